This design comes from an exercise in tuning for small area, a short achievable clock period and few clock cycles per item on the open sky130 flow, not from production work.
Where RTL was checked, it was by simulation tests only, not by an equivalence proof against the original.
Order is by start time. A run may have started before the one above it ended, and the first run may already hold edits.
Not every run is shown, and edits may drop behaviour that the tests do not exercise.
Only the layout flow was run in runs 2 to 10, 14 to 21, 23 to 25, 27, 28, 34 and 35; the RTL was not checked for function there.
No activity file was given, so power comes from the tool's default toggle rates.

[flow/config.mk]
export PLATFORM = sky130hd
export DESIGN_NAME = rolling_hash_substring_counter_top
export DESIGN_NICKNAME = rolling_hash_substring_counter_top
export VERILOG_FILES = /design/flow/design.v
export SDC_FILE = /design/flow/constraint.sdc
export NUM_CORES = 4
export LEC_CHECK = 0
export CAP_MARGIN = 20
export CORE_MARGIN = 2
export CORE_UTILIZATION = 40
export SLEW_MARGIN = 20
[flow/constraint.sdc]
create_clock -name core_clock -period 7.0 [get_ports {clk}]
set_input_delay 1.4000 -clock core_clock [delete_from_list [all_inputs] [get_ports {clk}]]
set_output_delay 1.4000 -clock core_clock [all_outputs]
set_load 0.01 [all_outputs]
[flow/design.v]
package rhsc_pkg;
  localparam int MAX_KEY_LEN = 64;
  localparam int KLEN_W      = $clog2(MAX_KEY_LEN + 1);
  localparam int ADDR_W      = (MAX_KEY_LEN > 1) ? $clog2(MAX_KEY_LEN) : 1;
  localparam int HASH_W      = 32;
  localparam int POS_W       = 16;
  localparam int CHAR_W      = 8;
  localparam int OP_W        = 2;
  localparam int Q_DEPTH     = 4;
  localparam int Q_AW        = $clog2(Q_DEPTH);
  localparam int Q_CW        = $clog2(Q_DEPTH + 1);
  typedef logic [OP_W-1:0]     op_t;
  typedef logic [CHAR_W-1:0]   chr_t;
  typedef logic [HASH_W-1:0]   hash_t;
  typedef logic [POS_W-1:0]    pos_t;
  typedef logic [POS_W:0]      posx_t;
  typedef logic [KLEN_W-1:0]   klen_t;
  typedef logic [KLEN_W:0]     klenx_t;
  typedef logic [ADDR_W-1:0]   addr_t;
  typedef logic [Q_AW-1:0]     qptr_t;
  typedef logic [Q_CW-1:0]     qcnt_t;
  localparam op_t OP_KEY   = 2'd0;
  localparam op_t OP_TEXT  = 2'd1;
  localparam op_t OP_CLEAR = 2'd2;
  localparam pos_t  POS_MAX  = '1;
  localparam hash_t HASH_ONE = hash_t'(1);
  typedef enum logic [1:0] {
    KIND_KEY,
    KIND_TEXT,
    KIND_CLEAR
  } kind_t;
  typedef struct packed {
    kind_t kind;
    chr_t  chr;
  } cmd_t;
  function automatic hash_t mul31(input hash_t x);
    mul31 = (x << 5) - x;
  endfunction
endpackage
module rhsc_front (
  input  logic             clk,
  input  logic             rst_n,
  input  logic             in_valid,
  input  rhsc_pkg::op_t    in_op,
  input  rhsc_pkg::chr_t   in_char,
  output logic             in_ready,
  output logic             fe_valid,
  output rhsc_pkg::cmd_t   fe_cmd,
  input  logic             fe_ready
);
  logic           fe_valid_r;
  logic           fe_valid_nxt;
  rhsc_pkg::cmd_t fe_cmd_r;
  rhsc_pkg::cmd_t fe_cmd_nxt;
  logic           dec_ok;
  logic           load;
  assign in_ready      = !fe_valid_r || fe_ready;
  assign load          = in_valid && in_ready;
  always_comb begin
    dec_ok          = 1'b1;
    fe_cmd_nxt.chr  = in_char;
    fe_cmd_nxt.kind = rhsc_pkg::KIND_TEXT;
    case (in_op)
      rhsc_pkg::OP_KEY:   fe_cmd_nxt.kind = rhsc_pkg::KIND_KEY;
      rhsc_pkg::OP_TEXT:  fe_cmd_nxt.kind = rhsc_pkg::KIND_TEXT;
      rhsc_pkg::OP_CLEAR: fe_cmd_nxt.kind = rhsc_pkg::KIND_CLEAR;
      default:            dec_ok = 1'b0;
    endcase
  end
  always_comb begin
    if (load) begin
      fe_valid_nxt = dec_ok;
    end else begin
      fe_valid_nxt = fe_valid_r && !fe_ready;
    end
  end
  always_ff @(posedge clk) begin
    if (!rst_n) begin
      fe_valid_r <= 1'b0;
    end else begin
      fe_valid_r <= fe_valid_nxt;
    end
  end
  always_ff @(posedge clk) begin
    if (load) begin
      fe_cmd_r <= fe_cmd_nxt;
    end
  end
  assign fe_valid = fe_valid_r;
  assign fe_cmd   = fe_cmd_r;
endmodule
module rhsc_queue (
  input  logic             clk,
  input  logic             rst_n,
  input  logic             in_valid,
  input  rhsc_pkg::cmd_t   in_cmd,
  output logic             in_ready,
  output logic             out_valid,
  output rhsc_pkg::cmd_t   out_cmd,
  input  logic             out_ready
);
  logic [rhsc_pkg::CHAR_W+1:0] q_mem [rhsc_pkg::Q_DEPTH];   
  rhsc_pkg::qptr_t wp_r;
  rhsc_pkg::qptr_t wp_nxt;
  rhsc_pkg::qptr_t rp_r;
  rhsc_pkg::qptr_t rp_nxt;
  rhsc_pkg::qcnt_t cnt_r;
  rhsc_pkg::qcnt_t cnt_nxt;
  logic            push;
  logic            pop;
  assign in_ready  = cnt_r != rhsc_pkg::qcnt_t'(rhsc_pkg::Q_DEPTH);
  assign out_valid = cnt_r != '0;
  assign out_cmd   = q_mem[rp_r];
  assign push      = in_valid && in_ready;
  assign pop       = out_valid && out_ready;
  always_comb begin
    wp_nxt  = push ? wp_r + 1'b1 : wp_r;
    rp_nxt  = pop ? rp_r + 1'b1 : rp_r;
    cnt_nxt = cnt_r;
    if (push && !pop) begin
      cnt_nxt = cnt_r + 1'b1;
    end else if (pop && !push) begin
      cnt_nxt = cnt_r - 1'b1;
    end
  end
  always_ff @(posedge clk) begin
    if (!rst_n) begin
      wp_r  <= '0;
      rp_r  <= '0;
      cnt_r <= '0;
    end else begin
      wp_r  <= wp_nxt;
      rp_r  <= rp_nxt;
      cnt_r <= cnt_nxt;
    end
  end
  always_ff @(posedge clk) begin
    if (push) begin
      q_mem[wp_r] <= in_cmd;
    end
  end
endmodule
module rhsc_back (
  input  logic             clk,
  input  logic             rst_n,
  input  logic             q_valid,
  input  rhsc_pkg::cmd_t   q_cmd,
  output logic             q_ready,
  output logic             out_valid,
  input  logic             out_ready,
  output logic             out_match,
  output rhsc_pkg::pos_t   out_start,
  output rhsc_pkg::pos_t   out_count
);
  typedef struct packed {
    logic            valid;
    logic            text;
    logic            clr;
    logic            leave;
    logic            elig;
    rhsc_pkg::pos_t  start;
    rhsc_pkg::hash_t cp;
    rhsc_pkg::hash_t khash;
  } s1_t;
  typedef struct packed {
    logic            valid;
    logic            text;
    logic            clr;
    logic            elig;
    rhsc_pkg::pos_t  start;
    rhsc_pkg::hash_t cp;
    rhsc_pkg::hash_t lp;
  } s2_t;
  logic adv;
  rhsc_pkg::klen_t  klen_r, klen_nxt;
  rhsc_pkg::hash_t  khash_r, khash_nxt;
  rhsc_pkg::hash_t  kpow_r, kpow_nxt;
  rhsc_pkg::pos_t   idx_r, idx_nxt;
  rhsc_pkg::hash_t  pw_r, pw_nxt;
  rhsc_pkg::addr_t  wr_r, wr_nxt;
  rhsc_pkg::chr_t   ring_mem [rhsc_pkg::MAX_KEY_LEN];
  rhsc_pkg::chr_t   lv_chr_r;
  rhsc_pkg::addr_t  raddr;
  rhsc_pkg::klenx_t wr_ext;
  rhsc_pkg::klenx_t kl_ext;
  rhsc_pkg::posx_t  idx_inc;
  logic             text_go;
  s1_t              s1_r, s1_nxt;
  rhsc_pkg::hash_t  pl_r, pl_nxt;
  rhsc_pkg::hash_t  kp_r, kp_nxt;
  rhsc_pkg::hash_t  lv_ext;
  s2_t              s2_r, s2_nxt;
  rhsc_pkg::hash_t  w_r, w_nxt;
  rhsc_pkg::pos_t   hit_r, hit_nxt;
  rhsc_pkg::hash_t  w_sum;
  logic             hit;
  logic             out_valid_r;
  logic             match_r;
  rhsc_pkg::pos_t   start_r;
  rhsc_pkg::pos_t   cnt_r;
  assign adv     = !out_valid_r || out_ready;
  assign q_ready = adv;
  assign text_go = adv && q_valid && (q_cmd.kind == rhsc_pkg::KIND_TEXT);
  always_comb begin
    wr_ext = rhsc_pkg::klenx_t'(wr_r);
    kl_ext = rhsc_pkg::klenx_t'(klen_r);
    if (wr_ext >= kl_ext) begin
      raddr = rhsc_pkg::addr_t'(wr_ext - kl_ext);
    end else begin
      raddr = rhsc_pkg::addr_t'(wr_ext + rhsc_pkg::klenx_t'(rhsc_pkg::MAX_KEY_LEN) - kl_ext);
    end
  end
  always_comb begin
    klen_nxt  = klen_r;
    khash_nxt = khash_r;
    kpow_nxt  = kpow_r;
    idx_nxt   = idx_r;
    pw_nxt    = pw_r;
    wr_nxt    = wr_r;
    s1_nxt    = '0;
    idx_inc   = rhsc_pkg::posx_t'(idx_r) + 1'b1;
    if (q_valid) begin
      case (q_cmd.kind)
        rhsc_pkg::KIND_KEY: begin
          if (klen_r < rhsc_pkg::klen_t'(rhsc_pkg::MAX_KEY_LEN)) begin
            khash_nxt    = khash_r + rhsc_pkg::hash_t'(rhsc_pkg::hash_t'(q_cmd.chr) * kpow_r);
            kpow_nxt     = rhsc_pkg::mul31(kpow_r);
            klen_nxt     = klen_r + 1'b1;
            idx_nxt      = '0;
            pw_nxt       = rhsc_pkg::HASH_ONE;
            s1_nxt.valid = 1'b1;
            s1_nxt.clr   = 1'b1;
            s1_nxt.khash = khash_nxt;
          end
        end
        rhsc_pkg::KIND_CLEAR: begin
          klen_nxt     = '0;
          khash_nxt    = '0;
          kpow_nxt     = rhsc_pkg::HASH_ONE;
          idx_nxt      = '0;
          pw_nxt       = rhsc_pkg::HASH_ONE;
          s1_nxt.valid = 1'b1;
          s1_nxt.clr   = 1'b1;
        end
        rhsc_pkg::KIND_TEXT: begin
          s1_nxt.valid = 1'b1;
          s1_nxt.text  = 1'b1;
          s1_nxt.leave = (klen_r != '0) && (idx_r >= rhsc_pkg::pos_t'(klen_r));
          s1_nxt.elig  = (klen_r != '0) && (idx_inc >= rhsc_pkg::posx_t'(klen_r));
          s1_nxt.start = rhsc_pkg::pos_t'(idx_inc - rhsc_pkg::posx_t'(klen_r));
          s1_nxt.cp    = rhsc_pkg::hash_t'(rhsc_pkg::hash_t'(q_cmd.chr) * pw_r);
          pw_nxt       = rhsc_pkg::mul31(pw_r);
          if (idx_r != rhsc_pkg::POS_MAX) begin
            idx_nxt = idx_r + 1'b1;
          end
          if (wr_r == rhsc_pkg::addr_t'(rhsc_pkg::MAX_KEY_LEN - 1)) begin
            wr_nxt = '0;
          end else begin
            wr_nxt = wr_r + 1'b1;
          end
        end
        default: ;
      endcase
    end
  end
  always_ff @(posedge clk) begin
    if (text_go) begin
      ring_mem[wr_r] <= q_cmd.chr;
      lv_chr_r       <= ring_mem[raddr];
    end
  end
  always_comb begin
    pl_nxt = pl_r;
    kp_nxt = kp_r;
    lv_ext = s1_r.leave ? rhsc_pkg::hash_t'(lv_chr_r) : '0;
    s2_nxt.valid = s1_r.valid;
    s2_nxt.text  = s1_r.text;
    s2_nxt.clr   = s1_r.clr;
    s2_nxt.elig  = s1_r.elig;
    s2_nxt.start = s1_r.start;
    s2_nxt.cp    = s1_r.cp;
    s2_nxt.lp    = rhsc_pkg::hash_t'(lv_ext * pl_r);
    if (s1_r.valid) begin
      if (s1_r.clr) begin
        pl_nxt = rhsc_pkg::HASH_ONE;
        kp_nxt = s1_r.khash;
      end else if (s1_r.text && s1_r.leave) begin
        pl_nxt = rhsc_pkg::mul31(pl_r);
        kp_nxt = rhsc_pkg::mul31(kp_r);
      end
    end
  end
  always_comb begin
    w_nxt   = w_r;
    hit_nxt = hit_r;
    w_sum   = (w_r - s2_r.lp) + s2_r.cp;
    hit     = s2_r.valid && s2_r.text && s2_r.elig && (w_sum == kp_r);
    if (s2_r.valid) begin
      if (s2_r.clr) begin
        w_nxt   = '0;
        hit_nxt = '0;
      end else if (s2_r.text) begin
        w_nxt = w_sum;
        if (hit && hit_r != rhsc_pkg::POS_MAX) begin
          hit_nxt = hit_r + 1'b1;
        end
      end
    end
  end
  always_ff @(posedge clk) begin
    if (!rst_n) begin
      klen_r      <= '0;
      khash_r     <= '0;
      kpow_r      <= rhsc_pkg::HASH_ONE;
      idx_r       <= '0;
      pw_r        <= rhsc_pkg::HASH_ONE;
      wr_r        <= '0;
      s1_r        <= '0;
      pl_r        <= rhsc_pkg::HASH_ONE;
      kp_r        <= '0;
      s2_r        <= '0;
      w_r         <= '0;
      hit_r       <= '0;
      out_valid_r <= 1'b0;
    end else if (adv) begin
      klen_r      <= klen_nxt;
      khash_r     <= khash_nxt;
      kpow_r      <= kpow_nxt;
      idx_r       <= idx_nxt;
      pw_r        <= pw_nxt;
      wr_r        <= wr_nxt;
      s1_r        <= s1_nxt;
      pl_r        <= pl_nxt;
      kp_r        <= kp_nxt;
      s2_r        <= s2_nxt;
      w_r         <= w_nxt;
      hit_r       <= hit_nxt;
      out_valid_r <= s2_r.valid && s2_r.text;
    end
  end
  always_ff @(posedge clk) begin
    if (adv) begin
      match_r <= hit;
      start_r <= hit ? s2_r.start : '0;
      cnt_r   <= hit_nxt;
    end
  end
  assign out_valid = out_valid_r;
  assign out_match = match_r;
  assign out_start = start_r;
  assign out_count = cnt_r;
endmodule
module rolling_hash_substring_counter_top (
  input  logic        clk,
  input  logic        rst_n,
  input  logic        in_valid,
  output logic        in_ready,
  input  logic [1:0]  in_op,
  input  logic [7:0]  in_char,
  output logic        out_valid,
  input  logic        out_ready,
  output logic        out_match,
  output logic [15:0] out_start,
  output logic [15:0] out_count
);
  logic           fe_valid;
  rhsc_pkg::cmd_t fe_cmd;
  logic           fe_ready;
  logic           q_valid;
  rhsc_pkg::cmd_t q_cmd;
  logic           q_ready;
  rhsc_front u_front (
    .clk      (clk),
    .rst_n    (rst_n),
    .in_valid (in_valid),
    .in_op    (in_op),
    .in_char  (in_char),
    .in_ready (in_ready),
    .fe_valid (fe_valid),
    .fe_cmd   (fe_cmd),
    .fe_ready (fe_ready)
  );
  rhsc_queue u_queue (
    .clk       (clk),
    .rst_n     (rst_n),
    .in_valid  (fe_valid),
    .in_cmd    (fe_cmd),
    .in_ready  (fe_ready),
    .out_valid (q_valid),
    .out_cmd   (q_cmd),
    .out_ready (q_ready)
  );
  rhsc_back u_back (
    .clk       (clk),
    .rst_n     (rst_n),
    .q_valid   (q_valid),
    .q_cmd     (q_cmd),
    .q_ready   (q_ready),
    .out_valid (out_valid),
    .out_ready (out_ready),
    .out_match (out_match),
    .out_start (out_start),
    .out_count (out_count)
  );
endmodule
[flow/run.sh]
#!/bin/bash
# synth_recipe.tcl (not shown) runs the flow's synth.tcl, then flattens the netlist and writes it again
# the make line also repeats each setting of config.mk as NAME=value (left out here)
make -C /OpenROAD-flow-scripts/flow DESIGN_CONFIG=/design/flow/config.mk WORK_HOME=/design/flow/orfs CLKGATE_MAP_FILE= SYNTH_SCRIPT=/design/flow/synth_recipe.tcl finish
==> results of run 1 <==
per-layer routing:
metal,up-vias,routed length [um]
li1,22400,-
met1,24000,80000
met2,1250,83200
met3,280,8990
met4,0,5570
met5,-,0
state kept, by name (all words and copies together), names as in the netlist, 3 cells and up, named ones only:
register / cells
u_back.ring_mem: 512
u_back.s1_r: 85
u_back.s2_r: 84
u_queue.q_mem: 40
u_back.khash_r: 32
u_back.kp_r: 32
u_back.kpow_r: 32
u_back.pl_r: 32
u_back.pw_r: 32
u_back.w_r: 32
u_back.cnt_r: 16
u_back.hit_r: 16
u_back.idx_r: 16
u_back.start_r: 16
u_front.fe_cmd_r: 10
u_back.lv_chr_r: 8
u_back.klen_r: 7
u_back.wr_r: 6
u_queue.cnt_r: 3
report_power, final:
group          switching, mW  internal (mW)
clock                   2.61           3.23
sequential             0.623           7.14
combinational           9.45           6.67
cells by family after synthesis:
kind of cell | share of synthesized area
and+or+nand+nor | 0.142
buffers and inverters | 0.0647
AOI/OAI and AO/OA | 0.104
muxes | 0.0587
adders and majority gates | 0.207
xor gates and xnor gates | 0.0410
DFF | 0.382
worst max path at each step:
stage / endpoint / start / cells after the start
finish: u_back.khash_r[24]$_SDFFE_PN0P_ / register / 20
floorplan: u_back.s1_r[62]$_SDFFE_PN0N_ / register / 22
detailed placement: u_back.khash_r[31]$_SDFFE_PN0P_ / register / 21
CTS: u_back.khash_r[31]$_SDFFE_PN0P_ / register / 21
global route: u_back.khash_r[30]$_SDFFE_PN0P_ / register / 21
global placement: u_back.khash_r[30]$_SDFFE_PN0P_ / register / 23
stage by stage:
stage / setup slack (ns) / utilization / power, mW
3_3_place_gp: 0.371 / 0.419 / 23.7
4_1_cts: 0.230 / 0.440 / 29.9
3_5_place_dp: 0.271 / 0.419 / 23.9
5_1_grt: 0.00953 / 0.440 / 31.9
6_report: 0.333 / 0.440 / 29.7
2_1_floorplan: 0.262 / - / 19.5
cell type report:
class                      count  area [um^2]  area share
multi-input combinational   4424        38400       0.508
inverter                     797         3000      0.0397
clock inverter                59          627     0.00829
sequential                  1020        26500       0.350
tap                         2310         2890      0.0382
timing repair buffer         132         1210      0.0160
clock buffer                 146         3030      0.0400
Yosys cell counts, types with 25 or more instances:
cell type  count
xor2_1        81
a211oi_1      28
dfxtp_1      417
a31oi_1       37
nand2_1      629
nor2b_1       39
mux4_2       170
and2_1       334
inv_1        796
o21ai_0      145
clkbuf_1     324
nand2b_1      32
o21bai_1      29
a21o_1        87
nand4_1       31
a21oi_1      320
and3_1       142
nor2_1       481
or3_1         39
fa_1         532
xnor2_1      204
a22oi_1      176
o21a_1        34
buf_1         36
nor4_1        26
a222oi_1      25
nand3_1       99
edfxtp_1     603
nor3_1        78
ha_1         294
critical path, cell delays in order (launching register included):
cell     delay (ns)
dfxtp_1        0.30
buf_4          0.18
mux4_4         0.75
buf_12         0.23
and2_1         0.23
fa_1           0.50
fa_1           0.51
fa_1           0.51
inv_1          0.06
fa_1           0.48
inv_1          0.04
ha_1           0.20
or4_1          0.57
a21o_1         0.21
nor4b_1        0.18
o311a_1        0.44
a21oi_2        0.20
o21ai_0        0.15
a21o_1         0.25
and3b_1        0.19
o31a_1         0.28
timing repair:
action                                  CTS  global route
gates resized for setup                   0             6
setup buffers                             0             0
endpoints found under the setup margin    0             6
==> out/summary.log, run 1 <==
INFO  placed_design  dpl.hpwl=127mm
INFO  detailed_routing dr.first_iter.drc_count=4006
INFO  timing         report.final.slew_viol_count=0
INFO  synthesis      async_reset_ff_frac=0
INFO  synthesis      synth-main-ff-cell=edfxtp_1
INFO  global_routing global_route.peak_usage_layer=met2
INFO  global_routing routing_usage_on_met3=0.0274
INFO  clock_network  cts-hold-fix-buffers=0
INFO  timing         final.setup_skew=0.0830ns
INFO  floorplan      die_height=420um
INFO  clock_network  insertion_delay=0.78ns
INFO  timing         final_min_period_over_clock_period=0.952
INFO  timing         grt_setup_unrepaired=false
INFO  timing         hold-worst-slack=0.440ns
INFO  cells_and_area final_cell_area=75600um^2
INFO  floorplan      placementRows=152
INFO  synthesis      synth_cells=6622
INFO  critical_path  worst-path-max-fanout=60
INFO  critical_path  worst_ep_required_time=7.63ns
INFO  detailed_routing postRouteAntennaNets=0
INFO  floorplan      num_io_pins=49
INFO  pwr            power.density_cell_area=393nW/um^2
INFO  floorplan      initial_utilization=0.403
INFO  job            maxCapViolCount=0
INFO  cells_and_area layout_common_cells=inv_1 (794), nand2_1 (629), edfxtp_1 (603)
INFO  synthesis      synth-edff-count=603
INFO  detailed_routing drt-total-wl=178mm
INFO  timing         timing.final.crit_period=6.67ns
INFO  clock_network  cts-buffers-inserted=110
INFO  worst_hold_path min_path_type=reg2reg
INFO  worst_hold_path worst_hold_startpoint=u_back.s1_r[53]$_SDFFE_PN0N_
INFO  critical_path  reg2reg_to=u_back.khash_r[24]$_SDFFE_PN0P_
INFO  global_routing globalRouteMet2Util=0.333
INFO  global_routing routing_usage_on_met1=0.282
INFO  cells_and_area finalNonFillerCells=8888
INFO  cells_and_area antennaDiodeCount=0
INFO  synthesis      synth_top_cells_by_area=edfxtp_1 (26%), fa_1 (15%), dfxtp_1 (12%)
INFO  detailed_routing overall_via_count_from_detail_route=48000
INFO  clock_network  clock_tree.buffer_depth=3
INFO  floorplan      fp.dieW=420um
INFO  critical_path  reg2reg_setup_slack=0.33ns
INFO  placed_design  placement.io_buffers=48
INFO  placed_design  place_area=71900um^2
INFO  global_routing grt_pass1_vias=48800
INFO  clock_network  clk_pin_slew_worst_paths=0.07ns
INFO  timing         timing.setup.tns=0ns
INFO  synthesis      synth.yosys.seq_area_share=0.382
INFO  cells_and_area fillCellCount=16100
INFO  timing         worst_pin_slew=1.10ns
INFO  status         run_status=finished clean
INFO  clock_network  numClockSinks=1020
INFO  cells_and_area layout_commonest_cell=inv_1
INFO  detailed_routing routed_wire_length_per_instance=20.0um
INFO  timing         timing.slew.headroom=0.259
INFO  global_routing grt_antenna_before_repair=5
INFO  critical_path  timing.critical_path.from_type=register
INFO  cells_and_area layout.nets=7325
INFO  critical_path  worst-endpoint-arrival=7.29ns
INFO  placed_design  dp.cells=8683
INFO  synthesis      synthesis.area=69200um^2
INFO  global_routing maximum_number_of_pins_on_one_net_before_global_route_repair=140
INFO  floorplan      die_area=176000um^2
INFO  critical_path  worst-setup-path-type=reg2reg
INFO  cells_and_area drive_above_1_share=0.0768
INFO  clock_network  htree_num_levels=3
INFO  synthesis      ys.warnings.count=3
INFO  global_routing leftover_overflow_at_the_end_of_global_routing=0
INFO  synthesis      synthDistinctLibCells=99
INFO  timing         max_freq=0.150GHz
INFO  timing         setup_viol=0
INFO  pwr            vdd_ir_drop_max=293uV
INFO  clock_network  clock_tree.root_cell=clkbuf_16
INFO  worst_hold_path holdPathEnd=u_back.s2_r[53]$_SDFFE_PN0N_
INFO  global_routing grt_pass1_wl=282mm
INFO  worst_hold_path min_path_cells=2
INFO  critical_path  worst_r2r_path_depth=20
INFO  placed_design  place.gp.congestion=0.913
INFO  critical_path  cp-end-kind=register
INFO  synthesis      netlist.top_cell.by_area=edfxtp_1
INFO  pwr            static-leakage-power=29.5nW
INFO  cells_and_area synthToLayoutAreaGrowth=9.27%
INFO  floorplan      core_area=172000um^2
INFO  synthesis      synth.avg_cell_area=10.5um^2
INFO  clock_network  cts_tree=built
INFO  detailed_routing dr.pass1.iters=8
INFO  detailed_routing vias_per_cell=5.40
INFO  global_routing global_route.usage.total=0.204
INFO  timing         report.final.hold_viol_count=0
INFO  synthesis      ys_seq_elements=1020
INFO  detailed_routing number_of_remaining_drc_errors=0
INFO  synthesis      synth_top_area_frac=0.262
Testbench counts, summed over its fixed seeds: cycles 24,804, items 22,232.
--- run 2: outline of the changes from run 1 ---
flow/design.v: 405 -> 2640 lines; modules unchanged: 0
  rhsc_front: edited, 52 -> 44 lines, not shown
  rhsc_queue: edited, 51 -> 89 lines, not shown
  rhsc_back: edited, 210 -> 2435 lines, shown in part
  rolling_hash_substring_counter_top: edited, 53 -> 60 lines, not shown
  code outside the modules changed too, not shown
==> module rhsc_back, changes in run 2, first 45 of 2633 lines <==
@@ -1,210 +1,2435 @@
 module rhsc_back (
-  input  logic             clk,
-  input  logic             rst_n,
-  input  logic             q_valid,
-  input  rhsc_pkg::cmd_t   q_cmd,
-  output logic             q_ready,
-  output logic             out_valid,
-  input  logic             out_ready,
-  output logic             out_match,
-  output rhsc_pkg::pos_t   out_start,
-  output rhsc_pkg::pos_t   out_count
+  input  logic       clk,
+  input  logic       rst_n,
+  input  logic       s0_valid,
+  input  logic       s0_text,
+  input  logic [1:0] s0_op,
+  input  logic [7:0] s0_chr,
+  output logic       r_push,
+  output logic       r_match,
+  output logic       r_restart,
+  output logic [6:0] r_klen
 );
-  typedef struct packed {
-    logic            valid;
-    logic            text;
-    logic            clr;
-    logic            leave;
-    logic            elig;
-    rhsc_pkg::pos_t  start;
-    rhsc_pkg::hash_t cp;
-    rhsc_pkg::hash_t khash;
-  } s1_t;
-  typedef struct packed {
-    logic            valid;
-    logic            text;
-    logic            clr;
-    logic            elig;
-    rhsc_pkg::pos_t  start;
-    rhsc_pkg::hash_t cp;
-    rhsc_pkg::hash_t lp;
-  } s2_t;
-  logic adv;
-  rhsc_pkg::klen_t  klen_r, klen_nxt;
-  rhsc_pkg::hash_t  khash_r, khash_nxt;
--- a/flow/config.mk
+++ b/flow/config.mk
@@ -5,7 +5,9 @@
 export SDC_FILE = /design/flow/constraint.sdc
 export NUM_CORES = 4
 export LEC_CHECK = 0
+export ABC_CLOCK_PERIOD_IN_PS = 3500
 export CAP_MARGIN = 20
 export CORE_MARGIN = 2
-export CORE_UTILIZATION = 40
+export CORE_UTILIZATION = 50
+export SETUP_SLACK_MARGIN = 3.5
 export SLEW_MARGIN = 20
==> run 2 against run 1 <==
Effect of this change:
- clock power down 13%
- non-clock buffer count down 27
- combinational power down 53%
- synthesized area down 33%
- via count down 45%
- die area down 46%
- routed wire length down 41%
- core utilization up 13 points
- sequential share of layout area up 11 points
- global-route usage up 2.2 points
- fmax up 73%
==> out/summary.log, run 2 <==
INFO  status         run_status=finished clean
INFO  placed_design  dpl.hpwl=75.0mm [-41%]
INFO  placed_design  place.gp.congestion=0.964 [+5.6%]
INFO  clock_network  clk_pin_slew_worst_paths=0.06ns [about the same]
INFO  floorplan      num_io_pins=49 [unchanged]
INFO  detailed_routing routed_wire_length_per_instance=21.1um [+5.5%]
INFO  cells_and_area finish.utilization=0.570 [+0.129]
INFO  floorplan      die_area=95300um^2 [-46%]
INFO  synthesis      synth_compound_area_frac=0.0446 [-0.0599]
INFO  detailed_routing number_of_remaining_drc_errors=0 [unchanged]
INFO  global_routing maximum_number_of_pins_on_one_net_before_global_route_repair=184 [+31%]
INFO  synthesis      synth-main-ff-cell=edfxtp_1
INFO  timing         report.final.slew_viol_count=0 [unchanged]
INFO  clock_network  cts-buffers-inserted=92 [-16%]
INFO  job            maxCapViolCount=0 [unchanged]
INFO  timing         final.setup_skew=0.0305ns [-0.0525 ns]
INFO  critical_path  worst-endpoint-arrival=4.36ns [-2.93 ns]
INFO  timing         final_min_period_over_clock_period=0.550 [-0.402]
INFO  clock_network  insertion_delay=0.68ns [-0.10 ns]
INFO  critical_path  worst_ep_required_time=7.51ns [-0.12 ns]
INFO  floorplan      die_height=309um [-26%]
INFO  timing         setup_slack=3.15ns [+2.81 ns]
INFO  synthesis      most_used_standard_cells_in_the_synthesized_netlist=inv_1 (600), edfxtp_1 (599), fa_1 (479), dfxtp_1 (286), nor2_1 (247)
INFO  synthesis      synth.avg_cell_area=13.0um^2 [+24%]
INFO  placed_design  dp.cells=4790 [-45%]
INFO  critical_path  cpMostUsedCell=xnor2_1
INFO  synthesis      ys.warnings.count=9 [+6]
INFO  cells_and_area synthToLayoutAreaGrowth=12.7%
INFO  pwr            power.density_cell_area=365nW/um^2 [-7.0%]
INFO  synthesis      ys_seq_elements=885 [-13%]
INFO  pwr            overall_power=19.1mW [-36%]
INFO  timing         setup_viol=0 [unchanged]
INFO  pwr            static-leakage-power=20.3nW [-31%]
INFO  critical_path  slowest_library_cell_on_the_worst_path=fa_1
INFO  synthesis      post_synth_mux_area_share=0.0370 [-0.0218]
INFO  placed_design  placement.io_buffers=48 [unchanged]
INFO  timing         timing.final.crit_period=3.85ns [-2.81 ns]
INFO  detailed_routing drt-total-wl=105mm [-41%]
INFO  global_routing grt_pass1_vias=27500 [-44%]
INFO  placed_design  place_area=48400um^2 [-33%]
INFO  critical_path  worst-path-max-fanout=2 [-97%]
INFO  placed_design  post-place-ws=2.50ns [+2.23 ns]
INFO  cells_and_area layout.nets=4296 [-41%]
INFO  synthesis      synth_top_area_frac=0.388 [+0.126]
INFO  synthesis      dominant_combinational_cell_family_by_area_after_synthesis=adder cells
INFO  clock_network  clock_tree.buffer_depth=3 [unchanged]
INFO  synthesis      synth_cells=3567 [-46%]
INFO  synthesis      synthDistinctLibCells=81 [-18%]
INFO  synthesis      post_synth_xor_area_fraction=0.0323 [-0.00868]
INFO  global_routing global_route.usage.total=0.226 [+0.0221]
INFO  clock_network  htree_num_levels=3 [unchanged]
INFO  global_routing grt_antenna_before_repair=0 [-5]
INFO  cells_and_area antennaDiodeCount=0 [unchanged]
INFO  synthesis      synth.most_common_cell=inv_1
INFO  timing         timing.slew.headroom=0.266 [+0.00724]
INFO  detailed_routing postRouteAntennaNets=0 [unchanged]
INFO  synthesis      async_reset_ff_frac=0 [unchanged]
INFO  detailed_routing overall_via_count_from_detail_route=26200 [-45%]
INFO  cells_and_area drive_above_1_share=0.112 [+0.0355]
INFO  clock_network  cts-hold-fix-buffers=0 [unchanged]
INFO  clock_network  clock_tree.root_cell=clkbuf_16
INFO  synthesis      synth_top_cells_by_area=edfxtp_1 (39%), fa_1 (21%), dfxtp_1 (12%)
INFO  global_routing grt_pass1_wl=162mm [-43%]
INFO  cells_and_area layout_commonest_cell=edfxtp_1
INFO  detailed_routing dr.first_iter.drc_count=1675 [-58%]
INFO  pwr            vdd_ir_drop_max=218uV [-26%]
INFO  timing         hold-worst-slack=0.332ns [-0.108 ns]
INFO  synthesis      netlist.top_cell.by_area=edfxtp_1
INFO  synthesis      post_synth_fa_ha_maj_area_fraction=0.242 [+0.0346]
INFO  cells_and_area largest_registers=u_back.seg32 (256), u_back.seg16 (128), u_back.seg8 (64)
INFO  timing         report.final.hold_viol_count=0 [unchanged]
INFO  floorplan      core_area=91800um^2 [-47%]
INFO  detailed_routing dr.pass1.iters=7 [-1]
INFO  synthesis      synth.yosys.seq_area_share=0.511 [+0.129]
INFO  timing         worst_pin_slew=1.10ns [-0.00612 ns]
INFO  timing         grt_setup_unrepaired=true
INFO  synthesis      synth-simple-area-share=0.0764 [-0.0653]
INFO  critical_path  crit_path_max_incr_delay=0.56ns [-0.19 ns]
INFO  cells_and_area final_cell_area=52300um^2 [-31%]
INFO  global_routing leftover_overflow_at_the_end_of_global_routing=0 [unchanged]
INFO  cells_and_area layout_common_cells=edfxtp_1 (599), inv_1 (581), fa_1 (463)
INFO  critical_path  timing.critical_path.from_type=register
INFO  clock_network  cts_tree=built
INFO  synthesis      synth-edff-count=599 [-0.66%]
INFO  critical_path  worstPathCellList=inv_2, fa_1, inv_1, fa_1, fa_2, fa_2, fa_2, xor2_2, xnor2_1, xnor2_1, xnor2_1, xnor2_1, nand2_1, xor2_1, nor2_1
INFO  critical_path  worst-setup-path-type=reg2reg
INFO  timing         max_freq=0.260GHz [+73%]
INFO  detailed_routing vias_per_cell=5.25 [-2.7%]
INFO  worst_hold_path min_path_type=reg2reg
INFO  cells_and_area fillCellCount=7440 [-54%]
INFO  cells_and_area largest_reg_flops=256 [-50%]
INFO  cells_and_area registers.top_by_ff_count=u_back.seg32
INFO  synthesis      synthesis.area=46400um^2 [-33%]
INFO  cells_and_area finalNonFillerCells=4994 [-44%]
INFO  clock_network  numClockSinks=885 [-13%]
INFO  timing         timing.setup.tns=0ns [unchanged]
INFO  critical_path  cp-end-kind=register
INFO  floorplan      initial_utilization=0.506 [+0.103]
INFO  floorplan      placementRows=111 [-27%]
INFO  floorplan      fp.dieW=309um [-26%]
## run 2: worst max-delay path, delay by kind of cell (launching register included)
kind / cells / cell delay, ns
fa+ha+maj: 5 / 2.17
xor+xnor: 6 / 0.97
flops: 1 / 0.34
simple gates: 2 / 0.13
buf+inv: 2 / 0.10
## run 2: path summary, 6_finish.rpt
path | startpoint | to | slack, ns | cells past startpoint
max reg2reg | u_back.ya_r[28]$_SDFFE_PP0P_ | u_back.yb_r[31]$_SDFFE_PP0P_ | 3.15 | 15
min | u_back.s2_elig$_DFF_P_ | u_back.s3_elig$_DFF_P_ | 0.33 | 0
max | u_back.ya_r[28]$_SDFFE_PP0P_ | u_back.yb_r[31]$_SDFFE_PP0P_ | 3.15 | 15
min reg2reg | u_back.s2_elig$_DFF_P_ | u_back.s3_elig$_DFF_P_ | 0.33 | 0
## run 2: what timing repair did
action / in CTS / in global routing
setup endpoints to repair: 118 / 70
pin swaps: 26 / 16
resized for setup: 70 / 99
cloned: 2 / 2
setup buffers: 8 / 20
## run 2: area by class of cell
| cell class | count | area [um^2] | area share |
|---|---|---|---|
| inverter | 601 | 2280 | 0.0436 |
| clock buffer | 114 | 2530 | 0.0484 |
| sequential | 885 | 23800 | 0.456 |
| tap | 1243 | 1560 | 0.0297 |
| clock inverter | 58 | 671 | 0.0128 |
| multi-input combinational | 1988 | 20400 | 0.390 |
| timing repair buffer | 105 | 1040 | 0.0198 |
## run 2: cells by family after synthesis
group | count (synthesis)
buf+inv | 697
simple gates | 726
fa+ha+maj | 609
xor+xnor | 171
flops | 885
mux | 160
compound gates | 319
## run 2: where the power goes
part           total, mW  switching, mW  internal (mW)
Sequential          6.55          0.442           6.11
Combinational       7.49           4.29           3.21
Clock               5.06           2.12           2.94
## run 2: routing by layer
layer  GRT usage  vias to the layer above  share of wire  wire length (um)
li1            -                    12000              -                 -
met1       0.313                    13400           0.45             47000
met2       0.365                      655           0.47             49800
met3      0.0332                      204          0.045              4760
met4      0.0850                        0          0.036              3780
met5           0                        -              0                 0
--- run 3: outline of the changes from run 2 ---
flow/design.v: 2640 -> 2498 lines; modules unchanged: 3
  rhsc_back: edited, 2435 -> 2293 lines, shown in part
==> module rhsc_back as of run 3, first 44 of 2293 lines <==
module rhsc_back (
  input  logic       clk,
  input  logic       rst_n,
  input  logic       s0_valid,
  input  logic       s0_text,
  input  logic [1:0] s0_op,
  input  logic [7:0] s0_chr,
  output logic       r_push,
  output logic       r_match,
  output logic       r_restart,
  output logic [6:0] r_klen
);
  logic [6:0]  klen_r;       
  logic [31:0] kpow_r;       
  logic [6:0]  fill_r;       
  logic [7:0]  lv_r;         
  logic s1_text, s1_key, s1_clr, s1_key_ok;
  assign s1_text   = s0_valid && (s0_op == rhsc_pkg::OP_TEXT);
  assign s1_key    = s0_valid && (s0_op == rhsc_pkg::OP_KEY);
  assign s1_clr    = s0_valid && (s0_op == rhsc_pkg::OP_CLEAR);
  assign s1_key_ok = s1_key && (klen_r != 7'd64);
  logic leave_r, elig_r;
  always_ff @(posedge clk) begin
    if (!rst_n || s1_clr) begin
      klen_r  <= '0;
      kpow_r  <= rhsc_pkg::INV31;
      fill_r  <= '0;
      leave_r <= 1'b0;
      elig_r  <= 1'b0;
    end else if (s1_key_ok) begin
      klen_r  <= klen_r + 1'b1;
      kpow_r  <= (kpow_r << 5) - kpow_r;
      fill_r  <= klen_r + 1'b1;
      leave_r <= 1'b0;
      elig_r  <= (klen_r == 7'd0);
    end else if (s1_text) begin
      if (fill_r != 7'd0) fill_r <= fill_r - 1'b1;
      leave_r <= elig_r;
      elig_r  <= (klen_r != 7'd0) && (fill_r <= 7'd2);
    end
  end
  logic [5:0] dsel;
  assign dsel = 6'(klen_r - 7'd1);
  logic [7:0] seg1  [1];
--- a/flow/config.mk
+++ b/flow/config.mk
@@ -5,9 +5,9 @@
 export SDC_FILE = /design/flow/constraint.sdc
 export NUM_CORES = 4
 export LEC_CHECK = 0
-export ABC_CLOCK_PERIOD_IN_PS = 3500
+export ABC_CLOCK_PERIOD_IN_PS = 3000
 export CAP_MARGIN = 20
 export CORE_MARGIN = 2
 export CORE_UTILIZATION = 50
-export SETUP_SLACK_MARGIN = 3.5
+export SETUP_SLACK_MARGIN = 4.0
 export SLEW_MARGIN = 20
==> run 3 against run 2 <==
Effect of this change:
- sequential share of layout area down 2.1 points
- flip-flop and latch count unchanged
- cell count up 1.6%
- fmax is 7.8% higher
- final area is 6.1% higher
- routed wire length increased by 6.0%
- critical endpoint is now u_back.ya_r[31]$_SDFFE_PP0P_
==> out/summary.log, run 3 <==
INFO  pwr            vdd_ir_drop_max=217uV [-0.37%]
INFO  status         run_status=finished clean
INFO  synthesis      ys_seq_elements=885 [unchanged]
INFO  cells_and_area registers.top_by_ff_count=u_back.seg32
INFO  global_routing routing_usage_on_met3=0.0367 [+0.00351]
INFO  clock_network  htree_num_levels=3 [unchanged]
INFO  cells_and_area layout_common_cells=edfxtp_1 (599), inv_1 (414), fa_1 (281)
INFO  critical_path  worst-path-max-fanout=2 [unchanged]
INFO  placed_design  place.gp.congestion=0.957 [-0.66%]
INFO  pwr            power.density_cell_area=335nW/um^2 [-8.2%]
INFO  global_routing grt_antenna_before_repair=2 [+2]
INFO  synthesis      synthDistinctLibCells=77 [-4.9%]
INFO  clock_network  cts_tree=built
INFO  synthesis      netlist.top_cell.by_area=edfxtp_1
INFO  cells_and_area layout_commonest_cell=edfxtp_1
INFO  global_routing global_route.usage.total=0.241 [+0.0153]
INFO  global_routing maximum_number_of_pins_on_one_net_before_global_route_repair=153 [-17%]
INFO  detailed_routing vias_per_cell=5.34 [+1.7%]
INFO  cells_and_area synthToLayoutAreaGrowth=21.1%
INFO  detailed_routing dr.first_iter.drc_count=1989 [+19%]
INFO  synthesis      synth_top_cells_by_area=edfxtp_1 (39%), fa_1 (21%), dfxtp_1 (12%)
INFO  cells_and_area largest_registers=u_back.seg32 (256), u_back.seg16 (128), u_back.seg8 (64)
INFO  global_routing routing_usage_on_met1=0.326 [+0.0124]
INFO  clock_network  cts-hold-fix-buffers=0 [unchanged]
INFO  detailed_routing overall_via_count_from_detail_route=27100 [+3.3%]
INFO  synthesis      synth-main-ff-cell=edfxtp_1
INFO  synthesis      async_reset_ff_frac=0 [unchanged]
INFO  critical_path  worst-setup-path-type=reg2reg
INFO  timing         setup_viol=0 [unchanged]
INFO  cells_and_area layout.nets=4400 [+2.4%]
INFO  global_routing grt_pass1_vias=28400 [+3.1%]
INFO  floorplan      core_area=91200um^2 [-0.61%]
INFO  global_routing globalRouteMet2Util=0.395 [+0.0305]
INFO  synthesis      synthesis.area=45800um^2 [-1.3%]
INFO  placed_design  placement.io_buffers=48 [unchanged]
INFO  global_routing global_route.peak_usage_layer=met2
INFO  timing         final.setup_skew=0.0390ns [+0.00853 ns]
INFO  timing         max_freq=0.280GHz [+7.8%]
INFO  global_routing leftover_overflow_at_the_end_of_global_routing=0 [unchanged]
INFO  global_routing grt_pass1_wl=172mm [+6.0%]
INFO  synthesis      synth.yosys.seq_area_share=0.518 [+0.00667]
INFO  detailed_routing dr.pass1.iters=5 [-2]
INFO  job            maxCapViolCount=0 [unchanged]
INFO  floorplan      placementRows=111 [unchanged]
INFO  synthesis      most_used_standard_cells_in_the_synthesized_netlist=edfxtp_1 (599), inv_1 (525), fa_1 (478), dfxtp_1 (286), nor2_1 (261)
INFO  detailed_routing number_of_remaining_drc_errors=0 [unchanged]
INFO  synthesis      synth.avg_cell_area=13.0um^2 [about the same]
INFO  synthesis      synth-edff-count=599 [unchanged]
INFO  worst_hold_path min_path_type=reg2reg
INFO  detailed_routing routed_wire_length_per_instance=22.0um [+4.4%]
INFO  clock_network  clock_tree.buffer_depth=3 [unchanged]
INFO  detailed_routing drt-total-wl=112mm [+6.0%]
INFO  floorplan      die_area=94100um^2 [-1.3%]
INFO  floorplan      num_io_pins=49 [unchanged]
INFO  timing         report.final.hold_viol_count=0 [unchanged]
INFO  timing         report.final.slew_viol_count=0 [unchanged]
INFO  placed_design  dp.cells=4668 [-2.5%]
INFO  placed_design  dpl.hpwl=74.6mm [-0.57%]
INFO  floorplan      fp.dieW=307um [-0.64%]
INFO  cells_and_area largest_reg_flops=256 [unchanged]
INFO  critical_path  worst_ep_required_time=7.53ns [+0.02 ns]
INFO  synthesis      synth_cells=3524 [-1.2%]
INFO  timing         timing.slew.headroom=0.324 [+0.0572]
INFO  detailed_routing postRouteAntennaNets=0 [unchanged]
INFO  clock_network  clock_tree.root_cell=clkbuf_16
INFO  floorplan      initial_utilization=0.502 [-0.00348]
INFO  cells_and_area drive_above_1_share=0.288 [+0.176]
INFO  critical_path  timing.critical_path.from_type=register
INFO  critical_path  cp-end-kind=register
INFO  timing         timing.setup.tns=0ns [unchanged]
INFO  clock_network  cts-buffers-inserted=93 [+1.1%]
INFO  timing         worst_pin_slew=1.01ns [-0.0869 ns]
INFO  synthesis      synth.most_common_cell=edfxtp_1
INFO  synthesis      synth_top_area_frac=0.393 [+0.00506]
INFO  timing         grt_setup_unrepaired=true
INFO  clock_network  insertion_delay=0.68ns [about the same]
INFO  critical_path  worst-endpoint-arrival=4.10ns [-0.26 ns]
INFO  clock_network  clk_pin_slew_worst_paths=0.06ns [about the same]
INFO  floorplan      die_height=307um [-0.64%]
INFO  timing         final_min_period_over_clock_period=0.510 [-0.0400]
INFO  timing         timing.final.crit_period=3.57ns [-0.280 ns]
INFO  cells_and_area finalNonFillerCells=5075 [+1.6%]
INFO  clock_network  numClockSinks=885 [unchanged]
INFO  synthesis      ys.warnings.count=9 [unchanged]
INFO  pwr            static-leakage-power=21.3nW [+4.7%]
run 3: path summary, 6_finish.rpt:
| check | start | slack [ns] | depth (start not counted) | endpoint |
|---|---|---|---|---|
| hold / removal | u_back.s2_elig$_DFF_P_ | 0.33 | 0 | u_back.s3_elig$_DFF_P_ |
| setup / recovery | u_back.ya_r[7]$_SDFFE_PP0P_ | 3.43 | 17 | u_back.ya_r[31]$_SDFFE_PP0P_ |
| setup reg to reg | u_back.ya_r[7]$_SDFFE_PP0P_ | 3.43 | 17 | u_back.ya_r[31]$_SDFFE_PP0P_ |
| hold reg to reg | u_back.s2_elig$_DFF_P_ | 0.33 | 0 | u_back.s3_elig$_DFF_P_ |
run 3: report_power, final:
| group | internal, mW | switching, mW |
|---|---|---|
| combinational | 3.10 | 3.82 |
| clock | 3.04 | 2.11 |
| sequential | 6.08 | 0.439 |
run 3: area by class of cell:
type | instances | area, um^2
clock buffer | 122 | 2590
sequential | 885 | 24100
antenna | 1 | 2.50
timing repair buffer | 296 | 2970
inverter | 527 | 2060
clock inverter | 54 | 652
multi-input combinational | 2004 | 21600
tap | 1186 | 1480
fill | 7022 | 35800
run 3: cells by family (layout without fill, tap and decap cells):
logic type                 count (synthesis)  in the layout  share of synthesized area
DFF                                      885            885                      0.518
and+or+nand+nor                          789            790                     0.0801
buffers and inverters                    637            999                     0.0526
AOI/OAI and AO/OA                        324            324                     0.0466
xor gates and xnor gates                 173            173                     0.0331
adders and majority gates                580            580                      0.237
other                                      0              1                          0
muxes                                    136            137                     0.0333
run 3: stage by stage:
step | util | total power [mW] | hold WS (ns) | setup WS [ns] | instance area, um^2
2_1_floorplan | - | 10.7 | 0.310 | 3.56 | 46600
3_3_place_gp | 0.527 | 12.3 | 0.315 | 2.50 | 48100
3_5_place_dp | 0.527 | 12.4 | 0.318 | 2.40 | 48100
4_1_cts | 0.592 | 18.3 | 0.333 | 3.40 | 54100
5_1_grt | 0.608 | 19.8 | 0.340 | 3.28 | 55500
6_report | 0.608 | 18.6 | 0.331 | 3.43 | 55500
run 3: layer usage:
layer | routed length [um] | vias up | part of all wire
met3 | 4690 | 266 | 0.042
met2 | 53900 | 730 | 0.48
met4 | 4830 | 0 | 0.043
met5 | 0 | - | 0
li1 | - | 12200 | -
met1 | 48300 | 13900 | 0.43
run 3: critical path, cell delays in order (launching register included):
cell and delay [ns]:
dfxtp_4 0.38, inv_4 0.04, fa_2 0.44, fa_1 0.50
inv_1 0.05, fa_2 0.33, inv_2 0.06, fa_2 0.18
inv_2 0.04, fa_2 0.33, xor2_1 0.16, xnor2_1 0.18
xnor2_1 0.15, xnor2_1 0.16, xnor2_1 0.14, nand2_1 0.09
xor2_1 0.16, nor2_1 0.05
run 3: what timing repair did:
item	in CTS	in global routing
resized for setup	445	259
setup endpoints to repair	555	405
pin swaps	138	141
cloned	3	3
setup buffers	151	73
--- run 4: outline of the changes from run 3 ---
flow/design.v: 2498 -> 2015 lines; modules unchanged: 3
  rhsc_back: edited, 2293 -> 1800 lines, not shown
  rhsc_fa: new, 10 lines
==> module rhsc_fa as of run 4 <==
module rhsc_fa (
  input  logic a,
  input  logic b,
  input  logic c,
  output logic s,
  output logic co
);
  assign s  = a ^ b ^ c;
  assign co = (a & b) | (a & c) | (b & c);
endmodule
--- a/flow/config.mk
+++ b/flow/config.mk
@@ -11,3 +11,5 @@
 export CORE_UTILIZATION = 50
 export SETUP_SLACK_MARGIN = 4.0
 export SLEW_MARGIN = 20
+export SYNTH_HIERARCHICAL = 1
+export SYNTH_MINIMUM_KEEP_SIZE = 0
==> run 4 against run 3 <==
Effect of this change:
- clock skew about the same
- count of clock-buffer cells in the layout decreased by 4
- flip-flop and latch count decreased by 1
- routed wire length decreased by 3.2%
==> out/summary.log, run 4 <==
INFO  worst_hold_path min_path_type=reg2reg
INFO  detailed_routing vias_per_cell=5.52 [+3.3%]
INFO  timing         setup_viol=0 [unchanged]
INFO  detailed_routing postRouteAntennaNets=0 [unchanged]
INFO  synthesis      synth_top_area_frac=0.395 [+0.00281]
INFO  pwr            static-leakage-power=19.3nW [-9.2%]
INFO  worst_hold_path worst_hold_startpoint=u_back.seg16[8][6]$_DFFE_PP_
INFO  cells_and_area drive_above_1_share=0.302 [+0.0143]
INFO  timing         final_min_period_over_clock_period=0.488 [-0.0226]
INFO  critical_path  worst-endpoint-arrival=4.01ns [-0.09 ns]
INFO  timing         report.final.hold_viol_count=0 [unchanged]
INFO  global_routing leftover_overflow_at_the_end_of_global_routing=0 [unchanged]
INFO  clock_network  cts_tree=built
INFO  floorplan      die_area=93400um^2 [-0.70%]
INFO  synthesis      netlist.top_cell.by_area=edfxtp_1
INFO  critical_path  crit_path_max_incr_delay=0.47ns [-0.03 ns]
INFO  clock_network  numClockSinks=884 [-0.11%]
INFO  synthesis      ys_seq_elements=884 [-0.11%]
INFO  worst_hold_path min_path_cells=0 [unchanged]
INFO  critical_path  worstPathCellList=inv_1, fa_1, fa_2, fa_2, fa_2, fa_2, xor2_1, xnor2_1, xnor2_1, xnor2_1, xnor2_1, a211oi_2
INFO  critical_path  worst_ep_required_time=7.60ns [+0.07 ns]
INFO  synthesis      synth-main-ff-cell=edfxtp_1
INFO  critical_path  timing.critical_path.from_type=register
INFO  detailed_routing dr.first_iter.drc_count=2102 [+5.7%]
INFO  synthesis      most_used_standard_cells_in_the_synthesized_netlist=edfxtp_1 (599), fa_1 (496), dfxtp_1 (285), and2_1 (237), inv_1 (187)
INFO  pwr            overall_power=18.7mW [+0.36%]
INFO  cells_and_area registers.top_by_ff_count=u_back.seg32
INFO  status         run_status=finished clean
INFO  synthesis      synth.most_common_cell=edfxtp_1
INFO  cells_and_area layout_commonest_cell=edfxtp_1
INFO  placed_design  place.gp.congestion=0.908 [-5.2%]
INFO  critical_path  reg2reg_setup_slack=3.59ns [+0.16 ns]
INFO  timing         final.setup_skew=0.0388ns [-0.000281 ns]
INFO  detailed_routing number_of_remaining_drc_errors=0 [unchanged]
INFO  critical_path  worstReg2RegStart=u_back.ya_r[27]$_SDFFE_PP0P_
INFO  clock_network  clock_tree.root_cell=clkbuf_16
INFO  pwr            vdd_ir_drop_max=224uV [+3.3%]
INFO  synthesis      synth.yosys.seq_area_share=0.521 [+0.00326]
INFO  critical_path  slowest_library_cell_on_the_worst_path=fa_1
INFO  clock_network  cts-buffers-inserted=94 [+1.1%]
INFO  detailed_routing routed_wire_length_per_instance=22.7um [+3.3%]
INFO  cells_and_area layout_common_cells=edfxtp_1 (599), fa_1 (260), fa_2 (236)
INFO  synthesis      async_reset_ff_frac=0 [unchanged]
INFO  floorplan      core_area=90100um^2 [-1.2%]
INFO  cells_and_area layout.nets=4110 [-6.6%]
INFO  clock_network  insertion_delay=0.68ns [about the same]
INFO  synthesis      synth.avg_cell_area=14.3um^2 [+9.7%]
INFO  critical_path  worst_r2r_path_depth=12 [-5]
INFO  timing         worst_pin_slew=1.08ns [+0.0670 ns]
INFO  cells_and_area largest_registers=u_back.seg32 (256), u_back.seg16 (128), u_back.seg8 (64)
INFO  global_routing grt_pass1_vias=27400 [-3.4%]
INFO  pwr            pwr-share-comb=0.383 [+0.011]
INFO  synthesis      synthDistinctLibCells=87 [+13%]
INFO  detailed_routing overall_via_count_from_detail_route=26200 [-3.2%]
INFO  synthesis      synthesis.area=45500um^2 [-0.71%]
INFO  cells_and_area synthToLayoutAreaGrowth=21.4%
INFO  synthesis      synth_top_cells_by_area=edfxtp_1 (40%), fa_1 (22%), dfxtp_1 (13%)
INFO  pwr            power.switching_fraction=0.340 [-0.00267]
INFO  synthesis      ys.warnings.count=15 [+6]
INFO  cells_and_area largest_reg_flops=256 [unchanged]
INFO  timing         timing.setup.tns=0ns [unchanged]
INFO  critical_path  reg2reg_to=u_back.ya_r[31]$_SDFFE_PP0P_
INFO  global_routing grt_antenna_before_repair=1 [-1]
INFO  critical_path  worst-setup-path-type=reg2reg
INFO  global_routing global_route.usage.total=0.231 [-0.0107]
INFO  placed_design  post-place-ws=2.67ns [+0.263 ns]
INFO  clock_network  htree_num_levels=3 [unchanged]
INFO  clock_network  clock_tree.buffer_depth=3 [unchanged]
INFO  pwr            power.density_cell_area=338nW/um^2 [+0.79%]
INFO  cells_and_area antennaDiodeCount=0 [-1]
INFO  global_routing maximum_number_of_pins_on_one_net_before_global_route_repair=209 [+37%]
INFO  timing         setup_slack=3.59ns [+0.158 ns]
INFO  synthesis      synth-edff-count=599 [unchanged]
INFO  placed_design  placement.io_buffers=48 [unchanged]
INFO  critical_path  cp-end-kind=register
INFO  synthesis      synth_cells=3191 [-9.4%]
INFO  pwr            p_clk_frac=0.265 [-0.012]
INFO  pwr            power.share.sequential=0.352 [about the same]
INFO  cells_and_area final_cell_area=55200um^2 [-0.43%]
INFO  job            maxCapViolCount=0 [unchanged]
INFO  timing         timing.final.crit_period=3.41ns [-0.158 ns]
INFO  floorplan      fp.dieW=306um [-0.35%]
INFO  worst_hold_path holdPathEnd=u_back.seg16[9][6]$_DFFE_PP_
INFO  timing         timing.slew.headroom=0.282 [-0.0421]
INFO  timing         report.final.slew_viol_count=0 [unchanged]
INFO  detailed_routing drt-total-wl=108mm [-3.2%]
INFO  floorplan      num_io_pins=49 [unchanged]
INFO  floorplan      placementRows=110 [-0.90%]
INFO  timing         hold-worst-slack=0.411ns [+0.0800 ns]
INFO  global_routing grt_pass1_wl=164mm [-4.6%]
INFO  pwr            p_int=12.3mW [+0.77%]
INFO  pwr            switchingPower=6.35mW [-0.42%]
INFO  floorplan      initial_utilization=0.505 [+0.00250]
INFO  critical_path  worst-path-max-fanout=3 [+1]
INFO  timing         grt_setup_unrepaired=true
INFO  timing         max_freq=0.293GHz [+4.6%]
INFO  floorplan      die_height=306um [-0.35%]
INFO  placed_design  place_area=47600um^2 [-1.0%]
INFO  clock_network  cts-hold-fix-buffers=0 [unchanged]
INFO  placed_design  dpl.hpwl=68.5mm [-8.1%]
INFO  detailed_routing dr.pass1.iters=6 [+1]
INFO  clock_network  clk_pin_slew_worst_paths=0.06ns [about the same]
## run 4: changes by cell type after synthesis, sizes merged, moves of 16 or more
cell / previous run / this run
and3: 12 / 28
nor2: 261 / 186
clkbuf: 93 / 69
a211oi: 36 / 17
mux2i: 83 / 106
nand2: 237 / 138
inv: 525 / 187
and2: 107 / 238
fa: 478 / 496
## run 4: final cells by class
class / instances / area [um^2]
clock buffer: 118 / 2490
clock inverter: 53 / 612
fill: 6746 / 34900
inverter: 189 / 868
multi-input combinational: 2032 / 22500
sequential: 884 / 24100
tap: 1176 / 1470
timing repair buffer: 302 / 3260
## run 4: critical path, delay by kind of cell, from the launching register on
family	cells	cell delay (ns)
adder cells (fa/ha/maj)	5	1.94
buffers and inverters	1	0.06
AO/OA/AOI/OAI	1	0.21
flip-flops	1	0.39
XOR/XNOR	5	0.77
## run 4: per-module statistics from Yosys (local to each module, per instance), excerpt
module	cells	area, um^2	flip-flops and latches	times used
rhsc_front	53	596	17	1
rhsc_back	2087	28600	734	1
rhsc_queue	558	6370	133	1
rhsc_fa	1	20.0	0	493
## run 4: kinds of logic (layout without fill, tap and decap cells)
| family | count (synthesis) | after routing | share of synthesized area |
|---|---|---|---|
| multiplexers | 163 | 164 | 0.0403 |
| buffers and inverters | 283 | 662 | 0.0241 |
| adder cells (fa/ha/maj) | 593 | 593 | 0.245 |
| flip-flops | 884 | 884 | 0.521 |
| AND/OR/NAND/NOR | 771 | 771 | 0.0881 |
| AO/OA/AOI/OAI | 315 | 315 | 0.0468 |
| XOR/XNOR | 180 | 180 | 0.0347 |
| other | 2 | 9 | 0.000165 |
## run 4: stage by stage
step	std cells	util
finish	4754	0.613
floorplan	3198	-
detailed placement	4352	0.528
global placement	4352	0.528
global route	4754	0.613
CTS	4669	0.597
## run 4: worst max-delay path by stage
stage	startpoint	endpoint	slack, ns	cells after the start
detailed placement	register	u_queue.b_r[10]$_DFFE_PP_	2.67	12
global placement	register	u_queue.b_r[10]$_DFFE_PP_	2.75	12
CTS	u_back.yb_r[17]$_SDFFE_PP0P_	u_back.ya_r[31]$_SDFFE_PP0P_	3.55	12
finish	u_back.ya_r[27]$_SDFFE_PP0P_	u_back.ya_r[31]$_SDFFE_PP0P_	3.59	12
global route	u_back.ya_r[27]$_SDFFE_PP0P_	u_back.ya_r[31]$_SDFFE_PP0P_	3.44	12
floorplan	u_front.s0_valid$_SDFF_PN0_	u_back.lv_r[0]$_DFFE_PP_	-1.63	3
## run 4: layer usage
| layer | vias to the layer above | GRT usage | part of all wire |
|---|---|---|---|
| met2 | 714 | 0.363 | 0.47 |
| li1 | 11700 | - | - |
| met4 | 0 | 0.0782 | 0.036 |
| met1 | 13600 | 0.331 | 0.45 |
| met3 | 213 | 0.0349 | 0.046 |
| met5 | - | 0 | 0 |
## run 4: power by group through the flow
stage | clock, mW | combinational [mW] | sequential [mW]
final | 4.95 | 7.15 | 6.57
after global routing | 5.30 | 7.90 | 6.61
after CTS | 5.09 | 6.57 | 6.56
after detailed placement | 0 | 5.67 | 6.68
after global placement | 0 | 5.49 | 6.67
after floorplan | 0 | 4.31 | 6.48
## run 4: what timing repair did
action,4_1_cts,5_1_grt
resized for setup,588,193
setup buffers,130,81
endpoints found under the setup margin,283,133
cloned,16,3
hold endpoints to repair,0,0
pin swaps,187,163
==> run 5, diff against run 4 <==
--- a/flow/config.mk
+++ b/flow/config.mk
@@ -5,11 +5,11 @@
 export SDC_FILE = /design/flow/constraint.sdc
 export NUM_CORES = 4
 export LEC_CHECK = 0
-export ABC_CLOCK_PERIOD_IN_PS = 3000
+export ABC_CLOCK_PERIOD_IN_PS = 3400
 export CAP_MARGIN = 20
 export CORE_MARGIN = 2
-export CORE_UTILIZATION = 50
-export SETUP_SLACK_MARGIN = 4.0
+export CORE_UTILIZATION = 60
+export SETUP_SLACK_MARGIN = 3.6
 export SLEW_MARGIN = 20
 export SYNTH_HIERARCHICAL = 1
 export SYNTH_MINIMUM_KEEP_SIZE = 0
==> run 5 against run 4 <==
Effect of this change:
- die area fell by 16%
- largest cell class unchanged
- critical endpoint unchanged
- highest routed layer unchanged
- final area shrank 6.1%
- non-clock buffer count shrank 155
- critical path depth is the same
==> out/summary.log, run 5 <==
INFO  status         run_status=finished clean
INFO  critical_path  worstReg2RegStart=u_back.yb_r[9]$_SDFFE_PP0P_
INFO  cells_and_area largest_reg_flops=256 [unchanged]
INFO  cells_and_area registers.top_by_ff_count=u_back.seg32
INFO  global_routing grt_pass1_wl=152mm [-7.4%]
INFO  critical_path  slowest_library_cell_on_the_worst_path=fa_1
INFO  detailed_routing dr.first_iter.drc_count=1887 [-10%]
INFO  detailed_routing number_of_remaining_drc_errors=0 [unchanged]
INFO  clock_network  htree_num_levels=3 [unchanged]
INFO  timing         timing.slew.headroom=0.243 [-0.0382]
INFO  timing         worst_pin_slew=1.14ns [+0.0573 ns]
INFO  timing         final.setup_skew=0.0397ns [+0.000977 ns]
INFO  global_routing grt_pass1_vias=26500 [-3.2%]
INFO  cells_and_area finalNonFillerCells=4388 [-7.7%]
INFO  synthesis      synth_cells=3191 [unchanged]
INFO  critical_path  critical_path_launch_point=u_back.yb_r[9]$_SDFFE_PP0P_
INFO  timing         final_min_period_over_clock_period=0.494 [+0.00612]
INFO  detailed_routing vias_per_cell=5.70 [+3.4%]
INFO  synthesis      synthDistinctLibCells=87 [unchanged]
INFO  global_routing leftover_overflow_at_the_end_of_global_routing=0 [unchanged]
INFO  timing         max_freq=0.289GHz [-1.2%]
INFO  critical_path  crit_family=adder cells
INFO  critical_path  setup.worst_path.end=u_back.ya_r[31]$_SDFFE_PP0P_
INFO  clock_network  clk_pin_slew_worst_paths=0.06ns [about the same]
INFO  synthesis      synth_top_cells_by_area=edfxtp_1 (40%), fa_1 (22%), dfxtp_1 (13%)
INFO  worst_hold_path min_path_type=reg2reg
INFO  detailed_routing postRouteAntennaNets=0 [unchanged]
INFO  critical_path  crit_path_max_incr_delay=0.51ns [+0.04 ns]
INFO  timing         setup_slack=3.54ns [-0.0428 ns]
INFO  global_routing maximum_number_of_pins_on_one_net_before_global_route_repair=218 [+4.3%]
INFO  floorplan      die_height=279um [-8.6%]
INFO  pwr            vdd_ir_drop_max=246uV [+9.6%]
INFO  detailed_routing drt-total-wl=96.5mm [-11%]
INFO  critical_path  worst-path-max-fanout=3 [unchanged]
INFO  synthesis      synth.yosys.seq_area_share=0.521 [unchanged]
INFO  critical_path  crit_buf_inv=2 [+1]
INFO  floorplan      num_io_pins=49 [unchanged]
INFO  timing         grt_setup_unrepaired=true
INFO  synthesis      synth-edff-count=599 [unchanged]
INFO  critical_path  worst_ep_required_time=7.50ns [-0.10 ns]
INFO  synthesis      ys_seq_elements=884 [unchanged]
INFO  synthesis      async_reset_ff_frac=0 [unchanged]
INFO  synthesis      synth-main-ff-cell=edfxtp_1
INFO  clock_network  insertion_delay=0.67ns [about the same]
INFO  critical_path  critical_path_stages=12 [unchanged]
INFO  pwr            static-leakage-power=18.1nW [-6.3%]
INFO  floorplan      die_area=78000um^2 [-16%]
INFO  detailed_routing routed_wire_length_per_instance=22.0um [-3.3%]
INFO  clock_network  cts-buffers-inserted=91 [-3.2%]
INFO  clock_network  clock_tree.buffer_depth=3 [unchanged]
INFO  clock_network  cts-hold-fix-buffers=0 [unchanged]
INFO  synthesis      synth_top_area_frac=0.395 [unchanged]
INFO  placed_design  dpl.hpwl=66.3mm [-3.3%]
INFO  critical_path  reg2reg_to=u_back.ya_r[31]$_SDFFE_PP0P_
INFO  clock_network  numClockSinks=884 [unchanged]
INFO  floorplan      initial_utilization=0.609 [+0.104]
INFO  clock_network  cts_tree=built
INFO  placed_design  dp.cells=4144 [-4.8%]
INFO  critical_path  worstPathCellList=clkinvlp_4, buf_6, fa_2, fa_1, fa_1, fa_2, xor2_2, xnor2_2, xnor2_2, xnor2_1, xnor2_1, a211oi_1
INFO  critical_path  worst_r2r_path_depth=12 [unchanged]
INFO  placed_design  post-place-ws=2.15ns [-0.515 ns]
INFO  synthesis      most_used_standard_cells_in_the_synthesized_netlist=edfxtp_1 (599), fa_1 (496), dfxtp_1 (285), and2_1 (237), inv_1 (187)
INFO  cells_and_area antennaDiodeCount=0 [unchanged]
INFO  global_routing grt_antenna_before_repair=0 [-1]
INFO  job            maxCapViolCount=0 [unchanged]
INFO  placed_design  place.gp.congestion=0.969 [+6.8%]
INFO  critical_path  cp-end-kind=register
INFO  clock_network  clock_tree.root_cell=clkbuf_16
INFO  cells_and_area largest_registers=u_back.seg32 (256), u_back.seg16 (128), u_back.seg8 (64)
INFO  synthesis      ys.warnings.count=15 [unchanged]
INFO  timing         setup_viol=0 [unchanged]
INFO  global_routing global_route.usage.total=0.255 [+0.0241]
INFO  synthesis      netlist.top_cell.by_area=edfxtp_1
INFO  floorplan      core_area=74700um^2 [-17%]
INFO  synthesis      synth.avg_cell_area=14.3um^2 [unchanged]
INFO  detailed_routing overall_via_count_from_detail_route=25000 [-4.6%]
INFO  cells_and_area drive_above_1_share=0.170 [-0.132]
INFO  critical_path  timing.critical_path.from_type=register
INFO  detailed_routing dr.pass1.iters=7 [+1]
INFO  floorplan      placementRows=100 [-9.1%]
INFO  placed_design  placement.io_buffers=48 [unchanged]
INFO  cells_and_area layout.nets=3951 [-3.9%]
INFO  floorplan      fp.dieW=279um [-8.6%]
INFO  cells_and_area layout_common_cells=edfxtp_1 (599), fa_1 (438), and2_1 (236)
INFO  synthesis      synthesis.area=45500um^2 [unchanged]
INFO  timing         report.final.slew_viol_count=0 [unchanged]
INFO  pwr            power.density_cell_area=342nW/um^2 [+1.3%]
INFO  critical_path  worst-setup-path-type=reg2reg
INFO  critical_path  reg2reg_setup_slack=3.54ns [-0.04 ns]
INFO  synthesis      synth.most_common_cell=edfxtp_1
INFO  cells_and_area layout_commonest_cell=edfxtp_1
INFO  critical_path  worst-endpoint-arrival=3.96ns [-0.05 ns]
INFO  timing         timing.final.crit_period=3.46ns [+0.0428 ns]
INFO  cells_and_area synthToLayoutAreaGrowth=14.0%
INFO  timing         report.final.hold_viol_count=0 [unchanged]
==> run 5: cell counts after synthesis <==
Identical to the previous run, type by type.
==> run 5: power by group <==
part	total [mW]	switching [mW]	internal, mW
sequential	6.57	0.488	6.08
combinational	6.07	3.28	2.79
clock	5.12	2.10	3.02
total	17.8	5.87	11.9
==> run 5: worst min-delay path by stage <==
stage	cells past startpoint	startpoint	to	slack [ns]
global placement	0	u_back.elig_r$_SDFFE_PP0P_	u_back.s2_elig$_DFF_P_	0.37
finish	0	u_back.elig_r$_SDFFE_PP0P_	u_back.s2_elig$_DFF_P_	0.39
CTS	0	u_back.elig_r$_SDFFE_PP0P_	u_back.s2_elig$_DFF_P_	0.38
detailed placement	0	u_back.elig_r$_SDFFE_PP0P_	u_back.s2_elig$_DFF_P_	0.38
floorplan	0	u_back.s2_elig$_DFF_P_	u_back.s3_elig$_DFF_P_	0.31
global route	0	u_back.elig_r$_SDFFE_PP0P_	u_back.s2_elig$_DFF_P_	0.40
==> run 5: through the flow <==
step                hold slack [ns]  TNS, ns  total power [mW]   util  area [um^2]
finish                        0.385        0              17.8  0.694        51900
global route                  0.398        0              18.9  0.694        51900
CTS                           0.385        0              17.6  0.685        51100
floorplan                     0.310  -841.31              10.7      -        45700
detailed placement            0.376        0              12.3  0.631        47100
global placement              0.372        0              12.1  0.631        47100
==> run 5: per-layer routing <==
layer,track usage,part of all wire,vias to the layer above
li1,-,-,11300
met1,0.370,0.45,12900
met2,0.400,0.46,664
met3,0.0354,0.051,186
met4,0.0910,0.038,0
met5,0,0,-
==> run 5: cell families (layout without fill, tap and decap cells) <==
kind of cell,count (synthesis),after routing,synth area share
buffers and inverters,283,504,0.0241
XOR/XNOR,180,180,0.0347
AND/OR/NAND/NOR,771,771,0.0881
adder cells (fa/ha/maj),593,593,0.245
multiplexers,163,163,0.0403
AO/OA/AOI/OAI,315,315,0.0468
flip-flops,884,884,0.521
other,2,9,0.000165
==> run 5: final cells by class <==
class | instances | area (um^2)
Timing Repair Buffer | 147 | 1430
Multi-Input combinational cell | 2031 | 21300
Inverter | 189 | 810
Clock inverter | 56 | 763
Tap cell | 969 | 1210
Fill cell | 5111 | 22800
Sequential cell | 884 | 23900
Clock buffer | 112 | 2470
==> run 5: modules after synthesis (local to each module, per instance), a selection <==
module / area (um^2) / flip-flops and latches
rhsc_queue: 6370 / 133
rhsc_fa: 20.0 / 0
rhsc_front: 596 / 17
rhsc_back: 28600 / 734
==> run 5: what timing repair did <==
action | 4_1_cts | 5_1_grt
setup buffers | 32 | 42
resized for setup | 184 | 121
cloned | 0 | 2
pin swaps | 29 | 43
setup endpoints to repair | 116 | 68
==> run 6, diff against run 5 <==
--- a/flow/config.mk
+++ b/flow/config.mk
@@ -9,7 +9,7 @@
 export CAP_MARGIN = 20
 export CORE_MARGIN = 2
 export CORE_UTILIZATION = 60
-export SETUP_SLACK_MARGIN = 3.6
+export SETUP_SLACK_MARGIN = 3.2
 export SLEW_MARGIN = 20
 export SYNTH_HIERARCHICAL = 1
 export SYNTH_MINIMUM_KEEP_SIZE = 0
==> run 6 against run 5 <==
Effect of this change:
- still clean
- fmax shrank 6.8%
- first-iteration DRC count increased by 3.5%
- register-to-register slack lost 0.25 ns
- non-clock buffer count is 43 lower
- largest cell class unchanged
- largest power group unchanged
==> out/summary.log, run 6 <==
INFO  status         run_status=finished clean
INFO  clock_network  cts-hold-fix-buffers=0 [unchanged]
INFO  cells_and_area largest_registers=u_back.seg32 (256), u_back.seg16 (128), u_back.seg8 (64)
INFO  pwr            p_clk_frac=0.280 [-0.008]
INFO  pwr            vdd_ir_drop_max=316uV [+28%]
INFO  synthesis      synth_top_area_frac=0.395 [unchanged]
INFO  synthesis      synthesis.area=45500um^2 [unchanged]
INFO  synthesis      synth.most_common_cell=edfxtp_1
INFO  detailed_routing drt-total-wl=96.5mm [about the same]
INFO  clock_network  clk_pin_slew_worst_paths=0.06ns [about the same]
INFO  synthesis      synth_compound_area_frac=0.0468 [unchanged]
INFO  placed_design  placement.io_buffers=48 [unchanged]
INFO  pwr            pwr-share-comb=0.339 [-0.003]
INFO  detailed_routing routed_wire_length_per_instance=22.2um [+0.97%]
INFO  global_routing grt_pass1_vias=26000 [-2.2%]
INFO  placed_design  dpl.hpwl=66.9mm [+0.92%]
INFO  synthesis      synth_cells=3191 [unchanged]
INFO  timing         timing.setup.tns=0ns [unchanged]
INFO  timing         report.final.hold_viol_count=0 [unchanged]
INFO  pwr            power.switching_fraction=0.336 [+0.00600]
INFO  clock_network  htree_num_levels=3 [unchanged]
INFO  timing         grt_setup_unrepaired=true
INFO  cells_and_area largest_reg_flops=256 [unchanged]
INFO  detailed_routing postRouteAntennaNets=0 [unchanged]
INFO  synthesis      ys.warnings.count=15 [unchanged]
INFO  critical_path  worst-setup-path-type=reg2reg
INFO  cells_and_area final_cell_area=50600um^2 [-2.5%]
INFO  critical_path  cp-end-kind=register
INFO  critical_path  worst_ep_required_time=7.32ns [-0.18 ns]
INFO  critical_path  worst-endpoint-arrival=4.03ns [+0.07 ns]
INFO  cells_and_area synthToLayoutAreaGrowth=11.2%
INFO  synthesis      most_used_standard_cells_in_the_synthesized_netlist=edfxtp_1 (599), fa_1 (496), dfxtp_1 (285), and2_1 (237), inv_1 (187)
INFO  cells_and_area registers.top_by_ff_count=u_back.seg32
INFO  cells_and_area layout_commonest_cell=edfxtp_1
INFO  detailed_routing dr.first_iter.drc_count=1953 [+3.5%]
INFO  global_routing global_route.usage.total=0.255 [about the same]
INFO  clock_network  clock_tree.buffer_depth=3 [unchanged]
INFO  timing         final_min_period_over_clock_period=0.530 [+0.0358]
INFO  cells_and_area layout_common_cells=edfxtp_1 (599), fa_1 (492), dfxtp_1 (245)
INFO  synthesis      synth-simple-area-share=0.0881 [unchanged]
INFO  synthesis      ys_seq_elements=884 [unchanged]
INFO  synthesis      synthDistinctLibCells=87 [unchanged]
INFO  synthesis      netlist.top_cell.by_area=edfxtp_1
INFO  detailed_routing vias_per_cell=5.73 [+0.43%]
INFO  floorplan      die_height=279um [unchanged]
INFO  critical_path  worst-path-max-fanout=6 [+3]
INFO  job            maxCapViolCount=0 [unchanged]
INFO  detailed_routing overall_via_count_from_detail_route=24900 [-0.53%]
INFO  pwr            static-leakage-power=17.6nW [-2.7%]
INFO  pwr            power.density_cell_area=340nW/um^2 [-0.69%]
INFO  clock_network  insertion_delay=0.70ns [+0.03 ns]
INFO  floorplan      die_area=78000um^2 [unchanged]
INFO  global_routing maximum_number_of_pins_on_one_net_before_global_route_repair=201 [-7.8%]
INFO  synthesis      synth.yosys.seq_area_share=0.521 [unchanged]
INFO  cells_and_area drive_above_1_share=0.107 [-0.0633]
INFO  global_routing grt_pass1_wl=151mm [-0.49%]
INFO  pwr            switchingPower=5.78mW [-1.4%]
INFO  floorplan      initial_utilization=0.609 [unchanged]
INFO  cells_and_area finish.utilization=0.677 [-0.0173]
INFO  cells_and_area layout.nets=3909 [-1.1%]
INFO  synthesis      synth-main-ff-cell=edfxtp_1
INFO  timing         worst_pin_slew=1.09ns [-0.0497 ns]
INFO  floorplan      core_area=74700um^2 [unchanged]
INFO  synthesis      synth.avg_cell_area=14.3um^2 [unchanged]
INFO  clock_network  cts_tree=built
INFO  synthesis      async_reset_ff_frac=0 [unchanged]
INFO  worst_hold_path min_path_type=reg2reg
INFO  detailed_routing dr.pass1.iters=5 [-2]
INFO  timing         timing.slew.headroom=0.276 [+0.0331]
INFO  critical_path  timing.critical_path.from_type=register
INFO  global_routing leftover_overflow_at_the_end_of_global_routing=0 [unchanged]
INFO  cells_and_area antennaDiodeCount=0 [unchanged]
INFO  timing         final.setup_skew=0.0829ns [+0.0432 ns]
INFO  floorplan      fp.dieW=279um [unchanged]
INFO  clock_network  cts-buffers-inserted=90 [-1.1%]
INFO  global_routing grt_antenna_before_repair=0 [unchanged]
INFO  synthesis      synth-edff-count=599 [unchanged]
INFO  clock_network  numClockSinks=884 [unchanged]
INFO  detailed_routing number_of_remaining_drc_errors=0 [unchanged]
INFO  placed_design  place.gp.congestion=0.920 [-5.0%]
INFO  timing         report.final.slew_viol_count=0 [unchanged]
INFO  timing         max_freq=0.270GHz [-6.8%]
INFO  synthesis      post_synth_fa_ha_maj_area_fraction=0.245 [unchanged]
INFO  floorplan      placementRows=100 [unchanged]
INFO  synthesis      post_synth_xor_area_fraction=0.0347 [unchanged]
INFO  synthesis      post_synth_mux_area_share=0.0403 [unchanged]
INFO  pwr            power.share.sequential=0.381 [+0.011]
INFO  synthesis      dominant_combinational_cell_family_by_area_after_synthesis=adder cells
INFO  cells_and_area finalNonFillerCells=4346 [-0.96%]
INFO  placed_design  place_area=47100um^2 [-0.13%]
INFO  floorplan      num_io_pins=49 [unchanged]
INFO  timing         setup_viol=0 [unchanged]
INFO  clock_network  clock_tree.root_cell=clkbuf_16
INFO  synthesis      synth_top_cells_by_area=edfxtp_1 (40%), fa_1 (22%), dfxtp_1 (13%)
INFO  placed_design  dp.cells=4145 [+0.024%]
INFO  pwr            p_int=11.4mW [-4.0%]
INFO  timing         timing.final.crit_period=3.71ns [+0.251 ns]
run 6: worst max-delay path, cell delays in order, from the launching register on:
cell and delay [ns]:
dfxtp_1 0.43, fa_1 0.49, fa_1 0.52, xor2_1 0.37, nand4_1 0.18, or4_1 0.54
nor3_1 0.82
run 6: worst paths after layout:
check                                             startpoint                             to  slack [ns]  cells past startpoint
worst max-delay path            u_back.yb_r[30]$_SDFFE_PP0P_  u_queue.q_mem[1][8]$_DFFE_PP_        3.29                      6
worst max register to register  u_back.yb_r[30]$_SDFFE_PP0P_  u_queue.q_mem[1][8]$_DFFE_PP_        3.29                      6
worst min-delay path             u_back.seg8[2][0]$_DFFE_PP_    u_back.seg8[3][0]$_DFFE_PP_        0.41                      0
worst min register to register   u_back.seg8[2][0]$_DFFE_PP_    u_back.seg8[3][0]$_DFFE_PP_        0.41                      0
run 6: cell families (layout without fill, tap and decap cells):
group                    after synthesis  after routing
AO/OA/AOI/OAI                        315            315
XOR/XNOR                             180            180
adder cells (fa/ha/maj)              593            593
multiplexers                         163            165
flip-flops                           884            884
buffers and inverters                283            460
other                                  2              9
AND/OR/NAND/NOR                      771            771
run 6: power by group through the flow:
stage                     combinational (mW)  sequential (mW)  clock (mW)
after CTS                               5.75             6.55        4.94
after floorplan                         4.22             6.47           0
final                                   5.83             6.55        4.82
after detailed placement                5.68             6.66           0
after global placement                  5.53             6.65           0
after global routing                    6.55             6.60        5.13
run 6: area by class of cell:
| class | count | area, um^2 |
|---|---|---|
| multi-input cells | 2033 | 20900 |
| well taps | 969 | 1210 |
| clock inverters | 51 | 603 |
| repair buffers | 104 | 932 |
| flip-flops and latches | 884 | 23800 |
| fillers | 5289 | 24100 |
| inverters | 189 | 759 |
| clock buffers | 116 | 2430 |
run 6: what timing repair did:
action,4_1_cts,5_1_grt
resized for setup,24,54
setup endpoints to repair,48,38
gates cloned,2,0
setup buffers,8,24
pin swaps,0,2
run 6: metrics by stage:
stage          setup slack [ns]  power (mW)  hold slack [ns]
2_1_floorplan             -1.63        10.7            0.310
3_3_place_gp               2.58        12.2            0.400
3_5_place_dp               2.42        12.3            0.403
4_1_cts                    3.20        17.2            0.406
5_1_grt                    3.15        18.3            0.412
6_report                   3.29        17.2            0.407
run 6: per-module statistics from Yosys (local to each module, per instance), excerpt:
| module | cells | flops+latches | times used |
|---|---|---|---|
| rhsc_queue | 558 | 133 | 1 |
| rhsc_fa | 1 | 0 | 493 |
| rhsc_back | 2087 | 734 | 1 |
| rhsc_front | 53 | 17 | 1 |
run 6: layer usage:
layer	track usage	vias to the layer above	part of all wire
met5	0	-	0
met4	0.0692	0	0.027
met3	0.0391	139	0.052
met2	0.396	640	0.46
met1	0.381	12900	0.46
li1	-	11200	-
--- run 7: outline of the changes from run 6 ---
flow/design.v: 2015 -> 2150 lines; modules unchanged: 3
  rhsc_queue: edited, 89 -> 95 lines, not shown
  rhsc_back: edited, 1800 -> 1929 lines, not shown
--- a/flow/config.mk
+++ b/flow/config.mk
@@ -9,7 +9,7 @@
 export CAP_MARGIN = 20
 export CORE_MARGIN = 2
 export CORE_UTILIZATION = 60
-export SETUP_SLACK_MARGIN = 3.2
+export SETUP_SLACK_MARGIN = 3.6
 export SLEW_MARGIN = 20
 export SYNTH_HIERARCHICAL = 1
 export SYNTH_MINIMUM_KEEP_SIZE = 0
==> run 7 against run 6 <==
Effect of this change:
- still clean on timing, DRC and antenna
- final area grew 2.4%
- count of clock-buffer cells in the layout decreased by 8
- via count rose by 1.8%
- largest power group is now combinational logic
- highest routed layer unchanged
==> out/summary.log, run 7 <==
INFO  critical_path  worst-path-max-fanout=2 [-4]
INFO  detailed_routing overall_via_count_from_detail_route=25300 [+1.8%]
INFO  cells_and_area largest_reg_flops=256 [unchanged]
INFO  detailed_routing dr.first_iter.drc_count=1894 [-3.0%]
INFO  timing         final_min_period_over_clock_period=0.553 [+0.0234]
INFO  detailed_routing dr.pass1.iters=18 [+13]
INFO  placed_design  dpl.hpwl=64.9mm [-2.9%]
INFO  cells_and_area largest_registers=u_back.seg32 (256), u_back.seg16 (128), u_back.seg8 (64)
INFO  job            maxCapViolCount=0 [unchanged]
INFO  synthesis      synth.avg_cell_area=14.3um^2 [about the same]
INFO  critical_path  cpMostUsedCell=xnor2_1
INFO  floorplan      fp.dieW=276um [-1.2%]
INFO  synthesis      dominant_combinational_cell_family_by_area_after_synthesis=adder cells
INFO  synthesis      synthesis.area=44400um^2 [-2.4%]
INFO  floorplan      initial_utilization=0.608 [-0.00138]
INFO  pwr            power.density_cell_area=369nW/um^2 [+8.6%]
INFO  critical_path  worst_ep_required_time=7.50ns [+0.18 ns]
INFO  critical_path  slowest_library_cell_on_the_worst_path=fa_1
INFO  critical_path  worst-setup-path-type=reg2reg
INFO  pwr            overall_power=19.1mW [+11%]
INFO  synthesis      post_synth_xor_area_fraction=0.0365 [+0.00183]
INFO  synthesis      netlist.top_cell.by_area=edfxtp_1
INFO  cells_and_area layout.nets=3972 [+1.6%]
INFO  detailed_routing postRouteAntennaNets=0 [unchanged]
INFO  synthesis      post_synth_mux_area_share=0.0226 [-0.0177]
INFO  synthesis      synth.yosys.seq_area_share=0.521 [+0.000538]
INFO  clock_network  cts_tree=built
INFO  timing         grt_setup_unrepaired=true
INFO  timing         final.setup_skew=0.0497ns [-0.0332 ns]
INFO  timing         report.final.slew_viol_count=0 [unchanged]
INFO  synthesis      synth_top_area_frac=0.405 [+0.00965]
INFO  timing         timing.slew.headroom=0.322 [+0.0453]
INFO  global_routing grt_antenna_before_repair=2 [+2]
INFO  clock_network  numClockSinks=857 [-3.1%]
INFO  placed_design  place.gp.congestion=0.900 [-2.2%]
INFO  synthesis      synth_compound_area_frac=0.0558 [+0.00906]
INFO  timing         timing.setup.tns=0ns [unchanged]
INFO  floorplan      die_height=276um [-1.2%]
INFO  synthesis      synth_cells=3112 [-2.5%]
INFO  timing         worst_pin_slew=1.02ns [-0.0679 ns]
INFO  synthesis      ys_seq_elements=857 [-3.1%]
INFO  synthesis      synth-edff-count=599 [unchanged]
INFO  clock_network  cts-hold-fix-buffers=0 [unchanged]
INFO  timing         setup_viol=0 [unchanged]
INFO  synthesis      synth-main-ff-cell=edfxtp_1
INFO  pwr            static-leakage-power=19.1nW [+8.6%]
INFO  detailed_routing routed_wire_length_per_instance=22.6um [+1.8%]
INFO  placed_design  dp.cells=4089 [-1.4%]
INFO  global_routing maximum_number_of_pins_on_one_net_before_global_route_repair=200 [-0.50%]
INFO  status         run_status=finished clean
INFO  global_routing grt_pass1_wl=152mm [+0.73%]
INFO  synthesis      async_reset_ff_frac=0 [unchanged]
INFO  synthesis      synthDistinctLibCells=86 [-1.1%]
INFO  pwr            vdd_ir_drop_max=272uV [-14%]
INFO  critical_path  worst-endpoint-arrival=4.37ns [+0.34 ns]
INFO  cells_and_area finalNonFillerCells=4360 [+0.32%]
INFO  timing         max_freq=0.258GHz [-4.2%]
INFO  detailed_routing drt-total-wl=98.5mm [+2.1%]
INFO  clock_network  insertion_delay=0.67ns [-0.03 ns]
INFO  cells_and_area registers.top_by_ff_count=u_back.seg32
INFO  clock_network  htree_num_levels=3 [unchanged]
INFO  cells_and_area drive_above_1_share=0.218 [+0.112]
INFO  clock_network  clk_pin_slew_worst_paths=0.05ns [about the same]
INFO  cells_and_area layout_commonest_cell=edfxtp_1
INFO  cells_and_area fillCellCount=4890 [-7.5%]
INFO  detailed_routing vias_per_cell=5.81 [+1.4%]
INFO  critical_path  crit_path_max_incr_delay=0.51ns [-0.31 ns]
INFO  global_routing leftover_overflow_at_the_end_of_global_routing=0 [unchanged]
INFO  floorplan      core_area=73100um^2 [-2.2%]
INFO  clock_network  cts-buffers-inserted=89 [-1.1%]
INFO  clock_network  clock_tree.root_cell=clkbuf_16
INFO  critical_path  timing.critical_path.from_type=register
INFO  global_routing global_route.usage.total=0.261 [+0.00627]
INFO  global_routing grt_pass1_vias=26500 [+2.0%]
INFO  cells_and_area finish.utilization=0.708 [+0.0313]
INFO  cells_and_area antennaDiodeCount=0 [unchanged]
INFO  critical_path  cp-end-kind=register
INFO  synthesis      synth-simple-area-share=0.0749 [-0.0132]
INFO  synthesis      synth.most_common_cell=edfxtp_1
INFO  synthesis      post_synth_fa_ha_maj_area_fraction=0.266 [+0.0211]
INFO  worst_hold_path min_path_type=reg2reg
INFO  synthesis      most_used_standard_cells_in_the_synthesized_netlist=edfxtp_1 (599), fa_1 (527), nand2_1 (361), dfxtp_1 (258), nor2_1 (150)
INFO  floorplan      placementRows=99 [-1.0%]
INFO  placed_design  placement.io_buffers=48 [unchanged]
INFO  cells_and_area layout_common_cells=edfxtp_1 (599), fa_1 (347), nand2_1 (318)
INFO  floorplan      num_io_pins=49 [unchanged]
INFO  critical_path  worstPathCellList=fa_1, fa_2, fa_1, fa_2, fa_2, fa_2, xnor2_1, xnor2_1, xnor2_1, xnor2_1, xnor2_1, mux2i_1, nor2_1
INFO  synthesis      synth_top_cells_by_area=edfxtp_1 (41%), fa_1 (24%), dfxtp_1 (12%)
INFO  cells_and_area synthToLayoutAreaGrowth=16.6%
INFO  detailed_routing number_of_remaining_drc_errors=0 [unchanged]
INFO  timing         timing.final.crit_period=3.87ns [+0.164 ns]
INFO  synthesis      ys.warnings.count=15 [unchanged]
INFO  clock_network  clock_tree.buffer_depth=3 [unchanged]
INFO  timing         report.final.hold_viol_count=0 [unchanged]
INFO  floorplan      die_area=76200um^2 [-2.3%]
==> run 7: cell types whose count changed after synthesis, moves of 31 or more <==
| cell | change |
|---|---|
| and2_1 | -217 |
| fa_1 | +31 |
| nand2_1 | +223 |
| nor2_1 | -36 |
| a211oi_1 | +53 |
| mux2i_1 | -69 |
| inv_1 | -65 |
==> run 7: routing by layer <==
metal	wire length (um)	track usage
met5	0	0
met4	3260	0.0870
met3	6990	0.0515
met2	45000	0.402
met1	43200	0.379
==> run 7: modules after synthesis, one instance, submodules excluded, excerpt <==
module      area, um^2  cells inside  flip-flops and latches
rhsc_back        27200          2025                     707
rhsc_fa           20.0             1                       0
rhsc_front         604            51                      17
rhsc_queue        6060           512                     133
==> run 7: worst paths after layout <==
path | from | to | slack, ns | depth (start not counted)
min | u_back.s2_elig$_DFF_P_ | u_back.s3_elig$_DFF_P_ | 0.35 | 0
max | u_back.nxa_r[26]$_DFF_P_ | u_back.ya_r[31]$_SDFFE_PP0P_ | 3.13 | 13
max reg2reg | u_back.nxa_r[26]$_DFF_P_ | u_back.ya_r[31]$_SDFFE_PP0P_ | 3.13 | 13
min reg2reg | u_back.s2_elig$_DFF_P_ | u_back.s3_elig$_DFF_P_ | 0.35 | 0
==> run 7: report_power, final <==
group | switching, mW | total (mW) | internal [mW]
combinational | 4.10 | 7.90 | 3.79
clock | 1.99 | 4.79 | 2.80
sequential | 0.527 | 6.43 | 5.90
total | 6.62 | 19.1 | 12.5
==> run 7: cells by family (layout without fill, tap and decap cells) <==
| kind of cell | count (synthesis) | after routing |
|---|---|---|
| xor+xnor | 185 | 185 |
| buf+inv | 249 | 466 |
| compound gates | 364 | 364 |
| flops | 857 | 857 |
| other cells | 2 | 72 |
| fa+ha+maj | 628 | 628 |
| simple gates | 741 | 743 |
| mux | 86 | 86 |
==> run 7: repair_timing <==
action / 4_1_cts / 5_1_grt
gates cloned: 6 / 5
resized for setup: 269 / 100
pin swaps: 53 / 70
endpoints found under the setup margin: 216 / 427
hold endpoints to repair: 0 / 0
setup buffers: 73 / 25
==> run 7: area by class of cell <==
cell class                 count  area [um^2]  share of cell area
clock buffer                 108         2320              0.0448
clock inverter                54          712              0.0138
inverter                     122          462             0.00892
multi-input combinational   2078        21600               0.417
sequential                   857        23500               0.454
tap                          959         1200              0.0232
timing repair buffer         181         1960              0.0379
timing repair inverter         1         5.00           0.0000967
==> run 7: metrics by stage <==
stage	area, um^2	hold WS [ns]	worst slack [ns]
2_1_floorplan	45400	0.310	3.17
3_3_place_gp	46600	0.317	2.54
3_5_place_dp	46600	0.330	2.52
4_1_cts	51200	0.345	3.06
5_1_grt	51800	0.357	3.01
6_report	51800	0.354	3.13
==> run 7: critical path: cells and delay by family, from the launching register on <==
family / cells / cell delay (ns)
muxes: 1 / 0.14
and+or+nand+nor: 1 / 0.05
xor gates and xnor gates: 5 / 0.74
DFF: 1 / 0.37
adders and majority gates: 6 / 2.44
==> run 8, diff against run 7 <==
--- a/flow/config.mk
+++ b/flow/config.mk
@@ -8,7 +8,7 @@
 export ABC_CLOCK_PERIOD_IN_PS = 3400
 export CAP_MARGIN = 20
 export CORE_MARGIN = 2
-export CORE_UTILIZATION = 60
+export CORE_UTILIZATION = 70
 export SETUP_SLACK_MARGIN = 3.6
 export SLEW_MARGIN = 20
 export SYNTH_HIERARCHICAL = 1
==> run 8 against run 7 <==
Effect of this change:
- global-route usage up 8.3 points
- total power up 1.4%
- final area down 0.34%
- hold slack worse by 0.021 ns
- highest routed layer is now met5
- count of clock-buffer cells in the layout up 5
- flip-flop and latch count unchanged
- register-to-register slack worse by 0.098 ns
- first-iteration DRC count up 59%
- clock power down 3%
- setup slack worse by 0.098 ns
- combinational power up 5.3%
- largest cell class unchanged
- sequential power about the same
==> out/summary.log, run 8 <==
INFO  status         run_status=finished clean
INFO  floorplan      die_area=65500um^2 [-14%]
INFO  timing         hold-worst-slack=0.332ns [-0.0213 ns]
INFO  critical_path  worst-path-max-fanout=6 [+4]
INFO  floorplan      core_area=62900um^2 [-14%]
INFO  clock_network  clock_tree.root_cell=clkbuf_16
INFO  critical_path  reg2reg_setup_slack=3.03ns [-0.10 ns]
INFO  placed_design  placement.io_buffers=48 [unchanged]
INFO  timing         report.final.slew_viol_count=0 [unchanged]
INFO  placed_design  place.gp.congestion=0.951 [+5.7%]
INFO  global_routing maximum_number_of_pins_on_one_net_before_global_route_repair=219 [+9.5%]
INFO  detailed_routing postRouteAntennaNets=0 [unchanged]
INFO  pwr            power.share.sequential=0.332 [-0.004]
INFO  cells_and_area multi_input_gate_area_in_the_final_layout=21700um^2 [+0.27%]
INFO  global_routing global_route.usage.total=0.345 [+0.0835]
INFO  timing         report.final.hold_viol_count=0 [unchanged]
INFO  floorplan      placementRows=92 [-7.1%]
INFO  cells_and_area layout_common_cells=edfxtp_1 (599), fa_1 (336), nand2_1 (315)
INFO  job            maxCapViolCount=0 [unchanged]
INFO  synthesis      synth_cells=3112 [unchanged]
INFO  floorplan      die_height=256um [-7.3%]
INFO  pwr            switchingPower=6.99mW [+5.6%]
INFO  synthesis      ys_seq_elements=857 [unchanged]
INFO  pwr            p_clk_frac=0.239 [-0.012]
INFO  synthesis      post_synth_xor_area_fraction=0.0365 [unchanged]
INFO  floorplan      num_io_pins=49 [unchanged]
INFO  clock_network  cts-buffers-inserted=86 [-3.4%]
INFO  pwr            p_int=12.4mW [-0.80%]
INFO  detailed_routing dr.first_iter.drc_count=3007 [+59%]
INFO  cells_and_area registers.top_by_ff_count=u_back.seg32
INFO  global_routing grt_pass1_vias=28300 [+6.8%]
INFO  cells_and_area largest_reg_flops=256 [unchanged]
INFO  cells_and_area ff_latch_area=23500um^2 [-0.12%]
INFO  timing         worst_pin_slew=0.991ns [-0.0261 ns]
INFO  synthesis      synthesis.area=44400um^2 [unchanged]
INFO  critical_path  timing.critical_path.from_type=register
INFO  timing         grt_setup_unrepaired=true
INFO  synthesis      synthDistinctLibCells=86 [unchanged]
INFO  worst_hold_path holdPathEnd=u_back.s3_elig$_DFF_P_
INFO  synthesis      synth.most_common_cell=edfxtp_1
INFO  critical_path  worst-endpoint-arrival=4.46ns [+0.09 ns]
INFO  detailed_routing overall_via_count_from_detail_route=27000 [+6.7%]
INFO  synthesis      dominant_combinational_cell_family_by_area_after_synthesis=adder cells
INFO  clock_network  cts_tree=built
INFO  cells_and_area layout_commonest_cell=edfxtp_1
INFO  floorplan      initial_utilization=0.706 [+0.0989]
INFO  placed_design  dpl.hpwl=65.4mm [+0.80%]
INFO  pwr            power.density_cell_area=376nW/um^2 [+1.8%]
INFO  critical_path  worstReg2RegStart=u_back.ya_r[14]$_SDFFE_PP0P_
INFO  worst_hold_path min_path_cells=0 [unchanged]
INFO  floorplan      fp.dieW=256um [-7.3%]
INFO  timing         final_min_period_over_clock_period=0.567 [+0.0140]
INFO  timing         timing.final.crit_period=3.97ns [+0.0983 ns]
INFO  detailed_routing vias_per_cell=6.35 [+9.4%]
INFO  cells_and_area synthToLayoutAreaGrowth=16.2%
INFO  critical_path  worst-setup-path-type=reg2reg
INFO  synthesis      most_used_standard_cells_in_the_synthesized_netlist=edfxtp_1 (599), fa_1 (527), nand2_1 (361), dfxtp_1 (258), nor2_1 (150)
INFO  synthesis      synth-edff-count=599 [unchanged]
INFO  critical_path  worst_r2r_path_depth=12 [-1]
INFO  placed_design  place_area=46400um^2 [-0.33%]
INFO  clock_network  htree_num_levels=3 [unchanged]
INFO  worst_hold_path worst_hold_startpoint=u_back.s2_elig$_DFF_P_
INFO  timing         max_freq=0.252GHz [-2.5%]
INFO  critical_path  critical_path_launch_point=u_back.ya_r[14]$_SDFFE_PP0P_
INFO  cells_and_area drive_above_1_share=0.223 [+0.00470]
INFO  cells_and_area layout.nets=3981 [+0.23%]
INFO  detailed_routing routed_wire_length_per_instance=26.7um [+18%]
INFO  pwr            vdd_ir_drop_max=315uV [+16%]
INFO  cells_and_area largest_registers=u_back.seg32 (256), u_back.seg16 (128), u_back.seg8 (64)
INFO  detailed_routing drt-total-wl=114mm [+15%]
INFO  global_routing leftover_overflow_at_the_end_of_global_routing=0 [unchanged]
INFO  synthesis      synth.yosys.seq_area_share=0.521 [unchanged]
INFO  synthesis      synth-main-ff-cell=edfxtp_1
INFO  clock_network  clk_pin_slew_worst_paths=0.06ns [about the same]
INFO  critical_path  cp-end-kind=register
INFO  synthesis      post_synth_fa_ha_maj_area_fraction=0.266 [unchanged]
INFO  worst_hold_path min_path_type=reg2reg
INFO  synthesis      synth_compound_area_frac=0.0558 [unchanged]
INFO  synthesis      synth.avg_cell_area=14.3um^2 [unchanged]
INFO  cells_and_area final_cell_area=51600um^2 [-0.34%]
INFO  timing         setup_viol=0 [unchanged]
INFO  timing         timing.slew.headroom=0.336 [+0.0138]
INFO  synthesis      netlist.top_cell.by_area=edfxtp_1
INFO  pwr            pwr-share-comb=0.429 [+0.016]
INFO  clock_network  numClockSinks=857 [unchanged]
INFO  synthesis      post_synth_mux_area_share=0.0226 [unchanged]
INFO  global_routing grt_antenna_before_repair=3 [+1]
INFO  critical_path  reg2reg_to=u_back.ya_r[31]$_SDFFE_PP0P_
INFO  pwr            power.switching_fraction=0.361 [+0.0144]
INFO  timing         timing.setup.tns=0ns [unchanged]
INFO  detailed_routing number_of_remaining_drc_errors=0 [unchanged]
INFO  cells_and_area antennaDiodeCount=0 [unchanged]
INFO  pwr            static-leakage-power=19.1nW [-0.15%]
INFO  synthesis      async_reset_ff_frac=0 [unchanged]
INFO  critical_path  worst_ep_required_time=7.49ns [about the same]
INFO  clock_network  insertion_delay=0.68ns [about the same]
INFO  cells_and_area fillCellCount=3190 [-35%]
INFO  clock_network  clock_tree.buffer_depth=3 [unchanged]
INFO  global_routing grt_pass1_wl=168mm [+10%]
INFO  synthesis      synth_top_cells_by_area=edfxtp_1 (41%), fa_1 (24%), dfxtp_1 (12%)
INFO  synthesis      ys.warnings.count=15 [unchanged]
INFO  synthesis      synth_top_area_frac=0.405 [unchanged]
INFO  detailed_routing dr.pass1.iters=7 [-11]
INFO  timing         final.setup_skew=0.0478ns [-0.00191 ns]
INFO  synthesis      synth-simple-area-share=0.0749 [unchanged]
## run 8: cells by family after synthesis
group,after synthesis
other,2
and+or+nand+nor,741
buffers and inverters,249
AOI/OAI and AO/OA,364
muxes,86
xor gates and xnor gates,185
adders and majority gates,628
DFF,857
## run 8: per-stage QoR
stage                     std cells   util  setup slack (ns)  power [mW]
after floorplan                3182      -              3.17        11.7
after global placement         3974  0.738              2.54        13.2
after detailed placement       3974  0.739              2.50        13.6
after CTS                      4224  0.811              2.98        18.8
after global routing           4256  0.821              2.96        20.4
final                          4256  0.821              3.03        19.4
## run 8: power by group through the flow
stage          Sequential [mW]  Clock, mW  Combinational [mW]
2_1_floorplan             6.27          0                5.46
3_3_place_gp              6.51          0                6.74
3_5_place_dp              6.53          0                7.04
4_1_cts                   6.41       4.67                7.70
5_1_grt                   6.47       4.90                9.02
6_report                  6.44       4.64                8.32
## run 8: repair_timing
| item | 4_1_cts | 5_1_grt |
|---|---|---|
| setup buffers | 84 | 28 |
| setup endpoints to repair | 225 | 139 |
| pin swaps | 65 | 68 |
| resized for setup | 278 | 110 |
| cloned | 7 | 3 |
| hold buffers | 0 | 0 |
## run 8: how the worst max path moves through the flow
stage	depth (start not counted)	to
finish	12	u_back.ya_r[31]$_SDFFE_PP0P_
global route	13	u_back.ya_r[31]$_SDFFE_PP0P_
CTS	13	u_back.ya_r[31]$_SDFFE_PP0P_
detailed placement	8	u_queue.pn_r[13]$_SDFFE_PN0P_
global placement	11	u_back.nxa_r[31]$_DFF_P_
floorplan	13	u_back.ya_r[31]$_SDFFE_PP0P_
## run 8: critical path, stage by stage, from the launching register on
cell and delay, ns:
dfxtp_2 0.49, fa_1 0.52, fa_1 0.43, fa_1 0.58
fa_1 0.44, fa_2 0.37, xnor2_2 0.15, xnor2_1 0.19
xnor2_1 0.16, xnor2_1 0.16, xnor2_1 0.09, mux2i_1 0.14
nor2_1 0.06
## run 8: per-module statistics from Yosys (local to each module, per instance), excerpt
module / cells / area (um^2) / flip-flops and latches / times used
rhsc_back: 2025 / 27200 / 707 / 1
rhsc_fa: 1 / 20.0 / 0 / 524
rhsc_front: 51 / 604 / 17 / 1
rhsc_queue: 512 / 6060 / 133 / 1
## run 8: area by class of cell
cell class	count	share of cell area
inverter	122	0.00895
timing repair inverter	1	0.0000970
sequential	857	0.455
clock buffer	113	0.0461
tap	846	0.0205
clock inverter	46	0.00858
timing repair buffer	194	0.0409
multi-input combinational	2077	0.420
## run 8: metal layers
layer	routed length, um	track usage	vias up
li1	-	-	11200
met1	42000	0.457	13600
met2	53200	0.544	1722
met3	11600	0.0828	490
met4	6760	0.168	4
met5	26	0	-
==> run 9: too many edits to list; what changed since run 8 <==
flow/design.v: 2150 -> 2021 lines; modules unchanged: 4
  rhsc_back: edited, 1929 -> 1800 lines, shown in part
==> module rhsc_back, changes in run 9, first 50 of 1301 lines <==
@@ -71,8 +71,17 @@
     end
   end
   logic [7:0]  lvm;
-  logic [31:0] nxa_nxt, nxb_nxt;
+  logic [31:0] pp0, pp1, pp2, pp3, pp4, pp5, pp6, pp7;
+  logic [31:0] xa_nxt, xb_nxt;
   assign lvm = (s0_text && leave_r) ? lv_r : 8'd0;
+  assign pp0 = s0_chr[0] ? kpow_r : 32'd0;
+  assign pp1 = s0_chr[1] ? kpow_r : 32'd0;
+  assign pp2 = s0_chr[2] ? kpow_r : 32'd0;
+  assign pp3 = s0_chr[3] ? kpow_r : 32'd0;
+  assign pp4 = s0_chr[4] ? kpow_r : 32'd0;
+  assign pp5 = s0_chr[5] ? kpow_r : 32'd0;
+  assign pp6 = s0_chr[6] ? kpow_r : 32'd0;
+  assign pp7 = s0_chr[7] ? kpow_r : 32'd0;
   logic mt_w1;
   logic mt_w2;
   logic mt_w3;
@@ -501,272 +510,241 @@
   logic mt_w426;
   logic mt_w427;
   logic mt_w428;
-  logic mt_w429;
-  logic mt_w430;
-  logic mt_w431;
-  logic mt_w432;
-  logic mt_w433;
-  logic mt_w434;
-  logic mt_w435;
-  logic mt_w436;
-  logic mt_w437;
-  logic mt_w438;
-  logic mt_w439;
-  logic mt_w440;
-  logic mt_w441;
-  logic mt_w442;
-  logic mt_w443;
-  logic mt_w444;
-  logic mt_w445;
-  logic mt_w446;
-  logic mt_w447;
-  logic mt_w448;
-  logic mt_w449;
-  logic mt_w450;
-  logic mt_w451;
-  logic mt_w452;
-  logic mt_w453;
-  assign mt_w1 = 1'b0 ^ ~(s0_chr[0] & kpow_r[1]) ^ ~(s0_chr[1] & kpow_r[0]);
-  assign mt_w2 = (1'b0 & ~(s0_chr[0] & kpow_r[1])) | (1'b0 & ~(s0_chr[1] & kpow_r[0])) | (~(s0_chr[0] & kpow_r[1]) & ~(s0_chr[1] & kpow_r[0]));
--- a/flow/config.mk
+++ b/flow/config.mk
@@ -8,7 +8,7 @@
 export ABC_CLOCK_PERIOD_IN_PS = 3400
 export CAP_MARGIN = 20
 export CORE_MARGIN = 2
-export CORE_UTILIZATION = 70
+export CORE_UTILIZATION = 60
 export SETUP_SLACK_MARGIN = 3.6
 export SLEW_MARGIN = 20
 export SYNTH_HIERARCHICAL = 1
==> run 9 against run 8 <==
Effect of this change:
- clock power grew 9.9%
- synthesized area up 1.9%
- die area is 19% higher
- total power fell by 8.9%
- final area decreased by 0.34%
- hold slack improved by 0.00094 ns
- via count decreased by 8.8%
- routed wire length decreased by 14%
- cell count increased by 1.8%
- sequential share of layout area is 1.0 points higher
- global-route usage fell by 8.8 points
==> out/summary.log, run 9 <==
INFO  clock_network  clock_tree.root_cell=clkbuf_16
INFO  global_routing grt_pass1_wl=151mm [-9.9%]
INFO  timing         setup_slack=3.54ns [+0.506 ns]
INFO  placed_design  place.gp.congestion=0.917 [-3.6%]
INFO  detailed_routing dr.first_iter.drc_count=1900 [-37%]
INFO  critical_path  worst-path-max-fanout=3 [-3]
INFO  cells_and_area synthToLayoutAreaGrowth=13.7%
INFO  synthesis      synth_top_cells_by_area=edfxtp_1 (40%), fa_1 (22%), dfxtp_1 (13%)
INFO  synthesis      synth_top_area_frac=0.398 [-0.00745]
INFO  cells_and_area multi_input_gate_area_in_the_final_layout=21000um^2 [-3.2%]
INFO  detailed_routing postRouteAntennaNets=0 [unchanged]
INFO  synthesis      synth.most_common_cell=edfxtp_1
INFO  cells_and_area drive_above_1_share=0.160 [-0.0635]
INFO  synthesis      netlist.top_cell.by_area=edfxtp_1
INFO  synthesis      synthesis.area=45200um^2 [+1.9%]
INFO  placed_design  post-place-ws=2.46ns [-0.0357 ns]
INFO  timing         timing.slew.headroom=0.293 [-0.0420]
INFO  clock_network  numClockSinks=884 [+3.2%]
INFO  worst_hold_path min_path_type=reg2reg
INFO  pwr            vdd_ir_drop_max=456uV [+45%]
INFO  clock_network  insertion_delay=0.68ns [about the same]
INFO  detailed_routing drt-total-wl=97.7mm [-14%]
INFO  detailed_routing dr.pass1.iters=5 [-2]
INFO  global_routing grt_pass1_vias=26000 [-8.0%]
INFO  timing         timing.final.crit_period=3.46ns [-0.506 ns]
INFO  pwr            power.density_cell_area=344nW/um^2 [-8.5%]
INFO  cells_and_area registers.top_by_ff_count=u_back.seg32
INFO  job            maxCapViolCount=0 [unchanged]
INFO  detailed_routing number_of_remaining_drc_errors=0 [unchanged]
INFO  placed_design  dpl.hpwl=66.4mm [+1.5%]
INFO  synthesis      synth_cells=3146 [+1.1%]
INFO  timing         setup_viol=0 [unchanged]
INFO  detailed_routing overall_via_count_from_detail_route=24700 [-8.8%]
INFO  timing         grt_setup_unrepaired=true
INFO  placed_design  placement.io_buffers=48 [unchanged]
INFO  floorplan      initial_utilization=0.607 [-0.0999]
INFO  cells_and_area finish.utilization=0.690 [-0.131]
INFO  clock_network  cts_tree=built
INFO  clock_network  cts-buffers-inserted=90 [+4.7%]
INFO  clock_network  htree_num_levels=3 [unchanged]
INFO  status         run_status=finished clean
INFO  global_routing maximum_number_of_pins_on_one_net_before_global_route_repair=214 [-2.3%]
INFO  global_routing leftover_overflow_at_the_end_of_global_routing=0 [unchanged]
INFO  critical_path  timing.critical_path.from_type=register
INFO  global_routing grt_antenna_before_repair=0 [-3]
INFO  critical_path  cp-end-kind=register
INFO  synthesis      ys.warnings.count=15 [unchanged]
INFO  critical_path  worst-setup-path-type=reg2reg
INFO  global_routing global_route.usage.total=0.257 [-0.0875]
INFO  cells_and_area largest_registers=u_back.seg32 (256), u_back.seg16 (128), u_back.seg8 (64)
INFO  floorplan      placementRows=100 [+8.7%]
INFO  floorplan      fp.dieW=279um [+8.9%]
INFO  detailed_routing vias_per_cell=5.69 [-10%]
INFO  floorplan      die_area=77600um^2 [+19%]
INFO  synthesis      most_used_standard_cells_in_the_synthesized_netlist=edfxtp_1 (599), fa_1 (496), dfxtp_1 (285), and2_1 (219), inv_1 (186)
INFO  cells_and_area fillCellCount=5146 [+61%]
INFO  timing         final.setup_skew=0.0690ns [+0.0211 ns]
INFO  clock_network  clk_pin_slew_worst_paths=0.06ns [about the same]
INFO  synthesis      synth.yosys.seq_area_share=0.524 [+0.00236]
INFO  cells_and_area layout.nets=3897 [-2.1%]
INFO  timing         worst_pin_slew=1.06ns [+0.0684 ns]
INFO  cells_and_area layout_commonest_cell=edfxtp_1
INFO  detailed_routing routed_wire_length_per_instance=22.5um [-16%]
INFO  placed_design  dp.cells=4111 [+3.4%]
INFO  cells_and_area layout_common_cells=edfxtp_1 (599), fa_1 (442), and2_1 (217)
INFO  floorplan      core_area=74600um^2 [+19%]
INFO  cells_and_area ff_latch_area=23900um^2 [+1.9%]
INFO  synthesis      synth-edff-count=599 [unchanged]
INFO  timing         report.final.slew_viol_count=0 [unchanged]
INFO  timing         max_freq=0.289GHz [+15%]
INFO  clock_network  clock_tree.buffer_depth=3 [unchanged]
INFO  cells_and_area finalNonFillerCells=4333 [+1.8%]
INFO  synthesis      async_reset_ff_frac=0 [unchanged]
INFO  synthesis      synth-main-ff-cell=edfxtp_1
INFO  timing         report.final.hold_viol_count=0 [unchanged]
INFO  pwr            static-leakage-power=17.8nW [-6.8%]
INFO  critical_path  reg2reg_setup_slack=3.54ns [+0.51 ns]
INFO  floorplan      die_height=279um [+8.9%]
INFO  clock_network  cts-hold-fix-buffers=0 [unchanged]
INFO  synthesis      synthDistinctLibCells=84 [-2.3%]
INFO  cells_and_area largest_reg_flops=256 [unchanged]
INFO  synthesis      synth.avg_cell_area=14.4um^2 [+0.77%]
INFO  synthesis      ys_seq_elements=884 [+3.2%]
INFO  critical_path  worst_ep_required_time=7.54ns [+0.05 ns]
INFO  floorplan      num_io_pins=49 [unchanged]
INFO  timing         final_min_period_over_clock_period=0.495 [-0.0723]
INFO  critical_path  worst-endpoint-arrival=4.01ns [-0.45 ns]
[run 9: cell type report]
class                      instances  area share
clock buffer                     110      0.0472
antenna                            1   0.0000487
timing repair buffer             126      0.0249
sequential                       884       0.465
inverter                         187      0.0154
clock inverter                    57      0.0156
tap                              969      0.0236
multi-input combinational       1999       0.408
[run 9: repair_timing]
action | 4_1_cts | 5_1_grt
pin swaps | 31 | 41
gates cloned | 1 | 2
hold endpoints to repair | 0 | 0
setup buffers | 24 | 26
endpoints found under the setup margin | 105 | 47
gates resized for setup | 163 | 125
[run 9: layer usage]
layer / vias to the layer above / part of all wire / wire length [um] / global-route usage
met4: 0 / 0.030 / 2940 / 0.0812
met1: 12700 / 0.45 / 44400 / 0.378
met3: 163 / 0.050 / 4890 / 0.0358
li1: 11100 / - / - / -
met2: 635 / 0.47 / 45500 / 0.403
met5: - / 0 / 0 / 0
[run 9: cell families (layout without fill, tap and decap cells)]
family | after synthesis | count (layout) | synth area share
xor gates and xnor gates | 200 | 200 | 0.0387
other | 2 | 10 | 0.000166
muxes | 149 | 149 | 0.0363
DFF | 884 | 884 | 0.524
and+or+nand+nor | 726 | 726 | 0.0838
buffers and inverters | 270 | 480 | 0.0230
AOI/OAI and AO/OA | 320 | 320 | 0.0472
adders and majority gates | 595 | 595 | 0.247
[run 9: final timing paths]
| path | from | cells after the start | to |
|---|---|---|---|
| setup / recovery | u_back.yb_r[9]$_SDFFE_PP0P_ | 12 | u_back.ya_r[31]$_SDFFE_PP0P_ |
| hold / removal | u_back.s2_elig$_DFF_P_ | 0 | u_back.s3_elig$_DFF_P_ |
| hold reg to reg | u_back.s2_elig$_DFF_P_ | 0 | u_back.s3_elig$_DFF_P_ |
| setup reg to reg | u_back.yb_r[9]$_SDFFE_PP0P_ | 12 | u_back.ya_r[31]$_SDFFE_PP0P_ |
[run 9: power by group]
part | switching, mW | internal [mW]
combinational | 3.24 | 2.72
sequential | 0.535 | 6.08
clock | 2.11 | 2.99
total | 5.88 | 11.8
[run 9: stage by stage]
step	cell area (um^2)	TNS (ns)	hold slack (ns)	power (mW)
floorplan	45300	-841.74	0.310	10.7
global placement	46900	0	0.320	12.1
detailed placement	46900	0	0.317	12.3
CTS	50700	0	0.343	17.6
global route	51400	0	0.361	18.8
finish	51400	0	0.333	17.7
[run 9: modules after synthesis, one instance, submodules excluded, excerpt]
module	cell area, um^2	flops+latches
rhsc_front	596	17
rhsc_queue	6040	133
rhsc_back	28700	734
rhsc_fa	20.0	0
[run 9: critical path: stages (launching register included)]
cell	delay [ns]
dfxtp_4	0.37
clkinvlp_4	0.19
buf_6	0.17
fa_2	0.34
fa_1	0.53
fa_1	0.44
fa_2	0.37
xor2_1	0.15
xnor2_1	0.14
xnor2_1	0.21
xnor2_1	0.16
xnor2_1	0.09
a211oi_1	0.19
==> run 10, diff against run 9 <==
--- a/flow/config.mk
+++ b/flow/config.mk
@@ -13,3 +13,4 @@
 export SLEW_MARGIN = 20
 export SYNTH_HIERARCHICAL = 1
 export SYNTH_MINIMUM_KEEP_SIZE = 0
+export TNS_END_PERCENT = 10
==> run 10 against run 9 <==
Effect of this change:
- routed wire length decreased by 1.0%
- sequential share of layout area increased by 0.32 points
- core utilization down 0.64 points
- still clean
- largest cell class unchanged
- register-to-register slack got worse by 0.18 ns
- sequential power hardly changed
- via count is 0.14% lower
- fmax fell by 4.9%
- first-iteration DRC count shrank 17%
- non-clock buffer count decreased by 23
- synthesized area stayed put
- combinational power decreased by 1%
- clock power grew 2%
==> out/summary.log, run 10 <==
INFO  status         run_status=finished clean
INFO  clock_network  htree_num_levels=3 [unchanged]
INFO  critical_path  worst_ep_required_time=7.50ns [-0.04 ns]
INFO  pwr            vdd_ir_drop_max=268uV [-41%]
INFO  critical_path  worstPathCellList=clkinvlp_4, buf_4, fa_2, fa_1, fa_2, fa_1, fa_2, fa_1, mux2i_1, nor2_1
INFO  detailed_routing postRouteAntennaNets=0 [unchanged]
INFO  synthesis      async_reset_ff_frac=0 [unchanged]
INFO  global_routing global_route.usage.total=0.257 [about the same]
INFO  placed_design  placement.io_buffers=48 [unchanged]
INFO  cells_and_area finish.utilization=0.683 [-0.00643]
INFO  clock_network  insertion_delay=0.68ns [about the same]
INFO  pwr            static-leakage-power=17.6nW [-1.0%]
INFO  timing         report.final.hold_viol_count=0 [unchanged]
INFO  job            maxCapViolCount=0 [unchanged]
INFO  critical_path  timing.critical_path.from_type=register
INFO  synthesis      netlist.top_cell.by_area=edfxtp_1
INFO  timing         timing.final.crit_period=3.64ns [+0.179 ns]
INFO  synthesis      synth-simple-area-share=0.0838 [unchanged]
INFO  cells_and_area drive_above_1_share=0.135 [-0.0245]
INFO  detailed_routing vias_per_cell=5.71 [+0.34%]
INFO  synthesis      synth_cells=3146 [unchanged]
INFO  cells_and_area layout.nets=3874 [-0.59%]
INFO  timing         report.final.slew_viol_count=0 [unchanged]
INFO  global_routing maximum_number_of_pins_on_one_net_before_global_route_repair=216 [+0.93%]
INFO  worst_hold_path worst_hold_startpoint=u_back.seg32[26][0]$_DFFE_PP_
INFO  floorplan      initial_utilization=0.607 [unchanged]
INFO  critical_path  worst-setup-path-type=reg2reg
INFO  placed_design  dpl.hpwl=67.5mm [+1.7%]
INFO  clock_network  clock_tree.root_cell=clkbuf_16
INFO  critical_path  critical_path_launch_point=u_back.ya_r[9]$_SDFFE_PP0P_
INFO  global_routing grt_pass1_wl=151mm [+0.20%]
INFO  synthesis      synth.yosys.seq_area_share=0.524 [unchanged]
INFO  detailed_routing routed_wire_length_per_instance=22.4um [-0.51%]
INFO  critical_path  crit_path_max_incr_delay=0.54ns [about the same]
INFO  synthesis      post_synth_xor_area_fraction=0.0387 [unchanged]
INFO  critical_path  slowest_library_cell_on_the_worst_path=fa_2
INFO  timing         timing.setup.tns=0ns [unchanged]
INFO  worst_hold_path min_path_type=reg2reg
INFO  synthesis      synth_top_area_frac=0.398 [unchanged]
INFO  timing         setup_viol=0 [unchanged]
INFO  floorplan      fp.dieW=279um [unchanged]
INFO  timing         final_min_period_over_clock_period=0.520 [+0.0256]
INFO  cells_and_area multi_input_gate_area_in_the_final_layout=20800um^2 [-0.64%]
INFO  detailed_routing dr.first_iter.drc_count=1584 [-17%]
INFO  timing         timing.slew.headroom=0.301 [+0.00749]
INFO  synthesis      synth.most_common_cell=edfxtp_1
INFO  floorplan      die_height=279um [unchanged]
INFO  synthesis      post_synth_fa_ha_maj_area_fraction=0.247 [unchanged]
INFO  floorplan      num_io_pins=49 [unchanged]
INFO  synthesis      ys.warnings.count=15 [unchanged]
INFO  synthesis      ys_seq_elements=884 [unchanged]
INFO  cells_and_area ff_latch_area=23900um^2 [-0.25%]
INFO  critical_path  crit_buf_inv=2 [unchanged]
INFO  synthesis      dominant_combinational_cell_family_by_area_after_synthesis=adder cells
INFO  detailed_routing dr.pass1.iters=5 [unchanged]
INFO  placed_design  dp.cells=4112 [+0.024%]
INFO  synthesis      post_synth_mux_area_share=0.0363 [unchanged]
INFO  timing         worst_pin_slew=1.05ns [-0.0112 ns]
INFO  cells_and_area largest_reg_flops=256 [unchanged]
INFO  placed_design  post-place-ws=2.39ns [-0.0658 ns]
INFO  detailed_routing drt-total-wl=96.7mm [-1.0%]
INFO  timing         max_freq=0.274GHz [-4.9%]
INFO  synthesis      synth-edff-count=599 [unchanged]
INFO  critical_path  worst-endpoint-arrival=4.14ns [+0.13 ns]
INFO  detailed_routing number_of_remaining_drc_errors=0 [unchanged]
INFO  timing         hold-worst-slack=0.400ns [+0.0665 ns]
INFO  synthesis      synthesis.area=45200um^2 [unchanged]
INFO  floorplan      die_area=77600um^2 [unchanged]
INFO  floorplan      core_area=74600um^2 [unchanged]
INFO  global_routing leftover_overflow_at_the_end_of_global_routing=0 [unchanged]
INFO  global_routing grt_pass1_vias=26000 [-0.17%]
INFO  timing         setup_slack=3.36ns [-0.179 ns]
INFO  synthesis      synth-main-ff-cell=edfxtp_1
INFO  global_routing grt_antenna_before_repair=0 [unchanged]
INFO  cells_and_area antennaDiodeCount=0 [-1]
INFO  cells_and_area largest_registers=u_back.seg32 (256), u_back.seg16 (128), u_back.seg8 (64)
INFO  clock_network  cts_tree=built
INFO  cells_and_area fillCellCount=5149 [+0.058%]
INFO  synthesis      most_used_standard_cells_in_the_synthesized_netlist=edfxtp_1 (599), fa_1 (496), dfxtp_1 (285), and2_1 (219), inv_1 (186)
INFO  cells_and_area registers.top_by_ff_count=u_back.seg32
INFO  clock_network  cts-buffers-inserted=90 [unchanged]
INFO  synthesis      synth_top_cells_by_area=edfxtp_1 (40%), fa_1 (22%), dfxtp_1 (13%)
INFO  cells_and_area final_cell_area=50900um^2 [-0.93%]
INFO  cells_and_area layout_common_cells=edfxtp_1 (599), fa_1 (469), and2_1 (219)
INFO  timing         grt_setup_unrepaired=true
INFO  synthesis      synthDistinctLibCells=84 [unchanged]
INFO  cells_and_area layout_commonest_cell=edfxtp_1
INFO  critical_path  cp-end-kind=register
INFO  cells_and_area synthToLayoutAreaGrowth=12.6%
INFO  placed_design  place_area=46900um^2 [about the same]
INFO  placed_design  place.gp.congestion=0.915 [-0.23%]
INFO  clock_network  numClockSinks=884 [unchanged]
INFO  pwr            overall_power=17.7mW [+0.16%]
INFO  critical_path  crit_family=adder cells
INFO  critical_path  worstReg2RegStart=u_back.ya_r[9]$_SDFFE_PP0P_
INFO  clock_network  clock_tree.buffer_depth=3 [unchanged]
INFO  critical_path  worst-path-max-fanout=3 [unchanged]
INFO  detailed_routing overall_via_count_from_detail_route=24600 [-0.14%]
INFO  floorplan      placementRows=100 [unchanged]
INFO  pwr            power.density_cell_area=348nW/um^2 [+1.1%]
INFO  clock_network  clk_pin_slew_worst_paths=0.06ns [about the same]
INFO  timing         final.setup_skew=0.0513ns [-0.0177 ns]
INFO  synthesis      synth.avg_cell_area=14.4um^2 [unchanged]
INFO  synthesis      synth_compound_area_frac=0.0472 [unchanged]
INFO  cells_and_area finalNonFillerCells=4312 [-0.48%]
==> run 10: area by class of cell <==
type,instances,share of cell area
Sequential cell,884,0.468
Clock inverter,60,0.0173
Timing Repair Buffer,103,0.0191
Inverter,187,0.0149
Tap cell,969,0.0238
Clock buffer,110,0.0473
Multi-Input combinational cell,1999,0.409
==> run 10: repair_timing <==
action / in CTS / in global routing
setup buffers: 16 / 13
pin swaps: 11 / 29
resized for setup: 116 / 92
setup endpoints to repair: 100 / 91
gates cloned: 0 / 0
hold buffers: 0 / 0
==> run 10: final timing paths <==
| kind | to | slack (ns) | depth (start not counted) |
|---|---|---|---|
| worst min register to register | u_back.seg32[27][0]$_DFFE_PP_ | 0.40 | 0 |
| worst min-delay path | u_back.seg32[27][0]$_DFFE_PP_ | 0.40 | 0 |
| worst max register to register | u_back.yb_r[28]$_SDFFE_PP0P_ | 3.36 | 10 |
| worst max-delay path | u_back.yb_r[28]$_SDFFE_PP0P_ | 3.36 | 10 |
==> run 10: kinds of logic (layout without fill, tap and decap cells) <==
kind of cell	after synthesis	after routing
buffers and inverters	270	460
other	2	9
and+or+nand+nor	726	726
DFF	884	884
xor gates and xnor gates	200	200
muxes	149	149
adders and majority gates	595	595
AOI/OAI and AO/OA	320	320
==> run 10: power by group <==
part	switching, mW	internal, mW	total [mW]
Sequential	0.513	6.08	6.59
Clock	2.12	3.09	5.21
Combinational	3.24	2.66	5.90
Total	5.87	11.8	17.7
==> run 10: Yosys stat by module (local to each module, per instance), excerpt <==
module / flops+latches / copies in the design / cells inside / cell area (um^2)
rhsc_front: 17 / 1 / 53 / 596
rhsc_back: 734 / 1 / 2094 / 28700
rhsc_queue: 133 / 1 / 506 / 6040
rhsc_fa: 0 / 493 / 1 / 20.0
==> run 10: routing by layer <==
| metal | up-vias | share of wire | track usage |
|---|---|---|---|
| met3 | 171 | 0.057 | 0.0412 |
| met2 | 632 | 0.46 | 0.401 |
| met1 | 12700 | 0.45 | 0.378 |
| li1 | 11100 | - | - |
| met4 | 0 | 0.030 | 0.0783 |
| met5 | - | 0 | 0 |
--- run 11: outline of the changes from run 10 ---
flow/design.v: 2021 -> 2040 lines; modules unchanged: 4
  rhsc_back: edited, 1800 -> 1819 lines, not shown
--- a/flow/config.mk
+++ b/flow/config.mk
@@ -5,12 +5,11 @@
 export SDC_FILE = /design/flow/constraint.sdc
 export NUM_CORES = 4
 export LEC_CHECK = 0
-export ABC_CLOCK_PERIOD_IN_PS = 3400
+export ABC_CLOCK_PERIOD_IN_PS = 3200
 export CAP_MARGIN = 20
 export CORE_MARGIN = 2
 export CORE_UTILIZATION = 60
-export SETUP_SLACK_MARGIN = 3.6
+export SETUP_SLACK_MARGIN = 3.8
 export SLEW_MARGIN = 20
 export SYNTH_HIERARCHICAL = 1
 export SYNTH_MINIMUM_KEEP_SIZE = 0
-export TNS_END_PERCENT = 10
==> run 11 against run 10 <==
Effect of this change:
- register-to-register slack better by 0.25 ns
- clock power fell by 6.1%
- via count grew 3.2%
- cell count up 2.2%
- routed wire length up 3.9%
- non-clock buffer count is 64 higher
- global-route usage grew 0.40 points
- flip-flop and latch count increased by 3
- synthesized cell count is 1.1% higher
- critical path type unchanged
- critical endpoint unchanged
==> out/summary.log, run 11 <==
INFO  critical_path  worstPathCellList=clkinvlp_4, fa_2, fa_2, fa_2, fa_2, fa_2, fa_2, mux2i_1, nor2_1
INFO  timing         timing.slew.headroom=0.305 [+0.00363]
INFO  detailed_routing routed_wire_length_per_instance=22.8um [+1.7%]
INFO  timing         report.final.hold_viol_count=0 [unchanged]
INFO  status         run_status=finished clean
INFO  timing         report.final.slew_viol_count=0 [unchanged]
INFO  timing         grt_setup_unrepaired=true
INFO  timing         worst_pin_slew=1.04ns [-0.00898 ns]
INFO  critical_path  reg2reg_setup_slack=3.61ns [+0.25 ns]
INFO  timing         timing.setup.tns=0ns [unchanged]
INFO  floorplan      num_io_pins=49 [unchanged]
INFO  synthesis      synth.yosys.seq_area_share=0.523 [-0.000525]
INFO  synthesis      synth-edff-count=599 [unchanged]
INFO  cells_and_area antennaDiodeCount=0 [unchanged]
INFO  timing         final.setup_skew=0.0781ns [+0.0268 ns]
INFO  cells_and_area layout_commonest_cell=edfxtp_1
INFO  critical_path  worst-endpoint-arrival=3.90ns [-0.24 ns]
INFO  detailed_routing uppermost_layer_routed=met5
INFO  clock_network  cts-hold-fix-buffers=0 [unchanged]
INFO  synthesis      synth.most_common_cell=edfxtp_1
INFO  critical_path  cp-end-kind=register
INFO  cells_and_area synthToLayoutAreaGrowth=14.9%
INFO  job            maxCapViolCount=0 [unchanged]
INFO  critical_path  critical_path_stages=9 [-1]
INFO  critical_path  crit_family=adder cells
INFO  placed_design  dpl.hpwl=68.0mm [+0.73%]
INFO  cells_and_area fillCellCount=5098 [-0.99%]
INFO  synthesis      synth_top_cells_by_area=edfxtp_1 (40%), fa_1 (22%), dfxtp_1 (13%)
INFO  detailed_routing dr.first_iter.drc_count=1684 [+6.3%]
INFO  global_routing leftover_overflow_at_the_end_of_global_routing=0 [unchanged]
INFO  synthesis      synthesis.area=45400um^2 [+0.35%]
INFO  clock_network  cts-buffers-inserted=91 [+1.1%]
INFO  detailed_routing wl_met1=44.0mm [+1.3%]
INFO  floorplan      core_area=74700um^2 [+0.17%]
INFO  clock_network  clock_tree.buffer_depth=3 [unchanged]
INFO  detailed_routing met2RoutedLength=47.7mm [+6.2%]
INFO  worst_hold_path min_path_cells=0 [unchanged]
INFO  critical_path  timing.critical_path.from_type=register
INFO  synthesis      netlist.top_cell.by_area=edfxtp_1
INFO  global_routing grt_pass1_vias=26700 [+2.9%]
INFO  critical_path  crit_path_max_incr_delay=0.53ns [about the same]
INFO  timing         timing.final.crit_period=3.39ns [-0.249 ns]
INFO  cells_and_area layout_common_cells=edfxtp_1 (599), fa_1 (387), and2_1 (214)
INFO  synthesis      synth_cells=3180 [+1.1%]
INFO  detailed_routing overall_via_count_from_detail_route=25400 [+3.2%]
INFO  detailed_routing dr.pass1.iters=5 [unchanged]
INFO  synthesis      most_used_standard_cells_in_the_synthesized_netlist=edfxtp_1 (599), fa_1 (495), dfxtp_1 (288), and2_1 (217), inv_1 (188)
INFO  global_routing global_route.usage.total=0.261 [+0.00397]
INFO  worst_hold_path min_path_type=reg2reg
INFO  pwr            overall_power=18.0mW [+1.8%]
INFO  detailed_routing number_of_remaining_drc_errors=0 [unchanged]
INFO  synthesis      synth-main-ff-cell=edfxtp_1
INFO  detailed_routing vias_per_cell=5.77 [+0.97%]
INFO  critical_path  worst_r2r_path_depth=9 [-1]
INFO  placed_design  place_area=47100um^2 [+0.53%]
INFO  floorplan      die_height=279um [+0.17%]
INFO  global_routing grt_pass1_wl=154mm [+1.6%]
INFO  critical_path  worst-setup-path-type=reg2reg
INFO  floorplan      die_area=77900um^2 [+0.35%]
INFO  global_routing grt_antenna_before_repair=2 [+2]
INFO  synthesis      synthDistinctLibCells=88 [+4.8%]
INFO  critical_path  crit_buf_inv=1 [-1]
INFO  floorplan      initial_utilization=0.608 [+0.00113]
INFO  cells_and_area finish.utilization=0.698 [+0.0149]
INFO  timing         final_min_period_over_clock_period=0.485 [-0.0356]
INFO  synthesis      ys.warnings.count=15 [unchanged]
INFO  placed_design  place.gp.congestion=0.947 [+3.5%]
INFO  cells_and_area final_cell_area=52100um^2 [+2.3%]
INFO  critical_path  worst-path-max-fanout=2 [-1]
INFO  synthesis      ys_seq_elements=887 [+0.34%]
INFO  critical_path  cpMostUsedCell=fa_2
INFO  cells_and_area drive_above_1_share=0.194 [+0.0589]
INFO  detailed_routing dr_wl_met3=5.01mm [-8.6%]
INFO  clock_network  clock_tree.root_cell=clkbuf_16
INFO  clock_network  insertion_delay=0.69ns [about the same]
INFO  placed_design  placement.io_buffers=48 [unchanged]
INFO  cells_and_area largest_registers=u_back.seg32 (256), u_back.seg16 (128), u_back.seg8 (64)
INFO  pwr            static-leakage-power=18.2nW [+3.2%]
INFO  synthesis      async_reset_ff_frac=0 [unchanged]
INFO  detailed_routing postRouteAntennaNets=0 [unchanged]
INFO  clock_network  numClockSinks=887 [+0.34%]
INFO  critical_path  slowest_library_cell_on_the_worst_path=fa_2
INFO  clock_network  htree_num_levels=3 [unchanged]
INFO  clock_network  clk_pin_slew_worst_paths=0.06ns [about the same]
INFO  clock_network  cts_tree=built
INFO  detailed_routing drt-total-wl=101mm [+3.9%]
INFO  critical_path  worst_ep_required_time=7.51ns [about the same]
INFO  synthesis      synth_top_area_frac=0.396 [-0.00140]
INFO  timing         setup_viol=0 [unchanged]
INFO  cells_and_area largest_reg_flops=256 [unchanged]
INFO  floorplan      placementRows=100 [unchanged]
INFO  pwr            vdd_ir_drop_max=237uV [-12%]
INFO  pwr            power.density_cell_area=346nW/um^2 [-0.56%]
INFO  synthesis      synth.avg_cell_area=14.3um^2 [-0.72%]
INFO  cells_and_area layout.nets=3971 [+2.5%]
INFO  global_routing maximum_number_of_pins_on_one_net_before_global_route_repair=214 [-0.93%]
INFO  timing         max_freq=0.295GHz [+7.3%]
INFO  floorplan      fp.dieW=279um [+0.17%]
INFO  cells_and_area registers.top_by_ff_count=u_back.seg32
## run 11: kinds of logic after synthesis
group | count (synthesis) | share of synthesized area
adder cells (fa/ha/maj) | 597 | 0.246
XOR/XNOR | 196 | 0.0378
AND/OR/NAND/NOR | 735 | 0.0837
flip-flops | 887 | 0.523
AO/OA/AOI/OAI | 330 | 0.0467
multiplexers | 157 | 0.0379
other | 2 | 0.000165
buffers and inverters | 276 | 0.0240
## run 11: final cells by class
cell class	count	area, um^2	area share
Sequential cell	887	24000	0.461
Multi-Input combinational cell	2025	21300	0.409
Clock buffer	116	2470	0.0474
Timing Repair Buffer	167	1660	0.0318
Tap cell	969	1210	0.0233
Inverter	188	830	0.0159
Clock inverter	53	613	0.0118
## run 11: through the flow
stage	setup WS (ns)	hold WS [ns]	instances
2_1_floorplan	-1.63	0.310	3187
3_3_place_gp	3.01	0.313	4145
3_5_place_dp	2.92	0.325	4145
4_1_cts	3.61	0.332	4371
5_1_grt	3.56	0.339	4405
6_report	3.61	0.330	4405
## run 11: where the power goes
part / switching (mW) / total (mW) / internal, mW
logic: 3.51 / 6.56 / 3.05
registers: 0.472 / 6.57 / 6.10
clock network: 2.09 / 4.89 / 2.79
## run 11: worst register-to-register path: cells and delay by family (launching register included)
kind          cells  cell delay [ns]
flops             1             0.36
buf+inv           1             0.19
fa+ha+maj         6             2.50
simple gates      1             0.06
mux               1             0.16
## run 11: per-layer routing
layer | track usage | up-vias
met3 | 0.0346 | 209
li1 | - | 11300
met2 | 0.416 | 727
met5 | 0 | -
met4 | 0.0917 | 2
met1 | 0.375 | 13100
## run 11: path summary, 6_finish.rpt
path,from,endpoint
worst max register to register,u_back.yb_r[4]$_SDFFE_PP0P_,u_back.yb_r[28]$_SDFFE_PP0P_
worst min-delay path,u_back.s2_elig$_DFF_P_,u_back.s3_elig$_DFF_P_
worst min register to register,u_back.s2_elig$_DFF_P_,u_back.s3_elig$_DFF_P_
worst max-delay path,u_back.yb_r[4]$_SDFFE_PP0P_,u_back.yb_r[28]$_SDFFE_PP0P_
## run 11: Yosys stat by module, one instance, submodules excluded, a selection
module	cell area [um^2]	copies in the design	flops+latches	cells inside
rhsc_back	28900	1	737	2125
rhsc_queue	6020	1	133	510
rhsc_front	596	1	17	53
rhsc_fa	20.0	492	0	1
## run 11: what timing repair did
action,CTS,global route
gates cloned,2,5
gates resized for setup,256,127
setup buffers,55,28
pin swaps,43,61
setup endpoints to repair,119,111
Testbench counts for the RTL of run 11, summed over its fixed seeds: cycles 24,804, items 22,232.
==> run 12, diff against run 11 <==
--- a/flow/config.mk
+++ b/flow/config.mk
@@ -5,11 +5,11 @@
 export SDC_FILE = /design/flow/constraint.sdc
 export NUM_CORES = 4
 export LEC_CHECK = 0
-export ABC_CLOCK_PERIOD_IN_PS = 3200
+export ABC_CLOCK_PERIOD_IN_PS = 3400
 export CAP_MARGIN = 20
 export CORE_MARGIN = 2
 export CORE_UTILIZATION = 60
-export SETUP_SLACK_MARGIN = 3.8
+export SETUP_SLACK_MARGIN = 3.6
 export SLEW_MARGIN = 20
 export SYNTH_HIERARCHICAL = 1
 export SYNTH_MINIMUM_KEEP_SIZE = 0
==> run 12 against run 11 <==
Effect of this change:
- sequential share of layout area up 0.66 points
- combinational power down 5.6%
- flip-flop and latch count unchanged
- via count down 1.9%
- fmax about the same
- non-clock buffer count down 32
- cell count down 0.73%
- final area down 1.9%
- hold slack better by 0.022 ns
- total power down 3.1%
- global-route usage down 0.27 points
- largest power group unchanged
- highest routed layer is now met4
==> out/summary.log, run 12 <==
INFO  timing         report.final.hold_viol_count=0 [unchanged]
INFO  cells_and_area antennaDiodeCount=0 [unchanged]
INFO  cells_and_area registers.top_by_ff_count=u_back.seg32
INFO  floorplan      num_io_pins=49 [unchanged]
INFO  detailed_routing postRouteAntennaNets=0 [unchanged]
INFO  synthesis      post_synth_mux_area_share=0.0379 [unchanged]
INFO  critical_path  slowest_library_cell_on_the_worst_path=fa_2
INFO  timing         max_freq=0.295GHz [about the same]
INFO  placed_design  post-place-ws=2.97ns [+0.0507 ns]
INFO  cells_and_area layout_commonest_cell=edfxtp_1
INFO  pwr            overall_power=17.5mW [-3.1%]
INFO  detailed_routing number_of_remaining_drc_errors=0 [unchanged]
INFO  critical_path  cp-end-kind=register
INFO  synthesis      synth-main-ff-cell=edfxtp_1
INFO  synthesis      post_synth_xor_area_fraction=0.0378 [unchanged]
INFO  synthesis      ys_seq_elements=887 [unchanged]
INFO  synthesis      post_synth_fa_ha_maj_area_fraction=0.246 [unchanged]
INFO  critical_path  worst-endpoint-arrival=3.89ns [about the same]
INFO  critical_path  reg2reg_to=u_back.yb_r[29]$_SDFFE_PP0P_
INFO  worst_hold_path holdPathEnd=u_back.s3_elig$_DFF_P_
INFO  critical_path  worstReg2RegStart=u_back.yb_r[1]$_SDFFE_PP0P_
INFO  floorplan      initial_utilization=0.608 [unchanged]
INFO  cells_and_area largest_reg_flops=256 [unchanged]
INFO  timing         setup_viol=0 [unchanged]
INFO  timing         timing.slew.headroom=0.287 [-0.0174]
INFO  synthesis      synthesis.area=45400um^2 [unchanged]
INFO  worst_hold_path min_path_type=reg2reg
INFO  critical_path  worst-path-max-fanout=3 [+1]
INFO  detailed_routing routed_wire_length_per_instance=22.5um [-1.5%]
INFO  detailed_routing vias_per_cell=5.70 [-1.2%]
INFO  global_routing grt_pass1_vias=25900 [-3.0%]
INFO  clock_network  cts_tree=built
INFO  timing         final_min_period_over_clock_period=0.485 [about the same]
INFO  synthesis      dominant_combinational_cell_family_by_area_after_synthesis=adder cells
INFO  synthesis      synth.most_common_cell=edfxtp_1
INFO  global_routing grt_antenna_before_repair=2 [unchanged]
INFO  pwr            vdd_ir_drop_max=265uV [+12%]
INFO  synthesis      async_reset_ff_frac=0 [unchanged]
INFO  critical_path  worst_ep_required_time=7.50ns [about the same]
INFO  critical_path  worst-setup-path-type=reg2reg
INFO  floorplan      fp.dieW=279um [unchanged]
INFO  synthesis      synth_compound_area_frac=0.0467 [unchanged]
INFO  critical_path  cpMostUsedCell=fa_2
INFO  global_routing grt_pass1_wl=152mm [-1.1%]
INFO  synthesis      synth.avg_cell_area=14.3um^2 [unchanged]
INFO  floorplan      die_height=279um [unchanged]
INFO  timing         grt_setup_unrepaired=true
INFO  critical_path  timing.critical_path.from_type=register
INFO  floorplan      die_area=77900um^2 [unchanged]
INFO  critical_path  crit_buf_inv=1 [unchanged]
INFO  clock_network  htree_num_levels=3 [unchanged]
INFO  cells_and_area synthToLayoutAreaGrowth=12.7%
INFO  placed_design  placement.io_buffers=48 [unchanged]
INFO  placed_design  dpl.hpwl=67.6mm [-0.57%]
INFO  cells_and_area largest_registers=u_back.seg32 (256), u_back.seg16 (128), u_back.seg8 (64)
INFO  clock_network  clk_pin_slew_worst_paths=0.06ns [about the same]
INFO  global_routing maximum_number_of_pins_on_one_net_before_global_route_repair=196 [-8.4%]
INFO  clock_network  numClockSinks=887 [unchanged]
INFO  synthesis      ys.warnings.count=15 [unchanged]
INFO  critical_path  crit_family=adder cells
INFO  worst_hold_path worst_hold_startpoint=u_back.s2_elig$_DFF_P_
INFO  clock_network  cts-hold-fix-buffers=0 [unchanged]
INFO  synthesis      netlist.top_cell.by_area=edfxtp_1
INFO  clock_network  clock_tree.buffer_depth=3 [unchanged]
INFO  synthesis      most_used_standard_cells_in_the_synthesized_netlist=edfxtp_1 (599), fa_1 (495), dfxtp_1 (288), and2_1 (217), inv_1 (188)
INFO  timing         report.final.slew_viol_count=0 [unchanged]
INFO  synthesis      synth_cells=3180 [unchanged]
INFO  synthesis      synthDistinctLibCells=88 [unchanged]
INFO  synthesis      synth-edff-count=599 [unchanged]
INFO  global_routing leftover_overflow_at_the_end_of_global_routing=0 [unchanged]
INFO  timing         setup_slack=3.61ns [+0.000110 ns]
INFO  placed_design  place.gp.congestion=0.948 [+0.13%]
INFO  pwr            static-leakage-power=17.8nW [-2.0%]
INFO  clock_network  cts-buffers-inserted=90 [-1.1%]
INFO  critical_path  crit_path_max_incr_delay=0.53ns [about the same]
INFO  cells_and_area fillCellCount=5190 [+1.8%]
INFO  detailed_routing drt-total-wl=98.2mm [-2.3%]
INFO  timing         worst_pin_slew=1.07ns [+0.0296 ns]
INFO  cells_and_area layout.nets=3939 [-0.81%]
INFO  synthesis      synth_top_area_frac=0.396 [unchanged]
INFO  timing         final.setup_skew=0.0832ns [+0.00512 ns]
INFO  worst_hold_path min_path_cells=0 [unchanged]
INFO  floorplan      core_area=74700um^2 [unchanged]
INFO  detailed_routing overall_via_count_from_detail_route=24900 [-1.9%]
INFO  global_routing global_route.usage.total=0.258 [-0.00272]
INFO  synthesis      synth.yosys.seq_area_share=0.523 [unchanged]
INFO  critical_path  worstPathCellList=clkinvlp_4, fa_2, fa_2, fa_2, fa_2, fa_2, fa_1, mux2i_1, nor2_1
INFO  pwr            power.density_cell_area=341nW/um^2 [-1.3%]
INFO  detailed_routing dr.pass1.iters=6 [+1]
INFO  critical_path  reg2reg_setup_slack=3.61ns [about the same]
INFO  clock_network  clock_tree.root_cell=clkbuf_16
INFO  synthesis      synth-simple-area-share=0.0837 [unchanged]
INFO  cells_and_area drive_above_1_share=0.145 [-0.0490]
INFO  timing         timing.final.crit_period=3.39ns [-0.000110 ns]
INFO  floorplan      placementRows=100 [unchanged]
INFO  status         run_status=finished clean
INFO  synthesis      synth_top_cells_by_area=edfxtp_1 (40%), fa_1 (22%), dfxtp_1 (13%)
INFO  clock_network  insertion_delay=0.67ns [-0.02 ns]
INFO  cells_and_area layout_common_cells=edfxtp_1 (599), fa_1 (432), and2_1 (217)
INFO  detailed_routing dr.first_iter.drc_count=1631 [-3.1%]
INFO  job            maxCapViolCount=0 [unchanged]
INFO  critical_path  worst_r2r_path_depth=9 [unchanged]
## run 12: layout make-up
| cell class | count | area, um^2 | share of cell area |
|---|---|---|---|
| multi-input combinational | 2026 | 21000 | 0.411 |
| clock buffer | 123 | 2420 | 0.0472 |
| timing repair buffer | 135 | 1290 | 0.0251 |
| clock inverter | 45 | 505 | 0.00988 |
| inverter | 188 | 808 | 0.0158 |
| sequential | 887 | 23900 | 0.467 |
| tap | 969 | 1210 | 0.0237 |
## run 12: where the power goes
group / switching, mW / total (mW) / internal (mW)
Combinational: 3.37 / 6.19 / 2.82
Sequential: 0.486 / 6.58 / 6.09
Clock: 2.07 / 4.68 / 2.61
Total: 5.92 / 17.5 / 11.5
## run 12: kinds of logic after synthesis
family	after synthesis
xor+xnor	196
compound gates	330
simple gates	735
other cells	2
fa+ha+maj	597
flops	887
buf+inv	276
mux	157
## run 12: stage by stage
stage                     cells  utilization  TNS, ns  area (um^2)  hold WS, ns
final                      4373        0.685        0        51200        0.352
after global routing       4373        0.685        0        51200        0.374
after CTS                  4356        0.679        0        50700        0.362
after detailed placement   4144        0.630        0        47000        0.324
after global placement     4144        0.630        0        47000        0.321
after floorplan            3187            -  -841.31        45400        0.310
## run 12: how the worst max path moves through the flow
stage / depth (start not counted) / to / startpoint / slack [ns]
finish: 9 / u_back.yb_r[29]$_SDFFE_PP0P_ / u_back.yb_r[1]$_SDFFE_PP0P_ / 3.61
global route: 11 / u_back.j_r[31]$_SDFFE_PP0P_ / u_back.j_r[6]$_SDFFE_PP0P_ / 3.48
CTS: 9 / u_back.yb_r[29]$_SDFFE_PP0P_ / u_back.ya_r[5]$_SDFFE_PP0P_ / 3.52
detailed placement: 8 / u_queue.cnt_out_r[14]$_SDFFE_PN0P_ / out_ready / 2.97
global placement: 8 / u_queue.cnt_out_r[4]$_SDFFE_PN0P_ / out_ready / 2.99
floorplan: 3 / u_back.lv_r[0]$_DFFE_PP_ / u_front.s0_valid$_SDFF_PN0_ / -1.63
## run 12: what timing repair did
action | in CTS | in global routing
setup endpoints to repair | 62 | 92
cloned | 1 | 2
setup buffers | 43 | 14
gates resized for setup | 168 | 103
pin swaps | 24 | 19
## run 12: per-module statistics from Yosys (local to each module, per instance), a selection
module / cells / flip-flops and latches
rhsc_back: 2125 / 737
rhsc_fa: 1 / 0
rhsc_front: 53 / 17
rhsc_queue: 510 / 133
## run 12: layer usage
layer,vias to the layer above,share of wire,track usage
met5,-,0,0
met4,0,0.028,0.0789
met3,154,0.053,0.0408
met2,609,0.47,0.405
met1,12900,0.45,0.378
li1,11300,-,-
==> run 13, diff against run 12 <==
--- a/flow/config.mk
+++ b/flow/config.mk
@@ -9,6 +9,8 @@
 export CAP_MARGIN = 20
 export CORE_MARGIN = 2
 export CORE_UTILIZATION = 60
+export CTS_CLUSTER_DIAMETER = 80
+export CTS_CLUSTER_SIZE = 28
 export SETUP_SLACK_MARGIN = 3.6
 export SLEW_MARGIN = 20
 export SYNTH_HIERARCHICAL = 1
==> run 13 against run 12 <==
Effect of this change:
- critical path depth is 2 higher
- global-route usage decreased by 0.64 points
- still clean on timing, DRC and antenna
- hold slack got worse by 0.010 ns
- clock power fell by 34%
- highest routed layer unchanged
==> out/summary.log, run 13 <==
INFO  floorplan      die_height=279um [unchanged]
INFO  clock_network  htree_num_levels=2 [-1]
INFO  detailed_routing postRouteAntennaNets=0 [unchanged]
INFO  critical_path  timing.critical_path.from_type=register
INFO  global_routing global_route.usage.total=0.252 [-0.00644]
INFO  synthesis      synth.avg_cell_area=14.3um^2 [unchanged]
INFO  cells_and_area layout_commonest_cell=edfxtp_1
INFO  timing         timing.final.crit_period=3.40ns [+0.00893 ns]
INFO  global_routing leftover_overflow_at_the_end_of_global_routing=0 [unchanged]
INFO  clock_network  cts-hold-fix-buffers=0 [unchanged]
INFO  cells_and_area registers.top_by_ff_count=u_back.seg32
INFO  clock_network  clock_tree.root_cell=clkbuf_16
INFO  cells_and_area finalNonFillerCells=4287 [-2.0%]
INFO  status         run_status=finished clean
INFO  detailed_routing overall_via_count_from_detail_route=24500 [-1.9%]
INFO  cells_and_area layout.nets=3893 [-1.2%]
INFO  detailed_routing number_of_remaining_drc_errors=0 [unchanged]
INFO  detailed_routing routed_wire_length_per_instance=22.3um [-0.79%]
INFO  critical_path  worst_ep_required_time=7.51ns [about the same]
INFO  placed_design  dp.cells=4144 [unchanged]
INFO  clock_network  clk_pin_slew_worst_paths=0.10ns [+0.04 ns]
INFO  floorplan      core_area=74700um^2 [unchanged]
INFO  floorplan      initial_utilization=0.608 [unchanged]
INFO  pwr            static-leakage-power=17.1nW [-4.1%]
INFO  cells_and_area largest_reg_flops=256 [unchanged]
INFO  worst_hold_path min_path_type=reg2reg
INFO  critical_path  worst-endpoint-arrival=3.91ns [+0.02 ns]
INFO  placed_design  place.gp.congestion=0.948 [unchanged]
INFO  synthesis      netlist.top_cell.by_area=edfxtp_1
INFO  pwr            power.switching_fraction=0.353 [+0.0140]
INFO  synthesis      synthDistinctLibCells=88 [unchanged]
INFO  pwr            vdd_ir_drop_max=307uV [+16%]
INFO  placed_design  dpl.hpwl=67.6mm [unchanged]
INFO  synthesis      synth.yosys.seq_area_share=0.523 [unchanged]
INFO  timing         setup_viol=0 [unchanged]
INFO  global_routing grt_pass1_wl=149mm [-2.1%]
INFO  pwr            p_clk_frac=0.194 [-0.074]
INFO  cells_and_area layout_common_cells=edfxtp_1 (599), fa_1 (446), and2_1 (217)
INFO  global_routing maximum_number_of_pins_on_one_net_before_global_route_repair=196 [unchanged]
INFO  detailed_routing dr.first_iter.drc_count=1810 [+11%]
INFO  placed_design  placement.io_buffers=48 [unchanged]
INFO  detailed_routing drt-total-wl=95.5mm [-2.7%]
INFO  detailed_routing dr.pass1.iters=5 [-1]
INFO  job            maxCapViolCount=0 [unchanged]
INFO  cells_and_area synthToLayoutAreaGrowth=9.28%
INFO  synthesis      synth_top_area_frac=0.396 [unchanged]
INFO  global_routing grt_pass1_vias=25200 [-2.7%]
INFO  clock_network  cts-buffers-inserted=47 [-48%]
INFO  synthesis      ys.warnings.count=15 [unchanged]
INFO  synthesis      ys_seq_elements=887 [unchanged]
INFO  timing         final_min_period_over_clock_period=0.486 [+0.00128]
INFO  pwr            power.share.sequential=0.414 [+0.037]
INFO  global_routing grt_antenna_before_repair=1 [-1]
INFO  timing         timing.slew.headroom=0.293 [+0.00624]
INFO  synthesis      synth-edff-count=599 [unchanged]
INFO  timing         grt_setup_unrepaired=true
INFO  floorplan      placementRows=100 [unchanged]
INFO  timing         worst_pin_slew=1.06ns [-0.00935 ns]
INFO  synthesis      most_used_standard_cells_in_the_synthesized_netlist=edfxtp_1 (599), fa_1 (495), dfxtp_1 (288), and2_1 (217), inv_1 (188)
INFO  pwr            switchingPower=5.60mW [-5.3%]
INFO  clock_network  insertion_delay=0.63ns [-0.04 ns]
INFO  pwr            power.density_cell_area=320nW/um^2 [-6.2%]
INFO  timing         hold-worst-slack=0.342ns [-0.0102 ns]
INFO  cells_and_area largest_registers=u_back.seg32 (256), u_back.seg16 (128), u_back.seg8 (64)
INFO  synthesis      synth_top_cells_by_area=edfxtp_1 (40%), fa_1 (22%), dfxtp_1 (13%)
INFO  floorplan      num_io_pins=49 [unchanged]
INFO  cells_and_area drive_above_1_share=0.124 [-0.0207]
INFO  synthesis      synth_cells=3180 [unchanged]
INFO  clock_network  cts_tree=built
INFO  placed_design  post-place-ws=2.97ns [unchanged]
INFO  clock_network  clock_tree.buffer_depth=3 [unchanged]
INFO  synthesis      async_reset_ff_frac=0 [unchanged]
INFO  critical_path  cp-end-kind=register
INFO  floorplan      die_area=77900um^2 [unchanged]
INFO  synthesis      synth-main-ff-cell=edfxtp_1
INFO  synthesis      synthesis.area=45400um^2 [unchanged]
INFO  synthesis      synth.most_common_cell=edfxtp_1
INFO  pwr            overall_power=15.9mW [-9.1%]
INFO  timing         report.final.slew_viol_count=0 [unchanged]
INFO  clock_network  numClockSinks=887 [unchanged]
INFO  critical_path  worst-setup-path-type=reg2reg
INFO  detailed_routing vias_per_cell=5.70 [+0.11%]
INFO  timing         setup_slack=3.60ns [-0.00893 ns]
INFO  cells_and_area antennaDiodeCount=0 [unchanged]
INFO  timing         final.setup_skew=0.0243ns [-0.0589 ns]
INFO  pwr            p_int=10.3mW [-11%]
INFO  critical_path  worst-path-max-fanout=4 [+1]
INFO  timing         report.final.hold_viol_count=0 [unchanged]
INFO  timing         max_freq=0.294GHz [-0.26%]
INFO  floorplan      fp.dieW=279um [unchanged]
INFO  timing         timing.setup.tns=0ns [unchanged]
INFO  pwr            pwr-share-comb=0.392 [+0.037]
## run 13: cell counts after synthesis
No cell type changed its count.
## run 13: repair_timing
| item | in CTS | in global routing |
|---|---|---|
| endpoints found under the hold margin | 0 | 0 |
| setup buffers | 30 | 26 |
| setup endpoints to repair | 59 | 94 |
| gates cloned | 1 | 0 |
| pin swaps | 12 | 25 |
| resized for setup | 140 | 101 |
## run 13: cell families after synthesis
| group | Yosys count | synth area share |
|---|---|---|
| AND/OR/NAND/NOR | 735 | 0.0837 |
| AO/OA/AOI/OAI | 330 | 0.0467 |
| other | 2 | 0.000165 |
| multiplexers | 157 | 0.0379 |
| XOR/XNOR | 196 | 0.0378 |
| adder cells (fa/ha/maj) | 597 | 0.246 |
| flip-flops | 887 | 0.523 |
| buffers and inverters | 276 | 0.0240 |
## run 13: metrics by stage
| step | util | instance area [um^2] |
|---|---|---|
| floorplan | - | 45400 |
| global placement | 0.630 | 47000 |
| detailed placement | 0.630 | 47000 |
| CTS | 0.657 | 49100 |
| global route | 0.664 | 49600 |
| finish | 0.664 | 49600 |
## run 13: worst paths after layout
| kind | from | endpoint | slack (ns) | cells past startpoint |
|---|---|---|---|---|
| max | u_back.xa_r[7]$_DFF_P_ | u_back.j_r[31]$_SDFFE_PP0P_ | 3.60 | 11 |
| min | u_back.s2_elig$_DFF_P_ | u_back.s3_elig$_DFF_P_ | 0.34 | 0 |
| max reg2reg | u_back.xa_r[7]$_DFF_P_ | u_back.j_r[31]$_SDFFE_PP0P_ | 3.60 | 11 |
| min reg2reg | u_back.s2_elig$_DFF_P_ | u_back.s3_elig$_DFF_P_ | 0.34 | 0 |
## run 13: worst max-delay path: stages (launching register included)
cell	delay [ns]
dfxtp_2	0.43
fa_1	0.48
ha_4	0.31
nand3_1	0.10
or2_4	0.26
or3b_4	0.38
a2111o_1	0.49
a22oi_2	0.21
a41oi_2	0.18
mux2i_1	0.24
o21ai_1	0.07
nor3b_2	0.16
## run 13: area by class of cell
| class | count | area [um^2] |
|---|---|---|
| Sequential cell | 887 | 23900 |
| Inverter | 188 | 779 |
| Clock buffer | 63 | 1240 |
| Clock inverter | 22 | 255 |
| Timing Repair Buffer | 133 | 1230 |
| Fill cell | 5337 | 25100 |
| Tap cell | 969 | 1210 |
| Multi-Input combinational cell | 2025 | 21000 |
## run 13: power by group through the flow
stage	combinational (mW)	clock (mW)	sequential [mW]
after floorplan	4.22	0	6.52
after global placement	5.61	0	6.65
after detailed placement	5.77	0	6.67
after CTS	5.98	3.16	6.56
after global routing	6.91	3.34	6.63
final	6.22	3.07	6.57
## run 13: modules after synthesis (local to each module, per instance), excerpt
module	cells inside	cell area (um^2)	flip-flops and latches
rhsc_front	53	596	17
rhsc_queue	510	6020	133
rhsc_back	2125	28900	737
rhsc_fa	1	20.0	0
## run 13: per-layer routing
| layer | routed length [um] | up-vias | global-route usage |
|---|---|---|---|
| li1 | - | 11100 | - |
| met1 | 43700 | 12600 | 0.377 |
| met2 | 44500 | 563 | 0.400 |
| met3 | 4990 | 128 | 0.0296 |
| met4 | 2300 | 0 | 0.0626 |
| met5 | 0 | - | 0 |
--- run 14: outline of the changes from run 13 ---
flow/design.v: 2040 -> 2037 lines; modules unchanged: 4
  rhsc_back: edited, 1819 -> 1816 lines, not shown
--- a/flow/config.mk
+++ b/flow/config.mk
@@ -9,8 +9,6 @@
 export CAP_MARGIN = 20
 export CORE_MARGIN = 2
 export CORE_UTILIZATION = 60
-export CTS_CLUSTER_DIAMETER = 80
-export CTS_CLUSTER_SIZE = 28
 export SETUP_SLACK_MARGIN = 3.6
 export SLEW_MARGIN = 20
 export SYNTH_HIERARCHICAL = 1
==> run 14 against run 13 <==
Effect of this change:
- critical path type unchanged
- cell count up 1.5%
- register-to-register slack barely moved
- clock skew rose by 0.051 ns
- critical endpoint is now u_back.nyb_r[29]$_SDFFE_PP1P_
- sequential power up 1%
- still clean on timing, DRC and antenna
- flip-flop and latch count is the same
- die area down 0.17%
==> out/summary.log, run 14 <==
INFO  status         run_status=finished clean
INFO  clock_network  cts-buffers-inserted=90 [+91%]
INFO  clock_network  insertion_delay=0.68ns [+0.05 ns]
INFO  floorplan      core_area=74600um^2 [-0.17%]
INFO  clock_network  clk_pin_slew_worst_paths=0.06ns [-0.04 ns]
INFO  worst_hold_path worst_hold_startpoint=u_back.s2_elig$_DFF_P_
INFO  floorplan      initial_utilization=0.608 [about the same]
INFO  global_routing grt_pass1_wl=151mm [+1.3%]
INFO  clock_network  cts_tree=built
INFO  critical_path  worst_r2r_path_depth=9 [-2]
INFO  worst_hold_path holdPathEnd=u_back.s3_elig$_DFF_P_
INFO  cells_and_area fillCellCount=5237 [-1.9%]
INFO  cells_and_area layout_common_cells=edfxtp_1 (599), fa_1 (470), nand2_1 (264)
INFO  pwr            static-leakage-power=17.2nW [+0.72%]
INFO  clock_network  htree_num_levels=3 [+1]
INFO  timing         timing.setup.tns=0ns [unchanged]
INFO  critical_path  worst-setup-path-type=reg2reg
INFO  critical_path  worstReg2RegStart=u_back.nyb_r[6]$_SDFFE_PP1P_
INFO  critical_path  reg2reg_to=u_back.nyb_r[29]$_SDFFE_PP1P_
INFO  detailed_routing drt-total-wl=96.3mm [+0.82%]
INFO  detailed_routing vias_per_cell=5.76 [+0.98%]
INFO  timing         timing.slew.headroom=0.334 [+0.0409]
INFO  synthesis      synth_cells=3206 [+0.82%]
INFO  synthesis      synth_top_area_frac=0.397 [+0.000700]
INFO  critical_path  timing.critical_path.from_type=register
INFO  pwr            overall_power=16.9mW [+6.6%]
INFO  cells_and_area final_cell_area=50400um^2 [+1.5%]
INFO  timing         hold-worst-slack=0.373ns [+0.0307 ns]
INFO  cells_and_area drive_above_1_share=0.109 [-0.0151]
INFO  placed_design  placement.io_buffers=48 [unchanged]
INFO  global_routing grt_pass1_vias=26300 [+4.3%]
INFO  timing         final.setup_skew=0.0752ns [+0.0509 ns]
INFO  floorplan      die_area=77700um^2 [-0.17%]
INFO  clock_network  clock_tree.root_cell=clkbuf_16
INFO  synthesis      synth-main-ff-cell=edfxtp_1
INFO  timing         report.final.slew_viol_count=0 [unchanged]
INFO  synthesis      ys.warnings.count=15 [unchanged]
INFO  critical_path  worst-path-max-fanout=8 [+4]
INFO  cells_and_area largest_reg_flops=256 [unchanged]
INFO  critical_path  crit_path_max_incr_delay=0.50ns [about the same]
INFO  critical_path  slowest_library_cell_on_the_worst_path=fa_1
INFO  critical_path  cp-end-kind=register
INFO  pwr            vdd_ir_drop_max=282uV [-8.1%]
INFO  placed_design  place.gp.congestion=0.921 [-2.9%]
INFO  critical_path  critical_path_stages=9 [-2]
INFO  worst_hold_path min_path_type=reg2reg
INFO  critical_path  worst-endpoint-arrival=3.91ns [about the same]
INFO  critical_path  crit_buf_inv=0 [unchanged]
INFO  timing         grt_setup_unrepaired=true
INFO  critical_path  critical_path_launch_point=u_back.nyb_r[6]$_SDFFE_PP1P_
INFO  critical_path  crit_family=adder cells
INFO  pwr            power.density_cell_area=336nW/um^2 [+5.0%]
INFO  critical_path  worst_ep_required_time=7.50ns [about the same]
INFO  cells_and_area layout_commonest_cell=edfxtp_1
INFO  synthesis      ys_seq_elements=887 [unchanged]
INFO  timing         worst_pin_slew=0.994ns [-0.0658 ns]
INFO  timing         report.final.hold_viol_count=0 [unchanged]
INFO  synthesis      async_reset_ff_frac=0 [unchanged]
INFO  cells_and_area antennaDiodeCount=0 [unchanged]
INFO  cells_and_area finish.utilization=0.675 [+0.0114]
INFO  global_routing grt_antenna_before_repair=2 [+1]
INFO  clock_network  numClockSinks=887 [unchanged]
INFO  floorplan      placementRows=100 [unchanged]
INFO  synthesis      synthesis.area=45300um^2 [-0.18%]
INFO  cells_and_area largest_registers=u_back.seg32 (256), u_back.seg16 (128), u_back.seg8 (64)
INFO  clock_network  clock_tree.buffer_depth=3 [unchanged]
INFO  clock_network  cts-hold-fix-buffers=0 [unchanged]
INFO  detailed_routing postRouteAntennaNets=0 [unchanged]
INFO  critical_path  worstPathCellList=fa_2, fa_2, fa_1, fa_2, fa_1, fa_1, nand2_1, o21ai_1, nand2_1
INFO  global_routing global_route.usage.total=0.255 [+0.00347]
INFO  placed_design  place_area=46900um^2 [-0.22%]
INFO  critical_path  reg2reg_setup_slack=3.59ns [about the same]
INFO  detailed_routing routed_wire_length_per_instance=22.1um [-0.71%]
INFO  synthesis      netlist.top_cell.by_area=edfxtp_1
INFO  synthesis      synth.most_common_cell=edfxtp_1
INFO  floorplan      num_io_pins=49 [unchanged]
INFO  detailed_routing dr.first_iter.drc_count=1605 [-11%]
INFO  worst_hold_path min_path_cells=0 [unchanged]
INFO  synthesis      synth_top_cells_by_area=edfxtp_1 (40%), fa_1 (22%), dfxtp_1 (13%)
INFO  synthesis      synthDistinctLibCells=93 [+5.7%]
INFO  cells_and_area synthToLayoutAreaGrowth=11.2%
INFO  synthesis      synth-edff-count=599 [unchanged]
INFO  cells_and_area layout.nets=3917 [+0.62%]
INFO  global_routing maximum_number_of_pins_on_one_net_before_global_route_repair=232 [+18%]
INFO  timing         setup_viol=0 [unchanged]
INFO  synthesis      most_used_standard_cells_in_the_synthesized_netlist=edfxtp_1 (599), fa_1 (495), dfxtp_1 (288), nand2_1 (265), and2_1 (219)
INFO  cells_and_area registers.top_by_ff_count=u_back.seg32
INFO  global_routing leftover_overflow_at_the_end_of_global_routing=0 [unchanged]
INFO  timing         max_freq=0.293GHz [-0.23%]
INFO  synthesis      synth.yosys.seq_area_share=0.524 [+0.000925]
INFO  detailed_routing dr.pass1.iters=5 [unchanged]
INFO  synthesis      synth.avg_cell_area=14.1um^2 [-0.99%]
INFO  timing         timing.final.crit_period=3.41ns [+0.00780 ns]
INFO  placed_design  dpl.hpwl=67.1mm [-0.84%]
INFO  floorplan      fp.dieW=279um [about the same]
INFO  timing         final_min_period_over_clock_period=0.487 [+0.00111]
INFO  job            maxCapViolCount=0 [unchanged]
INFO  detailed_routing number_of_remaining_drc_errors=0 [unchanged]
INFO  floorplan      die_height=279um [about the same]
INFO  detailed_routing overall_via_count_from_detail_route=25100 [+2.5%]
run 14: changes by cell type in the layout (fill, tap and decap cells not counted), moves of 32 or more:
cell and change:
nand2_1 +122, mux2i_1 -62, clkbuf_16 +43, nor2_1 -58, o21ai_0 +45, buf_4 -32
run 14: worst max-delay path by stage:
stage	slack (ns)	to
after floorplan	-1.81	u_back.elig_r$_SDFFE_PP0P_
after global placement	2.93	u_queue.cnt_out_r[4]$_SDFFE_PN0P_
after detailed placement	2.87	u_queue.cnt_out_r[4]$_SDFFE_PN0P_
after CTS	3.53	u_back.nyb_r[29]$_SDFFE_PP1P_
after global routing	3.47	u_back.nyb_r[29]$_SDFFE_PP1P_
final	3.59	u_back.nyb_r[29]$_SDFFE_PP1P_
run 14: report_power, final:
group          internal [mW]  switching [mW]  total [mW]
Sequential              6.10           0.558        6.65
Clock                   2.65            2.06        4.71
Combinational           2.46            3.09        5.55
run 14: area by class of cell:
cell class	count	area [um^2]	area share
well taps	969	1210	0.0241
flip-flops and latches	887	23900	0.475
inverters	132	503	0.00999
clock inverters	41	464	0.00922
clock buffers	129	2510	0.0498
repair buffers	99	962	0.0191
multi-input cells	2096	20800	0.413
run 14: kinds of logic (layout without fill, tap and decap cells):
| family | Yosys count | count (layout) | share of synthesized area |
|---|---|---|---|
| compound gates | 377 | 377 | 0.0529 |
| mux | 99 | 99 | 0.0264 |
| flops | 887 | 887 | 0.524 |
| simple gates | 825 | 825 | 0.0918 |
| buf+inv | 230 | 401 | 0.0207 |
| xor+xnor | 189 | 189 | 0.0370 |
| fa+ha+maj | 597 | 597 | 0.247 |
| other cells | 2 | 9 | 0.000166 |
run 14: layer usage:
| metal | wire length (um) | up-vias | track usage |
|---|---|---|---|
| li1 | - | 11300 | - |
| met1 | 43400 | 12900 | 0.368 |
| met2 | 44600 | 691 | 0.398 |
| met3 | 5650 | 159 | 0.0510 |
| met4 | 2690 | 0 | 0.0791 |
| met5 | 0 | - | 0 |
run 14: per-stage QoR:
stage / setup slack, ns / instances
after CTS: 3.53 / 4334
after floorplan: -1.81 / 3213
after detailed placement: 2.87 / 4162
final: 3.59 / 4353
after global placement: 2.93 / 4162
after global routing: 3.47 / 4353
run 14: worst register-to-register path, stage by stage (launching register included):
cell     delay, ns
dfxtp_4       0.43
fa_2          0.49
fa_2          0.41
fa_1          0.39
fa_2          0.35
fa_1          0.45
fa_1          0.50
nand2_1       0.07
o21ai_1       0.11
nand2_1       0.06
run 14: repair_timing:
action / 4_1_cts / 5_1_grt
endpoints found under the setup margin: 30 / 51
endpoints found under the hold margin: 0 / 0
pin swaps: 4 / 9
resized for setup: 79 / 61
setup buffers: 2 / 18
run 14: per-module statistics from Yosys, one instance, submodules excluded, excerpt:
module	cells inside	flip-flops and latches
rhsc_front	53	17
rhsc_fa	1	0
rhsc_queue	510	133
rhsc_back	2151	737
==> run 15, diff against run 14 <==
--- a/flow/design.v
+++ b/flow/design.v
@@ -916,11 +916,11 @@
     xa_r    <= xa_nxt;
     xb_r    <= xb_nxt;
   end
-  logic [30:0] nya_r, nyb_r;  
-  logic [4-1:0] p31_r;   
+  logic [24:0] nya_r, nyb_r;  
+  logic [14-1:0] a_r;       
   logic [31:0] j_r;           
-  logic [30:0] ya_nxt, yb_nxt;
-  logic [4-1:0] p31_nxt;
+  logic [24:0] ya_nxt, yb_nxt;
+  logic [14-1:0] a_nxt;
   logic [31:0] ja, jb;
   logic yt_w1;
   logic yt_w2;
@@ -1342,32 +1342,6 @@
   logic yt_w418;
   logic yt_w419;
   logic yt_w420;
-  logic yt_w421;
-  logic yt_w422;
-  logic yt_w423;
-  logic yt_w424;
-  logic yt_w425;
-  logic yt_w426;
-  logic yt_w427;
-  logic yt_w428;
-  logic yt_w429;
-  logic yt_w430;
-  logic yt_w431;
-  logic yt_w432;
-  logic yt_w433;
-  logic yt_w434;
-  logic yt_w435;
-  logic yt_w436;
-  logic yt_w437;
-  logic yt_w438;
-  logic yt_w439;
-  logic yt_w440;
-  logic yt_w441;
-  logic yt_w442;
-  logic yt_w443;
-  logic yt_w444;
-  logic yt_w445;
-  logic yt_w446;
   rhsc_fa u_yt_w1 (.a(xa_r[0]), .b(xb_r[0]), .c(nya_r[0]), .s(yt_w1), .co(yt_w2));
   assign yt_w3 = 1'b1 ^ xa_r[1] ^ xb_r[1];
   assign yt_w4 = (1'b1 & xa_r[1]) | (1'b1 & xb_r[1]) | (xa_r[1] & xb_r[1]);
@@ -1518,94 +1492,79 @@
   rhsc_fa u_yt_w285 (.a(yt_w262), .b(yt_w279), .c(yt_w281), .s(yt_w285), .co(yt_w286));
   rhsc_fa u_yt_w287 (.a(yt_w264), .b(yt_w283), .c(yt_w266), .s(yt_w287), .co(yt_w288));
   rhsc_fa u_yt_w289 (.a(yt_w285), .b(yt_w268), .c(yt_w287), .s(yt_w289), .co(yt_w290));
-  rhsc_fa u_yt_w291 (.a(xa_r[25]), .b(xb_r[25]), .c(nya_r[25]), .s(yt_w291), .co(yt_w292));
-  rhsc_fa u_yt_w293 (.a(nyb_r[25]), .b(nya_r[20]), .c(nyb_r[20]), .s(yt_w293), .co(yt_w294));
-  rhsc_fa u_yt_w295 (.a(nya_r[15]), .b(nyb_r[15]), .c(nya_r[10]), .s(yt_w295), .co(yt_w296));
-  rhsc_fa u_yt_w297 (.a(nyb_r[10]), .b(nya_r[5]), .c(nyb_r[5]), .s(yt_w297), .co(yt_w298));
-  rhsc_fa u_yt_w299 (.a(nya_r[0]), .b(nyb_r[0]), .c(yt_w272), .s(yt_w299), .co(yt_w300));
-  rhsc_fa u_yt_w301 (.a(yt_w274), .b(yt_w276), .c(yt_w278), .s(yt_w301), .co(yt_w302));
-  rhsc_fa u_yt_w303 (.a(yt_w291), .b(yt_w293), .c(yt_w295), .s(yt_w303), .co(yt_w304));
-  rhsc_fa u_yt_w305 (.a(yt_w297), .b(yt_w280), .c(yt_w282), .s(yt_w305), .co(yt_w306));
-  rhsc_fa u_yt_w307 (.a(yt_w299), .b(yt_w301), .c(yt_w303), .s(yt_w307), .co(yt_w308));
-  rhsc_fa u_yt_w309 (.a(yt_w284), .b(yt_w286), .c(yt_w305), .s(yt_w309), .co(yt_w310));
-  rhsc_fa u_yt_w311 (.a(yt_w307), .b(yt_w288), .c(yt_w309), .s(yt_w311), .co(yt_w312));
-  assign yt_w313 = 1'b1 ^ xa_r[26] ^ xb_r[26];
-  assign yt_w314 = (1'b1 & xa_r[26]) | (1'b1 & xb_r[26]) | (xa_r[26] & xb_r[26]);
-  rhsc_fa u_yt_w315 (.a(nya_r[26]), .b(nyb_r[26]), .c(nya_r[21]), .s(yt_w315), .co(yt_w316));
-  rhsc_fa u_yt_w317 (.a(nyb_r[21]), .b(nya_r[16]), .c(nyb_r[16]), .s(yt_w317), .co(yt_w318));
-  rhsc_fa u_yt_w319 (.a(nya_r[11]), .b(nyb_r[11]), .c(nya_r[6]), .s(yt_w319), .co(yt_w320));
-  rhsc_fa u_yt_w321 (.a(nyb_r[6]), .b(nya_r[1]), .c(nyb_r[1]), .s(yt_w321), .co(yt_w322));
-  rhsc_fa u_yt_w323 (.a(yt_w292), .b(yt_w294), .c(yt_w296), .s(yt_w323), .co(yt_w324));
-  rhsc_fa u_yt_w325 (.a(yt_w298), .b(yt_w313), .c(yt_w315), .s(yt_w325), .co(yt_w326));
-  rhsc_fa u_yt_w327 (.a(yt_w317), .b(yt_w319), .c(yt_w321), .s(yt_w327), .co(yt_w328));
-  rhsc_fa u_yt_w329 (.a(yt_w300), .b(yt_w302), .c(yt_w304), .s(yt_w329), .co(yt_w330));
-  rhsc_fa u_yt_w331 (.a(yt_w323), .b(yt_w325), .c(yt_w327), .s(yt_w331), .co(yt_w332));
-  rhsc_fa u_yt_w333 (.a(yt_w306), .b(yt_w308), .c(yt_w329), .s(yt_w333), .co(yt_w334));
-  rhsc_fa u_yt_w335 (.a(yt_w331), .b(yt_w310), .c(yt_w333), .s(yt_w335), .co(yt_w336));
-  rhsc_fa u_yt_w337 (.a(xa_r[27]), .b(xb_r[27]), .c(nya_r[27]), .s(yt_w337), .co(yt_w338));
-  rhsc_fa u_yt_w339 (.a(nyb_r[27]), .b(nya_r[22]), .c(nyb_r[22]), .s(yt_w339), .co(yt_w340));
-  rhsc_fa u_yt_w341 (.a(nya_r[17]), .b(nyb_r[17]), .c(nya_r[12]), .s(yt_w341), .co(yt_w342));
-  rhsc_fa u_yt_w343 (.a(nyb_r[12]), .b(nya_r[7]), .c(nyb_r[7]), .s(yt_w343), .co(yt_w344));
-  rhsc_fa u_yt_w345 (.a(nya_r[2]), .b(nyb_r[2]), .c(yt_w314), .s(yt_w345), .co(yt_w346));
-  rhsc_fa u_yt_w347 (.a(yt_w316), .b(yt_w318), .c(yt_w320), .s(yt_w347), .co(yt_w348));
-  rhsc_fa u_yt_w349 (.a(yt_w322), .b(yt_w337), .c(yt_w339), .s(yt_w349), .co(yt_w350));
-  rhsc_fa u_yt_w351 (.a(yt_w341), .b(yt_w343), .c(yt_w324), .s(yt_w351), .co(yt_w352));
-  rhsc_fa u_yt_w353 (.a(yt_w345), .b(yt_w326), .c(yt_w328), .s(yt_w353), .co(yt_w354));
-  rhsc_fa u_yt_w355 (.a(yt_w347), .b(yt_w349), .c(yt_w330), .s(yt_w355), .co(yt_w356));
-  rhsc_fa u_yt_w357 (.a(yt_w351), .b(yt_w332), .c(yt_w353), .s(yt_w357), .co(yt_w358));
-  rhsc_fa u_yt_w359 (.a(yt_w334), .b(yt_w355), .c(yt_w357), .s(yt_w359), .co(yt_w360));
-  rhsc_fa u_yt_w361 (.a(xa_r[28]), .b(xb_r[28]), .c(nya_r[28]), .s(yt_w361), .co(yt_w362));
-  rhsc_fa u_yt_w363 (.a(nyb_r[28]), .b(nya_r[23]), .c(nyb_r[23]), .s(yt_w363), .co(yt_w364));
-  rhsc_fa u_yt_w365 (.a(nya_r[18]), .b(nyb_r[18]), .c(nya_r[13]), .s(yt_w365), .co(yt_w366));
-  rhsc_fa u_yt_w367 (.a(nyb_r[13]), .b(nya_r[8]), .c(nyb_r[8]), .s(yt_w367), .co(yt_w368));
-  rhsc_fa u_yt_w369 (.a(nya_r[3]), .b(nyb_r[3]), .c(yt_w338), .s(yt_w369), .co(yt_w370));
-  rhsc_fa u_yt_w371 (.a(yt_w340), .b(yt_w342), .c(yt_w344), .s(yt_w371), .co(yt_w372));
-  rhsc_fa u_yt_w373 (.a(yt_w361), .b(yt_w363), .c(yt_w365), .s(yt_w373), .co(yt_w374));
-  rhsc_fa u_yt_w375 (.a(yt_w367), .b(yt_w346), .c(yt_w348), .s(yt_w375), .co(yt_w376));
-  rhsc_fa u_yt_w377 (.a(yt_w350), .b(yt_w369), .c(yt_w371), .s(yt_w377), .co(yt_w378));
-  rhsc_fa u_yt_w379 (.a(yt_w373), .b(yt_w352), .c(yt_w354), .s(yt_w379), .co(yt_w380));
-  rhsc_fa u_yt_w381 (.a(yt_w375), .b(yt_w377), .c(yt_w356), .s(yt_w381), .co(yt_w382));
-  rhsc_fa u_yt_w383 (.a(yt_w358), .b(yt_w379), .c(yt_w381), .s(yt_w383), .co(yt_w384));
-  rhsc_fa u_yt_w385 (.a(xa_r[29]), .b(xb_r[29]), .c(nya_r[29]), .s(yt_w385), .co(yt_w386));
-  rhsc_fa u_yt_w387 (.a(nyb_r[29]), .b(nya_r[24]), .c(nyb_r[24]), .s(yt_w387), .co(yt_w388));
-  rhsc_fa u_yt_w389 (.a(nya_r[19]), .b(nyb_r[19]), .c(nya_r[14]), .s(yt_w389), .co(yt_w390));
-  rhsc_fa u_yt_w391 (.a(nyb_r[14]), .b(nya_r[9]), .c(nyb_r[9]), .s(yt_w391), .co(yt_w392));
-  rhsc_fa u_yt_w393 (.a(nya_r[4]), .b(nyb_r[4]), .c(yt_w362), .s(yt_w393), .co(yt_w394));
-  rhsc_fa u_yt_w395 (.a(yt_w364), .b(yt_w366), .c(yt_w368), .s(yt_w395), .co(yt_w396));
-  rhsc_fa u_yt_w397 (.a(yt_w385), .b(yt_w387), .c(yt_w389), .s(yt_w397), .co(yt_w398));
-  rhsc_fa u_yt_w399 (.a(yt_w391), .b(yt_w370), .c(yt_w372), .s(yt_w399), .co(yt_w400));
-  rhsc_fa u_yt_w401 (.a(yt_w374), .b(yt_w393), .c(yt_w395), .s(yt_w401), .co(yt_w402));
-  rhsc_fa u_yt_w403 (.a(yt_w397), .b(yt_w376), .c(yt_w378), .s(yt_w403), .co(yt_w404));
-  rhsc_fa u_yt_w405 (.a(yt_w399), .b(yt_w401), .c(yt_w380), .s(yt_w405), .co(yt_w406));
-  rhsc_fa u_yt_w407 (.a(yt_w403), .b(yt_w382), .c(yt_w405), .s(yt_w407), .co(yt_w408));
-  rhsc_fa u_yt_w409 (.a(xa_r[30]), .b(xb_r[30]), .c(nya_r[30]), .s(yt_w409), .co(yt_w410));
-  rhsc_fa u_yt_w411 (.a(nyb_r[30]), .b(nya_r[25]), .c(nyb_r[25]), .s(yt_w411), .co(yt_w412));
-  rhsc_fa u_yt_w413 (.a(nya_r[20]), .b(nyb_r[20]), .c(nya_r[15]), .s(yt_w413), .co(yt_w414));
-  rhsc_fa u_yt_w415 (.a(nyb_r[15]), .b(nya_r[10]), .c(nyb_r[10]), .s(yt_w415), .co(yt_w416));
-  rhsc_fa u_yt_w417 (.a(nya_r[5]), .b(nyb_r[5]), .c(nya_r[0]), .s(yt_w417), .co(yt_w418));
-  rhsc_fa u_yt_w419 (.a(nyb_r[0]), .b(yt_w386), .c(yt_w388), .s(yt_w419), .co(yt_w420));
-  rhsc_fa u_yt_w421 (.a(yt_w390), .b(yt_w392), .c(yt_w409), .s(yt_w421), .co(yt_w422));
-  rhsc_fa u_yt_w423 (.a(yt_w411), .b(yt_w413), .c(yt_w415), .s(yt_w423), .co(yt_w424));
-  rhsc_fa u_yt_w425 (.a(yt_w417), .b(yt_w394), .c(yt_w396), .s(yt_w425), .co(yt_w426));
-  rhsc_fa u_yt_w427 (.a(yt_w398), .b(yt_w419), .c(yt_w421), .s(yt_w427), .co(yt_w428));
-  rhsc_fa u_yt_w429 (.a(yt_w423), .b(yt_w400), .c(yt_w402), .s(yt_w429), .co(yt_w430));
-  rhsc_fa u_yt_w431 (.a(yt_w425), .b(yt_w427), .c(yt_w404), .s(yt_w431), .co(yt_w432));
-  rhsc_fa u_yt_w433 (.a(yt_w429), .b(yt_w406), .c(yt_w431), .s(yt_w433), .co(yt_w434));
-  assign yt_w435 = 1'b1 ^ xa_r[31] ^ xb_r[31];
-  assign yt_w436 = nya_r[26] ^ nyb_r[26] ^ nya_r[21];
-  assign yt_w437 = nyb_r[21] ^ nya_r[16] ^ nyb_r[16];
-  assign yt_w438 = nya_r[11] ^ nyb_r[11] ^ nya_r[6];
-  assign yt_w439 = nyb_r[6] ^ nya_r[1] ^ nyb_r[1];
-  assign yt_w440 = yt_w435 ^ yt_w436 ^ yt_w437;
-  assign yt_w441 = yt_w438 ^ yt_w439 ^ yt_w410;
-  assign yt_w442 = yt_w412 ^ yt_w414 ^ yt_w416;
-  assign yt_w443 = yt_w418 ^ yt_w440 ^ yt_w441;
-  assign yt_w444 = yt_w442 ^ yt_w420 ^ yt_w422;
-  assign yt_w445 = yt_w424 ^ yt_w443 ^ yt_w426;
-  assign yt_w446 = yt_w444 ^ yt_w428 ^ yt_w445;
-  assign ya_nxt = {yt_w408, yt_w384, yt_w360, yt_w336, yt_w312, yt_w290, yt_w270, yt_w250, yt_w230, yt_w210, yt_w192, yt_w176, yt_w160, yt_w144, yt_w128, yt_w114, yt_w102, yt_w90, yt_w78, yt_w66, yt_w56, yt_w48, yt_w40, yt_w32, yt_w29, yt_w18, yt_w14, yt_w10, yt_w6, yt_w3, nyb_r[0]};
-  assign yb_nxt = {yt_w433, yt_w407, yt_w383, yt_w359, yt_w335, yt_w311, yt_w289, yt_w269, yt_w249, yt_w229, yt_w209, yt_w191, yt_w175, yt_w159, yt_w143, yt_w127, yt_w113, yt_w101, yt_w89, yt_w77, yt_w65, yt_w55, yt_w47, yt_w39, yt_w31, yt_w23, yt_w17, yt_w13, yt_w9, yt_w5, yt_w1};
-  assign p31_nxt = {yt_w434, yt_w432, yt_w446, yt_w430};
+  rhsc_fa u_yt_w291 (.a(xa_r[25]), .b(xb_r[25]), .c(nya_r[20]), .s(yt_w291), .co(yt_w292));
+  rhsc_fa u_yt_w293 (.a(nyb_r[20]), .b(nya_r[15]), .c(nyb_r[15]), .s(yt_w293), .co(yt_w294));
+  rhsc_fa u_yt_w295 (.a(nya_r[10]), .b(nyb_r[10]), .c(nya_r[5]), .s(yt_w295), .co(yt_w296));
+  rhsc_fa u_yt_w297 (.a(nyb_r[5]), .b(nya_r[0]), .c(nyb_r[0]), .s(yt_w297), .co(yt_w298));
+  rhsc_fa u_yt_w299 (.a(yt_w272), .b(yt_w274), .c(yt_w276), .s(yt_w299), .co(yt_w300));
+  rhsc_fa u_yt_w301 (.a(yt_w278), .b(yt_w291), .c(yt_w293), .s(yt_w301), .co(yt_w302));
+  rhsc_fa u_yt_w303 (.a(yt_w295), .b(yt_w297), .c(yt_w280), .s(yt_w303), .co(yt_w304));
+  rhsc_fa u_yt_w305 (.a(yt_w282), .b(yt_w299), .c(yt_w301), .s(yt_w305), .co(yt_w306));
+  rhsc_fa u_yt_w307 (.a(yt_w284), .b(yt_w303), .c(yt_w286), .s(yt_w307), .co(yt_w308));
+  rhsc_fa u_yt_w309 (.a(yt_w305), .b(yt_w288), .c(yt_w307), .s(yt_w309), .co(yt_w310));
+  rhsc_fa u_yt_w311 (.a(xa_r[26]), .b(xb_r[26]), .c(nya_r[21]), .s(yt_w311), .co(yt_w312));
+  rhsc_fa u_yt_w313 (.a(nyb_r[21]), .b(nya_r[16]), .c(nyb_r[16]), .s(yt_w313), .co(yt_w314));
+  rhsc_fa u_yt_w315 (.a(nya_r[11]), .b(nyb_r[11]), .c(nya_r[6]), .s(yt_w315), .co(yt_w316));
+  rhsc_fa u_yt_w317 (.a(nyb_r[6]), .b(nya_r[1]), .c(nyb_r[1]), .s(yt_w317), .co(yt_w318));
+  rhsc_fa u_yt_w319 (.a(yt_w292), .b(yt_w294), .c(yt_w296), .s(yt_w319), .co(yt_w320));
+  rhsc_fa u_yt_w321 (.a(yt_w298), .b(yt_w311), .c(yt_w313), .s(yt_w321), .co(yt_w322));
+  rhsc_fa u_yt_w323 (.a(yt_w315), .b(yt_w317), .c(yt_w300), .s(yt_w323), .co(yt_w324));
+  rhsc_fa u_yt_w325 (.a(yt_w302), .b(yt_w319), .c(yt_w321), .s(yt_w325), .co(yt_w326));
+  rhsc_fa u_yt_w327 (.a(yt_w304), .b(yt_w323), .c(yt_w306), .s(yt_w327), .co(yt_w328));
+  rhsc_fa u_yt_w329 (.a(yt_w325), .b(yt_w308), .c(yt_w327), .s(yt_w329), .co(yt_w330));
+  rhsc_fa u_yt_w331 (.a(xa_r[27]), .b(xb_r[27]), .c(nya_r[22]), .s(yt_w331), .co(yt_w332));
+  rhsc_fa u_yt_w333 (.a(nyb_r[22]), .b(nya_r[17]), .c(nyb_r[17]), .s(yt_w333), .co(yt_w334));
+  rhsc_fa u_yt_w335 (.a(nya_r[12]), .b(nyb_r[12]), .c(nya_r[7]), .s(yt_w335), .co(yt_w336));
+  rhsc_fa u_yt_w337 (.a(nyb_r[7]), .b(nya_r[2]), .c(nyb_r[2]), .s(yt_w337), .co(yt_w338));
+  rhsc_fa u_yt_w339 (.a(yt_w312), .b(yt_w314), .c(yt_w316), .s(yt_w339), .co(yt_w340));
+  rhsc_fa u_yt_w341 (.a(yt_w318), .b(yt_w331), .c(yt_w333), .s(yt_w341), .co(yt_w342));
+  rhsc_fa u_yt_w343 (.a(yt_w335), .b(yt_w337), .c(yt_w320), .s(yt_w343), .co(yt_w344));
+  rhsc_fa u_yt_w345 (.a(yt_w322), .b(yt_w339), .c(yt_w341), .s(yt_w345), .co(yt_w346));
+  rhsc_fa u_yt_w347 (.a(yt_w324), .b(yt_w343), .c(yt_w326), .s(yt_w347), .co(yt_w348));
+  rhsc_fa u_yt_w349 (.a(yt_w345), .b(yt_w328), .c(yt_w347), .s(yt_w349), .co(yt_w350));
+  rhsc_fa u_yt_w351 (.a(xa_r[28]), .b(xb_r[28]), .c(nya_r[23]), .s(yt_w351), .co(yt_w352));
+  rhsc_fa u_yt_w353 (.a(nyb_r[23]), .b(nya_r[18]), .c(nyb_r[18]), .s(yt_w353), .co(yt_w354));
+  rhsc_fa u_yt_w355 (.a(nya_r[13]), .b(nyb_r[13]), .c(nya_r[8]), .s(yt_w355), .co(yt_w356));
+  rhsc_fa u_yt_w357 (.a(nyb_r[8]), .b(nya_r[3]), .c(nyb_r[3]), .s(yt_w357), .co(yt_w358));
+  rhsc_fa u_yt_w359 (.a(yt_w332), .b(yt_w334), .c(yt_w336), .s(yt_w359), .co(yt_w360));
+  rhsc_fa u_yt_w361 (.a(yt_w338), .b(yt_w351), .c(yt_w353), .s(yt_w361), .co(yt_w362));
+  rhsc_fa u_yt_w363 (.a(yt_w355), .b(yt_w357), .c(yt_w340), .s(yt_w363), .co(yt_w364));
+  rhsc_fa u_yt_w365 (.a(yt_w342), .b(yt_w359), .c(yt_w361), .s(yt_w365), .co(yt_w366));
+  rhsc_fa u_yt_w367 (.a(yt_w344), .b(yt_w363), .c(yt_w346), .s(yt_w367), .co(yt_w368));
+  rhsc_fa u_yt_w369 (.a(yt_w365), .b(yt_w348), .c(yt_w367), .s(yt_w369), .co(yt_w370));
+  rhsc_fa u_yt_w371 (.a(xa_r[29]), .b(xb_r[29]), .c(nya_r[24]), .s(yt_w371), .co(yt_w372));
+  rhsc_fa u_yt_w373 (.a(nyb_r[24]), .b(nya_r[19]), .c(nyb_r[19]), .s(yt_w373), .co(yt_w374));
+  rhsc_fa u_yt_w375 (.a(nya_r[14]), .b(nyb_r[14]), .c(nya_r[9]), .s(yt_w375), .co(yt_w376));
+  rhsc_fa u_yt_w377 (.a(nyb_r[9]), .b(nya_r[4]), .c(nyb_r[4]), .s(yt_w377), .co(yt_w378));
+  rhsc_fa u_yt_w379 (.a(yt_w352), .b(yt_w354), .c(yt_w356), .s(yt_w379), .co(yt_w380));
+  rhsc_fa u_yt_w381 (.a(yt_w358), .b(yt_w371), .c(yt_w373), .s(yt_w381), .co(yt_w382));
+  rhsc_fa u_yt_w383 (.a(yt_w375), .b(yt_w377), .c(yt_w360), .s(yt_w383), .co(yt_w384));
+  rhsc_fa u_yt_w385 (.a(yt_w362), .b(yt_w379), .c(yt_w381), .s(yt_w385), .co(yt_w386));
+  rhsc_fa u_yt_w387 (.a(yt_w364), .b(yt_w383), .c(yt_w366), .s(yt_w387), .co(yt_w388));
+  rhsc_fa u_yt_w389 (.a(yt_w385), .b(yt_w368), .c(yt_w387), .s(yt_w389), .co(yt_w390));
+  rhsc_fa u_yt_w391 (.a(xa_r[30]), .b(xb_r[30]), .c(nya_r[20]), .s(yt_w391), .co(yt_w392));
+  rhsc_fa u_yt_w393 (.a(nyb_r[20]), .b(nya_r[15]), .c(nyb_r[15]), .s(yt_w393), .co(yt_w394));
+  rhsc_fa u_yt_w395 (.a(nya_r[10]), .b(nyb_r[10]), .c(nya_r[5]), .s(yt_w395), .co(yt_w396));
+  rhsc_fa u_yt_w397 (.a(nyb_r[5]), .b(nya_r[0]), .c(nyb_r[0]), .s(yt_w397), .co(yt_w398));
+  rhsc_fa u_yt_w399 (.a(yt_w372), .b(yt_w374), .c(yt_w376), .s(yt_w399), .co(yt_w400));
+  rhsc_fa u_yt_w401 (.a(yt_w378), .b(yt_w391), .c(yt_w393), .s(yt_w401), .co(yt_w402));
+  rhsc_fa u_yt_w403 (.a(yt_w395), .b(yt_w397), .c(yt_w380), .s(yt_w403), .co(yt_w404));
+  rhsc_fa u_yt_w405 (.a(yt_w382), .b(yt_w399), .c(yt_w401), .s(yt_w405), .co(yt_w406));
+  rhsc_fa u_yt_w407 (.a(yt_w384), .b(yt_w403), .c(yt_w386), .s(yt_w407), .co(yt_w408));
+  rhsc_fa u_yt_w409 (.a(yt_w405), .b(yt_w388), .c(yt_w407), .s(yt_w409), .co(yt_w410));
+  assign yt_w411 = xa_r[31] ^ xb_r[31] ^ nya_r[21];
+  assign yt_w412 = nyb_r[21] ^ nya_r[16] ^ nyb_r[16];
+  assign yt_w413 = nya_r[11] ^ nyb_r[11] ^ nya_r[6];
+  assign yt_w414 = nyb_r[6] ^ nya_r[1] ^ nyb_r[1];
+  assign yt_w415 = yt_w411 ^ yt_w412 ^ yt_w413;
+  assign yt_w416 = yt_w414 ^ yt_w392 ^ yt_w394;
+  assign yt_w417 = yt_w396 ^ yt_w398 ^ yt_w415;
+  assign yt_w418 = yt_w416 ^ yt_w400 ^ yt_w402;
+  assign yt_w419 = yt_w417 ^ yt_w404 ^ yt_w418;
+  assign yt_w420 = yt_w406 ^ yt_w419 ^ yt_w408;
+  assign ya_nxt = {yt_w270, yt_w250, yt_w230, yt_w210, yt_w192, yt_w176, yt_w160, yt_w144, yt_w128, yt_w114, yt_w102, yt_w90, yt_w78, yt_w66, yt_w56, yt_w48, yt_w40, yt_w32, yt_w29, yt_w18, yt_w14, yt_w10, yt_w6, yt_w3, nyb_r[0]};
+  assign yb_nxt = {yt_w289, yt_w269, yt_w249, yt_w229, yt_w209, yt_w191, yt_w175, yt_w159, yt_w143, yt_w127, yt_w113, yt_w101, yt_w89, yt_w77, yt_w65, yt_w55, yt_w47, yt_w39, yt_w31, yt_w23, yt_w17, yt_w13, yt_w9, yt_w5, yt_w1};
+  assign a_nxt = {yt_w410, yt_w420, yt_w409, yt_w390, yt_w389, yt_w370, yt_w369, yt_w350, yt_w349, yt_w330, yt_w329, yt_w310, yt_w309, yt_w290};
   logic jt_w1;
   logic jt_w2;
   logic jt_w3;
@@ -1708,13 +1667,12 @@
     if (!rst_n || s2_clr || s2_key) begin
       nya_r <= '1;
       nyb_r <= '1;
-      p31_r <= '0;
     end else if (s2_text) begin
       nya_r <= ~ya_nxt;
       nyb_r <= ~yb_nxt;
-      p31_r <= p31_nxt;
     end
   end
+  always_ff @(posedge clk) a_r <= a_nxt;
   always_ff @(posedge clk) begin
     if (!rst_n || s2_clr) begin
       j_r <= '0;
@@ -1735,13 +1693,13 @@
     end
   end
   always_ff @(posedge clk) s3_elig <= s2_elig;
-  logic y31_r, y31;
-  assign y31 = y31_r ^ (^p31_r);
+  logic [6:0] t_r, t_new;
+  assign t_new = {a_r[12], a_r[10], a_r[8], a_r[6], a_r[4], a_r[2], a_r[0]} + {a_r[13], a_r[11], a_r[9], a_r[7], a_r[5], a_r[3], a_r[1]} + (~t_r) + {~t_r[1:0], 5'd0} + 7'd33;
   always_ff @(posedge clk) begin
     if (!rst_n || s3_clr || s3_key) begin
-      y31_r <= 1'b0;
+      t_r <= '0;
     end else if (s3_text) begin
-      y31_r <= y31;
+      t_r <= t_new;
     end
   end
   logic [31:0] nj;
@@ -1873,6 +1831,20 @@
   logic ct_w124;
   logic ct_w125;
   logic ct_w126;
+  logic ct_w127;
+  logic ct_w128;
+  logic ct_w129;
+  logic ct_w130;
+  logic ct_w131;
+  logic ct_w132;
+  logic ct_w133;
+  logic ct_w134;
+  logic ct_w135;
+  logic ct_w136;
+  logic ct_w137;
+  logic ct_w138;
+  logic ct_w139;
+  logic ct_w140;
   assign ct_w1 = nya_r[0] ^ nyb_r[0];
   assign ct_w2 = nya_r[0] & nyb_r[0];
   assign ct_w3 = 1'b1 ^ nya_r[1] ^ nyb_r[1];
@@ -1928,25 +1900,33 @@
   rhsc_fa u_ct_w93 (.a(j_r[18]), .b(ct_w88), .c(ct_w91), .s(ct_w93), .co(ct_w94));
   rhsc_fa u_ct_w95 (.a(nya_r[24]), .b(nyb_r[24]), .c(nj[24]), .s(ct_w95), .co(ct_w96));
   rhsc_fa u_ct_w97 (.a(j_r[19]), .b(ct_w92), .c(ct_w95), .s(ct_w97), .co(ct_w98));
-  rhsc_fa u_ct_w99 (.a(nya_r[25]), .b(nyb_r[25]), .c(nj[25]), .s(ct_w99), .co(ct_w100));
-  rhsc_fa u_ct_w101 (.a(j_r[20]), .b(ct_w96), .c(ct_w99), .s(ct_w101), .co(ct_w102));
-  rhsc_fa u_ct_w103 (.a(nya_r[26]), .b(nyb_r[26]), .c(nj[26]), .s(ct_w103), .co(ct_w104));
-  rhsc_fa u_ct_w105 (.a(j_r[21]), .b(ct_w100), .c(ct_w103), .s(ct_w105), .co(ct_w106));
-  rhsc_fa u_ct_w107 (.a(nya_r[27]), .b(nyb_r[27]), .c(nj[27]), .s(ct_w107), .co(ct_w108));
-  rhsc_fa u_ct_w109 (.a(j_r[22]), .b(ct_w104), .c(ct_w107), .s(ct_w109), .co(ct_w110));
-  rhsc_fa u_ct_w111 (.a(nya_r[28]), .b(nyb_r[28]), .c(nj[28]), .s(ct_w111), .co(ct_w112));
-  rhsc_fa u_ct_w113 (.a(j_r[23]), .b(ct_w108), .c(ct_w111), .s(ct_w113), .co(ct_w114));
-  rhsc_fa u_ct_w115 (.a(nya_r[29]), .b(nyb_r[29]), .c(nj[29]), .s(ct_w115), .co(ct_w116));
-  rhsc_fa u_ct_w117 (.a(j_r[24]), .b(ct_w112), .c(ct_w115), .s(ct_w117), .co(ct_w118));
-  rhsc_fa u_ct_w119 (.a(nya_r[30]), .b(nyb_r[30]), .c(nj[30]), .s(ct_w119), .co(ct_w120));
-  assign ct_w121 = j_r[25] ^ ct_w116;
-  assign ct_w122 = j_r[25] & ct_w116;
-  assign ct_w123 = ct_w119 ^ ct_w121;
-  assign ct_w124 = ct_w119 & ct_w121;
-  assign ct_w125 = nj[31] ^ j_r[26] ^ y31;
-  assign ct_w126 = ct_w120 ^ ct_w122 ^ ct_w125;
-  assign ca = {ct_w124, ct_w118, ct_w114, ct_w110, ct_w106, ct_w102, ct_w98, ct_w94, ct_w90, ct_w86, ct_w82, ct_w78, ct_w74, ct_w70, ct_w66, ct_w62, ct_w58, ct_w54, ct_w50, ct_w46, ct_w42, ct_w38, ct_w34, ct_w30, ct_w26, ct_w22, ct_w18, ct_w14, ct_w10, ct_w7, ct_w5, nj[0]};
-  assign cb = {ct_w126, ct_w123, ct_w117, ct_w113, ct_w109, ct_w105, ct_w101, ct_w97, ct_w93, ct_w89, ct_w85, ct_w81, ct_w77, ct_w73, ct_w69, ct_w65, ct_w61, ct_w57, ct_w53, ct_w49, ct_w45, ct_w41, ct_w37, ct_w33, ct_w29, ct_w25, ct_w21, ct_w17, ct_w13, ct_w9, ct_w3, ct_w1};
+  rhsc_fa u_ct_w99 (.a(nj[25]), .b(j_r[20]), .c(~a_r[0]), .s(ct_w99), .co(ct_w100));
+  rhsc_fa u_ct_w101 (.a(~a_r[1]), .b(t_r[0]), .c(ct_w96), .s(ct_w101), .co(ct_w102));
+  assign ct_w103 = ct_w99 ^ ct_w98;
+  assign ct_w104 = ct_w99 & ct_w98;
+  rhsc_fa u_ct_w105 (.a(nj[26]), .b(j_r[21]), .c(~a_r[2]), .s(ct_w105), .co(ct_w106));
+  rhsc_fa u_ct_w107 (.a(~a_r[3]), .b(t_r[1]), .c(ct_w100), .s(ct_w107), .co(ct_w108));
+  rhsc_fa u_ct_w109 (.a(ct_w105), .b(ct_w102), .c(ct_w107), .s(ct_w109), .co(ct_w110));
+  rhsc_fa u_ct_w111 (.a(nj[27]), .b(j_r[22]), .c(~a_r[4]), .s(ct_w111), .co(ct_w112));
+  rhsc_fa u_ct_w113 (.a(~a_r[5]), .b(t_r[2]), .c(ct_w106), .s(ct_w113), .co(ct_w114));
+  rhsc_fa u_ct_w115 (.a(ct_w111), .b(ct_w108), .c(ct_w113), .s(ct_w115), .co(ct_w116));
+  rhsc_fa u_ct_w117 (.a(nj[28]), .b(j_r[23]), .c(~a_r[6]), .s(ct_w117), .co(ct_w118));
+  rhsc_fa u_ct_w119 (.a(~a_r[7]), .b(t_r[3]), .c(ct_w112), .s(ct_w119), .co(ct_w120));
+  rhsc_fa u_ct_w121 (.a(ct_w117), .b(ct_w114), .c(ct_w119), .s(ct_w121), .co(ct_w122));
+  rhsc_fa u_ct_w123 (.a(nj[29]), .b(j_r[24]), .c(~a_r[8]), .s(ct_w123), .co(ct_w124));
+  rhsc_fa u_ct_w125 (.a(~a_r[9]), .b(t_r[4]), .c(ct_w118), .s(ct_w125), .co(ct_w126));
+  rhsc_fa u_ct_w127 (.a(ct_w123), .b(ct_w120), .c(ct_w125), .s(ct_w127), .co(ct_w128));
+  rhsc_fa u_ct_w129 (.a(nj[30]), .b(j_r[25]), .c(~a_r[10]), .s(ct_w129), .co(ct_w130));
+  rhsc_fa u_ct_w131 (.a(~a_r[11]), .b(t_r[5]), .c(t_r[0]), .s(ct_w131), .co(ct_w132));
+  rhsc_fa u_ct_w133 (.a(ct_w124), .b(ct_w129), .c(ct_w131), .s(ct_w133), .co(ct_w134));
+  assign ct_w135 = ct_w126 ^ ct_w133;
+  assign ct_w136 = ct_w126 & ct_w133;
+  assign ct_w137 = nj[31] ^ j_r[26] ^ ~a_r[12];
+  assign ct_w138 = ~a_r[13] ^ t_r[6] ^ t_r[1];
+  assign ct_w139 = ct_w137 ^ ct_w138 ^ ct_w130;
+  assign ct_w140 = ct_w132 ^ ct_w139 ^ ct_w134;
+  assign ca = {ct_w136, ct_w135, ct_w122, ct_w116, ct_w110, ct_w104, ct_w101, ct_w94, ct_w90, ct_w86, ct_w82, ct_w78, ct_w74, ct_w70, ct_w66, ct_w62, ct_w58, ct_w54, ct_w50, ct_w46, ct_w42, ct_w38, ct_w34, ct_w30, ct_w26, ct_w22, ct_w18, ct_w14, ct_w10, ct_w7, ct_w5, nj[0]};
+  assign cb = {ct_w140, ct_w128, ct_w127, ct_w121, ct_w115, ct_w109, ct_w103, ct_w97, ct_w93, ct_w89, ct_w85, ct_w81, ct_w77, ct_w73, ct_w69, ct_w65, ct_w61, ct_w57, ct_w53, ct_w49, ct_w45, ct_w41, ct_w37, ct_w33, ct_w29, ct_w25, ct_w21, ct_w17, ct_w13, ct_w9, ct_w3, ct_w1};
   logic       restart_r;
   logic [6:0] klen3_r;
   always_ff @(posedge clk) begin
==> run 15 against run 14 <==
Effect of this change:
- synthesized area rose by 0.14%
- clock skew fell by 0.017 ns
- flip-flop and latch count rose by 5
- die area rose by 0.13%
- non-clock buffer count fell by 17
- fmax rose by 2.2%
- final area rose by 0.14%
- sequential power rose by 1%
- via count fell by 1.7%
- sequential share of layout area barely moved
- critical endpoint is now u_queue.q_mem[0][8]$_DFFE_PP_
==> out/summary.log, run 15 <==
INFO  detailed_routing number_of_remaining_drc_errors=0 [unchanged]
INFO  timing         timing.slew.headroom=0.292 [-0.0426]
INFO  synthesis      async_reset_ff_frac=0 [unchanged]
INFO  timing         report.final.hold_viol_count=0 [unchanged]
INFO  timing         max_freq=0.300GHz [+2.2%]
INFO  critical_path  crit_buf_inv=2 [+2]
INFO  clock_network  cts_tree=built
INFO  floorplan      placementRows=100 [unchanged]
INFO  synthesis      synthesis.area=45400um^2 [+0.14%]
INFO  cells_and_area antennaDiodeCount=0 [unchanged]
INFO  synthesis      ys_seq_elements=892 [+0.56%]
INFO  global_routing grt_pass1_wl=149mm [-1.6%]
INFO  cells_and_area largest_reg_flops=256 [unchanged]
INFO  pwr            vdd_ir_drop_max=248uV [-12%]
INFO  floorplan      core_area=74700um^2 [+0.17%]
INFO  floorplan      fp.dieW=279um [about the same]
INFO  synthesis      synthDistinctLibCells=83 [-11%]
INFO  timing         timing.final.crit_period=3.34ns [-0.0721 ns]
INFO  synthesis      synth-main-ff-cell=edfxtp_1
INFO  placed_design  dp.cells=4138 [-0.58%]
INFO  global_routing grt_pass1_vias=26000 [-1.3%]
INFO  clock_network  clk_pin_slew_worst_paths=0.06ns [about the same]
INFO  clock_network  numClockSinks=892 [+0.56%]
INFO  synthesis      synth_top_cells_by_area=edfxtp_1 (40%), fa_1 (22%), dfxtp_1 (13%)
INFO  global_routing maximum_number_of_pins_on_one_net_before_global_route_repair=189 [-19%]
INFO  timing         timing.setup.tns=0ns [unchanged]
INFO  clock_network  insertion_delay=0.67ns [about the same]
INFO  detailed_routing postRouteAntennaNets=0 [unchanged]
INFO  timing         grt_setup_unrepaired=true
INFO  detailed_routing dr.pass1.iters=7 [+2]
INFO  pwr            power.density_cell_area=356nW/um^2 [+6.0%]
INFO  pwr            static-leakage-power=17.4nW [+1.0%]
INFO  critical_path  worst-endpoint-arrival=3.86ns [-0.05 ns]
INFO  placed_design  place_area=47000um^2 [about the same]
INFO  timing         setup_viol=0 [unchanged]
INFO  cells_and_area layout.nets=3895 [-0.56%]
INFO  global_routing leftover_overflow_at_the_end_of_global_routing=0 [unchanged]
INFO  cells_and_area synthToLayoutAreaGrowth=11.2% [about the same]
INFO  placed_design  place.gp.congestion=0.921 [about the same]
INFO  synthesis      synth-edff-count=599 [unchanged]
INFO  status         run_status=finished clean
INFO  synthesis      synth.most_common_cell=edfxtp_1
INFO  cells_and_area largest_registers=u_back.seg32 (256), u_back.seg16 (128), u_back.seg8 (64)
INFO  timing         report.final.slew_viol_count=0 [unchanged]
INFO  floorplan      die_area=77800um^2 [+0.13%]
INFO  global_routing grt_antenna_before_repair=3 [+1]
INFO  critical_path  worst_ep_required_time=7.52ns [+0.02 ns]
INFO  critical_path  worstPathCellList=inv_1, fa_1, fa_1, fa_1, xor2_1, nand4_1, or4_1, nor3_4, buf_12
INFO  floorplan      initial_utilization=0.607 [about the same]
INFO  cells_and_area final_cell_area=50400um^2 [+0.14%]
INFO  detailed_routing drt-total-wl=94.2mm [-2.2%]
INFO  floorplan      num_io_pins=49 [unchanged]
INFO  synthesis      ys.warnings.count=15 [unchanged]
INFO  detailed_routing vias_per_cell=5.72 [-0.72%]
INFO  detailed_routing dr.first_iter.drc_count=1698 [+5.8%]
INFO  critical_path  slowest_library_cell_on_the_worst_path=or4_1
INFO  floorplan      die_height=279um [about the same]
INFO  clock_network  cts-buffers-inserted=91 [+1.1%]
INFO  critical_path  crit_family=adder cells
INFO  worst_hold_path min_path_type=reg2reg
INFO  critical_path  worst-path-max-fanout=6 [-2]
INFO  cells_and_area drive_above_1_share=0.106 [-0.00374]
INFO  pwr            overall_power=17.9mW [+6.1%]
INFO  synthesis      synth_top_area_frac=0.396 [-0.000536]
INFO  synthesis      synth_cells=3182 [-0.75%]
INFO  critical_path  cpMostUsedCell=fa_1
INFO  detailed_routing overall_via_count_from_detail_route=24700 [-1.7%]
INFO  cells_and_area layout_commonest_cell=edfxtp_1
INFO  detailed_routing routed_wire_length_per_instance=21.9um [-1.2%]
INFO  global_routing global_route.usage.total=0.251 [-0.00445]
INFO  critical_path  timing.critical_path.from_type=register
INFO  clock_network  clock_tree.root_cell=clkbuf_16
INFO  timing         final.setup_skew=0.0585ns [-0.0167 ns]
INFO  synthesis      most_used_standard_cells_in_the_synthesized_netlist=edfxtp_1 (599), fa_1 (496), dfxtp_1 (293), nand2_1 (233), and2_1 (225)
INFO  synthesis      synth.yosys.seq_area_share=0.526 [+0.00150]
INFO  cells_and_area layout_common_cells=edfxtp_1 (599), fa_1 (494), nand2_1 (232)
INFO  clock_network  clock_tree.buffer_depth=3 [unchanged]
INFO  synthesis      netlist.top_cell.by_area=edfxtp_1
INFO  placed_design  dpl.hpwl=66.2mm [-1.3%]
INFO  critical_path  crit_path_max_incr_delay=0.60ns [+0.10 ns]
INFO  timing         worst_pin_slew=1.06ns [+0.0658 ns]
INFO  cells_and_area registers.top_by_ff_count=u_back.seg32
INFO  critical_path  worst-setup-path-type=reg2reg
INFO  cells_and_area finalNonFillerCells=4312 [-0.94%]
INFO  critical_path  cp-end-kind=register
INFO  placed_design  placement.io_buffers=48 [unchanged]
INFO  job            maxCapViolCount=0 [unchanged]
INFO  synthesis      synth.avg_cell_area=14.3um^2 [+0.89%]
INFO  timing         final_min_period_over_clock_period=0.477 [-0.0103]
INFO  clock_network  htree_num_levels=3 [unchanged]
-- run 15: cell types whose count changed in the layout (fill, tap and decap cells not counted), moves of 15 or more --
cell	delta
o21ai_1	-18
fa_2	-23
buf_4	-17
dfxtp_4	-21
inv_1	+18
dfxtp_2	+27
mux2_2	+15
nand2_1	-32
fa_1	+24
-- run 15: layout make-up --
| cell class | count | area (um^2) |
|---|---|---|
| inverters | 148 | 562 |
| repair buffers | 82 | 818 |
| well taps | 969 | 1210 |
| flip-flops and latches | 892 | 24000 |
| clock buffers | 113 | 2430 |
| multi-input cells | 2054 | 20800 |
| fillers | 5251 | 24300 |
| clock inverters | 54 | 684 |
-- run 15: path summary, 6_finish.rpt --
path                                startpoint                       endpoint  slack, ns  cells past startpoint
setup / recovery   u_back.j_r[25]$_SDFFE_PP0P_  u_queue.q_mem[0][8]$_DFFE_PP_       3.66                      9
hold reg to reg   u_back.seg16[2][5]$_DFFE_PP_   u_back.seg16[3][5]$_DFFE_PP_       0.38                      0
hold / removal    u_back.seg16[2][5]$_DFFE_PP_   u_back.seg16[3][5]$_DFFE_PP_       0.38                      0
setup reg to reg   u_back.j_r[25]$_SDFFE_PP0P_  u_queue.q_mem[0][8]$_DFFE_PP_       3.66                      9
-- run 15: report_power, final --
group          internal [mW]  switching, mW
clock                   2.88           2.06
combinational           2.82           3.47
sequential              6.17          0.551
-- run 15: logic make-up (layout without fill, tap and decap cells) --
kind of cell             Yosys count  after routing  share of synthesized area
AO/OA/AOI/OAI                    356            356                     0.0506
XOR/XNOR                         199            199                     0.0384
adder cells (fa/ha/maj)          612            612                      0.251
buffers and inverters            236            397                     0.0210
flip-flops                       892            892                      0.526
multiplexers                     102            102                     0.0252
AND/OR/NAND/NOR                  785            785                     0.0882
-- run 15: modules after synthesis (local to each module, per instance), excerpt --
module | flip-flops and latches | cells
rhsc_back | 742 | 2131
rhsc_fa | 0 | 1
rhsc_front | 17 | 53
rhsc_queue | 133 | 511
-- run 15: per-layer routing --
layer / track usage / vias up / routed length [um]
li1: - / 11200 / -
met1: 0.366 / 12700 / 43100
met2: 0.392 / 645 / 43300
met3: 0.0424 / 181 / 5140
met4: 0.0779 / 4 / 2680
met5: 0 / - / 30
-- run 15: timing repair --
item | in CTS | in global routing
setup endpoints to repair | 56 | 62
gates resized for setup | 24 | 99
hold buffers | 0 | 0
setup buffers | 2 | 5
pin swaps | 5 | 8
-- run 15: stage by stage --
step,utilization,hold WS (ns),worst slack (ns)
floorplan,-,0.310,-1.63
global placement,0.629,0.386,2.82
detailed placement,0.629,0.387,2.69
CTS,0.672,0.381,3.58
global route,0.675,0.384,3.53
finish,0.675,0.382,3.66
## Run 16: large edit since run 15, in outline
flow/design.v: 2017 -> 2082 lines; modules unchanged: 4
  rhsc_back: edited, 1796 -> 1861 lines, not shown
--- a/flow/config.mk
+++ b/flow/config.mk
@@ -5,11 +5,13 @@
 export SDC_FILE = /design/flow/constraint.sdc
 export NUM_CORES = 4
 export LEC_CHECK = 0
-export ABC_CLOCK_PERIOD_IN_PS = 3400
+export ABC_CLOCK_PERIOD_IN_PS = 3300
 export CAP_MARGIN = 20
 export CORE_MARGIN = 2
 export CORE_UTILIZATION = 60
-export SETUP_SLACK_MARGIN = 3.6
+export CTS_CLUSTER_DIAMETER = 80
+export CTS_CLUSTER_SIZE = 28
+export SETUP_SLACK_MARGIN = 3.7
 export SLEW_MARGIN = 20
 export SYNTH_HIERARCHICAL = 1
 export SYNTH_MINIMUM_KEEP_SIZE = 0
==> run 16 against run 15 <==
Effect of this change:
- core utilization is 0.57 points lower
- sequential power about the same
- clock skew is 0.023 ns lower
- critical path type unchanged
- critical endpoint is now u_queue.q_mem[3][8]$_DFFE_PP_
- flip-flop and latch count is 7 higher
==> out/summary.log, run 16 <==
INFO  status         run_status=finished clean
INFO  pwr            vdd_ir_drop_max=208uV [-16%]
INFO  synthesis      synth_top_cells_by_area=edfxtp_1 (38%), fa_1 (19%), dfxtp_1 (13%)
INFO  critical_path  worst_ep_required_time=7.43ns [-0.09 ns]
INFO  cells_and_area drive_above_1_share=0.141 [+0.0352]
INFO  floorplan      initial_utilization=0.605 [-0.00272]
INFO  synthesis      synth.yosys.seq_area_share=0.513 [-0.0127]
INFO  detailed_routing postRouteAntennaNets=0 [unchanged]
INFO  detailed_routing overall_via_count_from_detail_route=27400 [+11%]
INFO  synthesis      synth-main-ff-cell=edfxtp_1
INFO  timing         timing.setup.tns=0ns [unchanged]
INFO  cells_and_area antennaDiodeCount=0 [unchanged]
INFO  detailed_routing vias_per_cell=5.94 [+3.8%]
INFO  floorplan      placementRows=102 [+2.0%]
INFO  timing         report.final.slew_viol_count=0 [unchanged]
INFO  global_routing routing_usage_on_met1=0.377 [+0.0106]
INFO  synthesis      synth_compound_area_frac=0.0762 [+0.0255]
INFO  critical_path  crit_path_max_incr_delay=0.52ns [-0.08 ns]
INFO  clock_network  htree_num_levels=2 [-1]
INFO  clock_network  cts-hold-fix-buffers=0 [unchanged]
INFO  detailed_routing drt-total-wl=106mm [+13%]
INFO  synthesis      most_used_standard_cells_in_the_synthesized_netlist=edfxtp_1 (599), fa_1 (442), dfxtp_1 (300), nor2_1 (286), nand2_1 (227)
INFO  synthesis      netlist.top_cell.by_area=edfxtp_1
INFO  detailed_routing routed_wire_length_per_instance=23.1um [+5.7%]
INFO  synthesis      synthesis.area=46800um^2 [+3.1%]
INFO  critical_path  critical_path_launch_point=u_back.a_r[6]$_DFF_P_
INFO  synthesis      synthDistinctLibCells=85 [+2.4%]
INFO  synthesis      post_synth_fa_ha_maj_area_fraction=0.236 [-0.0145]
INFO  synthesis      ys_seq_elements=899 [+0.78%]
INFO  timing         max_freq=0.276GHz [-7.8%]
INFO  cells_and_area synthToLayoutAreaGrowth=10.7%
INFO  clock_network  clock_tree.root_cell=clkbuf_16
INFO  synthesis      synth.most_common_cell=edfxtp_1
INFO  synthesis      synth.avg_cell_area=13.4um^2 [-6.0%]
INFO  global_routing globalRouteMet2Util=0.408 [+0.0158]
INFO  cells_and_area layout.nets=4167 [+7.0%]
INFO  floorplan      fp.dieW=283um [+1.5%]
INFO  placed_design  dpl.hpwl=74.4mm [+12%]
INFO  timing         worst_pin_slew=1.03ns [-0.0278 ns]
INFO  critical_path  worst-endpoint-arrival=4.05ns [+0.19 ns]
INFO  global_routing grt_pass1_wl=161mm [+8.1%]
INFO  floorplan      die_area=80200um^2 [+3.0%]
INFO  timing         timing.final.crit_period=3.62ns [+0.282 ns]
INFO  timing         report.final.hold_viol_count=0 [unchanged]
INFO  timing         grt_setup_unrepaired=true
INFO  synthesis      async_reset_ff_frac=0 [unchanged]
INFO  critical_path  slowest_library_cell_on_the_worst_path=fa_1
INFO  timing         setup_viol=0 [unchanged]
INFO  critical_path  worst-setup-path-type=reg2reg
INFO  worst_hold_path worst_hold_startpoint=u_back.s2_elig$_DFF_P_
INFO  global_routing grt_antenna_before_repair=0 [-3]
INFO  clock_network  clk_pin_slew_worst_paths=0.11ns [+0.05 ns]
INFO  global_routing leftover_overflow_at_the_end_of_global_routing=0 [unchanged]
INFO  floorplan      die_height=283um [+1.5%]
INFO  cells_and_area layout_common_cells=edfxtp_1 (599), fa_1 (389), nor2_1 (276)
INFO  clock_network  cts_tree=built
INFO  global_routing grt_pass1_vias=27400 [+5.7%]
INFO  synthesis      post_synth_xor_area_fraction=0.0435 [+0.00511]
INFO  critical_path  worstReg2RegStart=u_back.a_r[6]$_DFF_P_
INFO  pwr            static-leakage-power=18.1nW [+4.0%]
INFO  pwr            overall_power=16.0mW [-11%]
INFO  cells_and_area largest_registers=u_back.seg32 (256), u_back.seg16 (128), u_back.seg8 (64)
INFO  timing         timing.slew.headroom=0.312 [+0.0203]
INFO  synthesis      synth-edff-count=599 [unchanged]
INFO  placed_design  placement.io_buffers=48 [unchanged]
INFO  synthesis      post_synth_mux_area_share=0.0273 [+0.00211]
INFO  pwr            power.density_cell_area=308nW/um^2 [-13%]
INFO  synthesis      synth-simple-area-share=0.0699 [-0.0184]
INFO  cells_and_area registers.top_by_ff_count=u_back.seg32
INFO  placed_design  place.gp.congestion=0.991 [+7.6%]
INFO  floorplan      core_area=77300um^2 [+3.5%]
INFO  clock_network  numClockSinks=899 [+0.78%]
INFO  global_routing global_route.usage.total=0.259 [+0.00834]
INFO  global_routing global_route.peak_usage_layer=met2
INFO  cells_and_area largest_reg_flops=256 [unchanged]
INFO  timing         final.setup_skew=0.0353ns [-0.0232 ns]
INFO  critical_path  timing.critical_path.from_type=register
INFO  job            maxCapViolCount=0 [unchanged]
INFO  worst_hold_path min_path_type=reg2reg
INFO  clock_network  clock_tree.buffer_depth=3 [unchanged]
INFO  synthesis      ys.warnings.count=15 [unchanged]
INFO  global_routing maximum_number_of_pins_on_one_net_before_global_route_repair=155 [-18%]
INFO  synthesis      synth_cells=3488 [+9.6%]
INFO  critical_path  worst-path-max-fanout=6 [unchanged]
INFO  detailed_routing number_of_remaining_drc_errors=0 [unchanged]
INFO  detailed_routing dr.pass1.iters=5 [-2]
INFO  detailed_routing dr.first_iter.drc_count=2414 [+42%]
INFO  clock_network  insertion_delay=0.64ns [-0.03 ns]
INFO  timing         final_min_period_over_clock_period=0.517 [+0.0403]
INFO  global_routing routing_usage_on_met3=0.0354 [-0.00700]
INFO  cells_and_area layout_commonest_cell=edfxtp_1
INFO  critical_path  worstPathCellList=inv_2, fa_2, fa_2, fa_1, fa_1, xnor2_2, nor4_2, nand4_1, nor3_4
INFO  clock_network  cts-buffers-inserted=45 [-51%]
INFO  floorplan      num_io_pins=49 [unchanged]
INFO  critical_path  cp-end-kind=register
INFO  synthesis      dominant_combinational_cell_family_by_area_after_synthesis=adder cells
INFO  synthesis      synth_top_area_frac=0.385 [-0.0118]
## run 16: cell types whose count changed after synthesis, moves of 15 or more
cell      delta
a221oi_1    +74
a22oi_1     +32
clkbuf_1    +61
ha_1        +60
a211oi_1    +71
nor2_1     +165
and2_1     -183
mux2_4      +21
o21ai_0     -26
fa_1        -54
mux2_2      -26
inv_1       +76
nor3_1      -15
xnor2_1     +37
## run 16: per-module statistics from Yosys (local to each module, per instance), a selection
module / cell area [um^2] / cells
rhsc_fa: 20.0 / 1
rhsc_queue: 5980 / 509
rhsc_front: 596 / 53
rhsc_back: 31700 / 2500
## run 16: logic make-up after synthesis
group                      count (synthesis)
DFF                                      899
and+or+nand+nor                          730
adders and majority gates                618
AOI/OAI and AO/OA                        521
buffers and inverters                    392
xor gates and xnor gates                 226
muxes                                    102
## run 16: worst paths after layout
check / endpoint / slack, ns / cells after the start
hold / removal: u_back.s3_elig$_DFF_P_ / 0.34 / 0
setup reg to reg: u_queue.q_mem[3][8]$_DFFE_PP_ / 3.38 / 9
setup / recovery: u_queue.q_mem[3][8]$_DFFE_PP_ / 3.38 / 9
hold reg to reg: u_back.s3_elig$_DFF_P_ / 0.34 / 0
## run 16: cell type report
class / count / area (um^2)
clock buffer: 63 / 1250
clock inverter: 21 / 309
fill: 5602 / 25600
inverter: 225 / 848
multi-input combinational: 2205 / 22100
sequential: 899 / 24200
tap: 1040 / 1300
timing repair buffer: 158 / 1770
timing repair inverter: 1 / 5.00
## run 16: critical path: cells and delay by family (launching register included)
family | cells | cell delay [ns]
adder cells (fa/ha/maj) | 4 | 1.73
XOR/XNOR | 1 | 0.20
buffers and inverters | 1 | 0.04
AND/OR/NAND/NOR | 3 | 1.07
flip-flops | 1 | 0.37
## run 16: metrics by stage
stage / area [um^2] / utilization / setup WS [ns] / cells / hold slack (ns)
final: 51800 / 0.670 / 3.38 / 4612 / 0.336
after global routing: 51800 / 0.670 / 3.32 / 4612 / 0.348
after floorplan: 46900 / - / 3.70 / 3488 / 0.310
after detailed placement: 48200 / 0.624 / 2.58 / 4447 / 0.316
after CTS: 50400 / 0.652 / 3.34 / 4557 / 0.339
after global placement: 48200 / 0.623 / 2.55 / 4446 / 0.315
## run 16: layer usage
layer,wire (um),vias to the layer above
met5,0,-
met4,4480,0
met3,6120,242
met2,49000,936
met1,46900,13900
li1,-,12300
## run 16: where the power goes
part	internal, mW	switching (mW)
Clock	1.38	1.78
Combinational	2.82	3.23
Sequential	6.18	0.560
Total	10.4	5.57
## run 16: repair_timing
| item | 4_1_cts | 5_1_grt |
|---|---|---|
| setup endpoints to repair | 108 | 64 |
| resized for setup | 142 | 194 |
| gates cloned | 6 | 12 |
| pin swaps | 12 | 41 |
| setup buffers | 20 | 43 |
==> run 17, diff against run 16 <==
--- a/flow/config.mk
+++ b/flow/config.mk
@@ -5,13 +5,13 @@
 export SDC_FILE = /design/flow/constraint.sdc
 export NUM_CORES = 4
 export LEC_CHECK = 0
-export ABC_CLOCK_PERIOD_IN_PS = 3300
+export ABC_CLOCK_PERIOD_IN_PS = 3100
 export CAP_MARGIN = 20
 export CORE_MARGIN = 2
 export CORE_UTILIZATION = 60
 export CTS_CLUSTER_DIAMETER = 80
 export CTS_CLUSTER_SIZE = 28
-export SETUP_SLACK_MARGIN = 3.7
+export SETUP_SLACK_MARGIN = 3.9
 export SLEW_MARGIN = 20
 export SYNTH_HIERARCHICAL = 1
 export SYNTH_MINIMUM_KEEP_SIZE = 0
==> run 17 against run 16 <==
Effect of this change:
- first-iteration DRC count grew 8.5%
- routed wire length rose by 4.9%
- register-to-register slack improved by 0.08 ns
- sequential power hardly changed
- via count increased by 1.4%
- final area increased by 2.7%
- count of clock-buffer cells in the layout grew 1
- cell count rose by 0.80%
- combinational power rose by 6.1%
- setup slack better by 0.083 ns
- critical path type unchanged
- critical endpoint is now u_queue.q_mem[2][8]$_DFFE_PP_
==> out/summary.log, run 17 <==
INFO  worst_hold_path min_path_type=reg2reg
INFO  floorplan      initial_utilization=0.605 [unchanged]
INFO  cells_and_area layout_common_cells=edfxtp_1 (599), fa_1 (315), nor2_1 (266)
INFO  critical_path  worst-path-max-fanout=6 [unchanged]
INFO  critical_path  worstPathCellList=inv_1, fa_1, fa_1, fa_1, ha_1, xor2_1, nand4_1, or4_4, nor3_4
INFO  cells_and_area registers.top_by_ff_count=u_back.seg32
INFO  synthesis      netlist.top_cell.by_area=edfxtp_1
INFO  detailed_routing routed_wire_length_per_instance=24.0um [+4.1%]
INFO  cells_and_area fillCellCount=5384 [-3.9%]
INFO  clock_network  clk_pin_slew_worst_paths=0.10ns [about the same]
INFO  critical_path  cp-end-kind=register
INFO  global_routing grt_antenna_before_repair=2 [+2]
INFO  synthesis      synth-edff-count=599 [unchanged]
INFO  cells_and_area final_cell_area=53200um^2 [+2.7%]
INFO  clock_network  cts_tree=built
INFO  synthesis      ys.warnings.count=15 [unchanged]
INFO  timing         timing.setup.tns=0ns [unchanged]
INFO  synthesis      ys_seq_elements=899 [unchanged]
INFO  detailed_routing dr.pass1.iters=5 [unchanged]
INFO  cells_and_area antennaDiodeCount=0 [unchanged]
INFO  placed_design  place.gp.congestion=0.958 [-3.3%]
INFO  pwr            power.density_cell_area=307nW/um^2 [-0.36%]
INFO  timing         report.final.hold_viol_count=0 [unchanged]
INFO  synthesis      most_used_standard_cells_in_the_synthesized_netlist=edfxtp_1 (599), fa_1 (442), dfxtp_1 (300), nor2_1 (286), nand2_1 (227)
INFO  floorplan      fp.dieW=283um [unchanged]
INFO  clock_network  cts-hold-fix-buffers=0 [unchanged]
INFO  synthesis      synth_top_area_frac=0.385 [unchanged]
INFO  clock_network  numClockSinks=899 [unchanged]
INFO  timing         final_min_period_over_clock_period=0.505 [-0.0119]
INFO  status         run_status=finished clean
INFO  timing         final.setup_skew=0.0387ns [+0.00337 ns]
INFO  placed_design  place_area=48400um^2 [+0.39%]
INFO  cells_and_area ff_latch_area=24300um^2 [+0.24%]
INFO  clock_network  cts-buffers-inserted=46 [+2.2%]
INFO  pwr            overall_power=16.3mW [+2.3%]
INFO  critical_path  timing.critical_path.from_type=register
INFO  clock_network  insertion_delay=0.64ns [about the same]
INFO  cells_and_area drive_above_1_share=0.192 [+0.0512]
INFO  cells_and_area synthToLayoutAreaGrowth=13.7%
INFO  critical_path  worst-setup-path-type=reg2reg
INFO  global_routing maximum_number_of_pins_on_one_net_before_global_route_repair=102 [-34%]
INFO  pwr            static-leakage-power=18.6nW [+2.6%]
INFO  detailed_routing number_of_remaining_drc_errors=0 [unchanged]
INFO  floorplan      die_area=80200um^2 [unchanged]
INFO  cells_and_area layout.nets=4203 [+0.86%]
INFO  timing         setup_viol=0 [unchanged]
INFO  timing         timing.slew.headroom=0.303 [-0.00856]
INFO  cells_and_area layout_commonest_cell=edfxtp_1
INFO  timing         timing.final.crit_period=3.54ns [-0.0831 ns]
INFO  floorplan      placementRows=102 [unchanged]
INFO  synthesis      async_reset_ff_frac=0 [unchanged]
INFO  detailed_routing vias_per_cell=5.97 [+0.57%]
INFO  job            maxCapViolCount=0 [unchanged]
INFO  timing         grt_setup_unrepaired=true
INFO  detailed_routing postRouteAntennaNets=0 [unchanged]
INFO  timing         report.final.slew_viol_count=0 [unchanged]
INFO  timing         worst_pin_slew=1.04ns [+0.0128 ns]
INFO  cells_and_area multi_input_gate_area_in_the_final_layout=22800um^2 [+3.1%]
INFO  floorplan      core_area=77300um^2 [unchanged]
INFO  critical_path  worst-endpoint-arrival=3.96ns [-0.09 ns]
INFO  detailed_routing overall_via_count_from_detail_route=27800 [+1.4%]
INFO  global_routing global_route.usage.total=0.275 [+0.0161]
INFO  global_routing grt_pass1_wl=169mm [+5.5%]
INFO  timing         max_freq=0.283GHz [+2.3%]
INFO  placed_design  placement.io_buffers=48 [unchanged]
INFO  floorplan      die_height=283um [unchanged]
INFO  clock_network  clock_tree.buffer_depth=3 [unchanged]
INFO  critical_path  worst_ep_required_time=7.42ns [about the same]
INFO  synthesis      synth_top_cells_by_area=edfxtp_1 (38%), fa_1 (19%), dfxtp_1 (13%)
INFO  detailed_routing dr.first_iter.drc_count=2619 [+8.5%]
INFO  clock_network  clock_tree.root_cell=clkbuf_16
INFO  synthesis      synth_cells=3488 [unchanged]
INFO  synthesis      synth-main-ff-cell=edfxtp_1
INFO  global_routing leftover_overflow_at_the_end_of_global_routing=0 [unchanged]
INFO  critical_path  crit_path_max_incr_delay=0.62ns [+0.10 ns]
INFO  synthesis      synth.avg_cell_area=13.4um^2 [unchanged]
INFO  pwr            vdd_ir_drop_max=231uV [+11%]
INFO  synthesis      synthDistinctLibCells=85 [unchanged]
INFO  placed_design  dpl.hpwl=74.7mm [+0.38%]
INFO  critical_path  slowest_library_cell_on_the_worst_path=or4_4
INFO  cells_and_area largest_reg_flops=256 [unchanged]
INFO  floorplan      num_io_pins=49 [unchanged]
INFO  detailed_routing drt-total-wl=112mm [+4.9%]
INFO  cells_and_area largest_registers=u_back.seg32 (256), u_back.seg16 (128), u_back.seg8 (64)
INFO  critical_path  cpMostUsedCell=fa_1
INFO  synthesis      synth.most_common_cell=edfxtp_1
INFO  synthesis      synth.yosys.seq_area_share=0.513 [unchanged]
INFO  global_routing grt_pass1_vias=28100 [+2.5%]
INFO  synthesis      synthesis.area=46800um^2 [unchanged]
INFO  clock_network  htree_num_levels=2 [unchanged]
[run 17: metrics by stage]
stage,hold WS (ns),setup WS [ns],util,std cells
floorplan,0.310,3.74,-,3488
global placement,0.327,2.45,0.626,4444
detailed placement,0.340,2.43,0.626,4445
CTS,0.360,3.44,0.676,4614
global route,0.376,3.36,0.687,4649
finish,0.358,3.46,0.687,4649
[run 17: path summary, 6_finish.rpt]
path | startpoint | to | slack (ns) | cells after the start
setup reg to reg | u_back.j_r[17]$_SDFFE_PP0P_ | u_queue.q_mem[2][8]$_DFFE_PP_ | 3.46 | 9
hold / removal | u_back.s2_elig$_DFF_P_ | u_back.s3_elig$_DFF_P_ | 0.36 | 0
setup / recovery | u_back.j_r[17]$_SDFFE_PP0P_ | u_queue.q_mem[2][8]$_DFFE_PP_ | 3.46 | 9
hold reg to reg | u_back.s2_elig$_DFF_P_ | u_back.s3_elig$_DFF_P_ | 0.36 | 0
[run 17: layout make-up]
cell class | count | area share
flip-flops and latches | 899 | 0.456
multi-input cells | 2200 | 0.429
repair buffers | 198 | 0.0446
well taps | 1040 | 0.0245
clock buffers | 64 | 0.0235
inverters | 225 | 0.0160
clock inverters | 22 | 0.00635
repair inverters | 1 | 0.0000941
[run 17: worst max-delay path: cells and delay by family, from the launching register on]
kind,cells,cell delay (ns)
xor gates and xnor gates,1,0.17
adders and majority gates,4,1.61
and+or+nand+nor,3,1.10
DFF,1,0.39
buffers and inverters,1,0.06
[run 17: timing repair]
action	CTS	global route
pin swaps	100	81
hold endpoints to repair	0	0
endpoints found under the setup margin	206	247
cloned	11	6
setup buffers	72	29
resized for setup	401	136
[run 17: kinds of logic (layout without fill, tap and decap cells)]
logic type                 count (synthesis)  in the layout  synth area share
DFF                                      899            899             0.513
and+or+nand+nor                          730            733            0.0699
adders and majority gates                618            618             0.236
AOI/OAI and AO/OA                        521            521            0.0762
buffers and inverters                    392            510            0.0338
xor gates and xnor gates                 226            226            0.0435
muxes                                    102            102            0.0273
[run 17: per-module statistics from Yosys (local to each module, per instance), excerpt]
module | cells inside | flip-flops and latches | times used
rhsc_back | 2500 | 749 | 1
rhsc_queue | 509 | 133 | 1
rhsc_front | 53 | 17 | 1
rhsc_fa | 1 | 0 | 426
[run 17: layer usage]
metal  up-vias  track usage  wire length [um]
met1     14100        0.392             47400
li1      12300            -                 -
met3       281       0.0409              6900
met5         -            0                14
met2      1023        0.436             52000
met4         2        0.103              5330
[run 17: power breakdown]
| group | switching [mW] | internal (mW) |
|---|---|---|
| Sequential | 0.557 | 6.18 |
| Clock | 1.80 | 1.36 |
| Combinational | 3.40 | 3.02 |
| Total | 5.76 | 10.6 |
==> run 18: too many edits to list; what changed since run 17 <==
flow/design.v: 2082 -> 2037 lines; modules unchanged: 2
  rhsc_front: edited, 44 -> 53 lines, not shown
  rhsc_queue: edited, 95 -> 100 lines, not shown
  rhsc_back: edited, 1861 -> 1802 lines, not shown
--- a/flow/config.mk
+++ b/flow/config.mk
@@ -5,13 +5,13 @@
 export SDC_FILE = /design/flow/constraint.sdc
 export NUM_CORES = 4
 export LEC_CHECK = 0
-export ABC_CLOCK_PERIOD_IN_PS = 3100
+export ABC_CLOCK_PERIOD_IN_PS = 3400
 export CAP_MARGIN = 20
 export CORE_MARGIN = 2
 export CORE_UTILIZATION = 60
 export CTS_CLUSTER_DIAMETER = 80
 export CTS_CLUSTER_SIZE = 28
-export SETUP_SLACK_MARGIN = 3.9
+export SETUP_SLACK_MARGIN = 3.6
 export SLEW_MARGIN = 20
 export SYNTH_HIERARCHICAL = 1
 export SYNTH_MINIMUM_KEEP_SIZE = 0
==> run 18 against run 17 <==
Effect of this change:
- fmax increased by 5.9%
- first-iteration DRC count decreased by 33%
- total power is 2.4% lower
- cell count is 9.1% lower
- hold slack worse by 0.020 ns
- flip-flop and latch count shrank 4
- register-to-register slack better by 0.20 ns
- critical path depth increased by 2
- via count shrank 12%
- core utilization shrank 3.6 points
- clock skew down 0.011 ns
- global-route usage is 2.4 points lower
==> out/summary.log, run 18 <==
INFO  detailed_routing dr.pass1.iters=5 [unchanged]
INFO  pwr            switchingPower=5.65mW [-1.9%]
INFO  timing         grt_setup_unrepaired=true
INFO  synthesis      synth_top_cells_by_area=edfxtp_1 (42%), fa_1 (22%), dfxtp_1 (12%)
INFO  cells_and_area layout_common_cells=edfxtp_1 (631), fa_1 (495), and2_1 (231)
INFO  synthesis      synth.most_common_cell=edfxtp_1
INFO  timing         report.final.hold_viol_count=0 [unchanged]
INFO  floorplan      placementRows=101 [-0.98%]
INFO  cells_and_area drive_above_1_share=0.0851 [-0.107]
INFO  worst_hold_path holdPathEnd=u_back.s3_elig$_DFF_P_
INFO  global_routing grt_pass1_wl=149mm [-12%]
INFO  detailed_routing drt-total-wl=95.6mm [-14%]
INFO  clock_network  clk_pin_slew_worst_paths=0.10ns [about the same]
INFO  timing         final_min_period_over_clock_period=0.477 [-0.0283]
INFO  synthesis      async_reset_ff_frac=0 [unchanged]
INFO  pwr            power.density_cell_area=324nW/um^2 [+5.5%]
INFO  global_routing leftover_overflow_at_the_end_of_global_routing=0 [unchanged]
INFO  synthesis      ys.warnings.count=15 [unchanged]
INFO  timing         max_freq=0.299GHz [+5.9%]
INFO  floorplan      num_io_pins=49 [unchanged]
INFO  critical_path  reg2reg_to=u_back.j_r[30]$_SDFFE_PP0P_
INFO  cells_and_area layout_commonest_cell=edfxtp_1
INFO  cells_and_area layout.nets=3833 [-8.8%]
INFO  synthesis      synth-main-ff-cell=edfxtp_1
INFO  critical_path  reg2reg_setup_slack=3.66ns [+0.20 ns]
INFO  cells_and_area finish.utilization=0.651 [-0.0363]
INFO  critical_path  worst-setup-path-type=reg2reg
INFO  synthesis      synth-edff-count=631 [+5.3%]
INFO  placed_design  post-place-ws=2.88ns [+0.447 ns]
INFO  timing         hold-worst-slack=0.339ns [-0.0197 ns]
INFO  critical_path  worst_r2r_path_depth=11 [+2]
INFO  clock_network  numClockSinks=895 [-0.44%]
INFO  placed_design  dpl.hpwl=68.0mm [-8.9%]
INFO  pwr            p_clk_frac=0.198 [+0.004]
INFO  clock_network  cts-buffers-inserted=47 [+2.2%]
INFO  critical_path  slowest_library_cell_on_the_worst_path=or4_4
INFO  timing         report.final.slew_viol_count=0 [unchanged]
INFO  floorplan      die_height=280um [-1.2%]
INFO  worst_hold_path min_path_cells=0 [unchanged]
INFO  timing         timing.final.crit_period=3.34ns [-0.198 ns]
INFO  detailed_routing vias_per_cell=5.80 [-2.9%]
INFO  floorplan      die_area=78300um^2 [-2.4%]
INFO  clock_network  insertion_delay=0.64ns [about the same]
INFO  synthesis      synth.avg_cell_area=14.4um^2 [+7.3%]
INFO  detailed_routing dr.first_iter.drc_count=1757 [-33%]
INFO  floorplan      fp.dieW=280um [-1.2%]
INFO  detailed_routing overall_via_count_from_detail_route=24500 [-12%]
INFO  clock_network  htree_num_levels=2 [unchanged]
INFO  pwr            power.switching_fraction=0.355 [+0.00174]
INFO  placed_design  place.gp.congestion=0.920 [-4.0%]
INFO  clock_network  cts_tree=built
INFO  critical_path  worstReg2RegStart=u_back.j_r[3]$_SDFFE_PP0P_
INFO  global_routing grt_pass1_vias=25400 [-9.6%]
INFO  critical_path  worst_ep_required_time=7.52ns [+0.10 ns]
INFO  cells_and_area largest_reg_flops=256 [unchanged]
INFO  critical_path  worstPathCellList=fa_1, ha_4, o21ai_1, or4_4, a211oi_4, o21ai_2, a21boi_2, a21boi_2, o21ai_2, a21oi_1, or3_1
INFO  critical_path  crit_path_max_incr_delay=0.55ns [-0.07 ns]
INFO  pwr            static-leakage-power=16.8nW [-9.8%]
INFO  worst_hold_path worst_hold_startpoint=u_back.s2_elig$_DFF_P_
INFO  global_routing grt_antenna_before_repair=3 [+1]
INFO  pwr            p_int=10.3mW [-2.6%]
INFO  critical_path  cp-end-kind=register
INFO  clock_network  clock_tree.buffer_depth=3 [unchanged]
INFO  detailed_routing routed_wire_length_per_instance=22.6um [-5.9%]
INFO  detailed_routing number_of_remaining_drc_errors=0 [unchanged]
INFO  pwr            vdd_ir_drop_max=227uV [-1.6%]
INFO  detailed_routing postRouteAntennaNets=0 [unchanged]
INFO  pwr            power.share.sequential=0.426 [+0.013]
INFO  synthesis      most_used_standard_cells_in_the_synthesized_netlist=edfxtp_1 (631), fa_1 (496), dfxtp_1 (264), and2_1 (231), nand2_1 (219)
INFO  cells_and_area registers.top_by_ff_count=u_back.seg32
INFO  timing         setup_viol=0 [unchanged]
INFO  clock_network  clock_tree.root_cell=clkbuf_16
INFO  status         run_status=finished clean
INFO  synthesis      netlist.top_cell.by_area=edfxtp_1
INFO  synthesis      ys_seq_elements=895 [-0.44%]
INFO  cells_and_area largest_registers=u_back.seg32 (256), u_back.seg16 (128), u_back.seg8 (64)
INFO  global_routing maximum_number_of_pins_on_one_net_before_global_route_repair=213 [+110%]
INFO  floorplan      initial_utilization=0.604 [-0.000711]
INFO  job            maxCapViolCount=0 [unchanged]
INFO  critical_path  worst-endpoint-arrival=3.86ns [-0.10 ns]
INFO  floorplan      core_area=75600um^2 [-2.3%]
INFO  critical_path  worst-path-max-fanout=5 [-1]
INFO  synthesis      synth_top_area_frac=0.415 [+0.0305]
INFO  synthesis      synthDistinctLibCells=81 [-4.7%]
INFO  synthesis      synth.yosys.seq_area_share=0.531 [+0.0179]
INFO  worst_hold_path min_path_type=reg2reg
INFO  timing         setup_slack=3.66ns [+0.198 ns]
INFO  synthesis      synth_cells=3173 [-9.0%]
INFO  critical_path  timing.critical_path.from_type=register
INFO  placed_design  placement.io_buffers=48 [unchanged]
INFO  synthesis      synthesis.area=45600um^2 [-2.4%]
INFO  cells_and_area synthToLayoutAreaGrowth=7.80%
INFO  timing         final.setup_skew=0.0274ns [-0.0113 ns]
INFO  timing         timing.slew.headroom=0.252 [-0.0516]
INFO  pwr            pwr-share-comb=0.375 [-0.018]
INFO  global_routing global_route.usage.total=0.251 [-0.0244]
INFO  timing         worst_pin_slew=1.12ns [+0.0774 ns]
==> run 18: area by class of cell <==
class | instances | area, um^2
diodes | 2 | 5.00
clock buffers | 64 | 1250
clock inverters | 24 | 323
fillers | 5499 | 26400
inverters | 137 | 522
multi-input cells | 2046 | 20700
flip-flops and latches | 895 | 24400
well taps | 978 | 1220
repair buffers | 79 | 802
==> run 18: modules after synthesis (local to each module, per instance), excerpt <==
module      flops+latches  times used  area (um^2)  cells
rhsc_back             744           1        28900   2127
rhsc_fa                 0         487         20.0      1
rhsc_queue            134           1         6370    506
rhsc_front             17           1          598     53
==> run 18: kinds of logic (layout without fill, tap and decap cells) <==
family / Yosys count / in the layout / synth area share
compound gates: 341 / 341 / 0.0473
mux: 96 / 96 / 0.0246
fa+ha+maj: 613 / 613 / 0.250
xor+xnor: 194 / 194 / 0.0374
flops: 895 / 895 / 0.531
other cells: 0 / 2 / 0
buf+inv: 232 / 304 / 0.0204
simple gates: 802 / 802 / 0.0898
==> run 18: worst max-delay path: cells and delay by family, from the launching register on <==
family	cells	cell delay [ns]
simple gates	2	0.91
fa+ha+maj	2	0.84
compound gates	7	1.10
flops	1	0.37
==> run 18: timing repair <==
item,CTS,global route
setup buffers,1,2
setup endpoints to repair,40,39
hold buffers,0,0
resized for setup,37,84
pin swaps,5,12
==> run 18: power groups by stage <==
| stage | logic (mW) | clock network (mW) | registers, mW |
|---|---|---|---|
| floorplan | 4.25 | 0 | 6.72 |
| global placement | 5.66 | 0 | 6.89 |
| detailed placement | 5.79 | 0 | 6.90 |
| CTS | 5.90 | 3.27 | 6.79 |
| global route | 6.70 | 3.44 | 6.86 |
| finish | 5.98 | 3.16 | 6.79 |
==> run 18: worst max-delay path by stage <==
stage	cells after the start	start	end	slack [ns]
after CTS	8	u_back.nyb_r[16]$_SDFFE_PP1P_	u_back.nyb_r[23]$_SDFFE_PP1P_	3.60
final	11	u_back.j_r[3]$_SDFFE_PP0P_	u_back.j_r[30]$_SDFFE_PP0P_	3.66
after floorplan	3	u_front.s0_valid$_SDFF_PN0_	u_back.lv_r[0]$_DFFE_PP_	-1.63
after global routing	11	u_back.xa_r[1]$_DFF_P_	u_back.j_r[22]$_SDFFE_PP0P_	3.49
after global placement	8	u_back.j_r[26]$_SDFFE_PP0P_	u_queue.q_mem[0][8]$_DFFE_PP_	2.93
after detailed placement	8	u_back.j_r[26]$_SDFFE_PP0P_	u_queue.q_mem[3][8]$_DFFE_PP_	2.88
==> run 18: routing by layer <==
metal	up-vias	part of all wire	global-route usage	wire length (um)
li1	11000	-	-	-
met1	12700	0.45	0.373	43400
met2	600	0.47	0.398	45100
met3	139	0.050	0.0352	4730
met4	4	0.024	0.0607	2310
met5	-	0.00028	0	27
==> run 18: stage by stage <==
stage                     instance area [um^2]  setup TNS [ns]  instances  power [mW]
after global routing                     49200               0       4223        17.0
after floorplan                          45700         -841.31       3173        11.0
after CTS                                49000               0       4220        16.0
after detailed placement                 47200               0       4131        12.7
after global placement                   47200               0       4131        12.6
final                                    49200               0       4225        15.9
==> run 19, diff against run 18 <==
--- a/flow/config.mk
+++ b/flow/config.mk
@@ -5,13 +5,13 @@
 export SDC_FILE = /design/flow/constraint.sdc
 export NUM_CORES = 4
 export LEC_CHECK = 0
-export ABC_CLOCK_PERIOD_IN_PS = 3400
+export ABC_CLOCK_PERIOD_IN_PS = 3200
 export CAP_MARGIN = 20
 export CORE_MARGIN = 2
 export CORE_UTILIZATION = 60
 export CTS_CLUSTER_DIAMETER = 80
 export CTS_CLUSTER_SIZE = 28
-export SETUP_SLACK_MARGIN = 3.6
+export SETUP_SLACK_MARGIN = 3.8
 export SLEW_MARGIN = 20
 export SYNTH_HIERARCHICAL = 1
 export SYNTH_MINIMUM_KEEP_SIZE = 0
==> run 19 against run 18 <==
Effect of this change:
- largest cell class unchanged
- register-to-register slack improved by 0.04 ns
- clock power increased by 1%
- count of clock-buffer cells in the layout increased by 2
- synthesized area unchanged
- die area unchanged
- synthesized cell count unchanged
- fmax increased by 1.1%
- critical path type unchanged
- setup slack improved by 0.037 ns
- still clean on timing, DRC and antenna
- sequential power about the same
- global-route usage increased by 0.14 points
- cell count increased by 1.0%
==> out/summary.log, run 19 <==
INFO  detailed_routing dr.first_iter.drc_count=1735 [-1.3%]
INFO  detailed_routing overall_via_count_from_detail_route=24700 [+0.98%]
INFO  placed_design  dpl.hpwl=68.1mm [+0.20%]
INFO  worst_hold_path worst_hold_startpoint=u_back.s2_elig$_DFF_P_
INFO  cells_and_area registers.top_by_ff_count=u_back.seg32
INFO  clock_network  clock_tree.buffer_depth=3 [unchanged]
INFO  floorplan      die_height=280um [unchanged]
INFO  synthesis      post_synth_mux_area_share=0.0246 [unchanged]
INFO  synthesis      post_synth_xor_area_fraction=0.0374 [unchanged]
INFO  synthesis      post_synth_fa_ha_maj_area_fraction=0.250 [unchanged]
INFO  cells_and_area synthToLayoutAreaGrowth=10.0%
INFO  placed_design  place_area=47300um^2 [+0.15%]
INFO  critical_path  timing.critical_path.from_type=register
INFO  clock_network  insertion_delay=0.63ns [about the same]
INFO  detailed_routing drt-total-wl=97.6mm [+2.1%]
INFO  critical_path  cpMostUsedCell=fa_1
INFO  timing         timing.slew.headroom=0.314 [+0.0623]
INFO  global_routing maximum_number_of_pins_on_one_net_before_global_route_repair=188 [-12%]
INFO  critical_path  worstPathCellList=inv_2, fa_2, fa_1, fa_1, xor2_2, nand4_1, or4_4, nor3_4
INFO  detailed_routing vias_per_cell=5.80 [about the same]
INFO  clock_network  cts_tree=built
INFO  critical_path  worst-endpoint-arrival=3.73ns [-0.13 ns]
INFO  placed_design  place.gp.congestion=0.933 [+1.4%]
INFO  cells_and_area finish.utilization=0.664 [+0.0133]
INFO  detailed_routing postRouteAntennaNets=0 [unchanged]
INFO  global_routing leftover_overflow_at_the_end_of_global_routing=0 [unchanged]
INFO  status         run_status=finished clean
INFO  synthesis      most_used_standard_cells_in_the_synthesized_netlist=edfxtp_1 (631), fa_1 (496), dfxtp_1 (264), and2_1 (231), nand2_1 (219)
INFO  clock_network  clk_pin_slew_worst_paths=0.10ns [about the same]
INFO  synthesis      ys.warnings.count=15 [unchanged]
INFO  global_routing grt_antenna_before_repair=2 [-1]
INFO  synthesis      synthesis.area=45600um^2 [unchanged]
INFO  timing         timing.final.crit_period=3.30ns [-0.0367 ns]
INFO  synthesis      synth_cells=3173 [unchanged]
INFO  timing         worst_pin_slew=1.03ns [-0.0969 ns]
INFO  critical_path  crit_path_max_incr_delay=0.59ns [+0.04 ns]
INFO  pwr            vdd_ir_drop_max=217uV [-4.3%]
INFO  timing         setup_viol=0 [unchanged]
INFO  synthesis      synth-edff-count=631 [unchanged]
INFO  pwr            power.density_cell_area=325nW/um^2 [+0.34%]
INFO  critical_path  crit_family=adder cells
INFO  pwr            static-leakage-power=17.1nW [+1.8%]
INFO  floorplan      initial_utilization=0.604 [unchanged]
INFO  synthesis      synth_top_cells_by_area=edfxtp_1 (42%), fa_1 (22%), dfxtp_1 (12%)
INFO  floorplan      fp.dieW=280um [unchanged]
INFO  floorplan      core_area=75600um^2 [unchanged]
INFO  critical_path  worstReg2RegStart=u_back.j_r[27]$_SDFFE_PP0P_
INFO  placed_design  placement.io_buffers=48 [unchanged]
INFO  clock_network  htree_num_levels=2 [unchanged]
INFO  cells_and_area layout_common_cells=edfxtp_1 (631), fa_1 (452), and2_1 (229)
INFO  synthesis      synth-simple-area-share=0.0898 [unchanged]
INFO  floorplan      placementRows=101 [unchanged]
INFO  synthesis      synth.avg_cell_area=14.4um^2 [unchanged]
INFO  synthesis      synth_compound_area_frac=0.0473 [unchanged]
INFO  detailed_routing routed_wire_length_per_instance=22.9um [+1.1%]
INFO  detailed_routing number_of_remaining_drc_errors=0 [unchanged]
INFO  synthesis      synth-main-ff-cell=edfxtp_1
INFO  synthesis      netlist.top_cell.by_area=edfxtp_1
INFO  synthesis      async_reset_ff_frac=0 [unchanged]
INFO  synthesis      synth.most_common_cell=edfxtp_1
INFO  critical_path  slowest_library_cell_on_the_worst_path=or4_4
INFO  critical_path  critical_path_launch_point=u_back.j_r[27]$_SDFFE_PP0P_
INFO  synthesis      synth.yosys.seq_area_share=0.531 [unchanged]
INFO  clock_network  cts-buffers-inserted=48 [+2.1%]
INFO  critical_path  worst-setup-path-type=reg2reg
INFO  floorplan      die_area=78300um^2 [unchanged]
INFO  clock_network  numClockSinks=895 [unchanged]
INFO  critical_path  worst-path-max-fanout=6 [+1]
INFO  timing         grt_setup_unrepaired=true
INFO  synthesis      synth_top_area_frac=0.415 [unchanged]
INFO  critical_path  cp-end-kind=register
INFO  synthesis      synthDistinctLibCells=81 [unchanged]
INFO  critical_path  worst_ep_required_time=7.43ns [-0.09 ns]
INFO  synthesis      dominant_combinational_cell_family_by_area_after_synthesis=adder cells
INFO  global_routing global_route.usage.total=0.252 [+0.00144]
INFO  cells_and_area largest_reg_flops=256 [unchanged]
INFO  clock_network  cts-hold-fix-buffers=0 [unchanged]
INFO  timing         max_freq=0.303GHz [+1.1%]
INFO  global_routing grt_pass1_vias=25600 [+0.78%]
INFO  synthesis      ys_seq_elements=895 [unchanged]
INFO  floorplan      num_io_pins=49 [unchanged]
INFO  timing         report.final.slew_viol_count=0 [unchanged]
INFO  cells_and_area final_cell_area=50200um^2 [+2.0%]
INFO  cells_and_area largest_registers=u_back.seg32 (256), u_back.seg16 (128), u_back.seg8 (64)
INFO  critical_path  crit_buf_inv=1 [+1]
INFO  worst_hold_path min_path_type=reg2reg
INFO  cells_and_area layout.nets=3876 [+1.1%]
INFO  cells_and_area layout_commonest_cell=edfxtp_1
INFO  timing         report.final.hold_viol_count=0 [unchanged]
INFO  global_routing grt_pass1_wl=149mm [+0.19%]
INFO  clock_network  clock_tree.root_cell=clkbuf_16
INFO  detailed_routing dr.pass1.iters=5 [unchanged]
INFO  job            maxCapViolCount=0 [unchanged]
INFO  timing         final_min_period_over_clock_period=0.472 [-0.00524]
INFO  timing         hold-worst-slack=0.336ns [-0.00233 ns]
INFO  timing         final.setup_skew=0.0278ns [+0.000434 ns]
INFO  cells_and_area drive_above_1_share=0.138 [+0.0530]
==> run 19: final timing paths <==
path / cells after the start / end / slack (ns)
hold reg to reg: 0 / u_back.s3_elig$_DFF_P_ / 0.34
setup reg to reg: 8 / u_queue.q_mem[5][8]$_DFFE_PP_ / 3.70
hold / removal: 0 / u_back.s3_elig$_DFF_P_ / 0.34
setup / recovery: 8 / u_queue.q_mem[5][8]$_DFFE_PP_ / 3.70
==> run 19: timing repair <==
action | 4_1_cts | 5_1_grt
setup buffers | 10 | 23
gates resized for setup | 173 | 143
cloned | 2 | 4
pin swaps | 38 | 31
endpoints found under the setup margin | 96 | 86
==> run 19: kinds of logic (layout without fill, tap and decap cells) <==
kind of cell | Yosys count | after routing
flip-flops | 895 | 895
AND/OR/NAND/NOR | 802 | 803
adder cells (fa/ha/maj) | 613 | 613
AO/OA/AOI/OAI | 341 | 341
buffers and inverters | 232 | 347
XOR/XNOR | 194 | 194
multiplexers | 96 | 96
other | 0 | 1
==> run 19: layout make-up <==
class / count / area [um^2]
fill: 5398 / 25400
sequential: 895 / 24500
multi-input combinational: 2047 / 21000
timing repair buffer: 120 / 1310
clock buffer: 66 / 1280
tap: 978 / 1220
inverter: 137 / 519
clock inverter: 24 / 349
antenna: 1 / 2.50
==> run 19: worst register-to-register path, stage by stage (launching register included) <==
cell	delay [ns]
dfxtp_4	0.37
inv_2	0.04
fa_2	0.38
fa_1	0.45
fa_1	0.54
xor2_2	0.30
nand4_1	0.15
or4_4	0.59
nor3_4	0.27
==> run 19: report_power, final <==
part	internal [mW]	switching [mW]	total (mW)
Combinational	2.91	3.41	6.32
Sequential	6.23	0.564	6.79
Clock	1.39	1.81	3.20
Total	10.5	5.79	16.3
==> run 19: through the flow <==
step                power (mW)  setup WS, ns  TNS (ns)  instances
finish                    16.3          3.70         0       4268
global route              17.4          3.66         0       4267
CTS                       16.2          3.73         0       4239
detailed placement        12.7          2.99         0       4137
global placement          12.5          3.08         0       4134
floorplan                 11.0         -1.63   -841.31       3173
==> run 19: routing by layer <==
metal	vias to the layer above	global-route usage	wire length [um]
met5	-	0	0
met4	0	0.0791	3290
met3	162	0.0378	5410
met2	704	0.402	45900
met1	12700	0.364	43000
li1	11100	-	-
==> run 19: per-module statistics from Yosys (local to each module, per instance), excerpt <==
module	flops+latches	area, um^2	cells inside
rhsc_back	744	28900	2127
rhsc_front	17	598	53
rhsc_fa	0	20.0	1
rhsc_queue	134	6370	506
==> run 20, diff against run 19 <==
--- a/flow/design.v
+++ b/flow/design.v
@@ -1960,10 +1960,26 @@
       else if (s3_text) restart_r <= 1'b0;
     end
   end
-  assign r_push    = s3_text;
-  assign r_match   = s3_elig && (&(ca ^ cb));
-  assign r_restart = restart_r;
-  assign r_klen    = klen3_r;
+  logic [7:0] eq_r;
+  logic       s4_text, s4_elig, s4_rs;
+  logic [6:0] s4_klen;
+  always_ff @(posedge clk) begin
+    if (!rst_n) begin
+      s4_text <= 1'b0;
+    end else begin
+      s4_text <= s3_text;
+    end
+  end
+  always_ff @(posedge clk) begin
+    for (int g = 0; g < 8; g++) eq_r[g] <= &(ca[4*g +: 4] ^ cb[4*g +: 4]);
+    s4_elig <= s3_elig;
+    s4_rs   <= restart_r;
+    s4_klen <= klen3_r;
+  end
+  assign r_push    = s4_text;
+  assign r_match   = s4_elig && (&eq_r);
+  assign r_restart = s4_rs;
+  assign r_klen    = s4_klen;
 endmodule
 module rhsc_fa (
   input  logic a,
--- a/flow/config.mk
+++ b/flow/config.mk
@@ -5,13 +5,13 @@
 export SDC_FILE = /design/flow/constraint.sdc
 export NUM_CORES = 4
 export LEC_CHECK = 0
-export ABC_CLOCK_PERIOD_IN_PS = 3200
+export ABC_CLOCK_PERIOD_IN_PS = 3100
 export CAP_MARGIN = 20
 export CORE_MARGIN = 2
 export CORE_UTILIZATION = 60
 export CTS_CLUSTER_DIAMETER = 80
 export CTS_CLUSTER_SIZE = 28
-export SETUP_SLACK_MARGIN = 3.8
+export SETUP_SLACK_MARGIN = 3.9
 export SLEW_MARGIN = 20
 export SYNTH_HIERARCHICAL = 1
 export SYNTH_MINIMUM_KEEP_SIZE = 0
==> run 20 against run 19 <==
Effect of this change:
- largest cell class unchanged
- final area grew 3.7%
- largest power group is now combinational logic
- cell count grew 4.0%
- routed wire length shrank 0.16%
- first-iteration DRC count shrank 1.1%
- flip-flop and latch count grew 17
==> out/summary.log, run 20 <==
INFO  global_routing routing_usage_on_met1=0.366 [+0.00215]
INFO  global_routing leftover_overflow_at_the_end_of_global_routing=0 [unchanged]
INFO  detailed_routing number_of_remaining_drc_errors=0 [unchanged]
INFO  detailed_routing dr.first_iter.drc_count=1716 [-1.1%]
INFO  clock_network  clock_tree.buffer_depth=3 [unchanged]
INFO  global_routing maximum_number_of_pins_on_one_net_before_global_route_repair=220 [+17%]
INFO  pwr            p_int=11.1mW [+5.5%]
INFO  clock_network  clock_tree.root_cell=clkbuf_16
INFO  synthesis      post_synth_mux_area_share=0.0226 [-0.00199]
INFO  timing         worst_pin_slew=1.05ns [+0.0216 ns]
INFO  placed_design  dpl.hpwl=65.6mm [-3.7%]
INFO  clock_network  insertion_delay=0.66ns [+0.03 ns]
INFO  pwr            static-leakage-power=17.7nW [+3.7%]
INFO  critical_path  critical_path_launch_point=u_front.s0_chr[0]$_DFF_P_
INFO  synthesis      synth_top_cells_by_area=edfxtp_1 (41%), fa_1 (22%), dfxtp_1 (12%)
INFO  critical_path  worst-setup-path-type=reg2reg
INFO  detailed_routing vias_per_cell=5.66 [-2.3%]
INFO  placed_design  placement.io_buffers=48 [unchanged]
INFO  timing         final.setup_skew=0.0493ns [+0.0215 ns]
INFO  synthesis      synth.most_common_cell=edfxtp_1
INFO  floorplan      core_area=76100um^2 [+0.67%]
INFO  cells_and_area fillCellCount=5360 [-0.70%]
INFO  clock_network  cts-buffers-inserted=49 [+2.1%]
INFO  synthesis      post_synth_xor_area_fraction=0.0408 [+0.00341]
INFO  synthesis      ys_seq_elements=912 [+1.9%]
INFO  clock_network  numClockSinks=912 [+1.9%]
INFO  critical_path  timing.critical_path.from_type=register
INFO  synthesis      synth-edff-count=631 [unchanged]
INFO  floorplan      fp.dieW=281um [+0.52%]
INFO  critical_path  critical_path_stages=7 [-1]
INFO  critical_path  worstPathCellList=buf_12, and2_4, fa_2, fa_2, fa_2, fa_2, fa_2
INFO  floorplan      die_height=281um [+0.52%]
INFO  synthesis      synthDistinctLibCells=86 [+6.2%]
INFO  synthesis      post_synth_fa_ha_maj_area_fraction=0.247 [-0.00218]
INFO  timing         timing.final.crit_period=3.20ns [-0.100 ns]
INFO  critical_path  worst-path-max-fanout=5 [-1]
INFO  synthesis      synth-main-ff-cell=edfxtp_1
INFO  cells_and_area antennaDiodeCount=0 [-1]
INFO  timing         final_min_period_over_clock_period=0.458 [-0.0143]
INFO  synthesis      synth.avg_cell_area=14.4um^2 [+0.14%]
INFO  critical_path  slowest_library_cell_on_the_worst_path=fa_2
INFO  critical_path  crit_buf_inv=1 [unchanged]
INFO  synthesis      dominant_combinational_cell_family_by_area_after_synthesis=adder cells
INFO  global_routing grt_pass1_wl=149mm [-0.20%]
INFO  critical_path  worst_r2r_path_depth=7 [-1]
INFO  global_routing global_route.peak_usage_layer=met2
INFO  floorplan      num_io_pins=49 [unchanged]
INFO  critical_path  worst-endpoint-arrival=3.78ns [+0.05 ns]
INFO  pwr            power.share.sequential=0.401 [-0.015]
INFO  pwr            pwr-share-comb=0.403 [+0.016]
INFO  cells_and_area registers.top_by_ff_count=u_back.seg32
INFO  clock_network  cts-hold-fix-buffers=0 [unchanged]
INFO  synthesis      synth_cells=3202 [+0.91%]
INFO  detailed_routing dr.pass1.iters=5 [unchanged]
INFO  pwr            switchingPower=6.08mW [+5.0%]
INFO  global_routing globalRouteMet2Util=0.392 [-0.00977]
INFO  pwr            vdd_ir_drop_max=224uV [+3.0%]
INFO  timing         hold-worst-slack=0.359ns [+0.0222 ns]
INFO  critical_path  cp-end-kind=register
INFO  floorplan      initial_utilization=0.606 [+0.00234]
INFO  detailed_routing routed_wire_length_per_instance=21.9um [-4.0%]
INFO  global_routing routing_usage_on_met3=0.0395 [+0.00171]
INFO  pwr            overall_power=17.2mW [+5.4%]
INFO  synthesis      async_reset_ff_frac=0 [unchanged]
INFO  synthesis      synth.yosys.seq_area_share=0.533 [+0.00182]
INFO  detailed_routing drt-total-wl=97.4mm [-0.16%]
INFO  critical_path  reg2reg_to=u_back.xb_r[20]$_DFF_P_
INFO  global_routing global_route.usage.total=0.249 [-0.00346]
INFO  pwr            power.switching_fraction=0.354 [-0.00108]
INFO  critical_path  crit_family=adder cells
INFO  cells_and_area drive_above_1_share=0.192 [+0.0538]
INFO  synthesis      synth_top_area_frac=0.411 [-0.00435]
INFO  critical_path  crit_path_max_incr_delay=0.56ns [-0.03 ns]
INFO  clock_network  clk_pin_slew_worst_paths=0.10ns [about the same]
INFO  timing         timing.slew.headroom=0.302 [-0.0121]
INFO  job            maxCapViolCount=0 [unchanged]
INFO  worst_hold_path min_path_type=reg2reg
INFO  cells_and_area layout.nets=3996 [+3.1%]
INFO  clock_network  htree_num_levels=2 [unchanged]
INFO  timing         max_freq=0.312GHz [+3.1%]
INFO  critical_path  reg2reg_setup_slack=3.80ns [+0.10 ns]
INFO  synthesis      netlist.top_cell.by_area=edfxtp_1
INFO  cells_and_area synthToLayoutAreaGrowth=12.9%
INFO  timing         report.final.slew_viol_count=0 [unchanged]
INFO  global_routing grt_pass1_vias=25900 [+1.2%]
INFO  critical_path  worstReg2RegStart=u_front.s0_chr[0]$_DFF_P_
INFO  synthesis      most_used_standard_cells_in_the_synthesized_netlist=edfxtp_1 (631), fa_1 (497), dfxtp_1 (281), nand2_1 (225), and2_1 (222)
INFO  cells_and_area layout_commonest_cell=edfxtp_1
INFO  status         run_status=finished clean
INFO  detailed_routing overall_via_count_from_detail_route=25100 [+1.6%]
INFO  pwr            power.density_cell_area=330nW/um^2 [+1.6%]
INFO  synthesis      synth_compound_area_frac=0.0510 [+0.00368]
INFO  cells_and_area largest_reg_flops=256 [unchanged]
INFO  critical_path  setup.worst_path.end=u_back.xb_r[20]$_DFF_P_
INFO  cells_and_area layout_common_cells=edfxtp_1 (631), fa_1 (396), nand2_1 (221)
INFO  global_routing grt_antenna_before_repair=0 [-2]
INFO  detailed_routing postRouteAntennaNets=0 [unchanged]
INFO  timing         setup_viol=0 [unchanged]
INFO  critical_path  worst_ep_required_time=7.58ns [+0.15 ns]
INFO  synthesis      synth-simple-area-share=0.0852 [-0.00455]
INFO  floorplan      die_area=79100um^2 [+1.0%]
INFO  timing         grt_setup_unrepaired=true
INFO  placed_design  place.gp.congestion=0.884 [-5.2%]
INFO  cells_and_area largest_registers=u_back.seg32 (256), u_back.seg16 (128), u_back.seg8 (64)
INFO  critical_path  cpMostUsedCell=fa_2
INFO  floorplan      placementRows=101 [unchanged]
INFO  worst_hold_path min_path_cells=0 [unchanged]
INFO  synthesis      ys.warnings.count=15 [unchanged]
INFO  clock_network  cts_tree=built
INFO  timing         report.final.hold_viol_count=0 [unchanged]
INFO  pwr            p_clk_frac=0.197 [about the same]
INFO  synthesis      synthesis.area=46100um^2 [+1.1%]
==> run 20: cell types whose count changed in the layout (fill, tap and decap cells not counted), sizes merged, moves of 10 or more <==
| cell | previous run | this run |
|---|---|---|
| buf | 67 | 148 |
| xnor2 | 116 | 145 |
| o21ai | 102 | 120 |
| dfxtp | 264 | 281 |
| a211oi | 19 | 29 |
| a31oi | 9 | 19 |
| nor3 | 31 | 21 |
==> run 20: cell families after synthesis <==
group,Yosys count
flops,912
simple gates,770
fa+ha+maj,614
compound gates,371
buf+inv,231
xor+xnor,214
mux,88
other cells,2
==> run 20: worst min path at each step <==
stage                                             start                      to
final                     u_back.restart_r$_SDFFE_PP1P_    u_back.s4_rs$_DFF_P_
after global routing      u_back.restart_r$_SDFFE_PP1P_    u_back.s4_rs$_DFF_P_
after CTS                 u_back.restart_r$_SDFFE_PP1P_    u_back.s4_rs$_DFF_P_
after detailed placement  u_back.restart_r$_SDFFE_PP1P_    u_back.s4_rs$_DFF_P_
after global placement    u_back.restart_r$_SDFFE_PP1P_    u_back.s4_rs$_DFF_P_
after floorplan                  u_back.s2_elig$_DFF_P_  u_back.s3_elig$_DFF_P_
==> run 20: per-layer routing <==
metal	part of all wire	up-vias
met5	0	-
met4	0.026	0
met3	0.058	149
met2	0.46	625
met1	0.45	13000
li1	-	11400
==> run 20: per-stage QoR <==
stage	std cells	util	instance area (um^2)	worst slack, ns	TNS, ns
6_report	4439	0.684	52100	3.80	0
5_1_grt	4439	0.684	52100	3.75	0
4_1_cts	4355	0.667	50700	3.73	0
3_5_place_dp	4221	0.629	47900	3.03	0
3_3_place_gp	4221	0.629	47800	3.05	0
2_1_floorplan	3209	-	46300	-1.63	-841.31
==> run 20: what timing repair did <==
action,CTS,global route
cloned,5,2
setup endpoints to repair,174,105
resized for setup,264,185
setup buffers,37,81
pin swaps,41,88
==> run 20: power by group through the flow <==
stage	Combinational (mW)	Sequential, mW	Clock [mW]
floorplan	4.44	6.82	0
global placement	5.77	7.01	0
detailed placement	5.91	7.02	0
CTS	6.26	6.89	3.50
global route	7.72	6.95	3.67
finish	6.92	6.89	3.38
==> run 20: layout make-up <==
class	count	area (um^2)	share of cell area
clock inverter	27	462	0.00887
clock buffer	65	1290	0.0247
tap	1030	1290	0.0248
timing repair buffer	198	1930	0.0371
multi-input combinational	2067	21600	0.416
sequential	912	24900	0.479
inverter	140	532	0.0102
==> run 20: modules after synthesis (local to each module, per instance), a selection <==
module	flip-flops and latches	copies in the design
rhsc_back	761	1
rhsc_queue	134	1
rhsc_front	17	1
rhsc_fa	0	487
--- run 21: outline of the changes from run 20 ---
flow/design.v: 2053 -> 1830 lines; modules unchanged: 2
  rhsc_front: edited, 53 -> 69 lines, not shown
  rhsc_back: edited, 1818 -> 1572 lines, shown in part
  rolling_hash_substring_counter_top: edited, 60 -> 67 lines
==> module rhsc_back, changes in run 21, first 31 of 584 lines <==
@@ -5,6 +5,9 @@
   input  logic       s0_text,
   input  logic [1:0] s0_op,
   input  logic [7:0] s0_chr,
+  input  logic [3:0] s0_bo,        
+  input  logic [3:0] s0_bt,        
+  input  logic [3:0] s0_bn,        
   output logic       r_push,
   output logic       r_match,
   output logic       r_restart,
@@ -71,18 +74,9 @@
     end
   end
   logic [7:0]  lvm;
-  logic [31:0] pp0, pp1, pp2, pp3, pp4, pp5, pp6, pp7;
   logic [31:0] xa_nxt, xb_nxt;
   logic [2-1:0] xe_nxt;       
   assign lvm = (s0_text && leave_r) ? lv_r : 8'd0;
-  assign pp0 = s0_chr[0] ? kpow_r : 32'd0;
-  assign pp1 = s0_chr[1] ? kpow_r : 32'd0;
-  assign pp2 = s0_chr[2] ? kpow_r : 32'd0;
-  assign pp3 = s0_chr[3] ? kpow_r : 32'd0;
-  assign pp4 = s0_chr[4] ? kpow_r : 32'd0;
-  assign pp5 = s0_chr[5] ? kpow_r : 32'd0;
-  assign pp6 = s0_chr[6] ? kpow_r : 32'd0;
-  assign pp7 = s0_chr[7] ? kpow_r : 32'd0;
   logic mt_w1;
   logic mt_w2;
   logic mt_w3;
@@ -353,400 +347,160 @@
   logic mt_w268;
==> module rolling_hash_substring_counter_top, changes in run 21 <==
@@ -16,6 +16,7 @@
   logic       s0_text;
   logic [1:0] s0_op;
   logic [7:0] s0_chr;
+  logic [3:0] s0_bo, s0_bt, s0_bn;
   logic       r_push, r_match, r_restart;
   logic [6:0] r_klen;
   rhsc_front u_front (
@@ -29,7 +30,10 @@
     .s0_valid (s0_valid),
     .s0_text  (s0_text),
     .s0_op    (s0_op),
-    .s0_chr   (s0_chr)
+    .s0_chr   (s0_chr),
+    .s0_bo    (s0_bo),
+    .s0_bt    (s0_bt),
+    .s0_bn    (s0_bn)
   );
   rhsc_back u_back (
     .clk       (clk),
@@ -38,6 +42,9 @@
     .s0_text   (s0_text),
     .s0_op     (s0_op),
     .s0_chr    (s0_chr),
+    .s0_bo     (s0_bo),
+    .s0_bt     (s0_bt),
+    .s0_bn     (s0_bn),
     .r_push    (r_push),
     .r_match   (r_match),
     .r_restart (r_restart),
==> run 21 against run 20 <==
Effect of this change:
- non-clock buffer count fell by 40
- die area barely moved
- synthesized cell count rose by 3.8%
- clock skew fell by 0.018 ns
- sequential power rose by 3.2%
- fmax rose by 2.3%
- first-iteration DRC count rose by 32%
- count of clock-buffer cells in the layout rose by 2
- final area fell by 2.7%
- highest routed layer unchanged
==> out/summary.log, run 21 <==
INFO  pwr            static-leakage-power=17.1nW [-3.6%]
INFO  critical_path  crit_family=adder cells
INFO  placed_design  place_area=47600um^2 [-0.59%]
INFO  critical_path  worst_ep_required_time=7.57ns [about the same]
INFO  timing         hold-worst-slack=0.337ns [-0.0221 ns]
INFO  synthesis      async_reset_ff_frac=0 [unchanged]
INFO  cells_and_area layout.nets=3931 [-1.6%]
INFO  floorplan      die_area=79100um^2 [about the same]
INFO  critical_path  worst-path-max-fanout=7 [+2]
INFO  critical_path  worst-setup-path-type=reg2reg
INFO  cells_and_area layout_common_cells=edfxtp_1 (631), fa_1 (379), xnor2_1 (248)
INFO  cells_and_area largest_reg_flops=256 [unchanged]
INFO  critical_path  worstReg2RegStart=u_back.xa_r[24]$_DFF_P_
INFO  pwr            overall_power=17.1mW [-0.38%]
INFO  clock_network  cts_tree=built
INFO  global_routing leftover_overflow_at_the_end_of_global_routing=0 [unchanged]
INFO  cells_and_area synthToLayoutAreaGrowth=9.84%
INFO  cells_and_area layout_commonest_cell=edfxtp_1
INFO  global_routing grt_antenna_before_repair=1 [+1]
INFO  placed_design  post-place-ws=3.11ns [+0.0806 ns]
INFO  detailed_routing postRouteAntennaNets=0 [unchanged]
INFO  synthesis      most_used_standard_cells_in_the_synthesized_netlist=edfxtp_1 (631), fa_1 (419), dfxtp_1 (288), xnor2_1 (251), nand2_1 (240)
INFO  critical_path  cp-end-kind=register
INFO  synthesis      synth.yosys.seq_area_share=0.536 [+0.00308]
INFO  timing         grt_setup_unrepaired=true
INFO  synthesis      synth.most_common_cell=edfxtp_1
INFO  timing         setup_viol=0 [unchanged]
INFO  clock_network  clock_tree.root_cell=clkbuf_16
INFO  status         run_status=finished clean
INFO  placed_design  placement.io_buffers=48 [unchanged]
INFO  cells_and_area registers.top_by_ff_count=u_back.seg32
INFO  detailed_routing dr.pass1.iters=5 [unchanged]
INFO  detailed_routing routed_wire_length_per_instance=22.2um [+1.4%]
INFO  detailed_routing dr.first_iter.drc_count=2271 [+32%]
INFO  timing         timing.setup.tns=0ns [unchanged]
INFO  clock_network  numClockSinks=919 [+0.77%]
INFO  critical_path  worst_r2r_path_depth=10 [+3]
INFO  timing         max_freq=0.319GHz [+2.3%]
INFO  timing         setup_slack=3.87ns [+0.0714 ns]
INFO  pwr            vdd_ir_drop_max=222uV [-0.85%]
INFO  global_routing grt_pass1_wl=152mm [+2.1%]
INFO  critical_path  worstPathCellList=fa_1, ha_1, nand4_1, nor2_1, inv_1, a311oi_2, nor4_2, or3_1, a311o_1, nand2_1
INFO  cells_and_area fillCellCount=5472 [+2.1%]
INFO  worst_hold_path worst_hold_startpoint=u_back.s3_elig$_DFF_P_
INFO  synthesis      netlist.top_cell.by_area=edfxtp_1
INFO  placed_design  dpl.hpwl=68.6mm [+4.5%]
INFO  detailed_routing overall_via_count_from_detail_route=26000 [+3.2%]
INFO  synthesis      synth_top_area_frac=0.411 [about the same]
INFO  detailed_routing vias_per_cell=5.83 [+3.0%]
INFO  synthesis      ys_seq_elements=919 [+0.77%]
INFO  timing         report.final.slew_viol_count=0 [unchanged]
INFO  floorplan      initial_utilization=0.606 [about the same]
INFO  floorplan      fp.dieW=281um [about the same]
INFO  clock_network  cts-buffers-inserted=46 [-6.1%]
INFO  synthesis      ys.warnings.count=15 [unchanged]
INFO  global_routing global_route.usage.total=0.253 [+0.00420]
INFO  clock_network  clock_tree.buffer_depth=3 [unchanged]
INFO  clock_network  htree_num_levels=2 [unchanged]
INFO  floorplan      placementRows=101 [unchanged]
INFO  synthesis      synth.avg_cell_area=13.9um^2 [-3.7%]
INFO  clock_network  clk_pin_slew_worst_paths=0.10ns [about the same]
INFO  timing         timing.slew.headroom=0.372 [+0.0700]
INFO  critical_path  worst-endpoint-arrival=3.71ns [-0.07 ns]
INFO  worst_hold_path min_path_cells=0 [unchanged]
INFO  global_routing maximum_number_of_pins_on_one_net_before_global_route_repair=211 [-4.1%]
INFO  synthesis      synth_cells=3325 [+3.8%]
INFO  cells_and_area final_cell_area=50700um^2 [-2.7%]
INFO  placed_design  place.gp.congestion=0.922 [+4.3%]
INFO  floorplan      die_height=281um [about the same]
INFO  detailed_routing number_of_remaining_drc_errors=0 [unchanged]
INFO  critical_path  crit_buf_inv=1 [unchanged]
INFO  timing         final.setup_skew=0.0311ns [-0.0182 ns]
INFO  pwr            power.density_cell_area=338nW/um^2 [+2.4%]
INFO  global_routing grt_pass1_vias=25900 [-0.012%]
INFO  worst_hold_path min_path_type=reg2reg
INFO  synthesis      synthDistinctLibCells=87 [+1.2%]
INFO  floorplan      num_io_pins=49 [unchanged]
INFO  worst_hold_path holdPathEnd=u_back.s4_elig$_DFF_P_
INFO  job            maxCapViolCount=0 [unchanged]
INFO  cells_and_area largest_registers=u_back.seg32 (256), u_back.seg16 (128), u_back.seg8 (64)
INFO  critical_path  crit_path_max_incr_delay=0.53ns [-0.03 ns]
INFO  timing         report.final.hold_viol_count=0 [unchanged]
INFO  cells_and_area drive_above_1_share=0.149 [-0.0430]
INFO  floorplan      core_area=76100um^2 [unchanged]
INFO  critical_path  reg2reg_to=u_back.j_r[31]$_SDFFE_PP0P_
INFO  critical_path  timing.critical_path.from_type=register
INFO  timing         timing.final.crit_period=3.13ns [-0.0714 ns]
INFO  synthesis      synth-edff-count=631 [unchanged]
INFO  clock_network  insertion_delay=0.64ns [-0.02 ns]
INFO  timing         worst_pin_slew=0.937ns [-0.110 ns]
INFO  synthesis      synthesis.area=46100um^2 [about the same]
INFO  detailed_routing drt-total-wl=99.0mm [+1.6%]
INFO  timing         final_min_period_over_clock_period=0.447 [-0.0102]
INFO  critical_path  reg2reg_setup_slack=3.87ns [+0.07 ns]
INFO  synthesis      synth_top_cells_by_area=edfxtp_1 (41%), fa_1 (18%), dfxtp_1 (13%)
INFO  synthesis      synth-main-ff-cell=edfxtp_1
INFO  critical_path  slowest_library_cell_on_the_worst_path=dfxtp_1
[run 21: cell count changes in the layout (fill, tap and decap cells not counted), sizes merged, moves of 8 or more]
cell    change
o21ai       +8
nor2       +21
nand4       +8
a21oi      +25
xnor2     +106
fa         -78
a211oi     -13
a22oi     +100
and2      -187
nor3       +11
buf        -40
nand2      +14
[run 21: metrics by stage]
step,utilization,std cells
finish,0.666,4450
global route,0.666,4449
CTS,0.653,4389
detailed placement,0.625,4283
global placement,0.625,4282
floorplan,-,3325
[run 21: final cells by class]
class / count / area [um^2] / area share
Antenna cell: 1 / 2.50 / 0.0000494
Timing Repair inverter: 1 / 5.00 / 0.0000988
Clock inverter: 19 / 277 / 0.00546
Sequential cell: 919 / 25100 / 0.496
Tap cell: 1030 / 1290 / 0.0254
Timing Repair Buffer: 158 / 1460 / 0.0287
Clock buffer: 67 / 1240 / 0.0245
Inverter: 152 / 578 / 0.0114
Multi-Input combinational cell: 2103 / 20700 / 0.409
[run 21: power breakdown]
part	internal [mW]	leakage [nW]	switching, mW
clock	1.35	0.724	1.76
combinational	3.21	8.22	3.70
sequential	6.43	8.12	0.676
total	11.0	17.1	6.13
[run 21: timing repair]
action	CTS	global route
setup buffers	18	58
gates resized for setup	204	152
endpoints found under the setup margin	174	253
hold buffers	0	0
hold endpoints to repair	0	0
pin swaps	23	41
gates cloned	2	2
[run 21: cell families (layout without fill, tap and decap cells)]
group,Yosys count,count (layout),share of synthesized area
buffers and inverters,304,397,0.0271
DFF,919,919,0.536
xor gates and xnor gates,321,321,0.0610
adders and majority gates,536,536,0.214
AOI/OAI and AO/OA,505,505,0.0734
other,2,3,0.000163
and+or+nand+nor,646,647,0.0653
muxes,92,92,0.0236
[run 21: Yosys stat by module, one instance, submodules excluded, a selection]
module,area (um^2),times used,cells inside
rhsc_fa,20.0,409,1
rhsc_front,862,1,79
rhsc_back,30600,1,2307
rhsc_queue,6510,1,530
[run 21: worst max path at each step]
stage	endpoint	slack (ns)	cells after the start	from
after CTS	u_back.nyb_r[23]$_SDFFE_PP1P_	3.83	8	u_back.nyb_r[21]$_SDFFE_PP1P_
after floorplan	u_back.elig_r$_SDFFE_PP0P_	-1.87	4	u_front.s0_valid$_SDFF_PN0_
final	u_back.j_r[31]$_SDFFE_PP0P_	3.87	10	u_back.xa_r[24]$_DFF_P_
after global routing	u_back.j_r[31]$_SDFFE_PP0P_	3.70	10	u_back.xa_r[24]$_DFF_P_
after detailed placement	u_back.nya_r[1]$_SDFFE_PP1P_	3.11	7	rst_n
after global placement	u_back.nya_r[1]$_SDFFE_PP1P_	3.19	7	rst_n
[run 21: routing by layer]
| layer | share of wire | global-route usage |
|---|---|---|
| met1 | 0.47 | 0.399 |
| met2 | 0.44 | 0.372 |
| met3 | 0.073 | 0.0407 |
| met4 | 0.021 | 0.0588 |
| met5 | 0 | 0 |
[run 21: worst register-to-register path, delay by kind of cell, from the launching register on]
kind	cells	cell delay (ns)
AND/OR/NAND/NOR	5	0.92
AO/OA/AOI/OAI	2	0.61
adder cells (fa/ha/maj)	2	0.92
buffers and inverters	1	0.09
flip-flops	1	0.53
==> run 22: too many edits to list; what changed since run 21 <==
flow/design.v: 1830 -> 2077 lines; modules unchanged: 4
  rhsc_back: edited, 1572 -> 1819 lines, shown in part
==> module rhsc_back, changes in run 22, first 48 of 501 lines <==
@@ -14,6 +14,7 @@
   output logic [6:0] r_klen
 );
   logic [6:0]  klen_r;       
+  logic [5:0]  dsel;         
   logic [31:0] kpow_r;       
   logic [6:0]  fill_r;       
   logic [7:0]  lv_r;         
@@ -26,12 +27,14 @@
   always_ff @(posedge clk) begin
     if (!rst_n || s1_clr) begin
       klen_r  <= '0;
+      dsel    <= '1;
       kpow_r  <= rhsc_pkg::INV31;
       fill_r  <= '0;
       leave_r <= 1'b0;
       elig_r  <= 1'b0;
     end else if (s1_key_ok) begin
       klen_r  <= klen_r + 1'b1;
+      dsel    <= klen_r[5:0];
       kpow_r  <= (kpow_r << 5) - kpow_r;
       fill_r  <= klen_r + 1'b1;
       leave_r <= 1'b0;
@@ -42,8 +45,6 @@
       elig_r  <= (klen_r != 7'd0) && (fill_r <= 7'd2);
     end
   end
-  logic [5:0] dsel;
-  assign dsel = 6'(klen_r - 7'd1);
   logic [7:0] seg1  [1];
   logic [7:0] seg2  [2];
   logic [7:0] seg4  [4];
@@ -524,6 +525,7 @@
   logic [24:0] nya_r, nyb_r;  
   logic [14-1:0] a_r;       
   logic [31:0] j_r;           
+  logic [3:1]  jc_r;          
   logic [24:0] ya_nxt, yb_nxt;
   logic [14-1:0] a_nxt;
   logic [31:0] ja, jb;
@@ -1236,6 +1238,53 @@
   logic jt_w62;
   logic jt_w63;
   logic jt_w64;
+  logic jt_w65;
+  logic jt_w66;
+  logic jt_w67;
+  logic jt_w68;
--- a/flow/config.mk
+++ b/flow/config.mk
@@ -5,13 +5,13 @@
 export SDC_FILE = /design/flow/constraint.sdc
 export NUM_CORES = 4
 export LEC_CHECK = 0
-export ABC_CLOCK_PERIOD_IN_PS = 3100
+export ABC_CLOCK_PERIOD_IN_PS = 3000
 export CAP_MARGIN = 20
 export CORE_MARGIN = 2
 export CORE_UTILIZATION = 60
 export CTS_CLUSTER_DIAMETER = 80
 export CTS_CLUSTER_SIZE = 28
-export SETUP_SLACK_MARGIN = 3.9
+export SETUP_SLACK_MARGIN = 4.0
 export SLEW_MARGIN = 20
 export SYNTH_HIERARCHICAL = 1
 export SYNTH_MINIMUM_KEEP_SIZE = 0
==> run 22 against run 21 <==
Effect of this change:
- largest power group unchanged
- core utilization shrank 0.49 points
- routed wire length shrank 3.3%
- count of clock-buffer cells in the layout is the same
- sequential power shrank 1%
- global-route usage shrank 1.2 points
==> out/summary.log, run 22 <==
INFO  timing         max_freq=0.318GHz [-0.55%]
INFO  synthesis      most_used_standard_cells_in_the_synthesized_netlist=edfxtp_1 (631), fa_1 (429), dfxtp_1 (297), xnor2_1 (237), nand2_1 (228)
INFO  floorplan      num_io_pins=49 [unchanged]
INFO  timing         final.setup_skew=0.0356ns [+0.00447 ns]
INFO  placed_design  placement.io_buffers=48 [unchanged]
INFO  clock_network  clk_pin_slew_worst_paths=0.09ns [about the same]
INFO  synthesis      synth-main-ff-cell=edfxtp_1
INFO  global_routing grt_pass1_wl=146mm [-3.9%]
INFO  detailed_routing routed_wire_length_per_instance=21.6um [-3.0%]
INFO  cells_and_area layout_commonest_cell=edfxtp_1
INFO  global_routing global_route.usage.total=0.242 [-0.0117]
INFO  synthesis      synth.most_common_cell=edfxtp_1
INFO  synthesis      synth-edff-count=631 [unchanged]
INFO  pwr            power.switching_fraction=0.346 [-0.0124]
INFO  synthesis      synth.yosys.seq_area_share=0.534 [-0.00166]
INFO  detailed_routing postRouteAntennaNets=0 [unchanged]
INFO  cells_and_area synthToLayoutAreaGrowth=9.51%
INFO  synthesis      synth_cells=3301 [-0.72%]
INFO  clock_network  htree_num_levels=2 [unchanged]
INFO  synthesis      synth_top_cells_by_area=edfxtp_1 (41%), fa_1 (18%), dfxtp_1 (13%)
INFO  placed_design  dpl.hpwl=65.9mm [-3.9%]
INFO  floorplan      placementRows=102 [+0.99%]
INFO  critical_path  worst-endpoint-arrival=3.68ns [-0.03 ns]
INFO  critical_path  worst-setup-path-type=reg2reg
INFO  timing         timing.setup.tns=0ns [unchanged]
INFO  global_routing leftover_overflow_at_the_end_of_global_routing=0 [unchanged]
INFO  critical_path  reg2reg_setup_slack=3.85ns [-0.02 ns]
INFO  cells_and_area finalNonFillerCells=4433 [-0.38%]
INFO  critical_path  worstReg2RegStart=u_back.xb_r[16]$_DFF_P_
INFO  timing         timing.slew.headroom=0.309 [-0.0627]
INFO  clock_network  cts_tree=built
INFO  floorplan      initial_utilization=0.604 [-0.00270]
INFO  worst_hold_path min_path_type=reg2reg
INFO  detailed_routing dr.first_iter.drc_count=2056 [-9.5%]
INFO  synthesis      post_synth_fa_ha_maj_area_fraction=0.229 [+0.0158]
INFO  cells_and_area drive_above_1_share=0.144 [-0.00442]
INFO  critical_path  worst-path-max-fanout=2 [-5]
INFO  synthesis      synthesis.area=46600um^2 [+1.0%]
INFO  critical_path  crit_family=adder cells
INFO  timing         grt_setup_unrepaired=true
INFO  floorplan      core_area=77200um^2 [+1.5%]
INFO  critical_path  worstPathCellList=fa_1, fa_2, ha_4, inv_2, fa_2, nor2b_2, o21ai_2, a21boi_2, o21ai_2, a21boi_2, o21ai_1, a311oi_1
INFO  synthesis      synth-simple-area-share=0.0580 [-0.00739]
INFO  floorplan      fp.dieW=283um [+0.51%]
INFO  status         run_status=finished clean
INFO  critical_path  critical_path_launch_point=u_back.xb_r[16]$_DFF_P_
INFO  clock_network  insertion_delay=0.64ns [about the same]
INFO  cells_and_area layout_common_cells=edfxtp_1 (631), fa_1 (360), xnor2_1 (234)
INFO  synthesis      synth.avg_cell_area=14.1um^2 [+1.8%]
INFO  synthesis      post_synth_mux_area_share=0.0287 [+0.00510]
INFO  pwr            static-leakage-power=18.1nW [+5.8%]
INFO  job            maxCapViolCount=0 [unchanged]
INFO  timing         setup_viol=0 [unchanged]
INFO  worst_hold_path holdPathEnd=u_back.s4_rs$_DFF_P_
INFO  timing         timing.final.crit_period=3.15ns [+0.0174 ns]
INFO  pwr            vdd_ir_drop_max=215uV [-3.3%]
INFO  placed_design  place.gp.congestion=0.932 [+1.1%]
INFO  pwr            power.share.sequential=0.430 [+0.015]
INFO  detailed_routing drt-total-wl=95.7mm [-3.3%]
INFO  cells_and_area registers.top_by_ff_count=u_back.seg32
INFO  timing         report.final.hold_viol_count=0 [unchanged]
INFO  critical_path  worst_ep_required_time=7.53ns [-0.04 ns]
INFO  synthesis      synth_compound_area_frac=0.0598 [-0.0136]
INFO  global_routing grt_antenna_before_repair=0 [-1]
INFO  critical_path  cp-end-kind=register
INFO  synthesis      ys_seq_elements=928 [+0.98%]
INFO  critical_path  crit_path_max_incr_delay=0.56ns [+0.03 ns]
INFO  synthesis      post_synth_xor_area_fraction=0.0588 [-0.00213]
INFO  clock_network  clock_tree.root_cell=clkbuf_16
INFO  clock_network  numClockSinks=928 [+0.98%]
INFO  cells_and_area layout.nets=3964 [+0.84%]
INFO  synthesis      netlist.top_cell.by_area=edfxtp_1
INFO  detailed_routing dr.pass1.iters=8 [+3]
INFO  pwr            p_int=10.7mW [-2.6%]
INFO  detailed_routing overall_via_count_from_detail_route=25300 [-2.5%]
INFO  placed_design  place_area=48000um^2 [+0.97%]
INFO  critical_path  crit_buf_inv=1 [unchanged]
INFO  critical_path  worst_r2r_path_depth=12 [+2]
INFO  pwr            overall_power=16.4mW [-4.4%]
INFO  detailed_routing number_of_remaining_drc_errors=0 [unchanged]
INFO  pwr            p_clk_frac=0.196 [+0.015]
INFO  timing         final_min_period_over_clock_period=0.450 [+0.00248]
INFO  worst_hold_path min_path_cells=0 [unchanged]
INFO  synthesis      synth_top_area_frac=0.407 [-0.00424]
INFO  worst_hold_path worst_hold_startpoint=u_back.restart_r$_SDFFE_PP1P_
INFO  clock_network  cts-buffers-inserted=48 [+4.3%]
INFO  timing         worst_pin_slew=1.03ns [+0.0936 ns]
INFO  cells_and_area largest_registers=u_back.seg32 (256), u_back.seg16 (128), u_back.seg8 (64)
INFO  timing         hold-worst-slack=0.361ns [+0.0247 ns]
INFO  floorplan      die_area=79900um^2 [+1.0%]
INFO  synthesis      ys.warnings.count=15 [unchanged]
INFO  timing         report.final.slew_viol_count=0 [unchanged]
INFO  clock_network  clock_tree.buffer_depth=3 [unchanged]
INFO  synthesis      dominant_combinational_cell_family_by_area_after_synthesis=adder cells
INFO  pwr            switchingPower=5.66mW [-7.7%]
INFO  cells_and_area final_cell_area=51000um^2 [+0.74%]
INFO  critical_path  slowest_library_cell_on_the_worst_path=fa_2
INFO  placed_design  dp.cells=4271 [-0.28%]
INFO  synthesis      synthDistinctLibCells=78 [-10%]
INFO  global_routing grt_pass1_vias=25100 [-3.1%]
INFO  critical_path  reg2reg_to=u_back.jc_r[3]$_SDFFE_PP0P_
INFO  global_routing maximum_number_of_pins_on_one_net_before_global_route_repair=170 [-19%]
INFO  floorplan      die_height=283um [+0.51%]
INFO  clock_network  cts-hold-fix-buffers=0 [unchanged]
INFO  detailed_routing vias_per_cell=5.71 [-2.2%]
INFO  synthesis      async_reset_ff_frac=0 [unchanged]
INFO  critical_path  timing.critical_path.from_type=register
INFO  pwr            pwr-share-comb=0.375 [-0.029]
INFO  pwr            power.density_cell_area=321nW/um^2 [-5.1%]
INFO  cells_and_area largest_reg_flops=256 [unchanged]
## run 22: cell count changes after synthesis, moves of 12 or more
cell,delta
inv_1,+57
ha_1,+51
o21ai_0,-46
mux2_4,+41
a21oi_1,-36
nor2_1,-27
mux2_2,-24
buf_2,-19
o21ai_1,+16
xnor2_1,-14
nand2_1,-12
## run 22: power groups by stage
stage                     Combinational, mW  Sequential (mW)  Clock, mW
after global routing                   6.90             7.10       3.49
after CTS                              5.85             7.02       3.32
final                                  6.14             7.03       3.20
after detailed placement               5.65             7.16          0
after floorplan                        4.25             6.90          0
after global placement                 5.45             7.15          0
## run 22: timing repair
item                       in CTS  in global routing
resized for setup             191                146
pin swaps                      13                 48
gates cloned                    0                  0
setup buffers                  43                 27
setup endpoints to repair     174                 78
## run 22: modules after synthesis (local to each module, per instance), a selection
| module | area, um^2 | cells | flip-flops and latches | copies in the design |
|---|---|---|---|---|
| rhsc_back | 31200 | 2310 | 770 | 1 |
| rhsc_front | 862 | 79 | 24 | 1 |
| rhsc_queue | 6200 | 496 | 134 | 1 |
| rhsc_fa | 20.0 | 1 | 0 | 416 |
## run 22: kinds of logic (layout without fill, tap and decap cells)
| group | Yosys count | after routing |
|---|---|---|
| buffers and inverters | 354 | 445 |
| and+or+nand+nor | 583 | 583 |
| AOI/OAI and AO/OA | 421 | 421 |
| adders and majority gates | 597 | 597 |
| other | 2 | 3 |
| muxes | 103 | 103 |
| xor gates and xnor gates | 313 | 313 |
| DFF | 928 | 928 |
## run 22: routing by layer
| metal | part of all wire | global-route usage |
|---|---|---|
| met5 | 0 | 0 |
| met1 | 0.47 | 0.372 |
| met4 | 0.021 | 0.0563 |
| met2 | 0.45 | 0.363 |
| met3 | 0.060 | 0.0413 |
## run 22: worst max path at each step
stage                                              to  slack [ns]  cells after the start
after floorplan              u_back.lv_r[0]$_DFFE_PP_       -1.66                      2
after detailed placement  u_back.j_r[22]$_SDFFE_PP0P_        3.01                      6
after CTS                 u_back.jc_r[3]$_SDFFE_PP0P_        3.78                     12
after global routing      u_back.jc_r[3]$_SDFFE_PP0P_        3.73                     12
final                     u_back.jc_r[3]$_SDFFE_PP0P_        3.85                     12
after global placement    u_queue.cnt_r[2]$_SDFF_PN0_        3.07                      9
## run 22: per-stage QoR
step	worst slack (ns)	utilization
final	3.85	0.661
after detailed placement	3.01	0.622
after global placement	3.07	0.622
after floorplan	-1.66	-
after CTS	3.78	0.652
after global routing	3.73	0.661
## run 22: final cells by class
type	instances	area, um^2
multi-input cells	2019	20800
flip-flops and latches	928	25200
diodes	1	2.50
clock buffers	67	1280
repair buffers	141	1340
fillers	5621	26200
inverters	215	815
well taps	1040	1300
clock inverters	22	314
Testbench counts for the RTL of run 22, summed over its fixed seeds: cycles 24,812, items 22,232.
==> run 23, diff against run 22 <==
--- a/flow/design.v
+++ b/flow/design.v
@@ -678,11 +678,11 @@
   rhsc_fa u_mt_w265 (.a(mt_w261), .b(mt_w254), .c(mt_w263), .s(mt_w265), .co(mt_w266));
   assign mt_w267 = (s0_chr[7] & kpow_r[23]) ^ lvm[6] ^ lvm[1];
   assign mt_w268 = (((s0_bo[0] & kpow_r[31]) | (s0_bt[0] & kpow_r[30])) ^ s0_bn[0]) ^ (((s0_bo[1] & kpow_r[29]) | (s0_bt[1] & kpow_r[28])) ^ s0_bn[1]) ^ (((s0_bo[2] & kpow_r[27]) | (s0_bt[2] & kpow_r[26])) ^ s0_bn[2]);
-  assign mt_w269 = (((s0_bo[3] & kpow_r[25]) | (s0_bt[3] & kpow_r[24])) ^ s0_bn[3]) ^ mt_w267 ^ mt_w268;
-  assign mt_w270 = mt_w258 ^ mt_w260 ^ mt_w269;
-  assign xa_nxt = {mt_w262, mt_w256, mt_w246, mt_w236, mt_w226, mt_w216, mt_w206, mt_w196, mt_w186, mt_w176, mt_w166, mt_w156, mt_w146, mt_w136, mt_w126, mt_w116, mt_w106, mt_w96, mt_w86, mt_w76, mt_w66, mt_w63, mt_w48, mt_w40, mt_w32, mt_w24, mt_w21, mt_w17, mt_w9, mt_w7, mt_w2, (((s0_bo[0] & kpow_r[0]) | (s0_bt[0] & 1'b0)) ^ s0_bn[0])};
-  assign xb_nxt = {mt_w270, mt_w265, mt_w255, mt_w245, mt_w235, mt_w225, mt_w215, mt_w205, mt_w195, mt_w185, mt_w175, mt_w165, mt_w155, mt_w145, mt_w135, mt_w125, mt_w115, mt_w105, mt_w95, mt_w85, mt_w75, mt_w65, mt_w55, mt_w47, mt_w39, mt_w31, mt_w23, mt_w15, mt_w11, mt_w5, mt_w3, mt_w1};
-  assign xe_nxt = {mt_w266, mt_w264};
+  assign mt_w269 = (((s0_bo[3] & kpow_r[25]) | (s0_bt[3] & kpow_r[24])) ^ s0_bn[3]) ^ mt_w258 ^ mt_w260;
+  assign mt_w270 = mt_w267 ^ mt_w268 ^ mt_w262;
+  assign xa_nxt = {mt_w269, mt_w256, mt_w246, mt_w236, mt_w226, mt_w216, mt_w206, mt_w196, mt_w186, mt_w176, mt_w166, mt_w156, mt_w146, mt_w136, mt_w126, mt_w116, mt_w106, mt_w96, mt_w86, mt_w76, mt_w66, mt_w63, mt_w48, mt_w40, mt_w32, mt_w24, mt_w21, mt_w17, mt_w9, mt_w7, mt_w2, (((s0_bo[0] & kpow_r[0]) | (s0_bt[0] & 1'b0)) ^ s0_bn[0])};
+  assign xb_nxt = {mt_w264, mt_w265, mt_w255, mt_w245, mt_w235, mt_w225, mt_w215, mt_w205, mt_w195, mt_w185, mt_w175, mt_w165, mt_w155, mt_w145, mt_w135, mt_w125, mt_w115, mt_w105, mt_w95, mt_w85, mt_w75, mt_w65, mt_w55, mt_w47, mt_w39, mt_w31, mt_w23, mt_w15, mt_w11, mt_w5, mt_w3, mt_w1};
+  assign xe_nxt = {mt_w266, mt_w270};
   logic        s2_text, s2_key, s2_clr, s2_elig;
   logic [31:0] xa_r, xb_r;
   logic [2-1:0] xe_r;
@@ -704,11 +704,11 @@
     xe_r    <= xe_nxt;
   end
   logic [24:0] nya_r, nyb_r;  
-  logic [14-1:0] a_r;       
+  logic [21-1:0] a_r;       
   logic [31:0] j_r;           
   logic [3:1]  jc_r;          
   logic [24:0] ya_nxt, yb_nxt;
-  logic [14-1:0] a_nxt;
+  logic [21-1:0] a_nxt;
   logic [31:0] ja, jb;
   logic yt_w1;
   logic yt_w2;
@@ -1290,7 +1290,8 @@
   rhsc_fa u_yt_w303 (.a(yt_w295), .b(yt_w297), .c(yt_w280), .s(yt_w303), .co(yt_w304));
   rhsc_fa u_yt_w305 (.a(yt_w282), .b(yt_w299), .c(yt_w301), .s(yt_w305), .co(yt_w306));
   rhsc_fa u_yt_w307 (.a(yt_w284), .b(yt_w303), .c(yt_w286), .s(yt_w307), .co(yt_w308));
-  rhsc_fa u_yt_w309 (.a(yt_w305), .b(yt_w288), .c(yt_w307), .s(yt_w309), .co(yt_w310));
+  assign yt_w309 = yt_w305 ^ yt_w288;
+  assign yt_w310 = yt_w305 & yt_w288;
   rhsc_fa u_yt_w311 (.a(xa_r[26]), .b(xb_r[26]), .c(nya_r[21]), .s(yt_w311), .co(yt_w312));
   rhsc_fa u_yt_w313 (.a(nyb_r[21]), .b(nya_r[16]), .c(nyb_r[16]), .s(yt_w313), .co(yt_w314));
   rhsc_fa u_yt_w315 (.a(nya_r[11]), .b(nyb_r[11]), .c(nya_r[6]), .s(yt_w315), .co(yt_w316));
@@ -1300,7 +1301,8 @@
   rhsc_fa u_yt_w323 (.a(yt_w315), .b(yt_w317), .c(yt_w300), .s(yt_w323), .co(yt_w324));
   rhsc_fa u_yt_w325 (.a(yt_w302), .b(yt_w319), .c(yt_w321), .s(yt_w325), .co(yt_w326));
   rhsc_fa u_yt_w327 (.a(yt_w304), .b(yt_w323), .c(yt_w306), .s(yt_w327), .co(yt_w328));
-  rhsc_fa u_yt_w329 (.a(yt_w325), .b(yt_w308), .c(yt_w327), .s(yt_w329), .co(yt_w330));
+  assign yt_w329 = yt_w325 ^ yt_w308;
+  assign yt_w330 = yt_w325 & yt_w308;
   rhsc_fa u_yt_w331 (.a(xa_r[27]), .b(xb_r[27]), .c(nya_r[22]), .s(yt_w331), .co(yt_w332));
   rhsc_fa u_yt_w333 (.a(nyb_r[22]), .b(nya_r[17]), .c(nyb_r[17]), .s(yt_w333), .co(yt_w334));
   rhsc_fa u_yt_w335 (.a(nya_r[12]), .b(nyb_r[12]), .c(nya_r[7]), .s(yt_w335), .co(yt_w336));
@@ -1310,7 +1312,8 @@
   rhsc_fa u_yt_w343 (.a(yt_w335), .b(yt_w337), .c(yt_w320), .s(yt_w343), .co(yt_w344));
   rhsc_fa u_yt_w345 (.a(yt_w322), .b(yt_w339), .c(yt_w341), .s(yt_w345), .co(yt_w346));
   rhsc_fa u_yt_w347 (.a(yt_w324), .b(yt_w343), .c(yt_w326), .s(yt_w347), .co(yt_w348));
-  rhsc_fa u_yt_w349 (.a(yt_w345), .b(yt_w328), .c(yt_w347), .s(yt_w349), .co(yt_w350));
+  assign yt_w349 = yt_w345 ^ yt_w328;
+  assign yt_w350 = yt_w345 & yt_w328;
   rhsc_fa u_yt_w351 (.a(xa_r[28]), .b(xb_r[28]), .c(nya_r[23]), .s(yt_w351), .co(yt_w352));
   rhsc_fa u_yt_w353 (.a(nyb_r[23]), .b(nya_r[18]), .c(nyb_r[18]), .s(yt_w353), .co(yt_w354));
   rhsc_fa u_yt_w355 (.a(nya_r[13]), .b(nyb_r[13]), .c(nya_r[8]), .s(yt_w355), .co(yt_w356));
@@ -1320,7 +1323,8 @@
   rhsc_fa u_yt_w363 (.a(yt_w355), .b(yt_w357), .c(yt_w340), .s(yt_w363), .co(yt_w364));
   rhsc_fa u_yt_w365 (.a(yt_w342), .b(yt_w359), .c(yt_w361), .s(yt_w365), .co(yt_w366));
   rhsc_fa u_yt_w367 (.a(yt_w344), .b(yt_w363), .c(yt_w346), .s(yt_w367), .co(yt_w368));
-  rhsc_fa u_yt_w369 (.a(yt_w365), .b(yt_w348), .c(yt_w367), .s(yt_w369), .co(yt_w370));
+  assign yt_w369 = yt_w365 ^ yt_w348;
+  assign yt_w370 = yt_w365 & yt_w348;
   rhsc_fa u_yt_w371 (.a(xa_r[29]), .b(xb_r[29]), .c(nya_r[24]), .s(yt_w371), .co(yt_w372));
   rhsc_fa u_yt_w373 (.a(nyb_r[24]), .b(nya_r[19]), .c(nyb_r[19]), .s(yt_w373), .co(yt_w374));
   rhsc_fa u_yt_w375 (.a(nya_r[14]), .b(nyb_r[14]), .c(nya_r[9]), .s(yt_w375), .co(yt_w376));
@@ -1330,7 +1334,8 @@
   rhsc_fa u_yt_w383 (.a(yt_w375), .b(yt_w377), .c(yt_w360), .s(yt_w383), .co(yt_w384));
   rhsc_fa u_yt_w385 (.a(yt_w362), .b(yt_w379), .c(yt_w381), .s(yt_w385), .co(yt_w386));
   rhsc_fa u_yt_w387 (.a(yt_w364), .b(yt_w383), .c(yt_w366), .s(yt_w387), .co(yt_w388));
-  rhsc_fa u_yt_w389 (.a(yt_w385), .b(yt_w368), .c(yt_w387), .s(yt_w389), .co(yt_w390));
+  assign yt_w389 = yt_w385 ^ yt_w368;
+  assign yt_w390 = yt_w385 & yt_w368;
   rhsc_fa u_yt_w391 (.a(xa_r[30]), .b(xb_r[30]), .c(nya_r[20]), .s(yt_w391), .co(yt_w392));
   rhsc_fa u_yt_w393 (.a(nyb_r[20]), .b(nya_r[15]), .c(nyb_r[15]), .s(yt_w393), .co(yt_w394));
   rhsc_fa u_yt_w395 (.a(nya_r[10]), .b(nyb_r[10]), .c(nya_r[5]), .s(yt_w395), .co(yt_w396));
@@ -1340,21 +1345,22 @@
   rhsc_fa u_yt_w403 (.a(yt_w395), .b(yt_w397), .c(yt_w380), .s(yt_w403), .co(yt_w404));
   rhsc_fa u_yt_w405 (.a(yt_w382), .b(yt_w399), .c(yt_w401), .s(yt_w405), .co(yt_w406));
   rhsc_fa u_yt_w407 (.a(yt_w384), .b(yt_w403), .c(yt_w386), .s(yt_w407), .co(yt_w408));
-  rhsc_fa u_yt_w409 (.a(yt_w405), .b(yt_w388), .c(yt_w407), .s(yt_w409), .co(yt_w410));
+  assign yt_w409 = yt_w405 ^ yt_w388;
+  assign yt_w410 = yt_w405 & yt_w388;
   assign yt_w411 = xa_r[31] ^ xb_r[31] ^ xe_r[0];
   assign yt_w412 = xe_r[1] ^ nya_r[21] ^ nyb_r[21];
   assign yt_w413 = nya_r[16] ^ nyb_r[16] ^ nya_r[11];
   assign yt_w414 = nyb_r[11] ^ nya_r[6] ^ nyb_r[6];
-  assign yt_w415 = nya_r[1] ^ nyb_r[1] ^ yt_w411;
-  assign yt_w416 = yt_w412 ^ yt_w413 ^ yt_w414;
-  assign yt_w417 = yt_w392 ^ yt_w394 ^ yt_w396;
-  assign yt_w418 = yt_w398 ^ yt_w415 ^ yt_w416;
-  assign yt_w419 = yt_w417 ^ yt_w400 ^ yt_w402;
-  assign yt_w420 = yt_w418 ^ yt_w404 ^ yt_w419;
-  assign yt_w421 = yt_w406 ^ yt_w420 ^ yt_w408;
+  assign yt_w415 = nya_r[1] ^ nyb_r[1] ^ yt_w392;
+  assign yt_w416 = yt_w394 ^ yt_w396 ^ yt_w398;
+  assign yt_w417 = yt_w411 ^ yt_w412 ^ yt_w413;
+  assign yt_w418 = yt_w414 ^ yt_w400 ^ yt_w402;
+  assign yt_w419 = yt_w415 ^ yt_w416 ^ yt_w417;
+  assign yt_w420 = yt_w404 ^ yt_w406 ^ yt_w418;
+  assign yt_w421 = yt_w419 ^ yt_w408;
   assign ya_nxt = {yt_w270, yt_w250, yt_w230, yt_w210, yt_w192, yt_w176, yt_w160, yt_w144, yt_w128, yt_w114, yt_w102, yt_w90, yt_w78, yt_w66, yt_w56, yt_w48, yt_w40, yt_w32, yt_w29, yt_w18, yt_w14, yt_w10, yt_w6, yt_w3, nyb_r[0]};
   assign yb_nxt = {yt_w289, yt_w269, yt_w249, yt_w229, yt_w209, yt_w191, yt_w175, yt_w159, yt_w143, yt_w127, yt_w113, yt_w101, yt_w89, yt_w77, yt_w65, yt_w55, yt_w47, yt_w39, yt_w31, yt_w23, yt_w17, yt_w13, yt_w9, yt_w5, yt_w1};
-  assign a_nxt = {yt_w410, yt_w421, yt_w409, yt_w390, yt_w389, yt_w370, yt_w369, yt_w350, yt_w349, yt_w330, yt_w329, yt_w310, yt_w309, yt_w290};
+  assign a_nxt = {yt_w421, yt_w410, yt_w420, yt_w409, yt_w390, yt_w407, yt_w389, yt_w370, yt_w387, yt_w369, yt_w350, yt_w367, yt_w349, yt_w330, yt_w347, yt_w329, yt_w310, yt_w327, yt_w290, yt_w309, yt_w307};
   logic jt_w1;
   logic jt_w2;
   logic jt_w3;
@@ -1501,9 +1507,9 @@
   assign jt_w48 = jt_w42 & jt_w45;
   rhsc_fa u_jt_w49 (.a(j_r[16]), .b(xa_r[16]), .c(xb_r[16]), .s(jt_w49), .co(jt_w50));
   rhsc_fa u_jt_w51 (.a(jc_r[2]), .b(jt_w46), .c(jt_w49), .s(jt_w51), .co(jt_w52));
-  rhsc_fa u_jt_w53 (.a(j_r[17]), .b(xa_r[17]), .c(xb_r[17]), .s(jt_w53), .co(jt_w54));
-  assign jt_w55 = jt_w50 ^ jt_w53;
-  assign jt_w56 = jt_w50 & jt_w53;
+  assign jt_w53 = j_r[17] ^ xa_r[17];
+  assign jt_w54 = j_r[17] & xa_r[17];
+  rhsc_fa u_jt_w55 (.a(xb_r[17]), .b(jt_w53), .c(jt_w50), .s(jt_w55), .co(jt_w56));
   rhsc_fa u_jt_w57 (.a(j_r[18]), .b(xa_r[18]), .c(xb_r[18]), .s(jt_w57), .co(jt_w58));
   assign jt_w59 = jt_w54 ^ jt_w57;
   assign jt_w60 = jt_w54 & jt_w57;
@@ -1539,14 +1545,14 @@
   rhsc_fa u_jt_w101 (.a(j_r[29]), .b(xa_r[29]), .c(xb_r[29]), .s(jt_w101), .co(jt_w102));
   assign jt_w103 = jt_w98 ^ jt_w101;
   assign jt_w104 = jt_w98 & jt_w101;
-  rhsc_fa u_jt_w105 (.a(j_r[30]), .b(xa_r[30]), .c(xb_r[30]), .s(jt_w105), .co(jt_w106));
-  assign jt_w107 = jt_w102 ^ jt_w105;
-  assign jt_w108 = jt_w102 & jt_w105;
+  assign jt_w105 = j_r[30] ^ xa_r[30];
+  assign jt_w106 = j_r[30] & xa_r[30];
+  rhsc_fa u_jt_w107 (.a(xb_r[30]), .b(jt_w105), .c(jt_w102), .s(jt_w107), .co(jt_w108));
   assign jt_w109 = j_r[31] ^ xa_r[31] ^ xb_r[31];
-  assign jt_w110 = xe_r[0] ^ xe_r[1] ^ jt_w109;
-  assign jt_w111 = jt_w106 ^ jt_w108 ^ jt_w110;
-  assign ja = {jt_w111, jt_w104, jt_w100, jt_w96, jt_w92, jt_w88, jt_w87, jt_w80, jt_w76, jt_w72, jt_w68, jt_w64, jt_w60, jt_w56, jt_w55, jt_w48, jt_w44, jt_w40, jt_w36, jt_w32, jt_w28, jt_w24, jt_w20, jt_w17, jt_w14, jt_w12, jt_w10, jt_w8, jt_w6, jt_w4, jt_w2, xb_r[0]};
-  assign jb = {1'b0, jt_w107, jt_w103, jt_w99, jt_w95, jt_w91, jt_w84, jt_w83, jt_w79, jt_w75, jt_w71, jt_w67, jt_w63, jt_w59, jt_w52, jt_w51, jt_w47, jt_w43, jt_w39, jt_w35, jt_w31, jt_w27, jt_w23, jt_w19, jt_w15, jt_w13, jt_w11, jt_w9, jt_w7, jt_w5, jt_w3, jt_w1};
+  assign jt_w110 = xe_r[0] ^ xe_r[1] ^ jt_w106;
+  assign jt_w111 = jt_w109 ^ jt_w110 ^ jt_w108;
+  assign ja = {jt_w111, jt_w104, jt_w100, jt_w96, jt_w92, jt_w88, jt_w87, jt_w80, jt_w76, jt_w72, jt_w68, jt_w64, jt_w60, jt_w59, jt_w52, jt_w48, jt_w44, jt_w40, jt_w36, jt_w32, jt_w28, jt_w24, jt_w20, jt_w17, jt_w14, jt_w12, jt_w10, jt_w8, jt_w6, jt_w4, jt_w2, xb_r[0]};
+  assign jb = {1'b0, jt_w107, jt_w103, jt_w99, jt_w95, jt_w91, jt_w84, jt_w83, jt_w79, jt_w75, jt_w71, jt_w67, jt_w63, jt_w56, jt_w55, jt_w51, jt_w47, jt_w43, jt_w39, jt_w35, jt_w31, jt_w27, jt_w23, jt_w19, jt_w15, jt_w13, jt_w11, jt_w9, jt_w7, jt_w5, jt_w3, jt_w1};
   always_ff @(posedge clk) begin
     if (!rst_n || s2_clr || s2_key) begin
       nya_r <= '1;
@@ -1590,7 +1596,7 @@
   end
   always_ff @(posedge clk) s3_elig <= s2_elig;
   logic [6:0] t_r, t_new;
-  assign t_new = {a_r[12], a_r[10], a_r[8], a_r[6], a_r[4], a_r[2], a_r[0]} + {a_r[13], a_r[11], a_r[9], a_r[7], a_r[5], a_r[3], a_r[1]} + (~t_r) + {~t_r[1:0], 5'd0} + 7'd33;
+  assign t_new = {a_r[18], a_r[15], a_r[12], a_r[9], a_r[6], a_r[3], a_r[0]} + {a_r[19], a_r[16], a_r[13], a_r[10], a_r[7], a_r[4], a_r[1]} + {a_r[20], a_r[17], a_r[14], a_r[11], a_r[8], a_r[5], a_r[2]} + (~t_r) + {~t_r[1:0], 5'd0} + 7'd33;
   always_ff @(posedge clk) begin
     if (!rst_n || s3_clr || s3_key) begin
       t_r <= '0;
@@ -1924,46 +1930,40 @@
   rhsc_fa u_ct_w153 (.a(ct_w149), .b(ct_w144), .c(ct_w151), .s(ct_w153), .co(ct_w154));
   assign ct_w155 = ct_w146 ^ ct_w153;
   assign ct_w156 = ct_w146 & ct_w153;
-  assign ct_w157 = 1'b1 ^ nj[25] ^ j_r[20];
-  assign ct_w158 = (1'b1 & nj[25]) | (1'b1 & j_r[20]) | (nj[25] & j_r[20]);
-  rhsc_fa u_ct_w159 (.a(~a_r[0]), .b(~a_r[1]), .c(t_r[0]), .s(ct_w159), .co(ct_w160));
+  rhsc_fa u_ct_w157 (.a(nj[25]), .b(j_r[20]), .c(~a_r[0]), .s(ct_w157), .co(ct_w158));
+  rhsc_fa u_ct_w159 (.a(~a_r[1]), .b(~a_r[2]), .c(t_r[0]), .s(ct_w159), .co(ct_w160));
   rhsc_fa u_ct_w161 (.a(ct_w150), .b(ct_w157), .c(ct_w159), .s(ct_w161), .co(ct_w162));
   rhsc_fa u_ct_w163 (.a(ct_w152), .b(ct_w161), .c(ct_w154), .s(ct_w163), .co(ct_w164));
-  assign ct_w165 = 1'b1 ^ nj[26] ^ j_r[21];
-  assign ct_w166 = (1'b1 & nj[26]) | (1'b1 & j_r[21]) | (nj[26] & j_r[21]);
-  rhsc_fa u_ct_w167 (.a(~a_r[2]), .b(~a_r[3]), .c(t_r[1]), .s(ct_w167), .co(ct_w168));
+  rhsc_fa u_ct_w165 (.a(nj[26]), .b(j_r[21]), .c(~a_r[3]), .s(ct_w165), .co(ct_w166));
+  rhsc_fa u_ct_w167 (.a(~a_r[4]), .b(~a_r[5]), .c(t_r[1]), .s(ct_w167), .co(ct_w168));
   rhsc_fa u_ct_w169 (.a(ct_w158), .b(ct_w160), .c(ct_w165), .s(ct_w169), .co(ct_w170));
   rhsc_fa u_ct_w171 (.a(ct_w167), .b(ct_w162), .c(ct_w169), .s(ct_w171), .co(ct_w172));
-  assign ct_w173 = 1'b1 ^ nj[27] ^ j_r[22];
-  assign ct_w174 = (1'b1 & nj[27]) | (1'b1 & j_r[22]) | (nj[27] & j_r[22]);
-  rhsc_fa u_ct_w175 (.a(~a_r[4]), .b(~a_r[5]), .c(t_r[2]), .s(ct_w175), .co(ct_w176));
+  rhsc_fa u_ct_w173 (.a(nj[27]), .b(j_r[22]), .c(~a_r[6]), .s(ct_w173), .co(ct_w174));
+  rhsc_fa u_ct_w175 (.a(~a_r[7]), .b(~a_r[8]), .c(t_r[2]), .s(ct_w175), .co(ct_w176));
   rhsc_fa u_ct_w177 (.a(ct_w166), .b(ct_w168), .c(ct_w173), .s(ct_w177), .co(ct_w178));
   rhsc_fa u_ct_w179 (.a(ct_w175), .b(ct_w170), .c(ct_w177), .s(ct_w179), .co(ct_w180));
-  assign ct_w181 = 1'b1 ^ nj[28] ^ j_r[23];
-  assign ct_w182 = (1'b1 & nj[28]) | (1'b1 & j_r[23]) | (nj[28] & j_r[23]);
-  rhsc_fa u_ct_w183 (.a(~a_r[6]), .b(~a_r[7]), .c(t_r[3]), .s(ct_w183), .co(ct_w184));
+  rhsc_fa u_ct_w181 (.a(nj[28]), .b(j_r[23]), .c(~a_r[9]), .s(ct_w181), .co(ct_w182));
+  rhsc_fa u_ct_w183 (.a(~a_r[10]), .b(~a_r[11]), .c(t_r[3]), .s(ct_w183), .co(ct_w184));
   rhsc_fa u_ct_w185 (.a(ct_w174), .b(ct_w176), .c(ct_w181), .s(ct_w185), .co(ct_w186));
   rhsc_fa u_ct_w187 (.a(ct_w183), .b(ct_w178), .c(ct_w185), .s(ct_w187), .co(ct_w188));
-  assign ct_w189 = 1'b1 ^ nj[29] ^ j_r[24];
-  assign ct_w190 = (1'b1 & nj[29]) | (1'b1 & j_r[24]) | (nj[29] & j_r[24]);
-  rhsc_fa u_ct_w191 (.a(jc_r[3]), .b(~a_r[8]), .c(~a_r[9]), .s(ct_w191), .co(ct_w192));
+  rhsc_fa u_ct_w189 (.a(nj[29]), .b(j_r[24]), .c(jc_r[3]), .s(ct_w189), .co(ct_w190));
+  rhsc_fa u_ct_w191 (.a(~a_r[12]), .b(~a_r[13]), .c(~a_r[14]), .s(ct_w191), .co(ct_w192));
   rhsc_fa u_ct_w193 (.a(t_r[4]), .b(ct_w182), .c(ct_w184), .s(ct_w193), .co(ct_w194));
   rhsc_fa u_ct_w195 (.a(ct_w189), .b(ct_w191), .c(ct_w186), .s(ct_w195), .co(ct_w196));
   assign ct_w197 = ct_w193 ^ ct_w188;
   assign ct_w198 = ct_w193 & ct_w188;
-  assign ct_w199 = 1'b1 ^ nj[30] ^ j_r[25];
-  assign ct_w200 = (1'b1 & nj[30]) | (1'b1 & j_r[25]) | (nj[30] & j_r[25]);
-  rhsc_fa u_ct_w201 (.a(~a_r[10]), .b(~a_r[11]), .c(t_r[5]), .s(ct_w201), .co(ct_w202));
+  rhsc_fa u_ct_w199 (.a(nj[30]), .b(j_r[25]), .c(~a_r[15]), .s(ct_w199), .co(ct_w200));
+  rhsc_fa u_ct_w201 (.a(~a_r[16]), .b(~a_r[17]), .c(t_r[5]), .s(ct_w201), .co(ct_w202));
   rhsc_fa u_ct_w203 (.a(t_r[0]), .b(ct_w190), .c(ct_w192), .s(ct_w203), .co(ct_w204));
   rhsc_fa u_ct_w205 (.a(ct_w199), .b(ct_w201), .c(ct_w194), .s(ct_w205), .co(ct_w206));
   rhsc_fa u_ct_w207 (.a(ct_w203), .b(ct_w196), .c(ct_w205), .s(ct_w207), .co(ct_w208));
-  assign ct_w209 = 1'b1 ^ nj[31] ^ j_r[26];
-  assign ct_w210 = ~a_r[12] ^ ~a_r[13] ^ t_r[6];
-  assign ct_w211 = t_r[1] ^ ct_w209 ^ ct_w210;
-  assign ct_w212 = ct_w200 ^ ct_w202 ^ ct_w211;
-  assign ct_w213 = ct_w204 ^ ct_w212 ^ ct_w206;
-  assign ca = {ct_w213, ct_w198, ct_w195, ct_w180, ct_w172, ct_w171, ct_w156, ct_w148, ct_w140, ct_w139, ct_w124, ct_w116, ct_w108, ct_w100, ct_w92, ct_w84, ct_w81, ct_w73, ct_w67, ct_w54, ct_w48, ct_w42, ct_w39, ct_w30, ct_w26, ct_w22, ct_w18, ct_w14, ct_w10, ct_w7, ct_w5, nj[0]};
-  assign cb = {ct_w208, ct_w207, ct_w197, ct_w187, ct_w179, ct_w164, ct_w163, ct_w155, ct_w147, ct_w132, ct_w131, ct_w123, ct_w115, ct_w107, ct_w99, ct_w91, ct_w83, ct_w75, ct_w60, ct_w59, ct_w53, ct_w47, ct_w41, ct_w35, ct_w29, ct_w25, ct_w21, ct_w17, ct_w13, ct_w9, ct_w3, ct_w1};
+  assign ct_w209 = nj[31] ^ j_r[26] ^ ~a_r[18];
+  assign ct_w210 = ~a_r[19] ^ ~a_r[20] ^ t_r[6];
+  assign ct_w211 = t_r[1] ^ ct_w200 ^ ct_w202;
+  assign ct_w212 = ct_w209 ^ ct_w210 ^ ct_w204;
+  assign ct_w213 = ct_w211 ^ ct_w206 ^ ct_w212;
+  assign ca = {ct_w208, ct_w198, ct_w195, ct_w180, ct_w172, ct_w171, ct_w156, ct_w148, ct_w140, ct_w139, ct_w124, ct_w116, ct_w108, ct_w100, ct_w92, ct_w84, ct_w81, ct_w73, ct_w67, ct_w54, ct_w48, ct_w42, ct_w39, ct_w30, ct_w26, ct_w22, ct_w18, ct_w14, ct_w10, ct_w7, ct_w5, nj[0]};
+  assign cb = {ct_w213, ct_w207, ct_w197, ct_w187, ct_w179, ct_w164, ct_w163, ct_w155, ct_w147, ct_w132, ct_w131, ct_w123, ct_w115, ct_w107, ct_w99, ct_w91, ct_w83, ct_w75, ct_w60, ct_w59, ct_w53, ct_w47, ct_w41, ct_w35, ct_w29, ct_w25, ct_w21, ct_w17, ct_w13, ct_w9, ct_w3, ct_w1};
   logic       restart_r;
   logic [6:0] klen3_r;
   always_ff @(posedge clk) begin
--- a/flow/config.mk
+++ b/flow/config.mk
@@ -5,13 +5,13 @@
 export SDC_FILE = /design/flow/constraint.sdc
 export NUM_CORES = 4
 export LEC_CHECK = 0
-export ABC_CLOCK_PERIOD_IN_PS = 3000
+export ABC_CLOCK_PERIOD_IN_PS = 3100
 export CAP_MARGIN = 20
 export CORE_MARGIN = 2
 export CORE_UTILIZATION = 60
 export CTS_CLUSTER_DIAMETER = 80
 export CTS_CLUSTER_SIZE = 28
-export SETUP_SLACK_MARGIN = 4.0
+export SETUP_SLACK_MARGIN = 3.9
 export SLEW_MARGIN = 20
 export SYNTH_HIERARCHICAL = 1
 export SYNTH_MINIMUM_KEEP_SIZE = 0
==> run 23 against run 22 <==
Effect of this change:
- still clean on timing, DRC and antenna
- setup slack got worse by 0.11 ns
- non-clock buffer count fell by 29
- sequential power barely moved
- die area rose by 0.74%
- register-to-register slack got worse by 0.11 ns
- cell count rose by 0.16%
- clock skew fell by 0.0047 ns
- count of clock-buffer cells in the layout rose by 1
- sequential share of layout area rose by 0.29 points
- highest routed layer unchanged
==> out/summary.log, run 23 <==
INFO  status         run_status=finished clean
INFO  detailed_routing met2RoutedLength=44.3mm [+2.5%]
INFO  timing         hold-worst-slack=0.344ns [-0.0169 ns]
INFO  clock_network  clock_tree.root_cell=clkbuf_16
INFO  synthesis      ys.warnings.count=15 [unchanged]
INFO  global_routing grt_antenna_before_repair=1 [+1]
INFO  cells_and_area layout_common_cells=edfxtp_1 (631), fa_1 (404), xnor2_1 (248)
INFO  detailed_routing postRouteAntennaNets=0 [unchanged]
INFO  timing         setup_slack=3.74ns [-0.111 ns]
INFO  critical_path  worst_ep_required_time=7.53ns [about the same]
INFO  cells_and_area drive_above_1_share=0.112 [-0.0321]
INFO  detailed_routing routed_wire_length_per_instance=22.0um [+1.9%]
INFO  placed_design  place_area=48400um^2 [+0.76%]
INFO  floorplan      num_io_pins=49 [unchanged]
INFO  global_routing leftover_overflow_at_the_end_of_global_routing=0 [unchanged]
INFO  pwr            static-leakage-power=17.9nW [-0.81%]
INFO  critical_path  crit_path_max_incr_delay=0.54ns [-0.02 ns]
INFO  floorplan      fp.dieW=284um [+0.37%]
INFO  synthesis      synth.avg_cell_area=14.1um^2 [-0.19%]
INFO  timing         worst_pin_slew=1.04ns [+0.0134 ns]
INFO  detailed_routing number_of_remaining_drc_errors=0 [unchanged]
INFO  timing         report.final.hold_viol_count=0 [unchanged]
INFO  job            maxCapViolCount=0 [unchanged]
INFO  synthesis      async_reset_ff_frac=0 [unchanged]
INFO  timing         report.final.slew_viol_count=0 [unchanged]
INFO  synthesis      synth_top_area_frac=0.404 [-0.00302]
INFO  critical_path  worst-setup-path-type=reg2reg
INFO  critical_path  worstPathCellList=inv_2, fa_1, fa_1, inv_1, fa_2, ha_4, fa_2, a21o_1, a21oi_2, xnor2_1, xnor2_1, mux2i_1, nor2_1
INFO  floorplan      initial_utilization=0.606 [+0.00252]
INFO  pwr            power.density_cell_area=334nW/um^2 [+4.2%]
INFO  cells_and_area final_cell_area=50900um^2 [-0.27%]
INFO  placed_design  placement.io_buffers=48 [unchanged]
INFO  global_routing maximum_number_of_pins_on_one_net_before_global_route_repair=149 [-12%]
INFO  critical_path  critical_path_launch_point=u_back.a_r[4]$_DFF_P_
INFO  clock_network  insertion_delay=0.65ns [about the same]
INFO  synthesis      synthesis.area=47000um^2 [+0.75%]
INFO  cells_and_area largest_registers=u_back.seg32 (256), u_back.seg16 (128), u_back.seg8 (64)
INFO  clock_network  clock_tree.buffer_depth=3 [unchanged]
INFO  cells_and_area layout.nets=3970 [+0.15%]
INFO  critical_path  cp-end-kind=register
INFO  cells_and_area fillCellCount=5603 [-0.32%]
INFO  critical_path  reg2reg_setup_slack=3.74ns [-0.11 ns]
INFO  cells_and_area largest_reg_flops=256 [unchanged]
INFO  timing         timing.setup.tns=0ns [unchanged]
INFO  cells_and_area synthToLayoutAreaGrowth=8.40%
INFO  timing         setup_viol=0 [unchanged]
INFO  timing         final.setup_skew=0.0308ns [-0.00474 ns]
INFO  pwr            overall_power=17.0mW [+4.0%]
INFO  clock_network  clk_pin_slew_worst_paths=0.10ns [about the same]
INFO  pwr            vdd_ir_drop_max=296uV [+38%]
INFO  clock_network  cts_tree=built
INFO  placed_design  place.gp.congestion=0.919 [-1.4%]
INFO  global_routing grt_pass1_wl=152mm [+4.2%]
INFO  timing         grt_setup_unrepaired=true
INFO  critical_path  reg2reg_to=u_back.t_r[6]$_SDFFE_PP0P_
INFO  worst_hold_path worst_hold_startpoint=u_back.s3_elig$_DFF_P_
INFO  critical_path  timing.critical_path.from_type=register
INFO  synthesis      synth.most_common_cell=edfxtp_1
INFO  synthesis      ys_seq_elements=936 [+0.86%]
INFO  critical_path  worst_r2r_path_depth=13 [+1]
INFO  detailed_routing dr_wl_met3=6.63mm [+16%]
INFO  global_routing global_route.usage.total=0.245 [+0.00342]
INFO  cells_and_area antennaDiodeCount=0 [-1]
INFO  synthesis      synth_top_cells_by_area=edfxtp_1 (40%), fa_1 (18%), dfxtp_1 (13%)
INFO  synthesis      synth-main-ff-cell=edfxtp_1
INFO  critical_path  slowest_library_cell_on_the_worst_path=fa_1
INFO  synthesis      synthDistinctLibCells=79 [+1.3%]
INFO  critical_path  worst-path-max-fanout=2 [unchanged]
INFO  floorplan      die_area=80500um^2 [+0.74%]
INFO  detailed_routing drt-total-wl=97.6mm [+2.0%]
INFO  synthesis      synth_cells=3332 [+0.94%]
INFO  detailed_routing overall_via_count_from_detail_route=25500 [+0.69%]
INFO  synthesis      netlist.top_cell.by_area=edfxtp_1
INFO  detailed_routing dr.pass1.iters=7 [-1]
INFO  placed_design  post-place-ws=2.98ns [-0.0320 ns]
INFO  clock_network  htree_num_levels=2 [unchanged]
INFO  synthesis      synth-edff-count=631 [unchanged]
INFO  worst_hold_path min_path_type=reg2reg
INFO  cells_and_area layout_commonest_cell=edfxtp_1
INFO  critical_path  setup.worst_path.end=u_back.t_r[6]$_SDFFE_PP0P_
INFO  timing         final_min_period_over_clock_period=0.466 [+0.0159]
INFO  critical_path  worstReg2RegStart=u_back.a_r[4]$_DFF_P_
INFO  clock_network  numClockSinks=936 [+0.86%]
INFO  floorplan      placementRows=102 [unchanged]
INFO  cells_and_area finish.utilization=0.657 [-0.00399]
INFO  timing         timing.final.crit_period=3.26ns [+0.111 ns]
INFO  clock_network  cts-buffers-inserted=50 [+4.2%]
INFO  detailed_routing vias_per_cell=5.74 [+0.53%]
INFO  timing         max_freq=0.307GHz [-3.4%]
INFO  clock_network  cts-hold-fix-buffers=0 [unchanged]
INFO  detailed_routing wl_met1=44.9mm [+0.30%]
INFO  synthesis      synth.yosys.seq_area_share=0.534 [-0.000560]
INFO  placed_design  dpl.hpwl=69.4mm [+5.4%]
INFO  global_routing grt_pass1_vias=26100 [+3.7%]
INFO  synthesis      most_used_standard_cells_in_the_synthesized_netlist=edfxtp_1 (631), fa_1 (433), dfxtp_1 (305), xnor2_1 (248), nand2_1 (228)
INFO  detailed_routing dr.first_iter.drc_count=1841 [-10%]
INFO  placed_design  dp.cells=4306 [+0.82%]
INFO  cells_and_area finalNonFillerCells=4440 [+0.16%]
INFO  cells_and_area registers.top_by_ff_count=u_back.seg32
INFO  floorplan      core_area=77500um^2 [+0.33%]
INFO  timing         timing.slew.headroom=0.299 [-0.00983]
INFO  floorplan      die_height=284um [+0.37%]
INFO  detailed_routing uppermost_layer_routed=met4
INFO  critical_path  worst-endpoint-arrival=3.79ns [+0.11 ns]
[run 23: worst min path at each step]
stage                             end  slack (ns)  cells past startpoint
2_1_floorplan  u_back.s3_elig$_DFF_P_        0.31                      0
3_3_place_gp   u_back.s4_elig$_DFF_P_        0.31                      0
3_5_place_dp   u_back.s4_elig$_DFF_P_        0.33                      0
4_1_cts        u_back.s4_elig$_DFF_P_        0.35                      0
5_1_grt        u_back.s4_elig$_DFF_P_        0.35                      0
6_report       u_back.s4_elig$_DFF_P_        0.34                      0
[run 23: cell families after synthesis]
group | share of synthesized area
AND/OR/NAND/NOR | 0.0567
flip-flops | 0.534
XOR/XNOR | 0.0585
adder cells (fa/ha/maj) | 0.229
buffers and inverters | 0.0316
AO/OA/AOI/OAI | 0.0611
multiplexers | 0.0299
[run 23: worst max-delay path: cells and delay by family (launching register included)]
kind	cells	cell delay, ns
fa+ha+maj	5	1.94
compound gates	2	0.33
buf+inv	2	0.10
flops	1	0.35
mux	1	0.14
xor+xnor	2	0.24
simple gates	1	0.05
[run 23: cell type report]
type / instances / area [um^2] / share of cell area
clock buffers: 68 / 1340 / 0.0263
multi-input cells: 2037 / 20700 / 0.406
repair buffers: 112 / 1030 / 0.0202
clock inverters: 26 / 418 / 0.00821
inverters: 221 / 832 / 0.0163
flip-flops and latches: 936 / 25300 / 0.497
well taps: 1040 / 1300 / 0.0256
[run 23: per-module statistics from Yosys (local to each module, per instance), excerpt]
module,flip-flops and latches,times used,cell area [um^2]
rhsc_queue,134,1,6320
rhsc_back,778,1,31400
rhsc_front,24,1,862
rhsc_fa,0,416,20.0
[run 23: power breakdown]
| group | switching, mW | internal, mW | leakage (nW) |
|---|---|---|---|
| clock network | 1.93 | 1.48 | 0.835 |
| logic | 3.44 | 3.12 | 8.81 |
| registers | 0.597 | 6.47 | 8.26 |
[run 23: routing by layer]
layer | track usage | vias to the layer above
met2 | 0.376 | 774
met1 | 0.372 | 13000
met3 | 0.0415 | 111
li1 | - | 11600
met5 | 0 | -
met4 | 0.0517 | 0
[run 23: what timing repair did]
action | CTS | global route
setup buffers | 9 | 29
endpoints found under the setup margin | 104 | 75
gates resized for setup | 105 | 92
pin swaps | 4 | 17
gates cloned | 1 | 0
hold endpoints to repair | 0 | 0
==> run 24: too many edits to list; what changed since run 23 <==
flow/design.v: 2077 -> 2146 lines; modules unchanged: 2
  rhsc_front: edited, 69 -> 64 lines, not shown
  rhsc_queue: edited, 100 -> 98 lines, not shown
  rhsc_back: edited, 1819 -> 1895 lines, not shown
==> run 24 against run 23 <==
Effect of this change:
- fmax barely moved
- via count fell by 0.15%
- still clean on timing, DRC and antenna
- largest cell class unchanged
- non-clock buffer count rose by 20
- combinational power fell by 7.5%
- synthesized cell count rose by 0.21%
- final area rose by 0.93%
- first-iteration DRC count rose by 18%
- clock skew rose by 0.020 ns
- register-to-register slack barely moved
- synthesized area rose by 0.82%
- core utilization fell by 0.25 points
==> out/summary.log, run 24 <==
INFO  status         run_status=finished clean
INFO  critical_path  worst-setup-path-type=reg2reg
INFO  synthesis      synthesis.area=47300um^2 [+0.82%]
INFO  synthesis      synth-main-ff-cell=edfxtp_1
INFO  clock_network  numClockSinks=943 [+0.75%]
INFO  cells_and_area finish.utilization=0.655 [-0.00249]
INFO  critical_path  worst_ep_required_time=7.53ns [about the same]
INFO  detailed_routing routed_wire_length_per_instance=22.0um [about the same]
INFO  timing         grt_setup_unrepaired=true
INFO  floorplan      fp.dieW=285um [+0.40%]
INFO  timing         timing.setup.tns=0ns [unchanged]
INFO  timing         timing.slew.headroom=0.325 [+0.0250]
INFO  pwr            static-leakage-power=18.2nW [+1.7%]
INFO  detailed_routing vias_per_cell=5.71 [-0.51%]
INFO  detailed_routing dr.pass1.iters=7 [unchanged]
INFO  global_routing maximum_number_of_pins_on_one_net_before_global_route_repair=211 [+42%]
INFO  floorplan      core_area=78500um^2 [+1.3%]
INFO  cells_and_area drive_above_1_share=0.116 [+0.00391]
INFO  synthesis      synth_top_area_frac=0.400 [-0.00329]
INFO  timing         worst_pin_slew=1.01ns [-0.0306 ns]
INFO  detailed_routing drt-total-wl=97.9mm [+0.31%]
INFO  cells_and_area antennaDiodeCount=0 [unchanged]
INFO  detailed_routing dr.first_iter.drc_count=2168 [+18%]
INFO  floorplan      die_area=81200um^2 [+0.81%]
INFO  floorplan      die_height=285um [+0.40%]
INFO  synthesis      netlist.top_cell.by_area=edfxtp_1
INFO  synthesis      most_used_standard_cells_in_the_synthesized_netlist=edfxtp_1 (631), fa_1 (441), dfxtp_1 (312), xnor2_1 (245), inv_1 (218)
INFO  job            maxCapViolCount=0 [unchanged]
INFO  timing         final.setup_skew=0.0511ns [+0.0203 ns]
INFO  critical_path  worst-endpoint-arrival=3.79ns [about the same]
INFO  floorplan      initial_utilization=0.603 [-0.00295]
INFO  placed_design  place_area=48800um^2 [+0.83%]
INFO  cells_and_area layout_commonest_cell=edfxtp_1
INFO  global_routing leftover_overflow_at_the_end_of_global_routing=0 [unchanged]
INFO  synthesis      synth.avg_cell_area=14.2um^2 [+0.61%]
INFO  clock_network  htree_num_levels=2 [unchanged]
INFO  clock_network  cts_tree=built
INFO  cells_and_area registers.top_by_ff_count=u_back.seg32
INFO  clock_network  cts-buffers-inserted=48 [-4.0%]
INFO  synthesis      async_reset_ff_frac=0 [unchanged]
INFO  synthesis      synth.most_common_cell=edfxtp_1
INFO  timing         hold-worst-slack=0.347ns [+0.00295 ns]
INFO  placed_design  placement.io_buffers=48 [unchanged]
INFO  cells_and_area layout.nets=4004 [+0.86%]
INFO  pwr            overall_power=16.0mW [-5.9%]
INFO  synthesis      ys.warnings.count=15 [unchanged]
INFO  timing         report.final.hold_viol_count=0 [unchanged]
INFO  floorplan      num_io_pins=49 [unchanged]
INFO  timing         final_min_period_over_clock_period=0.466 [about the same]
INFO  timing         setup_viol=0 [unchanged]
INFO  timing         report.final.slew_viol_count=0 [unchanged]
INFO  detailed_routing postRouteAntennaNets=0 [unchanged]
INFO  placed_design  place.gp.congestion=0.922 [+0.35%]
INFO  synthesis      synth.yosys.seq_area_share=0.532 [-0.00138]
INFO  cells_and_area synthToLayoutAreaGrowth=8.52%
INFO  critical_path  timing.critical_path.from_type=register
INFO  placed_design  dpl.hpwl=69.5mm [about the same]
INFO  global_routing global_route.usage.total=0.244 [-0.00137]
INFO  timing         max_freq=0.307GHz [about the same]
INFO  synthesis      synth_top_cells_by_area=edfxtp_1 (40%), fa_1 (19%), dfxtp_1 (13%)
INFO  synthesis      synth_cells=3339 [+0.21%]
INFO  critical_path  cp-end-kind=register
INFO  pwr            vdd_ir_drop_max=237uV [-20%]
INFO  cells_and_area fillCellCount=5630 [+0.48%]
INFO  global_routing grt_pass1_wl=153mm [+0.13%]
INFO  clock_network  clk_pin_slew_worst_paths=0.10ns [about the same]
INFO  clock_network  insertion_delay=0.65ns [about the same]
INFO  synthesis      synthDistinctLibCells=82 [+3.8%]
INFO  clock_network  cts-hold-fix-buffers=0 [unchanged]
INFO  synthesis      synth-edff-count=631 [unchanged]
INFO  floorplan      placementRows=103 [+0.98%]
INFO  global_routing grt_antenna_before_repair=0 [-1]
INFO  pwr            power.density_cell_area=312nW/um^2 [-6.8%]
INFO  cells_and_area largest_registers=u_back.seg32 (256), u_back.seg16 (128), u_back.seg8 (64)
INFO  synthesis      ys_seq_elements=943 [+0.75%]
INFO  clock_network  clock_tree.buffer_depth=3 [unchanged]
INFO  worst_hold_path min_path_type=reg2reg
INFO  cells_and_area largest_reg_flops=256 [unchanged]
INFO  detailed_routing number_of_remaining_drc_errors=0 [unchanged]
INFO  cells_and_area layout_common_cells=edfxtp_1 (631), fa_1 (397), xnor2_1 (244)
INFO  clock_network  clock_tree.root_cell=clkbuf_16
INFO  timing         timing.final.crit_period=3.26ns [-0.00147 ns]
INFO  detailed_routing overall_via_count_from_detail_route=25400 [-0.15%]
INFO  critical_path  worst-path-max-fanout=2 [unchanged]
INFO  cells_and_area final_cell_area=51400um^2 [+0.93%]
INFO  global_routing grt_pass1_vias=26200 [+0.61%]
## run 24: cell types whose count changed in the layout (fill, tap and decap cells not counted), moves of 8 or more
cell      before  now
o21ai_1       29   11
ha_1         162  170
dfxtp_1      209  229
buf_4         53   65
a21oi_1       82   91
o21ai_2       10    0
dfxtp_2       47   39
clkbuf_1      17    9
fa_2          29   44
xor2_1        64   55
and2_1        43   31
nand2_1      228  209
o21ai_0       70   95
a211oi_1      13   22
## run 24: cells by family after synthesis
kind of cell | count (synthesis) | share of synthesized area
DFF | 943 | 0.532
xor gates and xnor gates | 302 | 0.0563
AOI/OAI and AO/OA | 442 | 0.0609
adders and majority gates | 615 | 0.232
muxes | 122 | 0.0334
and+or+nand+nor | 547 | 0.0539
buffers and inverters | 368 | 0.0308
## run 24: critical path: stages, from the launching register on
cell and delay (ns):
dfxtp_2 0.34, inv_2 0.05, fa_1 0.50, fa_1 0.56, inv_2 0.04, fa_2 0.37
ha_4 0.18, fa_2 0.33, a21o_1 0.17, a21oi_2 0.19, xnor2_2 0.10, xnor2_1 0.12
mux2i_1 0.14, nor2_1 0.05
## run 24: worst paths after layout
kind / start / to / slack [ns] / cells past startpoint
worst max-delay path: u_back.a_r[4]$_DFF_P_ / u_back.t_r[6]$_SDFFE_PP0P_ / 3.74 / 13
worst min-delay path: u_back.s3_elig$_DFF_P_ / u_back.s4_elig$_DFF_P_ / 0.35 / 0
worst max register to register: u_back.a_r[4]$_DFF_P_ / u_back.t_r[6]$_SDFFE_PP0P_ / 3.74 / 13
worst min register to register: u_back.s3_elig$_DFF_P_ / u_back.s4_elig$_DFF_P_ / 0.35 / 0
## run 24: per-module statistics from Yosys (local to each module, per instance), a selection
module | cells | copies in the design | flip-flops and latches
rhsc_fa | 1 | 423 | 0
rhsc_queue | 487 | 1 | 135
rhsc_back | 2348 | 1 | 781
rhsc_front | 81 | 1 | 27
## run 24: what timing repair did
action	4_1_cts	5_1_grt
pin swaps	14	21
cloned	1	0
resized for setup	133	79
hold endpoints to repair	0	0
endpoints found under the setup margin	576	41
setup buffers	18	36
## run 24: metal layers
layer / track usage / vias to the layer above / wire [um]
li1: - / 11600 / -
met1: 0.357 / 13000 / 43300
met2: 0.392 / 677 / 46800
met3: 0.0319 / 129 / 5420
met4: 0.0602 / 0 / 2420
met5: 0 / - / 0
## run 24: cell type report
type	count	area (um^2)	share of cell area
Timing Repair Buffer	132	1280	0.0249
Clock buffer	59	1270	0.0248
Inverter	221	833	0.0162
Sequential cell	943	25400	0.495
Multi-Input combinational cell	2029	21000	0.408
Clock inverter	22	303	0.00589
Tap cell	1050	1310	0.0256
## run 24: stage by stage
step | instances | setup slack (ns)
finish | 4456 | 3.74
global route | 4456 | 3.63
CTS | 4419 | 3.72
detailed placement | 4319 | 3.31
global placement | 4319 | 3.31
floorplan | 3339 | 3.88
## run 24: power breakdown
group	internal [mW]	leakage, nW	switching (mW)
combinational	2.98	9.18	3.08
sequential	6.30	8.28	0.427
clock	1.41	0.753	1.83
==> run 25, diff against run 24 <==
--- a/flow/design.v
+++ b/flow/design.v
@@ -671,11 +671,11 @@
   rhsc_fa u_mt_w265 (.a(mt_w261), .b(mt_w254), .c(mt_w263), .s(mt_w265), .co(mt_w266));
   assign mt_w267 = (s0_chr[7] & kpow_r[23]) ^ lvm[6] ^ lvm[1];
   assign mt_w268 = (((s0_bo[0] & kpow_r[31]) | (s0_bt[0] & kpow_r[30])) ^ s0_bn[0]) ^ (((s0_bo[1] & kpow_r[29]) | (s0_bt[1] & kpow_r[28])) ^ s0_bn[1]) ^ (((s0_bo[2] & kpow_r[27]) | (s0_bt[2] & kpow_r[26])) ^ s0_bn[2]);
-  assign mt_w269 = (((s0_bo[3] & kpow_r[25]) | (s0_bt[3] & kpow_r[24])) ^ s0_bn[3]) ^ mt_w258 ^ mt_w260;
-  assign mt_w270 = mt_w267 ^ mt_w268 ^ mt_w262;
-  assign xa_nxt = {mt_w269, mt_w256, mt_w246, mt_w236, mt_w226, mt_w216, mt_w206, mt_w196, mt_w186, mt_w176, mt_w166, mt_w156, mt_w146, mt_w136, mt_w126, mt_w116, mt_w106, mt_w96, mt_w86, mt_w76, mt_w66, mt_w63, mt_w48, mt_w40, mt_w32, mt_w24, mt_w21, mt_w17, mt_w9, mt_w7, mt_w2, (((s0_bo[0] & kpow_r[0]) | (s0_bt[0] & 1'b0)) ^ s0_bn[0])};
-  assign xb_nxt = {mt_w264, mt_w265, mt_w255, mt_w245, mt_w235, mt_w225, mt_w215, mt_w205, mt_w195, mt_w185, mt_w175, mt_w165, mt_w155, mt_w145, mt_w135, mt_w125, mt_w115, mt_w105, mt_w95, mt_w85, mt_w75, mt_w65, mt_w55, mt_w47, mt_w39, mt_w31, mt_w23, mt_w15, mt_w11, mt_w5, mt_w3, mt_w1};
-  assign xe_nxt = {mt_w266, mt_w270};
+  assign mt_w269 = (((s0_bo[3] & kpow_r[25]) | (s0_bt[3] & kpow_r[24])) ^ s0_bn[3]) ^ mt_w267 ^ mt_w268;
+  assign mt_w270 = mt_w258 ^ mt_w260 ^ mt_w269;
+  assign xa_nxt = {mt_w262, mt_w256, mt_w246, mt_w236, mt_w226, mt_w216, mt_w206, mt_w196, mt_w186, mt_w176, mt_w166, mt_w156, mt_w146, mt_w136, mt_w126, mt_w116, mt_w106, mt_w96, mt_w86, mt_w76, mt_w66, mt_w63, mt_w48, mt_w40, mt_w32, mt_w24, mt_w21, mt_w17, mt_w9, mt_w7, mt_w2, (((s0_bo[0] & kpow_r[0]) | (s0_bt[0] & 1'b0)) ^ s0_bn[0])};
+  assign xb_nxt = {mt_w270, mt_w265, mt_w255, mt_w245, mt_w235, mt_w225, mt_w215, mt_w205, mt_w195, mt_w185, mt_w175, mt_w165, mt_w155, mt_w145, mt_w135, mt_w125, mt_w115, mt_w105, mt_w95, mt_w85, mt_w75, mt_w65, mt_w55, mt_w47, mt_w39, mt_w31, mt_w23, mt_w15, mt_w11, mt_w5, mt_w3, mt_w1};
+  assign xe_nxt = {mt_w266, mt_w264};
   logic        s2_text, s2_key, s2_clr, s2_elig;
   logic [31:0] xa_r, xb_r;
   logic [2-1:0] xe_r;
@@ -697,11 +697,11 @@
     xe_r    <= xe_nxt;
   end
   logic [24:0] nya_r, nyb_r;  
-  logic [21-1:0] a_r;       
+  logic [14-1:0] a_r;       
   logic [31:0] j_r;           
   logic [6:1] jc_r;       
   logic [24:0] ya_nxt, yb_nxt;
-  logic [21-1:0] a_nxt;
+  logic [14-1:0] a_nxt;
   logic [31:0] ja, jb;
   logic yt_w1;
   logic yt_w2;
@@ -1283,8 +1283,7 @@
   rhsc_fa u_yt_w303 (.a(yt_w295), .b(yt_w297), .c(yt_w280), .s(yt_w303), .co(yt_w304));
   rhsc_fa u_yt_w305 (.a(yt_w282), .b(yt_w299), .c(yt_w301), .s(yt_w305), .co(yt_w306));
   rhsc_fa u_yt_w307 (.a(yt_w284), .b(yt_w303), .c(yt_w286), .s(yt_w307), .co(yt_w308));
-  assign yt_w309 = yt_w305 ^ yt_w288;
-  assign yt_w310 = yt_w305 & yt_w288;
+  rhsc_fa u_yt_w309 (.a(yt_w305), .b(yt_w288), .c(yt_w307), .s(yt_w309), .co(yt_w310));
   rhsc_fa u_yt_w311 (.a(xa_r[26]), .b(xb_r[26]), .c(nya_r[21]), .s(yt_w311), .co(yt_w312));
   rhsc_fa u_yt_w313 (.a(nyb_r[21]), .b(nya_r[16]), .c(nyb_r[16]), .s(yt_w313), .co(yt_w314));
   rhsc_fa u_yt_w315 (.a(nya_r[11]), .b(nyb_r[11]), .c(nya_r[6]), .s(yt_w315), .co(yt_w316));
@@ -1294,8 +1293,7 @@
   rhsc_fa u_yt_w323 (.a(yt_w315), .b(yt_w317), .c(yt_w300), .s(yt_w323), .co(yt_w324));
   rhsc_fa u_yt_w325 (.a(yt_w302), .b(yt_w319), .c(yt_w321), .s(yt_w325), .co(yt_w326));
   rhsc_fa u_yt_w327 (.a(yt_w304), .b(yt_w323), .c(yt_w306), .s(yt_w327), .co(yt_w328));
-  assign yt_w329 = yt_w325 ^ yt_w308;
-  assign yt_w330 = yt_w325 & yt_w308;
+  rhsc_fa u_yt_w329 (.a(yt_w325), .b(yt_w308), .c(yt_w327), .s(yt_w329), .co(yt_w330));
   rhsc_fa u_yt_w331 (.a(xa_r[27]), .b(xb_r[27]), .c(nya_r[22]), .s(yt_w331), .co(yt_w332));
   rhsc_fa u_yt_w333 (.a(nyb_r[22]), .b(nya_r[17]), .c(nyb_r[17]), .s(yt_w333), .co(yt_w334));
   rhsc_fa u_yt_w335 (.a(nya_r[12]), .b(nyb_r[12]), .c(nya_r[7]), .s(yt_w335), .co(yt_w336));
@@ -1305,8 +1303,7 @@
   rhsc_fa u_yt_w343 (.a(yt_w335), .b(yt_w337), .c(yt_w320), .s(yt_w343), .co(yt_w344));
   rhsc_fa u_yt_w345 (.a(yt_w322), .b(yt_w339), .c(yt_w341), .s(yt_w345), .co(yt_w346));
   rhsc_fa u_yt_w347 (.a(yt_w324), .b(yt_w343), .c(yt_w326), .s(yt_w347), .co(yt_w348));
-  assign yt_w349 = yt_w345 ^ yt_w328;
-  assign yt_w350 = yt_w345 & yt_w328;
+  rhsc_fa u_yt_w349 (.a(yt_w345), .b(yt_w328), .c(yt_w347), .s(yt_w349), .co(yt_w350));
   rhsc_fa u_yt_w351 (.a(xa_r[28]), .b(xb_r[28]), .c(nya_r[23]), .s(yt_w351), .co(yt_w352));
   rhsc_fa u_yt_w353 (.a(nyb_r[23]), .b(nya_r[18]), .c(nyb_r[18]), .s(yt_w353), .co(yt_w354));
   rhsc_fa u_yt_w355 (.a(nya_r[13]), .b(nyb_r[13]), .c(nya_r[8]), .s(yt_w355), .co(yt_w356));
@@ -1316,8 +1313,7 @@
   rhsc_fa u_yt_w363 (.a(yt_w355), .b(yt_w357), .c(yt_w340), .s(yt_w363), .co(yt_w364));
   rhsc_fa u_yt_w365 (.a(yt_w342), .b(yt_w359), .c(yt_w361), .s(yt_w365), .co(yt_w366));
   rhsc_fa u_yt_w367 (.a(yt_w344), .b(yt_w363), .c(yt_w346), .s(yt_w367), .co(yt_w368));
-  assign yt_w369 = yt_w365 ^ yt_w348;
-  assign yt_w370 = yt_w365 & yt_w348;
+  rhsc_fa u_yt_w369 (.a(yt_w365), .b(yt_w348), .c(yt_w367), .s(yt_w369), .co(yt_w370));
   rhsc_fa u_yt_w371 (.a(xa_r[29]), .b(xb_r[29]), .c(nya_r[24]), .s(yt_w371), .co(yt_w372));
   rhsc_fa u_yt_w373 (.a(nyb_r[24]), .b(nya_r[19]), .c(nyb_r[19]), .s(yt_w373), .co(yt_w374));
   rhsc_fa u_yt_w375 (.a(nya_r[14]), .b(nyb_r[14]), .c(nya_r[9]), .s(yt_w375), .co(yt_w376));
@@ -1327,8 +1323,7 @@
   rhsc_fa u_yt_w383 (.a(yt_w375), .b(yt_w377), .c(yt_w360), .s(yt_w383), .co(yt_w384));
   rhsc_fa u_yt_w385 (.a(yt_w362), .b(yt_w379), .c(yt_w381), .s(yt_w385), .co(yt_w386));
   rhsc_fa u_yt_w387 (.a(yt_w364), .b(yt_w383), .c(yt_w366), .s(yt_w387), .co(yt_w388));
-  assign yt_w389 = yt_w385 ^ yt_w368;
-  assign yt_w390 = yt_w385 & yt_w368;
+  rhsc_fa u_yt_w389 (.a(yt_w385), .b(yt_w368), .c(yt_w387), .s(yt_w389), .co(yt_w390));
   rhsc_fa u_yt_w391 (.a(xa_r[30]), .b(xb_r[30]), .c(nya_r[20]), .s(yt_w391), .co(yt_w392));
   rhsc_fa u_yt_w393 (.a(nyb_r[20]), .b(nya_r[15]), .c(nyb_r[15]), .s(yt_w393), .co(yt_w394));
   rhsc_fa u_yt_w395 (.a(nya_r[10]), .b(nyb_r[10]), .c(nya_r[5]), .s(yt_w395), .co(yt_w396));
@@ -1338,22 +1333,21 @@
   rhsc_fa u_yt_w403 (.a(yt_w395), .b(yt_w397), .c(yt_w380), .s(yt_w403), .co(yt_w404));
   rhsc_fa u_yt_w405 (.a(yt_w382), .b(yt_w399), .c(yt_w401), .s(yt_w405), .co(yt_w406));
   rhsc_fa u_yt_w407 (.a(yt_w384), .b(yt_w403), .c(yt_w386), .s(yt_w407), .co(yt_w408));
-  assign yt_w409 = yt_w405 ^ yt_w388;
-  assign yt_w410 = yt_w405 & yt_w388;
+  rhsc_fa u_yt_w409 (.a(yt_w405), .b(yt_w388), .c(yt_w407), .s(yt_w409), .co(yt_w410));
   assign yt_w411 = xa_r[31] ^ xb_r[31] ^ xe_r[0];
   assign yt_w412 = xe_r[1] ^ nya_r[21] ^ nyb_r[21];
   assign yt_w413 = nya_r[16] ^ nyb_r[16] ^ nya_r[11];
   assign yt_w414 = nyb_r[11] ^ nya_r[6] ^ nyb_r[6];
-  assign yt_w415 = nya_r[1] ^ nyb_r[1] ^ yt_w392;
-  assign yt_w416 = yt_w394 ^ yt_w396 ^ yt_w398;
-  assign yt_w417 = yt_w411 ^ yt_w412 ^ yt_w413;
-  assign yt_w418 = yt_w414 ^ yt_w400 ^ yt_w402;
-  assign yt_w419 = yt_w415 ^ yt_w416 ^ yt_w417;
-  assign yt_w420 = yt_w404 ^ yt_w406 ^ yt_w418;
-  assign yt_w421 = yt_w419 ^ yt_w408;
+  assign yt_w415 = nya_r[1] ^ nyb_r[1] ^ yt_w411;
+  assign yt_w416 = yt_w412 ^ yt_w413 ^ yt_w414;
+  assign yt_w417 = yt_w392 ^ yt_w394 ^ yt_w396;
+  assign yt_w418 = yt_w398 ^ yt_w415 ^ yt_w416;
+  assign yt_w419 = yt_w417 ^ yt_w400 ^ yt_w402;
+  assign yt_w420 = yt_w418 ^ yt_w404 ^ yt_w419;
+  assign yt_w421 = yt_w406 ^ yt_w420 ^ yt_w408;
   assign ya_nxt = {yt_w270, yt_w250, yt_w230, yt_w210, yt_w192, yt_w176, yt_w160, yt_w144, yt_w128, yt_w114, yt_w102, yt_w90, yt_w78, yt_w66, yt_w56, yt_w48, yt_w40, yt_w32, yt_w29, yt_w18, yt_w14, yt_w10, yt_w6, yt_w3, nyb_r[0]};
   assign yb_nxt = {yt_w289, yt_w269, yt_w249, yt_w229, yt_w209, yt_w191, yt_w175, yt_w159, yt_w143, yt_w127, yt_w113, yt_w101, yt_w89, yt_w77, yt_w65, yt_w55, yt_w47, yt_w39, yt_w31, yt_w23, yt_w17, yt_w13, yt_w9, yt_w5, yt_w1};
-  assign a_nxt = {yt_w421, yt_w410, yt_w420, yt_w409, yt_w390, yt_w407, yt_w389, yt_w370, yt_w387, yt_w369, yt_w350, yt_w367, yt_w349, yt_w330, yt_w347, yt_w329, yt_w310, yt_w327, yt_w290, yt_w309, yt_w307};
+  assign a_nxt = {yt_w410, yt_w421, yt_w409, yt_w390, yt_w389, yt_w370, yt_w369, yt_w350, yt_w349, yt_w330, yt_w329, yt_w310, yt_w309, yt_w290};
   logic jt_w1;
   logic jt_w2;
   logic jt_w3;
@@ -1551,8 +1545,8 @@
   rhsc_fa u_jt_w111 (.a(j_r[30]), .b(xa_r[30]), .c(xb_r[30]), .s(jt_w111), .co(jt_w112));
   rhsc_fa u_jt_w113 (.a(jc_r[6]), .b(jt_w108), .c(jt_w111), .s(jt_w113), .co(jt_w114));
   assign jt_w115 = j_r[31] ^ xa_r[31] ^ xb_r[31];
-  assign jt_w116 = xe_r[0] ^ xe_r[1] ^ jt_w112;
-  assign jt_w117 = jt_w115 ^ jt_w114 ^ jt_w116;
+  assign jt_w116 = xe_r[0] ^ xe_r[1] ^ jt_w115;
+  assign jt_w117 = jt_w112 ^ jt_w116 ^ jt_w114;
   assign ja = {jt_w117, jt_w110, jt_w106, jt_w102, jt_w98, jt_w97, jt_w90, jt_w86, jt_w82, jt_w78, jt_w77, jt_w70, jt_w66, jt_w62, jt_w58, jt_w57, jt_w50, jt_w46, jt_w42, jt_w38, jt_w37, jt_w30, jt_w26, jt_w22, jt_w18, jt_w14, jt_w11, jt_w8, jt_w6, jt_w4, jt_w2, xb_r[0]};
   assign jb = {1'b0, jt_w113, jt_w109, jt_w105, jt_w101, jt_w94, jt_w93, jt_w89, jt_w85, jt_w81, jt_w74, jt_w73, jt_w69, jt_w65, jt_w61, jt_w54, jt_w53, jt_w49, jt_w45, jt_w41, jt_w34, jt_w33, jt_w29, jt_w25, jt_w21, jt_w17, jt_w13, jt_w9, jt_w7, jt_w5, jt_w3, jt_w1};
   always_ff @(posedge clk) begin
@@ -1597,7 +1591,7 @@
   end
   always_ff @(posedge clk) s3_elig <= s2_elig;
   logic [6:0] t_r, t_new;
-  assign t_new = {a_r[18], a_r[15], a_r[12], a_r[9], a_r[6], a_r[3], a_r[0]} + {a_r[19], a_r[16], a_r[13], a_r[10], a_r[7], a_r[4], a_r[1]} + {a_r[20], a_r[17], a_r[14], a_r[11], a_r[8], a_r[5], a_r[2]} + (~t_r) + {~t_r[1:0], 5'd0} + 7'd33;
+  assign t_new = {a_r[12], a_r[10], a_r[8], a_r[6], a_r[4], a_r[2], a_r[0]} + {a_r[13], a_r[11], a_r[9], a_r[7], a_r[5], a_r[3], a_r[1]} + (~t_r) + {~t_r[1:0], 5'd0} + 7'd33;
   always_ff @(posedge clk) begin
     if (!rst_n || s3_clr || s3_key) begin
       t_r <= '0;
@@ -1844,19 +1838,6 @@
   logic ct_w234;
   logic ct_w235;
   logic ct_w236;
-  logic ct_w237;
-  logic ct_w238;
-  logic ct_w239;
-  logic ct_w240;
-  logic ct_w241;
-  logic ct_w242;
-  logic ct_w243;
-  logic ct_w244;
-  logic ct_w245;
-  logic ct_w246;
-  logic ct_w247;
-  logic ct_w248;
-  logic ct_w249;
   assign ct_w1 = nya_r[0] ^ nyb_r[0];
   assign ct_w2 = nya_r[0] & nyb_r[0];
   assign ct_w3 = 1'b1 ^ nya_r[1] ^ nyb_r[1];
@@ -1912,9 +1893,9 @@
   assign ct_w73 = 1'b1 ^ nya_r[13] ^ nyb_r[13];
   assign ct_w74 = (1'b1 & nya_r[13]) | (1'b1 & nyb_r[13]) | (nya_r[13] & nyb_r[13]);
   rhsc_fa u_ct_w75 (.a(nj[13]), .b(j_r[8]), .c(ct_w66), .s(ct_w75), .co(ct_w76));
-  assign ct_w77 = ct_w73 ^ ct_w68;
-  assign ct_w78 = ct_w73 & ct_w68;
-  rhsc_fa u_ct_w79 (.a(ct_w75), .b(ct_w77), .c(ct_w70), .s(ct_w79), .co(ct_w80));
+  rhsc_fa u_ct_w77 (.a(ct_w73), .b(ct_w68), .c(ct_w75), .s(ct_w77), .co(ct_w78));
+  assign ct_w79 = ct_w70 ^ ct_w77;
+  assign ct_w80 = ct_w70 & ct_w77;
   assign ct_w81 = 1'b1 ^ nya_r[14] ^ nyb_r[14];
   assign ct_w82 = (1'b1 & nya_r[14]) | (1'b1 & nyb_r[14]) | (nya_r[14] & nyb_r[14]);
   rhsc_fa u_ct_w83 (.a(nj[14]), .b(j_r[9]), .c(ct_w74), .s(ct_w83), .co(ct_w84));
@@ -1943,21 +1924,22 @@
   rhsc_fa u_ct_w117 (.a(ct_w113), .b(ct_w108), .c(ct_w115), .s(ct_w117), .co(ct_w118));
   assign ct_w119 = ct_w110 ^ ct_w117;
   assign ct_w120 = ct_w110 & ct_w117;
-  assign ct_w121 = 1'b1 ^ nya_r[19];
-  assign ct_w122 = 1'b1 & nya_r[19];
-  rhsc_fa u_ct_w123 (.a(nyb_r[19]), .b(nj[19]), .c(j_r[14]), .s(ct_w123), .co(ct_w124));
-  rhsc_fa u_ct_w125 (.a(ct_w121), .b(ct_w114), .c(ct_w123), .s(ct_w125), .co(ct_w126));
-  rhsc_fa u_ct_w127 (.a(ct_w116), .b(ct_w125), .c(ct_w118), .s(ct_w127), .co(ct_w128));
+  assign ct_w121 = 1'b1 ^ nya_r[19] ^ nyb_r[19];
+  assign ct_w122 = (1'b1 & nya_r[19]) | (1'b1 & nyb_r[19]) | (nya_r[19] & nyb_r[19]);
+  rhsc_fa u_ct_w123 (.a(nj[19]), .b(j_r[14]), .c(ct_w114), .s(ct_w123), .co(ct_w124));
+  rhsc_fa u_ct_w125 (.a(ct_w121), .b(ct_w116), .c(ct_w123), .s(ct_w125), .co(ct_w126));
+  assign ct_w127 = ct_w118 ^ ct_w125;
+  assign ct_w128 = ct_w118 & ct_w125;
   rhsc_fa u_ct_w129 (.a(nya_r[20]), .b(nyb_r[20]), .c(nj[20]), .s(ct_w129), .co(ct_w130));
   rhsc_fa u_ct_w131 (.a(j_r[15]), .b(jc_r[3]), .c(~jc_r[4]), .s(ct_w131), .co(ct_w132));
-  rhsc_fa u_ct_w133 (.a(ct_w122), .b(ct_w124), .c(ct_w129), .s(ct_w133), .co(ct_w134));
-  rhsc_fa u_ct_w135 (.a(ct_w131), .b(ct_w126), .c(ct_w133), .s(ct_w135), .co(ct_w136));
+  rhsc_fa u_ct_w133 (.a(ct_w122), .b(ct_w129), .c(ct_w131), .s(ct_w133), .co(ct_w134));
+  rhsc_fa u_ct_w135 (.a(ct_w124), .b(ct_w133), .c(ct_w126), .s(ct_w135), .co(ct_w136));
   assign ct_w137 = 1'b1 ^ nya_r[21] ^ nyb_r[21];
   assign ct_w138 = (1'b1 & nya_r[21]) | (1'b1 & nyb_r[21]) | (nya_r[21] & nyb_r[21]);
   rhsc_fa u_ct_w139 (.a(nj[21]), .b(j_r[16]), .c(ct_w130), .s(ct_w139), .co(ct_w140));
   rhsc_fa u_ct_w141 (.a(ct_w132), .b(ct_w137), .c(ct_w134), .s(ct_w141), .co(ct_w142));
-  assign ct_w143 = ct_w139 ^ ct_w136;
-  assign ct_w144 = ct_w139 & ct_w136;
+  assign ct_w143 = ct_w139 ^ ct_w141;
+  assign ct_w144 = ct_w139 & ct_w141;
   assign ct_w145 = 1'b1 ^ nya_r[22] ^ nyb_r[22];
   assign ct_w146 = (1'b1 & nya_r[22]) | (1'b1 & nyb_r[22]) | (nya_r[22] & nyb_r[22]);
   rhsc_fa u_ct_w147 (.a(nj[22]), .b(j_r[17]), .c(ct_w138), .s(ct_w147), .co(ct_w148));
@@ -1976,63 +1958,55 @@
   rhsc_fa u_ct_w165 (.a(ct_w161), .b(ct_w156), .c(ct_w163), .s(ct_w165), .co(ct_w166));
   assign ct_w167 = ct_w158 ^ ct_w165;
   assign ct_w168 = ct_w158 & ct_w165;
-  assign ct_w169 = 1'b1 ^ nj[25] ^ j_r[20];
-  assign ct_w170 = (1'b1 & nj[25]) | (1'b1 & j_r[20]) | (nj[25] & j_r[20]);
-  rhsc_fa u_ct_w171 (.a(jc_r[4]), .b(~jc_r[5]), .c(~a_r[0]), .s(ct_w171), .co(ct_w172));
-  rhsc_fa u_ct_w173 (.a(~a_r[1]), .b(~a_r[2]), .c(t_r[0]), .s(ct_w173), .co(ct_w174));
-  rhsc_fa u_ct_w175 (.a(ct_w162), .b(ct_w169), .c(ct_w171), .s(ct_w175), .co(ct_w176));
-  rhsc_fa u_ct_w177 (.a(ct_w173), .b(ct_w164), .c(ct_w175), .s(ct_w177), .co(ct_w178));
-  assign ct_w179 = ct_w166 ^ ct_w177;
-  assign ct_w180 = ct_w166 & ct_w177;
-  assign ct_w181 = 1'b1 ^ nj[26] ^ j_r[21];
-  assign ct_w182 = (1'b1 & nj[26]) | (1'b1 & j_r[21]) | (nj[26] & j_r[21]);
-  rhsc_fa u_ct_w183 (.a(~a_r[3]), .b(~a_r[4]), .c(~a_r[5]), .s(ct_w183), .co(ct_w184));
-  rhsc_fa u_ct_w185 (.a(t_r[1]), .b(ct_w170), .c(ct_w172), .s(ct_w185), .co(ct_w186));
-  rhsc_fa u_ct_w187 (.a(ct_w174), .b(ct_w181), .c(ct_w183), .s(ct_w187), .co(ct_w188));
-  rhsc_fa u_ct_w189 (.a(ct_w176), .b(ct_w185), .c(ct_w187), .s(ct_w189), .co(ct_w190));
-  assign ct_w191 = ct_w178 ^ ct_w189;
-  assign ct_w192 = ct_w178 & ct_w189;
-  assign ct_w193 = 1'b1 ^ nj[27] ^ j_r[22];
-  assign ct_w194 = (1'b1 & nj[27]) | (1'b1 & j_r[22]) | (nj[27] & j_r[22]);
-  rhsc_fa u_ct_w195 (.a(~a_r[6]), .b(~a_r[7]), .c(~a_r[8]), .s(ct_w195), .co(ct_w196));
-  rhsc_fa u_ct_w197 (.a(t_r[2]), .b(ct_w182), .c(ct_w184), .s(ct_w197), .co(ct_w198));
-  rhsc_fa u_ct_w199 (.a(ct_w193), .b(ct_w195), .c(ct_w186), .s(ct_w199), .co(ct_w200));
-  rhsc_fa u_ct_w201 (.a(ct_w188), .b(ct_w197), .c(ct_w199), .s(ct_w201), .co(ct_w202));
-  assign ct_w203 = ct_w190 ^ ct_w192;
-  assign ct_w204 = ct_w190 & ct_w192;
-  assign ct_w205 = 1'b1 ^ nj[28] ^ j_r[23];
-  assign ct_w206 = (1'b1 & nj[28]) | (1'b1 & j_r[23]) | (nj[28] & j_r[23]);
-  rhsc_fa u_ct_w207 (.a(~a_r[9]), .b(~a_r[10]), .c(~a_r[11]), .s(ct_w207), .co(ct_w208));
-  rhsc_fa u_ct_w209 (.a(t_r[3]), .b(ct_w194), .c(ct_w196), .s(ct_w209), .co(ct_w210));
-  rhsc_fa u_ct_w211 (.a(ct_w205), .b(ct_w207), .c(ct_w198), .s(ct_w211), .co(ct_w212));
-  rhsc_fa u_ct_w213 (.a(ct_w209), .b(ct_w200), .c(ct_w211), .s(ct_w213), .co(ct_w214));
-  assign ct_w215 = ct_w202 ^ ct_w213;
-  assign ct_w216 = ct_w202 & ct_w213;
-  assign ct_w217 = 1'b1 ^ nj[29] ^ j_r[24];
-  assign ct_w218 = (1'b1 & nj[29]) | (1'b1 & j_r[24]) | (nj[29] & j_r[24]);
-  rhsc_fa u_ct_w219 (.a(~a_r[12]), .b(~a_r[13]), .c(~a_r[14]), .s(ct_w219), .co(ct_w220));
-  rhsc_fa u_ct_w221 (.a(t_r[4]), .b(ct_w206), .c(ct_w208), .s(ct_w221), .co(ct_w222));
-  assign ct_w223 = ct_w217 ^ ct_w219;
-  assign ct_w224 = ct_w217 & ct_w219;
-  rhsc_fa u_ct_w225 (.a(ct_w223), .b(ct_w210), .c(ct_w221), .s(ct_w225), .co(ct_w226));
-  rhsc_fa u_ct_w227 (.a(ct_w212), .b(ct_w225), .c(ct_w214), .s(ct_w227), .co(ct_w228));
-  rhsc_fa u_ct_w229 (.a(nj[30]), .b(j_r[25]), .c(jc_r[5]), .s(ct_w229), .co(ct_w230));
-  rhsc_fa u_ct_w231 (.a(~jc_r[6]), .b(~a_r[15]), .c(~a_r[16]), .s(ct_w231), .co(ct_w232));
-  rhsc_fa u_ct_w233 (.a(~a_r[17]), .b(t_r[5]), .c(t_r[0]), .s(ct_w233), .co(ct_w234));
-  rhsc_fa u_ct_w235 (.a(ct_w218), .b(ct_w220), .c(ct_w229), .s(ct_w235), .co(ct_w236));
-  rhsc_fa u_ct_w237 (.a(ct_w231), .b(ct_w233), .c(ct_w224), .s(ct_w237), .co(ct_w238));
-  rhsc_fa u_ct_w239 (.a(ct_w222), .b(ct_w235), .c(ct_w237), .s(ct_w239), .co(ct_w240));
-  assign ct_w241 = ct_w226 ^ ct_w239;
-  assign ct_w242 = ct_w226 & ct_w239;
-  assign ct_w243 = 1'b1 ^ nj[31] ^ j_r[26];
-  assign ct_w244 = ~a_r[18] ^ ~a_r[19] ^ ~a_r[20];
-  assign ct_w245 = t_r[6] ^ t_r[1] ^ ct_w230;
-  assign ct_w246 = ct_w232 ^ ct_w234 ^ ct_w243;
-  assign ct_w247 = ct_w244 ^ ct_w236 ^ ct_w245;
-  assign ct_w248 = ct_w246 ^ ct_w238 ^ ct_w247;
-  assign ct_w249 = ct_w240 ^ ct_w242 ^ ct_w248;
-  assign ca = {ct_w249, ct_w241, ct_w216, ct_w204, ct_w201, ct_w180, ct_w168, ct_w160, ct_w152, ct_w144, ct_w141, ct_w135, ct_w120, ct_w112, ct_w104, ct_w103, ct_w88, ct_w87, ct_w72, ct_w69, ct_w61, ct_w55, ct_w42, ct_w36, ct_w30, ct_w27, ct_w18, ct_w14, ct_w10, ct_w7, ct_w5, nj[0]};
-  assign cb = {1'b0, ct_w228, ct_w227, ct_w215, ct_w203, ct_w191, ct_w179, ct_w167, ct_w159, ct_w151, ct_w143, ct_w128, ct_w127, ct_w119, ct_w111, ct_w96, ct_w95, ct_w80, ct_w79, ct_w71, ct_w63, ct_w48, ct_w47, ct_w41, ct_w35, ct_w29, ct_w23, ct_w17, ct_w13, ct_w9, ct_w3, ct_w1};
+  rhsc_fa u_ct_w169 (.a(nj[25]), .b(j_r[20]), .c(jc_r[4]), .s(ct_w169), .co(ct_w170));
+  rhsc_fa u_ct_w171 (.a(~jc_r[5]), .b(~a_r[0]), .c(~a_r[1]), .s(ct_w171), .co(ct_w172));
+  rhsc_fa u_ct_w173 (.a(t_r[0]), .b(ct_w162), .c(ct_w169), .s(ct_w173), .co(ct_w174));
+  rhsc_fa u_ct_w175 (.a(ct_w171), .b(ct_w164), .c(ct_w173), .s(ct_w175), .co(ct_w176));
+  assign ct_w177 = ct_w166 ^ ct_w175;
+  assign ct_w178 = ct_w166 & ct_w175;
+  assign ct_w179 = 1'b1 ^ nj[26] ^ j_r[21];
+  assign ct_w180 = (1'b1 & nj[26]) | (1'b1 & j_r[21]) | (nj[26] & j_r[21]);
+  rhsc_fa u_ct_w181 (.a(~a_r[2]), .b(~a_r[3]), .c(t_r[1]), .s(ct_w181), .co(ct_w182));
+  rhsc_fa u_ct_w183 (.a(ct_w170), .b(ct_w172), .c(ct_w179), .s(ct_w183), .co(ct_w184));
+  rhsc_fa u_ct_w185 (.a(ct_w181), .b(ct_w174), .c(ct_w183), .s(ct_w185), .co(ct_w186));
+  assign ct_w187 = ct_w176 ^ ct_w185;
+  assign ct_w188 = ct_w176 & ct_w185;
+  assign ct_w189 = 1'b1 ^ nj[27] ^ j_r[22];
+  assign ct_w190 = (1'b1 & nj[27]) | (1'b1 & j_r[22]) | (nj[27] & j_r[22]);
+  rhsc_fa u_ct_w191 (.a(~a_r[4]), .b(~a_r[5]), .c(t_r[2]), .s(ct_w191), .co(ct_w192));
+  rhsc_fa u_ct_w193 (.a(ct_w180), .b(ct_w182), .c(ct_w189), .s(ct_w193), .co(ct_w194));
+  rhsc_fa u_ct_w195 (.a(ct_w191), .b(ct_w184), .c(ct_w193), .s(ct_w195), .co(ct_w196));
+  assign ct_w197 = ct_w186 ^ ct_w195;
+  assign ct_w198 = ct_w186 & ct_w195;
+  assign ct_w199 = 1'b1 ^ nj[28] ^ j_r[23];
+  assign ct_w200 = (1'b1 & nj[28]) | (1'b1 & j_r[23]) | (nj[28] & j_r[23]);
+  rhsc_fa u_ct_w201 (.a(~a_r[6]), .b(~a_r[7]), .c(t_r[3]), .s(ct_w201), .co(ct_w202));
+  rhsc_fa u_ct_w203 (.a(ct_w190), .b(ct_w192), .c(ct_w199), .s(ct_w203), .co(ct_w204));
+  rhsc_fa u_ct_w205 (.a(ct_w201), .b(ct_w194), .c(ct_w203), .s(ct_w205), .co(ct_w206));
+  assign ct_w207 = ct_w196 ^ ct_w205;
+  assign ct_w208 = ct_w196 & ct_w205;
+  assign ct_w209 = 1'b1 ^ nj[29] ^ j_r[24];
+  assign ct_w210 = (1'b1 & nj[29]) | (1'b1 & j_r[24]) | (nj[29] & j_r[24]);
+  rhsc_fa u_ct_w211 (.a(~a_r[8]), .b(~a_r[9]), .c(t_r[4]), .s(ct_w211), .co(ct_w212));
+  rhsc_fa u_ct_w213 (.a(ct_w200), .b(ct_w202), .c(ct_w209), .s(ct_w213), .co(ct_w214));
+  rhsc_fa u_ct_w215 (.a(ct_w211), .b(ct_w204), .c(ct_w213), .s(ct_w215), .co(ct_w216));
+  assign ct_w217 = ct_w206 ^ ct_w215;
+  assign ct_w218 = ct_w206 & ct_w215;
+  rhsc_fa u_ct_w219 (.a(nj[30]), .b(j_r[25]), .c(jc_r[5]), .s(ct_w219), .co(ct_w220));
+  rhsc_fa u_ct_w221 (.a(~jc_r[6]), .b(~a_r[10]), .c(~a_r[11]), .s(ct_w221), .co(ct_w222));
+  rhsc_fa u_ct_w223 (.a(t_r[5]), .b(t_r[0]), .c(ct_w210), .s(ct_w223), .co(ct_w224));
+  rhsc_fa u_ct_w225 (.a(ct_w212), .b(ct_w219), .c(ct_w221), .s(ct_w225), .co(ct_w226));
+  rhsc_fa u_ct_w227 (.a(ct_w214), .b(ct_w223), .c(ct_w225), .s(ct_w227), .co(ct_w228));
+  assign ct_w229 = ct_w216 ^ ct_w227;
+  assign ct_w230 = ct_w216 & ct_w227;
+  assign ct_w231 = 1'b1 ^ nj[31] ^ j_r[26];
+  assign ct_w232 = ~a_r[12] ^ ~a_r[13] ^ t_r[6];
+  assign ct_w233 = t_r[1] ^ ct_w231 ^ ct_w232;
+  assign ct_w234 = ct_w220 ^ ct_w222 ^ ct_w233;
+  assign ct_w235 = ct_w224 ^ ct_w226 ^ ct_w234;
+  assign ct_w236 = ct_w228 ^ ct_w235 ^ ct_w230;
+  assign ca = {ct_w236, ct_w218, ct_w208, ct_w198, ct_w188, ct_w178, ct_w168, ct_w160, ct_w152, ct_w144, ct_w143, ct_w128, ct_w120, ct_w112, ct_w104, ct_w103, ct_w88, ct_w80, ct_w72, ct_w69, ct_w61, ct_w55, ct_w42, ct_w36, ct_w30, ct_w27, ct_w18, ct_w14, ct_w10, ct_w7, ct_w5, nj[0]};
+  assign cb = {1'b0, ct_w229, ct_w217, ct_w207, ct_w197, ct_w187, ct_w177, ct_w167, ct_w159, ct_w151, ct_w136, ct_w135, ct_w127, ct_w119, ct_w111, ct_w96, ct_w95, ct_w87, ct_w79, ct_w71, ct_w63, ct_w48, ct_w47, ct_w41, ct_w35, ct_w29, ct_w23, ct_w17, ct_w13, ct_w9, ct_w3, ct_w1};
   logic       restart_r;
   logic [6:0] klen3_r;
   always_ff @(posedge clk) begin
==> run 25 against run 24 <==
Effect of this change:
- critical endpoint is now u_back.nyb_r[24]$_SDFFE_PP1P_
- fmax rose by 4.9%
- still clean
- final area fell by 1.2%
- cell count fell by 1.4%
- critical path depth fell by 5
- sequential power fell by 0.9%
- sequential share of layout area rose by 0.34 points
- clock power barely moved
- largest power group unchanged
- register-to-register slack improved by 0.15 ns
==> out/summary.log, run 25 <==
INFO  timing         report.final.slew_viol_count=0 [unchanged]
INFO  clock_network  cts-hold-fix-buffers=0 [unchanged]
INFO  clock_network  clk_pin_slew_worst_paths=0.10ns [about the same]
INFO  clock_network  clock_tree.buffer_depth=3 [unchanged]
INFO  pwr            overall_power=15.0mW [-6.3%]
INFO  global_routing global_route.usage.total=0.234 [-0.00985]
INFO  floorplan      core_area=77500um^2 [-1.3%]
INFO  cells_and_area layout_common_cells=edfxtp_1 (631), fa_1 (407), xnor2_1 (236)
INFO  critical_path  worst-setup-path-type=reg2reg
INFO  cells_and_area synthToLayoutAreaGrowth=8.15%
INFO  synthesis      ys.warnings.count=15 [unchanged]
INFO  global_routing grt_antenna_before_repair=2 [+2]
INFO  critical_path  cp-end-kind=register
INFO  timing         final_min_period_over_clock_period=0.444 [-0.0219]
INFO  worst_hold_path holdPathEnd=u_back.s4_elig$_DFF_P_
INFO  critical_path  crit_path_max_incr_delay=0.61ns [+0.05 ns]
INFO  global_routing maximum_number_of_pins_on_one_net_before_global_route_repair=205 [-2.8%]
INFO  detailed_routing routed_wire_length_per_instance=21.2um [-3.5%]
INFO  global_routing leftover_overflow_at_the_end_of_global_routing=0 [unchanged]
INFO  detailed_routing number_of_remaining_drc_errors=0 [unchanged]
INFO  cells_and_area finish.utilization=0.655 [about the same]
INFO  synthesis      synth.avg_cell_area=14.2um^2 [+0.41%]
INFO  cells_and_area finalNonFillerCells=4395 [-1.4%]
INFO  clock_network  clock_tree.root_cell=clkbuf_16
INFO  global_routing grt_pass1_vias=25400 [-3.0%]
INFO  synthesis      synth.yosys.seq_area_share=0.534 [+0.00134]
INFO  floorplan      num_io_pins=49 [unchanged]
INFO  pwr            power.density_cell_area=296nW/um^2 [-5.1%]
INFO  cells_and_area largest_reg_flops=256 [unchanged]
INFO  cells_and_area layout.nets=3938 [-1.6%]
INFO  worst_hold_path min_path_type=reg2reg
INFO  placed_design  place.gp.congestion=0.915 [-0.72%]
INFO  critical_path  crit_buf_inv=0 [-2]
INFO  synthesis      synth_top_cells_by_area=edfxtp_1 (40%), fa_1 (19%), dfxtp_1 (13%)
INFO  clock_network  numClockSinks=935 [-0.85%]
INFO  job            maxCapViolCount=0 [unchanged]
INFO  detailed_routing drt-total-wl=93.2mm [-4.8%]
INFO  synthesis      ys_seq_elements=935 [-0.85%]
INFO  timing         timing.setup.tns=0ns [unchanged]
INFO  placed_design  dp.cells=4266 [-1.2%]
INFO  critical_path  worst_r2r_path_depth=8 [-5]
INFO  placed_design  placement.io_buffers=48 [unchanged]
INFO  placed_design  dpl.hpwl=67.2mm [-3.2%]
INFO  cells_and_area drive_above_1_share=0.110 [-0.00598]
INFO  critical_path  cpMostUsedCell=fa_1
INFO  pwr            p_int=10.1mW [-5.4%]
INFO  clock_network  insertion_delay=0.65ns [about the same]
INFO  floorplan      placementRows=102 [-0.97%]
INFO  timing         setup_slack=3.89ns [+0.153 ns]
INFO  timing         max_freq=0.322GHz [+4.9%]
INFO  synthesis      synthesis.area=46900um^2 [-0.89%]
INFO  floorplan      die_height=284um [-0.44%]
INFO  critical_path  worstReg2RegStart=u_back.nya_r[23]$_SDFFE_PP1P_
INFO  critical_path  reg2reg_to=u_back.nyb_r[24]$_SDFFE_PP1P_
INFO  pwr            power.share.sequential=0.444 [+0.024]
INFO  critical_path  worst_ep_required_time=7.52ns [about the same]
INFO  pwr            switchingPower=4.90mW [-8.1%]
INFO  critical_path  reg2reg_setup_slack=3.89ns [+0.15 ns]
INFO  synthesis      synth.most_common_cell=edfxtp_1
INFO  worst_hold_path worst_hold_startpoint=u_back.s3_elig$_DFF_P_
INFO  clock_network  cts_tree=built
INFO  critical_path  crit_family=adder cells
INFO  floorplan      die_area=80500um^2 [-0.88%]
INFO  cells_and_area registers.top_by_ff_count=u_back.seg32
INFO  worst_hold_path min_path_cells=0 [unchanged]
INFO  cells_and_area antennaDiodeCount=0 [unchanged]
INFO  critical_path  timing.critical_path.from_type=register
INFO  synthesis      synth-main-ff-cell=edfxtp_1
INFO  timing         setup_viol=0 [unchanged]
INFO  pwr            power.switching_fraction=0.326 [-0.00642]
INFO  pwr            pwr-share-comb=0.340 [-0.038]
INFO  timing         worst_pin_slew=1.09ns [+0.0769 ns]
INFO  clock_network  cts-buffers-inserted=48 [unchanged]
INFO  pwr            p_clk_frac=0.216 [+0.014]
INFO  pwr            static-leakage-power=17.9nW [-1.6%]
INFO  synthesis      netlist.top_cell.by_area=edfxtp_1
INFO  status         run_status=finished clean
INFO  timing         report.final.hold_viol_count=0 [unchanged]
INFO  detailed_routing dr.pass1.iters=6 [-1]
INFO  cells_and_area layout_commonest_cell=edfxtp_1
INFO  floorplan      initial_utilization=0.606 [+0.00251]
INFO  synthesis      synth_cells=3296 [-1.3%]
INFO  detailed_routing postRouteAntennaNets=0 [unchanged]
INFO  detailed_routing vias_per_cell=5.69 [-0.22%]
INFO  synthesis      synth_top_area_frac=0.404 [+0.00358]
INFO  timing         timing.slew.headroom=0.273 [-0.0513]
INFO  pwr            vdd_ir_drop_max=191uV [-19%]
INFO  cells_and_area largest_registers=u_back.seg32 (256), u_back.seg16 (128), u_back.seg8 (64)
INFO  synthesis      async_reset_ff_frac=0 [unchanged]
INFO  synthesis      most_used_standard_cells_in_the_synthesized_netlist=edfxtp_1 (631), fa_1 (437), dfxtp_1 (304), xnor2_1 (236), inv_1 (212)
INFO  timing         final.setup_skew=0.0322ns [-0.0189 ns]
INFO  critical_path  worstPathCellList=fa_2, fa_1, fa_2, fa_1, fa_1, nand2_1, o21ai_1, nand2_1
INFO  clock_network  htree_num_levels=2 [unchanged]
INFO  detailed_routing dr.first_iter.drc_count=1818 [-16%]
INFO  synthesis      synthDistinctLibCells=85 [+3.7%]
INFO  critical_path  worst-endpoint-arrival=3.62ns [-0.17 ns]
INFO  timing         grt_setup_unrepaired=true
INFO  floorplan      fp.dieW=284um [-0.44%]
INFO  synthesis      synth-edff-count=631 [unchanged]
INFO  timing         timing.final.crit_period=3.11ns [-0.153 ns]
INFO  placed_design  post-place-ws=3.16ns [-0.153 ns]
INFO  global_routing grt_pass1_wl=146mm [-4.2%]
INFO  critical_path  worst-path-max-fanout=4 [+2]
INFO  critical_path  slowest_library_cell_on_the_worst_path=fa_2
INFO  detailed_routing overall_via_count_from_detail_route=25000 [-1.6%]
==> run 25: cell types whose count changed in the layout (fill, tap and decap cells not counted), sizes merged, moves of 7 or more <==
cell    previous run  this run
buf               84        64
nor2             134       146
clkbuf            59        70
xnor2            246       237
a22oi            110       102
dfxtp            312       304
xor2              56        64
nand2            210       203
==> run 25: timing repair <==
action	in CTS	in global routing
resized for setup	119	86
setup buffers	14	24
endpoints found under the setup margin	81	58
pin swaps	10	9
==> run 25: final cells by class <==
class / instances / area (um^2)
fillers: 5618 / 26700
flip-flops and latches: 935 / 25300
multi-input cells: 2004 / 20700
clock buffers: 70 / 1310
well taps: 1040 / 1300
repair buffers: 112 / 1060
inverters: 214 / 807
clock inverters: 20 / 309
==> run 25: power groups by stage <==
stage          Clock, mW  Sequential, mW  Combinational, mW
6_report            3.25            6.67               5.10
5_1_grt             3.55            6.71               5.85
4_1_cts             3.36            6.67               5.08
3_5_place_dp           0            6.80               5.00
3_3_place_gp           0            6.79               4.79
2_1_floorplan          0            6.60               3.81
==> run 25: stage by stage <==
step	hold WS, ns	instance area [um^2]
2_1_floorplan	0.310	47000
3_3_place_gp	0.319	48400
3_5_place_dp	0.325	48400
4_1_cts	0.328	50300
5_1_grt	0.323	50700
6_report	0.330	50700
==> run 25: logic make-up after synthesis <==
family,after synthesis,synth area share
DFF,935,0.534
buffers and inverters,357,0.0302
AOI/OAI and AO/OA,430,0.0600
muxes,120,0.0333
xor gates and xnor gates,302,0.0571
other,2,0.000160
and+or+nand+nor,541,0.0534
adders and majority gates,609,0.232
==> run 25: worst max path at each step <==
| stage | startpoint | end | slack (ns) | cells after the start |
|---|---|---|---|---|
| 2_1_floorplan | u_front.s0_op[1]$_DFF_P_ | u_back.fill_r[5]$_SDFFE_PP0P_ | -2.26 | 7 |
| 3_5_place_dp | rst_n | u_back.kpow_r[27]$_SDFFE_PP1P_ | 3.16 | 8 |
| 5_1_grt | u_back.nya_r[23]$_SDFFE_PP1P_ | u_back.nyb_r[24]$_SDFFE_PP1P_ | 3.80 | 8 |
| 3_3_place_gp | rst_n | u_back.kpow_r[27]$_SDFFE_PP1P_ | 3.11 | 8 |
| 4_1_cts | u_back.nya_r[23]$_SDFFE_PP1P_ | u_back.nyb_r[24]$_SDFFE_PP1P_ | 3.86 | 8 |
| 6_report | u_back.nya_r[23]$_SDFFE_PP1P_ | u_back.nyb_r[24]$_SDFFE_PP1P_ | 3.89 | 8 |
==> run 25: per-module statistics from Yosys, one instance, submodules excluded, a selection <==
| module | cell area [um^2] | flip-flops and latches |
|---|---|---|
| rhsc_back | 31200 | 773 |
| rhsc_fa | 20.0 | 0 |
| rhsc_front | 916 | 27 |
| rhsc_queue | 6290 | 135 |
==> run 25: worst register-to-register path, delay by kind of cell, from the launching register on <==
family | cells | cell delay [ns]
AOI/OAI and AO/OA | 1 | 0.12
DFF | 1 | 0.40
adders and majority gates | 5 | 2.35
and+or+nand+nor | 2 | 0.12
==> run 25: layer usage <==
| metal | routed length (um) | global-route usage |
|---|---|---|
| met5 | 0 | 0 |
| met1 | 42600 | 0.346 |
| met3 | 4680 | 0.0322 |
| met2 | 44200 | 0.374 |
| met4 | 1730 | 0.0515 |
==> run 26, diff against run 25 <==
==> flow/design.v: back to that of run 22 <==
==> run 26 against run 25 <==
Effect of this change:
- fmax about the same
- via count is 1.0% higher
- global-route usage grew 0.79 points
- cell count is 1.0% higher
- total power is 8.3% higher
- synthesized cell count up 0.15%
- critical endpoint is now u_back.j_r[23]$_SDFFE_PP0P_
- largest cell class unchanged
==> out/summary.log, run 26 <==
INFO  floorplan      core_area=77200um^2 [-0.33%]
INFO  synthesis      most_used_standard_cells_in_the_synthesized_netlist=edfxtp_1 (631), fa_1 (429), dfxtp_1 (297), xnor2_1 (237), nand2_1 (228)
INFO  detailed_routing drt-total-wl=95.9mm [+2.9%]
INFO  clock_network  cts-hold-fix-buffers=0 [unchanged]
INFO  timing         max_freq=0.322GHz [about the same]
INFO  timing         setup_viol=0 [unchanged]
INFO  clock_network  clock_tree.root_cell=clkbuf_16
INFO  placed_design  place.gp.congestion=0.895 [-2.2%]
INFO  clock_network  numClockSinks=928 [-0.75%]
INFO  critical_path  timing.critical_path.from_type=register
INFO  global_routing maximum_number_of_pins_on_one_net_before_global_route_repair=233 [+14%]
INFO  critical_path  cp-end-kind=register
INFO  synthesis      synth.yosys.seq_area_share=0.534 [+0.000603]
INFO  global_routing global_route.usage.total=0.242 [+0.00789]
INFO  synthesis      netlist.top_cell.by_area=edfxtp_1
INFO  critical_path  crit_path_max_incr_delay=0.47ns [-0.14 ns]
INFO  cells_and_area layout_commonest_cell=edfxtp_1
INFO  cells_and_area synthToLayoutAreaGrowth=9.21%
INFO  cells_and_area layout.nets=3971 [+0.84%]
INFO  timing         timing.slew.headroom=0.279 [+0.00552]
INFO  pwr            power.density_cell_area=320nW/um^2 [+8.0%]
INFO  synthesis      ys_seq_elements=928 [-0.75%]
INFO  placed_design  dpl.hpwl=66.4mm [-1.2%]
INFO  critical_path  worst-path-max-fanout=2 [-2]
INFO  synthesis      synth_top_cells_by_area=edfxtp_1 (41%), fa_1 (18%), dfxtp_1 (13%)
INFO  clock_network  cts_tree=built
INFO  job            maxCapViolCount=0 [unchanged]
INFO  cells_and_area registers.top_by_ff_count=u_back.seg32
INFO  critical_path  cpMostUsedCell=fa_1
INFO  pwr            vdd_ir_drop_max=213uV [+11%]
INFO  detailed_routing overall_via_count_from_detail_route=25300 [+1.0%]
INFO  worst_hold_path min_path_cells=0 [unchanged]
INFO  cells_and_area finish.utilization=0.659 [+0.00414]
INFO  critical_path  critical_path_stages=10 [+2]
INFO  timing         worst_pin_slew=1.08ns [-0.00829 ns]
INFO  clock_network  insertion_delay=0.64ns [about the same]
INFO  critical_path  worstPathCellList=fa_1, fa_1, ha_1, a21o_1, a21oi_2, o21ai_1, a2111oi_2, nor3_2, nor4b_1, a311o_1
INFO  cells_and_area drive_above_1_share=0.133 [+0.0227]
INFO  status         run_status=finished clean
INFO  floorplan      die_area=79900um^2 [-0.66%]
INFO  critical_path  worst-setup-path-type=reg2reg
INFO  synthesis      synthDistinctLibCells=78 [-8.2%]
INFO  detailed_routing dr.first_iter.drc_count=2119 [+17%]
INFO  pwr            overall_power=16.3mW [+8.3%]
INFO  cells_and_area final_cell_area=50900um^2 [+0.30%]
INFO  detailed_routing dr.pass1.iters=5 [-1]
INFO  floorplan      fp.dieW=283um [-0.33%]
INFO  clock_network  cts-buffers-inserted=48 [unchanged]
INFO  synthesis      synth.avg_cell_area=14.1um^2 [-0.82%]
INFO  synthesis      synth_top_area_frac=0.407 [+0.00273]
INFO  detailed_routing vias_per_cell=5.69 [about the same]
INFO  clock_network  htree_num_levels=2 [unchanged]
INFO  timing         final_min_period_over_clock_period=0.444 [about the same]
INFO  worst_hold_path min_path_type=reg2reg
INFO  detailed_routing number_of_remaining_drc_errors=0 [unchanged]
INFO  floorplan      num_io_pins=49 [unchanged]
INFO  cells_and_area multi_input_gate_area_in_the_final_layout=20600um^2 [-0.48%]
INFO  floorplan      placementRows=102 [unchanged]
INFO  placed_design  placement.io_buffers=48 [unchanged]
INFO  cells_and_area largest_registers=u_back.seg32 (256), u_back.seg16 (128), u_back.seg8 (64)
INFO  cells_and_area fillCellCount=5607 [-0.20%]
INFO  global_routing grt_pass1_wl=146mm [+0.14%]
INFO  critical_path  crit_family=adder cells
INFO  global_routing leftover_overflow_at_the_end_of_global_routing=0 [unchanged]
INFO  synthesis      synth-edff-count=631 [unchanged]
INFO  clock_network  clk_pin_slew_worst_paths=0.10ns [about the same]
INFO  detailed_routing postRouteAntennaNets=0 [unchanged]
INFO  placed_design  dp.cells=4270 [+0.094%]
INFO  global_routing grt_pass1_vias=25200 [-1.1%]
INFO  synthesis      ys.warnings.count=15 [unchanged]
INFO  timing         report.final.hold_viol_count=0 [unchanged]
INFO  synthesis      async_reset_ff_frac=0 [unchanged]
INFO  critical_path  worst_ep_required_time=7.52ns [about the same]
INFO  critical_path  crit_buf_inv=0 [unchanged]
INFO  timing         timing.final.crit_period=3.11ns [+0.00162 ns]
INFO  detailed_routing routed_wire_length_per_instance=21.6um [+1.8%]
INFO  synthesis      synth-main-ff-cell=edfxtp_1
INFO  timing         grt_setup_unrepaired=true
INFO  clock_network  clock_tree.buffer_depth=3 [unchanged]
INFO  placed_design  place_area=48000um^2 [-0.74%]
INFO  pwr            static-leakage-power=18.0nW [+0.30%]
INFO  critical_path  worst-endpoint-arrival=3.63ns [about the same]
INFO  floorplan      die_height=283um [-0.33%]
INFO  critical_path  worst_r2r_path_depth=10 [+2]
INFO  global_routing grt_antenna_before_repair=2 [unchanged]
INFO  cells_and_area layout_common_cells=edfxtp_1 (631), fa_1 (379), xnor2_1 (235)
INFO  floorplan      initial_utilization=0.604 [-0.00208]
INFO  critical_path  slowest_library_cell_on_the_worst_path=fa_1
INFO  synthesis      synth_cells=3301 [+0.15%]
INFO  cells_and_area largest_reg_flops=256 [unchanged]
INFO  cells_and_area finalNonFillerCells=4441 [+1.0%]
INFO  synthesis      synth.most_common_cell=edfxtp_1
INFO  synthesis      synthesis.area=46600um^2 [-0.67%]
INFO  cells_and_area ff_latch_area=25200um^2 [-0.21%]
INFO  timing         report.final.slew_viol_count=0 [unchanged]
INFO  timing         final.setup_skew=0.0304ns [-0.00181 ns]
run 26: changes by cell type in the layout (fill, tap and decap cells not counted), moves of 14 or more:
cell | before | now
fa_1 | 407 | 379
dfxtp_4 | 47 | 66
nand2_1 | 200 | 227
dfxtp_1 | 211 | 172
xor2_1 | 62 | 76
nor2_1 | 143 | 128
buf_4 | 54 | 90
a21oi_1 | 87 | 66
fa_2 | 30 | 50
o21ai_0 | 93 | 69
o21ai_1 | 9 | 27
run 26: power by group:
group / switching (mW) / internal, mW / total (mW)
registers: 0.656 / 6.44 / 7.10
clock network: 1.87 / 1.42 / 3.29
logic: 3.10 / 2.78 / 5.88
run 26: layout make-up:
cell class / instances / area share
diodes: 1 / 0.0000492
clock buffers: 68 / 0.0257
clock inverters: 22 / 0.00706
inverters: 215 / 0.0160
multi-input cells: 2020 / 0.405
flip-flops and latches: 928 / 0.495
well taps: 1040 / 0.0256
repair buffers: 147 / 0.0255
run 26: Yosys stat by module, one instance, submodules excluded, excerpt:
module / cell area (um^2) / cells inside / flip-flops and latches / times used
rhsc_back: 31200 / 2310 / 770 / 1
rhsc_queue: 6200 / 496 / 134 / 1
rhsc_front: 862 / 79 / 24 / 1
rhsc_fa: 20.0 / 1 / 0 / 416
run 26: final timing paths:
kind,start,end,slack [ns]
worst min register to register,u_back.s2_elig$_DFF_P_,u_back.s3_elig$_DFF_P_,0.35
worst max-delay path,u_back.xb_r[16]$_DFF_P_,u_back.j_r[23]$_SDFFE_PP0P_,3.89
worst max register to register,u_back.xb_r[16]$_DFF_P_,u_back.j_r[23]$_SDFFE_PP0P_,3.89
worst min-delay path,u_back.s2_elig$_DFF_P_,u_back.s3_elig$_DFF_P_,0.35
run 26: metal layers:
metal  vias up  part of all wire  global-route usage
met4         0             0.019              0.0506
li1      11600                 -                   -
met3       119             0.065              0.0508
met5         -                 0                   0
met2       660              0.45               0.360
met1     12900              0.47               0.371
run 26: timing repair:
action                                  CTS  global route
pin swaps                                 6            33
gates resized for setup                 156           124
cloned                                    1             0
setup buffers                            10            68
endpoints found under the setup margin  208            63
run 26: through the flow:
stage / TNS, ns / hold slack (ns) / setup WS (ns)
2_1_floorplan: -851.45 / 0.310 / -1.66
5_1_grt: 0 / 0.354 / 3.74
3_3_place_gp: 0 / 0.321 / 2.83
3_5_place_dp: 0 / 0.320 / 2.76
6_report: 0 / 0.348 / 3.89
4_1_cts: 0 / 0.345 / 3.85
run 26: cells by family after synthesis:
logic type                 after synthesis  share of synthesized area
and+or+nand+nor                        583                     0.0580
DFF                                    928                      0.534
adders and majority gates              597                      0.229
buffers and inverters                  354                     0.0310
xor gates and xnor gates               313                     0.0588
AOI/OAI and AO/OA                      421                     0.0598
other                                    2                   0.000161
muxes                                  103                     0.0287
Testbench counts for the RTL of run 26, summed over its fixed seeds: cycles 24,812, items 22,232.
==> run 27, diff against run 26 <==
==> flow/design.v: back to that of run 25 <==
--- a/flow/config.mk
+++ b/flow/config.mk
@@ -8,7 +8,7 @@
 export ABC_CLOCK_PERIOD_IN_PS = 3100
 export CAP_MARGIN = 20
 export CORE_MARGIN = 2
-export CORE_UTILIZATION = 60
+export CORE_UTILIZATION = 65
 export CTS_CLUSTER_DIAMETER = 80
 export CTS_CLUSTER_SIZE = 28
 export SETUP_SLACK_MARGIN = 3.9
==> run 27 against run 26 <==
Effect of this change:
- still clean
- synthesized area increased by 0.68%
- core utilization increased by 4.9 points
- cell count decreased by 2.9%
- combinational power decreased by 13%
- non-clock buffer count decreased by 26
- routed wire length decreased by 0.84%
- fmax increased by 0.27%
- sequential share of layout area increased by 0.40 points
- sequential power decreased by 6.1%
- clock power decreased by 2%
- register-to-register slack about the same
==> out/summary.log, run 27 <==
INFO  cells_and_area layout_common_cells=edfxtp_1 (631), fa_1 (403), xnor2_1 (236)
INFO  critical_path  worst_ep_required_time=7.50ns [-0.02 ns]
INFO  pwr            switchingPower=4.91mW [-13%]
INFO  floorplan      die_area=74300um^2 [-7.0%]
INFO  synthesis      netlist.top_cell.by_area=edfxtp_1
INFO  global_routing grt_pass1_wl=149mm [+1.6%]
INFO  cells_and_area fillCellCount=4761 [-15%]
INFO  synthesis      synth_cells=3296 [-0.15%]
INFO  critical_path  worst-endpoint-arrival=3.60ns [-0.03 ns]
INFO  synthesis      synth.avg_cell_area=14.2um^2 [+0.83%]
INFO  worst_hold_path min_path_cells=0 [unchanged]
INFO  pwr            p_clk_frac=0.216 [+0.014]
INFO  synthesis      synth-main-ff-cell=edfxtp_1
INFO  clock_network  clock_tree.root_cell=clkbuf_16
INFO  timing         timing.slew.headroom=0.324 [+0.0457]
INFO  global_routing grt_antenna_before_repair=1 [-1]
INFO  timing         timing.setup.tns=0ns [unchanged]
INFO  cells_and_area ff_latch_area=25300um^2 [+0.25%]
INFO  cells_and_area largest_registers=u_back.seg32 (256), u_back.seg16 (128), u_back.seg8 (64)
INFO  critical_path  worstReg2RegStart=u_back.nya_r[18]$_SDFFE_PP1P_
INFO  clock_network  clk_pin_slew_worst_paths=0.10ns [about the same]
INFO  pwr            p_int=10.1mW [-5.1%]
INFO  pwr            power.switching_fraction=0.327 [-0.0188]
INFO  clock_network  cts_tree=built
INFO  timing         timing.final.crit_period=3.10ns [-0.00851 ns]
INFO  detailed_routing overall_via_count_from_detail_route=25400 [+0.55%]
INFO  detailed_routing number_of_remaining_drc_errors=0 [unchanged]
INFO  timing         report.final.slew_viol_count=0 [unchanged]
INFO  critical_path  timing.critical_path.from_type=register
INFO  synthesis      ys_seq_elements=935 [+0.75%]
INFO  clock_network  clock_tree.buffer_depth=3 [unchanged]
INFO  synthesis      synth.yosys.seq_area_share=0.534 [-0.000603]
INFO  cells_and_area layout_commonest_cell=edfxtp_1
INFO  clock_network  cts-buffers-inserted=47 [-2.1%]
INFO  synthesis      ys.warnings.count=15 [unchanged]
INFO  critical_path  worst-setup-path-type=reg2reg
INFO  detailed_routing postRouteAntennaNets=0 [unchanged]
INFO  synthesis      synth_top_area_frac=0.404 [-0.00273]
INFO  worst_hold_path holdPathEnd=u_back.s4_elig$_DFF_P_
INFO  floorplan      placementRows=98 [-3.9%]
INFO  timing         worst_pin_slew=1.01ns [-0.0686 ns]
INFO  detailed_routing drt-total-wl=95.1mm [-0.84%]
INFO  clock_network  htree_num_levels=2 [unchanged]
INFO  timing         hold-worst-slack=0.348ns [+0.000609 ns]
INFO  synthesis      synth.most_common_cell=edfxtp_1
INFO  clock_network  cts-hold-fix-buffers=0 [unchanged]
INFO  critical_path  cp-end-kind=register
INFO  clock_network  insertion_delay=0.65ns [about the same]
INFO  clock_network  numClockSinks=935 [+0.75%]
INFO  global_routing grt_pass1_vias=25800 [+2.6%]
INFO  placed_design  place.gp.congestion=0.938 [+4.9%]
INFO  cells_and_area drive_above_1_share=0.112 [-0.0208]
INFO  pwr            pwr-share-comb=0.340 [-0.021]
INFO  cells_and_area largest_reg_flops=256 [unchanged]
INFO  floorplan      num_io_pins=49 [unchanged]
INFO  timing         final_min_period_over_clock_period=0.443 [-0.00122]
INFO  detailed_routing dr.pass1.iters=5 [unchanged]
INFO  critical_path  reg2reg_setup_slack=3.90ns [about the same]
INFO  cells_and_area layout.nets=3947 [-0.60%]
INFO  floorplan      initial_utilization=0.656 [+0.0528]
INFO  pwr            power.density_cell_area=296nW/um^2 [-7.2%]
INFO  cells_and_area synthToLayoutAreaGrowth=7.87%
INFO  synthesis      synthDistinctLibCells=85 [+9.0%]
INFO  job            maxCapViolCount=0 [unchanged]
INFO  global_routing leftover_overflow_at_the_end_of_global_routing=0 [unchanged]
INFO  timing         max_freq=0.323GHz [+0.27%]
INFO  global_routing global_route.usage.total=0.261 [+0.0192]
INFO  synthesis      most_used_standard_cells_in_the_synthesized_netlist=edfxtp_1 (631), fa_1 (437), dfxtp_1 (304), xnor2_1 (236), inv_1 (212)
INFO  synthesis      synthesis.area=46900um^2 [+0.68%]
INFO  floorplan      fp.dieW=273um [-3.5%]
INFO  worst_hold_path min_path_type=reg2reg
INFO  detailed_routing dr.first_iter.drc_count=2306 [+8.8%]
INFO  synthesis      async_reset_ff_frac=0 [unchanged]
INFO  timing         report.final.hold_viol_count=0 [unchanged]
INFO  placed_design  dpl.hpwl=67.0mm [+1.0%]
INFO  floorplan      core_area=71500um^2 [-7.4%]
INFO  pwr            power.share.sequential=0.444 [+0.008]
INFO  pwr            vdd_ir_drop_max=238uV [+12%]
INFO  placed_design  placement.io_buffers=48 [unchanged]
INFO  pwr            static-leakage-power=17.9nW [-0.26%]
INFO  synthesis      synth-edff-count=631 [unchanged]
INFO  cells_and_area registers.top_by_ff_count=u_back.seg32
INFO  detailed_routing routed_wire_length_per_instance=22.0um [+2.1%]
INFO  worst_hold_path worst_hold_startpoint=u_back.s3_elig$_DFF_P_
INFO  floorplan      die_height=273um [-3.5%]
INFO  cells_and_area antennaDiodeCount=0 [-1]
INFO  timing         setup_viol=0 [unchanged]
INFO  critical_path  worst_r2r_path_depth=8 [-2]
INFO  critical_path  worst-path-max-fanout=4 [+2]
INFO  timing         grt_setup_unrepaired=true
INFO  detailed_routing vias_per_cell=5.89 [+3.5%]
INFO  critical_path  reg2reg_to=u_back.nyb_r[20]$_SDFFE_PP1P_
INFO  timing         final.setup_skew=0.0333ns [+0.00292 ns]
INFO  synthesis      synth_top_cells_by_area=edfxtp_1 (40%), fa_1 (19%), dfxtp_1 (13%)
INFO  status         run_status=finished clean
INFO  global_routing maximum_number_of_pins_on_one_net_before_global_route_repair=201 [-14%]
INFO  cells_and_area multi_input_gate_area_in_the_final_layout=20700um^2 [+0.41%]
[run 27: cell types whose count changed after synthesis, sizes merged, moves of 6 or more]
cell	change
fa	+8
mux2	+6
a21oi	+17
nand3	-11
nand2b	+6
xor2	-12
nand2	-25
dfxtp	+7
clkbuf	+9
nor2	+17
and2	-6
o211ai	-6
mux2i	+7
[run 27: how the worst max path moves through the flow]
stage	endpoint	cells after the start	slack (ns)	startpoint
6_report	u_back.nyb_r[20]$_SDFFE_PP1P_	8	3.90	u_back.nya_r[18]$_SDFFE_PP1P_
5_1_grt	u_back.nyb_r[20]$_SDFFE_PP1P_	8	3.78	u_back.nya_r[18]$_SDFFE_PP1P_
4_1_cts	u_back.nyb_r[23]$_SDFFE_PP1P_	8	3.90	u_back.nyb_r[5]$_SDFFE_PP1P_
3_5_place_dp	u_back.kpow_r[27]$_SDFFE_PP1P_	8	3.10	rst_n
3_3_place_gp	u_back.kpow_r[27]$_SDFFE_PP1P_	8	3.14	rst_n
2_1_floorplan	u_back.fill_r[5]$_SDFFE_PP0P_	7	-2.26	u_front.s0_op[1]$_DFF_P_
[run 27: cell families after synthesis]
logic type	synth area share
multiplexers	0.0333
other	0.000160
AND/OR/NAND/NOR	0.0534
XOR/XNOR	0.0571
AO/OA/AOI/OAI	0.0600
adder cells (fa/ha/maj)	0.232
flip-flops	0.534
buffers and inverters	0.0302
[run 27: cell type report]
| cell class | count | share of cell area |
|---|---|---|
| Clock inverter | 22 | 0.00623 |
| Timing Repair Buffer | 121 | 0.0216 |
| Multi-Input combinational cell | 2005 | 0.409 |
| Tap cell | 950 | 0.0235 |
| Clock buffer | 66 | 0.0246 |
| Inverter | 214 | 0.0160 |
| Sequential cell | 935 | 0.499 |
[run 27: per-stage QoR]
step                instances  area, um^2  utilization  power, mW  worst slack (ns)
global placement         4175       48200        0.675       11.6              3.14
detailed placement       4175       48200        0.675       11.7              3.10
global route             4313       50600        0.708       16.0              3.78
finish                   4313       50600        0.708       15.0              3.90
floorplan                3296       47000            -       10.4             -2.26
CTS                      4280       50200        0.702       15.1              3.90
[run 27: timing repair]
| action | 4_1_cts | 5_1_grt |
|---|---|---|
| endpoints found under the setup margin | 117 | 173 |
| gates cloned | 0 | 1 |
| pin swaps | 8 | 20 |
| gates resized for setup | 131 | 73 |
| setup buffers | 17 | 31 |
[run 27: Yosys stat by module (local to each module, per instance), excerpt]
module,flops+latches,times used
rhsc_back,773,1
rhsc_fa,0,423
rhsc_front,27,1
rhsc_queue,135,1
[run 27: routing by layer]
layer,GRT usage,vias to the layer above,wire (um)
li1,-,11500,-
met5,0,-,0
met2,0.422,743,45900
met4,0.0652,0,2290
met3,0.0341,144,5150
met1,0.381,13100,41800
[run 27: power groups by stage]
stage	Sequential (mW)	Clock [mW]	Combinational (mW)
2_1_floorplan	6.60	0	3.81
3_3_place_gp	6.78	0	4.77
3_5_place_dp	6.80	0	4.95
4_1_cts	6.67	3.33	5.05
5_1_grt	6.71	3.50	5.78
6_report	6.67	3.24	5.09
[run 27: critical path, cell delays in order, from the launching register on]
cell and delay (ns):
dfxtp_4 0.42, fa_2 0.49, fa_1 0.45, fa_2 0.37, fa_1 0.45, fa_1 0.50
nand2_1 0.07, o21ai_0 0.13, nand2_1 0.08
==> run 28, diff against run 27 <==
--- a/flow/config.mk
+++ b/flow/config.mk
@@ -8,7 +8,7 @@
 export ABC_CLOCK_PERIOD_IN_PS = 3100
 export CAP_MARGIN = 20
 export CORE_MARGIN = 2
-export CORE_UTILIZATION = 65
+export CORE_UTILIZATION = 55
 export CTS_CLUSTER_DIAMETER = 80
 export CTS_CLUSTER_SIZE = 28
 export SETUP_SLACK_MARGIN = 3.9
==> run 28 against run 27 <==
Effect of this change:
- flip-flop and latch count stayed put
- critical path depth did not move
- clock power about the same
- critical path type unchanged
- sequential power about the same
- still clean on timing, DRC and antenna
- synthesized cell count stayed put
- register-to-register slack barely moved
==> out/summary.log, run 28 <==
INFO  pwr            overall_power=15.0mW [about the same]
INFO  critical_path  crit_family=adder cells
INFO  floorplan      die_area=87700um^2 [+18%]
INFO  placed_design  dpl.hpwl=66.1mm [-1.5%]
INFO  critical_path  timing.critical_path.from_type=register
INFO  cells_and_area largest_registers=u_back.seg32 (256), u_back.seg16 (128), u_back.seg8 (64)
INFO  timing         grt_setup_unrepaired=true
INFO  worst_hold_path min_path_cells=0 [unchanged]
INFO  critical_path  worst_r2r_path_depth=8 [unchanged]
INFO  synthesis      netlist.top_cell.by_area=edfxtp_1
INFO  pwr            power.share.sequential=0.447 [+0.003]
INFO  detailed_routing drt-total-wl=94.7mm [-0.40%]
INFO  critical_path  reg2reg_to=u_back.nyb_r[22]$_SDFFE_PP1P_
INFO  detailed_routing postRouteAntennaNets=0 [unchanged]
INFO  timing         report.final.hold_viol_count=0 [unchanged]
INFO  cells_and_area fillCellCount=6646 [+40%]
INFO  timing         final_min_period_over_clock_period=0.443 [about the same]
INFO  timing         setup_slack=3.90ns [-0.00269 ns]
INFO  placed_design  placement.io_buffers=48 [unchanged]
INFO  synthesis      post_synth_mux_area_share=0.0333 [unchanged]
INFO  global_routing grt_pass1_wl=147mm [-1.1%]
INFO  clock_network  cts-buffers-inserted=48 [+2.1%]
INFO  cells_and_area synthToLayoutAreaGrowth=8.50%
INFO  floorplan      placementRows=107 [+9.2%]
INFO  cells_and_area largest_reg_flops=256 [unchanged]
INFO  floorplan      initial_utilization=0.553 [-0.104]
INFO  detailed_routing vias_per_cell=5.51 [-6.4%]
INFO  detailed_routing routed_wire_length_per_instance=21.1um [-4.5%]
INFO  synthesis      synth_top_area_frac=0.404 [unchanged]
INFO  critical_path  critical_path_launch_point=u_back.nyb_r[19]$_SDFFE_PP1P_
INFO  cells_and_area final_cell_area=50900um^2 [+0.58%]
INFO  critical_path  worst-endpoint-arrival=3.60ns [about the same]
INFO  synthesis      synthDistinctLibCells=85 [unchanged]
INFO  floorplan      core_area=84900um^2 [+19%]
INFO  critical_path  reg2reg_setup_slack=3.90ns [about the same]
INFO  clock_network  clock_tree.buffer_depth=3 [unchanged]
INFO  cells_and_area multi_input_gate_area_in_the_final_layout=20700um^2 [unchanged]
INFO  cells_and_area layout_commonest_cell=edfxtp_1
INFO  global_routing leftover_overflow_at_the_end_of_global_routing=0 [unchanged]
INFO  synthesis      synth-main-ff-cell=edfxtp_1
INFO  floorplan      num_io_pins=49 [unchanged]
INFO  pwr            static-leakage-power=18.0nW [+0.30%]
INFO  detailed_routing dr.first_iter.drc_count=1619 [-30%]
INFO  synthesis      async_reset_ff_frac=0 [unchanged]
INFO  critical_path  worstPathCellList=fa_1, fa_1, fa_2, fa_1, fa_1, nand2_1, o21ai_0, nand2_1
INFO  cells_and_area registers.top_by_ff_count=u_back.seg32
INFO  floorplan      fp.dieW=296um [+8.6%]
INFO  cells_and_area layout.nets=3946 [-0.025%]
INFO  status         run_status=finished clean
INFO  critical_path  setup.worst_path.end=u_back.nyb_r[22]$_SDFFE_PP1P_
INFO  synthesis      post_synth_xor_area_fraction=0.0571 [unchanged]
INFO  timing         timing.slew.headroom=0.324 [about the same]
INFO  detailed_routing number_of_remaining_drc_errors=0 [unchanged]
INFO  synthesis      synth_cells=3296 [unchanged]
INFO  synthesis      most_used_standard_cells_in_the_synthesized_netlist=edfxtp_1 (631), fa_1 (437), dfxtp_1 (304), xnor2_1 (236), inv_1 (212)
INFO  pwr            power.density_cell_area=295nW/um^2 [-0.53%]
INFO  cells_and_area antennaDiodeCount=0 [unchanged]
INFO  pwr            p_int=10.1mW [-0.30%]
INFO  timing         max_freq=0.322GHz [about the same]
INFO  pwr            vdd_ir_drop_max=240uV [+0.70%]
INFO  critical_path  cpMostUsedCell=fa_1
INFO  timing         final.setup_skew=0.0259ns [-0.00740 ns]
INFO  detailed_routing overall_via_count_from_detail_route=24800 [-2.4%]
INFO  critical_path  worst_ep_required_time=7.50ns [about the same]
INFO  placed_design  post-place-ws=2.89ns [-0.209 ns]
INFO  detailed_routing met2RoutedLength=42.3mm [-7.9%]
INFO  cells_and_area drive_above_1_share=0.113 [+0.00123]
INFO  critical_path  worstReg2RegStart=u_back.nyb_r[19]$_SDFFE_PP1P_
INFO  placed_design  place.gp.congestion=0.913 [-2.6%]
INFO  synthesis      dominant_combinational_cell_family_by_area_after_synthesis=adder cells
INFO  cells_and_area ff_latch_area=25300um^2 [about the same]
INFO  detailed_routing dr_wl_met3=4.34mm [-16%]
INFO  critical_path  slowest_library_cell_on_the_worst_path=fa_1
INFO  synthesis      synth.avg_cell_area=14.2um^2 [unchanged]
INFO  synthesis      synth-edff-count=631 [unchanged]
INFO  clock_network  cts_tree=built
INFO  critical_path  crit_path_max_incr_delay=0.50ns [about the same]
INFO  synthesis      synth_top_cells_by_area=edfxtp_1 (40%), fa_1 (19%), dfxtp_1 (13%)
INFO  synthesis      synth.most_common_cell=edfxtp_1
INFO  pwr            p_clk_frac=0.218 [+0.002]
INFO  worst_hold_path min_path_type=reg2reg
INFO  floorplan      die_height=296um [+8.6%]
INFO  timing         timing.setup.tns=0ns [unchanged]
INFO  critical_path  worst-setup-path-type=reg2reg
INFO  timing         setup_viol=0 [unchanged]
INFO  job            maxCapViolCount=0 [unchanged]
INFO  global_routing grt_antenna_before_repair=0 [-1]
INFO  synthesis      synthesis.area=46900um^2 [unchanged]
INFO  critical_path  cp-end-kind=register
INFO  clock_network  clock_tree.root_cell=clkbuf_16
INFO  pwr            switchingPower=4.94mW [+0.75%]
INFO  timing         report.final.slew_viol_count=0 [unchanged]
INFO  detailed_routing uppermost_layer_routed=met4
INFO  pwr            pwr-share-comb=0.335 [-0.005]
INFO  cells_and_area layout_common_cells=edfxtp_1 (631), fa_1 (405), xnor2_1 (236)
INFO  clock_network  insertion_delay=0.64ns [about the same]
INFO  clock_network  clk_pin_slew_worst_paths=0.10ns [about the same]
INFO  detailed_routing dr.pass1.iters=7 [+2]
INFO  synthesis      ys_seq_elements=935 [unchanged]
INFO  clock_network  htree_num_levels=2 [unchanged]
INFO  timing         timing.final.crit_period=3.10ns [+0.00269 ns]
INFO  global_routing maximum_number_of_pins_on_one_net_before_global_route_repair=205 [+2.0%]
INFO  pwr            power.switching_fraction=0.329 [+0.00229]
INFO  synthesis      synth_compound_area_frac=0.0600 [unchanged]
INFO  clock_network  numClockSinks=935 [unchanged]
INFO  critical_path  worst-path-max-fanout=5 [+1]
INFO  critical_path  critical_path_stages=8 [unchanged]
INFO  synthesis      synth.yosys.seq_area_share=0.534 [unchanged]
INFO  synthesis      post_synth_fa_ha_maj_area_fraction=0.232 [unchanged]
INFO  timing         worst_pin_slew=1.01ns [-0.00347 ns]
INFO  critical_path  crit_buf_inv=0 [unchanged]
INFO  synthesis      synth-simple-area-share=0.0534 [unchanged]
INFO  synthesis      ys.warnings.count=15 [unchanged]
INFO  global_routing global_route.usage.total=0.218 [-0.0427]
INFO  global_routing grt_pass1_vias=25200 [-2.3%]
INFO  placed_design  place_area=48500um^2 [+0.56%]
INFO  detailed_routing wl_met1=46.5mm [+11%]
==> run 28: changes by cell type in the layout (fill, tap and decap cells not counted), moves of 5 or more <==
cell / change
dfxtp_4: -6
dfxtp_1: -6
dfxtp_2: +12
clkbuf_1: -11
buf_6: +5
buf_4: -5
==> run 28: per-stage QoR <==
stage,instances,hold WS [ns],util
2_1_floorplan,3296,0.310,-
3_3_place_gp,4370,0.319,0.572
3_5_place_dp,4370,0.329,0.572
4_1_cts,4459,0.353,0.594
5_1_grt,4497,0.369,0.600
6_report,4497,0.350,0.600
==> run 28: layout make-up <==
cell class	instances	area share
inverters	214	0.0158
repair buffers	120	0.0220
multi-input cells	2004	0.406
clock buffers	56	0.0242
clock inverters	24	0.00730
flip-flops and latches	935	0.496
well taps	1144	0.0281
==> run 28: modules after synthesis (local to each module, per instance), a selection <==
| module | cells inside | copies in the design | area (um^2) |
|---|---|---|---|
| rhsc_back | 2305 | 1 | 31200 |
| rhsc_fa | 1 | 423 | 20.0 |
| rhsc_front | 81 | 1 | 916 |
| rhsc_queue | 487 | 1 | 6290 |
==> run 28: how the worst min path moves through the flow <==
stage | startpoint | end
6_report | u_back.s3_elig$_DFF_P_ | u_back.s4_elig$_DFF_P_
5_1_grt | u_back.s3_elig$_DFF_P_ | u_back.s4_elig$_DFF_P_
4_1_cts | u_back.s3_elig$_DFF_P_ | u_back.s4_elig$_DFF_P_
3_5_place_dp | u_back.s3_elig$_DFF_P_ | u_back.s4_elig$_DFF_P_
3_3_place_gp | u_back.s3_elig$_DFF_P_ | u_back.s4_elig$_DFF_P_
2_1_floorplan | u_back.s2_elig$_DFF_P_ | u_back.s3_elig$_DFF_P_
==> run 28: kinds of logic after synthesis <==
logic type | count (synthesis)
AOI/OAI and AO/OA | 430
DFF | 935
and+or+nand+nor | 541
other | 2
muxes | 120
buffers and inverters | 357
xor gates and xnor gates | 302
adders and majority gates | 609
==> run 28: repair_timing <==
item | in CTS | in global routing
resized for setup | 118 | 82
setup buffers | 9 | 37
cloned | 0 | 0
hold endpoints to repair | 0 | 0
pin swaps | 8 | 18
hold buffers | 0 | 0
endpoints found under the setup margin | 148 | 48
==> run 28: metal layers <==
metal,global-route usage,vias up
met4,0.0467,0
li1,-,11400
met1,0.344,12800
met2,0.326,493
met5,0,-
met3,0.0278,100
==> run 28: power groups by stage <==
| stage | Clock (mW) | Combinational [mW] | Sequential, mW |
|---|---|---|---|
| after CTS | 3.41 | 5.03 | 6.70 |
| after detailed placement | 0 | 4.95 | 6.82 |
| after floorplan | 0 | 3.81 | 6.60 |
| after global routing | 3.57 | 5.77 | 6.75 |
| final | 3.27 | 5.03 | 6.70 |
| after global placement | 0 | 4.77 | 6.82 |
==> run 29, diff against run 28 <==
--- a/flow/design.v
+++ b/flow/design.v
@@ -8,7 +8,7 @@
   localparam logic [1:0] OP_CLEAR = 2'd2;
   localparam logic [31:0] INV31 = 32'hBDEF7BDF;
   localparam logic [31:0] S31   = 32'h42108421;
-  localparam int RQ_DEPTH = 6;
+  localparam int RQ_DEPTH = 5;
 endpackage
 module rhsc_front (
   input  logic       clk,
@@ -101,10 +101,17 @@
   logic [15:0]   os_r;
   logic [15:0]   cnt_out_r;    
   logic [15:0]   pn_r;         
+  logic       byp;             
+  logic       avail;
+  logic       q_pop, q_push;
   assign q_nonempty = cnt_r[0];
+  assign byp        = !q_nonempty;
+  assign avail      = q_nonempty || r_push;
   assign res_pop    = ov_r && out_ready;
-  assign load       = q_nonempty && (!ov_r || out_ready);
-  assign e          = q_mem[rp_r];
+  assign load       = avail && (!ov_r || out_ready);
+  assign q_pop      = load && q_nonempty;
+  assign q_push     = r_push && !(load && byp);
+  assign e          = byp ? {r_match, r_restart, r_klen} : q_mem[rp_r];
   function automatic logic [AW-1:0] inc(input logic [AW-1:0] p);
     inc = (p == AW'(D - 1)) ? '0 : p + 1'b1;
   endfunction
@@ -114,17 +121,17 @@
       rp_r  <= '0;
       cnt_r <= '0;
     end else begin
-      if (r_push) wp_r <= inc(wp_r);
-      if (load)   rp_r <= inc(rp_r);
-      if (r_push && !load) begin
+      if (q_push) wp_r <= inc(wp_r);
+      if (q_pop)  rp_r <= inc(rp_r);
+      if (q_push && !q_pop) begin
         cnt_r <= {cnt_r[D-2:0], 1'b1};
-      end else if (!r_push && load) begin
+      end else if (!q_push && q_pop) begin
         cnt_r <= {1'b0, cnt_r[D-1:1]};
       end
     end
   end
   always_ff @(posedge clk) begin
-    if (r_push) q_mem[wp_r] <= {r_match, r_restart, r_klen};
+    if (q_push) q_mem[wp_r] <= {r_match, r_restart, r_klen};
   end
   logic [15:0] b_r;
   logic        e_match, e_rs;
--- a/flow/config.mk
+++ b/flow/config.mk
@@ -8,7 +8,7 @@
 export ABC_CLOCK_PERIOD_IN_PS = 3100
 export CAP_MARGIN = 20
 export CORE_MARGIN = 2
-export CORE_UTILIZATION = 55
+export CORE_UTILIZATION = 65
 export CTS_CLUSTER_DIAMETER = 80
 export CTS_CLUSTER_SIZE = 28
 export SETUP_SLACK_MARGIN = 3.9
==> run 29 against run 28 <==
Effect of this change:
- hold slack got worse by 0.011 ns
- clock skew rose by 0.013 ns
- total power fell by 2.5%
- die area fell by 16%
- setup slack got worse by 0.0079 ns
- via count rose by 0.93%
- critical path type unchanged
- critical endpoint is now u_back.nyb_r[24]$_SDFFE_PP1P_
- highest routed layer unchanged
==> out/summary.log, run 29 <==
INFO  status         run_status=finished clean
INFO  clock_network  clock_tree.root_cell=clkbuf_16
INFO  timing         report.final.slew_viol_count=0 [unchanged]
INFO  critical_path  critical_path_launch_point=u_back.nya_r[23]$_SDFFE_PP1P_
INFO  detailed_routing routed_wire_length_per_instance=21.6um [+2.4%]
INFO  global_routing grt_pass1_wl=146mm [-0.64%]
INFO  cells_and_area fillCellCount=4718 [-29%]
INFO  floorplan      num_io_pins=49 [unchanged]
INFO  cells_and_area synthToLayoutAreaGrowth=8.21%
INFO  synthesis      ys_seq_elements=924 [-1.2%]
INFO  detailed_routing drt-total-wl=93.5mm [-1.2%]
INFO  global_routing grt_pass1_vias=25800 [+2.4%]
INFO  critical_path  cpMostUsedCell=fa_1
INFO  cells_and_area layout_commonest_cell=edfxtp_1
INFO  pwr            static-leakage-power=17.9nW [-0.58%]
INFO  detailed_routing dr.pass1.iters=6 [-1]
INFO  synthesis      synthDistinctLibCells=76 [-11%]
INFO  timing         max_freq=0.322GHz [-0.25%]
INFO  critical_path  timing.critical_path.from_type=register
INFO  floorplan      initial_utilization=0.654 [+0.101]
INFO  critical_path  crit_path_max_incr_delay=0.62ns [+0.12 ns]
INFO  critical_path  setup.worst_path.end=u_back.nyb_r[24]$_SDFFE_PP1P_
INFO  detailed_routing overall_via_count_from_detail_route=25000 [+0.93%]
INFO  floorplan      placementRows=98 [-8.4%]
INFO  critical_path  slowest_library_cell_on_the_worst_path=fa_2
INFO  floorplan      die_height=272um [-8.3%]
INFO  synthesis      synth.most_common_cell=edfxtp_1
INFO  pwr            pwr-share-comb=0.336 [about the same]
INFO  pwr            power.switching_fraction=0.320 [-0.00951]
INFO  detailed_routing postRouteAntennaNets=0 [unchanged]
INFO  placed_design  dp.cells=4180 [-4.3%]
INFO  detailed_routing dr.first_iter.drc_count=2094 [+29%]
INFO  pwr            switchingPower=4.68mW [-5.4%]
INFO  critical_path  worstPathCellList=fa_2, fa_1, fa_2, fa_1, fa_1, nand2_1, o21ai_2, nand2_1
INFO  synthesis      synthesis.area=46500um^2 [-0.85%]
INFO  global_routing grt_antenna_before_repair=1 [+1]
INFO  clock_network  cts-buffers-inserted=47 [-2.1%]
INFO  floorplan      die_area=73700um^2 [-16%]
INFO  detailed_routing vias_per_cell=5.77 [+4.6%]
INFO  synthesis      netlist.top_cell.by_area=edfxtp_1
INFO  worst_hold_path min_path_type=reg2reg
INFO  timing         timing.final.crit_period=3.11ns [+0.00790 ns]
INFO  global_routing global_route.usage.total=0.257 [+0.0387]
INFO  global_routing maximum_number_of_pins_on_one_net_before_global_route_repair=181 [-12%]
INFO  cells_and_area antennaDiodeCount=0 [unchanged]
INFO  cells_and_area largest_registers=u_back.seg32 (256), u_back.seg16 (128), u_back.seg8 (64)
INFO  cells_and_area finalNonFillerCells=4338 [-3.5%]
INFO  placed_design  placement.io_buffers=48 [unchanged]
INFO  timing         grt_setup_unrepaired=true
INFO  pwr            p_int=9.95mW [-1.2%]
INFO  critical_path  worst_ep_required_time=7.49ns [about the same]
INFO  job            maxCapViolCount=0 [unchanged]
INFO  cells_and_area layout.nets=3976 [+0.76%]
INFO  cells_and_area layout_common_cells=edfxtp_1 (622), fa_1 (413), xnor2_1 (236)
INFO  synthesis      synth.avg_cell_area=14.1um^2 [-1.0%]
INFO  placed_design  place.gp.congestion=0.902 [-1.2%]
INFO  cells_and_area registers.top_by_ff_count=u_back.seg32
INFO  pwr            power.density_cell_area=291nW/um^2 [-1.4%]
INFO  synthesis      synth_top_cells_by_area=edfxtp_1 (40%), fa_1 (19%), dfxtp_1 (13%)
INFO  timing         setup_slack=3.89ns [-0.00790 ns]
INFO  timing         timing.setup.tns=0ns [unchanged]
INFO  clock_network  htree_num_levels=2 [unchanged]
INFO  critical_path  reg2reg_to=u_back.nyb_r[24]$_SDFFE_PP1P_
INFO  floorplan      core_area=71100um^2 [-16%]
INFO  synthesis      synth-main-ff-cell=edfxtp_1
INFO  synthesis      synth_cells=3301 [+0.15%]
INFO  cells_and_area drive_above_1_share=0.110 [-0.00353]
INFO  clock_network  numClockSinks=924 [-1.2%]
INFO  timing         worst_pin_slew=0.965ns [-0.0445 ns]
INFO  floorplan      fp.dieW=272um [-8.3%]
INFO  synthesis      async_reset_ff_frac=0 [unchanged]
INFO  critical_path  worst_r2r_path_depth=8 [unchanged]
INFO  clock_network  clock_tree.buffer_depth=3 [unchanged]
INFO  timing         report.final.hold_viol_count=0 [unchanged]
INFO  synthesis      most_used_standard_cells_in_the_synthesized_netlist=edfxtp_1 (622), fa_1 (437), dfxtp_1 (302), xnor2_1 (237), nand2_1 (234)
INFO  timing         final_min_period_over_clock_period=0.444 [+0.00113]
INFO  clock_network  insertion_delay=0.64ns [about the same]
INFO  synthesis      synth.yosys.seq_area_share=0.531 [-0.00208]
INFO  critical_path  crit_family=adder cells
INFO  pwr            vdd_ir_drop_max=265uV [+10%]
INFO  global_routing leftover_overflow_at_the_end_of_global_routing=0 [unchanged]
INFO  pwr            power.share.sequential=0.446 [about the same]
INFO  timing         setup_viol=0 [unchanged]
INFO  critical_path  worstReg2RegStart=u_back.nya_r[23]$_SDFFE_PP1P_
INFO  pwr            p_clk_frac=0.219 [about the same]
INFO  clock_network  cts_tree=built
INFO  critical_path  worst-setup-path-type=reg2reg
INFO  timing         final.setup_skew=0.0386ns [+0.0126 ns]
INFO  synthesis      ys.warnings.count=15 [unchanged]
INFO  detailed_routing number_of_remaining_drc_errors=0 [unchanged]
INFO  timing         timing.slew.headroom=0.356 [+0.0321]
INFO  critical_path  crit_buf_inv=0 [unchanged]
INFO  synthesis      synth-edff-count=622 [-1.4%]
INFO  pwr            overall_power=14.6mW [-2.5%]
INFO  synthesis      synth_top_area_frac=0.402 [-0.00233]
INFO  critical_path  critical_path_stages=8 [unchanged]
INFO  cells_and_area finish.utilization=0.708 [+0.108]
INFO  critical_path  worst-endpoint-arrival=3.60ns [about the same]
INFO  clock_network  clk_pin_slew_worst_paths=0.10ns [about the same]
INFO  cells_and_area largest_reg_flops=256 [unchanged]
INFO  placed_design  dpl.hpwl=66.3mm [+0.29%]
INFO  critical_path  worst-path-max-fanout=4 [-1]
INFO  critical_path  cp-end-kind=register
INFO  critical_path  reg2reg_setup_slack=3.89ns [about the same]
INFO  placed_design  post-place-ws=3.00ns [+0.111 ns]
## run 29: cell types whose count changed after synthesis, sizes merged, moves of 5 or more
cell	delta
a21boi	+5
and2	+5
and3	+5
edfxtp	-9
mux2	-9
mux2i	-5
nand2	+31
nand2b	-5
nand3b	+7
nor2	-15
nor2b	+9
nor3	-11
o21ai	+21
o21bai	-5
## run 29: metal layers
layer	vias to the layer above	global-route usage	routed length (um)
li1	11400	-	-
met1	12800	0.371	40800
met2	682	0.421	45500
met3	136	0.0348	5140
met4	0	0.0610	2080
met5	-	0	0
## run 29: kinds of logic after synthesis
| family | share of synthesized area |
|---|---|
| buf+inv | 0.0315 |
| mux | 0.0288 |
| simple gates | 0.0558 |
| xor+xnor | 0.0572 |
| flops | 0.531 |
| fa+ha+maj | 0.235 |
| other cells | 0.000161 |
| compound gates | 0.0597 |
## run 29: area by class of cell
class / instances / area, um^2 / share of cell area
Tap cell: 950 / 1190 / 0.0236
Sequential cell: 924 / 25000 / 0.496
Clock inverter: 21 / 292 / 0.00579
Clock buffer: 67 / 1270 / 0.0253
Timing Repair Buffer: 140 / 1250 / 0.0248
Multi-Input combinational cell: 2021 / 20600 / 0.409
Inverter: 215 / 811 / 0.0161
## run 29: Yosys stat by module (local to each module, per instance), excerpt
module / cells inside / area (um^2)
rhsc_fa: 1 / 20.0
rhsc_queue: 508 / 6030
rhsc_front: 76 / 865
rhsc_back: 2294 / 31200
## run 29: per-stage QoR
step	hold slack, ns	area, um^2
floorplan	0.310	46600
global placement	0.314	47800
detailed placement	0.328	47800
CTS	0.341	49700
global route	0.341	50300
finish	0.339	50300
## run 29: how the worst min path moves through the flow
stage                     depth (start not counted)                      to  slack, ns                   start
after floorplan                                   0  u_back.s3_elig$_DFF_P_       0.31  u_back.s2_elig$_DFF_P_
after global placement                            0  u_back.s3_elig$_DFF_P_       0.31  u_back.s2_elig$_DFF_P_
after detailed placement                          0  u_back.s3_elig$_DFF_P_       0.33  u_back.s2_elig$_DFF_P_
after CTS                                         0  u_back.s3_elig$_DFF_P_       0.34  u_back.s2_elig$_DFF_P_
after global routing                              0  u_back.s3_elig$_DFF_P_       0.34  u_back.s2_elig$_DFF_P_
final                                             0  u_back.s3_elig$_DFF_P_       0.34  u_back.s2_elig$_DFF_P_
## run 29: power by group through the flow
| stage | registers [mW] | clock network [mW] | logic [mW] |
|---|---|---|---|
| global route | 6.56 | 3.49 | 5.60 |
| detailed placement | 6.66 | 0 | 4.71 |
| floorplan | 6.46 | 0 | 3.67 |
| finish | 6.52 | 3.20 | 4.91 |
| CTS | 6.52 | 3.30 | 4.78 |
| global placement | 6.65 | 0 | 4.54 |
## run 29: timing repair
| action | 4_1_cts | 5_1_grt |
|---|---|---|
| endpoints found under the hold margin | 0 | 0 |
| hold buffers | 0 | 0 |
| setup buffers | 16 | 52 |
| setup endpoints to repair | 133 | 50 |
| resized for setup | 119 | 68 |
| gates cloned | 1 | 0 |
| pin swaps | 2 | 22 |
Testbench counts for the RTL of run 29, summed over its fixed seeds: cycles 24,804, items 22,232.
==> run 30, diff against run 29 <==
--- a/flow/config.mk
+++ b/flow/config.mk
@@ -8,7 +8,7 @@
 export ABC_CLOCK_PERIOD_IN_PS = 3100
 export CAP_MARGIN = 20
 export CORE_MARGIN = 2
-export CORE_UTILIZATION = 65
+export CORE_UTILIZATION = 60
 export CTS_CLUSTER_DIAMETER = 80
 export CTS_CLUSTER_SIZE = 28
 export SETUP_SLACK_MARGIN = 3.9
==> run 30 against run 29 <==
Effect of this change:
- still clean on timing, DRC and antenna
- via count is 0.13% lower
- hold slack got worse by 0.0038 ns
- combinational power up 1%
- clock skew increased by 0.0098 ns
- critical path depth unchanged
- first-iteration DRC count fell by 13%
==> out/summary.log, run 30 <==
INFO  status         run_status=finished clean
INFO  global_routing global_route.usage.total=0.238 [-0.0187]
INFO  detailed_routing overall_via_count_from_detail_route=25000 [-0.13%]
INFO  clock_network  cts-hold-fix-buffers=0 [unchanged]
INFO  detailed_routing number_of_remaining_drc_errors=0 [unchanged]
INFO  worst_hold_path worst_hold_startpoint=u_back.s2_elig$_DFF_P_
INFO  floorplan      die_area=79800um^2 [+8.2%]
INFO  detailed_routing dr.first_iter.drc_count=1830 [-13%]
INFO  critical_path  critical_path_launch_point=u_back.nya_r[23]$_SDFFE_PP1P_
INFO  placed_design  dpl.hpwl=66.8mm [+0.84%]
INFO  cells_and_area finish.utilization=0.656 [-0.0518]
INFO  cells_and_area largest_reg_flops=256 [unchanged]
INFO  timing         grt_setup_unrepaired=true
INFO  detailed_routing routed_wire_length_per_instance=21.2um [-1.8%]
INFO  cells_and_area layout.nets=3976 [unchanged]
INFO  synthesis      synth_cells=3301 [unchanged]
INFO  detailed_routing postRouteAntennaNets=0 [unchanged]
INFO  clock_network  clk_pin_slew_worst_paths=0.10ns [about the same]
INFO  clock_network  numClockSinks=924 [unchanged]
INFO  synthesis      synth.most_common_cell=edfxtp_1
INFO  critical_path  worst_r2r_path_depth=8 [unchanged]
INFO  clock_network  clock_tree.buffer_depth=3 [unchanged]
INFO  critical_path  cp-end-kind=register
INFO  critical_path  worst-path-max-fanout=4 [unchanged]
INFO  synthesis      synth-main-ff-cell=edfxtp_1
INFO  detailed_routing drt-total-wl=93.8mm [+0.27%]
INFO  cells_and_area layout_common_cells=edfxtp_1 (622), fa_1 (400), xnor2_1 (236)
INFO  cells_and_area drive_above_1_share=0.113 [+0.00351]
INFO  cells_and_area synthToLayoutAreaGrowth=8.70%
INFO  timing         report.final.hold_viol_count=0 [unchanged]
INFO  synthesis      synth.avg_cell_area=14.1um^2 [unchanged]
INFO  clock_network  cts-buffers-inserted=48 [+2.1%]
INFO  worst_hold_path min_path_cells=0 [unchanged]
INFO  job            maxCapViolCount=0 [unchanged]
INFO  timing         timing.final.crit_period=3.09ns [-0.0152 ns]
INFO  floorplan      fp.dieW=282um [+4.0%]
INFO  global_routing leftover_overflow_at_the_end_of_global_routing=0 [unchanged]
INFO  clock_network  insertion_delay=0.65ns [about the same]
INFO  floorplan      placementRows=102 [+4.1%]
INFO  synthesis      async_reset_ff_frac=0 [unchanged]
INFO  critical_path  reg2reg_setup_slack=3.91ns [+0.02 ns]
INFO  clock_network  htree_num_levels=2 [unchanged]
INFO  critical_path  worst-setup-path-type=reg2reg
INFO  clock_network  clock_tree.root_cell=clkbuf_16
INFO  cells_and_area multi_input_gate_area_in_the_final_layout=20600um^2 [+0.33%]
INFO  cells_and_area ff_latch_area=25000um^2 [about the same]
INFO  clock_network  cts_tree=built
INFO  cells_and_area layout_commonest_cell=edfxtp_1
INFO  global_routing grt_pass1_wl=145mm [-0.66%]
INFO  detailed_routing vias_per_cell=5.64 [-2.2%]
INFO  synthesis      most_used_standard_cells_in_the_synthesized_netlist=edfxtp_1 (622), fa_1 (437), dfxtp_1 (302), xnor2_1 (237), nand2_1 (234)
INFO  critical_path  worst-endpoint-arrival=3.58ns [-0.02 ns]
INFO  synthesis      synth_top_area_frac=0.402 [unchanged]
INFO  timing         final_min_period_over_clock_period=0.442 [-0.00218]
INFO  floorplan      num_io_pins=49 [unchanged]
INFO  timing         report.final.slew_viol_count=0 [unchanged]
INFO  synthesis      ys_seq_elements=924 [unchanged]
INFO  cells_and_area largest_registers=u_back.seg32 (256), u_back.seg16 (128), u_back.seg8 (64)
INFO  timing         max_freq=0.323GHz [+0.49%]
INFO  synthesis      synth-edff-count=622 [unchanged]
INFO  timing         hold-worst-slack=0.335ns [-0.00381 ns]
INFO  timing         worst_pin_slew=0.978ns [+0.0128 ns]
INFO  timing         final.setup_skew=0.0484ns [+0.00983 ns]
INFO  cells_and_area registers.top_by_ff_count=u_back.seg32
INFO  critical_path  worst_ep_required_time=7.49ns [about the same]
INFO  global_routing maximum_number_of_pins_on_one_net_before_global_route_repair=170 [-6.1%]
INFO  placed_design  dp.cells=4276 [+2.3%]
INFO  floorplan      core_area=77100um^2 [+8.4%]
INFO  synthesis      synth_top_cells_by_area=edfxtp_1 (40%), fa_1 (19%), dfxtp_1 (13%)
INFO  cells_and_area fillCellCount=5569 [+18%]
INFO  placed_design  placement.io_buffers=48 [unchanged]
INFO  global_routing grt_antenna_before_repair=1 [unchanged]
INFO  detailed_routing dr.pass1.iters=6 [unchanged]
INFO  synthesis      synthesis.area=46500um^2 [unchanged]
INFO  timing         setup_viol=0 [unchanged]
INFO  floorplan      die_height=282um [+4.0%]
INFO  synthesis      synthDistinctLibCells=76 [unchanged]
INFO  synthesis      ys.warnings.count=15 [unchanged]
INFO  synthesis      synth.yosys.seq_area_share=0.531 [unchanged]
INFO  placed_design  place.gp.congestion=0.933 [+3.4%]
INFO  synthesis      netlist.top_cell.by_area=edfxtp_1
INFO  critical_path  timing.critical_path.from_type=register
INFO  pwr            power.density_cell_area=291nW/um^2 [+0.31%]
INFO  cells_and_area finalNonFillerCells=4430 [+2.1%]
INFO  critical_path  worstReg2RegStart=u_back.nya_r[23]$_SDFFE_PP1P_
INFO  timing         timing.slew.headroom=0.348 [-0.00855]
INFO  floorplan      initial_utilization=0.603 [-0.0506]
INFO  global_routing grt_pass1_vias=25600 [-0.81%]
INFO  pwr            static-leakage-power=17.9nW [+0.24%]
INFO  pwr            overall_power=14.7mW [+0.76%]
INFO  worst_hold_path min_path_type=reg2reg
INFO  pwr            vdd_ir_drop_max=225uV [-15%]
run 30: power breakdown:
part / total [mW] / switching (mW) / internal (mW) / leakage (nW)
logic: 4.97 / 2.52 / 2.45 / 9.01
clock network: 3.26 / 1.81 / 1.45 / 0.782
registers: 6.50 / 0.392 / 6.11 / 8.13
run 30: cells by family after synthesis:
| group | Yosys count | synth area share |
|---|---|---|
| adder cells (fa/ha/maj) | 613 | 0.235 |
| XOR/XNOR | 304 | 0.0572 |
| flip-flops | 924 | 0.531 |
| other | 2 | 0.000161 |
| multiplexers | 103 | 0.0288 |
| buffers and inverters | 357 | 0.0315 |
| AND/OR/NAND/NOR | 563 | 0.0558 |
| AO/OA/AOI/OAI | 435 | 0.0597 |
run 30: what timing repair did:
| action | 4_1_cts | 5_1_grt |
|---|---|---|
| pin swaps | 3 | 24 |
| endpoints found under the hold margin | 0 | 0 |
| setup buffers | 12 | 49 |
| endpoints found under the setup margin | 164 | 57 |
| gates resized for setup | 105 | 90 |
| cloned | 2 | 0 |
run 30: worst max-delay path, cell delays in order (launching register included):
cell	delay (ns)
dfxtp_4	0.39
fa_2	0.62
fa_1	0.44
fa_2	0.35
fa_1	0.45
fa_1	0.49
nand2_1	0.05
o21ai_1	0.12
nand2_1	0.06
run 30: worst paths after layout:
path,to
setup reg to reg,u_back.nyb_r[24]$_SDFFE_PP1P_
hold reg to reg,u_back.s3_elig$_DFF_P_
setup / recovery,u_back.nyb_r[24]$_SDFFE_PP1P_
hold / removal,u_back.s3_elig$_DFF_P_
run 30: final cells by class:
class                   instances  area share
flip-flops and latches        924       0.493
repair buffers                138      0.0245
well taps                    1040      0.0257
multi-input cells            2022       0.408
diodes                          1   0.0000495
clock inverters                22     0.00656
inverters                     215      0.0160
clock buffers                  68      0.0257
run 30: per-stage QoR:
step           instance area (um^2)  worst slack (ns)  TNS, ns
6_report                      50600              3.91        0
3_5_place_dp                  48000              3.01        0
5_1_grt                       50600              3.80        0
2_1_floorplan                 46600             -1.68  -860.96
4_1_cts                       49900              3.83        0
3_3_place_gp                  47900              3.09        0
run 30: layer usage:
layer,share of wire,up-vias,track usage
li1,-,11500,-
met1,0.45,12800,0.343
met2,0.48,583,0.382
met3,0.051,106,0.0378
met4,0.020,0,0.0592
met5,0,-,0
run 30: per-module statistics from Yosys, one instance, submodules excluded, a selection:
module,flops+latches,cells,times used,area (um^2)
rhsc_back,773,2294,1,31200
rhsc_front,26,76,1,865
rhsc_queue,125,508,1,6030
rhsc_fa,0,1,423,20.0
==> run 31, diff against run 30 <==
--- a/flow/config.mk
+++ b/flow/config.mk
@@ -5,13 +5,13 @@
 export SDC_FILE = /design/flow/constraint.sdc
 export NUM_CORES = 4
 export LEC_CHECK = 0
-export ABC_CLOCK_PERIOD_IN_PS = 3100
+export ABC_CLOCK_PERIOD_IN_PS = 3050
 export CAP_MARGIN = 20
 export CORE_MARGIN = 2
 export CORE_UTILIZATION = 60
 export CTS_CLUSTER_DIAMETER = 80
 export CTS_CLUSTER_SIZE = 28
-export SETUP_SLACK_MARGIN = 3.9
+export SETUP_SLACK_MARGIN = 3.95
 export SLEW_MARGIN = 20
 export SYNTH_HIERARCHICAL = 1
 export SYNTH_MINIMUM_KEEP_SIZE = 0
==> run 31 against run 30 <==
Effect of this change:
- still clean
- synthesized area stayed put
- critical endpoint is now u_back.t_r[6]$_SDFFE_PP0P_
- register-to-register slack gained 0.04 ns
- clock power fell by 4%
==> out/summary.log, run 31 <==
INFO  pwr            vdd_ir_drop_max=207uV [-8.0%]
INFO  floorplan      placementRows=102 [unchanged]
INFO  cells_and_area layout_commonest_cell=edfxtp_1
INFO  detailed_routing drt-total-wl=93.8mm [about the same]
INFO  placed_design  dp.cells=4277 [+0.023%]
INFO  global_routing grt_pass1_vias=26100 [+1.9%]
INFO  global_routing maximum_number_of_pins_on_one_net_before_global_route_repair=183 [+7.6%]
INFO  critical_path  crit_path_max_incr_delay=0.48ns [-0.14 ns]
INFO  synthesis      synth_top_cells_by_area=edfxtp_1 (40%), fa_1 (19%), dfxtp_1 (13%)
INFO  cells_and_area largest_registers=u_back.seg32 (256), u_back.seg16 (128), u_back.seg8 (64)
INFO  floorplan      initial_utilization=0.603 [unchanged]
INFO  critical_path  crit_buf_inv=2 [+2]
INFO  pwr            p_int=9.93mW [-0.82%]
INFO  placed_design  place.gp.congestion=0.910 [-2.5%]
INFO  cells_and_area drive_above_1_share=0.127 [+0.0133]
INFO  clock_network  insertion_delay=0.64ns [about the same]
INFO  status         run_status=finished clean
INFO  detailed_routing vias_per_cell=5.63 [-0.30%]
INFO  cells_and_area registers.top_by_ff_count=u_back.seg32
INFO  detailed_routing number_of_remaining_drc_errors=0 [unchanged]
INFO  critical_path  slowest_library_cell_on_the_worst_path=fa_1
INFO  detailed_routing routed_wire_length_per_instance=21.1um [-0.24%]
INFO  timing         timing.slew.headroom=0.299 [-0.0487]
INFO  timing         final.setup_skew=0.0402ns [-0.00819 ns]
INFO  clock_network  numClockSinks=924 [unchanged]
INFO  synthesis      synth.yosys.seq_area_share=0.531 [unchanged]
INFO  synthesis      synth-edff-count=622 [unchanged]
INFO  synthesis      synth.avg_cell_area=14.1um^2 [unchanged]
INFO  clock_network  clock_tree.buffer_depth=3 [unchanged]
INFO  detailed_routing dr.pass1.iters=7 [+1]
INFO  cells_and_area finalNonFillerCells=4443 [+0.29%]
INFO  floorplan      die_area=79800um^2 [unchanged]
INFO  pwr            overall_power=14.6mW [-0.77%]
INFO  synthesis      synth_top_area_frac=0.402 [unchanged]
INFO  synthesis      netlist.top_cell.by_area=edfxtp_1
INFO  synthesis      async_reset_ff_frac=0 [unchanged]
INFO  cells_and_area fillCellCount=5642 [+1.3%]
INFO  critical_path  worstPathCellList=fa_1, ha_1, ha_1, ha_2, inv_2, fa_2, inv_2, a21o_1, a21oi_4, xnor2_2, xnor2_1, nand2_1, xor2_1, nor2_1
INFO  global_routing grt_pass1_wl=147mm [+1.1%]
INFO  cells_and_area finish.utilization=0.657 [+0.00148]
INFO  floorplan      fp.dieW=282um [unchanged]
INFO  synthesis      synth_cells=3301 [unchanged]
INFO  pwr            power.switching_fraction=0.321 [about the same]
INFO  pwr            p_clk_frac=0.214 [-0.007]
INFO  critical_path  worst-endpoint-arrival=3.55ns [-0.03 ns]
INFO  detailed_routing dr.first_iter.drc_count=1994 [+9.0%]
INFO  timing         grt_setup_unrepaired=true
INFO  clock_network  clk_pin_slew_worst_paths=0.10ns [about the same]
INFO  timing         final_min_period_over_clock_period=0.437 [-0.00533]
INFO  cells_and_area antennaDiodeCount=0 [-1]
INFO  pwr            pwr-share-comb=0.340 [+0.003]
INFO  detailed_routing postRouteAntennaNets=0 [unchanged]
INFO  detailed_routing overall_via_count_from_detail_route=25000 [-0.0080%]
INFO  clock_network  htree_num_levels=2 [unchanged]
INFO  critical_path  crit_family=adder cells
INFO  placed_design  place_area=48000um^2 [about the same]
INFO  timing         timing.final.crit_period=3.06ns [-0.0373 ns]
INFO  pwr            power.share.sequential=0.446 [+0.005]
INFO  clock_network  clock_tree.root_cell=clkbuf_16
INFO  clock_network  cts-hold-fix-buffers=0 [unchanged]
INFO  timing         worst_pin_slew=1.05ns [+0.0730 ns]
INFO  cells_and_area layout.nets=3992 [+0.40%]
INFO  cells_and_area final_cell_area=50700um^2 [+0.23%]
INFO  critical_path  cp-end-kind=register
INFO  synthesis      synthDistinctLibCells=76 [unchanged]
INFO  clock_network  cts-buffers-inserted=46 [-4.2%]
INFO  global_routing grt_antenna_before_repair=1 [unchanged]
INFO  synthesis      synth-main-ff-cell=edfxtp_1
INFO  timing         setup_viol=0 [unchanged]
INFO  timing         report.final.slew_viol_count=0 [unchanged]
INFO  global_routing leftover_overflow_at_the_end_of_global_routing=0 [unchanged]
INFO  critical_path  worst-path-max-fanout=2 [-2]
INFO  synthesis      synthesis.area=46500um^2 [unchanged]
INFO  synthesis      synth.most_common_cell=edfxtp_1
INFO  synthesis      ys_seq_elements=924 [unchanged]
INFO  global_routing global_route.usage.total=0.242 [+0.00352]
INFO  critical_path  timing.critical_path.from_type=register
INFO  critical_path  worst-setup-path-type=reg2reg
INFO  synthesis      most_used_standard_cells_in_the_synthesized_netlist=edfxtp_1 (622), fa_1 (437), dfxtp_1 (302), xnor2_1 (237), nand2_1 (234)
INFO  clock_network  cts_tree=built
INFO  synthesis      ys.warnings.count=15 [unchanged]
INFO  job            maxCapViolCount=0 [unchanged]
INFO  worst_hold_path min_path_type=reg2reg
INFO  cells_and_area synthToLayoutAreaGrowth=8.95%
INFO  timing         max_freq=0.327GHz [+1.2%]
INFO  cells_and_area largest_reg_flops=256 [unchanged]
INFO  cells_and_area layout_common_cells=edfxtp_1 (622), fa_1 (387), xnor2_1 (236)
INFO  cells_and_area multi_input_gate_area_in_the_final_layout=20600um^2 [about the same]
INFO  pwr            static-leakage-power=18.0nW [+0.37%]
INFO  pwr            power.density_cell_area=289nW/um^2 [-0.99%]
INFO  placed_design  placement.io_buffers=48 [unchanged]
INFO  placed_design  dpl.hpwl=67.0mm [+0.35%]
INFO  timing         report.final.hold_viol_count=0 [unchanged]
INFO  floorplan      num_io_pins=49 [unchanged]
INFO  floorplan      die_height=282um [unchanged]
INFO  pwr            switchingPower=4.69mW [-0.67%]
INFO  cells_and_area ff_latch_area=25000um^2 [+0.14%]
INFO  floorplan      core_area=77100um^2 [unchanged]
INFO  critical_path  worst_ep_required_time=7.50ns [about the same]
run 31: layer usage:
layer / share of wire / routed length [um] / global-route usage
met5: 0.00014 / 13 / 0
met4: 0.024 / 2210 / 0.0647
met3: 0.058 / 5430 / 0.0437
met2: 0.47 / 44100 / 0.385
met1: 0.45 / 42000 / 0.346
run 31: worst paths after layout:
| path | start | endpoint | slack, ns | cells after the start |
|---|---|---|---|---|
| worst max-delay path | u_back.a_r[4]$_DFF_P_ | u_back.t_r[6]$_SDFFE_PP0P_ | 3.94 | 14 |
| worst min-delay path | u_back.s2_elig$_DFF_P_ | u_back.s3_elig$_DFF_P_ | 0.34 | 0 |
| worst max register to register | u_back.a_r[4]$_DFF_P_ | u_back.t_r[6]$_SDFFE_PP0P_ | 3.94 | 14 |
| worst min register to register | u_back.s2_elig$_DFF_P_ | u_back.s3_elig$_DFF_P_ | 0.34 | 0 |
run 31: cell families after synthesis:
group | share of synthesized area
compound gates | 0.0597
fa+ha+maj | 0.235
mux | 0.0288
buf+inv | 0.0315
flops | 0.531
xor+xnor | 0.0572
simple gates | 0.0558
other cells | 0.000161
run 31: Yosys stat by module, one instance, submodules excluded, a selection:
module,cells inside,times used,flops+latches
rhsc_queue,508,1,125
rhsc_fa,1,423,0
rhsc_front,76,1,26
rhsc_back,2294,1,773
run 31: cell type report:
| class | count | area share |
|---|---|---|
| inverter | 215 | 0.0160 |
| clock inverter | 23 | 0.00541 |
| tap | 1040 | 0.0257 |
| clock buffer | 63 | 0.0246 |
| sequential | 924 | 0.493 |
| timing repair buffer | 157 | 0.0283 |
| multi-input combinational | 2021 | 0.407 |
run 31: timing repair:
| item | CTS | global route |
|---|---|---|
| setup endpoints to repair | 143 | 65 |
| pin swaps | 26 | 29 |
| setup buffers | 53 | 25 |
| resized for setup | 164 | 76 |
| gates cloned | 1 | 0 |
run 31: stage by stage:
stage               worst slack, ns  setup TNS [ns]  hold slack, ns
finish                         3.94               0           0.337
global route                   3.83               0           0.343
CTS                            3.90               0           0.339
detailed placement             3.12               0           0.326
global placement               3.20               0           0.317
floorplan                     -1.68         -860.96           0.310
run 31: power by group through the flow:
| stage | logic [mW] | clock network [mW] | registers (mW) |
|---|---|---|---|
| finish | 4.98 | 3.13 | 6.52 |
| global route | 5.69 | 3.43 | 6.55 |
| CTS | 4.95 | 3.24 | 6.51 |
| detailed placement | 4.76 | 0 | 6.65 |
| global placement | 4.59 | 0 | 6.64 |
| floorplan | 3.67 | 0 | 6.46 |
==> run 32, diff against run 31 <==
--- a/flow/design.v
+++ b/flow/design.v
@@ -67,11 +67,12 @@
   end
   always_ff @(posedge clk) begin
     s0_op  <= in_op;
-    s0_chr <= in_char;
     s0_bo  <= bo;
     s0_bt  <= bt;
     s0_bn  <= bn;
   end
+  assign s0_chr = {s0_bn[3], s0_bo[3] ^ s0_bn[2], s0_bn[2], s0_bo[2] ^ s0_bn[1],
+                   s0_bn[1], s0_bo[1] ^ s0_bn[0], s0_bn[0], s0_bo[0]};
   assign in_ready = rdy_r;
 endmodule
 module rhsc_queue (
==> run 32 against run 31 <==
Effect of this change:
- combinational power barely moved
- synthesized cell count fell by 0.12%
- clock skew up 0.0025 ns
- critical path depth down 6
- largest cell class unchanged
- highest routed layer is now met4
==> out/summary.log, run 32 <==
INFO  status         run_status=finished clean
INFO  critical_path  worst-path-max-fanout=4 [+2]
INFO  synthesis      async_reset_ff_frac=0 [unchanged]
INFO  clock_network  clk_pin_slew_worst_paths=0.09ns [about the same]
INFO  detailed_routing dr.pass1.iters=6 [-1]
INFO  worst_hold_path min_path_cells=0 [unchanged]
INFO  worst_hold_path worst_hold_startpoint=u_back.s3_elig$_DFF_P_
INFO  floorplan      core_area=77100um^2 [unchanged]
INFO  detailed_routing dr.first_iter.drc_count=1599 [-20%]
INFO  timing         final_min_period_over_clock_period=0.439 [+0.00279]
INFO  critical_path  worst-setup-path-type=reg2reg
INFO  critical_path  timing.critical_path.from_type=register
INFO  cells_and_area ff_latch_area=24900um^2 [-0.31%]
INFO  critical_path  worst-endpoint-arrival=3.58ns [+0.03 ns]
INFO  global_routing global_route.usage.total=0.234 [-0.00782]
INFO  synthesis      synth.most_common_cell=edfxtp_1
INFO  synthesis      synth_top_cells_by_area=edfxtp_1 (40%), fa_1 (19%), dfxtp_1 (13%)
INFO  floorplan      placementRows=102 [unchanged]
INFO  cells_and_area synthToLayoutAreaGrowth=8.87% [about the same]
INFO  worst_hold_path holdPathEnd=u_back.s4_elig$_DFF_P_
INFO  floorplan      fp.dieW=282um [about the same]
INFO  global_routing leftover_overflow_at_the_end_of_global_routing=0 [unchanged]
INFO  clock_network  clock_tree.buffer_depth=3 [unchanged]
INFO  critical_path  worst_r2r_path_depth=8 [-6]
INFO  cells_and_area registers.top_by_ff_count=u_back.seg32
INFO  pwr            power.density_cell_area=292nW/um^2 [+1.4%]
INFO  placed_design  place.gp.congestion=0.907 [-0.31%]
INFO  synthesis      synth-main-ff-cell=edfxtp_1
INFO  synthesis      netlist.top_cell.by_area=edfxtp_1
INFO  clock_network  clock_tree.root_cell=clkbuf_16
INFO  cells_and_area fillCellCount=5708 [+1.2%]
INFO  floorplan      die_height=282um [about the same]
INFO  synthesis      synthesis.area=46500um^2 [about the same]
INFO  global_routing grt_antenna_before_repair=0 [-1]
INFO  cells_and_area layout_common_cells=edfxtp_1 (622), fa_1 (397), xnor2_1 (237)
INFO  job            maxCapViolCount=0 [unchanged]
INFO  floorplan      num_io_pins=49 [unchanged]
INFO  detailed_routing number_of_remaining_drc_errors=0 [unchanged]
INFO  cells_and_area largest_reg_flops=256 [unchanged]
INFO  critical_path  worst_ep_required_time=7.50ns [about the same]
INFO  synthesis      synth-edff-count=622 [unchanged]
INFO  floorplan      initial_utilization=0.603 [about the same]
INFO  synthesis      synthDistinctLibCells=77 [+1.3%]
INFO  detailed_routing postRouteAntennaNets=0 [unchanged]
INFO  synthesis      synth.yosys.seq_area_share=0.530 [-0.00109]
INFO  clock_network  numClockSinks=921 [-0.32%]
INFO  pwr            static-leakage-power=18.0nW [about the same]
INFO  critical_path  reg2reg_to=u_back.nyb_r[24]$_SDFFE_PP1P_
INFO  cells_and_area drive_above_1_share=0.122 [-0.00496]
INFO  clock_network  cts-hold-fix-buffers=0 [unchanged]
INFO  detailed_routing routed_wire_length_per_instance=20.6um [-2.3%]
INFO  timing         report.final.slew_viol_count=0 [unchanged]
INFO  synthesis      ys.warnings.count=15 [unchanged]
INFO  timing         max_freq=0.325GHz [-0.64%]
INFO  synthesis      synth_cells=3297 [-0.12%]
INFO  timing         report.final.hold_viol_count=0 [unchanged]
INFO  synthesis      most_used_standard_cells_in_the_synthesized_netlist=edfxtp_1 (622), fa_1 (437), dfxtp_1 (299), xnor2_1 (237), nand2_1 (232)
INFO  cells_and_area layout.nets=3989 [-0.075%]
INFO  detailed_routing vias_per_cell=5.59 [-0.71%]
INFO  placed_design  place_area=48000um^2 [about the same]
INFO  pwr            vdd_ir_drop_max=223uV [+7.8%]
INFO  critical_path  worstReg2RegStart=u_back.nya_r[23]$_SDFFE_PP1P_
INFO  timing         setup_viol=0 [unchanged]
INFO  critical_path  cp-end-kind=register
INFO  worst_hold_path min_path_type=reg2reg
INFO  timing         timing.slew.headroom=0.334 [+0.0347]
INFO  timing         grt_setup_unrepaired=true
INFO  cells_and_area largest_registers=u_back.seg32 (256), u_back.seg16 (128), u_back.seg8 (64)
INFO  cells_and_area finish.utilization=0.657 [-0.000698]
INFO  placed_design  dpl.hpwl=64.1mm [-4.4%]
INFO  timing         worst_pin_slew=0.999ns [-0.0521 ns]
INFO  global_routing maximum_number_of_pins_on_one_net_before_global_route_repair=223 [+22%]
INFO  clock_network  insertion_delay=0.64ns [about the same]
INFO  timing         final.setup_skew=0.0427ns [+0.00247 ns]
INFO  detailed_routing drt-total-wl=91.7mm [-2.3%]
INFO  placed_design  placement.io_buffers=48 [unchanged]
INFO  cells_and_area multi_input_gate_area_in_the_final_layout=20600um^2 [-0.23%]
INFO  floorplan      die_area=79700um^2 [about the same]
INFO  detailed_routing overall_via_count_from_detail_route=24800 [-0.71%]
INFO  global_routing grt_pass1_wl=144mm [-2.3%]
INFO  cells_and_area layout_commonest_cell=edfxtp_1
INFO  cells_and_area final_cell_area=50600um^2 [-0.11%]
INFO  synthesis      synth_top_area_frac=0.402 [about the same]
INFO  global_routing grt_pass1_vias=25300 [-3.2%]
INFO  clock_network  htree_num_levels=2 [unchanged]
INFO  clock_network  cts_tree=built
INFO  synthesis      ys_seq_elements=921 [-0.32%]
INFO  clock_network  cts-buffers-inserted=48 [+4.3%]
INFO  critical_path  reg2reg_setup_slack=3.92ns [-0.02 ns]
INFO  synthesis      synth.avg_cell_area=14.1um^2 [about the same]
INFO  timing         timing.final.crit_period=3.08ns [+0.0195 ns]
-- run 32: cell count changes in the layout (fill, tap and decap cells not counted), sizes merged, moves of 3 or more --
cell,change
inv,+3
nand4,+4
o21ai,-4
clkbuf,+4
dfxtp,-3
nor2,+4
a31oi,+3
a21oi,-4
xor2,+5
and3,-3
-- run 32: how the worst max path moves through the flow --
stage,startpoint,to,slack (ns),cells past startpoint
after floorplan,u_front.s0_op[1]$_DFF_P_,u_back.lv_r[0]$_DFFE_PP_,-1.68,3
after global routing,u_back.t_r[4]$_SDFFE_PP0P_,u_back.t_r[6]$_SDFFE_PP0P_,3.79,13
final,u_back.nya_r[23]$_SDFFE_PP1P_,u_back.nyb_r[24]$_SDFFE_PP1P_,3.92,8
after CTS,u_back.nyb_r[6]$_SDFFE_PP1P_,u_back.nyb_r[23]$_SDFFE_PP1P_,3.95,8
after detailed placement,out_ready,u_queue.q_mem[1][8]$_DFFE_PP_,3.34,5
after global placement,rst_n,u_back.nya_r[1]$_SDFFE_PP1P_,3.21,5
-- run 32: worst max-delay path: stages (launching register included) --
cell     delay [ns]
dfxtp_2        0.36
fa_2           0.62
fa_1           0.44
fa_2           0.35
fa_1           0.46
fa_1           0.50
nand2_1        0.05
o21ai_1        0.12
nand2_1        0.06
-- run 32: cells by family after synthesis --
family                     after synthesis  synth area share
AOI/OAI and AO/OA                      429            0.0593
DFF                                    921             0.530
xor gates and xnor gates               309            0.0582
adders and majority gates              613             0.235
other                                    2          0.000161
muxes                                  102            0.0285
and+or+nand+nor                        565            0.0561
buffers and inverters                  356            0.0318
-- run 32: modules after synthesis (local to each module, per instance), excerpt --
module	copies in the design	cell area (um^2)	cells	flops+latches
rhsc_back	1	31200	2294	773
rhsc_queue	1	6050	504	125
rhsc_front	1	831	76	23
rhsc_fa	423	20.0	1	0
-- run 32: power by group --
part,switching [mW],total (mW),internal [mW]
Clock,1.85,3.27,1.42
Combinational,2.54,4.98,2.44
Sequential,0.424,6.56,6.13
-- run 32: what timing repair did --
action | 4_1_cts | 5_1_grt
gates cloned | 1 | 0
endpoints found under the setup margin | 169 | 85
pin swaps | 5 | 24
setup buffers | 18 | 58
gates resized for setup | 121 | 90
-- run 32: layout make-up --
cell class              count  area share
diodes                      1   0.0000494
clock buffers              67      0.0260
clock inverters            23     0.00630
inverters                 215      0.0160
multi-input cells        2021       0.406
flip-flops and latches    921       0.492
well taps                1040      0.0257
repair buffers            155      0.0275
-- run 32: per-stage QoR --
stage	hold slack (ns)	cells	setup slack [ns]	setup TNS (ns)	power (mW)
2_1_floorplan	0.310	3297	-1.68	-860.96	10.2
3_3_place_gp	0.312	4273	3.21	0	11.4
3_5_place_dp	0.319	4274	3.34	0	11.5
4_1_cts	0.343	4383	3.95	0	14.9
5_1_grt	0.352	4442	3.79	0	15.9
6_report	0.339	4443	3.92	0	14.8
-- run 32: per-layer routing --
metal,GRT usage,wire length [um],up-vias
met5,0,0,-
met4,0.0620,2310,0
met3,0.0354,4220,126
met2,0.361,42100,513
met1,0.351,43100,12700
li1,-,-,11500
Testbench counts for the RTL of run 32, summed over its fixed seeds: cycles 24,804, items 22,232.
==> run 33, diff against run 32 <==
==> flow/config.mk (replaced) <==
export PLATFORM = sky130hd
export DESIGN_NAME = rolling_hash_substring_counter_top
export DESIGN_NICKNAME = rolling_hash_substring_counter_top
export VERILOG_FILES = /design/flow/design.v
export SDC_FILE = /design/flow/constraint.sdc
export NUM_CORES = 4
export LEC_CHECK = 0
export ABC_CLOCK_PERIOD_IN_PS = 3100
export CAP_MARGIN = 20
export CORE_MARGIN = 2
export CORE_UTILIZATION = 60
export CTS_BUF_LIST = sky130_fd_sc_hd__clkbuf_8
export CTS_CLUSTER_DIAMETER = 60
export CTS_CLUSTER_SIZE = 20
export SETUP_SLACK_MARGIN = 3.9
export SLEW_MARGIN = 20
export SYNTH_HIERARCHICAL = 1
export SYNTH_MINIMUM_KEEP_SIZE = 0
==> run 33 against run 32 <==
Effect of this change:
- flip-flop and latch count is the same
- die area unchanged
- largest power group unchanged
- first-iteration DRC count grew 11%
- fmax down 0.27%
- global-route usage up 0.32 points
- sequential share of layout area rose by 0.14 points
- core utilization is 0.22 points lower
- register-to-register slack barely moved
- via count grew 1.0%
- setup slack worse by 0.0083 ns
- total power decreased by 1.0%
- clock power fell by 6%
==> out/summary.log, run 33 <==
INFO  placed_design  post-place-ws=3.09ns [-0.246 ns]
INFO  synthesis      netlist.top_cell.by_area=edfxtp_1
INFO  global_routing grt_pass1_vias=25400 [+0.38%]
INFO  critical_path  worst-endpoint-arrival=3.65ns [+0.07 ns]
INFO  worst_hold_path worst_hold_startpoint=u_back.s2_elig$_DFF_P_
INFO  global_routing global_route.usage.total=0.237 [+0.00322]
INFO  placed_design  placement.io_buffers=48 [unchanged]
INFO  detailed_routing number_of_remaining_drc_errors=0 [unchanged]
INFO  cells_and_area largest_registers=u_back.seg32 (256), u_back.seg16 (128), u_back.seg8 (64)
INFO  pwr            vdd_ir_drop_max=205uV [-8.2%]
INFO  clock_network  clock_tree.root_cell=clkbuf_8
INFO  placed_design  place.gp.congestion=0.922 [+1.6%]
INFO  synthesis      synthesis.area=46500um^2 [unchanged]
INFO  placed_design  dpl.hpwl=64.2mm [+0.18%]
INFO  synthesis      synth.most_common_cell=edfxtp_1
INFO  cells_and_area final_cell_area=50500um^2 [-0.34%]
INFO  clock_network  cts_tree=built
INFO  clock_network  cts-hold-fix-buffers=0 [unchanged]
INFO  timing         hold-worst-slack=0.335ns [-0.00481 ns]
INFO  synthesis      synthDistinctLibCells=77 [unchanged]
INFO  clock_network  clock_tree.buffer_depth=3 [unchanged]
INFO  cells_and_area drive_above_1_share=0.127 [+0.00520]
INFO  detailed_routing vias_per_cell=5.61 [+0.39%]
INFO  timing         setup_slack=3.92ns [-0.00833 ns]
INFO  status         run_status=finished clean
INFO  synthesis      ys.warnings.count=15 [unchanged]
INFO  placed_design  dp.cells=4273 [-0.023%]
INFO  timing         timing.slew.headroom=0.272 [-0.0622]
INFO  synthesis      synth-main-ff-cell=edfxtp_1
INFO  synthesis      synth_top_area_frac=0.402 [unchanged]
INFO  pwr            power.density_cell_area=291nW/um^2 [-0.67%]
INFO  critical_path  worst-path-max-fanout=3 [-1]
INFO  placed_design  place_area=47900um^2 [about the same]
INFO  timing         report.final.hold_viol_count=0 [unchanged]
INFO  detailed_routing overall_via_count_from_detail_route=25100 [+1.0%]
INFO  synthesis      synth_cells=3297 [unchanged]
INFO  cells_and_area fillCellCount=5676 [-0.56%]
INFO  detailed_routing dr.pass1.iters=6 [unchanged]
INFO  floorplan      die_area=79700um^2 [unchanged]
INFO  floorplan      die_height=282um [unchanged]
INFO  timing         setup_viol=0 [unchanged]
INFO  synthesis      ys_seq_elements=921 [unchanged]
INFO  critical_path  cp-end-kind=register
INFO  floorplan      initial_utilization=0.603 [unchanged]
INFO  clock_network  numClockSinks=921 [unchanged]
INFO  detailed_routing drt-total-wl=93.0mm [+1.4%]
INFO  detailed_routing postRouteAntennaNets=0 [unchanged]
INFO  synthesis      async_reset_ff_frac=0 [unchanged]
INFO  cells_and_area finalNonFillerCells=4470 [+0.61%]
INFO  worst_hold_path min_path_cells=0 [unchanged]
INFO  critical_path  reg2reg_setup_slack=3.92ns [about the same]
INFO  clock_network  cts-buffers-inserted=71 [+48%]
INFO  floorplan      num_io_pins=49 [unchanged]
INFO  floorplan      fp.dieW=282um [unchanged]
INFO  critical_path  worstReg2RegStart=u_back.nyb_r[16]$_SDFFE_PP1P_
INFO  cells_and_area finish.utilization=0.655 [-0.00222]
INFO  timing         grt_setup_unrepaired=true
INFO  critical_path  worst-setup-path-type=reg2reg
INFO  pwr            static-leakage-power=18.0nW [+0.28%]
INFO  cells_and_area synthToLayoutAreaGrowth=8.50%
INFO  cells_and_area layout_commonest_cell=edfxtp_1
INFO  job            maxCapViolCount=0 [unchanged]
INFO  global_routing grt_antenna_before_repair=2 [+2]
INFO  synthesis      synth.avg_cell_area=14.1um^2 [unchanged]
INFO  global_routing leftover_overflow_at_the_end_of_global_routing=0 [unchanged]
INFO  critical_path  crit_buf_inv=1 [+1]
INFO  timing         final_min_period_over_clock_period=0.441 [+0.00119]
INFO  detailed_routing dr.first_iter.drc_count=1778 [+11%]
INFO  critical_path  cpMostUsedCell=fa_1
INFO  timing         timing.final.crit_period=3.08ns [+0.00833 ns]
INFO  worst_hold_path holdPathEnd=u_back.s3_elig$_DFF_P_
INFO  cells_and_area largest_reg_flops=256 [unchanged]
INFO  global_routing grt_pass1_wl=144mm [+0.38%]
INFO  critical_path  timing.critical_path.from_type=register
INFO  critical_path  worst_ep_required_time=7.57ns [+0.07 ns]
INFO  clock_network  clk_pin_slew_worst_paths=0.10ns [about the same]
INFO  worst_hold_path min_path_type=reg2reg
INFO  timing         timing.setup.tns=0ns [unchanged]
INFO  cells_and_area layout_common_cells=edfxtp_1 (622), fa_1 (398), xnor2_1 (235)
INFO  global_routing maximum_number_of_pins_on_one_net_before_global_route_repair=209 [-6.3%]
INFO  timing         report.final.slew_viol_count=0 [unchanged]
INFO  floorplan      placementRows=102 [unchanged]
INFO  cells_and_area registers.top_by_ff_count=u_back.seg32
INFO  synthesis      synth_top_cells_by_area=edfxtp_1 (40%), fa_1 (19%), dfxtp_1 (13%)
INFO  detailed_routing routed_wire_length_per_instance=20.8um [+0.82%]
INFO  synthesis      synth.yosys.seq_area_share=0.530 [unchanged]
INFO  critical_path  reg2reg_to=u_back.nyb_r[19]$_SDFFE_PP1P_
INFO  floorplan      core_area=77100um^2 [unchanged]
INFO  pwr            overall_power=14.7mW [-1.0%]
INFO  critical_path  crit_family=adder cells
INFO  synthesis      synth-edff-count=622 [unchanged]
INFO  timing         worst_pin_slew=1.09ns [+0.0933 ns]
INFO  timing         final.setup_skew=0.0603ns [+0.0177 ns]
INFO  synthesis      most_used_standard_cells_in_the_synthesized_netlist=edfxtp_1 (622), fa_1 (437), dfxtp_1 (299), xnor2_1 (237), nand2_1 (232)
INFO  critical_path  slowest_library_cell_on_the_worst_path=fa_1
INFO  critical_path  worstPathCellList=buf_4, fa_1, fa_1, fa_2, fa_2, fa_1, nand2_1, o21ai_0, nand2_1
INFO  critical_path  crit_path_max_incr_delay=0.49ns [-0.13 ns]
INFO  cells_and_area layout.nets=3999 [+0.25%]
INFO  critical_path  worst_r2r_path_depth=9 [+1]
INFO  timing         max_freq=0.324GHz [-0.27%]
INFO  clock_network  insertion_delay=0.73ns [+0.09 ns]
INFO  clock_network  htree_num_levels=3 [+1]
## run 33: cell counts after synthesis
No cell type changed its count.
## run 33: timing repair
item / 4_1_cts / 5_1_grt
setup buffers: 21 / 43
pin swaps: 5 / 22
setup endpoints to repair: 163 / 74
resized for setup: 115 / 93
cloned: 1 / 1
## run 33: report_power, final
group / internal (mW) / total [mW] / switching (mW)
sequential: 6.14 / 6.56 / 0.425
clock: 1.20 / 3.09 / 1.89
combinational: 2.46 / 5.00 / 2.54
total: 9.80 / 14.7 / 4.86
## run 33: modules after synthesis (local to each module, per instance), a selection
| module | flip-flops and latches | cells inside | copies in the design | cell area (um^2) |
|---|---|---|---|---|
| rhsc_queue | 125 | 504 | 1 | 6050 |
| rhsc_fa | 0 | 1 | 423 | 20.0 |
| rhsc_front | 23 | 76 | 1 | 831 |
| rhsc_back | 773 | 2294 | 1 | 31200 |
## run 33: worst max path at each step
stage | start | endpoint | slack [ns] | cells past startpoint
2_1_floorplan | u_front.s0_op[1]$_DFF_P_ | u_back.lv_r[0]$_DFFE_PP_ | -1.68 | 3
3_3_place_gp | rst_n | u_back.nya_r[1]$_SDFFE_PP1P_ | 3.02 | 6
3_5_place_dp | rst_n | u_back.kpow_r[24]$_SDFFE_PP1P_ | 3.09 | 6
4_1_cts | register | u_queue.os_r[14]$_SDFFCE_PN0P_ | 3.88 | 9
5_1_grt | u_back.xb_r[23]$_DFF_P_ | u_back.nyb_r[24]$_SDFFE_PP1P_ | 3.81 | 8
6_report | u_back.nyb_r[16]$_SDFFE_PP1P_ | u_back.nyb_r[19]$_SDFFE_PP1P_ | 3.92 | 9
## run 33: cell type report
cell class                      count  area, um^2  area share
Sequential cell                   921       24900       0.493
Multi-Input combinational cell   2022       20600       0.408
Tap cell                         1040        1300      0.0258
Timing Repair Buffer              141        1280      0.0254
Clock buffer                       73        1000      0.0199
Inverter                          215         811      0.0161
Clock inverter                     56         564      0.0112
Antenna cell                        2        5.00   0.0000992
## run 33: logic make-up (layout without fill, tap and decap cells)
logic type               after synthesis  count (layout)  share of synthesized area
flip-flops                           921             921                      0.530
adder cells (fa/ha/maj)              613             613                      0.235
AND/OR/NAND/NOR                      565             566                     0.0561
AO/OA/AOI/OAI                        429             430                     0.0593
buffers and inverters                356             485                     0.0318
XOR/XNOR                             309             309                     0.0582
multiplexers                         102             102                     0.0285
other                                  2               4                   0.000161
## run 33: per-layer routing
layer  global-route usage  wire (um)  vias to the layer above
met3               0.0424       4860                      141
met4               0.0691       2350                        0
li1                     -          -                    11500
met5                    0          0                        -
met1                0.355      43400                    12800
met2                0.359      42400                      613
==> run 34, diff against run 33 <==
--- a/flow/design.v
+++ b/flow/design.v
@@ -2017,6 +2017,7 @@
   assign cb = {1'b0, ct_w229, ct_w217, ct_w207, ct_w197, ct_w187, ct_w177, ct_w167, ct_w159, ct_w151, ct_w136, ct_w135, ct_w127, ct_w119, ct_w111, ct_w96, ct_w95, ct_w87, ct_w79, ct_w71, ct_w63, ct_w48, ct_w47, ct_w41, ct_w35, ct_w29, ct_w23, ct_w17, ct_w13, ct_w9, ct_w3, ct_w1};
   logic       restart_r;
   logic [6:0] klen3_r;
+  logic       s4_text, s4_elig;
   always_ff @(posedge clk) begin
     if (!rst_n) begin
       restart_r <= 1'b1;
@@ -2025,12 +2026,10 @@
       if (s3_clr) klen3_r <= '0;
       else if (s3_key) klen3_r <= klen3_r + 1'b1;
       if (s3_clr || s3_key) restart_r <= 1'b1;
-      else if (s3_text) restart_r <= 1'b0;
+      else if (s4_text) restart_r <= 1'b0;
     end
   end
   logic [7:0] eq_r;
-  logic       s4_text, s4_elig, s4_rs;
-  logic [6:0] s4_klen;
   always_ff @(posedge clk) begin
     if (!rst_n) begin
       s4_text <= 1'b0;
@@ -2041,13 +2040,11 @@
   always_ff @(posedge clk) begin
     for (int g = 0; g < 8; g++) eq_r[g] <= &(ca[4*g +: 4] ^ cb[4*g +: 4]);
     s4_elig <= s3_elig;
-    s4_rs   <= restart_r;
-    s4_klen <= klen3_r;
   end
   assign r_push    = s4_text;
   assign r_match   = s4_elig && (&eq_r);
-  assign r_restart = s4_rs;
-  assign r_klen    = s4_klen;
+  assign r_restart = restart_r;
+  assign r_klen    = klen3_r;
 endmodule
 module rhsc_fa (
   input  logic a,
--- a/flow/config.mk
+++ b/flow/config.mk
@@ -9,9 +9,8 @@
 export CAP_MARGIN = 20
 export CORE_MARGIN = 2
 export CORE_UTILIZATION = 60
-export CTS_BUF_LIST = sky130_fd_sc_hd__clkbuf_8
-export CTS_CLUSTER_DIAMETER = 60
-export CTS_CLUSTER_SIZE = 20
+export CTS_CLUSTER_DIAMETER = 80
+export CTS_CLUSTER_SIZE = 28
 export SETUP_SLACK_MARGIN = 3.9
 export SLEW_MARGIN = 20
 export SYNTH_HIERARCHICAL = 1
==> run 34 against run 33 <==
Effect of this change:
- still clean on timing, DRC and antenna
- global-route usage grew 0.55 points
- count of clock-buffer cells in the layout shrank 7
- fmax grew 0.39%
- critical path type unchanged
==> out/summary.log, run 34 <==
INFO  status         run_status=finished clean
INFO  pwr            pwr-share-comb=0.340 [about the same]
INFO  critical_path  crit_family=adder cells
INFO  timing         final_min_period_over_clock_period=0.439 [-0.00170]
INFO  synthesis      synth_top_cells_by_area=edfxtp_1 (40%), fa_1 (19%), dfxtp_1 (13%)
INFO  critical_path  worstPathCellList=fa_2, fa_1, fa_2, fa_1, fa_1, nand2_1, o21ai_1, nand2_1
INFO  timing         final.setup_skew=0.0436ns [-0.0167 ns]
INFO  synthesis      synth_compound_area_frac=0.0598 [+0.000480]
INFO  cells_and_area finish.utilization=0.659 [+0.00431]
INFO  cells_and_area largest_reg_flops=256 [unchanged]
INFO  floorplan      core_area=76200um^2 [-1.1%]
INFO  cells_and_area layout.nets=3959 [-1.0%]
INFO  placed_design  dp.cells=4261 [-0.28%]
INFO  synthesis      synth_top_area_frac=0.403 [+0.00161]
INFO  cells_and_area antennaDiodeCount=0 [-2]
INFO  detailed_routing dr.pass1.iters=5 [-1]
INFO  pwr            p_int=9.78mW [-0.14%]
INFO  pwr            power.switching_fraction=0.329 [-0.00238]
INFO  critical_path  crit_buf_inv=0 [-1]
INFO  timing         grt_setup_unrepaired=true
INFO  pwr            vdd_ir_drop_max=219uV [+6.8%]
INFO  critical_path  worst-path-max-fanout=4 [+1]
INFO  synthesis      synth-main-ff-cell=edfxtp_1
INFO  detailed_routing routed_wire_length_per_instance=21.5um [+3.5%]
INFO  floorplan      num_io_pins=49 [unchanged]
INFO  cells_and_area synthToLayoutAreaGrowth=8.40% [about the same]
INFO  worst_hold_path min_path_type=reg2reg
INFO  synthesis      synth.most_common_cell=edfxtp_1
INFO  critical_path  slowest_library_cell_on_the_worst_path=fa_2
INFO  synthesis      netlist.top_cell.by_area=edfxtp_1
INFO  clock_network  cts_tree=built
INFO  timing         timing.final.crit_period=3.07ns [-0.0119 ns]
INFO  pwr            p_clk_frac=0.215 [+0.004]
INFO  timing         setup_viol=0 [unchanged]
INFO  timing         max_freq=0.325GHz [+0.39%]
INFO  synthesis      synth.yosys.seq_area_share=0.529 [-0.00134]
INFO  synthesis      post_synth_fa_ha_maj_area_fraction=0.236 [+0.000941]
INFO  clock_network  clock_tree.root_cell=clkbuf_16
INFO  synthesis      most_used_standard_cells_in_the_synthesized_netlist=edfxtp_1 (622), fa_1 (437), dfxtp_1 (291), xnor2_1 (238), nand2_1 (234)
INFO  synthesis      synthDistinctLibCells=76 [-1.3%]
INFO  pwr            switchingPower=4.80mW [-1.2%]
INFO  synthesis      synthesis.area=46300um^2 [-0.40%]
INFO  placed_design  placement.io_buffers=48 [unchanged]
INFO  synthesis      synth-edff-count=622 [unchanged]
INFO  cells_and_area layout_commonest_cell=edfxtp_1
INFO  pwr            power.density_cell_area=291nW/um^2 [about the same]
INFO  synthesis      ys.warnings.count=15 [unchanged]
INFO  global_routing maximum_number_of_pins_on_one_net_before_global_route_repair=192 [-8.1%]
INFO  cells_and_area finalNonFillerCells=4400 [-1.6%]
INFO  detailed_routing number_of_remaining_drc_errors=0 [unchanged]
INFO  synthesis      post_synth_xor_area_fraction=0.0581 [-0.000146]
INFO  placed_design  place.gp.congestion=0.927 [+0.60%]
INFO  pwr            overall_power=14.6mW [-0.50%]
INFO  detailed_routing drt-total-wl=94.7mm [+1.8%]
INFO  floorplan      initial_utilization=0.608 [+0.00455]
INFO  detailed_routing vias_per_cell=5.72 [+2.0%]
INFO  clock_network  numClockSinks=913 [-0.87%]
INFO  timing         report.final.slew_viol_count=0 [unchanged]
INFO  clock_network  clock_tree.buffer_depth=3 [unchanged]
INFO  detailed_routing overall_via_count_from_detail_route=25200 [+0.40%]
INFO  timing         worst_pin_slew=1.02ns [-0.0698 ns]
INFO  critical_path  crit_path_max_incr_delay=0.63ns [+0.14 ns]
INFO  pwr            power.share.sequential=0.445 [-0.003]
INFO  cells_and_area largest_registers=u_back.seg32 (256), u_back.seg16 (128), u_back.seg8 (64)
INFO  synthesis      synth.avg_cell_area=14.1um^2 [-0.28%]
INFO  floorplan      placementRows=101 [-0.98%]
INFO  synthesis      dominant_combinational_cell_family_by_area_after_synthesis=adder cells
INFO  global_routing grt_pass1_wl=147mm [+1.7%]
INFO  critical_path  cp-end-kind=register
INFO  placed_design  dpl.hpwl=65.9mm [+2.7%]
INFO  pwr            static-leakage-power=17.8nW [-1.6%]
INFO  global_routing leftover_overflow_at_the_end_of_global_routing=0 [unchanged]
INFO  clock_network  clk_pin_slew_worst_paths=0.10ns [about the same]
INFO  job            maxCapViolCount=0 [unchanged]
INFO  cells_and_area drive_above_1_share=0.114 [-0.0127]
INFO  clock_network  cts-buffers-inserted=46 [-35%]
INFO  synthesis      async_reset_ff_frac=0 [unchanged]
INFO  cells_and_area registers.top_by_ff_count=u_back.seg32
INFO  timing         report.final.hold_viol_count=0 [unchanged]
INFO  global_routing grt_pass1_vias=25000 [-1.6%]
INFO  critical_path  worst_ep_required_time=7.53ns [-0.04 ns]
INFO  detailed_routing dr.first_iter.drc_count=2292 [+29%]
INFO  floorplan      die_height=282um [-0.20%]
INFO  critical_path  worst-endpoint-arrival=3.60ns [-0.05 ns]
INFO  cells_and_area layout_common_cells=edfxtp_1 (622), fa_1 (402), xnor2_1 (238)
INFO  synthesis      post_synth_mux_area_share=0.0291 [+0.000546]
INFO  synthesis      synth_cells=3293 [-0.12%]
INFO  global_routing global_route.usage.total=0.243 [+0.00547]
INFO  floorplan      die_area=79400um^2 [-0.39%]
INFO  global_routing grt_antenna_before_repair=2 [unchanged]
INFO  synthesis      ys_seq_elements=913 [-0.87%]
INFO  clock_network  insertion_delay=0.66ns [-0.07 ns]
INFO  critical_path  timing.critical_path.from_type=register
INFO  critical_path  cpMostUsedCell=fa_1
INFO  clock_network  cts-hold-fix-buffers=0 [unchanged]
INFO  detailed_routing postRouteAntennaNets=0 [unchanged]
INFO  timing         timing.slew.headroom=0.318 [+0.0465]
INFO  floorplan      fp.dieW=282um [-0.20%]
INFO  critical_path  worst-setup-path-type=reg2reg
INFO  synthesis      synth-simple-area-share=0.0560 [-0.0000729]
INFO  clock_network  htree_num_levels=2 [-1]
run 34: cell count changes in the layout (fill, tap and decap cells not counted), moves of 5 or more:
cell and delta:
buf_6 +5, buf_4 -13, clkinv_8 -5, clkbuf_8 -72, dfxtp_1 -13, inv_2 +5
clkbuf_16 +46, dlymetal6s2s_1 -6, clkdlybuf4s50_1 +8, inv_1 -22, clkbuf_1 +19
run 34: path summary, 6_finish.rpt:
path / startpoint / cells after the start / slack (ns) / to
worst max-delay path: u_back.nya_r[23]$_SDFFE_PP1P_ / 8 / 3.93 / u_back.nyb_r[24]$_SDFFE_PP1P_
worst min register to register: u_back.s2_elig$_DFF_P_ / 0 / 0.34 / u_back.s3_elig$_DFF_P_
worst max register to register: u_back.nya_r[23]$_SDFFE_PP1P_ / 8 / 3.93 / u_back.nyb_r[24]$_SDFFE_PP1P_
worst min-delay path: u_back.s2_elig$_DFF_P_ / 0 / 0.34 / u_back.s3_elig$_DFF_P_
run 34: modules after synthesis, one instance, submodules excluded, a selection:
module | flops+latches | copies in the design | area, um^2
rhsc_queue | 125 | 1 | 6030
rhsc_front | 23 | 1 | 831
rhsc_fa | 0 | 423 | 20.0
rhsc_back | 765 | 1 | 31000
run 34: power groups by stage:
stage,clock network [mW],logic (mW),registers (mW)
2_1_floorplan,0,3.67,6.39
6_report,3.13,4.96,6.49
5_1_grt,3.43,5.63,6.53
4_1_cts,3.25,4.85,6.48
3_3_place_gp,0,4.62,6.60
3_5_place_dp,0,4.80,6.61
run 34: final cells by class:
class / count / area [um^2]
Clock buffer: 66 / 1240
Clock inverter: 20 / 308
Fill cell: 5543 / 26000
Inverter: 215 / 811
Multi-Input combinational cell: 2023 / 20600
Sequential cell: 913 / 24700
Tap cell: 1030 / 1290
Timing Repair Buffer: 133 / 1240
run 34: logic make-up (layout without fill, tap and decap cells):
kind of cell | after synthesis | in the layout
mux | 104 | 104
other cells | 2 | 2
simple gates | 562 | 563
flops | 913 | 913
xor+xnor | 307 | 307
buf+inv | 358 | 434
fa+ha+maj | 613 | 613
compound gates | 434 | 434
run 34: timing repair:
action | in CTS | in global routing
setup buffers | 1 | 50
gates resized for setup | 95 | 114
pin swaps | 1 | 33
gates cloned | 0 | 1
setup endpoints to repair | 99 | 68
run 34: per-layer routing:
layer,wire [um],track usage
met1,45700,0.392
met2,41000,0.350
met3,6030,0.0370
met4,1950,0.0505
met5,30,0
run 34: metrics by stage:
step / worst slack, ns / setup TNS [ns] / hold slack, ns / area, um^2
6_report: 3.93 / 0 / 0.342 / 50200
5_1_grt: 3.81 / 0 / 0.356 / 50200
4_1_cts: 3.85 / 0 / 0.342 / 49500
3_5_place_dp: 3.24 / 0 / 0.318 / 47800
3_3_place_gp: 3.12 / 0 / 0.322 / 47800
2_1_floorplan: -1.68 / -860.96 / 0.310 / 46400
==> run 35, diff against run 34 <==
--- a/flow/config.mk
+++ b/flow/config.mk
@@ -10,7 +10,7 @@
 export CORE_MARGIN = 2
 export CORE_UTILIZATION = 60
 export CTS_CLUSTER_DIAMETER = 80
-export CTS_CLUSTER_SIZE = 28
+export CTS_CLUSTER_SIZE = 32
 export SETUP_SLACK_MARGIN = 3.9
 export SLEW_MARGIN = 20
 export SYNTH_HIERARCHICAL = 1
==> run 35 against run 34 <==
Effect of this change:
- count of clock-buffer cells in the layout down 5
- routed wire length about the same
- critical endpoint unchanged
- still clean
- global-route usage about the same
- largest cell class unchanged
==> out/summary.log, run 35 <==
INFO  clock_network  numClockSinks=913 [unchanged]
INFO  synthesis      synth_top_area_frac=0.403 [unchanged]
INFO  global_routing maximum_number_of_pins_on_one_net_before_global_route_repair=192 [unchanged]
INFO  detailed_routing dr.first_iter.drc_count=2176 [-5.1%]
INFO  synthesis      async_reset_ff_frac=0 [unchanged]
INFO  status         run_status=finished clean
INFO  cells_and_area antennaDiodeCount=0 [unchanged]
INFO  cells_and_area registers.top_by_ff_count=u_back.seg32
INFO  placed_design  dpl.hpwl=65.9mm [unchanged]
INFO  global_routing grt_pass1_wl=147mm [+0.17%]
INFO  placed_design  post-place-ws=3.24ns [unchanged]
INFO  synthesis      most_used_standard_cells_in_the_synthesized_netlist=edfxtp_1 (622), fa_1 (437), dfxtp_1 (291), xnor2_1 (238), nand2_1 (234)
INFO  timing         setup_slack=3.92ns [-0.00451 ns]
INFO  clock_network  cts_tree=built
INFO  clock_network  clock_tree.root_cell=clkbuf_16
INFO  pwr            p_clk_frac=0.216 [about the same]
INFO  global_routing grt_pass1_vias=25000 [+0.26%]
INFO  job            maxCapViolCount=0 [unchanged]
INFO  critical_path  cpMostUsedCell=fa_1
INFO  detailed_routing drt-total-wl=94.8mm [about the same]
INFO  cells_and_area largest_registers=u_back.seg32 (256), u_back.seg16 (128), u_back.seg8 (64)
INFO  clock_network  htree_num_levels=2 [unchanged]
INFO  floorplan      placementRows=101 [unchanged]
INFO  cells_and_area largest_reg_flops=256 [unchanged]
INFO  critical_path  crit_path_max_incr_delay=0.63ns [about the same]
INFO  critical_path  cp-end-kind=register
INFO  global_routing global_route.usage.total=0.243 [+0.000271]
INFO  floorplan      die_height=282um [unchanged]
INFO  detailed_routing number_of_remaining_drc_errors=0 [unchanged]
INFO  timing         report.final.hold_viol_count=0 [unchanged]
INFO  pwr            static-leakage-power=17.8nW [+0.19%]
INFO  timing         timing.slew.headroom=0.322 [+0.00352]
INFO  pwr            pwr-share-comb=0.340 [about the same]
INFO  pwr            vdd_ir_drop_max=249uV [+14%]
INFO  synthesis      netlist.top_cell.by_area=edfxtp_1
INFO  synthesis      ys_seq_elements=913 [unchanged]
INFO  synthesis      synth-edff-count=622 [unchanged]
INFO  floorplan      initial_utilization=0.608 [unchanged]
INFO  synthesis      synthesis.area=46300um^2 [unchanged]
INFO  cells_and_area layout_commonest_cell=edfxtp_1
INFO  global_routing grt_antenna_before_repair=2 [unchanged]
INFO  timing         timing.final.crit_period=3.08ns [+0.00451 ns]
INFO  detailed_routing postRouteAntennaNets=0 [unchanged]
INFO  pwr            overall_power=14.6mW [+0.12%]
INFO  pwr            power.share.sequential=0.445 [about the same]
INFO  global_routing leftover_overflow_at_the_end_of_global_routing=0 [unchanged]
INFO  floorplan      num_io_pins=49 [unchanged]
INFO  critical_path  worst-endpoint-arrival=3.58ns [-0.02 ns]
INFO  cells_and_area drive_above_1_share=0.116 [+0.00211]
INFO  timing         final_min_period_over_clock_period=0.440 [+0.000644]
INFO  worst_hold_path min_path_type=reg2reg
INFO  synthesis      synth.avg_cell_area=14.1um^2 [unchanged]
INFO  synthesis      synth.yosys.seq_area_share=0.529 [unchanged]
INFO  cells_and_area layout_common_cells=edfxtp_1 (622), fa_1 (402), xnor2_1 (238)
INFO  floorplan      core_area=76200um^2 [unchanged]
INFO  placed_design  place.gp.congestion=0.927 [unchanged]
INFO  detailed_routing overall_via_count_from_detail_route=25200 [-0.056%]
INFO  cells_and_area synthToLayoutAreaGrowth=8.47% [about the same]
INFO  timing         report.final.slew_viol_count=0 [unchanged]
INFO  synthesis      synthDistinctLibCells=76 [unchanged]
INFO  critical_path  worstPathCellList=fa_2, fa_1, fa_2, fa_1, fa_1, nand2_1, o21ai_1, nand2_1
INFO  placed_design  placement.io_buffers=48 [unchanged]
INFO  critical_path  worst-path-max-fanout=3 [-1]
INFO  floorplan      fp.dieW=282um [unchanged]
INFO  cells_and_area layout.nets=3960 [+0.025%]
INFO  timing         final.setup_skew=0.0587ns [+0.0150 ns]
INFO  critical_path  worst_ep_required_time=7.51ns [-0.02 ns]
INFO  clock_network  clock_tree.buffer_depth=3 [unchanged]
INFO  pwr            switchingPower=4.83mW [+0.58%]
INFO  clock_network  cts-buffers-inserted=44 [-4.3%]
INFO  pwr            p_int=9.77mW [-0.10%]
INFO  timing         grt_setup_unrepaired=true
INFO  placed_design  place_area=47800um^2 [unchanged]
INFO  detailed_routing dr.pass1.iters=9 [+4]
INFO  critical_path  worst-setup-path-type=reg2reg
INFO  cells_and_area final_cell_area=50200um^2 [about the same]
INFO  synthesis      synth.most_common_cell=edfxtp_1
INFO  synthesis      synth_cells=3293 [unchanged]
INFO  detailed_routing routed_wire_length_per_instance=21.6um [+0.11%]
INFO  timing         max_freq=0.325GHz [-0.15%]
INFO  floorplan      die_area=79400um^2 [unchanged]
INFO  clock_network  insertion_delay=0.66ns [about the same]
INFO  timing         setup_viol=0 [unchanged]
INFO  critical_path  timing.critical_path.from_type=register
INFO  synthesis      synth_top_cells_by_area=edfxtp_1 (40%), fa_1 (19%), dfxtp_1 (13%)
INFO  detailed_routing vias_per_cell=5.72 [about the same]
INFO  synthesis      synth-main-ff-cell=edfxtp_1
INFO  pwr            power.switching_fraction=0.331 [+0.00151]
INFO  placed_design  dp.cells=4261 [unchanged]
INFO  timing         worst_pin_slew=1.02ns [-0.00528 ns]
INFO  clock_network  clk_pin_slew_worst_paths=0.10ns [about the same]
INFO  pwr            power.density_cell_area=291nW/um^2 [about the same]
INFO  critical_path  slowest_library_cell_on_the_worst_path=fa_2
INFO  synthesis      ys.warnings.count=15 [unchanged]
INFO  cells_and_area finalNonFillerCells=4399 [-0.023%]
run 35: cell counts after synthesis:
No cell type changed its count.
run 35: per-module statistics from Yosys (local to each module, per instance), a selection:
module,copies in the design,cells inside
rhsc_front,1,76
rhsc_queue,1,508
rhsc_fa,423,1
rhsc_back,1,2286
run 35: logic make-up after synthesis:
kind of cell	count (synthesis)	share of synthesized area
flops	913	0.529
fa+ha+maj	613	0.236
simple gates	562	0.0560
compound gates	434	0.0598
buf+inv	358	0.0314
xor+xnor	307	0.0581
mux	104	0.0291
other cells	2	0.000162
run 35: per-layer routing:
| metal | vias up | track usage | share of wire |
|---|---|---|---|
| met1 | 12900 | 0.392 | 0.48 |
| met2 | 730 | 0.350 | 0.44 |
| met3 | 124 | 0.0363 | 0.061 |
| met5 | - | 0 | 0.00032 |
| met4 | 4 | 0.0543 | 0.021 |
| li1 | 11400 | - | - |
run 35: through the flow:
| step | TNS [ns] | util | hold WS [ns] |
|---|---|---|---|
| 6_report | 0 | 0.659 | 0.342 |
| 5_1_grt | 0 | 0.659 | 0.355 |
| 4_1_cts | 0 | 0.650 | 0.341 |
| 3_5_place_dp | 0 | 0.627 | 0.318 |
| 3_3_place_gp | 0 | 0.627 | 0.322 |
| 2_1_floorplan | -860.96 | - | 0.310 |
run 35: final timing paths:
kind | start | slack, ns | to | cells past startpoint
worst min-delay path | u_back.s3_elig$_DFF_P_ | 0.34 | u_back.s4_elig$_DFF_P_ | 0
worst min register to register | u_back.s3_elig$_DFF_P_ | 0.34 | u_back.s4_elig$_DFF_P_ | 0
worst max register to register | u_back.nya_r[23]$_SDFFE_PP1P_ | 3.92 | u_back.nyb_r[24]$_SDFFE_PP1P_ | 8
worst max-delay path | u_back.nya_r[23]$_SDFFE_PP1P_ | 3.92 | u_back.nyb_r[24]$_SDFFE_PP1P_ | 8
run 35: power by group through the flow:
stage	combinational [mW]	sequential (mW)	clock, mW
6_report	4.96	6.50	3.15
3_3_place_gp	4.62	6.60	0
3_5_place_dp	4.80	6.61	0
4_1_cts	4.85	6.48	3.26
5_1_grt	5.63	6.53	3.43
2_1_floorplan	3.67	6.39	0
run 35: final cells by class:
cell class | instances | area (um^2)
Clock inverter | 21 | 357
Clock buffer | 61 | 1200
Tap cell | 1030 | 1290
Inverter | 215 | 811
Sequential cell | 913 | 24800
Timing Repair Buffer | 136 | 1250
Fill cell | 5515 | 26000
Multi-Input combinational cell | 2023 | 20600
run 35: critical path, delay by kind of cell (launching register included):
family,cells,cell delay (ns)
compound gates,1,0.11
fa+ha+maj,5,2.37
flops,1,0.37
simple gates,2,0.12
run 35: repair_timing:
action	4_1_cts	5_1_grt
setup endpoints to repair	104	78
gates cloned	0	1
hold buffers	0	0
gates resized for setup	95	122
setup buffers	1	53
pin swaps	1	33
==> run 36, diff against run 35 <==
--- a/flow/design.v
+++ b/flow/design.v
@@ -2017,7 +2017,6 @@
   assign cb = {1'b0, ct_w229, ct_w217, ct_w207, ct_w197, ct_w187, ct_w177, ct_w167, ct_w159, ct_w151, ct_w136, ct_w135, ct_w127, ct_w119, ct_w111, ct_w96, ct_w95, ct_w87, ct_w79, ct_w71, ct_w63, ct_w48, ct_w47, ct_w41, ct_w35, ct_w29, ct_w23, ct_w17, ct_w13, ct_w9, ct_w3, ct_w1};
   logic       restart_r;
   logic [6:0] klen3_r;
-  logic       s4_text, s4_elig;
   always_ff @(posedge clk) begin
     if (!rst_n) begin
       restart_r <= 1'b1;
@@ -2026,10 +2025,12 @@
       if (s3_clr) klen3_r <= '0;
       else if (s3_key) klen3_r <= klen3_r + 1'b1;
       if (s3_clr || s3_key) restart_r <= 1'b1;
-      else if (s4_text) restart_r <= 1'b0;
+      else if (s3_text) restart_r <= 1'b0;
     end
   end
   logic [7:0] eq_r;
+  logic       s4_text, s4_elig, s4_rs;
+  logic [6:0] s4_klen;
   always_ff @(posedge clk) begin
     if (!rst_n) begin
       s4_text <= 1'b0;
@@ -2040,11 +2041,13 @@
   always_ff @(posedge clk) begin
     for (int g = 0; g < 8; g++) eq_r[g] <= &(ca[4*g +: 4] ^ cb[4*g +: 4]);
     s4_elig <= s3_elig;
+    s4_rs   <= restart_r;
+    s4_klen <= klen3_r;
   end
   assign r_push    = s4_text;
   assign r_match   = s4_elig && (&eq_r);
-  assign r_restart = restart_r;
-  assign r_klen    = klen3_r;
+  assign r_restart = s4_rs;
+  assign r_klen    = s4_klen;
 endmodule
 module rhsc_fa (
   input  logic a,
--- a/flow/config.mk
+++ b/flow/config.mk
@@ -10,7 +10,7 @@
 export CORE_MARGIN = 2
 export CORE_UTILIZATION = 60
 export CTS_CLUSTER_DIAMETER = 80
-export CTS_CLUSTER_SIZE = 32
+export CTS_CLUSTER_SIZE = 28
 export SETUP_SLACK_MARGIN = 3.9
 export SLEW_MARGIN = 20
 export SYNTH_HIERARCHICAL = 1
==> run 36 against run 35 <==
Effect of this change:
- still clean on timing, DRC and antenna
- setup slack improved by 0.027 ns
- cell count increased by 0.11%
- critical path depth unchanged
- sequential share of layout area increased by 0.23 points
- first-iteration DRC count decreased by 18%
- combinational power about the same
- count of clock-buffer cells in the layout increased by 5
- flip-flop and latch count increased by 8
- synthesized cell count increased by 0.12%
- sequential power increased by 0.9%
- global-route usage decreased by 0.78 points
- core utilization decreased by 0.66 points
- critical path type unchanged
==> out/summary.log, run 36 <==
INFO  clock_network  clock_tree.root_cell=clkbuf_16
INFO  critical_path  worst-setup-path-type=reg2reg
INFO  timing         max_freq=0.328GHz [+0.88%]
INFO  placed_design  post-place-ws=3.09ns [-0.152 ns]
INFO  detailed_routing number_of_remaining_drc_errors=0 [unchanged]
INFO  job            maxCapViolCount=0 [unchanged]
INFO  cells_and_area final_cell_area=50300um^2 [+0.15%]
INFO  critical_path  crit_family=adder cells
INFO  synthesis      synthDistinctLibCells=77 [+1.3%]
INFO  detailed_routing vias_per_cell=5.64 [-1.4%]
INFO  floorplan      num_io_pins=49 [unchanged]
INFO  worst_hold_path min_path_type=reg2reg
INFO  synthesis      synthesis.area=46500um^2 [+0.40%]
INFO  timing         worst_pin_slew=1.19ns [+0.174 ns]
INFO  floorplan      initial_utilization=0.603 [-0.00455]
INFO  clock_network  numClockSinks=921 [+0.88%]
INFO  cells_and_area layout.nets=3953 [-0.18%]
INFO  synthesis      synth.most_common_cell=edfxtp_1
INFO  floorplan      fp.dieW=282um [+0.20%]
INFO  timing         final.setup_skew=0.0502ns [-0.00844 ns]
INFO  clock_network  insertion_delay=0.66ns [about the same]
INFO  critical_path  critical_path_launch_point=u_back.xb_r[23]$_DFF_P_
INFO  synthesis      synth-main-ff-cell=edfxtp_1
INFO  critical_path  worst-endpoint-arrival=3.56ns [-0.02 ns]
INFO  cells_and_area layout_commonest_cell=edfxtp_1
INFO  detailed_routing postRouteAntennaNets=0 [unchanged]
INFO  critical_path  worstReg2RegStart=u_back.xb_r[23]$_DFF_P_
INFO  timing         setup_viol=0 [unchanged]
INFO  pwr            static-leakage-power=17.8nW [+0.13%]
INFO  pwr            vdd_ir_drop_max=208uV [-16%]
INFO  global_routing leftover_overflow_at_the_end_of_global_routing=0 [unchanged]
INFO  placed_design  place_area=47900um^2 [+0.27%]
INFO  critical_path  worst-path-max-fanout=2 [-1]
INFO  clock_network  clock_tree.buffer_depth=3 [unchanged]
INFO  cells_and_area registers.top_by_ff_count=u_back.seg32
INFO  synthesis      netlist.top_cell.by_area=edfxtp_1
INFO  global_routing grt_pass1_vias=25000 [-0.11%]
INFO  cells_and_area layout_common_cells=edfxtp_1 (622), fa_1 (406), xnor2_1 (235)
INFO  global_routing global_route.usage.total=0.235 [-0.00784]
INFO  detailed_routing drt-total-wl=92.1mm [-2.8%]
INFO  clock_network  cts-buffers-inserted=46 [+4.5%]
INFO  placed_design  dpl.hpwl=64.2mm [-2.6%]
INFO  timing         report.final.slew_viol_count=0 [unchanged]
INFO  synthesis      synth_top_cells_by_area=edfxtp_1 (40%), fa_1 (19%), dfxtp_1 (13%)
INFO  placed_design  placement.io_buffers=48 [unchanged]
INFO  timing         setup_slack=3.95ns [+0.0269 ns]
INFO  pwr            power.density_cell_area=294nW/um^2 [+1.1%]
INFO  placed_design  place.gp.congestion=0.922 [-0.59%]
INFO  cells_and_area largest_registers=u_back.seg32 (256), u_back.seg16 (128), u_back.seg8 (64)
INFO  global_routing grt_antenna_before_repair=0 [-2]
INFO  timing         final_min_period_over_clock_period=0.436 [-0.00384]
INFO  floorplan      placementRows=102 [+0.99%]
INFO  timing         timing.final.crit_period=3.05ns [-0.0269 ns]
INFO  synthesis      synth-edff-count=622 [unchanged]
INFO  critical_path  reg2reg_to=u_back.nyb_r[24]$_SDFFE_PP1P_
INFO  timing         report.final.hold_viol_count=0 [unchanged]
INFO  cells_and_area largest_reg_flops=256 [unchanged]
INFO  global_routing maximum_number_of_pins_on_one_net_before_global_route_repair=209 [+8.9%]
INFO  critical_path  cpMostUsedCell=fa_1
INFO  critical_path  crit_path_max_incr_delay=0.57ns [-0.06 ns]
INFO  critical_path  critical_path_stages=8 [unchanged]
INFO  floorplan      die_area=79700um^2 [+0.39%]
INFO  timing         grt_setup_unrepaired=true
INFO  detailed_routing routed_wire_length_per_instance=20.9um [-2.9%]
INFO  critical_path  cp-end-kind=register
INFO  clock_network  htree_num_levels=2 [unchanged]
INFO  synthesis      synth.avg_cell_area=14.1um^2 [+0.28%]
INFO  placed_design  dp.cells=4273 [+0.28%]
INFO  critical_path  worst_r2r_path_depth=8 [unchanged]
INFO  synthesis      synth.yosys.seq_area_share=0.530 [+0.00134]
INFO  detailed_routing dr.pass1.iters=6 [-3]
INFO  critical_path  worst_ep_required_time=7.51ns [about the same]
INFO  cells_and_area finalNonFillerCells=4404 [+0.11%]
INFO  timing         timing.slew.headroom=0.206 [-0.116]
INFO  cells_and_area synthToLayoutAreaGrowth=8.20%
INFO  clock_network  cts_tree=built
INFO  critical_path  timing.critical_path.from_type=register
INFO  clock_network  cts-hold-fix-buffers=0 [unchanged]
INFO  synthesis      synth_cells=3297 [+0.12%]
INFO  synthesis      async_reset_ff_frac=0 [unchanged]
INFO  floorplan      core_area=77100um^2 [+1.2%]
INFO  clock_network  clk_pin_slew_worst_paths=0.10ns [about the same]
INFO  pwr            overall_power=14.8mW [+1.2%]
INFO  critical_path  reg2reg_setup_slack=3.95ns [+0.03 ns]
INFO  synthesis      ys_seq_elements=921 [+0.88%]
INFO  cells_and_area antennaDiodeCount=0 [unchanged]
INFO  critical_path  worstPathCellList=fa_1, fa_1, fa_2, fa_1, fa_1, nand2_1, o21ai_1, nand2_1
INFO  synthesis      most_used_standard_cells_in_the_synthesized_netlist=edfxtp_1 (622), fa_1 (437), dfxtp_1 (299), xnor2_1 (237), nand2_1 (232)
INFO  status         run_status=finished clean
INFO  global_routing grt_pass1_wl=143mm [-2.4%]
INFO  critical_path  crit_buf_inv=0 [unchanged]
INFO  synthesis      ys.warnings.count=15 [unchanged]
INFO  critical_path  setup.worst_path.end=u_back.nyb_r[24]$_SDFFE_PP1P_
INFO  detailed_routing dr.first_iter.drc_count=1785 [-18%]
INFO  detailed_routing overall_via_count_from_detail_route=24800 [-1.3%]
INFO  critical_path  slowest_library_cell_on_the_worst_path=fa_1
INFO  synthesis      synth_top_area_frac=0.402 [-0.00161]
INFO  floorplan      die_height=282um [+0.20%]
INFO  cells_and_area drive_above_1_share=0.108 [-0.00845]
run 36: cell types whose count changed in the layout (fill, tap and decap cells not counted), moves of 5 or more:
cell / previous run / this run
buf_4: 74 / 61
inv_2: 10 / 5
dfxtp_1: 186 / 201
nor2_1: 128 / 133
inv_1: 204 / 209
dfxtp_2: 58 / 50
run 36: repair_timing:
action / in CTS / in global routing
setup endpoints to repair: 151 / 85
pin swaps: 3 / 23
setup buffers: 3 / 40
gates cloned: 2 / 0
resized for setup: 98 / 101
run 36: kinds of logic (layout without fill, tap and decap cells):
family	Yosys count	count (layout)	share of synthesized area
compound gates	429	430	0.0593
xor+xnor	309	309	0.0582
fa+ha+maj	613	613	0.235
buf+inv	356	421	0.0318
flops	921	921	0.530
mux	102	102	0.0285
other cells	2	2	0.000161
simple gates	565	566	0.0561
run 36: worst min-delay path by stage:
stage / from / to / cells after the start
after floorplan: u_back.s2_elig$_DFF_P_ / u_back.s3_elig$_DFF_P_ / 0
after global placement: u_back.s3_elig$_DFF_P_ / u_back.s4_elig$_DFF_P_ / 0
after detailed placement: u_back.s2_elig$_DFF_P_ / u_back.s3_elig$_DFF_P_ / 0
after CTS: u_back.s2_elig$_DFF_P_ / u_back.s3_elig$_DFF_P_ / 0
after global routing: u_back.s2_elig$_DFF_P_ / u_back.s3_elig$_DFF_P_ / 0
final: u_back.s2_elig$_DFF_P_ / u_back.s3_elig$_DFF_P_ / 0
run 36: report_power, final:
part           switching (mW)  internal [mW]  leakage (nW)
sequential              0.432           6.13          8.11
combinational            2.53           2.45          8.93
clock                    1.82           1.43         0.770
total                    4.77           10.0          17.8
run 36: through the flow:
step,hold slack [ns],util,TNS [ns]
3_5_place_dp,0.313,0.622,0
3_3_place_gp,0.313,0.621,0
6_report,0.340,0.653,0
2_1_floorplan,0.310,-,-860.96
4_1_cts,0.338,0.646,0
5_1_grt,0.340,0.653,0
run 36: routing by layer:
layer  up-vias  wire, um  track usage
met5         -         0            0
met4         0      2160       0.0617
met2       549     42100        0.357
li1      11400         -            -
met1     12800     43400        0.357
met3       116      4540       0.0369
run 36: cell type report:
type | count | area (um^2)
multi-input combinational | 2022 | 20600
tap | 1040 | 1300
timing repair buffer | 120 | 1110
clock inverter | 20 | 350
clock buffer | 66 | 1260
fill | 5683 | 26800
inverter | 215 | 811
sequential | 921 | 24900
run 36: modules after synthesis, one instance, submodules excluded, a selection:
module | cell area [um^2] | cells | flip-flops and latches | times used
rhsc_back | 31200 | 2294 | 773 | 1
rhsc_queue | 6050 | 504 | 125 | 1
rhsc_front | 831 | 76 | 23 | 1
rhsc_fa | 20.0 | 1 | 0 | 423
Testbench counts for the RTL of run 36, summed over its fixed seeds: cycles 24,804, items 22,232.
==> run 37, diff against run 36 <==
--- a/flow/design.v
+++ b/flow/design.v
@@ -101,7 +101,8 @@
   logic          om_r;
   logic [15:0]   os_r;
   logic [15:0]   cnt_out_r;    
-  logic [15:0]   pn_r;         
+  logic [6:0]    nl_r;         
+  logic          lz_r;         
   logic       byp;             
   logic       avail;
   logic       q_pop, q_push;
@@ -137,16 +138,15 @@
   logic [15:0] b_r;
   logic        e_match, e_rs;
   logic [6:0]  e_klen;
-  logic [15:0] st_rs, n_inc, pn_inc, b_inc;
+  logic [15:0] st_rs, n_inc, b_inc;
   logic        n_sat, pn_sat;
   assign e_match = e[8];
   assign e_rs    = e[7];
   assign e_klen  = e[6:0];
   assign st_rs   = 16'd1 - 16'(e_klen);        
   assign n_sat   = (cnt_out_r == 16'hFFFF);
-  assign pn_sat  = (pn_r == 16'hFFFF);
+  assign pn_sat  = lz_r ? (b_r == 16'd0) : (b_r[15:7] == 9'h1FF && b_r[6:0] == nl_r);
   assign n_inc   = n_sat  ? cnt_out_r : cnt_out_r + 1'b1;
-  assign pn_inc  = pn_sat ? pn_r : pn_r + 1'b1;
   assign b_inc   = pn_sat ? b_r : b_r + 1'b1;
   always_ff @(posedge clk) begin
     if (!rst_n) begin
@@ -161,10 +161,10 @@
     if (load) begin
       if (e_rs) begin
         cnt_out_r <= {15'd0, e_match};
-        pn_r      <= 16'd1;
+        nl_r      <= 7'd0 - e_klen;
+        lz_r      <= (e_klen == 7'd0);
       end else begin
         cnt_out_r <= e_match ? n_inc : cnt_out_r;
-        pn_r      <= pn_inc;
       end
     end
   end
@@ -2017,6 +2017,7 @@
   assign cb = {1'b0, ct_w229, ct_w217, ct_w207, ct_w197, ct_w187, ct_w177, ct_w167, ct_w159, ct_w151, ct_w136, ct_w135, ct_w127, ct_w119, ct_w111, ct_w96, ct_w95, ct_w87, ct_w79, ct_w71, ct_w63, ct_w48, ct_w47, ct_w41, ct_w35, ct_w29, ct_w23, ct_w17, ct_w13, ct_w9, ct_w3, ct_w1};
   logic       restart_r;
   logic [6:0] klen3_r;
+  logic       s4_text, s4_elig;
   always_ff @(posedge clk) begin
     if (!rst_n) begin
       restart_r <= 1'b1;
@@ -2025,12 +2026,10 @@
       if (s3_clr) klen3_r <= '0;
       else if (s3_key) klen3_r <= klen3_r + 1'b1;
       if (s3_clr || s3_key) restart_r <= 1'b1;
-      else if (s3_text) restart_r <= 1'b0;
+      else if (s4_text) restart_r <= 1'b0;
     end
   end
   logic [7:0] eq_r;
-  logic       s4_text, s4_elig, s4_rs;
-  logic [6:0] s4_klen;
   always_ff @(posedge clk) begin
     if (!rst_n) begin
       s4_text <= 1'b0;
@@ -2041,13 +2040,11 @@
   always_ff @(posedge clk) begin
     for (int g = 0; g < 8; g++) eq_r[g] <= &(ca[4*g +: 4] ^ cb[4*g +: 4]);
     s4_elig <= s3_elig;
-    s4_rs   <= restart_r;
-    s4_klen <= klen3_r;
   end
   assign r_push    = s4_text;
   assign r_match   = s4_elig && (&eq_r);
-  assign r_restart = s4_rs;
-  assign r_klen    = s4_klen;
+  assign r_restart = restart_r;
+  assign r_klen    = klen3_r;
 endmodule
 module rhsc_fa (
   input  logic a,
--- a/flow/config.mk
+++ b/flow/config.mk
@@ -5,7 +5,8 @@
 export SDC_FILE = /design/flow/constraint.sdc
 export NUM_CORES = 4
 export LEC_CHECK = 0
-export ABC_CLOCK_PERIOD_IN_PS = 3100
+export ABC_AREA = 0
+export ABC_CLOCK_PERIOD_IN_PS = 3600
 export CAP_MARGIN = 20
 export CORE_MARGIN = 2
 export CORE_UTILIZATION = 60
==> run 37 against run 36 <==
Effect of this change:
- count of clock-buffer cells in the layout is 2 lower
- sequential power is 2% lower
- routed wire length is 0.64% higher
- global-route usage is 0.40 points higher
- flip-flop and latch count is 16 lower
- critical path depth is 2 lower
- setup slack worse by 0.0048 ns
==> out/summary.log, run 37 <==
INFO  status         run_status=finished clean
INFO  critical_path  reg2reg_setup_slack=3.95ns [about the same]
INFO  synthesis      synth_top_cells_by_area=edfxtp_1 (40%), fa_1 (19%), dfxtp_1 (13%)
INFO  pwr            static-leakage-power=18.0nW [+0.93%]
INFO  timing         setup_slack=3.95ns [-0.00479 ns]
INFO  timing         grt_setup_unrepaired=true
INFO  cells_and_area final_cell_area=50400um^2 [+0.16%]
INFO  critical_path  cp-end-kind=register
INFO  detailed_routing dr.first_iter.drc_count=1938 [+8.6%]
INFO  synthesis      synth-main-ff-cell=edfxtp_1
INFO  floorplan      initial_utilization=0.606 [+0.00301]
INFO  synthesis      netlist.top_cell.by_area=edfxtp_1
INFO  cells_and_area registers.top_by_ff_count=u_back.seg32
INFO  synthesis      synth.avg_cell_area=14.1um^2 [+0.25%]
INFO  cells_and_area fillCellCount=5462 [-3.9%]
INFO  global_routing leftover_overflow_at_the_end_of_global_routing=0 [unchanged]
INFO  floorplan      die_height=281um [-0.40%]
INFO  cells_and_area largest_registers=u_back.seg32 (256), u_back.seg16 (128), u_back.seg8 (64)
INFO  detailed_routing overall_via_count_from_detail_route=24800 [-0.25%]
INFO  floorplan      placementRows=101 [-0.98%]
INFO  cells_and_area layout.nets=3958 [+0.13%]
INFO  synthesis      ys_seq_elements=905 [-1.7%]
INFO  cells_and_area synthToLayoutAreaGrowth=9.26%
INFO  timing         timing.setup.tns=0ns [unchanged]
INFO  clock_network  clock_tree.root_cell=clkbuf_16
INFO  timing         report.final.slew_viol_count=0 [unchanged]
INFO  timing         final.setup_skew=0.0348ns [-0.0154 ns]
INFO  synthesis      synthesis.area=46100um^2 [-0.82%]
INFO  clock_network  numClockSinks=905 [-1.7%]
INFO  pwr            power.density_cell_area=289nW/um^2 [-1.7%]
INFO  clock_network  insertion_delay=0.66ns [about the same]
INFO  clock_network  htree_num_levels=2 [unchanged]
INFO  critical_path  timing.critical_path.from_type=register
INFO  global_routing maximum_number_of_pins_on_one_net_before_global_route_repair=211 [+0.96%]
INFO  global_routing grt_pass1_vias=25000 [+0.12%]
INFO  clock_network  cts-buffers-inserted=48 [+4.3%]
INFO  global_routing grt_pass1_wl=145mm [+1.0%]
INFO  critical_path  worst-setup-path-type=reg2reg
INFO  detailed_routing dr.pass1.iters=5 [-1]
INFO  timing         setup_viol=0 [unchanged]
INFO  placed_design  dpl.hpwl=65.1mm [+1.4%]
INFO  clock_network  cts_tree=built
INFO  floorplan      die_area=79100um^2 [-0.81%]
INFO  critical_path  worst-endpoint-arrival=3.56ns [about the same]
INFO  global_routing grt_antenna_before_repair=1 [+1]
INFO  detailed_routing drt-total-wl=92.7mm [+0.64%]
INFO  floorplan      fp.dieW=281um [-0.40%]
INFO  pwr            overall_power=14.5mW [-1.6%]
INFO  floorplan      num_io_pins=49 [unchanged]
INFO  cells_and_area antennaDiodeCount=0 [unchanged]
INFO  placed_design  place.gp.congestion=0.923 [about the same]
INFO  synthesis      synth_cells=3262 [-1.1%]
INFO  cells_and_area layout_commonest_cell=edfxtp_1
INFO  timing         timing.slew.headroom=0.287 [+0.0811]
INFO  clock_network  clock_tree.buffer_depth=3 [unchanged]
INFO  placed_design  dp.cells=4226 [-1.1%]
INFO  cells_and_area ff_latch_area=24500um^2 [-1.6%]
INFO  detailed_routing postRouteAntennaNets=0 [unchanged]
INFO  synthesis      synth.most_common_cell=edfxtp_1
INFO  synthesis      synthDistinctLibCells=89 [+16%]
INFO  timing         worst_pin_slew=1.07ns [-0.122 ns]
INFO  cells_and_area drive_above_1_share=0.129 [+0.0215]
INFO  detailed_routing number_of_remaining_drc_errors=0 [unchanged]
INFO  worst_hold_path min_path_type=reg2reg
INFO  critical_path  worst_ep_required_time=7.51ns [about the same]
INFO  synthesis      synth-edff-count=614 [-1.3%]
INFO  timing         max_freq=0.327GHz [-0.16%]
INFO  timing         report.final.hold_viol_count=0 [unchanged]
INFO  floorplan      core_area=76100um^2 [-1.3%]
INFO  job            maxCapViolCount=0 [unchanged]
INFO  global_routing global_route.usage.total=0.239 [+0.00404]
INFO  cells_and_area layout_common_cells=edfxtp_1 (614), fa_1 (396), xnor2_1 (237)
INFO  cells_and_area multi_input_gate_area_in_the_final_layout=20700um^2 [+0.56%]
INFO  detailed_routing vias_per_cell=5.63 [-0.16%]
INFO  placed_design  post-place-ws=3.21ns [+0.122 ns]
INFO  clock_network  clk_pin_slew_worst_paths=0.10ns [about the same]
INFO  pwr            vdd_ir_drop_max=234uV [+12%]
INFO  synthesis      synth_top_area_frac=0.400 [-0.00191]
INFO  cells_and_area largest_reg_flops=256 [unchanged]
INFO  synthesis      ys.warnings.count=15 [unchanged]
INFO  placed_design  placement.io_buffers=48 [unchanged]
INFO  synthesis      most_used_standard_cells_in_the_synthesized_netlist=edfxtp_1 (614), fa_1 (437), dfxtp_1 (291), xnor2_1 (237), inv_1 (212)
INFO  placed_design  place_area=47600um^2 [-0.73%]
INFO  detailed_routing routed_wire_length_per_instance=21.1um [+0.73%]
INFO  synthesis      synth.yosys.seq_area_share=0.526 [-0.00432]
INFO  timing         final_min_period_over_clock_period=0.436 [+0.000684]
INFO  synthesis      async_reset_ff_frac=0 [unchanged]
INFO  timing         timing.final.crit_period=3.05ns [+0.00479 ns]
INFO  critical_path  worst-path-max-fanout=7 [+5]
INFO  cells_and_area finalNonFillerCells=4400 [-0.091%]
[run 37: changes by cell type after synthesis, moves of 5 or more]
cell,previous run,this run
o21ai_1,24,3
edfxtp_1,622,614
dfxtp_1,299,291
buf_4,10,5
a21o_1,22,35
nor4_1,13,19
nand2_1,232,211
a21oi_1,87,79
o21ai_0,95,106
nor2_1,135,126
buf_1,12,23
[run 37: final timing paths]
| kind | start | end | depth (start not counted) |
|---|---|---|---|
| max | u_back.nyb_r[6]$_SDFFE_PP1P_ | u_back.a_r[9]$_DFF_P_ | 6 |
| max reg2reg | u_back.nyb_r[6]$_SDFFE_PP1P_ | u_back.a_r[9]$_DFF_P_ | 6 |
| min reg2reg | u_back.s3_elig$_DFF_P_ | u_back.s4_elig$_DFF_P_ | 0 |
| min | u_back.s3_elig$_DFF_P_ | u_back.s4_elig$_DFF_P_ | 0 |
[run 37: worst max-delay path: stages, from the launching register on]
cell and delay, ns:
dfxtp_4 0.39, buf_4 0.16, fa_1 0.48, fa_1 0.49, fa_1 0.45, fa_1 0.51, fa_1 0.43
[run 37: power by group]
part	total (mW)	internal (mW)	switching, mW
Clock	3.27	1.40	1.87
Combinational	4.88	2.39	2.49
Sequential	6.40	5.99	0.404
Total	14.5	9.78	4.76
[run 37: layout make-up]
type                    count  share of cell area
inverters                 215              0.0160
flip-flops and latches    905               0.486
multi-input cells        1998               0.411
clock buffers              64              0.0250
clock inverters            26             0.00827
repair buffers            162              0.0281
well taps                1030              0.0256
[run 37: kinds of logic (layout without fill, tap and decap cells)]
family | after synthesis | in the layout | synth area share
simple gates | 536 | 536 | 0.0548
mux | 100 | 100 | 0.0285
other cells | 2 | 2 | 0.000163
compound gates | 435 | 435 | 0.0630
fa+ha+maj | 614 | 614 | 0.238
buf+inv | 359 | 467 | 0.0306
flops | 905 | 905 | 0.526
xor+xnor | 311 | 311 | 0.0592
[run 37: per-module statistics from Yosys, one instance, submodules excluded, excerpt]
module      cells  area [um^2]  flip-flops and latches  times used
rhsc_queue    471         5770                     117           1
rhsc_fa         1         20.0                       0         423
rhsc_front     76          831                      23           1
rhsc_back    2292        31100                     765           1
[run 37: repair_timing]
item                       CTS  global route
setup buffers                3            81
hold buffers                 0             0
pin swaps                    2            23
gates resized for setup    120           104
setup endpoints to repair   96           183
[run 37: layer usage]
metal,share of wire,track usage,routed length (um),vias up
met5,0.000075,0,7,-
met4,0.019,0.0520,1750,2
met1,0.47,0.367,43500,12600
met3,0.052,0.0303,4850,108
li1,-,-,-,11400
met2,0.46,0.369,42700,641
[run 37: stage by stage]
step | util | hold slack [ns]
final | 0.662 | 0.344
after global routing | 0.662 | 0.358
after CTS | 0.651 | 0.349
after detailed placement | 0.625 | 0.317
after global placement | 0.625 | 0.315
after floorplan | - | 0.310
Testbench counts for the RTL of run 37, summed over its fixed seeds: cycles 24,804, items 22,232.
==> run 38, diff against run 37 <==
--- a/flow/config.mk
+++ b/flow/config.mk
@@ -5,8 +5,8 @@
 export SDC_FILE = /design/flow/constraint.sdc
 export NUM_CORES = 4
 export LEC_CHECK = 0
-export ABC_AREA = 0
-export ABC_CLOCK_PERIOD_IN_PS = 3600
+export ABC_AREA = 1
+export ABC_CLOCK_PERIOD_IN_PS = 3100
 export CAP_MARGIN = 20
 export CORE_MARGIN = 2
 export CORE_UTILIZATION = 60
==> run 38 against run 37 <==
Effect of this change:
- still clean on timing, DRC and antenna
- setup slack got worse by 0.045 ns
- flip-flop and latch count did not move
- combinational power rose by 2%
- clock skew rose by 0.014 ns
- synthesized area rose by 1.4%
- fmax fell by 1.5%
- register-to-register slack got worse by 0.04 ns
- first-iteration DRC count rose by 24%
- critical endpoint is now u_back.nyb_r[21]$_SDFFE_PP1P_
==> out/summary.log, run 38 <==
INFO  clock_network  cts_tree=built
INFO  detailed_routing dr.first_iter.drc_count=2398 [+24%]
INFO  clock_network  htree_num_levels=2 [unchanged]
INFO  detailed_routing number_of_remaining_drc_errors=0 [unchanged]
INFO  critical_path  crit_path_max_incr_delay=0.52ns [about the same]
INFO  synthesis      ys_seq_elements=905 [unchanged]
INFO  global_routing grt_antenna_before_repair=2 [+1]
INFO  synthesis      synthDistinctLibCells=63 [-29%]
INFO  timing         report.final.hold_viol_count=0 [unchanged]
INFO  status         run_status=finished clean
INFO  timing         hold-worst-slack=0.302ns [-0.0416 ns]
INFO  detailed_routing postRouteAntennaNets=0 [unchanged]
INFO  cells_and_area fillCellCount=5775 [+5.7%]
INFO  detailed_routing dr.pass1.iters=6 [+1]
INFO  clock_network  cts-hold-fix-buffers=0 [unchanged]
INFO  global_routing grt_pass1_wl=164mm [+13%]
INFO  job            maxCapViolCount=0 [unchanged]
INFO  critical_path  worst-path-max-fanout=6 [-1]
INFO  critical_path  timing.critical_path.from_type=register
INFO  synthesis      synth-main-ff-cell=edfxtp_1
INFO  critical_path  worst-endpoint-arrival=3.67ns [+0.11 ns]
INFO  pwr            power.density_cell_area=288nW/um^2 [-0.20%]
INFO  synthesis      synth_cells=3796 [+16%]
INFO  floorplan      num_io_pins=49 [unchanged]
INFO  pwr            overall_power=14.7mW [+1.2%]
INFO  clock_network  numClockSinks=905 [unchanged]
INFO  clock_network  clk_pin_slew_worst_paths=0.11ns [about the same]
INFO  synthesis      netlist.top_cell.by_area=edfxtp_1
INFO  floorplan      placementRows=102 [+0.99%]
INFO  timing         setup_viol=0 [unchanged]
INFO  detailed_routing met2RoutedLength=47.7mm [+12%]
INFO  synthesis      most_used_standard_cells_in_the_synthesized_netlist=edfxtp_1 (614), nand2_1 (541), fa_1 (437), inv_1 (433), dfxtp_1 (291)
INFO  timing         timing.final.crit_period=3.10ns [+0.0450 ns]
INFO  pwr            static-leakage-power=20.0nW [+11%]
INFO  cells_and_area finish.utilization=0.661 [-0.00162]
INFO  cells_and_area layout_common_cells=edfxtp_1 (614), nand2_1 (540), inv_1 (420), fa_1 (420), dfxtp_1 (202)
INFO  synthesis      synthesis.area=46800um^2 [+1.4%]
INFO  synthesis      ys.warnings.count=15 [unchanged]
INFO  clock_network  clock_tree.root_cell=clkbuf_16
INFO  global_routing grt_pass1_vias=28300 [+13%]
INFO  floorplan      fp.dieW=283um [+0.68%]
INFO  clock_network  insertion_delay=0.66ns [about the same]
INFO  floorplan      core_area=77300um^2 [+1.7%]
INFO  critical_path  cp-end-kind=register
INFO  timing         final_min_period_over_clock_period=0.443 [+0.00642]
INFO  timing         final.setup_skew=0.0484ns [+0.0135 ns]
INFO  timing         setup_slack=3.90ns [-0.0450 ns]
INFO  critical_path  crit_family=adder cells
INFO  critical_path  crit_buf_inv=1 [unchanged]
INFO  synthesis      synth_top_area_frac=0.394 [-0.00546]
INFO  cells_and_area largest_registers=u_back.seg32 (256), u_back.seg16 (128), u_back.seg8 (64)
INFO  placed_design  post-place-ws=2.62ns [-0.597 ns]
INFO  timing         report.final.slew_viol_count=0 [unchanged]
INFO  detailed_routing overall_via_count_from_detail_route=28200 [+14%]
INFO  timing         max_freq=0.323GHz [-1.5%]
INFO  detailed_routing wl_met1=47.7mm [+9.7%]
INFO  synthesis      synth-edff-count=614 [unchanged]
INFO  clock_network  cts-buffers-inserted=46 [-4.2%]
INFO  global_routing global_route.usage.total=0.266 [+0.0272]
INFO  critical_path  reg2reg_setup_slack=3.90ns [-0.04 ns]
INFO  cells_and_area registers.top_by_ff_count=u_back.seg32
INFO  cells_and_area layout.nets=4514 [+14%]
INFO  detailed_routing dr_wl_met3=8.66mm [+79%]
INFO  synthesis      synth_top_cells_by_area=edfxtp_1 (39%), fa_1 (19%), dfxtp_1 (12%)
INFO  detailed_routing routed_wire_length_per_instance=21.4um [+1.7%]
INFO  detailed_routing uppermost_layer_routed=met4
INFO  clock_network  clock_tree.buffer_depth=3 [unchanged]
INFO  placed_design  place.gp.congestion=0.917 [-0.60%]
INFO  global_routing maximum_number_of_pins_on_one_net_before_global_route_repair=215 [+1.9%]
INFO  critical_path  worstPathCellList=buf_4, fa_1, fa_1, fa_1, fa_1, fa_1, o211ai_1
INFO  global_routing leftover_overflow_at_the_end_of_global_routing=0 [unchanged]
INFO  placed_design  placement.io_buffers=48 [unchanged]
INFO  floorplan      die_height=283um [+0.68%]
INFO  timing         timing.slew.headroom=0.298 [+0.0114]
INFO  detailed_routing drt-total-wl=106mm [+15%]
INFO  floorplan      initial_utilization=0.605 [-0.00166]
INFO  detailed_routing vias_per_cell=5.67 [+0.70%]
INFO  critical_path  cpMostUsedCell=fa_1
INFO  critical_path  worst_ep_required_time=7.57ns [+0.06 ns]
INFO  critical_path  slowest_library_cell_on_the_worst_path=fa_1
INFO  critical_path  worst-setup-path-type=reg2reg
INFO  pwr            vdd_ir_drop_max=299uV [+28%]
INFO  placed_design  dpl.hpwl=75.7mm [+16%]
INFO  floorplan      die_area=80200um^2 [+1.4%]
INFO  cells_and_area largest_reg_flops=256 [unchanged]
INFO  synthesis      synth.avg_cell_area=12.3um^2 [-13%]
INFO  cells_and_area layout_commonest_cell=edfxtp_1
INFO  synthesis      synth.most_common_cell=edfxtp_1
INFO  cells_and_area drive_above_1_share=0.109 [-0.0200]
INFO  worst_hold_path min_path_type=reg2reg
INFO  timing         worst_pin_slew=1.05ns [-0.0171 ns]
INFO  synthesis      synth.yosys.seq_area_share=0.519 [-0.00718]
INFO  timing         grt_setup_unrepaired=true
INFO  cells_and_area synthToLayoutAreaGrowth=9.30% [about the same]
INFO  synthesis      async_reset_ff_frac=0 [unchanged]
==> run 38: cell types whose count changed in the layout (fill, tap and decap cells not counted), moves of 56 or more <==
cell | before | now
nand2_1 | 210 | 540
inv_1 | 210 | 420
xnor2_1 | 237 | 45
a22oi_1 | 105 | 0
o22ai_1 | 4 | 107
xor2_1 | 73 | 161
nand3_1 | 32 | 114
o211ai_1 | 17 | 73
==> run 38: report_power, final <==
group          leakage [nW]  internal (mW)  switching, mW  total [mW]
Combinational          11.3           2.23           2.74        4.97
Sequential             7.96           6.03          0.516        6.55
Clock                 0.768           1.37           1.84        3.20
Total                  20.0           9.63           5.10        14.7
==> run 38: cell type report <==
class / instances / area (um^2) / area share
Antenna cell: 1 / 2.50 / 0.0000490
Clock inverter: 20 / 359 / 0.00703
Timing Repair Buffer: 134 / 1320 / 0.0259
Clock buffer: 66 / 1250 / 0.0244
Sequential cell: 905 / 24500 / 0.479
Multi-Input combinational cell: 2318 / 20500 / 0.400
Timing Repair inverter: 9 / 53.8 / 0.00105
Tap cell: 1040 / 1300 / 0.0255
Inverter: 472 / 1880 / 0.0368
==> run 38: logic make-up after synthesis <==
group | count (synthesis) | synth area share
adder cells (fa/ha/maj) | 614 | 0.234
flip-flops | 905 | 0.519
XOR/XNOR | 208 | 0.0390
AND/OR/NAND/NOR | 993 | 0.0941
other | 2 | 0.000161
buffers and inverters | 573 | 0.0494
AO/OA/AOI/OAI | 501 | 0.0641
==> run 38: per-stage QoR <==
step	instance area (um^2)	TNS (ns)	instances
5_1_grt	51100	0	4964
3_3_place_gp	48200	0	4800
4_1_cts	50500	0	4916
2_1_floorplan	46800	-3116.48	3796
6_report	51100	0	4965
3_5_place_dp	48200	0	4802
==> run 38: final timing paths <==
path | cells past startpoint | start | to
setup / recovery | 7 | u_back.nya_r[13]$_SDFFE_PP1P_ | u_back.nyb_r[21]$_SDFFE_PP1P_
setup reg to reg | 7 | u_back.nya_r[13]$_SDFFE_PP1P_ | u_back.nyb_r[21]$_SDFFE_PP1P_
hold / removal | 0 | u_back.s2_elig$_DFF_P_ | u_back.s3_elig$_DFF_P_
hold reg to reg | 0 | u_back.s2_elig$_DFF_P_ | u_back.s3_elig$_DFF_P_
==> run 38: worst reg2reg max path, delay by kind of cell (launching register included) <==
kind	cells	cell delay, ns
AOI/OAI and AO/OA	1	0.19
adders and majority gates	5	2.29
DFF	1	0.40
buffers and inverters	1	0.15
==> run 38: layer usage <==
metal | global-route usage | vias to the layer above
met5 | 0 | -
met4 | 0.0632 | 0
met3 | 0.0567 | 157
met2 | 0.407 | 1016
met1 | 0.395 | 14100
li1 | - | 12900
==> run 38: per-module statistics from Yosys, one instance, submodules excluded, a selection <==
| module | cell area [um^2] | copies in the design | flip-flops and latches | cells |
|---|---|---|---|---|
| rhsc_queue | 6040 | 1 | 117 | 602 |
| rhsc_fa | 20.0 | 423 | 0 | 1 |
| rhsc_back | 31400 | 1 | 765 | 2665 |
| rhsc_front | 871 | 1 | 23 | 106 |
==> run 38: timing repair <==
action	CTS	global route
gates resized for setup	147	86
setup buffers	23	41
pin swaps	3	7
setup endpoints to repair	220	133
cloned	5	7
==> run 39, diff against run 38 <==
--- a/flow/config.mk
+++ b/flow/config.mk
@@ -5,7 +5,6 @@
 export SDC_FILE = /design/flow/constraint.sdc
 export NUM_CORES = 4
 export LEC_CHECK = 0
-export ABC_AREA = 1
 export ABC_CLOCK_PERIOD_IN_PS = 3100
 export CAP_MARGIN = 20
 export CORE_MARGIN = 2
==> run 39 against run 38 <==
Effect of this change:
- still clean on timing, DRC and antenna
- non-clock buffer count rose by 28
- final area shrank 1.4%
- routed wire length shrank 13%
- largest cell class unchanged
==> out/summary.log, run 39 <==
INFO  synthesis      netlist.top_cell.by_area=edfxtp_1
INFO  timing         timing.setup.tns=0ns [unchanged]
INFO  floorplan      initial_utilization=0.606 [+0.00166]
INFO  synthesis      synth.most_common_cell=edfxtp_1
INFO  timing         timing.final.crit_period=3.05ns [-0.0450 ns]
INFO  synthesis      ys.warnings.count=15 [unchanged]
INFO  timing         report.final.hold_viol_count=0 [unchanged]
INFO  global_routing grt_pass1_vias=25000 [-12%]
INFO  synthesis      synth_top_area_frac=0.400 [+0.00546]
INFO  detailed_routing postRouteAntennaNets=0 [unchanged]
INFO  pwr            vdd_ir_drop_max=234uV [-22%]
INFO  cells_and_area largest_registers=u_back.seg32 (256), u_back.seg16 (128), u_back.seg8 (64)
INFO  floorplan      num_io_pins=49 [unchanged]
INFO  floorplan      fp.dieW=281um [-0.68%]
INFO  critical_path  worst-endpoint-arrival=3.56ns [-0.11 ns]
INFO  cells_and_area synthToLayoutAreaGrowth=9.26% [about the same]
INFO  critical_path  worstPathCellList=buf_4, fa_1, fa_1, fa_1, fa_1, fa_1
INFO  clock_network  cts-hold-fix-buffers=0 [unchanged]
INFO  cells_and_area finish.utilization=0.662 [+0.00162]
INFO  cells_and_area final_cell_area=50400um^2 [-1.4%]
INFO  pwr            p_clk_frac=0.225 [+0.007]
INFO  detailed_routing vias_per_cell=5.63 [-0.70%]
INFO  worst_hold_path min_path_type=reg2reg
INFO  pwr            static-leakage-power=18.0nW [-10%]
INFO  synthesis      synthDistinctLibCells=89 [+41%]
INFO  pwr            power.density_cell_area=289nW/um^2 [+0.21%]
INFO  synthesis      synth-edff-count=614 [unchanged]
INFO  critical_path  slowest_library_cell_on_the_worst_path=fa_1
INFO  floorplan      core_area=76100um^2 [-1.6%]
INFO  detailed_routing dr.first_iter.drc_count=1938 [-19%]
INFO  pwr            power.switching_fraction=0.327 [-0.0188]
INFO  pwr            pwr-share-comb=0.335 [-0.003]
INFO  floorplan      die_height=281um [-0.68%]
INFO  timing         grt_setup_unrepaired=true
INFO  synthesis      synth-main-ff-cell=edfxtp_1
INFO  placed_design  place.gp.congestion=0.923 [+0.60%]
INFO  critical_path  cpMostUsedCell=fa_1
INFO  cells_and_area layout_commonest_cell=edfxtp_1
INFO  synthesis      ys_seq_elements=905 [unchanged]
INFO  critical_path  worst_ep_required_time=7.51ns [-0.06 ns]
INFO  synthesis      synth_cells=3262 [-14%]
INFO  global_routing grt_pass1_wl=145mm [-12%]
INFO  floorplan      die_area=79100um^2 [-1.3%]
INFO  pwr            switchingPower=4.76mW [-6.6%]
INFO  critical_path  worst-setup-path-type=reg2reg
INFO  clock_network  cts-buffers-inserted=48 [+4.3%]
INFO  clock_network  clock_tree.buffer_depth=3 [unchanged]
INFO  job            maxCapViolCount=0 [unchanged]
INFO  synthesis      synthesis.area=46100um^2 [-1.4%]
INFO  cells_and_area antennaDiodeCount=0 [-1]
INFO  pwr            p_int=9.78mW [+1.6%]
INFO  timing         final_min_period_over_clock_period=0.436 [-0.00642]
INFO  clock_network  numClockSinks=905 [unchanged]
INFO  synthesis      async_reset_ff_frac=0 [unchanged]
INFO  timing         setup_viol=0 [unchanged]
INFO  timing         max_freq=0.327GHz [+1.5%]
INFO  detailed_routing routed_wire_length_per_instance=21.1um [-1.7%]
INFO  placed_design  placement.io_buffers=48 [unchanged]
INFO  timing         report.final.slew_viol_count=0 [unchanged]
INFO  clock_network  clock_tree.root_cell=clkbuf_16
INFO  global_routing maximum_number_of_pins_on_one_net_before_global_route_repair=211 [-1.9%]
INFO  cells_and_area drive_above_1_share=0.129 [+0.0200]
INFO  placed_design  place_area=47600um^2 [-1.4%]
INFO  detailed_routing drt-total-wl=92.7mm [-13%]
INFO  synthesis      synth.avg_cell_area=14.1um^2 [+15%]
INFO  timing         worst_pin_slew=1.07ns [+0.0171 ns]
INFO  critical_path  crit_path_max_incr_delay=0.51ns [about the same]
INFO  cells_and_area largest_reg_flops=256 [unchanged]
INFO  detailed_routing number_of_remaining_drc_errors=0 [unchanged]
INFO  critical_path  cp-end-kind=register
INFO  status         run_status=finished clean
INFO  clock_network  cts_tree=built
INFO  clock_network  clk_pin_slew_worst_paths=0.10ns [about the same]
INFO  timing         final.setup_skew=0.0348ns [-0.0135 ns]
INFO  pwr            overall_power=14.5mW [-1.2%]
INFO  timing         timing.slew.headroom=0.287 [-0.0114]
INFO  cells_and_area layout_common_cells=edfxtp_1 (614), fa_1 (396), xnor2_1 (237)
INFO  synthesis      synth_top_cells_by_area=edfxtp_1 (40%), fa_1 (19%), dfxtp_1 (13%)
INFO  pwr            power.share.sequential=0.440 [-0.005]
INFO  cells_and_area registers.top_by_ff_count=u_back.seg32
INFO  clock_network  htree_num_levels=2 [unchanged]
INFO  floorplan      placementRows=101 [-0.98%]
INFO  cells_and_area layout.nets=3958 [-12%]
INFO  critical_path  timing.critical_path.from_type=register
INFO  synthesis      synth.yosys.seq_area_share=0.526 [+0.00718]
INFO  critical_path  worst-path-max-fanout=7 [+1]
INFO  global_routing global_route.usage.total=0.239 [-0.0272]
INFO  global_routing grt_antenna_before_repair=1 [-1]
INFO  clock_network  insertion_delay=0.66ns [about the same]
INFO  synthesis      most_used_standard_cells_in_the_synthesized_netlist=edfxtp_1 (614), fa_1 (437), dfxtp_1 (291), xnor2_1 (237), inv_1 (212)
INFO  timing         hold-worst-slack=0.344ns [+0.0416 ns]
INFO  global_routing leftover_overflow_at_the_end_of_global_routing=0 [unchanged]
INFO  detailed_routing dr.pass1.iters=5 [-1]
INFO  placed_design  dpl.hpwl=65.1mm [-14%]
INFO  detailed_routing overall_via_count_from_detail_route=24800 [-12%]
==> run 39: changes by cell type after synthesis, moves of 56 or more <==
| cell | before | now |
|---|---|---|
| o211ai_1 | 73 | 17 |
| o22ai_1 | 109 | 4 |
| a22oi_1 | 0 | 105 |
| xor2_1 | 163 | 73 |
| clkbuf_1 | 49 | 106 |
| inv_1 | 433 | 212 |
| nand2_1 | 541 | 211 |
| xnor2_1 | 45 | 237 |
| nand3_1 | 114 | 32 |
==> run 39: layout make-up <==
class | count | area, um^2
multi-input cells | 1998 | 20700
clock inverters | 26 | 417
clock buffers | 64 | 1260
fillers | 5462 | 25700
inverters | 215 | 808
well taps | 1030 | 1290
repair buffers | 162 | 1420
flip-flops and latches | 905 | 24500
==> run 39: power by group through the flow <==
stage	registers [mW]	logic, mW	clock network (mW)
final	6.40	4.88	3.27
after global routing	6.43	5.55	3.56
after CTS	6.40	4.81	3.40
after detailed placement	6.52	4.75	0
after global placement	6.52	4.56	0
after floorplan	6.32	3.64	0
==> run 39: cells by family (layout without fill, tap and decap cells) <==
kind of cell | after synthesis | in the layout | share of synthesized area
XOR/XNOR | 311 | 311 | 0.0592
other | 2 | 2 | 0.000163
AO/OA/AOI/OAI | 435 | 435 | 0.0630
adder cells (fa/ha/maj) | 614 | 614 | 0.238
buffers and inverters | 359 | 467 | 0.0306
multiplexers | 100 | 100 | 0.0285
flip-flops | 905 | 905 | 0.526
AND/OR/NAND/NOR | 536 | 536 | 0.0548
==> run 39: metal layers <==
metal  global-route usage  wire length [um]  vias to the layer above  share of wire
li1                     -                 -                    11400              -
met1                0.367             43500                    12600           0.47
met2                0.369             42700                      641           0.46
met3               0.0303              4850                      108          0.052
met4               0.0520              1750                        2          0.019
met5                    0                 7                        -       0.000075
==> run 39: timing repair <==
item,4_1_cts,5_1_grt
setup buffers,3,81
pin swaps,2,23
endpoints found under the setup margin,96,183
gates resized for setup,120,104
==> run 39: worst max-delay path: cells and delay by family (launching register included) <==
kind / cells / cell delay, ns
buf+inv: 1 / 0.16
flops: 1 / 0.39
fa+ha+maj: 5 / 2.36
==> run 39: worst paths after layout <==
path	startpoint	cells past startpoint	end	slack (ns)
setup / recovery	u_back.nyb_r[6]$_SDFFE_PP1P_	6	u_back.a_r[9]$_DFF_P_	3.95
setup reg to reg	u_back.nyb_r[6]$_SDFFE_PP1P_	6	u_back.a_r[9]$_DFF_P_	3.95
hold / removal	u_back.s3_elig$_DFF_P_	0	u_back.s4_elig$_DFF_P_	0.34
hold reg to reg	u_back.s3_elig$_DFF_P_	0	u_back.s4_elig$_DFF_P_	0.34
==> run 39: modules after synthesis, one instance, submodules excluded, a selection <==
module,copies in the design,flip-flops and latches,cells
rhsc_fa,423,0,1
rhsc_back,1,765,2292
rhsc_front,1,23,76
rhsc_queue,1,117,471
==> run 39: metrics by stage <==
step | std cells | worst slack (ns)
5_1_grt | 4400 | 3.82
3_3_place_gp | 4226 | 3.19
6_report | 4400 | 3.95
4_1_cts | 4319 | 3.90
3_5_place_dp | 4226 | 3.21
2_1_floorplan | 3262 | 3.92
==> run 40, diff against run 39 <==
--- a/flow/config.mk
+++ b/flow/config.mk
@@ -11,7 +11,7 @@
 export CORE_UTILIZATION = 60
 export CTS_CLUSTER_DIAMETER = 80
 export CTS_CLUSTER_SIZE = 28
-export SETUP_SLACK_MARGIN = 3.9
+export SETUP_SLACK_MARGIN = 3.85
 export SLEW_MARGIN = 20
 export SYNTH_HIERARCHICAL = 1
 export SYNTH_MINIMUM_KEEP_SIZE = 0
==> run 40 against run 39 <==
Effect of this change:
- still clean
- critical path depth unchanged
- count of clock-buffer cells in the layout down 1
- register-to-register slack worse by 0.04 ns
- via count down 0.13%
- fmax down 1.2%
- synthesized area unchanged
- flip-flop and latch count unchanged
- setup slack worse by 0.038 ns
- largest power group unchanged
==> out/summary.log, run 40 <==
INFO  status         run_status=finished clean
INFO  synthesis      async_reset_ff_frac=0 [unchanged]
INFO  clock_network  insertion_delay=0.66ns [about the same]
INFO  placed_design  dp.cells=4226 [unchanged]
INFO  floorplan      core_area=76100um^2 [unchanged]
INFO  cells_and_area synthToLayoutAreaGrowth=7.89%
INFO  floorplan      fp.dieW=281um [unchanged]
INFO  cells_and_area largest_reg_flops=256 [unchanged]
INFO  critical_path  worstPathCellList=a22oi_1, xnor2_1, fa_1, fa_1, fa_1, fa_1
INFO  cells_and_area finalNonFillerCells=4341 [-1.3%]
INFO  synthesis      netlist.top_cell.by_area=edfxtp_1
INFO  pwr            power.density_cell_area=289nW/um^2 [+0.29%]
INFO  critical_path  cp-end-kind=register
INFO  cells_and_area multi_input_gate_area_in_the_final_layout=20600um^2 [-0.28%]
INFO  timing         final_min_period_over_clock_period=0.442 [+0.00537]
INFO  global_routing maximum_number_of_pins_on_one_net_before_global_route_repair=165 [-22%]
INFO  pwr            static-leakage-power=17.7nW [-1.7%]
INFO  synthesis      synthDistinctLibCells=89 [unchanged]
INFO  placed_design  place.gp.congestion=0.930 [+0.76%]
INFO  cells_and_area drive_above_1_share=0.101 [-0.0282]
INFO  critical_path  worst-path-max-fanout=26 [+19]
INFO  synthesis      ys_seq_elements=905 [unchanged]
INFO  global_routing grt_antenna_before_repair=0 [-1]
INFO  clock_network  htree_num_levels=2 [unchanged]
INFO  synthesis      synth-edff-count=614 [unchanged]
INFO  detailed_routing drt-total-wl=93.0mm [+0.32%]
INFO  synthesis      synth-main-ff-cell=edfxtp_1
INFO  timing         timing.final.crit_period=3.09ns [+0.0376 ns]
INFO  critical_path  worst-setup-path-type=reg2reg
INFO  global_routing leftover_overflow_at_the_end_of_global_routing=0 [unchanged]
INFO  detailed_routing vias_per_cell=5.70 [+1.2%]
INFO  synthesis      synth.most_common_cell=edfxtp_1
INFO  worst_hold_path worst_hold_startpoint=u_back.s2_elig$_DFF_P_
INFO  critical_path  cpMostUsedCell=fa_1
INFO  synthesis      synth_top_cells_by_area=edfxtp_1 (40%), fa_1 (19%), dfxtp_1 (13%)
INFO  timing         hold-worst-slack=0.336ns [-0.00796 ns]
INFO  cells_and_area layout_common_cells=edfxtp_1 (614), fa_1 (417), xnor2_1 (236)
INFO  floorplan      placementRows=101 [unchanged]
INFO  synthesis      synth_top_area_frac=0.400 [unchanged]
INFO  floorplan      die_height=281um [unchanged]
INFO  timing         timing.setup.tns=0ns [unchanged]
INFO  placed_design  dpl.hpwl=65.3mm [+0.37%]
INFO  clock_network  cts-buffers-inserted=46 [-4.2%]
INFO  timing         report.final.hold_viol_count=0 [unchanged]
INFO  timing         max_freq=0.323GHz [-1.2%]
INFO  synthesis      ys.warnings.count=15 [unchanged]
INFO  synthesis      synth.avg_cell_area=14.1um^2 [unchanged]
INFO  worst_hold_path min_path_cells=0 [unchanged]
INFO  cells_and_area antennaDiodeCount=0 [unchanged]
run 40: cell types whose count changed in the layout (fill, tap and decap cells not counted), moves of 4 or more:
cell and change:
fa_1 +21, o21ai_0 +6, fa_2 -21, buf_4 -55, dfxtp_1 +18, dfxtp_4 -17
o21ai_1 -4
run 40: per-stage QoR:
step / total power [mW] / worst slack, ns / cell area, um^2 / util
2_1_floorplan: 9.96 / 3.89 / 46200 / -
3_3_place_gp: 11.1 / 2.89 / 47600 / 0.625
3_5_place_dp: 11.2 / 3.22 / 47600 / 0.626
4_1_cts: 14.4 / 3.77 / 49300 / 0.648
5_1_grt: 15.4 / 3.83 / 49800 / 0.654
6_report: 14.4 / 3.91 / 49800 / 0.654
run 40: how the worst max path moves through the flow:
stage	start	endpoint	slack [ns]	cells after the start
2_1_floorplan	u_front.s0_bn[2]$_DFF_P_	u_back.xb_r[20]$_DFF_P_	3.89	7
3_3_place_gp	rst_n	u_back.nya_r[1]$_SDFFE_PP1P_	2.89	6
3_5_place_dp	rst_n	u_back.nyb_r[11]$_SDFFE_PP1P_	3.22	7
4_1_cts	register	u_queue.os_r[5]$_SDFFCE_PN0P_	3.77	11
5_1_grt	u_back.t_r[2]$_SDFFE_PP0P_	u_back.t_r[6]$_SDFFE_PP0P_	3.83	15
6_report	u_front.s0_bt[2]$_DFF_P_	u_back.xb_r[20]$_DFF_P_	3.91	6
run 40: cells by family (layout without fill, tap and decap cells):
group,after synthesis,in the layout,share of synthesized area
buffers and inverters,359,407,0.0306
DFF,905,905,0.526
muxes,100,100,0.0285
adders and majority gates,614,614,0.238
and+or+nand+nor,536,537,0.0548
AOI/OAI and AO/OA,435,435,0.0630
xor gates and xnor gates,311,311,0.0592
other,2,2,0.000163
run 40: report_power, final:
part	internal, mW	total, mW	switching [mW]	leakage (nW)
Sequential	5.99	6.42	0.427	7.91
Combinational	2.37	4.85	2.47	9.01
Clock	1.36	3.14	1.78	0.745
Total	9.72	14.4	4.68	17.7
run 40: layout make-up:
| type | instances | share of cell area |
|---|---|---|
| timing repair buffer | 107 | 0.0203 |
| clock inverter | 22 | 0.00691 |
| multi-input combinational | 1999 | 0.415 |
| inverter | 215 | 0.0162 |
| clock buffer | 63 | 0.0246 |
| tap | 1030 | 0.0259 |
| sequential | 905 | 0.491 |
run 40: per-layer routing:
| layer | wire (um) | global-route usage | part of all wire |
|---|---|---|---|
| met1 | 43400 | 0.365 | 0.47 |
| met4 | 2070 | 0.0546 | 0.022 |
| met3 | 5270 | 0.0374 | 0.057 |
| met5 | 0 | 0 | 0 |
| met2 | 42200 | 0.368 | 0.45 |
run 40: modules after synthesis (local to each module, per instance), excerpt:
module | cells | area [um^2]
rhsc_back | 2292 | 31100
rhsc_fa | 1 | 20.0
rhsc_front | 76 | 831
rhsc_queue | 471 | 5770
run 40: repair_timing:
action                                  CTS  global route
hold buffers                              0             0
gates resized for setup                  66            91
setup buffers                             0            29
pin swaps                                 1            10
endpoints found under the setup margin   80            86
cloned                                    0             1
run 40: critical path, delay by kind of cell, from the launching register on:
family	cells	cell delay [ns]
fa+ha+maj	4	1.79
flops	1	0.74
compound gates	1	0.21
xor+xnor	1	0.21

==> static timing again, ports no longer ideal <==
How much do the figures lean on ideal ports? The routed layouts below were timed once more, with nothing changed but the port constraints.
Step 1, drivers: a clkbuf_16 drives clk and a buf_2 each remaining input, both assumed.
Step 2 moves the port delays by t, midway between the first and last clock arrival at a register: inputs arrive t later, outputs are due t later. That takes back most of the time a late clock gives input paths.
Slacks: no drivers / after step 1 / after step 2; pairs: no drivers / after step 1.
run | t, ns | setup WS [ns] | worst setup path at the end | worst data-port slew with drivers (ns)
run 1 | 0.834 | 0.333 / 0.333 / 0.333 | register to register | 0.06
run 2 | 0.740 | 3.148 / 3.148 / 2.880 | input to register | 0.04
run 3 | 0.734 | 3.428 / 3.428 / 3.414 | input to register | 0.03
run 4 | 0.739 | 3.586 / 3.586 / 3.568 | input to register | 0.04
run 5 | 0.716 | 3.543 / 3.543 / 3.122 | input to register | 0.04
run 6 | 0.723 | 3.292 / 3.292 / 3.008 | input to register | 0.04
run 7 | 0.713 | 3.128 / 3.128 / 3.128 | register to register | 0.05
run 8 | 0.722 | 3.030 / 3.030 / 3.027 | input to register | 0.05
run 9 | 0.710 | 3.536 / 3.536 / 3.220 | input to register | 0.04
run 10 | 0.720 | 3.357 / 3.357 / 3.038 | input to register | 0.08
run 11 | 0.718 | 3.606 / 3.606 / 3.227 | input to register | 0.04
run 12 | 0.696 | 3.606 / 3.606 / 3.173 | input to register | 0.03
run 13 | 0.685 | 3.597 / 3.597 / 3.052 | input to register | 0.04
run 14 | 0.706 | 3.589 / 3.589 / 3.148 | input to register | 0.03
run 15 | 0.709 | 3.662 / 3.662 / 3.094 | input to register | 0.08
run 16 | 0.699 | 3.380 / 3.380 / 3.229 | input to register | 0.06
run 17 | 0.691 | 3.463 / 3.463 / 3.382 | input to register | 0.09
run 18 | 0.698 | 3.660 / 3.660 / 3.128 | input to register | 0.04
run 19 | 0.689 | 3.697 / 3.697 / 3.333 | input to register | 0.04
run 20 | 0.705 | 3.797 / 3.797 / 3.488 | input to register | 0.04
run 21 | 0.694 | 3.868 / 3.868 / 3.387 | input to register | 0.05
run 22 | 0.688 | 3.851 / 3.851 / 3.375 | input to register | 0.04
run 23 | 0.695 | 3.740 / 3.740 / 3.339 | input to register | 0.06
run 24 | 0.694 | 3.741 / 3.741 / 3.464 | input to register | 0.05
run 25 | 0.695 | 3.895 / 3.895 / 3.419 | input to register | 0.07
run 26 | 0.706 | 3.893 / 3.887 / 3.277 | input to register | 0.04
run 27 | 0.697 | 3.902 / 3.866 / 3.419 | input to register | 0.07
run 28 | 0.701 | 3.899 / 3.896 / 3.437 | input to register | 0.06
run 29 | 0.682 | 3.891 / 3.891 / 3.346 | input to register | 0.08
run 30 | 0.686 | 3.906 / 3.906 / 3.356 | input to register | 0.05
run 31 | 0.683 | 3.944 / 3.943 / 3.482 | input to register | 0.05
run 32 | 0.691 | 3.924 / 3.924 / 3.554 | input to register | 0.03
run 33 | 0.763 | 3.916 / 3.916 / 3.287 | input to register | 0.05
run 34 | 0.698 | 3.928 / 3.902 / 3.465 | input to register | 0.08
run 35 | 0.698 | 3.923 / 3.896 / 3.418 | input to register | 0.08
run 36 | 0.703 | 3.950 / 3.902 / 3.399 | input to register | 0.05
run 37 | 0.714 | 3.945 / 3.902 / 3.394 | input to register | 0.04
run 38 | 0.697 | 3.900 / 3.900 / 3.318 | input to register | 0.04
run 39 | 0.714 | 3.945 / 3.902 / 3.394 | input to register | 0.04
run 40 | 0.700 | 3.908 / 3.863 / 3.443 | input to register | 0.07
After both steps every run listed still meets setup and hold. For run 33, which loses most, drivers alone change the setup slack by 0.000 ns; drivers and shift together by -0.629 ns.
